Source: an optimization exercise on an open RTL-to-GDS flow (aim: small area, a short achievable clock period and few clock cycles). Production flows keep margins and buffers that such runs may drop. RTL that was checked went through simulation tests only; none was proved equivalent to the original. Order is by start time. A run may have started before the one above it ended, and the first run may already hold edits. Some runs may be left out. An edit can pass the tests and still lose a function that they never use. For runs 3 to 15, 19 to 21 and 27, only the layout was checked, not whether the RTL still works. The flow treats the clock pin as an ideal source, which a real chip does not have.

<file path="config.mk">
export PLATFORM = sky130hd
export DESIGN_NAME = mult_div_unit
export DESIGN_NICKNAME = mult_div_unit
export VERILOG_FILES = /design/flow/design.v
export SDC_FILE = /design/flow/constraint.sdc
export NUM_CORES = 4
export LEC_CHECK = 0
export CAP_MARGIN = 20
export CORE_MARGIN = 2
export CORE_UTILIZATION = 40
export SLEW_MARGIN = 20
</file>
<file path="constraint.sdc">
create_clock -name core_clock -period 10.0 [get_ports {clk}]
set_input_delay 2.0000 -clock core_clock [delete_from_list [all_inputs] [get_ports {clk}]]
set_output_delay 2.0000 -clock core_clock [all_outputs]
set_load 0.01 [all_outputs]
</file>
<file path="design.v">
package mult_div_unit_pkg;
  localparam int MD_DATA_W    = 32;
  localparam int MD_DIV_STEPS = 32;
  localparam logic [5:0] FUNCT_MFHI  = 6'h10;
  localparam logic [5:0] FUNCT_MTHI  = 6'h11;
  localparam logic [5:0] FUNCT_MFLO  = 6'h12;
  localparam logic [5:0] FUNCT_MTLO  = 6'h13;
  localparam logic [5:0] FUNCT_MULT  = 6'h18;
  localparam logic [5:0] FUNCT_MULTU = 6'h19;
  localparam logic [5:0] FUNCT_DIV   = 6'h1A;
  localparam logic [5:0] FUNCT_DIVU  = 6'h1B;
  typedef enum logic [1:0] {
    MD_IDLE = 2'd0,
    MD_MUL  = 2'd1,
    MD_DIV  = 2'd2,
    MD_DONE = 2'd3
  } md_state_e;
  function automatic logic md_is_long_op(input logic [5:0] funct);
    md_is_long_op = (funct == FUNCT_MULT) || (funct == FUNCT_MULTU) ||
                    (funct == FUNCT_DIV)  || (funct == FUNCT_DIVU);
  endfunction
  function automatic logic md_is_signed_op(input logic [5:0] funct);
    md_is_signed_op = (funct == FUNCT_MULT) || (funct == FUNCT_DIV);
  endfunction
endpackage
module mult_div_unit_div_iter #(
  parameter int DATA_W = 32
) (
  input  logic [DATA_W-1:0] rem_in,
  input  logic [DATA_W-1:0] divisor,
  input  logic              dividend_bit,
  output logic [DATA_W-1:0] rem_out,
  output logic              q_bit
);
  logic [DATA_W:0] shifted;
  logic [DATA_W:0] diff;
  always_comb begin
    shifted = {rem_in, dividend_bit};
    diff    = shifted - {1'b0, divisor};
    q_bit   = ~diff[DATA_W];
    rem_out = q_bit ? diff[DATA_W-1:0] : shifted[DATA_W-1:0];
  end
endmodule
module mult_div_unit #(
  parameter int DATA_W    = mult_div_unit_pkg::MD_DATA_W,
  parameter int DIV_STEPS = mult_div_unit_pkg::MD_DIV_STEPS
) (
  input  logic              clk,
  input  logic              rst,
  input  logic              flush,
  input  logic              en,
  input  logic [5:0]        funct,
  input  logic [DATA_W-1:0] operand_1,
  input  logic [DATA_W-1:0] operand_2,
  output logic              busy,
  output logic [DATA_W-1:0] hi,
  output logic [DATA_W-1:0] lo,
  output logic              done
);
  localparam int              CNT_W     = $clog2(DIV_STEPS);
  localparam logic [CNT_W-1:0] LAST_STEP = CNT_W'(DIV_STEPS - 1);
  mult_div_unit_pkg::md_state_e           state;
  logic [DATA_W-1:0]   hi_q;
  logic [DATA_W-1:0]   lo_q;
  logic [DATA_W-1:0]   opa_q;
  logic [DATA_W-1:0]   opb_q;
  logic [DATA_W-1:0]   rem_q;
  logic [2*DATA_W-1:0] product_q;
  logic [CNT_W-1:0]    cnt_q;
  logic                is_signed_q;
  logic                is_div_q;
  logic                div_zero_q;
  logic                neg_quot_q;
  logic                neg_rem_q;
  logic                start;
  logic                start_signed;
  logic [DATA_W-1:0]   op1_mag;
  logic [DATA_W-1:0]   op2_mag;
  logic [2*DATA_W-1:0] mul_a;
  logic [2*DATA_W-1:0] mul_b;
  logic [DATA_W-1:0]   quot_final;
  logic [DATA_W-1:0]   rem_final;
  logic [DATA_W-1:0]   rem_next;
  logic                q_bit;
  always_comb begin
    start        = en && !flush && (state == mult_div_unit_pkg::MD_IDLE) && mult_div_unit_pkg::md_is_long_op(funct);
    start_signed = mult_div_unit_pkg::md_is_signed_op(funct);
    op1_mag      = (start_signed && operand_1[DATA_W-1]) ? -operand_1 : operand_1;
    op2_mag      = (start_signed && operand_2[DATA_W-1]) ? -operand_2 : operand_2;
    mul_a        = {{DATA_W{is_signed_q & opa_q[DATA_W-1]}}, opa_q};
    mul_b        = {{DATA_W{is_signed_q & opb_q[DATA_W-1]}}, opb_q};
    quot_final   = neg_quot_q ? -opa_q : opa_q;
    rem_final    = neg_rem_q ? -rem_q : rem_q;
  end
  mult_div_unit_div_iter #(.DATA_W(DATA_W)) u_div_iter (
    .rem_in       (rem_q),
    .divisor      (opb_q),
    .dividend_bit (opa_q[DATA_W-1]),
    .rem_out      (rem_next),
    .q_bit        (q_bit)
  );
  always_ff @(posedge clk) begin
    if (rst) begin
      state       <= mult_div_unit_pkg::MD_IDLE;
      hi_q        <= '0;
      lo_q        <= '0;
      opa_q       <= '0;
      opb_q       <= '0;
      rem_q       <= '0;
      product_q   <= '0;
      cnt_q       <= '0;
      is_signed_q <= 1'b0;
      is_div_q    <= 1'b0;
      div_zero_q  <= 1'b0;
      neg_quot_q  <= 1'b0;
      neg_rem_q   <= 1'b0;
    end else if (flush) begin
      state <= mult_div_unit_pkg::MD_IDLE;
    end else begin
      case (state)
        mult_div_unit_pkg::MD_IDLE: begin
          if (start) begin
            is_signed_q <= start_signed;
            if ((funct == mult_div_unit_pkg::FUNCT_MULT) || (funct == mult_div_unit_pkg::FUNCT_MULTU)) begin
              opa_q      <= operand_1;
              opb_q      <= operand_2;
              is_div_q   <= 1'b0;
              div_zero_q <= 1'b0;
              state      <= mult_div_unit_pkg::MD_MUL;
            end else if (operand_2 == '0) begin
              is_div_q   <= 1'b1;
              div_zero_q <= 1'b1;
              state      <= mult_div_unit_pkg::MD_DONE;
            end else begin
              opa_q      <= op1_mag;
              opb_q      <= op2_mag;
              rem_q      <= '0;
              cnt_q      <= '0;
              neg_quot_q <= start_signed && (operand_1[DATA_W-1] ^ operand_2[DATA_W-1]);
              neg_rem_q  <= start_signed && operand_1[DATA_W-1];
              is_div_q   <= 1'b1;
              div_zero_q <= 1'b0;
              state      <= mult_div_unit_pkg::MD_DIV;
            end
          end else if (en && (funct == mult_div_unit_pkg::FUNCT_MTHI)) begin
            hi_q <= operand_1;
          end else if (en && (funct == mult_div_unit_pkg::FUNCT_MTLO)) begin
            lo_q <= operand_1;
          end
        end
        mult_div_unit_pkg::MD_MUL: begin
          product_q <= mul_a * mul_b;
          state     <= mult_div_unit_pkg::MD_DONE;
        end
        mult_div_unit_pkg::MD_DIV: begin
          opa_q <= {opa_q[DATA_W-2:0], q_bit};
          rem_q <= rem_next;
          cnt_q <= cnt_q + 1'b1;
          if (cnt_q == LAST_STEP) begin
            state <= mult_div_unit_pkg::MD_DONE;
          end
        end
        mult_div_unit_pkg::MD_DONE: begin
          if (!div_zero_q) begin
            if (is_div_q) begin
              lo_q <= quot_final;
              hi_q <= rem_final;
            end else begin
              lo_q <= product_q[DATA_W-1:0];
              hi_q <= product_q[2*DATA_W-1:DATA_W];
            end
          end
          state <= mult_div_unit_pkg::MD_IDLE;
        end
        default: state <= mult_div_unit_pkg::MD_IDLE;
      endcase
    end
  end
  assign busy = (state == mult_div_unit_pkg::MD_MUL) || (state == mult_div_unit_pkg::MD_DIV) || start;
  assign done = (state == mult_div_unit_pkg::MD_DONE) && !flush;
  assign hi   = hi_q;
  assign lo   = lo_q;
endmodule
</file>
<file path="run.sh">
#!/bin/bash
# synth_recipe.tcl (not shown) runs the flow's synth.tcl, then flattens the netlist and writes it again
# the make line also repeats each setting of config.mk as NAME=value (left out here)
make -C /OpenROAD-flow-scripts/flow DESIGN_CONFIG=/design/flow/config.mk WORK_HOME=/design/flow/orfs CLKGATE_MAP_FILE= SYNTH_SCRIPT=/design/flow/synth_recipe.tcl finish
</file>
==> results of run 1 <==
[per-layer routing]
metal	share of wire [%]	routed length, µm
met3	7.6	12840
met5	0.029	49
met2	48	81330
met4	4.5	7619
met1	40	67820
[cells in the final DEF (no fill, tap or decap), drive strengths merged, types with 60 or more instances in the layout]
cell,instances
clkdlybuf4s50,138
and2,295
o211ai,60
a21oi,240
nand2,1029
dfxtp,236
fa,1126
a31oi,64
xor2,93
xnor2,110
o21ai,199
ha,255
nor2,276
buf,126
inv,1154
[path summary, 6_finish.rpt]
kind | cells after the start | end | start
setup / recovery | 24 | product_q[59] | opa_q[12]
hold / removal | 2 | product_q[1] | product_q[1]
setup reg to reg | 24 | product_q[59] | opa_q[12]
hold reg to reg | 2 | product_q[1] | product_q[1]
[worst max-delay path: cells and delay by family (launching register included)]
family                     cells  cell delay, ns
DFF                            1            0.86
AOI/OAI and AO/OA              6            2.04
buffers and inverters          4            0.61
and+or+nand+nor                5            1.26
adders and majority gates      9            4.38
[area by class of cell]
| type | count | share of cell area (%) |
|---|---|---|
| timing repair buffer | 264 | 4.224 |
| clock buffer | 39 | 1.411 |
| inverter | 1153 | 7.698 |
| multi-input combinational | 4328 | 73.99 |
| clock inverter | 13 | 0.3628 |
| tap | 1742 | 3.877 |
| sequential | 236 | 8.430 |
| antenna | 1 | 0.004451 |
[registers in the layout (all words and copies together), names as in the netlist]
signal	flops
product_q	64
hi_q	32
lo_q	32
opa_q	32
opb_q	32
rem_q	32
cnt_q	5
state	2
div_zero_q	1
is_div_q	1
is_signed_q	1
neg_quot_q	1
neg_rem_q	1
[logic make-up after synthesis]
logic type	Yosys count	synth area share, %
xor gates and xnor gates	203	3.416
AOI/OAI and AO/OA	816	9.766
buffers and inverters	1529	11.09
and+or+nand+nor	1893	16.53
DFF	236	9.076
muxes	35	0.6826
adders and majority gates	1381	49.43
[through the flow]
stage / setup slack [ns] / utilization (%) / instance area [µm²] / std cells
final: 0.6720 / 43.48 / 56220 / 7776
after global routing: 0.2738 / 43.47 / 56220 / 7775
after CTS: 0.7778 / 43.45 / 56190 / 7773
after detailed placement: 0.8415 / 42.68 / 55190 / 7721
after global placement: 0.8852 / 42.65 / 55160 / 7718
after floorplan: 2.170 / - / 52050 / 6093
==> flow_summary.yaml, run 1 <==
floorplan:
  floorplan.initialDensity_pct: 40.25
  rows: 132
  die_x_um: 364.7
  die-height_um: 364.7
  die_area_um2: 133000
  boundaryPins: 140
  fp.coreArea_um2: 129300
logic_synthesis:
  syn_area_um2: 52050
  largest_area_contributor_in_the_netlist: "fa_1"
  ys_top_cells_by_count: "inv_1 (1,152), fa_1 (1,126), nand2_1 (1,029)"
  synth_sequential_area_ratio_pct: 9.076
  postSynthAreaPerCell_um2: 8.543
  area_contributors_post_synth: "fa_1 (43%), dfxtp_1 (9.1%), inv_1 (8.3%)"
  post_synth_inst_count: 6093
  ys.warnings.count: 2
  syn_nets: 7548
  postSynth.topFlopCell: "dfxtp_1"
  yosys.cell_count.top_type: "inv_1"
  synth_top_area_share_pct: 43.30
  ys_async_sr_fraction_pct: 0
  synth.ff_latch_count: 236
  ys_types: 80
  synth_edf_count: 0
timing:
  slew-limit-headroom_pct: 19.41
  tightest_slew_ns: 1.206
  post-route-period-util_pct: 93.28
  fin_worst_skew_ns: 0.02352
  timing.final.max_slew_violations: 0
  finalCriticalPeriod_ns: 9.328
  finalHoldViolCount: 0
  setup_viol: 0
  hold_ws_ns: 0.4568
  tns_setup_ns: 0
  maxClockFrequency_mhz: 107.2
  rsz0062_at_grt: "false"
place:
  hpwl_after_detailed_placement_mm: 138.7
  placement.io_buffers: 139
  final_weighted_congestion_in_routability_driven_placement: 0.9496
worst_setup_path:
  cp_common_cell: "fa_1"
  crit_path_cell_trace: "buf_4, nand2_1, fa_1, inv_1, fa_1, fa_1, inv_1, fa_1, fa_1, inv_1, fa_1, fa_1, fa_1, ha_1, nand2_1, or3_1, or2_2, a2111oi_2, o31ai_1, a211oi_1, o211ai_1, and4_1, o21ai_0, a21oi_1"
  cell_type_of_the_slowest_stage_on_the_worst_timing_path: "dfxtp_1"
  worst_setup_path_end_kind: "register"
  worstPathArrival_ns: 9.79
  crit_required_ns: 10.46
  cp_slowest_stage_delay_ns: 0.86
  worst_setup_sp_type: "register"
  reg2reg_slack_ns: 0.67
  critPathMaxFanout: 25
  crit_type: "register to register"
grt:
  grt_pass1_wl_mm: 264.3
  grt_use_met3_pct: 4.485
  grt.overflow.total: 0
  use_met2_pct: 43.74
  track_usage_pct: 26.08
  first_global_vias: 43550
  grt.busiest_layer: "met2"
  initial_antenna_violation_count: 8
  grt_start_max_net_pins: 94
  global_route.usage.met1_pct: 33.65
run_status:
  run_status: "finished clean"
worst_hold_path:
  timing.hold.worst.class: "register to register"
clock_tree:
  clkLatencyLatePin_ns: 0.61
  cts_hold_buf: 0
  ctsRootBufferMaster: "clkbuf_16"
  clkSlewWorstSetupHoldPaths_ns: 0.06
  cts_inserted_buffers: 29
  cts_tree: "done"
  clock_tree.htree_level_count: 1
  cts_resized: 0
  buffer_depth_of_the_longest_clock_path: 3
  post_cts.repair.setup_buffers: 0
  clock_sinks: 236
routing:
  detail_route.wl_per_cell_um: 21.82
  detailedRoute.firstPassIterationCount: 6
  first_iter_violations: 3374
  vias: 41570
  vias_per_cell: 5.346
  drc_errors: 0
  ant_nets: 0
  routed_wirelength_mm: 169.7
cells_and_area:
  filler_cell_count: 12970
  multi_input_combinational_cell_area_um2: 41600
  area_delta_synth_final_pct: 8.007
  nNetsFinal: 7467
  ff_latch_area_um2: 4740
  fraction_of_final_layout_cells_with_drive_strength_greater_than_1_pct: 3.680
run:
  timing.max_cap.violations: 0
Testbench counts, summed over its fixed seeds: cycles 52,432.
Power of run 1 is not shown: the default activity estimate is doubtful for this run.
==> run 2: changes to the inputs <==
==> design.v (replaced) <==
package mult_div_unit_pkg;
  localparam int MD_DATA_W    = 32;
  localparam int MD_DIV_STEPS = 32;
  localparam logic [5:0] FUNCT_MFHI  = 6'h10;
  localparam logic [5:0] FUNCT_MTHI  = 6'h11;
  localparam logic [5:0] FUNCT_MFLO  = 6'h12;
  localparam logic [5:0] FUNCT_MTLO  = 6'h13;
  localparam logic [5:0] FUNCT_MULT  = 6'h18;
  localparam logic [5:0] FUNCT_MULTU = 6'h19;
  localparam logic [5:0] FUNCT_DIV   = 6'h1A;
  localparam logic [5:0] FUNCT_DIVU  = 6'h1B;
  typedef enum logic [1:0] {
    MD_IDLE = 2'd0,
    MD_MUL  = 2'd1,
    MD_NORM = 2'd2,
    MD_DIV  = 2'd3
  } md_state_e;
  function automatic logic md_is_long_op(input logic [5:0] funct);
    md_is_long_op = (funct[5:2] == 4'b0110);
  endfunction
  function automatic logic md_is_signed_op(input logic [5:0] funct);
    md_is_signed_op = (funct == FUNCT_MULT) || (funct == FUNCT_DIV);
  endfunction
endpackage
module mult_div_unit_lzc (
  input  logic [31:0] x,
  output logic [5:0]  n
);
  always_comb begin
    n = 6'd32;
    for (int i = 0; i < 32; i++) begin
      if (x[i]) n = 6'(31 - i);
    end
  end
endmodule
module mult_div_unit_booth_row (
  input  logic [32:0] a,
  input  logic [2:0]  w,
  output logic [34:0] pp,
  output logic        neg
);
  logic one, two;
  logic [34:0] mag;
  always_comb begin
    one = w[0] ^ w[1];
    two = (w[2] & ~w[1] & ~w[0]) | (~w[2] & w[1] & w[0]);
    neg = w[2] & ~(w[1] & w[0]);
    mag = one ? {{2{a[32]}}, a} : (two ? {a[32], a, 1'b0} : 35'd0);
    pp  = neg ? ~mag : mag;
  end
endmodule
module mult_div_unit #(
  parameter int DATA_W    = mult_div_unit_pkg::MD_DATA_W,
  parameter int DIV_STEPS = mult_div_unit_pkg::MD_DIV_STEPS
) (
  input  logic              clk,
  input  logic              rst,
  input  logic              flush,
  input  logic              en,
  input  logic [5:0]        funct,
  input  logic [DATA_W-1:0] operand_1,
  input  logic [DATA_W-1:0] operand_2,
  output logic              busy,
  output logic [DATA_W-1:0] hi,
  output logic [DATA_W-1:0] lo,
  output logic              done
);
  mult_div_unit_pkg::md_state_e state;
  logic        last_q;       
  logic [4:0]  cnt_q;        
  logic [4:0]  win_q;        
  logic        neg_quot_q;
  logic        neg_rem_q;
  logic [31:0] hi_q;
  logic [31:0] lo_q;
  logic [32:0] a_q;          
  logic [32:0] b_q;          
  logic [63:0] acc_q;        
  logic        start, start_mul, start_signed;
  logic [32:0] op1_x, op2_x;
  logic [31:0] op1_mag, op2_mag;
  logic        op2_zero;
  logic [31:0] diff_sign;
  logic [8:1]  fits;
  logic [4:0]  k_init;
  logic [36:0] b_ext_in;
  logic [4:0]  win_init;
  always_comb begin
    start        = en && !flush && (state == mult_div_unit_pkg::MD_IDLE) && mult_div_unit_pkg::md_is_long_op(funct);
    start_mul    = !funct[1];
    start_signed = !funct[0];
    op1_x        = {start_signed & operand_1[31], operand_1};
    op2_x        = {start_signed & operand_2[31], operand_2};
    op1_mag      = (start_signed && operand_1[31]) ? -operand_1 : operand_1;
    op2_mag      = (start_signed && operand_2[31]) ? -operand_2 : operand_2;
    op2_zero     = (operand_2 == 32'd0);
    diff_sign    = operand_2 ^ {32{op2_x[32]}};
    for (int k = 1; k <= 8; k++) fits[k] = (diff_sign >> (4*k-1)) == 32'd0;
    k_init = 5'd8;
    for (int k = 8; k >= 1; k--) if (fits[k]) k_init = 5'(k - 1);
    b_ext_in = {{3{op2_x[32]}}, op2_x, 1'b0};
    win_init = 5'd0;
    for (int j = 0; j < 9; j++) if (k_init == 5'(j)) win_init = b_ext_in[4*j +: 5];
  end
  logic [34:0] pp0, pp1;
  logic        neg0, neg1;
  logic [41:0] csa_x, csa_y, csa_z, csa_s, csa_c, u;
  logic [63:0] acc_next;
  logic [36:0] b_ext;
  logic [4:0]  cnt_dec;
  logic [4:0]  win_next;
  mult_div_unit_booth_row u_row0 (.a(a_q), .w(win_q[2:0]), .pp(pp0), .neg(neg0));
  mult_div_unit_booth_row u_row1 (.a(a_q), .w(win_q[4:2]), .pp(pp1), .neg(neg1));
  always_comb begin
    csa_x    = {2'b00, acc_q[35:0], 1'b0, neg1, 1'b0, neg0};
    csa_y    = {{7{pp0[34]}}, pp0};
    csa_z    = {{5{pp1[34]}}, pp1, 2'b00};
    csa_s    = csa_x ^ csa_y ^ csa_z;
    csa_c    = {(csa_x[40:0] & csa_y[40:0]) | (csa_x[40:0] & csa_z[40:0]) | (csa_y[40:0] & csa_z[40:0]), 1'b0};
    u        = csa_s + csa_c;
    acc_next = {acc_q[59:36] + {{22{u[41]}}, u[41:40]}, u[39:0]};
    cnt_dec  = cnt_q - 5'd1;
    b_ext    = {{3{b_q[32]}}, b_q, 1'b0};
    win_next = 5'd0;
    for (int j = 0; j < 8; j++) if (cnt_dec[2:0] == 3'(j)) win_next = b_ext[4*j +: 5];
  end
  logic [5:0]  clz_a, clz_b;
  logic [6:0]  shamt;
  logic [4:0]  sh;
  logic [32:0] dsub;
  logic        qbit;
  logic [31:0] rem_next, quot_next, rem_fix, quot_fix;
  mult_div_unit_lzc u_lzc_a (.x(a_q[31:0]), .n(clz_a));
  mult_div_unit_lzc u_lzc_b (.x(b_q[31:0]), .n(clz_b));
  always_comb begin
    shamt     = {1'b0, clz_b} - {1'b0, clz_a};
    sh        = shamt[6] ? 5'd0 : shamt[4:0];
    dsub      = {1'b0, a_q[31:0]} - {1'b0, b_q[31:0]};
    qbit      = !dsub[32];
    rem_next  = qbit ? dsub[31:0] : a_q[31:0];
    quot_next = {acc_q[30:0], qbit};
    rem_fix   = neg_rem_q ? -rem_next : rem_next;
    quot_fix  = neg_quot_q ? -quot_next : quot_next;
  end
  always_ff @(posedge clk) begin
    if (rst) begin
      state  <= mult_div_unit_pkg::MD_IDLE;
      last_q <= 1'b0;
      hi_q   <= '0;
      lo_q   <= '0;
    end else if (flush) begin
      state  <= mult_div_unit_pkg::MD_IDLE;
      last_q <= 1'b0;
    end else begin
      case (state)
        mult_div_unit_pkg::MD_IDLE: begin
          if (start) begin
            if (start_mul) begin
              a_q    <= op1_x;
              b_q    <= op2_x;
              acc_q  <= '0;
              cnt_q  <= k_init;
              win_q  <= win_init;
              last_q <= (k_init == 5'd0);
              state  <= mult_div_unit_pkg::MD_MUL;
            end else begin
              a_q        <= {1'b0, op1_mag};
              b_q        <= {1'b0, op2_mag};
              neg_quot_q <= start_signed && (operand_1[31] ^ operand_2[31]);
              neg_rem_q  <= start_signed && operand_1[31];
              last_q     <= op2_zero;
              state      <= mult_div_unit_pkg::MD_NORM;
            end
          end else if (en && (funct == mult_div_unit_pkg::FUNCT_MTHI)) begin
            hi_q <= operand_1;
          end else if (en && (funct == mult_div_unit_pkg::FUNCT_MTLO)) begin
            lo_q <= operand_1;
          end
        end
        mult_div_unit_pkg::MD_MUL: begin
          acc_q  <= acc_next;
          cnt_q  <= cnt_dec;
          win_q  <= win_next;
          last_q <= (cnt_q == 5'd1);
          if (last_q) begin
            hi_q  <= acc_next[63:32];
            lo_q  <= acc_next[31:0];
            state <= mult_div_unit_pkg::MD_IDLE;
          end
        end
        mult_div_unit_pkg::MD_NORM: begin
          b_q    <= b_q << sh;
          cnt_q  <= sh;
          acc_q  <= '0;
          last_q <= (sh == 5'd0);
          state  <= last_q ? mult_div_unit_pkg::MD_IDLE : mult_div_unit_pkg::MD_DIV;
          if (last_q) last_q <= 1'b0;
        end
        mult_div_unit_pkg::MD_DIV: begin
          a_q    <= {1'b0, rem_next};
          b_q    <= b_q >> 1;
          acc_q  <= {32'd0, quot_next};
          cnt_q  <= cnt_dec;
          last_q <= (cnt_q == 5'd1);
          if (last_q) begin
            hi_q  <= rem_fix;
            lo_q  <= quot_fix;
            state <= mult_div_unit_pkg::MD_IDLE;
          end
        end
        default: state <= mult_div_unit_pkg::MD_IDLE;
      endcase
    end
  end
  assign busy = mult_div_unit_pkg::md_is_long_op(funct) && !last_q;
  assign done = last_q && !flush;
  assign hi   = hi_q;
  assign lo   = lo_q;
endmodule
==> run 2 against run 1 <==
Against the previous run:
- utilization up 2.0 points
- still clean
- flip-flop and latch count shrank 31
- die area fell by 56%
- highest routed layer is now met4
- first-iteration DRC count is 30% lower
- design area fell by 54%
- clock-buffer cell count fell by 10
- area after synthesis shrank 56%
- synthesized cell count fell by 53%
==> flow_summary.yaml, run 2 <==
grt:
  initial_antenna_violation_count: 1
  grt_start_max_net_pins: 72
  track_usage_pct: 28.49
  grt.overflow.total: 0
  first_global_vias: 21650
  grt_pass1_wl_mm: 131.1
place:
  place_inst: 3585
  final_weighted_congestion_in_routability_driven_placement: 0.9497
  placement.io_buffers: 139
  dpl_cell_area_um2: 24680
  hpwl_after_detailed_placement_mm: 67.11
timing:
  post-route-period-util_pct: 86.04
  finalCriticalPeriod_ns: 8.604
  rsz0062_at_grt: "false"
  timing.final.max_slew_violations: 0
  maxClockFrequency_mhz: 116.2
  tightest_slew_ns: 1.124
  tns_setup_ns: 0
  slew-limit-headroom_pct: 25.04
  setup_viol: 0
  hold_ws_ns: 0.4914
  finalHoldViolCount: 0
  fin_worst_skew_ns: 0.01422
worst_setup_path:
  cp_slowest_stage_delay_ns: 0.67
  worst_setup_path_end_kind: "register"
  r2r_end: "hi_q[30]"
  cp-endpoint: "hi_q[30]"
  cell_type_of_the_slowest_stage_on_the_worst_timing_path: "ha_2"
  critPathMaxFanout: 34
  crit_type: "register to register"
  worstPathArrival_ns: 9.02
  crit-reg2reg-launch: "win_q[2]"
  worst_setup_sp_type: "register"
  worstSetupStartpoint: "win_q[2]"
  crit_required_ns: 10.42
  reg2reg_slack_ns: 1.40
  reg2regPathDepth: 30
cells_and_area:
  nNetsFinal: 3091
  most-common-layout-cells: "nor2_1 (314), nand2_1 (284), a21oi_1 (188), o21ai_0 (168), xnor2_1 (152)"
  final_area_um2: 25580
  layout_commonest_cell: "nor2_1"
  multi_input_combinational_cell_area_um2: 16220
  largest_registers: "acc_q x60, a_q x33, b_q x33"
  fraction_of_final_layout_cells_with_drive_strength_greater_than_1_pct: 5.038
  ff_latch_area_um2: 5485
  number_of_flip_flops_in_the_largest_register: 60
  area_delta_synth_final_pct: 12.41
  filler_cell_count: 5586
  registers.top_by_ff_count: "acc_q"
  finalNonFillerCells: 3635
clock_tree:
  cts_hold_buf: 0
  ctsRootBufferMaster: "clkbuf_16"
  clock_tree.htree_level_count: 1
  cts_inserted_buffers: 26
  clock_sinks: 205
  cts_resized: 0
  clkLatencyLatePin_ns: 0.58
  buffer_depth_of_the_longest_clock_path: 3
  cts_tree: "done"
  post_cts.repair.setup_buffers: 0
  clkSlewWorstSetupHoldPaths_ns: 0.06
routing:
  routed_wirelength_mm: 86.94
  ant_nets: 0
  vias_per_cell: 6.223
  detail_route.wl_per_cell_um: 23.92
  vias: 22620
  first_iter_violations: 2376
  drc_errors: 0
  detailedRoute.firstPassIterationCount: 8
floorplan:
  floorplan.initialDensity_pct: 40.44
  die_x_um: 242.5
  rows: 87
  die-height_um: 242.5
  die_area_um2: 58820
  boundaryPins: 140
  fp.coreArea_um2: 56280
run:
  timing.max_cap.violations: 0
worst_hold_path:
  timing.hold.worst.class: "register to register"
logic_synthesis:
  synth_edf_count: 138
  ys.warnings.count: 3
  ys_types: 90
  area_contributors_post_synth: "edfxtp_1 (18%), ha_1 (6.5%), dfxtp_1 (5.9%)"
  ys_top_cells_by_count: "nor2_1 (318), nand2_1 (284), a21oi_1 (192)"
  post_synth_inst_count: 2853
  postSynthAreaPerCell_um2: 7.977
  ys_async_sr_fraction_pct: 0
  yosys.cell_count.top_type: "nor2_1"
  postSynth.topFlopCell: "edfxtp_1"
  largest_area_contributor_in_the_netlist: "edfxtp_1"
  synth_top_area_share_pct: 18.21
  synth.ff_latch_count: 205
  synth_sequential_area_ratio_pct: 24.10
  syn_area_um2: 22760
  syn_nets: 3086
run_status:
  run_status: "finished clean"
-- run 2: metrics by stage --
step / utilization [%] / worst slack [ns]
after global placement: 43.86 / 1.631
after floorplan: - / 2.016
final: 45.46 / 1.396
after CTS: 45.44 / 1.397
after global routing: 45.46 / 0.7359
after detailed placement: 43.86 / 1.444
-- run 2: worst max-delay path: cells and delay by family (launching register included) --
family	cells	cell delay [ns]
AOI/OAI and AO/OA	18	5.12
adders and majority gates	5	1.91
DFF	1	0.49
and+or+nand+nor	4	0.44
xor gates and xnor gates	2	0.38
buffers and inverters	1	0.07
-- run 2: layout make-up --
| class | instances | area share [%] |
|---|---|---|
| antenna | 1 | 0.009781 |
| sequential | 205 | 21.44 |
| tap | 756 | 3.697 |
| timing repair buffer | 171 | 6.358 |
| inverter | 109 | 1.609 |
| clock buffer | 29 | 2.748 |
| multi-input combinational | 2345 | 63.41 |
| clock inverter | 19 | 0.7287 |
-- run 2: logic make-up after synthesis --
| family | count (synthesis) | synth area share (%) |
|---|---|---|
| AOI/OAI and AO/OA | 845 | 24.93 |
| and+or+nand+nor | 940 | 19.08 |
| DFF | 205 | 24.10 |
| xor gates and xnor gates | 251 | 9.659 |
| muxes | 150 | 7.009 |
| adders and majority gates | 159 | 10.06 |
| buffers and inverters | 303 | 5.168 |
-- run 2: routing by layer --
layer  vias up  GRT usage, %  wire length [µm]
li1      10530             -                 -
met1     10920         36.14             36060
met2       948         47.98             40810
met3       223         2.681              5011
met4         0         15.05              5063
met5         -             0                 0
-- run 2: worst min path at each step --
stage                        start        to  slack (ns)  cells after the start
after floorplan            hi_q[0]   hi_q[0]        0.51                      2
after global placement    lo_q[29]  lo_q[29]        0.48                      2
after detailed placement  hi_q[13]  hi_q[13]        0.48                      2
after CTS                 hi_q[13]  hi_q[13]        0.49                      2
after global routing      lo_q[16]  lo_q[16]        0.52                      2
final                     lo_q[25]  lo_q[25]        0.49                      2
Testbench counts for the RTL of run 2, summed over its fixed seeds: cycles 33,720.
Power of run 2 is not shown: the default activity estimate is doubtful for this run.
==> run 3: changes to the inputs <==
--- a/design.v
+++ b/design.v
@@ -11,7 +11,8 @@
   localparam logic [5:0] FUNCT_DIVU  = 6'h1B;
-  typedef enum logic [1:0] {
-    MD_IDLE = 2'd0,
-    MD_MUL  = 2'd1,
-    MD_NORM = 2'd2,
-    MD_DIV  = 2'd3
+  typedef enum logic [2:0] {
+    MD_IDLE = 3'd0,
+    MD_MUL  = 3'd1,
+    MD_NORM = 3'd2,
+    MD_DIV  = 3'd3,
+    MD_FIX  = 3'd4
   } md_state_e;
@@ -35,16 +36,21 @@
 endmodule
+module mult_div_unit_booth_dec (
+  input  logic [2:0] w,
+  output logic [2:0] sel
+);
+  always_comb begin
+    sel[0] = w[0] ^ w[1];
+    sel[1] = (w[2] & ~w[1] & ~w[0]) | (~w[2] & w[1] & w[0]);
+    sel[2] = w[2] & ~(w[1] & w[0]);
+  end
+endmodule
 module mult_div_unit_booth_row (
   input  logic [32:0] a,
-  input  logic [2:0]  w,
-  output logic [34:0] pp,
-  output logic        neg
-);
-  logic one, two;
+  input  logic [2:0]  sel,
+  output logic [34:0] pp
+);
   logic [34:0] mag;
   always_comb begin
-    one = w[0] ^ w[1];
-    two = (w[2] & ~w[1] & ~w[0]) | (~w[2] & w[1] & w[0]);
-    neg = w[2] & ~(w[1] & w[0]);
-    mag = one ? {{2{a[32]}}, a} : (two ? {a[32], a, 1'b0} : 35'd0);
-    pp  = neg ? ~mag : mag;
+    mag = ({35{sel[0]}} & {{2{a[32]}}, a}) | ({35{sel[1]}} & {a[32], a, 1'b0});
+    pp  = mag ^ {35{sel[2]}};
   end
@@ -70,3 +76,3 @@
   logic [4:0]  cnt_q;        
-  logic [4:0]  win_q;        
+  logic [5:0]  sel_q;        
   logic        neg_quot_q;
@@ -87,2 +93,3 @@
   logic [4:0]  win_init;
+  logic [5:0]  sel_init;
   always_comb begin
@@ -101,8 +108,10 @@
     b_ext_in = {{3{op2_x[32]}}, op2_x, 1'b0};
-    win_init = 5'd0;
-    for (int j = 0; j < 9; j++) if (k_init == 5'(j)) win_init = b_ext_in[4*j +: 5];
-  end
+    win_init = b_ext_in[36:32];
+    for (int j = 0; j < 8; j++) if (fits[j+1] && (j == 0 || !fits[j])) win_init = b_ext_in[4*j +: 5];
+  end
+  mult_div_unit_booth_dec u_dec_i0 (.w(win_init[2:0]), .sel(sel_init[2:0]));
+  mult_div_unit_booth_dec u_dec_i1 (.w(win_init[4:2]), .sel(sel_init[5:3]));
   logic [34:0] pp0, pp1;
-  logic        neg0, neg1;
   logic [41:0] csa_x, csa_y, csa_z, csa_s, csa_c, u;
+  logic [23:0] up_inc, up_dec, up_next;
   logic [63:0] acc_next;
@@ -111,6 +120,7 @@
   logic [4:0]  win_next;
-  mult_div_unit_booth_row u_row0 (.a(a_q), .w(win_q[2:0]), .pp(pp0), .neg(neg0));
-  mult_div_unit_booth_row u_row1 (.a(a_q), .w(win_q[4:2]), .pp(pp1), .neg(neg1));
-  always_comb begin
-    csa_x    = {2'b00, acc_q[35:0], 1'b0, neg1, 1'b0, neg0};
+  logic [5:0]  sel_next;
+  mult_div_unit_booth_row u_row0 (.a(a_q), .sel(sel_q[2:0]), .pp(pp0));
+  mult_div_unit_booth_row u_row1 (.a(a_q), .sel(sel_q[5:3]), .pp(pp1));
+  always_comb begin
+    csa_x    = {2'b00, acc_q[35:0], 1'b0, sel_q[5], 1'b0, sel_q[2]};
     csa_y    = {{7{pp0[34]}}, pp0};
@@ -120,3 +130,6 @@
     u        = csa_s + csa_c;
-    acc_next = {acc_q[59:36] + {{22{u[41]}}, u[41:40]}, u[39:0]};
+    up_inc   = acc_q[59:36] + 24'd1;
+    up_dec   = acc_q[59:36] - 24'd1;
+    up_next  = u[41] ? up_dec : (u[40] ? up_inc : acc_q[59:36]);
+    acc_next = {up_next, u[39:0]};
     cnt_dec  = cnt_q - 5'd1;
@@ -126,2 +139,4 @@
   end
+  mult_div_unit_booth_dec u_dec_n0 (.w(win_next[2:0]), .sel(sel_next[2:0]));
+  mult_div_unit_booth_dec u_dec_n1 (.w(win_next[4:2]), .sel(sel_next[5:3]));
   logic [5:0]  clz_a, clz_b;
@@ -131,3 +146,4 @@
   logic        qbit;
-  logic [31:0] rem_next, quot_next, rem_fix, quot_fix;
+  logic [31:0] rem_next, quot_next;
+  logic        need_fix;
   mult_div_unit_lzc u_lzc_a (.x(a_q[31:0]), .n(clz_a));
@@ -141,4 +157,3 @@
     quot_next = {acc_q[30:0], qbit};
-    rem_fix   = neg_rem_q ? -rem_next : rem_next;
-    quot_fix  = neg_quot_q ? -quot_next : quot_next;
+    need_fix  = neg_quot_q || neg_rem_q;
   end
@@ -162,3 +177,3 @@
               cnt_q  <= k_init;
-              win_q  <= win_init;
+              sel_q  <= sel_init;
               last_q <= (k_init == 5'd0);
@@ -182,3 +197,3 @@
           cnt_q  <= cnt_dec;
-          win_q  <= win_next;
+          sel_q  <= sel_next;
           last_q <= (cnt_q == 5'd1);
@@ -194,3 +209,3 @@
           acc_q  <= '0;
-          last_q <= (sh == 5'd0);
+          last_q <= (sh == 5'd0) && !need_fix;
           state  <= last_q ? mult_div_unit_pkg::MD_IDLE : mult_div_unit_pkg::MD_DIV;
@@ -203,8 +218,18 @@
           cnt_q  <= cnt_dec;
-          last_q <= (cnt_q == 5'd1);
-          if (last_q) begin
-            hi_q  <= rem_fix;
-            lo_q  <= quot_fix;
-            state <= mult_div_unit_pkg::MD_IDLE;
+          last_q <= ((cnt_q == 5'd1) && !need_fix) || ((cnt_q == 5'd0) && need_fix);
+          if (cnt_q == 5'd0) begin
+            if (last_q) begin
+              hi_q  <= rem_next;
+              lo_q  <= quot_next;
+              state <= mult_div_unit_pkg::MD_IDLE;
+            end else begin
+              state <= mult_div_unit_pkg::MD_FIX;
+            end
           end
+        end
+        mult_div_unit_pkg::MD_FIX: begin
+          hi_q   <= neg_rem_q ? -a_q[31:0] : a_q[31:0];
+          lo_q   <= neg_quot_q ? -acc_q[31:0] : acc_q[31:0];
+          last_q <= 1'b0;
+          state  <= mult_div_unit_pkg::MD_IDLE;
         end
--- a/config.mk
+++ b/config.mk
@@ -10,2 +10,3 @@
 export CORE_UTILIZATION = 40
+export SETUP_SLACK_MARGIN = 5
 export SLEW_MARGIN = 20
==> run 3 against run 2 <==
Against the previous run:
- global-route usage rose by 1.8 points
- still clean on timing, DRC and antenna
- cell count up 2.7%
- clock-buffer cell count up 13
- critical path depth is 6 lower
- largest cell class unchanged
==> flow_summary.yaml, run 3 <==
place:
  hpwl_after_detailed_placement_mm: 68.09
  final_weighted_congestion_in_routability_driven_placement: 0.9580
  place_ws_ns: 3.874
  placement.io_buffers: 139
clock_tree:
  clkLatencyLatePin_ns: 0.61
  clock_tree.htree_level_count: 1
  cts_tree: "done"
  buffer_depth_of_the_longest_clock_path: 3
  cts_inserted_buffers: 28
  ctsRootBufferMaster: "clkbuf_16"
  clkSlewWorstSetupHoldPaths_ns: 0.06
  clock_sinks: 207
cells_and_area:
  layout_commonest_cell: "nand2_1"
  largest_registers: "acc_q x60, a_q x33, b_q x33"
  filler_cell_count: 5412
  nNetsFinal: 3167
  registers.top_by_ff_count: "acc_q"
  number_of_flip_flops_in_the_largest_register: 60
  final_core_util_pct: 48.60
  area_delta_synth_final_pct: 20.61
  most-common-layout-cells: "nand2_1 (273), nor2_1 (227), a21oi_1 (205), o21ai_0 (204), xnor2_1 (176)"
  fraction_of_final_layout_cells_with_drive_strength_greater_than_1_pct: 13.64
  num_antenna_cells: 0
logic_synthesis:
  ys_top_cells_by_count: "nand2_1 (279), nor2_1 (238), a21oi_1 (222)"
  ys.warnings.count: 5
  ys_types: 89
  synth_sequential_area_ratio_pct: 24.50
  area_contributors_post_synth: "edfxtp_1 (18%), xnor2_1 (6.9%), dfxtp_1 (6.0%)"
  synth_top_area_share_pct: 18.48
  largest_area_contributor_in_the_netlist: "edfxtp_1"
  syn_area_um2: 22590
  synth_edf_count: 139
  syn_nets: 3070
  postSynth.topFlopCell: "edfxtp_1"
  synth.ff_latch_count: 207
  post_synth_inst_count: 2858
  postSynthAreaPerCell_um2: 7.904
  ys_async_sr_fraction_pct: 0
  yosys.cell_count.top_type: "nand2_1"
routing:
  vias: 23840
  routed_wirelength_mm: 92.94
  top_metal_used: "met4"
  met3WireLength_mm: 7.737
  detailedRoute.firstPassIterationCount: 6
  detail_route.wl_per_cell_um: 24.90
  ant_nets: 0
  first_iter_violations: 2701
  routed_wire_length_on_met2_mm: 41.92
  met1_length_mm: 37.56
  drc_errors: 0
  vias_per_cell: 6.386
floorplan:
  floorplan.initialDensity_pct: 40.30
  die_x_um: 241.6
  die_area_um2: 58390
  fp.coreArea_um2: 56060
  die-height_um: 241.6
  boundaryPins: 140
  rows: 87
timing:
  tightest_slew_ns: 0.9973
  finalCriticalPeriod_ns: 5.091
  rsz0062_at_grt: "true"
  fin_worst_skew_ns: 0.02836
  slew-limit-headroom_pct: 33.29
  post-route-period-util_pct: 50.91
  finalHoldViolCount: 0
  hold_ws_ns: 0.4639
  timing.final.max_slew_violations: 0
  tns_setup_ns: 0
  maxClockFrequency_mhz: 196.4
  setup_viol: 0
  setup_slack_ns: 4.909
grt:
  grt_start_max_net_pins: 66
  initial_antenna_violation_count: 0
  first_global_vias: 22470
  track_usage_pct: 30.28
  grt.overflow.total: 0
  grt_pass1_wl_mm: 139.0
worst_setup_path:
  worst_setup_path_end_kind: "register"
  crit_type: "register to register"
  worstPathArrival_ns: 5.42
  critPathMaxFanout: 8
  worst_setup_sp_type: "register"
  crit_required_ns: 10.33
worst_hold_path:
  timing.hold.worst.class: "register to register"
run:
  timing.max_cap.violations: 0
run_status:
  run_status: "finished clean"
## run 3: layer usage
| metal | up-vias | global-route usage [%] |
|---|---|---|
| met4 | 0 | 16.55 |
| met1 | 11470 | 39.41 |
| met5 | - | 0 |
| li1 | 10830 | - |
| met2 | 1302 | 48.64 |
| met3 | 238 | 3.996 |
## run 3: critical path: stages, from the launching register on
cell and delay (ns):
edfxtp_1 0.70, inv_1 0.16, a311oi_1 0.30, o31ai_1 0.10
a211oi_1 0.29, o31ai_1 0.11, a211oi_1 0.25, nor3_1 0.07
o31a_1 0.28, inv_1 0.10, fa_2 0.22, nor2b_1 0.05
o21a_1 0.19, o21a_1 0.21, o21a_4 0.24, o21ai_4 0.18
buf_12 0.16, buf_6 0.11, mux2i_4 0.27, buf_4 0.15
mux2i_2 0.09, nand2_1 0.11, nand2_2 0.09, a21oi_1 0.24
o221ai_1 0.15
## run 3: cells by family after synthesis
family	share of synthesized area, %
AOI/OAI and AO/OA	28.52
adders and majority gates	8.939
and+or+nand+nor	18.78
muxes	3.367
buffers and inverters	5.588
xor gates and xnor gates	10.30
DFF	24.50
## run 3: path summary, 6_finish.rpt
path         startpoint       end  slack, ns  depth (start not counted)
max              b_q[7]    b_q[9]       4.91                         24
min            lo_q[21]  lo_q[21]       0.46                          2
max reg2reg      b_q[7]    b_q[9]       4.91                         24
min reg2reg    lo_q[21]  lo_q[21]       0.46                          2
## run 3: layout make-up
cell class	count	area, µm²	area share [%]
Multi-Input combinational cell	2327	16700	61.29
Sequential cell	207	5535	20.32
Timing Repair Buffer	294	2759	10.13
Tap cell	756	945.9	3.472
Clock buffer	42	834.6	3.063
Inverter	97	364.1	1.336
Clock inverter	10	108.9	0.3995
## run 3: metrics by stage
stage / cell area [µm²] / std cells
floorplan: 22630 / 2858
global placement: 24430 / 3565
detailed placement: 24430 / 3565
global route: 27250 / 3733
CTS: 26420 / 3684
finish: 27250 / 3733
## run 3: what timing repair did
action	4_1_cts	5_1_grt
endpoints found under the setup margin	90	87
hold buffers	0	0
cloned	3	2
gates resized for setup	123	91
pin swaps	27	34
setup buffers	64	47
Power of run 3 is not shown: the default activity estimate is doubtful for this run.
==> run 4: changes to the inputs <==
--- a/design.v
+++ b/design.v
@@ -16,3 +16,4 @@
     MD_DIV  = 3'd3,
-    MD_FIX  = 3'd4
+    MD_FIX  = 3'd4,
+    MD_ABS  = 3'd5
   } md_state_e;
@@ -29,7 +30,32 @@
 );
-  always_comb begin
-    n = 6'd32;
-    for (int i = 0; i < 32; i++) begin
-      if (x[i]) n = 6'(31 - i);
-    end
+  logic [15:0] v1;
+  logic [15:0] c1;
+  logic [7:0]  v2;
+  logic [15:0] c2;
+  logic [3:0]  v3;
+  logic [11:0] c3;
+  logic [1:0]  v4;
+  logic [7:0]  c4;
+  logic        v5;
+  logic [4:0]  c5;
+  always_comb begin
+    for (int i = 0; i < 16; i++) begin
+      v1[i] = x[2*i+1] | x[2*i];
+      c1[i] = ~x[2*i+1];
+    end
+    for (int i = 0; i < 8; i++) begin
+      v2[i]         = v1[2*i+1] | v1[2*i];
+      c2[2*i +: 2]  = v1[2*i+1] ? {1'b0, c1[2*i+1]} : {1'b1, c1[2*i]};
+    end
+    for (int i = 0; i < 4; i++) begin
+      v3[i]         = v2[2*i+1] | v2[2*i];
+      c3[3*i +: 3]  = v2[2*i+1] ? {1'b0, c2[2*(2*i+1) +: 2]} : {1'b1, c2[2*(2*i) +: 2]};
+    end
+    for (int i = 0; i < 2; i++) begin
+      v4[i]         = v3[2*i+1] | v3[2*i];
+      c4[4*i +: 4]  = v3[2*i+1] ? {1'b0, c3[3*(2*i+1) +: 3]} : {1'b1, c3[3*(2*i) +: 3]};
+    end
+    v5 = v4[1] | v4[0];
+    c5 = v4[1] ? {1'b0, c4[7:4]} : {1'b1, c4[3:0]};
+    n  = v5 ? {1'b0, c5} : 6'd32;
   end
@@ -86,10 +112,23 @@
   logic [32:0] op1_x, op2_x;
-  logic [31:0] op1_mag, op2_mag;
   logic        op2_zero;
-  logic [31:0] diff_sign;
-  logic [8:1]  fits;
-  logic [4:0]  k_init;
-  logic [36:0] b_ext_in;
+  logic [4:0]  k1, k2;
+  logic [4:0]  win1, win2;
+  logic        swap;
   logic [4:0]  win_init;
   logic [5:0]  sel_init;
+  function automatic logic [9:0] md_chunks(input logic [32:0] x);
+    logic [31:0] d;
+    logic [8:1]  f;
+    logic [36:0] e;
+    logic [4:0]  k;
+    logic [4:0]  w;
+    d = x[31:0] ^ {32{x[32]}};
+    for (int i = 1; i <= 8; i++) f[i] = (d >> (4*i-1)) == 32'd0;
+    e = {{3{x[32]}}, x, 1'b0};
+    k = 5'd8;
+    w = e[36:32];
+    for (int i = 8; i >= 1; i--) if (f[i]) k = 5'(i - 1);
+    for (int j = 0; j < 8; j++) if (f[j+1] && (j == 0 || !f[j])) w = e[4*j +: 5];
+    md_chunks = {k, w};
+  endfunction
   always_comb begin
@@ -100,12 +139,7 @@
     op2_x        = {start_signed & operand_2[31], operand_2};
-    op1_mag      = (start_signed && operand_1[31]) ? -operand_1 : operand_1;
-    op2_mag      = (start_signed && operand_2[31]) ? -operand_2 : operand_2;
     op2_zero     = (operand_2 == 32'd0);
-    diff_sign    = operand_2 ^ {32{op2_x[32]}};
-    for (int k = 1; k <= 8; k++) fits[k] = (diff_sign >> (4*k-1)) == 32'd0;
-    k_init = 5'd8;
-    for (int k = 8; k >= 1; k--) if (fits[k]) k_init = 5'(k - 1);
-    b_ext_in = {{3{op2_x[32]}}, op2_x, 1'b0};
-    win_init = b_ext_in[36:32];
-    for (int j = 0; j < 8; j++) if (fits[j+1] && (j == 0 || !fits[j])) win_init = b_ext_in[4*j +: 5];
+    {k1, win1}   = md_chunks(op1_x);
+    {k2, win2}   = md_chunks(op2_x);
+    swap         = start_mul && (k1 < k2);
+    win_init     = swap ? win1 : win2;
   end
@@ -147,2 +181,3 @@
   logic [31:0] rem_next, quot_next;
+  logic [31:0] a_neg, b_neg;
   logic        need_fix;
@@ -157,2 +192,4 @@
     quot_next = {acc_q[30:0], qbit};
+    a_neg     = -a_q[31:0];
+    b_neg     = -b_q[31:0];
     need_fix  = neg_quot_q || neg_rem_q;
@@ -172,17 +209,16 @@
           if (start) begin
+            a_q        <= swap ? op2_x : op1_x;
+            b_q        <= swap ? op1_x : op2_x;
+            acc_q      <= '0;
+            neg_quot_q <= op1_x[32] ^ op2_x[32];
+            neg_rem_q  <= op1_x[32];
             if (start_mul) begin
-              a_q    <= op1_x;
-              b_q    <= op2_x;
-              acc_q  <= '0;
-              cnt_q  <= k_init;
+              cnt_q  <= swap ? k1 : k2;
               sel_q  <= sel_init;
-              last_q <= (k_init == 5'd0);
+              last_q <= ((swap ? k1 : k2) == 5'd0);
               state  <= mult_div_unit_pkg::MD_MUL;
             end else begin
-              a_q        <= {1'b0, op1_mag};
-              b_q        <= {1'b0, op2_mag};
-              neg_quot_q <= start_signed && (operand_1[31] ^ operand_2[31]);
-              neg_rem_q  <= start_signed && operand_1[31];
-              last_q     <= op2_zero;
-              state      <= mult_div_unit_pkg::MD_NORM;
+              last_q <= op2_zero;
+              state  <= (op1_x[32] || op2_x[32]) && !op2_zero ? mult_div_unit_pkg::MD_ABS
+                                                               : mult_div_unit_pkg::MD_NORM;
             end
@@ -205,2 +241,7 @@
         end
+        mult_div_unit_pkg::MD_ABS: begin
+          a_q   <= {1'b0, a_q[32] ? a_neg : a_q[31:0]};
+          b_q   <= {1'b0, b_q[32] ? b_neg : b_q[31:0]};
+          state <= mult_div_unit_pkg::MD_NORM;
+        end
         mult_div_unit_pkg::MD_NORM: begin
@@ -208,3 +249,2 @@
           cnt_q  <= sh;
-          acc_q  <= '0;
           last_q <= (sh == 5'd0) && !need_fix;
@@ -220,2 +260,3 @@
           if (cnt_q == 5'd0) begin
+            b_q <= {1'b0, quot_next};
             if (last_q) begin
@@ -230,4 +271,4 @@
         mult_div_unit_pkg::MD_FIX: begin
-          hi_q   <= neg_rem_q ? -a_q[31:0] : a_q[31:0];
-          lo_q   <= neg_quot_q ? -acc_q[31:0] : acc_q[31:0];
+          hi_q   <= neg_rem_q ? a_neg : a_q[31:0];
+          lo_q   <= neg_quot_q ? b_neg : b_q[31:0];
           last_q <= 1'b0;
==> flow/run.sh (new file) <==
#!/bin/bash
# Standard synthesis, then the standard layout with a tighter timing-repair target.
set -euo pipefail
bash standard.sh synth > synth.log 2>&1
bash standard.sh SETUP_SLACK_MARGIN=6.0 finish > layout.log 2>&1
==> standard.sh (new file) <==
#!/bin/bash
# synth_recipe.tcl (not shown) runs the flow's synth.tcl, then flattens the netlist and writes it again
# the make line also repeats each setting of config.mk as NAME=value (left out here)
make -C /OpenROAD-flow-scripts/flow DESIGN_CONFIG=/design/flow/config.mk WORK_HOME=/design/flow/orfs CLKGATE_MAP_FILE= SYNTH_SCRIPT=/design/flow/synth_recipe.tcl "${@:-finish}"
--- a/config.mk
+++ b/config.mk
@@ -10,3 +10,2 @@
 export CORE_UTILIZATION = 40
-export SETUP_SLACK_MARGIN = 5
 export SLEW_MARGIN = 20
removed: run.sh
==> run 4 against run 3 <==
Against the previous run:
- global-route usage increased by 13 points
- die area grew 9.0%
- register-to-register slack worse by 0.08 ns
- area after synthesis up 9.2%
- cell count grew 16%
- clock-buffer cell count shrank 1
- routed wire length up 55%
- hold slack improved by 0.034 ns
- synthesized cell count rose by 9.9%
- fmax down 1.6%
- critical path type unchanged
==> flow_summary.yaml, run 4 <==
timing:
  finalHoldViolCount: 0
  fin_worst_skew_ns: 0.03447
  post-route-period-util_pct: 51.74
  setup_viol: 0
  finalCriticalPeriod_ns: 5.174
  setup_slack_ns: 4.826
  tightest_slew_ns: 1.173
  slew-limit-headroom_pct: 21.63
  rsz0062_at_grt: "true"
  maxClockFrequency_mhz: 193.3
  tns_setup_ns: 0
  timing.final.max_slew_violations: 0
place:
  final_weighted_congestion_in_routability_driven_placement: 1.049
  placement.io_buffers: 139
  hpwl_after_detailed_placement_mm: 98.10
  place_ws_ns: 2.523
run:
  timing.max_cap.violations: 0
cells_and_area:
  fraction_of_final_layout_cells_with_drive_strength_greater_than_1_pct: 33.33
  largest_registers: "acc_q x60, a_q x33, b_q x33"
  layout_commonest_cell: "nand2_1"
  area_delta_synth_final_pct: 45.38
  registers.top_by_ff_count: "acc_q"
  most-common-layout-cells: "nand2_1 (333), buf_4 (325), nor2_1 (228), a21oi_1 (189), xnor2_1 (179)"
  nNetsFinal: 3723
  number_of_flip_flops_in_the_largest_register: 60
routing:
  vias_per_cell: 6.950
  first_iter_violations: 4067
  routed_wirelength_mm: 144.5
  drc_errors: 0
  detailedRoute.firstPassIterationCount: 8
  detail_route.wl_per_cell_um: 33.40
  ant_nets: 0
  vias: 30070
logic_synthesis:
  ys_async_sr_fraction_pct: 0
  synth_edf_count: 139
  postSynthAreaPerCell_um2: 7.855
  syn_nets: 3352
  area_contributors_post_synth: "edfxtp_1 (17%), xnor2_1 (7.0%), mux2i_1 (5.9%)"
  synth.ff_latch_count: 207
  synth_top_area_share_pct: 16.92
  ys_types: 90
  ys_top_cells_by_count: "nand2_1 (357), nor2_1 (257), a21oi_1 (240)"
  postSynth.topFlopCell: "edfxtp_1"
  yosys.cell_count.top_type: "nand2_1"
  ys.warnings.count: 6
  largest_area_contributor_in_the_netlist: "edfxtp_1"
  synth_sequential_area_ratio_pct: 22.44
  post_synth_inst_count: 3140
  syn_area_um2: 24660
worst_setup_path:
  r2r_end: "b_q[23]"
  critPathMaxFanout: 7
  crit-reg2reg-launch: "a_q[4]"
  crit_required_ns: 10.31
  reg2reg_slack_ns: 4.83
  crit_type: "register to register"
  worst_setup_sp_type: "register"
  worstPathArrival_ns: 5.49
  reg2regPathDepth: 25
  worst_setup_path_end_kind: "register"
clock_tree:
  clkLatencyLatePin_ns: 0.63
  cts_hold_buf: 0
  clock_tree.htree_level_count: 1
  clock_sinks: 207
  cts_inserted_buffers: 29
  ctsRootBufferMaster: "clkbuf_16"
  cts_tree: "done"
  buffer_depth_of_the_longest_clock_path: 3
  clkSlewWorstSetupHoldPaths_ns: 0.07
grt:
  grt_pass1_wl_mm: 201.4
  first_global_vias: 27920
  track_usage_pct: 43.50
  initial_antenna_violation_count: 5
  grt.overflow.total: 0
  grt_start_max_net_pins: 61
floorplan:
  boundaryPins: 140
  fp.coreArea_um2: 61370
  die_area_um2: 63660
  die_x_um: 252.3
  rows: 91
  floorplan.initialDensity_pct: 40.19
  die-height_um: 252.3
worst_hold_path:
  worst_hold_path_ep: "lo_q[13]"
  timing.hold.worst.start: "lo_q[13]"
  min_delay_path_depth: 2
  timing.hold.worst.class: "register to register"
run_status:
  run_status: "finished clean"
## run 4: cell types whose count changed after synthesis, moves of 19 or more
cell / change
mux2i_1: +88
xnor2_1: +20
xor2_1: -35
mux2_2: +21
nand2_1: +78
a211oi_1: +24
nand3_1: -21
clkbuf_1: +28
o221ai_1: +29
nor2_1: +19
o21ai_0: -42
## run 4: per-stage QoR
stage	cell area, µm²	util [%]	cells	hold WS, ns
after floorplan	25640	-	3140	0.5105
after global placement	27180	44.30	3860	0.4867
after detailed placement	27210	44.34	3861	0.4853
after CTS	34090	55.54	4237	0.5004
after global routing	35850	58.42	4324	0.5144
final	35860	58.43	4326	0.4976
## run 4: worst max path at each step
stage          cells past startpoint       to     startpoint
3_3_place_gp                      15   a_q[9]  operand_2[31]
2_1_floorplan                     12  b_q[28]  operand_1[29]
6_report                          25  b_q[23]         a_q[4]
5_1_grt                           25  b_q[23]         b_q[2]
3_5_place_dp                      16  b_q[28]  operand_2[31]
4_1_cts                           27  b_q[27]         a_q[2]
## run 4: worst max-delay path, stage by stage, from the launching register on
cell and delay [ns]:
edfxtp_1 0.47, o31ai_4 0.31, a211oi_2 0.10, nor3_1 0.22, o31ai_1 0.13, nand2_1 0.07
nand2_1 0.05, nand2_1 0.09, a211oi_2 0.09, o311ai_4 0.46, inv_2 0.08, fa_2 0.40
nor2b_1 0.12, o21a_1 0.14, o21a_2 0.17, o21ai_4 0.07, buf_12 0.15, buf_6 0.12
a21oi_4 0.18, buf_6 0.13, buf_12 0.13, mux4_2 0.34, o32a_1 0.19, a32o_2 0.31
a22oi_2 0.23, o211ai_1 0.11
## run 4: metal layers
metal | vias to the layer above | GRT usage (%) | wire length, µm
met3 | 630 | 11.73 | 17650
met1 | 14600 | 54.95 | 53700
met5 | - | 0 | 15
met2 | 2331 | 64.34 | 60290
li1 | 12510 | - | -
met4 | 2 | 30.36 | 12820
## run 4: timing repair
action,in CTS,in global routing
gates cloned,19,1
setup buffers,303,86
endpoints found under the setup margin,304,177
pin swaps,261,131
resized for setup,884,253
## run 4: logic make-up after synthesis
logic type      Yosys count  share of synthesized area (%)
mux                     182                          8.026
simple gates           1017                          19.48
buf+inv                 362                          5.763
flops                   207                          22.44
xor+xnor                249                          8.898
fa+ha+maj               138                          8.188
compound gates          985                          27.20
## run 4: layout make-up
class	instances	area, µm²
clock buffer	41	925.9
antenna	2	5.005
clock inverter	13	95.09
timing repair buffer	603	6018
inverter	94	372.9
tap	790	988.4
sequential	207	5535
fill	5385	25510
multi-input combinational	2576	21910
Power of run 4 is not shown: the default activity estimate is doubtful for this run.
==> run 5: changes to the inputs <==
==> flow/run.sh (replaced) <==
#!/bin/bash
# Standard synthesis, then the standard layout with a tighter timing-repair target.
set -euo pipefail
bash standard.sh synth > synth.log 2>&1
bash standard.sh SETUP_SLACK_MARGIN=5.5 finish > layout.log 2>&1
==> run 5 against run 4 <==
Against the previous run:
- via count is 0.88% lower
- die area is the same
- global-route usage hardly changed
- highest routed layer unchanged
- setup slack worse by 0.044 ns
- critical endpoint unchanged
- register-to-register slack got worse by 0.04 ns
==> flow_summary.yaml, run 5 <==
worst_setup_path:
  reg2regPathDepth: 18
  crit-reg2reg-launch: "b_q[4]"
  critPathMaxFanout: 26
  worst_setup_path_end_kind: "register"
  reg2reg_slack_ns: 4.78
  crit_type: "register to register"
  crit_required_ns: 10.35
  r2r_end: "b_q[23]"
  worstPathArrival_ns: 5.56
  worst_setup_sp_type: "register"
logic_synthesis:
  synth.ff_latch_count: 207
  ys_async_sr_fraction_pct: 0
  area_contributors_post_synth: "edfxtp_1 (17%), xnor2_1 (7.0%), mux2i_1 (5.9%)"
  synth_sequential_area_ratio_pct: 22.44
  synth_top_area_share_pct: 16.92
  synth_edf_count: 139
  ys_types: 90
  ys.warnings.count: 6
  postSynth.topFlopCell: "edfxtp_1"
  postSynthAreaPerCell_um2: 7.855
  ys_top_cells_by_count: "nand2_1 (357), nor2_1 (257), a21oi_1 (240)"
  syn_nets: 3352
  largest_area_contributor_in_the_netlist: "edfxtp_1"
  yosys.cell_count.top_type: "nand2_1"
  post_synth_inst_count: 3140
  syn_area_um2: 24660
timing:
  maxClockFrequency_mhz: 191.7
  finalCriticalPeriod_ns: 5.217
  rsz0062_at_grt: "true"
  setup_viol: 0
  fin_worst_skew_ns: 0.03226
  tns_setup_ns: 0
  hold_ws_ns: 0.4909
  setup_slack_ns: 4.783
  tightest_slew_ns: 1.075
  slew-limit-headroom_pct: 28.06
  timing.final.max_slew_violations: 0
  post-route-period-util_pct: 52.17
  finalHoldViolCount: 0
grt:
  grt.overflow.total: 0
  grt_start_max_net_pins: 61
  initial_antenna_violation_count: 7
  grt_pass1_wl_mm: 199.7
  track_usage_pct: 43.50
  first_global_vias: 26990
clock_tree:
  cts_hold_buf: 0
  cts_inserted_buffers: 28
  clock_sinks: 207
  clock_tree.htree_level_count: 1
  clkLatencyLatePin_ns: 0.62
  ctsRootBufferMaster: "clkbuf_16"
  clkSlewWorstSetupHoldPaths_ns: 0.07
  buffer_depth_of_the_longest_clock_path: 3
  cts_tree: "done"
routing:
  drc_errors: 0
  ant_nets: 0
  vias: 29800
  detailedRoute.firstPassIterationCount: 6
  first_iter_violations: 4295
  vias_per_cell: 6.944
  routed_wirelength_mm: 146.4
  detail_route.wl_per_cell_um: 34.11
floorplan:
  die_area_um2: 63660
  floorplan.initialDensity_pct: 40.19
  die-height_um: 252.3
  die_x_um: 252.3
  rows: 91
  fp.coreArea_um2: 61370
  boundaryPins: 140
cells_and_area:
  most-common-layout-cells: "buf_4 (339), nand2_1 (337), nor2_1 (230), a21oi_1 (203), xnor2_1 (188)"
  registers.top_by_ff_count: "acc_q"
  multi_input_combinational_cell_area_um2: 21060
  ff_latch_area_um2: 5535
  number_of_flip_flops_in_the_largest_register: 60
  layout_commonest_cell: "buf_4"
  largest_registers: "acc_q x60, a_q x33, b_q x33"
  finalNonFillerCells: 4292
  area_delta_synth_final_pct: 38.50
  filler_cell_count: 5556
  nNetsFinal: 3690
  fraction_of_final_layout_cells_with_drive_strength_greater_than_1_pct: 29.63
worst_hold_path:
  min_delay_path_depth: 2
  timing.hold.worst.class: "register to register"
  worst_hold_path_ep: "lo_q[20]"
  timing.hold.worst.start: "lo_q[20]"
place:
  place_inst: 3871
  place_ws_ns: 2.169
  final_weighted_congestion_in_routability_driven_placement: 1.035
  hpwl_after_detailed_placement_mm: 100.8
  placement.io_buffers: 139
run:
  timing.max_cap.violations: 0
run_status:
  run_status: "finished clean"
run 5: how the worst max path moves through the flow:
stage,start,to,slack (ns),cells after the start
finish,b_q[4],b_q[23],4.78,18
global route,b_q[2],b_q[23],4.70,23
floorplan,operand_1[29],b_q[28],4.82,12
global placement,operand_2[31],b_q[28],2.26,16
CTS,a_q[5],b_q[23],4.98,23
detailed placement,funct[0],b_q[28],2.17,16
run 5: kinds of logic after synthesis:
group	after synthesis	share of synthesized area (%)
flip-flops	207	22.44
adder cells (fa/ha/maj)	138	8.188
AND/OR/NAND/NOR	1017	19.48
buffers and inverters	362	5.763
AO/OA/AOI/OAI	985	27.20
multiplexers	182	8.026
XOR/XNOR	249	8.898
run 5: layout make-up:
type	instances	area share [%]
Timing Repair Buffer	569	15.46
Antenna cell	2	0.01465
Sequential cell	207	16.20
Clock inverter	18	0.4249
Tap cell	790	2.894
Multi-Input combinational cell	2578	61.66
Clock buffer	34	2.267
Inverter	94	1.081
run 5: timing repair:
action                                  in CTS  in global routing
gates cloned                                11                  2
resized for setup                          633                352
pin swaps                                   99                179
endpoints found under the setup margin     160                138
setup buffers                              221                133
run 5: metal layers:
| metal | up-vias | part of all wire [%] | GRT usage (%) |
|---|---|---|---|
| li1 | 12450 | - | - |
| met1 | 14420 | 37 | 56.61 |
| met2 | 2328 | 42 | 64.28 |
| met3 | 597 | 13 | 11.25 |
| met4 | 10 | 8.2 | 26.86 |
| met5 | - | 0.051 | 0 |
run 5: metrics by stage:
step	util (%)	area, µm²
after global routing	55.65	34150
after floorplan	-	24910
after CTS	51.50	31610
final	55.66	34160
after detailed placement	43.55	26730
after global placement	43.54	26720
run 5: critical path, stage by stage (launching register included):
cell and delay (ns):
edfxtp_1 0.47, buf_4 0.20, buf_4 0.18, or4_1 0.48
a21oi_1 0.30, o21ai_0 0.20, a211oi_2 0.35, ha_4 0.25
nor2b_1 0.13, o21a_1 0.19, o21a_1 0.21, o21a_2 0.28
o21ai_2 0.17, buf_8 0.26, nand2_1 0.19, o32a_1 0.39
a32o_2 0.32, a22oi_2 0.27, o211ai_1 0.12
Power of run 5 is not shown: the default activity estimate is doubtful for this run.
==> run 6: changes to the inputs <==
==> run.sh (new file) <==
#!/bin/bash
# synth_recipe.tcl (not shown) runs the flow's synth.tcl, then flattens the netlist and writes it again
# the make line also repeats each setting of config.mk as NAME=value (left out here)
make -C /OpenROAD-flow-scripts/flow DESIGN_CONFIG=/design/flow/config.mk WORK_HOME=/design/flow/orfs CLKGATE_MAP_FILE= SYNTH_SCRIPT=/design/flow/synth_recipe.tcl finish
--- a/config.mk
+++ b/config.mk
@@ -10,2 +10,3 @@
 export CORE_UTILIZATION = 40
+export SETUP_SLACK_MARGIN = 5
 export SLEW_MARGIN = 20
removed: flow/run.sh
removed: standard.sh
==> run 6 against run 5 <==
Against the previous run:
- non-clock buffer count down 106
- setup slack improved by 0.054 ns
- global-route usage is 3.1 points lower
- fmax rose by 1.0%
- first-iteration DRC count down 6.1%
- synthesized cell count unchanged
- design area shrank 7.8%
- clock skew is 0.013 ns lower
- via count shrank 2.8%
- hold slack improved by 0.0035 ns
- routed wire length decreased by 7.5%
- flip-flop and latch count unchanged
==> flow_summary.yaml, run 6 <==
grt:
  grt_pass1_wl_mm: 187.8
  initial_antenna_violation_count: 5
  grt.overflow.total: 0
  first_global_vias: 26090
  grt_start_max_net_pins: 61
  track_usage_pct: 40.36
clock_tree:
  cts_tree: "done"
  ctsRootBufferMaster: "clkbuf_16"
  clock_sinks: 207
  buffer_depth_of_the_longest_clock_path: 3
  cts_inserted_buffers: 29
  clkSlewWorstSetupHoldPaths_ns: 0.07
  clkLatencyLatePin_ns: 0.59
  clock_tree.htree_level_count: 1
run_status:
  run_status: "finished clean"
worst_hold_path:
  timing.hold.worst.class: "register to register"
place:
  place_inst: 3866
  final_weighted_congestion_in_routability_driven_placement: 1.058
  placement.io_buffers: 139
  hpwl_after_detailed_placement_mm: 96.71
worst_setup_path:
  critPathMaxFanout: 19
  crit_type: "register to register"
  crit_required_ns: 10.34
  worst_setup_path_end_kind: "register"
  reg2reg_slack_ns: 4.84
  worstPathArrival_ns: 5.51
  worst_setup_sp_type: "register"
logic_synthesis:
  yosys.cell_count.top_type: "nand2_1"
  syn_area_um2: 24660
  ys_top_cells_by_count: "nand2_1 (357), nor2_1 (257), a21oi_1 (240)"
  postSynthAreaPerCell_um2: 7.855
  largest_area_contributor_in_the_netlist: "edfxtp_1"
  synth.ff_latch_count: 207
  ys.warnings.count: 6
  syn_nets: 3352
  area_contributors_post_synth: "edfxtp_1 (17%), xnor2_1 (7.0%), mux2i_1 (5.9%)"
  synth_top_area_share_pct: 16.92
  ys_types: 90
  synth_sequential_area_ratio_pct: 22.44
  ys_async_sr_fraction_pct: 0
  synth_edf_count: 139
  post_synth_inst_count: 3140
  postSynth.topFlopCell: "edfxtp_1"
routing:
  ant_nets: 0
  drc_errors: 0
  routed_wire_length_on_met2_mm: 54.83
  detail_route.wl_per_cell_um: 32.36
  first_iter_violations: 4035
  vias_per_cell: 6.923
  routed_wirelength_mm: 135.4
  top_metal_used: "met4"
  met3WireLength_mm: 17.75
  detailedRoute.firstPassIterationCount: 6
  met1_length_mm: 51.89
  vias: 28970
timing:
  timing.final.max_slew_violations: 0
  maxClockFrequency_mhz: 193.7
  rsz0062_at_grt: "true"
  finalHoldViolCount: 0
  finalCriticalPeriod_ns: 5.163
  post-route-period-util_pct: 51.63
  tns_setup_ns: 0
  fin_worst_skew_ns: 0.01920
  hold_ws_ns: 0.4944
  tightest_slew_ns: 1.245
  setup_viol: 0
  slew-limit-headroom_pct: 16.24
floorplan:
  boundaryPins: 140
  die_area_um2: 63660
  floorplan.initialDensity_pct: 40.19
  rows: 91
  fp.coreArea_um2: 61370
  die_x_um: 252.3
  die-height_um: 252.3
cells_and_area:
  number_of_flip_flops_in_the_largest_register: 60
  ff_latch_area_um2: 5535
  fraction_of_final_layout_cells_with_drive_strength_greater_than_1_pct: 21.29
  area_delta_synth_final_pct: 27.63
  final_core_util_pct: 51.29
  finalNonFillerCells: 4184
  multi_input_combinational_cell_area_um2: 19310
  filler_cell_count: 5844
  most-common-layout-cells: "nand2_1 (350), buf_4 (269), nor2_1 (240), a21oi_1 (224), xnor2_1 (197)"
  largest_registers: "acc_q x60, a_q x33, b_q x33"
  nNetsFinal: 3580
  layout_commonest_cell: "nand2_1"
  registers.top_by_ff_count: "acc_q"
run:
  timing.max_cap.violations: 0
-- run 6: cell count changes in the layout (fill, tap and decap cells not counted), sizes merged, moves of 2 or more --
cell,before,now
buf,455,335
clkdlybuf4s50,78,83
clkinvlp,4,9
clkdlybuf4s15,11,15
dlygate4sd2,12,15
bufbuf,0,2
clkinv,16,14
inv,92,90
-- run 6: final cells by class --
type	instances	area share (%)
sequential	207	17.58
timing repair buffer	463	13.76
tap	790	3.140
clock inverter	20	0.5008
multi-input combinational	2573	61.35
inverter	94	1.185
clock buffer	34	2.460
antenna	3	0.02385
-- run 6: worst paths after layout --
path                                from        to  cells after the start
worst max register to register    a_q[7]   b_q[29]                     24
worst min-delay path            lo_q[20]  lo_q[20]                      2
worst min register to register  lo_q[20]  lo_q[20]                      2
worst max-delay path              a_q[7]   b_q[29]                     24
-- run 6: worst max-delay path, cell delays in order, from the launching register on --
cell and delay [ns]:
edfxtp_1 0.47, nor2_4 0.15, o31ai_4 0.09, a211oi_2 0.30, nor3_2 0.10, o31ai_2 0.24, nand2_1 0.09, nand2_1 0.07
nand2_1 0.09, a211oi_2 0.30, o311ai_2 0.16, inv_1 0.14, fa_2 0.21, nor2b_1 0.05, o21a_1 0.17, o21a_1 0.20
o21ai_2 0.18, buf_6 0.18, buf_4 0.14, nand2_1 0.18, nand2_2 0.28, buf_6 0.30, mux2i_4 0.36, nor2_1 0.07
or3_1 0.36
-- run 6: cell families after synthesis --
kind of cell / share of synthesized area, %
AOI/OAI and AO/OA: 27.20
DFF: 22.44
adders and majority gates: 8.188
muxes: 8.026
xor gates and xnor gates: 8.898
and+or+nand+nor: 19.48
buffers and inverters: 5.763
-- run 6: through the flow --
step	area, µm²	setup WS [ns]
global placement	26660	2.542
detailed placement	26660	2.456
global route	31470	4.722
finish	31480	4.837
floorplan	24880	4.819
CTS	29700	4.856
-- run 6: repair_timing --
item | 4_1_cts | 5_1_grt
cloned | 6 | 5
pin swaps | 50 | 59
setup buffers | 139 | 111
gates resized for setup | 358 | 200
hold buffers | 0 | 0
setup endpoints to repair | 127 | 119
-- run 6: per-layer routing --
metal	GRT usage, %	vias to the layer above
li1	-	12210
met1	53.46	13920
met2	58.70	2296
met3	10.58	541
met4	24.23	0
met5	0	-
Power of run 6 is not shown: the default activity estimate is doubtful for this run.
==> run 7: changes to the inputs <==
--- a/design.v
+++ b/design.v
@@ -105,2 +105,5 @@
   logic        neg_rem_q;
+  logic        div_zero_q;
+  logic [5:0]  clz_a_q;      
+  logic [5:0]  clz_b_q;
   logic [31:0] hi_q;
@@ -110,3 +113,3 @@
   logic [63:0] acc_q;        
-  logic        start, start_mul, start_signed;
+  logic        start, is_mul, is_signed, any_neg;
   logic [32:0] op1_x, op2_x;
@@ -115,5 +118,5 @@
   logic [4:0]  win1, win2;
+  logic [5:0]  sel1, sel2;
   logic        swap;
-  logic [4:0]  win_init;
-  logic [5:0]  sel_init;
+  logic [5:0]  clz_op1, clz_op2;
   function automatic logic [9:0] md_chunks(input logic [32:0] x);
@@ -134,15 +137,19 @@
   always_comb begin
-    start        = en && !flush && (state == mult_div_unit_pkg::MD_IDLE) && mult_div_unit_pkg::md_is_long_op(funct);
-    start_mul    = !funct[1];
-    start_signed = !funct[0];
-    op1_x        = {start_signed & operand_1[31], operand_1};
-    op2_x        = {start_signed & operand_2[31], operand_2};
-    op2_zero     = (operand_2 == 32'd0);
-    {k1, win1}   = md_chunks(op1_x);
-    {k2, win2}   = md_chunks(op2_x);
-    swap         = start_mul && (k1 < k2);
-    win_init     = swap ? win1 : win2;
+    start     = en && !flush && (state == mult_div_unit_pkg::MD_IDLE) && mult_div_unit_pkg::md_is_long_op(funct);
+    is_mul    = !funct[1];
+    is_signed = !funct[0];
+    op1_x     = {is_signed & operand_1[31], operand_1};
+    op2_x     = {is_signed & operand_2[31], operand_2};
+    any_neg   = op1_x[32] || op2_x[32];
+    op2_zero  = (operand_2 == 32'd0);
+    {k1, win1} = md_chunks(op1_x);
+    {k2, win2} = md_chunks(op2_x);
+    swap      = is_mul && (k1 < k2);
   end
-  mult_div_unit_booth_dec u_dec_i0 (.w(win_init[2:0]), .sel(sel_init[2:0]));
-  mult_div_unit_booth_dec u_dec_i1 (.w(win_init[4:2]), .sel(sel_init[5:3]));
+  mult_div_unit_booth_dec u_dec_10 (.w(win1[2:0]), .sel(sel1[2:0]));
+  mult_div_unit_booth_dec u_dec_11 (.w(win1[4:2]), .sel(sel1[5:3]));
+  mult_div_unit_booth_dec u_dec_20 (.w(win2[2:0]), .sel(sel2[2:0]));
+  mult_div_unit_booth_dec u_dec_21 (.w(win2[4:2]), .sel(sel2[5:3]));
+  mult_div_unit_lzc u_lzc_op1 (.x(operand_1), .n(clz_op1));
+  mult_div_unit_lzc u_lzc_op2 (.x(operand_2), .n(clz_op2));
   logic [34:0] pp0, pp1;
@@ -175,3 +182,2 @@
   mult_div_unit_booth_dec u_dec_n1 (.w(win_next[4:2]), .sel(sel_next[5:3]));
-  logic [5:0]  clz_a, clz_b;
   logic [6:0]  shamt;
@@ -181,8 +187,15 @@
   logic [31:0] rem_next, quot_next;
-  logic [31:0] a_neg, b_neg;
+  logic [31:0] a_neg, b_neg, a_abs, b_abs;
+  logic [5:0]  clz_a_abs, clz_b_abs;
   logic        need_fix;
-  mult_div_unit_lzc u_lzc_a (.x(a_q[31:0]), .n(clz_a));
-  mult_div_unit_lzc u_lzc_b (.x(b_q[31:0]), .n(clz_b));
   always_comb begin
-    shamt     = {1'b0, clz_b} - {1'b0, clz_a};
+    a_neg     = -a_q[31:0];
+    b_neg     = -b_q[31:0];
+    a_abs     = a_q[32] ? a_neg : a_q[31:0];
+    b_abs     = b_q[32] ? b_neg : b_q[31:0];
+  end
+  mult_div_unit_lzc u_lzc_a (.x(a_abs), .n(clz_a_abs));
+  mult_div_unit_lzc u_lzc_b (.x(b_abs), .n(clz_b_abs));
+  always_comb begin
+    shamt     = {1'b0, clz_b_q} - {1'b0, clz_a_q};
     sh        = shamt[6] ? 5'd0 : shamt[4:0];
@@ -192,4 +205,2 @@
     quot_next = {acc_q[30:0], qbit};
-    a_neg     = -a_q[31:0];
-    b_neg     = -b_q[31:0];
     need_fix  = neg_quot_q || neg_rem_q;
@@ -197,8 +208,3 @@
   always_ff @(posedge clk) begin
-    if (rst) begin
-      state  <= mult_div_unit_pkg::MD_IDLE;
-      last_q <= 1'b0;
-      hi_q   <= '0;
-      lo_q   <= '0;
-    end else if (flush) begin
+    if (rst || flush) begin
       state  <= mult_div_unit_pkg::MD_IDLE;
@@ -209,10 +215,3 @@
           if (start) begin
-            a_q        <= swap ? op2_x : op1_x;
-            b_q        <= swap ? op1_x : op2_x;
-            acc_q      <= '0;
-            neg_quot_q <= op1_x[32] ^ op2_x[32];
-            neg_rem_q  <= op1_x[32];
-            if (start_mul) begin
-              cnt_q  <= swap ? k1 : k2;
-              sel_q  <= sel_init;
+            if (is_mul) begin
               last_q <= ((swap ? k1 : k2) == 5'd0);
@@ -221,9 +220,4 @@
               last_q <= op2_zero;
-              state  <= (op1_x[32] || op2_x[32]) && !op2_zero ? mult_div_unit_pkg::MD_ABS
-                                                               : mult_div_unit_pkg::MD_NORM;
+              state  <= (any_neg && !op2_zero) ? mult_div_unit_pkg::MD_ABS : mult_div_unit_pkg::MD_NORM;
             end
-          end else if (en && (funct == mult_div_unit_pkg::FUNCT_MTHI)) begin
-            hi_q <= operand_1;
-          end else if (en && (funct == mult_div_unit_pkg::FUNCT_MTLO)) begin
-            lo_q <= operand_1;
           end
@@ -231,15 +225,6 @@
         mult_div_unit_pkg::MD_MUL: begin
-          acc_q  <= acc_next;
-          cnt_q  <= cnt_dec;
-          sel_q  <= sel_next;
           last_q <= (cnt_q == 5'd1);
-          if (last_q) begin
-            hi_q  <= acc_next[63:32];
-            lo_q  <= acc_next[31:0];
-            state <= mult_div_unit_pkg::MD_IDLE;
-          end
+          if (last_q) state <= mult_div_unit_pkg::MD_IDLE;
         end
         mult_div_unit_pkg::MD_ABS: begin
-          a_q   <= {1'b0, a_q[32] ? a_neg : a_q[31:0]};
-          b_q   <= {1'b0, b_q[32] ? b_neg : b_q[31:0]};
           state <= mult_div_unit_pkg::MD_NORM;
@@ -247,28 +232,10 @@
         mult_div_unit_pkg::MD_NORM: begin
-          b_q    <= b_q << sh;
-          cnt_q  <= sh;
-          last_q <= (sh == 5'd0) && !need_fix;
-          state  <= last_q ? mult_div_unit_pkg::MD_IDLE : mult_div_unit_pkg::MD_DIV;
-          if (last_q) last_q <= 1'b0;
+          last_q <= (sh == 5'd0) && !need_fix && !div_zero_q;
+          state  <= div_zero_q ? mult_div_unit_pkg::MD_IDLE : mult_div_unit_pkg::MD_DIV;
         end
         mult_div_unit_pkg::MD_DIV: begin
-          a_q    <= {1'b0, rem_next};
-          b_q    <= b_q >> 1;
-          acc_q  <= {32'd0, quot_next};
-          cnt_q  <= cnt_dec;
           last_q <= ((cnt_q == 5'd1) && !need_fix) || ((cnt_q == 5'd0) && need_fix);
-          if (cnt_q == 5'd0) begin
-            b_q <= {1'b0, quot_next};
-            if (last_q) begin
-              hi_q  <= rem_next;
-              lo_q  <= quot_next;
-              state <= mult_div_unit_pkg::MD_IDLE;
-            end else begin
-              state <= mult_div_unit_pkg::MD_FIX;
-            end
-          end
+          if (cnt_q == 5'd0) state <= last_q ? mult_div_unit_pkg::MD_IDLE : mult_div_unit_pkg::MD_FIX;
         end
         mult_div_unit_pkg::MD_FIX: begin
-          hi_q   <= neg_rem_q ? a_neg : a_q[31:0];
-          lo_q   <= neg_quot_q ? b_neg : b_q[31:0];
           last_q <= 1'b0;
@@ -278,2 +245,70 @@
       endcase
+    end
+  end
+  always_ff @(posedge clk) begin
+    case (state)
+      mult_div_unit_pkg::MD_IDLE: begin
+        a_q        <= swap ? op2_x : op1_x;
+        b_q        <= swap ? op1_x : op2_x;
+        acc_q      <= '0;
+        cnt_q      <= swap ? k1 : k2;
+        sel_q      <= swap ? sel1 : sel2;
+        neg_quot_q <= op1_x[32] ^ op2_x[32];
+        neg_rem_q  <= op1_x[32];
+        div_zero_q <= op2_zero;
+        clz_a_q    <= clz_op1;
+        clz_b_q    <= clz_op2;
+      end
+      mult_div_unit_pkg::MD_MUL: begin
+        acc_q <= acc_next;
+        cnt_q <= cnt_dec;
+        sel_q <= sel_next;
+      end
+      mult_div_unit_pkg::MD_ABS: begin
+        a_q     <= {1'b0, a_abs};
+        b_q     <= {1'b0, b_abs};
+        clz_a_q <= clz_a_abs;
+        clz_b_q <= clz_b_abs;
+      end
+      mult_div_unit_pkg::MD_NORM: begin
+        b_q   <= b_q << sh;
+        cnt_q <= sh;
+      end
+      mult_div_unit_pkg::MD_DIV: begin
+        a_q   <= {1'b0, rem_next};
+        b_q   <= (cnt_q == 5'd0) ? {1'b0, quot_next} : (b_q >> 1);
+        acc_q <= {32'd0, quot_next};
+        cnt_q <= cnt_dec;
+      end
+      default: ;
+    endcase
+  end
+  always_ff @(posedge clk) begin
+    if (rst) begin
+      hi_q <= '0;
+      lo_q <= '0;
+    end else if (!flush) begin
+      case (state)
+        mult_div_unit_pkg::MD_IDLE: begin
+          if (en && (funct == mult_div_unit_pkg::FUNCT_MTHI)) hi_q <= operand_1;
+          if (en && (funct == mult_div_unit_pkg::FUNCT_MTLO)) lo_q <= operand_1;
+        end
+        mult_div_unit_pkg::MD_MUL: begin
+          if (last_q) begin
+            hi_q <= acc_next[63:32];
+            lo_q <= acc_next[31:0];
+          end
+        end
+        mult_div_unit_pkg::MD_DIV: begin
+          if (last_q) begin
+            hi_q <= rem_next;
+            lo_q <= quot_next;
+          end
+        end
+        mult_div_unit_pkg::MD_FIX: begin
+          hi_q <= neg_rem_q ? a_neg : a_q[31:0];
+          lo_q <= neg_quot_q ? b_neg : b_q[31:0];
+        end
+        default: ;
+      endcase
     end
==> run 7 against run 6 <==
Against the previous run:
- design area grew 3.2%
- clock skew grew 0.0061 ns
- non-clock buffer count shrank 101
- hold slack lost 0.037 ns
- die area grew 11%
- setup slack gained 0.062 ns
- critical path type unchanged
==> flow_summary.yaml, run 7 <==
floorplan:
  die_x_um: 266.0
  floorplan.initialDensity_pct: 40.24
  die_area_um2: 70740
  die-height_um: 266.0
  boundaryPins: 140
  fp.coreArea_um2: 68230
  rows: 96
logic_synthesis:
  syn_area_um2: 27450
  largest_area_contributor_in_the_netlist: "edfxtp_1"
  post_synth_inst_count: 3601
  area_contributors_post_synth: "edfxtp_1 (17%), xnor2_1 (6.1%), nor2_1 (5.4%)"
  ys.warnings.count: 6
  synth_top_area_share_pct: 16.63
  ys_async_sr_fraction_pct: 0
  postSynth.topFlopCell: "edfxtp_1"
  ys_types: 113
  synth_sequential_area_ratio_pct: 21.59
  yosys.cell_count.top_type: "nor2_1"
  syn_nets: 3817
  postSynthAreaPerCell_um2: 7.623
  synth_edf_count: 152
  synth.ff_latch_count: 220
  ys_top_cells_by_count: "nor2_1 (394), nand2_1 (361), a21oi_1 (267)"
cells_and_area:
  fraction_of_final_layout_cells_with_drive_strength_greater_than_1_pct: 14.27
  number_of_flip_flops_in_the_largest_register: 60
  most-common-layout-cells: "nor2_1 (381), nand2_1 (356), a21oi_1 (255), buf_4 (191), xnor2_1 (189)"
  filler_cell_count: 6821
  nNetsFinal: 3893
  area_delta_synth_final_pct: 18.38
  registers.top_by_ff_count: "acc_q"
  final_area_um2: 32500
  largest_registers: "acc_q x60, a_q x33, b_q x33"
  layout_commonest_cell: "nor2_1"
clock_tree:
  buffer_depth_of_the_longest_clock_path: 3
  cts_tree: "done"
  clock_sinks: 220
  clkSlewWorstSetupHoldPaths_ns: 0.07
  cts_inserted_buffers: 30
  clock_tree.htree_level_count: 1
  cts_hold_buf: 0
  ctsRootBufferMaster: "clkbuf_16"
  clkLatencyLatePin_ns: 0.62
worst_setup_path:
  cp-endpoint: "clz_a_q[2]"
  reg2regPathDepth: 12
  worstSetupStartpoint: "a_q[4]"
  crit-reg2reg-launch: "a_q[4]"
  r2r_end: "clz_a_q[2]"
  reg2reg_slack_ns: 4.90
  worst_setup_path_end_kind: "register"
  worst_setup_sp_type: "register"
  crit_required_ns: 10.24
  worstPathArrival_ns: 5.35
  crit_type: "register to register"
  critPathMaxFanout: 12
routing:
  vias_per_cell: 6.828
  drc_errors: 0
  detailedRoute.firstPassIterationCount: 8
  first_iter_violations: 4860
  detail_route.wl_per_cell_um: 32.99
  ant_nets: 0
  routed_wirelength_mm: 151.3
  vias: 31310
grt:
  grt_start_max_net_pins: 71
  grt.overflow.total: 0
  initial_antenna_violation_count: 7
  track_usage_pct: 40.89
  first_global_vias: 28260
  grt_pass1_wl_mm: 209.2
run_status:
  run_status: "finished clean"
run:
  timing.max_cap.violations: 0
timing:
  finalCriticalPeriod_ns: 5.101
  tns_setup_ns: 0
  tightest_slew_ns: 1.288
  finalHoldViolCount: 0
  setup_viol: 0
  maxClockFrequency_mhz: 196.0
  fin_worst_skew_ns: 0.02534
  rsz0062_at_grt: "true"
  timing.final.max_slew_violations: 0
  post-route-period-util_pct: 51.01
  setup_slack_ns: 4.899
  hold_ws_ns: 0.4576
  slew-limit-headroom_pct: 13.19
worst_hold_path:
  timing.hold.worst.class: "register to register"
place:
  placement.io_buffers: 139
  final_weighted_congestion_in_routability_driven_placement: 1.060
  place_ws_ns: 3.158
  dpl_cell_area_um2: 29540
  hpwl_after_detailed_placement_mm: 112.1
==> run 7: changes by cell type after synthesis, sizes merged, moves of 28 or more <==
cell / change
a21oi: +28
clkbuf: +31
nor2: +137
o21ai: +51
xor2: +29
==> run 7: metal layers <==
metal	vias up	wire length, µm	GRT usage, %
met3	508	18170	8.669
met4	12	13440	27.86
met5	-	121	0
met1	15030	58130	54.48
met2	2279	61420	59.10
li1	13490	-	-
==> run 7: logic make-up after synthesis <==
logic type	after synthesis	share of synthesized area (%)
compound gates	1150	28.21
xor+xnor	271	8.706
fa+ha+maj	142	7.539
buf+inv	434	6.249
flops	220	21.59
mux	168	6.855
simple gates	1216	20.85
==> run 7: worst max-delay path, cell delays in order (launching register included) <==
cell and delay, ns:
edfxtp_1 0.55, buf_4 0.27, nor3_2 0.52, nand4_1 0.14
buf_4 0.19, or4_1 0.68, nand2_1 0.15, xor2_1 0.49
nand3_1 0.35, nor3_2 0.50, o21ai_1 0.13, o211ai_1 0.31
o311ai_1 0.42
==> run 7: how the worst min path moves through the flow <==
stage | from | to | slack [ns] | depth (start not counted)
global route | lo_q[28] | lo_q[28] | 0.48 | 2
global placement | lo_q[21] | lo_q[21] | 0.44 | 2
floorplan | lo_q[21] | lo_q[21] | 0.48 | 2
CTS | lo_q[28] | lo_q[28] | 0.45 | 2
detailed placement | lo_q[28] | lo_q[28] | 0.45 | 2
finish | lo_q[28] | lo_q[28] | 0.46 | 2
==> run 7: layout make-up <==
cell class / count / area [µm²] / share of cell area (%)
sequential: 220 / 5927 / 18.24
inverter: 114 / 439.2 / 1.351
timing repair buffer: 362 / 3252 / 10.01
clock buffer: 40 / 945.9 / 2.911
tap: 882 / 1104 / 3.396
antenna: 3 / 7.507 / 0.02310
clock inverter: 16 / 103.9 / 0.3196
multi-input combinational: 2949 / 20720 / 63.75
==> run 7: repair_timing <==
action,CTS,global route
setup buffers,85,37
resized for setup,163,162
endpoints found under the setup margin,145,139
pin swaps,22,26
hold endpoints to repair,0,0
gates cloned,5,3
==> run 7: metrics by stage <==
stage	instances	util, %
4_1_cts	4542	46.61
6_report	4586	47.63
2_1_floorplan	3601	-
3_5_place_dp	4396	43.30
3_3_place_gp	4393	43.26
5_1_grt	4583	47.62
Power of run 7 is not shown: the default activity estimate is doubtful for this run.
==> run 8: changes to the inputs <==
--- a/design.v
+++ b/design.v
@@ -102,3 +102,3 @@
   logic [4:0]  cnt_q;        
-  logic [5:0]  sel_q;        
+  logic [11:0] sel_q;        
   logic        neg_quot_q;
@@ -116,22 +116,9 @@
   logic        op2_zero;
-  logic [4:0]  k1, k2;
-  logic [4:0]  win1, win2;
-  logic [5:0]  sel1, sel2;
-  logic        swap;
+  logic [4:1]  fits;
+  logic [31:0] dsgn;
+  logic [40:0] e_in;
+  logic [2:0]  k_init;
+  logic [8:0]  win_init;
+  logic [11:0] sel_init;
   logic [5:0]  clz_op1, clz_op2;
-  function automatic logic [9:0] md_chunks(input logic [32:0] x);
-    logic [31:0] d;
-    logic [8:1]  f;
-    logic [36:0] e;
-    logic [4:0]  k;
-    logic [4:0]  w;
-    d = x[31:0] ^ {32{x[32]}};
-    for (int i = 1; i <= 8; i++) f[i] = (d >> (4*i-1)) == 32'd0;
-    e = {{3{x[32]}}, x, 1'b0};
-    k = 5'd8;
-    w = e[36:32];
-    for (int i = 8; i >= 1; i--) if (f[i]) k = 5'(i - 1);
-    for (int j = 0; j < 8; j++) if (f[j+1] && (j == 0 || !f[j])) w = e[4*j +: 5];
-    md_chunks = {k, w};
-  endfunction
   always_comb begin
@@ -144,40 +131,54 @@
     op2_zero  = (operand_2 == 32'd0);
-    {k1, win1} = md_chunks(op1_x);
-    {k2, win2} = md_chunks(op2_x);
-    swap      = is_mul && (k1 < k2);
-  end
-  mult_div_unit_booth_dec u_dec_10 (.w(win1[2:0]), .sel(sel1[2:0]));
-  mult_div_unit_booth_dec u_dec_11 (.w(win1[4:2]), .sel(sel1[5:3]));
-  mult_div_unit_booth_dec u_dec_20 (.w(win2[2:0]), .sel(sel2[2:0]));
-  mult_div_unit_booth_dec u_dec_21 (.w(win2[4:2]), .sel(sel2[5:3]));
+    dsgn      = operand_2 ^ {32{op2_x[32]}};
+    for (int k = 1; k <= 4; k++) fits[k] = (dsgn >> (8*k-1)) == 32'd0;
+    k_init    = 3'd4;
+    for (int k = 4; k >= 1; k--) if (fits[k]) k_init = 3'(k - 1);
+    e_in      = {{7{op2_x[32]}}, op2_x, 1'b0};
+    win_init  = e_in[40:32];
+    for (int j = 0; j < 4; j++) if (fits[j+1] && (j == 0 || !fits[j])) win_init = e_in[8*j +: 9];
+  end
+  for (genvar i = 0; i < 4; i++) begin : g_dec_init
+    mult_div_unit_booth_dec u_dec (.w(win_init[2*i +: 3]), .sel(sel_init[3*i +: 3]));
+  end
   mult_div_unit_lzc u_lzc_op1 (.x(operand_1), .n(clz_op1));
   mult_div_unit_lzc u_lzc_op2 (.x(operand_2), .n(clz_op2));
-  logic [34:0] pp0, pp1;
-  logic [41:0] csa_x, csa_y, csa_z, csa_s, csa_c, u;
-  logic [23:0] up_inc, up_dec, up_next;
+  localparam logic [49:0] MUL_K = 50'h3feac00000000;
+  logic [34:0] pp [4];
+  logic [49:0] r0, r1, r2, r3, r4;
+  logic [49:0] s1, c1, s2, c2, s3, c3, s4, c4, u;
+  logic [15:0] up_inc, up_dec, up_next;
   logic [63:0] acc_next;
-  logic [36:0] b_ext;
+  logic [40:0] b_ext;
   logic [4:0]  cnt_dec;
-  logic [4:0]  win_next;
-  logic [5:0]  sel_next;
-  mult_div_unit_booth_row u_row0 (.a(a_q), .sel(sel_q[2:0]), .pp(pp0));
-  mult_div_unit_booth_row u_row1 (.a(a_q), .sel(sel_q[5:3]), .pp(pp1));
+  logic [8:0]  win_next;
+  logic [11:0] sel_next;
+  for (genvar i = 0; i < 4; i++) begin : g_row
+    mult_div_unit_booth_row u_row (.a(a_q), .sel(sel_q[3*i +: 3]), .pp(pp[i]));
+  end
+  function automatic logic [99:0] md_csa(input logic [49:0] x, input logic [49:0] y, input logic [49:0] z);
+    md_csa = {x ^ y ^ z, ((x & y) | (x & z) | (y & z)) << 1};
+  endfunction
   always_comb begin
-    csa_x    = {2'b00, acc_q[35:0], 1'b0, sel_q[5], 1'b0, sel_q[2]};
-    csa_y    = {{7{pp0[34]}}, pp0};
-    csa_z    = {{5{pp1[34]}}, pp1, 2'b00};
-    csa_s    = csa_x ^ csa_y ^ csa_z;
-    csa_c    = {(csa_x[40:0] & csa_y[40:0]) | (csa_x[40:0] & csa_z[40:0]) | (csa_y[40:0] & csa_z[40:0]), 1'b0};
-    u        = csa_s + csa_c;
-    up_inc   = acc_q[59:36] + 24'd1;
-    up_dec   = acc_q[59:36] - 24'd1;
-    up_next  = u[41] ? up_dec : (u[40] ? up_inc : acc_q[59:36]);
-    acc_next = {up_next, u[39:0]};
+    r0       = {2'b00, acc_q[39:0], 1'b0, sel_q[11], 1'b0, sel_q[8], 1'b0, sel_q[5], 1'b0, sel_q[2]};
+    r1       = {15'd0, ~pp[0][34], pp[0][33:0]};
+    r2       = {13'd0, ~pp[1][34], pp[1][33:0], 2'b00};
+    r3       = {11'd0, ~pp[2][34], pp[2][33:0], 4'b0000};
+    r4       = {9'd0, ~pp[3][34], pp[3][33:0], 6'b000000};
+    {s1, c1} = md_csa(r1, r2, r3);
+    {s2, c2} = md_csa(r4, MUL_K, r0);
+    {s3, c3} = md_csa(s1, c1, s2);
+    {s4, c4} = md_csa(s3, c3, c2);
+    u        = s4 + c4;
+    up_inc   = acc_q[55:40] + 16'd1;
+    up_dec   = acc_q[55:40] - 16'd1;
+    up_next  = u[49] ? up_dec : (u[48] ? up_inc : acc_q[55:40]);
+    acc_next = {up_next, u[47:0]};
     cnt_dec  = cnt_q - 5'd1;
-    b_ext    = {{3{b_q[32]}}, b_q, 1'b0};
-    win_next = 5'd0;
-    for (int j = 0; j < 8; j++) if (cnt_dec[2:0] == 3'(j)) win_next = b_ext[4*j +: 5];
+    b_ext    = {{7{b_q[32]}}, b_q, 1'b0};
+    win_next = 9'd0;
+    for (int j = 0; j < 4; j++) if (cnt_dec[1:0] == 2'(j)) win_next = b_ext[8*j +: 9];
+  end
+  for (genvar i = 0; i < 4; i++) begin : g_dec_next
+    mult_div_unit_booth_dec u_dec (.w(win_next[2*i +: 3]), .sel(sel_next[3*i +: 3]));
   end
-  mult_div_unit_booth_dec u_dec_n0 (.w(win_next[2:0]), .sel(sel_next[2:0]));
-  mult_div_unit_booth_dec u_dec_n1 (.w(win_next[4:2]), .sel(sel_next[5:3]));
   logic [6:0]  shamt;
@@ -216,3 +217,3 @@
             if (is_mul) begin
-              last_q <= ((swap ? k1 : k2) == 5'd0);
+              last_q <= (k_init == 3'd0);
               state  <= mult_div_unit_pkg::MD_MUL;
@@ -250,7 +251,7 @@
       mult_div_unit_pkg::MD_IDLE: begin
-        a_q        <= swap ? op2_x : op1_x;
-        b_q        <= swap ? op1_x : op2_x;
+        a_q        <= op1_x;
+        b_q        <= op2_x;
         acc_q      <= '0;
-        cnt_q      <= swap ? k1 : k2;
-        sel_q      <= swap ? sel1 : sel2;
+        cnt_q      <= {2'b00, k_init};
+        sel_q      <= sel_init;
         neg_quot_q <= op1_x[32] ^ op2_x[32];
==> run 8 against run 7 <==
Against the previous run:
- synthesized cell count grew 1.9%
- via count increased by 0.19%
- still clean on timing, DRC and antenna
- fmax decreased by 11%
- critical path depth grew 9
- first-iteration DRC count rose by 3.7%
- clock-buffer cell count fell by 3
- flip-flop and latch count grew 2
- routed wire length down 3.7%
- global-route usage shrank 3.5 points
- design area rose by 11%
- critical endpoint is now hi_q[19]
==> flow_summary.yaml, run 8 <==
clock_tree:
  ctsRootBufferMaster: "clkbuf_16"
  cts_inserted_buffers: 31
  clkSlewWorstSetupHoldPaths_ns: 0.07
  clkLatencyLatePin_ns: 0.64
  cts_tree: "done"
  clock_tree.htree_level_count: 1
  cts_hold_buf: 0
  clock_sinks: 222
  buffer_depth_of_the_longest_clock_path: 3
routing:
  detail_route.wl_per_cell_um: 30.44
  vias_per_cell: 6.556
  first_iter_violations: 5039
  ant_nets: 0
  detailedRoute.firstPassIterationCount: 6
  vias: 31370
  drc_errors: 0
  routed_wirelength_mm: 145.7
floorplan:
  die_x_um: 272.4
  boundaryPins: 140
  rows: 98
  floorplan.initialDensity_pct: 40.37
  fp.coreArea_um2: 71360
  die-height_um: 272.4
  die_area_um2: 74180
cells_and_area:
  final_area_um2: 36210
  finalNonFillerCells: 4785
  largest_registers: "acc_q x56, a_q x33, b_q x33"
  fraction_of_final_layout_cells_with_drive_strength_greater_than_1_pct: 18.97
  layout_commonest_cell: "nand2_1"
  area_delta_synth_final_pct: 25.70
  nNetsFinal: 4140
  most-common-layout-cells: "nand2_1 (326), nor2_1 (283), inv_1 (278), xnor2_1 (242), a21oi_1 (201)"
  final_core_util_pct: 50.74
  number_of_flip_flops_in_the_largest_register: 56
  registers.top_by_ff_count: "acc_q"
timing:
  timing.final.max_slew_violations: 0
  tightest_slew_ns: 1.234
  fin_worst_skew_ns: 0.02503
  slew-limit-headroom_pct: 17.72
  post-route-period-util_pct: 57.20
  tns_setup_ns: 0
  finalHoldViolCount: 0
  rsz0062_at_grt: "true"
  maxClockFrequency_mhz: 174.8
  finalCriticalPeriod_ns: 5.720
  setup_viol: 0
logic_synthesis:
  post_synth_inst_count: 3669
  largest_area_contributor_in_the_netlist: "edfxtp_1"
  synth_edf_count: 154
  ys_types: 94
  syn_nets: 4001
  synth_top_area_share_pct: 16.05
  area_contributors_post_synth: "edfxtp_1 (16%), xnor2_1 (8.5%), ha_1 (6.9%)"
  yosys.cell_count.top_type: "nand2_1"
  postSynthAreaPerCell_um2: 7.851
  synth.ff_latch_count: 222
  postSynth.topFlopCell: "edfxtp_1"
  ys.warnings.count: 7
  ys_top_cells_by_count: "nand2_1 (336), nor2_1 (313), inv_1 (295)"
  ys_async_sr_fraction_pct: 0
  synth_sequential_area_ratio_pct: 20.78
  syn_area_um2: 28810
worst_setup_path:
  cp_slowest_stage_delay_ns: 0.52
  cp_common_cell: "fa_1"
  critPathMaxFanout: 11
  worst_setup_sp_type: "register"
  crit_type: "register to register"
  cell_type_of_the_slowest_stage_on_the_worst_timing_path: "fa_1"
  critical-path-top-delay-family: "adder cells"
  worst_setup_path_end_kind: "register"
  worstPathArrival_ns: 6.25
  crit_path_cell_trace: "buf_6, bufbuf_16, a22oi_1, xnor2_1, fa_1, fa_1, inv_1, fa_1, ha_1, nand2_1, o21ai_2, nor2b_1, o211ai_1, xor2_1, o21ai_4, a211oi_4, buf_6, a31oi_1, xor2_1, nor2_1, o221a_2"
  crit_required_ns: 10.53
  buffers_inverters_on_critical_path: 4
run_status:
  run_status: "finished clean"
place:
  final_weighted_congestion_in_routability_driven_placement: 1.030
  placement.io_buffers: 139
  hpwl_after_detailed_placement_mm: 104.6
  place_inst: 4550
  dpl_cell_area_um2: 31200
grt:
  track_usage_pct: 37.42
  initial_antenna_violation_count: 11
  grt_start_max_net_pins: 65
  grt_pass1_wl_mm: 205.3
  grt.overflow.total: 0
  first_global_vias: 28920
worst_hold_path:
  timing.hold.worst.class: "register to register"
run:
  timing.max_cap.violations: 0
==> run 8: cell types whose count changed after synthesis, sizes merged, moves of 58 or more <==
cell,change
inv,+187
nor2,-81
xnor2,+87
mux2i,-58
fa,+59
a22oi,+62
==> run 8: area by class of cell <==
type | count | area (µm²)
Antenna cell | 2 | 5.005
Tap cell | 950 | 1189
Sequential cell | 222 | 5987
Timing Repair Buffer | 394 | 3880
Fill cell | 6855 | 35150
Clock inverter | 21 | 197.7
Inverter | 300 | 1130
Clock buffer | 37 | 828.3
Multi-Input combinational cell | 2859 | 22990
==> run 8: cell families (layout without fill, tap and decap cells) <==
group / count (synthesis) / count (layout) / share of synthesized area [%]
AO/OA/AOI/OAI: 1079 / 1079 / 25.40
multiplexers: 118 / 118 / 4.765
other: 0 / 2 / 0
flip-flops: 222 / 222 / 20.78
XOR/XNOR: 349 / 349 / 10.61
AND/OR/NAND/NOR: 1053 / 1055 / 16.94
buffers and inverters: 590 / 752 / 7.749
adder cells (fa/ha/maj): 258 / 258 / 13.76
==> run 8: path summary, 6_finish.rpt <==
| path | start | end | slack [ns] | cells after the start |
|---|---|---|---|---|
| hold / removal | lo_q[6] | lo_q[6] | 0.47 | 2 |
| setup reg to reg | sel_q[6] | hi_q[19] | 4.28 | 21 |
| setup / recovery | sel_q[6] | hi_q[19] | 4.28 | 21 |
| hold reg to reg | lo_q[6] | lo_q[6] | 0.47 | 2 |
==> run 8: metal layers <==
| metal | routed length, µm | part of all wire, % | vias to the layer above | global-route usage (%) |
|---|---|---|---|---|
| met5 | 77 | 0.053 | - | 0 |
| met4 | 11770 | 8.1 | 12 | 22.76 |
| met3 | 15900 | 11 | 541 | 7.079 |
| met2 | 60630 | 42 | 2288 | 55.22 |
| met1 | 57300 | 39 | 15010 | 50.52 |
| li1 | - | - | 13520 | - |
==> run 8: metrics by stage <==
step	hold slack, ns	worst slack, ns
2_1_floorplan	0.4762	4.400
3_3_place_gp	0.4395	3.394
3_5_place_dp	0.4603	3.305
4_1_cts	0.4675	4.448
5_1_grt	0.4840	4.133
6_report	0.4666	4.280
==> run 8: tightest hold or removal path, delay by kind of cell (launching register included) <==
family | cells | cell delay, ns
flops | 1 | 0.32
simple gates | 1 | 0.05
compound gates | 1 | 0.05
==> run 8: what timing repair did <==
| action | in CTS | in global routing |
|---|---|---|
| cloned | 9 | 2 |
| setup buffers | 112 | 52 |
| pin swaps | 117 | 108 |
| setup endpoints to repair | 118 | 124 |
| gates resized for setup | 285 | 195 |
Power of run 8 is not shown: the default activity estimate is doubtful for this run.
==> run 9: changes to the inputs <==
==> flow/run.sh (new file) <==
#!/bin/bash
# Standard synthesis, then the standard layout with faster port buffers and a tighter
# timing-repair target aimed at the worst paths.
set -euo pipefail
bash standard.sh synth > synth.log 2>&1
bash standard.sh SETUP_SLACK_MARGIN=5.4 TNS_END_PERCENT=10 "BUFFER_PORTS_ARGS=-buffer_cell sky130_fd_sc_hd__buf_2" finish > layout.log 2>&1
==> standard.sh (new file) <==
#!/bin/bash
# synth_recipe.tcl (not shown) runs the flow's synth.tcl, then flattens the netlist and writes it again
# the make line also repeats each setting of config.mk as NAME=value (left out here)
make -C /OpenROAD-flow-scripts/flow DESIGN_CONFIG=/design/flow/config.mk WORK_HOME=/design/flow/orfs CLKGATE_MAP_FILE= SYNTH_SCRIPT=/design/flow/synth_recipe.tcl "${@:-finish}"
--- a/config.mk
+++ b/config.mk
@@ -10,3 +10,2 @@
 export CORE_UTILIZATION = 40
-export SETUP_SLACK_MARGIN = 5
 export SLEW_MARGIN = 20
removed: run.sh
==> run 9 against run 8 <==
Against the previous run:
- still clean
- cell count fell by 1.5%
- routed wire length fell by 4.2%
- clock skew shrank 0.0034 ns
- hold slack lost 0.012 ns
- setup slack better by 0.053 ns
- critical path type unchanged
- non-clock buffer count down 72
- die area stayed put
- register-to-register slack gained 0.05 ns
- via count fell by 1.7%
- sequential share of layout area increased by 1.5 points
- utilization decreased by 4.1 points
- clock-buffer cell count increased by 4
==> flow_summary.yaml, run 9 <==
grt:
  grt_start_max_net_pins: 65
  first_global_vias: 28420
  grt.overflow.total: 0
  initial_antenna_violation_count: 10
  track_usage_pct: 36.15
  grt_pass1_wl_mm: 198.9
timing:
  fin_worst_skew_ns: 0.02164
  post-route-period-util_pct: 56.67
  finalCriticalPeriod_ns: 5.667
  setup_viol: 0
  tightest_slew_ns: 1.168
  hold_ws_ns: 0.4547
  finalHoldViolCount: 0
  maxClockFrequency_mhz: 176.5
  rsz0062_at_grt: "true"
  tns_setup_ns: 0
  slew-limit-headroom_pct: 20.12
  timing.final.max_slew_violations: 0
clock_tree:
  buffer_depth_of_the_longest_clock_path: 3
  clkLatencyLatePin_ns: 0.64
  clock_sinks: 222
  cts_hold_buf: 0
  clock_tree.htree_level_count: 1
  cts_tree: "done"
  ctsRootBufferMaster: "clkbuf_16"
  clkSlewWorstSetupHoldPaths_ns: 0.07
  cts_inserted_buffers: 31
worst_setup_path:
  crit_required_ns: 10.49
  crit_path_cell_trace: "buf_4, buf_4, inv_1, ha_1, inv_1, fa_1, a211oi_1, o21a_1, nor3_1, a211o_1, o211ai_1, o2111ai_1, nand2_4, buf_4, mux2i_1, nor2_1, nor3_1, nor2_1"
  worstSetupStartpoint: "a_q[0]"
  worstPathArrival_ns: 6.16
  r2r_end: "hi_q[1]"
  cp_common_cell: "buf_4"
  crit-reg2reg-launch: "a_q[0]"
  crit_type: "register to register"
  cell_type_of_the_slowest_stage_on_the_worst_timing_path: "nor3_1"
  critPathMaxFanout: 32
  buffers_inverters_on_critical_path: 5
  reg2reg_slack_ns: 4.33
  worst_setup_path_end_kind: "register"
  reg2regPathDepth: 18
  critical-path-top-delay-family: "compound AO/OA/AOI/OAI gates"
  worst_setup_sp_type: "register"
  cp_slowest_stage_delay_ns: 0.59
run_status:
  run_status: "finished clean"
cells_and_area:
  registers.top_by_ff_count: "acc_q"
  largest_registers: "acc_q x56, a_q x33, b_q x33"
  area_delta_synth_final_pct: 15.45
  layout_commonest_cell: "nand2_1"
  number_of_flip_flops_in_the_largest_register: 56
  multi_input_combinational_cell_area_um2: 21570
  final_area_um2: 33260
  nNetsFinal: 4067
  filler_cell_count: 7143
  fraction_of_final_layout_cells_with_drive_strength_greater_than_1_pct: 15.80
  most-common-layout-cells: "nand2_1 (331), nor2_1 (300), inv_1 (292), xnor2_1 (273), a21oi_1 (224)"
  ff_latch_area_um2: 5987
logic_synthesis:
  postSynthAreaPerCell_um2: 7.851
  syn_area_um2: 28810
  yosys.cell_count.top_type: "nand2_1"
  ys.warnings.count: 7
  area_contributors_post_synth: "edfxtp_1 (16%), xnor2_1 (8.5%), ha_1 (6.9%)"
  largest_area_contributor_in_the_netlist: "edfxtp_1"
  synth.ff_latch_count: 222
  postSynth.topFlopCell: "edfxtp_1"
  synth_top_area_share_pct: 16.05
  ys_async_sr_fraction_pct: 0
  post_synth_inst_count: 3669
  synth_sequential_area_ratio_pct: 20.78
  synth_edf_count: 154
  syn_nets: 4001
  ys_top_cells_by_count: "nand2_1 (336), nor2_1 (313), inv_1 (295)"
  ys_types: 94
place:
  dpl_cell_area_um2: 30420
  placement.io_buffers: 139
  final_weighted_congestion_in_routability_driven_placement: 1.049
  hpwl_after_detailed_placement_mm: 102.3
routing:
  drc_errors: 0
  vias_per_cell: 6.541
  first_iter_violations: 5087
  vias: 30830
  detailedRoute.firstPassIterationCount: 8
  detail_route.wl_per_cell_um: 29.61
  ant_nets: 0
  routed_wirelength_mm: 139.6
worst_hold_path:
  min_delay_path_depth: 2
  timing.hold.worst.start: "lo_q[6]"
  timing.hold.worst.class: "register to register"
  worst_hold_path_ep: "lo_q[6]"
floorplan:
  die_area_um2: 74180
  rows: 98
  fp.coreArea_um2: 71360
  floorplan.initialDensity_pct: 40.37
  boundaryPins: 140
  die-height_um: 272.4
  die_x_um: 272.4
run:
  timing.max_cap.violations: 0
-- run 9: cell counts after synthesis --
Identical to the previous run, type by type.
-- run 9: final cells by class --
class,count,area share (%)
diodes,3,0.02257
clock buffers,41,2.536
clock inverters,17,0.6358
inverters,300,3.397
multi-input cells,2858,64.86
flip-flops and latches,222,18.00
well taps,950,3.574
repair buffers,322,6.975
-- run 9: through the flow --
stage | std cells | utilization (%) | setup slack [ns]
2_1_floorplan | 3669 | - | 4.398
3_3_place_gp | 4553 | 42.63 | 3.265
3_5_place_dp | 4553 | 42.63 | 3.191
4_1_cts | 4677 | 45.70 | 4.380
5_1_grt | 4710 | 46.59 | 4.184
6_report | 4713 | 46.60 | 4.333
-- run 9: worst register-to-register path, cell delays in order, from the launching register on --
cell and delay [ns]:
edfxtp_1 0.50, buf_4 0.24, buf_4 0.20, inv_1 0.15, ha_1 0.26, inv_1 0.08, fa_1 0.43, a211oi_1 0.29
o21a_1 0.17, nor3_1 0.06, a211o_1 0.32, o211ai_1 0.53, o2111ai_1 0.38, nand2_4 0.37, buf_4 0.48, mux2i_1 0.30
nor2_1 0.09, nor3_1 0.59, nor2_1 0.10
-- run 9: cells by family (layout without fill, tap and decap cells) --
logic type	after synthesis	in the layout	share of synthesized area, %
AO/OA/AOI/OAI	1079	1079	25.40
AND/OR/NAND/NOR	1053	1054	16.94
buffers and inverters	590	680	7.749
XOR/XNOR	349	349	10.61
adder cells (fa/ha/maj)	258	258	13.76
flip-flops	222	222	20.78
multiplexers	118	118	4.765
other	0	3	0
-- run 9: routing by layer --
layer / track usage (%) / vias to the layer above / routed length (µm)
met1: 47.46 / 14730 / 53290
met2: 53.23 / 2245 / 57650
met5: 0 / - / 82
met4: 22.14 / 12 / 10820
li1: - / 13360 / -
met3: 9.019 / 482 / 17720
-- run 9: worst max-delay path by stage --
stage | to | slack (ns) | cells past startpoint
2_1_floorplan | hi_q[20] | 4.40 | 25
3_3_place_gp | hi_q[10] | 3.27 | 20
3_5_place_dp | hi_q[20] | 3.19 | 19
4_1_cts | hi_q[20] | 4.38 | 20
5_1_grt | hi_q[20] | 4.18 | 20
6_report | hi_q[1] | 4.33 | 18
-- run 9: timing repair --
item / in CTS / in global routing
pin swaps: 32 / 38
setup buffers: 64 / 31
resized for setup: 113 / 71
gates cloned: 2 / 2
endpoints found under the setup margin: 164 / 185
Power of run 9 is not shown: the default activity estimate is doubtful for this run.
==> run 10: changes to the inputs <==
--- a/design.v
+++ b/design.v
@@ -16,4 +16,3 @@
     MD_DIV  = 3'd3,
-    MD_FIX  = 3'd4,
-    MD_ABS  = 3'd5
+    MD_FIX  = 3'd4
   } md_state_e;
@@ -102,5 +101,5 @@
   logic [4:0]  cnt_q;        
-  logic [11:0] sel_q;        
-  logic        neg_quot_q;
-  logic        neg_rem_q;
+  logic [5:0]  sel_q;        
+  logic        neg_a_q;      
+  logic        neg_b_q;
   logic        div_zero_q;
@@ -108,2 +107,4 @@
   logic [5:0]  clz_b_q;
+  logic        corr_a_q;
+  logic        corr_b_q;
   logic [31:0] hi_q;
@@ -111,14 +112,15 @@
   logic [32:0] a_q;          
-  logic [32:0] b_q;          
   logic [63:0] acc_q;        
-  logic        start, is_mul, is_signed, any_neg;
+  logic        start, is_mul, is_signed;
   logic [32:0] op1_x, op2_x;
   logic        op2_zero;
-  logic [4:1]  fits;
   logic [31:0] dsgn;
-  logic [40:0] e_in;
-  logic [2:0]  k_init;
-  logic [8:0]  win_init;
-  logic [11:0] sel_init;
-  logic [5:0]  clz_op1, clz_op2;
+  logic [8:1]  fits;
+  logic [36:0] e_in;
+  logic [4:0]  k_init;
+  logic [4:0]  win_init;
+  logic [5:0]  sel_init;
+  logic [31:0] y1, y2;
+  logic [5:0]  clz_y1, clz_y2;
+  logic        corr1, corr2;
   always_comb begin
@@ -129,58 +131,48 @@
     op2_x     = {is_signed & operand_2[31], operand_2};
-    any_neg   = op1_x[32] || op2_x[32];
     op2_zero  = (operand_2 == 32'd0);
     dsgn      = operand_2 ^ {32{op2_x[32]}};
-    for (int k = 1; k <= 4; k++) fits[k] = (dsgn >> (8*k-1)) == 32'd0;
-    k_init    = 3'd4;
-    for (int k = 4; k >= 1; k--) if (fits[k]) k_init = 3'(k - 1);
-    e_in      = {{7{op2_x[32]}}, op2_x, 1'b0};
-    win_init  = e_in[40:32];
-    for (int j = 0; j < 4; j++) if (fits[j+1] && (j == 0 || !fits[j])) win_init = e_in[8*j +: 9];
-  end
-  for (genvar i = 0; i < 4; i++) begin : g_dec_init
-    mult_div_unit_booth_dec u_dec (.w(win_init[2*i +: 3]), .sel(sel_init[3*i +: 3]));
-  end
-  mult_div_unit_lzc u_lzc_op1 (.x(operand_1), .n(clz_op1));
-  mult_div_unit_lzc u_lzc_op2 (.x(operand_2), .n(clz_op2));
-  localparam logic [49:0] MUL_K = 50'h3feac00000000;
-  logic [34:0] pp [4];
-  logic [49:0] r0, r1, r2, r3, r4;
-  logic [49:0] s1, c1, s2, c2, s3, c3, s4, c4, u;
-  logic [15:0] up_inc, up_dec, up_next;
+    for (int k = 1; k <= 8; k++) fits[k] = (dsgn >> (4*k-1)) == 32'd0;
+    k_init    = 5'd8;
+    for (int k = 8; k >= 1; k--) if (fits[k]) k_init = 5'(k - 1);
+    e_in      = {{3{op2_x[32]}}, op2_x, 1'b0};
+    win_init  = e_in[36:32];
+    for (int j = 0; j < 8; j++) if (fits[j+1] && (j == 0 || !fits[j])) win_init = e_in[4*j +: 5];
+    y1        = operand_1 ^ {32{op1_x[32]}};
+    y2        = dsgn;
+    corr1     = op1_x[32] && (((y1 >> 1) & ~y1) == 32'd0);
+    corr2     = op2_x[32] && (((y2 >> 1) & ~y2) == 32'd0);
+  end
+  mult_div_unit_booth_dec u_dec_i0 (.w(win_init[2:0]), .sel(sel_init[2:0]));
+  mult_div_unit_booth_dec u_dec_i1 (.w(win_init[4:2]), .sel(sel_init[5:3]));
+  mult_div_unit_lzc u_lzc_1 (.x(y1), .n(clz_y1));
+  mult_div_unit_lzc u_lzc_2 (.x(y2), .n(clz_y2));
+  logic [34:0] pp0, pp1;
+  logic [41:0] csa_x, csa_y, csa_z, csa_s, csa_c, u;
+  logic [23:0] up_inc, up_dec, up_next;
   logic [63:0] acc_next;
-  logic [40:0] b_ext;
   logic [4:0]  cnt_dec;
-  logic [8:0]  win_next;
-  logic [11:0] sel_next;
-  for (genvar i = 0; i < 4; i++) begin : g_row
-    mult_div_unit_booth_row u_row (.a(a_q), .sel(sel_q[3*i +: 3]), .pp(pp[i]));
-  end
-  function automatic logic [99:0] md_csa(input logic [49:0] x, input logic [49:0] y, input logic [49:0] z);
-    md_csa = {x ^ y ^ z, ((x & y) | (x & z) | (y & z)) << 1};
-  endfunction
+  logic [4:0]  win_next;
+  logic [5:0]  sel_next;
+  mult_div_unit_booth_row u_row0 (.a(a_q), .sel(sel_q[2:0]), .pp(pp0));
+  mult_div_unit_booth_row u_row1 (.a(a_q), .sel(sel_q[5:3]), .pp(pp1));
   always_comb begin
-    r0       = {2'b00, acc_q[39:0], 1'b0, sel_q[11], 1'b0, sel_q[8], 1'b0, sel_q[5], 1'b0, sel_q[2]};
-    r1       = {15'd0, ~pp[0][34], pp[0][33:0]};
-    r2       = {13'd0, ~pp[1][34], pp[1][33:0], 2'b00};
-    r3       = {11'd0, ~pp[2][34], pp[2][33:0], 4'b0000};
-    r4       = {9'd0, ~pp[3][34], pp[3][33:0], 6'b000000};
-    {s1, c1} = md_csa(r1, r2, r3);
-    {s2, c2} = md_csa(r4, MUL_K, r0);
-    {s3, c3} = md_csa(s1, c1, s2);
-    {s4, c4} = md_csa(s3, c3, c2);
-    u        = s4 + c4;
-    up_inc   = acc_q[55:40] + 16'd1;
-    up_dec   = acc_q[55:40] - 16'd1;
-    up_next  = u[49] ? up_dec : (u[48] ? up_inc : acc_q[55:40]);
-    acc_next = {up_next, u[47:0]};
+    csa_x    = {2'b00, acc_q[35:0], 1'b0, sel_q[5], 1'b0, sel_q[2]};
+    csa_y    = {{7{pp0[34]}}, pp0};
+    csa_z    = {{5{pp1[34]}}, pp1, 2'b00};
+    csa_s    = csa_x ^ csa_y ^ csa_z;
+    csa_c    = {(csa_x[40:0] & csa_y[40:0]) | (csa_x[40:0] & csa_z[40:0]) | (csa_y[40:0] & csa_z[40:0]), 1'b0};
+    u        = csa_s + csa_c;
+    up_inc   = acc_q[59:36] + 24'd1;
+    up_dec   = acc_q[59:36] - 24'd1;
+    up_next  = u[41] ? up_dec : (u[40] ? up_inc : acc_q[59:36]);
+    acc_next = {up_next, u[39:0]};
     cnt_dec  = cnt_q - 5'd1;
-    b_ext    = {{7{b_q[32]}}, b_q, 1'b0};
-    win_next = 9'd0;
-    for (int j = 0; j < 4; j++) if (cnt_dec[1:0] == 2'(j)) win_next = b_ext[8*j +: 9];
-  end
-  for (genvar i = 0; i < 4; i++) begin : g_dec_next
-    mult_div_unit_booth_dec u_dec (.w(win_next[2*i +: 3]), .sel(sel_next[3*i +: 3]));
+    win_next = 5'd0;
+    for (int j = 0; j < 8; j++) if (cnt_dec[2:0] == 3'(j)) win_next = e_in[4*j +: 5];
   end
-  logic [6:0]  shamt;
+  mult_div_unit_booth_dec u_dec_n0 (.w(win_next[2:0]), .sel(sel_next[2:0]));
+  mult_div_unit_booth_dec u_dec_n1 (.w(win_next[4:2]), .sel(sel_next[5:3]));
+  logic [7:0]  shamt;
   logic [4:0]  sh;
+  logic [31:0] a_neg, d_neg, a_abs, d_abs;
   logic [32:0] dsub;
@@ -188,17 +180,11 @@
   logic [31:0] rem_next, quot_next;
-  logic [31:0] a_neg, b_neg, a_abs, b_abs;
-  logic [5:0]  clz_a_abs, clz_b_abs;
   logic        need_fix;
   always_comb begin
+    shamt     = {2'b00, clz_b_q} - {2'b00, clz_a_q} + {7'd0, corr_a_q} - {7'd0, corr_b_q};
+    sh        = shamt[7] ? 5'd0 : shamt[4:0];
     a_neg     = -a_q[31:0];
-    b_neg     = -b_q[31:0];
-    a_abs     = a_q[32] ? a_neg : a_q[31:0];
-    b_abs     = b_q[32] ? b_neg : b_q[31:0];
-  end
-  mult_div_unit_lzc u_lzc_a (.x(a_abs), .n(clz_a_abs));
-  mult_div_unit_lzc u_lzc_b (.x(b_abs), .n(clz_b_abs));
-  always_comb begin
-    shamt     = {1'b0, clz_b_q} - {1'b0, clz_a_q};
-    sh        = shamt[6] ? 5'd0 : shamt[4:0];
-    dsub      = {1'b0, a_q[31:0]} - {1'b0, b_q[31:0]};
+    d_neg     = -acc_q[63:32];
+    a_abs     = neg_a_q ? a_neg : a_q[31:0];
+    d_abs     = neg_b_q ? d_neg : acc_q[63:32];
+    dsub      = {1'b0, a_q[31:0]} - {1'b0, acc_q[63:32]};
     qbit      = !dsub[32];
@@ -206,3 +192,3 @@
     quot_next = {acc_q[30:0], qbit};
-    need_fix  = neg_quot_q || neg_rem_q;
+    need_fix  = neg_a_q || neg_b_q;
   end
@@ -216,9 +202,4 @@
           if (start) begin
-            if (is_mul) begin
-              last_q <= (k_init == 3'd0);
-              state  <= mult_div_unit_pkg::MD_MUL;
-            end else begin
-              last_q <= op2_zero;
-              state  <= (any_neg && !op2_zero) ? mult_div_unit_pkg::MD_ABS : mult_div_unit_pkg::MD_NORM;
-            end
+            last_q <= is_mul ? (k_init == 5'd0) : op2_zero;
+            state  <= is_mul ? mult_div_unit_pkg::MD_MUL : mult_div_unit_pkg::MD_NORM;
           end
@@ -229,5 +210,2 @@
         end
-        mult_div_unit_pkg::MD_ABS: begin
-          state <= mult_div_unit_pkg::MD_NORM;
-        end
         mult_div_unit_pkg::MD_NORM: begin
@@ -252,11 +230,12 @@
         a_q        <= op1_x;
-        b_q        <= op2_x;
-        acc_q      <= '0;
-        cnt_q      <= {2'b00, k_init};
+        acc_q      <= {is_mul ? 32'd0 : operand_2, 32'd0};
+        cnt_q      <= k_init;
         sel_q      <= sel_init;
-        neg_quot_q <= op1_x[32] ^ op2_x[32];
-        neg_rem_q  <= op1_x[32];
+        neg_a_q    <= op1_x[32];
+        neg_b_q    <= op2_x[32];
         div_zero_q <= op2_zero;
-        clz_a_q    <= clz_op1;
-        clz_b_q    <= clz_op2;
+        clz_a_q    <= clz_y1;
+        clz_b_q    <= clz_y2;
+        corr_a_q   <= corr1;
+        corr_b_q   <= corr2;
       end
@@ -267,11 +246,6 @@
       end
-      mult_div_unit_pkg::MD_ABS: begin
-        a_q     <= {1'b0, a_abs};
-        b_q     <= {1'b0, b_abs};
-        clz_a_q <= clz_a_abs;
-        clz_b_q <= clz_b_abs;
-      end
       mult_div_unit_pkg::MD_NORM: begin
-        b_q   <= b_q << sh;
-        cnt_q <= sh;
+        a_q          <= {1'b0, a_abs};
+        acc_q[63:32] <= d_abs << sh;
+        cnt_q        <= sh;
       end
@@ -279,4 +253,3 @@
         a_q   <= {1'b0, rem_next};
-        b_q   <= (cnt_q == 5'd0) ? {1'b0, quot_next} : (b_q >> 1);
-        acc_q <= {32'd0, quot_next};
+        acc_q <= {(cnt_q == 5'd0) ? quot_next : {1'b0, acc_q[63:33]}, quot_next};
         cnt_q <= cnt_dec;
@@ -309,4 +282,4 @@
         mult_div_unit_pkg::MD_FIX: begin
-          hi_q <= neg_rem_q ? a_neg : a_q[31:0];
-          lo_q <= neg_quot_q ? b_neg : b_q[31:0];
+          hi_q <= neg_a_q ? a_neg : a_q[31:0];
+          lo_q <= (neg_a_q ^ neg_b_q) ? d_neg : acc_q[63:32];
         end
==> run.sh (new file) <==
#!/bin/bash
# synth_recipe.tcl (not shown) runs the flow's synth.tcl, then flattens the netlist and writes it again
# the make line also repeats each setting of config.mk as NAME=value (left out here)
make -C /OpenROAD-flow-scripts/flow DESIGN_CONFIG=/design/flow/config.mk WORK_HOME=/design/flow/orfs CLKGATE_MAP_FILE= SYNTH_SCRIPT=/design/flow/synth_recipe.tcl finish
--- a/config.mk
+++ b/config.mk
@@ -10,2 +10,4 @@
 export CORE_UTILIZATION = 40
+export SETUP_SLACK_MARGIN = 5
 export SLEW_MARGIN = 20
+export TNS_END_PERCENT = 10
removed: flow/run.sh
removed: standard.sh
==> run 10 against run 9 <==
Against the previous run:
- still clean on timing, DRC and antenna
- die area shrank 16%
- setup slack gained 0.53 ns
- area after synthesis shrank 17%
- sequential share of layout area grew 0.12 points
- flip-flop and latch count shrank 29
- routed wire length shrank 6.8%
- fmax grew 10%
==> flow_summary.yaml, run 10 <==
routing:
  routed_wirelength_mm: 130.1
  first_iter_violations: 3845
  detailedRoute.firstPassIterationCount: 8
  drc_errors: 0
  detail_route.wl_per_cell_um: 32.44
  vias_per_cell: 6.968
  ant_nets: 0
  vias: 27940
logic_synthesis:
  yosys.cell_count.top_type: "nand2_1"
  syn_nets: 3410
  ys_types: 101
  synth_edf_count: 125
  ys_top_cells_by_count: "nand2_1 (358), nor2_1 (281), a21oi_1 (272)"
  largest_area_contributor_in_the_netlist: "edfxtp_1"
  syn_area_um2: 24000
  synth_sequential_area_ratio_pct: 21.32
  synth.ff_latch_count: 193
  postSynth.topFlopCell: "edfxtp_1"
  area_contributors_post_synth: "edfxtp_1 (16%), xnor2_1 (6.6%), a21oi_1 (5.7%)"
  ys.warnings.count: 5
  postSynthAreaPerCell_um2: 7.517
  post_synth_inst_count: 3192
  ys_async_sr_fraction_pct: 0
  synth_top_area_share_pct: 15.64
timing:
  tns_setup_ns: 0
  maxClockFrequency_mhz: 194.8
  rsz0062_at_grt: "true"
  tightest_slew_ns: 1.191
  timing.final.max_slew_violations: 0
  finalHoldViolCount: 0
  setup_viol: 0
  fin_worst_skew_ns: 0.01755
  slew-limit-headroom_pct: 20.46
  finalCriticalPeriod_ns: 5.133
  post-route-period-util_pct: 51.33
floorplan:
  floorplan.initialDensity_pct: 40.58
  die-height_um: 248.9
  rows: 89
  fp.coreArea_um2: 59130
  boundaryPins: 140
  die_x_um: 248.9
  die_area_um2: 61960
grt:
  initial_antenna_violation_count: 11
  grt_start_max_net_pins: 56
  grt_pass1_wl_mm: 183.3
  track_usage_pct: 40.35
  first_global_vias: 25600
  grt.overflow.total: 0
worst_setup_path:
  worst_setup_path_end_kind: "register"
  cp_slowest_stage_delay_ns: 0.84
  worst_setup_sp_type: "register"
  reg2reg_slack_ns: 4.87
  cell_type_of_the_slowest_stage_on_the_worst_timing_path: "o21ai_0"
  buffers_inverters_on_critical_path: 2
  cp_common_cell: "a221o_1"
  crit_type: "register to register"
  crit_path_cell_trace: "buf_6, bufbuf_16, a22oi_2, xnor2_2, fa_1, ha_4, and3_4, a221o_1, a221o_1, o211ai_1, nand2_1, a311oi_1, xor2_1, o21ai_0, o221a_2"
  crit_required_ns: 10.48
  critical-path-top-delay-family: "compound AO/OA/AOI/OAI gates"
  critPathMaxFanout: 9
  worstPathArrival_ns: 5.61
cells_and_area:
  registers.top_by_ff_count: "acc_q"
  fraction_of_final_layout_cells_with_drive_strength_greater_than_1_pct: 12.88
  layout_commonest_cell: "nand2_1"
  number_of_flip_flops_in_the_largest_register: 64
  nNetsFinal: 3436
  largest_registers: "acc_q x64, a_q x33"
  area_delta_synth_final_pct: 17.63
  most-common-layout-cells: "nand2_1 (356), nor2_1 (269), a21oi_1 (263), o21ai_0 (204), xnor2_1 (173)"
run:
  timing.max_cap.violations: 0
clock_tree:
  cts_inserted_buffers: 17
  clock_sinks: 193
  clock_tree.htree_level_count: 4
  buffer_depth_of_the_longest_clock_path: 2
  clkLatencyLatePin_ns: 0.54
  cts_hold_buf: 0
  cts_tree: "done"
  clkSlewWorstSetupHoldPaths_ns: 0.08
  ctsRootBufferMaster: "clkbuf_16"
place:
  hpwl_after_detailed_placement_mm: 98.01
  final_weighted_congestion_in_routability_driven_placement: 1.029
  placement.io_buffers: 139
worst_hold_path:
  timing.hold.worst.class: "register to register"
run_status:
  run_status: "finished clean"
## run 10: changes by cell type in the layout (fill, tap and decap cells not counted), sizes merged, moves of 24 or more
cell / change
buf: -185
inv: -156
clkdlybuf4s50: +128
xnor2: -98
fa: -58
ha: -56
a22oi: -52
a21oi: +40
nor2: -32
xor2: -32
edfxtp: -29
clkbuf: -25
mux2i: -24
## run 10: final timing paths
path | to | cells past startpoint | start
max | lo_q[28] | 15 | sel_q[0]
min | lo_q[30] | 2 | lo_q[30]
max reg2reg | lo_q[28] | 15 | sel_q[0]
min reg2reg | lo_q[30] | 2 | lo_q[30]
## run 10: logic make-up (layout without fill, tap and decap cells)
group | count (synthesis) | after routing | share of synthesized area, %
AO/OA/AOI/OAI | 1092 | 1094 | 30.67
AND/OR/NAND/NOR | 1054 | 1054 | 20.76
buffers and inverters | 408 | 445 | 6.627
XOR/XNOR | 220 | 220 | 8.098
flip-flops | 193 | 193 | 21.32
adder cells (fa/ha/maj) | 144 | 144 | 8.760
multiplexers | 81 | 81 | 3.765
other | 0 | 6 | 0
## run 10: worst reg2reg max path, stage by stage, from the launching register on
cell	delay, ns
edfxtp_1	0.39
buf_6	0.16
bufbuf_16	0.29
a22oi_2	0.23
xnor2_2	0.15
fa_1	0.49
ha_4	0.29
and3_4	0.20
a221o_1	0.29
a221o_1	0.42
o211ai_1	0.34
nand2_1	0.16
a311oi_1	0.36
xor2_1	0.15
o21ai_0	0.84
o221a_2	0.34
## run 10: area by class of cell
cell class,instances,area [µm²]
clock buffer,17,425.4
tap,773,967.2
timing repair inverter,2,12.51
timing repair buffer,277,2659
fill,5949,30900
antenna,6,15.01
inverter,134,518.0
multi-input combinational,2593,18380
clock inverter,15,137.6
sequential,193,5116
## run 10: through the flow
step	setup WS, ns	hold slack [ns]	cells	utilization (%)	instance area, µm²
2_1_floorplan	5.085	0.4762	3192	-	24000
3_3_place_gp	3.570	0.4522	3890	43.63	25800
3_5_place_dp	3.520	0.4591	3890	43.63	25800
4_1_cts	4.928	0.4691	3962	46.09	27250
5_1_grt	4.862	0.5062	4004	47.71	28210
6_report	4.867	0.4668	4010	47.74	28230
## run 10: per-layer routing
layer / track usage (%) / part of all wire, % / vias up
met5: 0.5405 / 0.11 / -
met3: 9.310 / 12 / 391
li1: - / - / 11920
met1: 53.39 / 40 / 13590
met2: 59.46 / 42 / 2031
met4: 24.59 / 6.5 / 14
## run 10: what timing repair did
action                     CTS  global route
pin swaps                   20            31
setup endpoints to repair   86            86
cloned                       6             2
resized for setup          102           132
setup buffers               34            40
Power of run 10 is not shown: the default activity estimate is doubtful for this run.
==> run 11: changes to the inputs <==
==> flow/run.sh (new file) <==
#!/bin/bash
# Standard synthesis, then the standard layout with faster port buffers and a tighter
# timing-repair target aimed at the worst paths.
set -euo pipefail
bash standard.sh synth > synth.log 2>&1
bash standard.sh SETUP_SLACK_MARGIN=5.4 TNS_END_PERCENT=10 "BUFFER_PORTS_ARGS=-buffer_cell sky130_fd_sc_hd__buf_2" finish > layout.log 2>&1
==> standard.sh (new file) <==
#!/bin/bash
# synth_recipe.tcl (not shown) runs the flow's synth.tcl, then flattens the netlist and writes it again
# the make line also repeats each setting of config.mk as NAME=value (left out here)
make -C /OpenROAD-flow-scripts/flow DESIGN_CONFIG=/design/flow/config.mk WORK_HOME=/design/flow/orfs CLKGATE_MAP_FILE= SYNTH_SCRIPT=/design/flow/synth_recipe.tcl "${@:-finish}"
--- a/config.mk
+++ b/config.mk
@@ -10,4 +10,2 @@
 export CORE_UTILIZATION = 40
-export SETUP_SLACK_MARGIN = 5
 export SLEW_MARGIN = 20
-export TNS_END_PERCENT = 10
removed: run.sh
==> run 11 against run 10 <==
Against the previous run:
- synthesized cell count did not move
- flip-flop and latch count did not move
- cell count rose by 1.5%
- utilization rose by 0.40 points
- still clean on timing, DRC and antenna
==> flow_summary.yaml, run 11 <==
run_status:
  run_status: "finished clean"
logic_synthesis:
  ys_top_cells_by_count: "nand2_1 (358), nor2_1 (281), a21oi_1 (272)"
  ys_types: 101
  synth_edf_count: 125
  syn_nets: 3410
  synth-xor-area-share_pct: 8.098
  synth_top_area_share_pct: 15.64
  synth_comb_area_leader: "compound AO/OA/AOI/OAI gates"
  postSynth.topFlopCell: "edfxtp_1"
  ys.warnings.count: 5
  synthesized_area_fraction_occupied_by_ao_oa_aoi_and_oai_cells_pct: 30.67
  synth_simple_gate_area_share_pct: 20.76
  ys_async_sr_fraction_pct: 0
  post_synth_inst_count: 3192
  synth.ff_latch_count: 193
  largest_area_contributor_in_the_netlist: "edfxtp_1"
  yosys.cell_count.top_type: "nand2_1"
  area_contributors_post_synth: "edfxtp_1 (16%), xnor2_1 (6.6%), a21oi_1 (5.7%)"
  synth.area.mux_share_pct: 3.765
  postSynthAreaPerCell_um2: 7.517
  syn_area_um2: 24000
  synth_sequential_area_ratio_pct: 21.32
  synth_adder_area_share_pct: 8.760
cells_and_area:
  fraction_of_final_layout_cells_with_drive_strength_greater_than_1_pct: 20.05
  area_delta_synth_final_pct: 18.63
  filler_cell_count: 5839
  number_of_flip_flops_in_the_largest_register: 64
  layout_commonest_cell: "nand2_1"
  most-common-layout-cells: "nand2_1 (357), nor2_1 (269), a21oi_1 (257), o21ai_0 (205), buf_4 (172)"
  largest_registers: "acc_q x64, a_q x33"
  nNetsFinal: 3501
  registers.top_by_ff_count: "acc_q"
timing:
  slew-limit-headroom_pct: 17.65
  fin_worst_skew_ns: 0.01489
  finalCriticalPeriod_ns: 4.915
  tns_setup_ns: 0
  post-route-period-util_pct: 49.15
  finalHoldViolCount: 0
  timing.final.max_slew_violations: 0
  maxClockFrequency_mhz: 203.4
  rsz0062_at_grt: "true"
  tightest_slew_ns: 1.224
  hold_ws_ns: 0.4569
  setup_viol: 0
routing:
  vias_per_cell: 6.906
  drc_errors: 0
  vias: 28120
  routed_wirelength_mm: 127.3
  detailedRoute.firstPassIterationCount: 6
  detail_route.wl_per_cell_um: 31.26
  first_iter_violations: 4005
  ant_nets: 0
grt:
  grt_pass1_wl_mm: 179.0
  grt_start_max_net_pins: 58
  grt.overflow.total: 0
  track_usage_pct: 39.03
  first_global_vias: 25660
  initial_antenna_violation_count: 9
clock_tree:
  clock_sinks: 193
  cts_tree: "done"
  clock_tree.htree_level_count: 4
  clkLatencyLatePin_ns: 0.53
  buffer_depth_of_the_longest_clock_path: 2
  clkSlewWorstSetupHoldPaths_ns: 0.08
  cts_inserted_buffers: 17
  ctsRootBufferMaster: "clkbuf_16"
worst_setup_path:
  worst_setup_sp_type: "register"
  crit_path_cell_trace: "buf_6, clkbuf_16, a22oi_2, xnor2_1, fa_1, ha_4, buf_4, o21a_1, a21o_1, nand3_2, a21oi_2, o21ai_2, a211o_1, and3_4, nor2_1, a22oi_1, a31oi_1, o221a_2"
  worst_setup_path_end_kind: "register"
  reg2regPathDepth: 18
  cell_type_of_the_slowest_stage_on_the_worst_timing_path: "fa_1"
  cp_slowest_stage_delay_ns: 0.49
  critPathMaxFanout: 10
  worstPathArrival_ns: 5.39
  timing.critical_path.depth: 18
  crit_type: "register to register"
  critical-path-top-delay-family: "compound AO/OA/AOI/OAI gates"
  buffers_inverters_on_critical_path: 3
  crit_required_ns: 10.47
floorplan:
  boundaryPins: 140
  die-height_um: 248.9
  die_x_um: 248.9
  die_area_um2: 61960
  fp.coreArea_um2: 59130
  floorplan.initialDensity_pct: 40.58
  rows: 89
place:
  hpwl_after_detailed_placement_mm: 92.60
  placement.io_buffers: 139
  final_weighted_congestion_in_routability_driven_placement: 1.050
worst_hold_path:
  min_delay_path_depth: 2
  timing.hold.worst.class: "register to register"
run:
  timing.max_cap.violations: 0
==> run 11: cell types whose count changed in the layout (fill, tap and decap cells not counted), moves of 17 or more <==
cell and delta:
buf_4 +55, clkdlybuf4s50_1 -128, a22oi_2 +17, a22oi_1 -17, buf_2 +137
==> run 11: per-layer routing <==
metal	routed length, µm	share of wire (%)	track usage, %	vias up
li1	-	-	-	12060
met1	48790	38	51.12	13440
met2	51920	41	56.17	2160
met3	17100	13	11.24	453
met4	9435	7.4	24.54	10
met5	65	0.051	0	-
==> run 11: cell type report <==
type / count / area, µm² / area share (%)
antenna: 3 / 7.507 / 0.02637
multi-input combinational: 2591 / 18620 / 65.40
inverter: 134 / 519.2 / 1.824
clock inverter: 13 / 98.84 / 0.3473
clock buffer: 19 / 442.9 / 1.556
timing repair inverter: 1 / 5.005 / 0.01758
sequential: 193 / 5116 / 17.97
tap: 773 / 967.2 / 3.398
timing repair buffer: 345 / 2693 / 9.459
==> run 11: stage by stage <==
stage / worst slack, ns / utilization (%) / cell area [µm²] / std cells
6_report: 5.085 / 48.14 / 28460 / 4072
5_1_grt: 5.061 / 48.13 / 28460 / 4069
4_1_cts: 5.173 / 45.82 / 27090 / 3972
3_5_place_dp: 4.108 / 42.39 / 25060 / 3881
3_3_place_gp: 4.152 / 42.38 / 25060 / 3881
2_1_floorplan: 5.353 / - / 24020 / 3192
==> run 11: final timing paths <==
kind / start / end / slack, ns
max: sel_q[0] / hi_q[14] / 5.08
min: lo_q[30] / lo_q[30] / 0.46
max reg2reg: sel_q[0] / hi_q[14] / 5.08
min reg2reg: lo_q[30] / lo_q[30] / 0.46
==> run 11: worst register-to-register path: cells and delay by family, from the launching register on <==
kind,cells,cell delay (ns)
buffers and inverters,3,0.48
AOI/OAI and AO/OA,9,2.22
and+or+nand+nor,3,0.81
DFF,1,0.38
xor gates and xnor gates,1,0.17
adders and majority gates,2,0.81
==> run 11: cells by family (layout without fill, tap and decap cells) <==
logic type,count (synthesis),in the layout
xor gates and xnor gates,220,220
buffers and inverters,408,512
and+or+nand+nor,1054,1054
AOI/OAI and AO/OA,1092,1092
muxes,81,81
other,0,3
adders and majority gates,144,144
DFF,193,193
==> run 11: repair_timing <==
item | CTS | global route
gates cloned | 8 | 6
pin swaps | 49 | 77
resized for setup | 167 | 113
setup buffers | 51 | 90
hold buffers | 0 | 0
setup endpoints to repair | 97 | 121
Power of run 11 is not shown: the default activity estimate is doubtful for this run.
==> run 12: changes to the inputs <==
--- a/design.v
+++ b/design.v
@@ -82,2 +82,41 @@
 endmodule
+module mult_div_unit_add_bk #(parameter int W = 33) (
+  input  logic [W-1:0] a,
+  input  logic [W-1:0] b,
+  input  logic         cin,
+  output logic [W-1:0] s,
+  output logic         cout
+);
+  localparam int L = $clog2(W+1);
+  logic [W:0] g [L+1];
+  logic [W:0] p [L+1];
+  logic [W:0] gg, pp;
+  always_comb begin
+    g[0][0] = cin; p[0][0] = 1'b0;
+    for (int i = 0; i < W; i++) begin
+      g[0][i+1] = a[i] & b[i];
+      p[0][i+1] = a[i] ^ b[i];
+    end
+    for (int l = 1; l <= L; l++) begin
+      g[l] = g[l-1]; p[l] = p[l-1];
+      for (int i = 0; i <= W; i++) begin
+        if (((i + 1) % (1 << l)) == 0) begin
+          g[l][i] = g[l-1][i] | (p[l-1][i] & g[l-1][i - (1 << (l-1))]);
+          p[l][i] = p[l-1][i] & p[l-1][i - (1 << (l-1))];
+        end
+      end
+    end
+    gg = g[L]; pp = p[L];
+    for (int l = L - 1; l >= 1; l--) begin
+      for (int i = 0; i <= W; i++) begin
+        if (((i + 1) % (1 << l)) == (1 << (l-1)) && i >= (1 << l)) begin
+          gg[i] = gg[i] | (pp[i] & gg[i - (1 << (l-1))]);
+          pp[i] = pp[i] & pp[i - (1 << (l-1))];
+        end
+      end
+    end
+    for (int i = 0; i < W; i++) s[i] = p[0][i+1] ^ gg[i];
+    cout = gg[W];
+  end
+endmodule
 module mult_div_unit #(
@@ -157,2 +196,4 @@
   mult_div_unit_booth_row u_row1 (.a(a_q), .sel(sel_q[5:3]), .pp(pp1));
+  logic        u_co;
+  mult_div_unit_add_bk #(42) u_cpa (.a(csa_s), .b(csa_c), .cin(1'b0), .s(u), .cout(u_co));
   always_comb begin
@@ -163,3 +204,2 @@
     csa_c    = {(csa_x[40:0] & csa_y[40:0]) | (csa_x[40:0] & csa_z[40:0]) | (csa_y[40:0] & csa_z[40:0]), 1'b0};
-    u        = csa_s + csa_c;
     up_inc   = acc_q[59:36] + 24'd1;
@@ -181,2 +221,6 @@
   logic        need_fix;
+  logic        a_neg_co, d_neg_co, dsub_co;
+  mult_div_unit_add_bk #(32) u_neg_a (.a(~a_q[31:0]), .b(32'd0), .cin(1'b1), .s(a_neg), .cout(a_neg_co));
+  mult_div_unit_add_bk #(32) u_neg_d (.a(~acc_q[63:32]), .b(32'd0), .cin(1'b1), .s(d_neg), .cout(d_neg_co));
+  mult_div_unit_add_bk #(33) u_sub (.a({1'b0, a_q[31:0]}), .b({1'b1, ~acc_q[63:32]}), .cin(1'b1), .s(dsub), .cout(dsub_co));
   always_comb begin
@@ -184,7 +228,4 @@
     sh        = shamt[7] ? 5'd0 : shamt[4:0];
-    a_neg     = -a_q[31:0];
-    d_neg     = -acc_q[63:32];
     a_abs     = neg_a_q ? a_neg : a_q[31:0];
     d_abs     = neg_b_q ? d_neg : acc_q[63:32];
-    dsub      = {1'b0, a_q[31:0]} - {1'b0, acc_q[63:32]};
     qbit      = !dsub[32];
==> run 12 against run 11 <==
Against the previous run:
- routed wire length fell by 11%
- hold slack improved by 0.040 ns
- design area fell by 8.6%
- non-clock buffer count fell by 104
- clock skew barely moved
- setup slack got worse by 0.93 ns
- global-route usage fell by 1.9 points
- largest cell class unchanged
==> flow_summary.yaml, run 12 <==
cells_and_area:
  registers.top_by_ff_count: "acc_q"
  fraction_of_final_layout_cells_with_drive_strength_greater_than_1_pct: 14.22
  largest_registers: "acc_q x64, a_q x33"
  num_antenna_cells: 0
  layout_commonest_cell: "nor2_1"
  most-common-layout-cells: "nor2_1 (311), nand2_1 (310), a21oi_1 (200), inv_1 (161), buf_2 (139)"
  nNetsFinal: 3262
  final_core_util_pct: 45.11
  number_of_flip_flops_in_the_largest_register: 64
  area_delta_synth_final_pct: 11.32
  finalNonFillerCells: 3761
worst_setup_path:
  crit_required_ns: 10.26
  buffers_inverters_on_critical_path: 2
  worst_setup_sp_type: "register"
  critPathMaxFanout: 8
  worstPathArrival_ns: 6.11
  cp_slowest_stage_delay_ns: 0.50
  cell_type_of_the_slowest_stage_on_the_worst_timing_path: "fa_2"
  critical-path-top-delay-family: "simple AND/OR/NAND/NOR gates"
  cp_common_cell: "nand2_1"
  worst_setup_path_end_kind: "register"
  crit_type: "register to register"
timing:
  maxClockFrequency_mhz: 171.0
  slew-limit-headroom_pct: 17.25
  rsz0062_at_grt: "true"
  timing.final.max_slew_violations: 0
  tns_setup_ns: 0
  fin_worst_skew_ns: 0.01495
  setup_viol: 0
  finalCriticalPeriod_ns: 5.848
  tightest_slew_ns: 1.241
  finalHoldViolCount: 0
  post-route-period-util_pct: 58.48
logic_synthesis:
  synth_edf_count: 125
  synth_sequential_area_ratio_pct: 21.88
  synth.ff_latch_count: 193
  syn_area_um2: 23380
  syn_nets: 3265
  ys_top_cells_by_count: "nor2_1 (320), nand2_1 (312), clkbuf_1 (224)"
  synth_top_area_share_pct: 16.06
  postSynthAreaPerCell_um2: 7.829
  ys_async_sr_fraction_pct: 0
  area_contributors_post_synth: "edfxtp_1 (16%), ha_1 (7.0%), fa_1 (6.3%)"
  largest_area_contributor_in_the_netlist: "edfxtp_1"
  post_synth_inst_count: 2986
  postSynth.topFlopCell: "edfxtp_1"
  ys.warnings.count: 14
  ys_types: 98
  yosys.cell_count.top_type: "nor2_1"
place:
  placement.io_buffers: 139
  hpwl_after_detailed_placement_mm: 85.02
  place_inst: 3679
  final_weighted_congestion_in_routability_driven_placement: 1.048
grt:
  grt_use_met3_pct: 8.469
  first_global_vias: 23720
  grt_start_max_net_pins: 79
  use_met2_pct: 57.34
  track_usage_pct: 37.11
  global_route.usage.met1_pct: 48.18
  initial_antenna_violation_count: 6
  grt.busiest_layer: "met2"
  grt_pass1_wl_mm: 164.1
  grt.overflow.total: 0
floorplan:
  rows: 88
  die_area_um2: 60400
  die_x_um: 245.8
  die-height_um: 245.8
  floorplan.initialDensity_pct: 40.52
  fp.coreArea_um2: 57700
  boundaryPins: 140
clock_tree:
  ctsRootBufferMaster: "clkbuf_16"
  clkLatencyLatePin_ns: 0.53
  cts_inserted_buffers: 17
  clock_tree.htree_level_count: 4
  clkSlewWorstSetupHoldPaths_ns: 0.08
  cts_tree: "done"
  clock_sinks: 193
  buffer_depth_of_the_longest_clock_path: 2
routing:
  detailedRoute.firstPassIterationCount: 6
  first_iter_violations: 3601
  drc_errors: 0
  vias: 25480
  detail_route.wl_per_cell_um: 30.15
  vias_per_cell: 6.775
  routed_wirelength_mm: 113.4
  ant_nets: 0
run_status:
  run_status: "finished clean"
worst_hold_path:
  timing.hold.worst.class: "register to register"
run:
  timing.max_cap.violations: 0
## run 12: cell count changes in the layout (fill, tap and decap cells not counted), sizes merged, moves of 34 or more
cell / previous run / this run
xnor2: 180 / 115
buf: 334 / 239
a21oi: 273 / 205
nand2: 359 / 313
fa: 40 / 74
inv: 134 / 176
o21ai: 221 / 142
nor2: 281 / 321
## run 12: area by class of cell
cell class              count  area (µm²)
fillers                  5821       31670
multi-input cells        2358       17130
flip-flops and latches    193        5116
repair buffers            241        1619
well taps                 765       957.2
inverters                 172       646.9
clock buffers              18       439.2
clock inverters            14       122.6
## run 12: worst min-delay path, stage by stage, from the launching register on
cell,delay (ns)
dfxtp_1,0.31
nor2_1,0.09
a211oi_1,0.05
## run 12: path summary, 6_finish.rpt
path / end / cells past startpoint / slack, ns / startpoint
worst max-delay path: acc_q[59] / 25 / 4.15 / sel_q[3]
worst min register to register: lo_q[2] / 2 / 0.50 / lo_q[2]
worst min-delay path: lo_q[2] / 2 / 0.50 / lo_q[2]
worst max register to register: acc_q[59] / 25 / 4.15 / sel_q[3]
## run 12: cells by family after synthesis
| logic type | after synthesis | synth area share (%) |
|---|---|---|
| xor+xnor | 153 | 5.732 |
| fa+ha+maj | 205 | 13.35 |
| simple gates | 1031 | 20.70 |
| compound gates | 874 | 25.49 |
| buf+inv | 435 | 7.193 |
| mux | 95 | 5.662 |
| flops | 193 | 21.88 |
## run 12: what timing repair did
item	in CTS	in global routing
endpoints found under the setup margin	136	138
pin swaps	40	6
hold buffers	0	0
gates cloned	3	0
setup buffers	41	6
resized for setup	60	16
## run 12: metal layers
metal	part of all wire [%]	wire length, µm	vias to the layer above
li1	-	-	10940
met1	39	43690	12360
met2	44	49900	1800
met3	11	13010	373
met4	6.0	6750	4
met5	0.026	30	-
## run 12: stage by stage
stage / area (µm²) / hold WS [ns] / setup slack [ns]
6_report: 26030 / 0.4972 / 4.152
5_1_grt: 26030 / 0.5191 / 3.913
4_1_cts: 25910 / 0.5008 / 4.259
3_5_place_dp: 24620 / 0.4902 / 3.257
3_3_place_gp: 24570 / 0.4853 / 2.935
2_1_floorplan: 23570 / 0.5184 / 4.311
Power of run 12 is not shown: the default activity estimate is doubtful for this run.
==> run 13: changes to the inputs <==
--- a/config.mk
+++ b/config.mk
@@ -9,3 +9,3 @@
 export CORE_MARGIN = 2
-export CORE_UTILIZATION = 40
+export CORE_UTILIZATION = 65
 export SLEW_MARGIN = 20
==> run 13 against run 12 <==
Against the previous run:
- still clean on timing, DRC and antenna
- clock skew barely moved
- routed wire length down 6.9%
- hold slack improved by 0.0050 ns
- register-to-register slack lost 0.17 ns
- setup slack got worse by 0.17 ns
- design area is 0.21% lower
==> flow_summary.yaml, run 13 <==
grt:
  track_usage_pct: 53.48
  grt_start_max_net_pins: 79
  first_global_vias: 24090
  initial_antenna_violation_count: 8
  grt.overflow.total: 0
  grt_pass1_wl_mm: 151.9
routing:
  ant_nets: 0
  drc_errors: 0
  vias_per_cell: 7.749
  routed_wirelength_mm: 105.6
  detail_route.wl_per_cell_um: 30.30
  first_iter_violations: 5380
  vias: 27000
  detailedRoute.firstPassIterationCount: 13
worst_hold_path:
  timing.hold.worst.class: "register to register"
  timing.hold.worst.start: "lo_q[2]"
timing:
  maxClockFrequency_mhz: 166.1
  slew-limit-headroom_pct: 22.77
  setup_viol: 0
  fin_worst_skew_ns: 0.01543
  tns_setup_ns: 0
  timing.final.max_slew_violations: 0
  tightest_slew_ns: 1.156
  rsz0062_at_grt: "true"
  hold_ws_ns: 0.5022
  finalHoldViolCount: 0
  finalCriticalPeriod_ns: 6.021
  post-route-period-util_pct: 60.21
logic_synthesis:
  ys_types: 98
  yosys.cell_count.top_type: "nor2_1"
  synth_top_area_share_pct: 16.06
  largest_area_contributor_in_the_netlist: "edfxtp_1"
  syn_nets: 3265
  ys.warnings.count: 14
  area_contributors_post_synth: "edfxtp_1 (16%), ha_1 (7.0%), fa_1 (6.3%)"
  syn_area_um2: 23380
  synth.ff_latch_count: 193
  postSynth.topFlopCell: "edfxtp_1"
  post_synth_inst_count: 2986
  ys_top_cells_by_count: "nor2_1 (320), nand2_1 (312), clkbuf_1 (224)"
  synth_edf_count: 125
  ys_async_sr_fraction_pct: 0
  synth_sequential_area_ratio_pct: 21.88
  postSynthAreaPerCell_um2: 7.829
cells_and_area:
  finalNonFillerCells: 3484
  number_of_flip_flops_in_the_largest_register: 64
  nNetsFinal: 3283
  filler_cell_count: 2735
  layout_commonest_cell: "nor2_1"
  multi_input_combinational_cell_area_um2: 17230
  area_delta_synth_final_pct: 11.09
  ff_latch_area_um2: 5116
  largest_registers: "acc_q x64, a_q x33"
  registers.top_by_ff_count: "acc_q"
  most-common-layout-cells: "nor2_1 (309), nand2_1 (303), a21oi_1 (201), inv_1 (161), buf_2 (139)"
  fraction_of_final_layout_cells_with_drive_strength_greater_than_1_pct: 15.31
  final_area_um2: 25970
floorplan:
  die_area_um2: 37500
  die-height_um: 193.7
  boundaryPins: 140
  die_x_um: 193.7
  fp.coreArea_um2: 35480
  floorplan.initialDensity_pct: 65.89
  rows: 69
place:
  place_inst: 3367
  dpl_cell_area_um2: 24140
  placement.io_buffers: 139
  hpwl_after_detailed_placement_mm: 76.77
  final_weighted_congestion_in_routability_driven_placement: 1.089
worst_setup_path:
  crit_type: "register to register"
  worstPathArrival_ns: 6.26
  critPathMaxFanout: 5
  worst_setup_sp_type: "register"
  crit_required_ns: 10.24
  crit-reg2reg-launch: "a_q[4]"
  worstSetupStartpoint: "a_q[4]"
  worst_setup_path_end_kind: "register"
clock_tree:
  ctsRootBufferMaster: "clkbuf_16"
  cts_inserted_buffers: 17
  cts_tree: "done"
  clkSlewWorstSetupHoldPaths_ns: 0.09
  clkLatencyLatePin_ns: 0.49
  buffer_depth_of_the_longest_clock_path: 2
  clock_tree.htree_level_count: 4
  clock_sinks: 193
  cts_hold_buf: 0
run:
  timing.max_cap.violations: 0
run_status:
  run_status: "finished clean"
-- run 13: cell count changes in the layout (fill, tap and decap cells not counted), moves of 4 or more --
cell / before / now
buf_4: 87 / 102
nand2_1: 310 / 303
diode_2: 0 / 6
buf_8: 0 / 5
clkinv_8: 0 / 5
nand2_2: 3 / 8
clkinv_4: 5 / 1
nor2_4: 3 / 7
o21ai_1: 11 / 15
or3_4: 0 / 4
-- run 13: cells by family (layout without fill, tap and decap cells) --
family,after synthesis,in the layout,synth area share [%]
xor+xnor,153,153,5.732
compound gates,874,874,25.49
simple gates,1031,1033,20.70
other cells,0,6,0
mux,95,95,5.662
fa+ha+maj,205,205,13.35
buf+inv,435,464,7.193
flops,193,193,21.88
-- run 13: metal layers --
layer	track usage, %	routed length (µm)	share of wire [%]
met4	35.06	10890	10
met1	66.58	34120	32
met2	78.11	41630	39
met5	0	57	0.054
met3	19.46	18850	18
-- run 13: cell type report --
class                      count  area share, %
antenna                        6        0.05781
inverter                     172          2.491
clock buffer                  17          1.638
tap                          461          2.221
timing repair buffer         260          6.773
multi-input combinational   2360          66.33
clock inverter                15         0.7901
sequential                   193          19.70
-- run 13: path summary, 6_finish.rpt --
kind,endpoint,slack (ns),cells past startpoint
worst max-delay path,acc_q[61],3.98,26
worst min-delay path,lo_q[2],0.50,2
worst max register to register,acc_q[61],3.98,26
worst min register to register,lo_q[2],0.50,2
-- run 13: what timing repair did --
item | CTS | global route
pin swaps | 27 | 30
cloned | 1 | 2
gates resized for setup | 36 | 76
setup endpoints to repair | 146 | 145
setup buffers | 25 | 51
-- run 13: through the flow --
stage                     utilization (%)  worst slack, ns
after floorplan                         -            4.311
after global placement              68.03            3.053
after detailed placement            68.03            2.933
after CTS                           71.00            4.174
after global routing                73.16            3.867
final                               73.20            3.979
-- run 13: worst max-delay path, cell delays in order, from the launching register on --
cell and delay, ns:
edfxtp_1 0.51, buf_4 0.19, a22oi_2 0.12, xor2_1 0.11, fa_1 0.61, inv_2 0.06, ha_4 0.18, nor3_2 0.25
o21ai_4 0.11, a2111oi_4 0.46, o31a_4 0.21, nor2_4 0.04, nand2_1 0.07, nand2_1 0.08, a21o_1 0.21, a21o_1 0.17
fa_2 0.38, xor2_4 0.24, and4_4 0.28, nand4_1 0.18, nor3_2 0.30, buf_4 0.16, nand2_2 0.06, and3_4 0.19
o211ai_1 0.16, nand2_1 0.14, a2111o_1 0.30
Power of run 13 is not shown: the default activity estimate is doubtful for this run.
==> run 14: changes to the inputs <==
--- a/design.v
+++ b/design.v
@@ -144,2 +144,4 @@
   logic        div_zero_q;
+  logic        swap_q;       
+  logic        odd_q;        
   logic [5:0]  clz_a_q;      
@@ -156,7 +158,8 @@
   logic [31:0] dsgn;
-  logic [8:1]  fits;
-  logic [36:0] e_in;
-  logic [4:0]  k_init;
-  logic [4:0]  win_init;
+  logic [4:0]  k1, k2, k_init;
+  logic [4:0]  win1, win2, win_init;
   logic [5:0]  sel_init;
+  logic        swap;
+  logic [32:0] mplier;
+  logic [36:0] e_in;
   logic [31:0] y1, y2;
@@ -164,2 +167,17 @@
   logic        corr1, corr2;
+  function automatic logic [9:0] md_chunks(input logic [32:0] x);
+    logic [31:0] d;
+    logic [8:1]  f;
+    logic [36:0] e;
+    logic [4:0]  k;
+    logic [4:0]  w;
+    d = x[31:0] ^ {32{x[32]}};
+    for (int i = 1; i <= 8; i++) f[i] = (d >> (4*i-1)) == 32'd0;
+    e = {{3{x[32]}}, x, 1'b0};
+    k = 5'd8;
+    w = e[36:32];
+    for (int i = 8; i >= 1; i--) if (f[i]) k = 5'(i - 1);
+    for (int j = 0; j < 8; j++) if (f[j+1] && (j == 0 || !f[j])) w = e[4*j +: 5];
+    md_chunks = {k, w};
+  endfunction
   always_comb begin
@@ -172,8 +190,9 @@
     dsgn      = operand_2 ^ {32{op2_x[32]}};
-    for (int k = 1; k <= 8; k++) fits[k] = (dsgn >> (4*k-1)) == 32'd0;
-    k_init    = 5'd8;
-    for (int k = 8; k >= 1; k--) if (fits[k]) k_init = 5'(k - 1);
-    e_in      = {{3{op2_x[32]}}, op2_x, 1'b0};
-    win_init  = e_in[36:32];
-    for (int j = 0; j < 8; j++) if (fits[j+1] && (j == 0 || !fits[j])) win_init = e_in[4*j +: 5];
+    {k1, win1} = md_chunks(op1_x);
+    {k2, win2} = md_chunks(op2_x);
+    swap      = k1 < k2;
+    k_init    = swap ? k1 : k2;
+    win_init  = swap ? win1 : win2;
+    mplier    = swap_q ? op1_x : op2_x;
+    e_in      = {{3{mplier[32]}}, mplier, 1'b0};
     y1        = operand_1 ^ {32{op1_x[32]}};
@@ -196,4 +215,2 @@
   mult_div_unit_booth_row u_row1 (.a(a_q), .sel(sel_q[5:3]), .pp(pp1));
-  logic        u_co;
-  mult_div_unit_add_bk #(42) u_cpa (.a(csa_s), .b(csa_c), .cin(1'b0), .s(u), .cout(u_co));
   always_comb begin
@@ -204,2 +221,3 @@
     csa_c    = {(csa_x[40:0] & csa_y[40:0]) | (csa_x[40:0] & csa_z[40:0]) | (csa_y[40:0] & csa_z[40:0]), 1'b0};
+    u        = csa_s + csa_c;
     up_inc   = acc_q[59:36] + 24'd1;
@@ -217,10 +235,12 @@
   logic [31:0] a_neg, d_neg, a_abs, d_abs;
-  logic [32:0] dsub;
-  logic        qbit;
-  logic [31:0] rem_next, quot_next;
+  logic [32:0] dsub1, dsub2;
+  logic        q1, q2;
+  logic [31:0] rem1, rem2, rem_next, quot_next;
   logic        need_fix;
-  logic        a_neg_co, d_neg_co, dsub_co;
+  logic        a_neg_co, d_neg_co, dsub1_co, dsub2_co;
+  logic        single;
   mult_div_unit_add_bk #(32) u_neg_a (.a(~a_q[31:0]), .b(32'd0), .cin(1'b1), .s(a_neg), .cout(a_neg_co));
   mult_div_unit_add_bk #(32) u_neg_d (.a(~acc_q[63:32]), .b(32'd0), .cin(1'b1), .s(d_neg), .cout(d_neg_co));
-  mult_div_unit_add_bk #(33) u_sub (.a({1'b0, a_q[31:0]}), .b({1'b1, ~acc_q[63:32]}), .cin(1'b1), .s(dsub), .cout(dsub_co));
+  mult_div_unit_add_bk #(33) u_sub1 (.a({1'b0, a_q[31:0]}), .b({1'b1, ~acc_q[63:32]}), .cin(1'b1), .s(dsub1), .cout(dsub1_co));
+  mult_div_unit_add_bk #(33) u_sub2 (.a({1'b0, rem1}), .b({2'b11, ~acc_q[63:33]}), .cin(1'b1), .s(dsub2), .cout(dsub2_co));
   always_comb begin
@@ -230,5 +250,9 @@
     d_abs     = neg_b_q ? d_neg : acc_q[63:32];
-    qbit      = !dsub[32];
-    rem_next  = qbit ? dsub[31:0] : a_q[31:0];
-    quot_next = {acc_q[30:0], qbit};
+    q1        = !dsub1[32];
+    rem1      = q1 ? dsub1[31:0] : a_q[31:0];
+    q2        = !dsub2[32];
+    rem2      = q2 ? dsub2[31:0] : rem1;
+    single    = odd_q && (cnt_q == 5'd0);
+    rem_next  = single ? rem1 : rem2;
+    quot_next = single ? {acc_q[30:0], q1} : {acc_q[29:0], q1, q2};
     need_fix  = neg_a_q || neg_b_q;
@@ -252,3 +276,3 @@
         mult_div_unit_pkg::MD_NORM: begin
-          last_q <= (sh == 5'd0) && !need_fix && !div_zero_q;
+          last_q <= (sh[4:1] == 4'd0) && !need_fix && !div_zero_q;
           state  <= div_zero_q ? mult_div_unit_pkg::MD_IDLE : mult_div_unit_pkg::MD_DIV;
@@ -270,3 +294,4 @@
       mult_div_unit_pkg::MD_IDLE: begin
-        a_q        <= op1_x;
+        a_q        <= (is_mul && swap) ? op2_x : op1_x;
+        swap_q     <= swap;
         acc_q      <= {is_mul ? 32'd0 : operand_2, 32'd0};
@@ -290,3 +315,4 @@
         acc_q[63:32] <= d_abs << sh;
-        cnt_q        <= sh;
+        cnt_q        <= {1'b0, sh[4:1]};
+        odd_q        <= !sh[0];
       end
@@ -294,3 +320,3 @@
         a_q   <= {1'b0, rem_next};
-        acc_q <= {(cnt_q == 5'd0) ? quot_next : {1'b0, acc_q[63:33]}, quot_next};
+        acc_q <= {(cnt_q == 5'd0) ? quot_next : {2'b00, acc_q[63:34]}, quot_next};
         cnt_q <= cnt_dec;
--- a/config.mk
+++ b/config.mk
@@ -9,3 +9,3 @@
 export CORE_MARGIN = 2
-export CORE_UTILIZATION = 65
+export CORE_UTILIZATION = 40
 export SLEW_MARGIN = 20
==> run 14 against run 13 <==
Against the previous run:
- still clean on timing, DRC and antenna
- routed wire length grew 41%
- non-clock buffer count rose by 48
- synthesized cell count grew 22%
- critical path depth is 1 higher
- clock skew is 0.0042 ns higher
- cell count up 32%
- via count rose by 17%
- setup slack lost 0.53 ns
- area after synthesis rose by 18%
- sequential share of layout area down 3.3 points
- fmax down 8.0%
- register-to-register slack lost 0.53 ns
- largest cell class unchanged
==> flow_summary.yaml, run 14 <==
clock_tree:
  clkSlewWorstSetupHoldPaths_ns: 0.09
  clock_sinks: 195
  clkLatencyLatePin_ns: 0.54
  clock_tree.htree_level_count: 4
  cts_tree: "done"
  ctsRootBufferMaster: "clkbuf_16"
  cts_inserted_buffers: 17
  buffer_depth_of_the_longest_clock_path: 2
  cts_hold_buf: 0
worst_setup_path:
  worst_setup_sp_type: "register"
  crit_required_ns: 10.43
  cp_slowest_stage_delay_ns: 0.49
  r2r_end: "hi_q[29]"
  crit-reg2reg-launch: "acc_q[52]"
  crit_type: "register to register"
  cell_type_of_the_slowest_stage_on_the_worst_timing_path: "edfxtp_1"
  critPathMaxFanout: 13
  worst_setup_path_end_kind: "register"
  reg2regPathDepth: 27
  reg2reg_slack_ns: 3.45
  worstPathArrival_ns: 6.98
routing:
  ant_nets: 0
  vias: 31540
  vias_per_cell: 6.870
  detail_route.wl_per_cell_um: 32.43
  routed_wirelength_mm: 148.9
  detailedRoute.firstPassIterationCount: 9
  drc_errors: 0
  first_iter_violations: 4743
floorplan:
  die_x_um: 267.1
  boundaryPins: 140
  die_area_um2: 71370
  fp.coreArea_um2: 68590
  die-height_um: 267.1
  rows: 96
  floorplan.initialDensity_pct: 40.38
logic_synthesis:
  synth_edf_count: 127
  post_synth_inst_count: 3629
  synth_sequential_area_ratio_pct: 18.68
  syn_nets: 3938
  postSynthAreaPerCell_um2: 7.632
  area_contributors_post_synth: "edfxtp_1 (14%), ha_1 (7.5%), mux2i_1 (5.7%)"
  synth.ff_latch_count: 195
  ys_types: 92
  ys.warnings.count: 12
  postSynth.topFlopCell: "edfxtp_1"
  ys_top_cells_by_count: "nor2_1 (387), nand2_1 (307), clkbuf_1 (274)"
  synth_top_area_share_pct: 13.77
  largest_area_contributor_in_the_netlist: "edfxtp_1"
  yosys.cell_count.top_type: "nor2_1"
  ys_async_sr_fraction_pct: 0
  syn_area_um2: 27700
grt:
  first_global_vias: 29000
  grt_pass1_wl_mm: 207.8
  grt.overflow.total: 0
  initial_antenna_violation_count: 11
  track_usage_pct: 40.52
  grt_start_max_net_pins: 68
worst_hold_path:
  min_delay_path_depth: 2
  worst_hold_path_ep: "lo_q[17]"
  timing.hold.worst.class: "register to register"
  timing.hold.worst.start: "lo_q[17]"
cells_and_area:
  most-common-layout-cells: "nor2_1 (376), nand2_1 (298), a21oi_1 (209), o21ai_0 (181), buf_4 (152)"
  multi_input_combinational_cell_area_um2: 21680
  registers.top_by_ff_count: "acc_q"
  filler_cell_count: 6972
  final_area_um2: 31610
  nNetsFinal: 3951
  area_delta_synth_final_pct: 14.14
  ff_latch_area_um2: 5175
  fraction_of_final_layout_cells_with_drive_strength_greater_than_1_pct: 15.46
  largest_registers: "acc_q x64, a_q x33"
  layout_commonest_cell: "nor2_1"
  number_of_flip_flops_in_the_largest_register: 64
timing:
  tightest_slew_ns: 1.258
  maxClockFrequency_mhz: 152.7
  rsz0062_at_grt: "true"
  finalHoldViolCount: 0
  slew-limit-headroom_pct: 15.49
  timing.final.max_slew_violations: 0
  hold_ws_ns: 0.4590
  fin_worst_skew_ns: 0.01966
  setup_viol: 0
  finalCriticalPeriod_ns: 6.548
  tns_setup_ns: 0
  post-route-period-util_pct: 65.48
place:
  dpl_cell_area_um2: 29050
  placement.io_buffers: 139
  final_weighted_congestion_in_routability_driven_placement: 1.040
  hpwl_after_detailed_placement_mm: 109.3
run_status:
  run_status: "finished clean"
run:
  timing.max_cap.violations: 0
## run 14: changes by cell type after synthesis, sizes merged, moves of 22 or more
cell    previous run  this run
nand3             68        96
mux2i             58       159
nor2             321       387
o21ai            142       210
o221ai             9        31
xnor2            115       145
clkbuf           225       274
ha               131       165
a21o              26        75
## run 14: timing repair
item | in CTS | in global routing
resized for setup | 56 | 210
endpoints found under the setup margin | 132 | 145
cloned | 3 | 5
pin swaps | 15 | 46
setup buffers | 44 | 49
## run 14: layout make-up
| cell class | instances | share of cell area (%) |
|---|---|---|
| repair buffers | 308 | 7.350 |
| clock inverters | 15 | 0.4789 |
| multi-input cells | 2952 | 68.59 |
| well taps | 931 | 3.685 |
| diodes | 5 | 0.03958 |
| flip-flops and latches | 195 | 16.37 |
| inverters | 167 | 2.113 |
| repair inverters | 1 | 0.02770 |
| clock buffers | 17 | 1.346 |
## run 14: critical path, delay by kind of cell, from the launching register on
family / cells / cell delay, ns
flops: 1 / 0.49
buf+inv: 4 / 0.77
fa+ha+maj: 4 / 1.50
simple gates: 4 / 0.82
compound gates: 15 / 2.83
## run 14: worst max-delay path by stage
stage	startpoint	end	slack (ns)
finish	acc_q[52]	hi_q[29]	3.45
global route	acc_q[33]	hi_q[29]	3.24
CTS	acc_q[33]	hi_q[29]	3.63
detailed placement	acc_q[40]	hi_q[28]	2.44
global placement	acc_q[40]	hi_q[28]	2.52
floorplan	a_q[1]	hi_q[28]	3.88
## run 14: per-stage QoR
step                util [%]  setup slack, ns  cells
floorplan                  -            3.885   3629
global placement       42.35            2.525   4453
detailed placement     42.35            2.436   4453
CTS                    44.13            3.629   4532
global route           46.08            3.242   4587
finish                 46.09            3.452   4591
## run 14: metal layers
metal	global-route usage [%]	vias up	part of all wire, %
li1	-	13550	-
met1	50.39	15090	37
met2	59.80	2312	41
met3	11.69	587	13
met4	29.11	4	8.8
met5	0	-	0.016
## run 14: cell families (layout without fill, tap and decap cells)
group           after synthesis  after routing  synth area share [%]
simple gates               1190           1190                 20.11
compound gates             1157           1158                 28.78
buf+inv                     483            508                 6.668
fa+ha+maj                   235            235                 12.51
flops                       195            195                 18.68
mux                         193            193                 7.616
xor+xnor                    176            176                 5.624
other cells                   0              5                     0
Power of run 14 is not shown: the default activity estimate is doubtful for this run.
==> run 15: changes to the inputs <==
--- a/design.v
+++ b/design.v
@@ -145,3 +145,2 @@
   logic        swap_q;       
-  logic        odd_q;        
   logic [5:0]  clz_a_q;      
@@ -235,12 +234,10 @@
   logic [31:0] a_neg, d_neg, a_abs, d_abs;
-  logic [32:0] dsub1, dsub2;
-  logic        q1, q2;
-  logic [31:0] rem1, rem2, rem_next, quot_next;
+  logic [32:0] dsub;
+  logic        qbit;
+  logic [31:0] rem_next, quot_next;
   logic        need_fix;
-  logic        a_neg_co, d_neg_co, dsub1_co, dsub2_co;
-  logic        single;
+  logic        a_neg_co, d_neg_co, dsub_co;
   mult_div_unit_add_bk #(32) u_neg_a (.a(~a_q[31:0]), .b(32'd0), .cin(1'b1), .s(a_neg), .cout(a_neg_co));
   mult_div_unit_add_bk #(32) u_neg_d (.a(~acc_q[63:32]), .b(32'd0), .cin(1'b1), .s(d_neg), .cout(d_neg_co));
-  mult_div_unit_add_bk #(33) u_sub1 (.a({1'b0, a_q[31:0]}), .b({1'b1, ~acc_q[63:32]}), .cin(1'b1), .s(dsub1), .cout(dsub1_co));
-  mult_div_unit_add_bk #(33) u_sub2 (.a({1'b0, rem1}), .b({2'b11, ~acc_q[63:33]}), .cin(1'b1), .s(dsub2), .cout(dsub2_co));
+  mult_div_unit_add_bk #(33) u_sub (.a({1'b0, a_q[31:0]}), .b({1'b1, ~acc_q[63:32]}), .cin(1'b1), .s(dsub), .cout(dsub_co));
   always_comb begin
@@ -250,9 +247,5 @@
     d_abs     = neg_b_q ? d_neg : acc_q[63:32];
-    q1        = !dsub1[32];
-    rem1      = q1 ? dsub1[31:0] : a_q[31:0];
-    q2        = !dsub2[32];
-    rem2      = q2 ? dsub2[31:0] : rem1;
-    single    = odd_q && (cnt_q == 5'd0);
-    rem_next  = single ? rem1 : rem2;
-    quot_next = single ? {acc_q[30:0], q1} : {acc_q[29:0], q1, q2};
+    qbit      = !dsub[32];
+    rem_next  = qbit ? dsub[31:0] : a_q[31:0];
+    quot_next = {acc_q[30:0], qbit};
     need_fix  = neg_a_q || neg_b_q;
@@ -276,3 +269,3 @@
         mult_div_unit_pkg::MD_NORM: begin
-          last_q <= (sh[4:1] == 4'd0) && !need_fix && !div_zero_q;
+          last_q <= (sh == 5'd0) && !need_fix && !div_zero_q;
           state  <= div_zero_q ? mult_div_unit_pkg::MD_IDLE : mult_div_unit_pkg::MD_DIV;
@@ -315,4 +308,3 @@
         acc_q[63:32] <= d_abs << sh;
-        cnt_q        <= {1'b0, sh[4:1]};
-        odd_q        <= !sh[0];
+        cnt_q        <= sh;
       end
@@ -320,3 +312,3 @@
         a_q   <= {1'b0, rem_next};
-        acc_q <= {(cnt_q == 5'd0) ? quot_next : {2'b00, acc_q[63:34]}, quot_next};
+        acc_q <= {(cnt_q == 5'd0) ? quot_next : {1'b0, acc_q[63:33]}, quot_next};
         cnt_q <= cnt_dec;
==> run 15 against run 14 <==
Against the previous run:
- via count down 7.3%
- synthesized cell count is 9.0% lower
- clock skew down 0.0033 ns
- critical path depth down 12
- register-to-register slack better by 1.4 ns
- non-clock buffer count up 75
- fmax grew 28%
- setup slack gained 1.4 ns
- area after synthesis down 9.5%
- still clean
- sequential share of layout area grew 0.52 points
- critical endpoint is now a_q[10]
==> flow_summary.yaml, run 15 <==
logic_synthesis:
  syn_area_um2: 25070
  synth_sequential_area_ratio_pct: 20.53
  post_synth_inst_count: 3301
  synth.ff_latch_count: 194
  ys_top_cells_by_count: "nand2_1 (364), nor2_1 (362), clkbuf_1 (256)"
  ys_types: 104
  postSynthAreaPerCell_um2: 7.594
  largest_area_contributor_in_the_netlist: "edfxtp_1"
  ys.warnings.count: 12
  synth_top_area_share_pct: 15.09
  syn_nets: 3564
  yosys.cell_count.top_type: "nand2_1"
  postSynth.topFlopCell: "edfxtp_1"
  ys_async_sr_fraction_pct: 0
  area_contributors_post_synth: "edfxtp_1 (15%), ha_1 (6.7%), nand2_1 (5.5%)"
  synth_edf_count: 126
clock_tree:
  clkSlewWorstSetupHoldPaths_ns: 0.09
  clkLatencyLatePin_ns: 0.54
  cts_tree: "done"
  ctsRootBufferMaster: "clkbuf_16"
  clock_tree.htree_level_count: 4
  buffer_depth_of_the_longest_clock_path: 2
  cts_inserted_buffers: 17
  clock_sinks: 194
  cts_hold_buf: 0
place:
  hpwl_after_detailed_placement_mm: 97.10
  place_ws_ns: 3.098
  place_inst: 4044
  placement.io_buffers: 139
  final_weighted_congestion_in_routability_driven_placement: 1.057
worst_setup_path:
  critPathMaxFanout: 14
  reg2reg_slack_ns: 4.90
  crit_required_ns: 10.25
  crit_type: "input pin to register"
  crit_path_cell_trace: "buf_2, inv_1, nor3_2, a22oi_1, o311ai_2, ha_1, nand2_1, a31oi_1, o32a_4, nor2_4, buf_6, buf_12, buf_16, mux2i_1, o221ai_1"
  worst_setup_sp_type: "input pin"
  cell_type_of_the_slowest_stage_on_the_worst_timing_path: "o32a_4"
  worst_setup_path_end_kind: "register"
  worstPathArrival_ns: 5.38
  cp_slowest_stage_delay_ns: 0.42
routing:
  detail_route.wl_per_cell_um: 32.50
  vias_per_cell: 6.852
  first_iter_violations: 4264
  ant_nets: 0
  drc_errors: 0
  vias: 29230
  detailedRoute.firstPassIterationCount: 6
  routed_wirelength_mm: 138.6
grt:
  grt_use_met3_pct: 12.46
  global_route.usage.met1_pct: 53.53
  track_usage_pct: 41.76
  grt_pass1_wl_mm: 192.5
  grt.overflow.total: 0
  use_met2_pct: 59.87
  grt.busiest_layer: "met2"
  first_global_vias: 26310
  grt_start_max_net_pins: 69
  initial_antenna_violation_count: 7
floorplan:
  fp.coreArea_um2: 61830
  boundaryPins: 140
  rows: 91
  die_area_um2: 64680
  die_x_um: 254.3
  die-height_um: 254.3
  floorplan.initialDensity_pct: 40.54
timing:
  timing.final.max_slew_violations: 0
  finalCriticalPeriod_ns: 5.132
  tightest_slew_ns: 1.316
  rsz0062_at_grt: "true"
  setup_slack_ns: 4.868
  post-route-period-util_pct: 51.32
  setup_viol: 0
  fin_worst_skew_ns: 0.01637
  maxClockFrequency_mhz: 194.8
  slew-limit-headroom_pct: 11.15
  tns_setup_ns: 0
  finalHoldViolCount: 0
cells_and_area:
  filler_cell_count: 6119
  number_of_flip_flops_in_the_largest_register: 64
  finalNonFillerCells: 4266
  largest_registers: "acc_q x64, a_q x33"
  layout_commonest_cell: "nand2_1"
  fraction_of_final_layout_cells_with_drive_strength_greater_than_1_pct: 22.37
  registers.top_by_ff_count: "acc_q"
  area_delta_synth_final_pct: 21.54
  most-common-layout-cells: "nand2_1 (358), nor2_1 (346), buf_4 (210), a21oi_1 (195), o21ai_0 (159)"
  nNetsFinal: 3670
run:
  timing.max_cap.violations: 0
run_status:
  run_status: "finished clean"
worst_hold_path:
  timing.hold.worst.class: "register to register"
## run 15: changes by cell type after synthesis, sizes merged, moves of 13 or more
cell | previous run | this run
and3 | 37 | 19
a21o | 75 | 37
o21bai | 28 | 15
clkbuf | 274 | 257
inv | 165 | 129
nor2 | 387 | 364
nand2 | 307 | 365
a211oi | 70 | 50
mux2i | 159 | 114
ha | 165 | 134
fa | 70 | 55
## run 15: through the flow
step	hold slack (ns)	utilization [%]	instance area, µm²
final	0.4545	49.28	30470
after global routing	0.4971	49.24	30440
after floorplan	0.4674	-	25130
after detailed placement	0.4438	42.52	26290
after CTS	0.4534	47.01	29060
after global placement	0.4387	42.49	26270
## run 15: logic make-up after synthesis
| kind of cell | Yosys count | share of synthesized area (%) |
|---|---|---|
| buffers and inverters | 432 | 6.619 |
| adders and majority gates | 189 | 11.08 |
| muxes | 158 | 7.442 |
| DFF | 194 | 20.53 |
| AOI/OAI and AO/OA | 990 | 26.81 |
| xor gates and xnor gates | 177 | 6.269 |
| and+or+nand+nor | 1161 | 21.25 |
## run 15: routing by layer
| layer | routed length (µm) | share of wire [%] |
|---|---|---|
| met5 | 83 | 0.060 |
| met4 | 12170 | 8.8 |
| met3 | 17870 | 13 |
| met2 | 56540 | 41 |
| met1 | 51960 | 37 |
## run 15: worst max-delay path: cells and delay by family
family / cells / cell delay (ns)
muxes: 1 / 0.26
buffers and inverters: 5 / 0.97
adders and majority gates: 1 / 0.29
and+or+nand+nor: 3 / 0.65
AOI/OAI and AO/OA: 5 / 1.18
## run 15: worst paths after layout
path / start / endpoint / cells after the start
hold reg to reg: lo_q[14] / lo_q[14] / 2
hold / removal: lo_q[14] / lo_q[14] / 2
setup / recovery: operand_2[14] / a_q[10] / 15
setup reg to reg: sel_q[0] / hi_q[15] / 18
## run 15: area by class of cell
type	instances	area, µm²	area share [%]
multi-input combinational	2678	20070	65.88
sequential	194	5146	16.89
inverter	133	529.3	1.737
clock inverter	11	93.84	0.3080
antenna	9	22.52	0.07392
timing repair buffer	383	3085	10.13
clock buffer	21	470.5	1.544
tap	837	1047	3.437
## run 15: what timing repair did
item,in CTS,in global routing
pin swaps,67,75
setup buffers,93,72
cloned,10,6
setup endpoints to repair,117,117
resized for setup,264,140
Power of run 15 is not shown: the default activity estimate is doubtful for this run.
==> run 16: changes to the inputs <==
--- a/design.v
+++ b/design.v
@@ -145,2 +145,3 @@
   logic        swap_q;       
+  logic        short_q;      
   logic [5:0]  clz_a_q;      
@@ -166,2 +167,4 @@
   logic        corr1, corr2;
+  logic [7:0]  shamt_in;
+  logic        short_div;
   function automatic logic [9:0] md_chunks(input logic [32:0] x);
@@ -205,2 +208,6 @@
   mult_div_unit_lzc u_lzc_2 (.x(y2), .n(clz_y2));
+  always_comb begin
+    shamt_in  = {2'b00, clz_y2} - {2'b00, clz_y1} + {7'd0, corr1} - {7'd0, corr2};
+    short_div = shamt_in[7];
+  end
   logic [34:0] pp0, pp1;
@@ -260,3 +267,3 @@
           if (start) begin
-            last_q <= is_mul ? (k_init == 5'd0) : op2_zero;
+            last_q <= is_mul ? (k_init == 5'd0) : (op2_zero || short_div);
             state  <= is_mul ? mult_div_unit_pkg::MD_MUL : mult_div_unit_pkg::MD_NORM;
@@ -269,4 +276,4 @@
         mult_div_unit_pkg::MD_NORM: begin
-          last_q <= (sh == 5'd0) && !need_fix && !div_zero_q;
-          state  <= div_zero_q ? mult_div_unit_pkg::MD_IDLE : mult_div_unit_pkg::MD_DIV;
+          last_q <= (sh == 5'd0) && !need_fix && !last_q;
+          state  <= last_q ? mult_div_unit_pkg::MD_IDLE : mult_div_unit_pkg::MD_DIV;
         end
@@ -295,2 +302,3 @@
         div_zero_q <= op2_zero;
+        short_q    <= short_div;
         clz_a_q    <= clz_y1;
@@ -333,2 +341,8 @@
           end
+        end
+        mult_div_unit_pkg::MD_NORM: begin
+          if (short_q && !div_zero_q) begin
+            hi_q <= a_q[31:0];
+            lo_q <= 32'd0;
+          end
         end
==> run 16 against run 15 <==
Against the previous run:
- still clean
- setup slack worse by 0.24 ns
- sequential share of layout area is 0.65 points lower
- area after synthesis is 6.0% higher
- routed wire length is 1.2% lower
- clock-buffer cell count is 3 lower
- via count is 4.2% higher
- flip-flop and latch count is 1 higher
- synthesized cell count is 7.0% higher
- cell count is 5.7% higher
- die area is 5.9% higher
- fmax is 4.5% lower
- utilization is 0.76 points lower
- critical path type unchanged
- critical endpoint is now last_q
==> flow_summary.yaml, run 16 <==
grt:
  grt_pass1_wl_mm: 188.4
  first_global_vias: 27180
  grt_start_max_net_pins: 67
  grt.overflow.total: 0
  track_usage_pct: 37.86
  initial_antenna_violation_count: 4
timing:
  timing.final.max_slew_violations: 0
  rsz0062_at_grt: "true"
  setup_viol: 0
  fin_worst_skew_ns: 0.02566
  maxClockFrequency_mhz: 186.2
  tightest_slew_ns: 1.286
  tns_setup_ns: 0
  slew-limit-headroom_pct: 13.38
  finalCriticalPeriod_ns: 5.372
  post-route-period-util_pct: 53.72
  finalHoldViolCount: 0
cells_and_area:
  registers.top_by_ff_count: "acc_q"
  area_delta_synth_final_pct: 20.09
  largest_registers: "acc_q x64, a_q x33"
  fraction_of_final_layout_cells_with_drive_strength_greater_than_1_pct: 21.33
  ff_latch_area_um2: 5180
  most-common-layout-cells: "nor2_1 (361), nand2_1 (323), a21oi_1 (310), buf_4 (238), inv_1 (150)"
  nNetsFinal: 3906
  filler_cell_count: 6470
  number_of_flip_flops_in_the_largest_register: 64
  multi_input_combinational_cell_area_um2: 21170
  layout_commonest_cell: "nor2_1"
clock_tree:
  clock_tree.htree_level_count: 4
  clkSlewWorstSetupHoldPaths_ns: 0.08
  buffer_depth_of_the_longest_clock_path: 2
  cts_inserted_buffers: 17
  ctsRootBufferMaster: "clkbuf_16"
  clkLatencyLatePin_ns: 0.54
  cts_tree: "done"
  clock_sinks: 195
logic_synthesis:
  yosys.cell_count.top_type: "nor2_1"
  syn_nets: 3809
  area_contributors_post_synth: "edfxtp_1 (14%), ha_1 (6.9%), a21oi_1 (6.3%)"
  postSynth.topFlopCell: "edfxtp_1"
  synth.ff_latch_count: 195
  largest_area_contributor_in_the_netlist: "edfxtp_1"
  synth_top_area_share_pct: 14.36
  ys.warnings.count: 12
  ys_types: 99
  syn_area_um2: 26560
  synth_sequential_area_ratio_pct: 19.48
  postSynthAreaPerCell_um2: 7.520
  synth_edf_count: 127
  ys_top_cells_by_count: "nor2_1 (383), a21oi_1 (332), nand2_1 (326)"
  post_synth_inst_count: 3532
  ys_async_sr_fraction_pct: 0
place:
  final_weighted_congestion_in_routability_driven_placement: 1.012
  placement.io_buffers: 139
  hpwl_after_detailed_placement_mm: 95.80
routing:
  top_metal_used: "met5"
  detailedRoute.firstPassIterationCount: 9
  first_iter_violations: 5221
  vias_per_cell: 6.754
  ant_nets: 0
  routed_wire_length_on_met2_mm: 55.42
  met1_length_mm: 49.46
  vias: 30450
  detail_route.wl_per_cell_um: 30.38
  drc_errors: 0
  routed_wirelength_mm: 137.0
  met3WireLength_mm: 18.94
floorplan:
  die-height_um: 261.7
  rows: 94
  floorplan.initialDensity_pct: 40.40
  die_area_um2: 68480
  die_x_um: 261.7
  boundaryPins: 140
  fp.coreArea_um2: 65750
worst_setup_path:
  crit_path_cell_trace: "buf_12, nand2b_4, buf_4, inv_6, nand3_2, o41ai_4, nand2_1, or2_4, or3_4, a31oi_4, ha_1, a21o_1, a21o_1, a21o_1, a21o_1, xor2_1, inv_1, ha_4, a21oi_2, and3b_1, o21ai_1, a41oi_2"
  crit_type: "input pin to register"
  worstPathArrival_ns: 5.78
  cp_slowest_stage_delay_ns: 0.37
  worst_setup_sp_type: "input pin"
  crit_required_ns: 10.41
  cell_type_of_the_slowest_stage_on_the_worst_timing_path: "or3_4"
  critPathMaxFanout: 10
  reg2regPathDepth: 13
  cp_common_cell: "a21o_1"
  worst_setup_path_end_kind: "register"
worst_hold_path:
  timing.hold.worst.class: "register to register"
  min_delay_path_depth: 2
run_status:
  run_status: "finished clean"
run:
  timing.max_cap.violations: 0
run 16: cell count changes after synthesis, moves of 16 or more:
cell / delta
nor3_1: +42
clkbuf_1: +17
a21oi_1: +110
a221oi_1: -22
a22oi_1: +17
a21o_1: +17
nand2_1: -38
and3_1: +20
o21ai_0: -41
nor2_1: +21
a211oi_1: +16
inv_1: +31
nand3_1: -21
mux2i_1: +35
run 16: area by class of cell:
cell class / instances / area share, %
diodes: 2 / 0.01569
clock buffers: 18 / 1.377
clock inverters: 14 / 0.4433
inverters: 164 / 2.056
multi-input cells: 2859 / 66.37
flip-flops and latches: 195 / 16.24
well taps: 864 / 3.389
repair buffers: 389 / 10.02
repair inverters: 3 / 0.08238
run 16: what timing repair did:
item | CTS | global route
cloned | 7 | 9
setup endpoints to repair | 123 | 135
setup buffers | 46 | 136
hold buffers | 0 | 0
gates resized for setup | 173 | 270
pin swaps | 50 | 60
run 16: logic make-up after synthesis:
group,count (synthesis),synth area share [%]
buffers and inverters,480,7.048
XOR/XNOR,174,5.794
AO/OA/AOI/OAI,1074,26.85
AND/OR/NAND/NOR,1207,21.43
multiplexers,199,8.244
flip-flops,195,19.48
adder cells (fa/ha/maj),203,11.15
run 16: critical path, delay by kind of cell:
| kind | cells | cell delay (ns) |
|---|---|---|
| xor gates and xnor gates | 1 | 0.19 |
| adders and majority gates | 2 | 0.57 |
| AOI/OAI and AO/OA | 9 | 1.27 |
| buffers and inverters | 4 | 0.50 |
| and+or+nand+nor | 6 | 1.22 |
run 16: metrics by stage:
step / cell area (µm²) / util, % / setup WS [ns] / cells / hold slack [ns]
after global routing: 31890 / 48.51 / 4.469 / 4507 / 0.5006
after detailed placement: 27710 / 42.15 / 3.318 / 4275 / 0.4504
after floorplan: 26800 / - / 4.228 / 3532 / 0.4805
final: 31900 / 48.51 / 4.628 / 4508 / 0.4577
after global placement: 27710 / 42.15 / 3.355 / 4275 / 0.4447
after CTS: 29350 / 44.65 / 4.740 / 4360 / 0.4617
run 16: final timing paths:
path / start / to / slack, ns
setup / recovery: funct[0] / last_q / 4.63
hold / removal: lo_q[0] / lo_q[0] / 0.46
setup reg to reg: a_q[4] / acc_q[31] / 4.86
hold reg to reg: lo_q[0] / lo_q[0] / 0.46
run 16: metal layers:
metal / track usage [%] / vias up
met5: 1.181 / -
met4: 29.43 / 4
met3: 11.65 / 553
met2: 53.92 / 2401
met1: 47.37 / 14360
li1: - / 13130
Testbench counts for the RTL of run 16, summed over its fixed seeds: cycles 30,141.
Power of run 16 is not shown: the default activity estimate is doubtful for this run.
==> run 17: changes to the inputs <==
==> flow/run.sh (replaced) <==
#!/bin/bash
# Standard synthesis, then the standard layout with faster port buffers and a tighter
# timing-repair target aimed at the worst paths.
set -euo pipefail
bash standard.sh synth > synth.log 2>&1
bash standard.sh SETUP_SLACK_MARGIN=5.6 TNS_END_PERCENT=30 "BUFFER_PORTS_ARGS=-buffer_cell sky130_fd_sc_hd__buf_2" finish > layout.log 2>&1
==> run 17 against run 16 <==
Against the previous run:
- still clean on timing, DRC and antenna
- hold slack better by 0.0073 ns
- flip-flop and latch count stayed put
- global-route usage is 1.5 points higher
- non-clock buffer count is 16 higher
- clock-buffer cell count is 1 higher
- cell count is 0.29% higher
- fmax hardly changed
- area after synthesis stayed put
- critical path depth stayed put
- register-to-register slack better by 0.13 ns
- die area stayed put
- setup slack worse by 0.0012 ns
- critical path type unchanged
- largest cell class unchanged
==> flow_summary.yaml, run 17 <==
logic_synthesis:
  ys_types: 99
  ys_top_cells_by_count: "nor2_1 (383), a21oi_1 (332), nand2_1 (326)"
  syn_nets: 3809
  area_contributors_post_synth: "edfxtp_1 (14%), ha_1 (6.9%), a21oi_1 (6.3%)"
  ys.warnings.count: 12
  synth.ff_latch_count: 195
  yosys.cell_count.top_type: "nor2_1"
  synth_edf_count: 127
  postSynthAreaPerCell_um2: 7.520
  postSynth.topFlopCell: "edfxtp_1"
  ys_async_sr_fraction_pct: 0
  synth_sequential_area_ratio_pct: 19.48
  syn_area_um2: 26560
  largest_area_contributor_in_the_netlist: "edfxtp_1"
  post_synth_inst_count: 3532
  synth_top_area_share_pct: 14.36
floorplan:
  boundaryPins: 140
  floorplan.initialDensity_pct: 40.40
  rows: 94
  fp.coreArea_um2: 65750
  die_x_um: 261.7
  die-height_um: 261.7
  die_area_um2: 68480
timing:
  fin_worst_skew_ns: 0.02706
  finalHoldViolCount: 0
  slew-limit-headroom_pct: 27.21
  setup_viol: 0
  tightest_slew_ns: 1.089
  rsz0062_at_grt: "true"
  finalCriticalPeriod_ns: 5.373
  maxClockFrequency_mhz: 186.1
  setup_slack_ns: 4.627
  tns_setup_ns: 0
  timing.final.max_slew_violations: 0
  post-route-period-util_pct: 53.73
routing:
  drc_errors: 0
  routed_wirelength_mm: 138.5
  first_iter_violations: 4720
  detail_route.wl_per_cell_um: 30.64
  vias: 30680
  ant_nets: 0
  detailedRoute.firstPassIterationCount: 6
  vias_per_cell: 6.787
cells_and_area:
  multi_input_combinational_cell_area_um2: 21580
  number_of_flip_flops_in_the_largest_register: 64
  nNetsFinal: 3921
  largest_registers: "acc_q x64, a_q x33"
  num_antenna_cells: 0
  most-common-layout-cells: "nor2_1 (361), nand2_1 (321), a21oi_1 (301), buf_4 (239), inv_1 (151)"
  final_core_util_pct: 49.56
  registers.top_by_ff_count: "acc_q"
  filler_cell_count: 6306
  fraction_of_final_layout_cells_with_drive_strength_greater_than_1_pct: 23.11
  area_delta_synth_final_pct: 22.68
  ff_latch_area_um2: 5180
  layout_commonest_cell: "nor2_1"
worst_setup_path:
  worst_setup_path_end_kind: "register"
  worst_setup_sp_type: "input pin"
  reg2reg_slack_ns: 4.99
  worstPathArrival_ns: 5.76
  crit_type: "input pin to register"
  crit-reg2reg-launch: "sel_q[1]"
  cp-endpoint: "short_q"
  cp_slowest_stage_delay_ns: 0.55
  cell_type_of_the_slowest_stage_on_the_worst_timing_path: "fa_2"
  worstSetupStartpoint: "funct[0]"
  critPathMaxFanout: 7
  r2r_end: "acc_q[44]"
  reg2regPathDepth: 17
  cp_common_cell: "a21oi_2"
  crit_path_cell_trace: "buf_12, nand2b_4, buf_6, a21oi_2, a221o_1, a21boi_2, a2bb2oi_2, a21bo_2, a21boi_1, a2bb2oi_2, a32oi_1, ha_2, inv_2, fa_2, inv_2, ha_4, nor2b_4, a41o_1, a21o_1, a21oi_2, o21ai_2, a21oi_2"
  crit_required_ns: 10.38
grt:
  grt.overflow.total: 0
  initial_antenna_violation_count: 4
  first_global_vias: 28030
  track_usage_pct: 39.31
  grt_pass1_wl_mm: 194.9
  grt_start_max_net_pins: 67
run:
  timing.max_cap.violations: 0
place:
  place_ws_ns: 3.269
  final_weighted_congestion_in_routability_driven_placement: 1.035
  hpwl_after_detailed_placement_mm: 95.69
  placement.io_buffers: 139
clock_tree:
  cts_hold_buf: 0
  clkLatencyLatePin_ns: 0.54
  cts_tree: "done"
  clock_tree.htree_level_count: 4
  ctsRootBufferMaster: "clkbuf_16"
  buffer_depth_of_the_longest_clock_path: 2
  clkSlewWorstSetupHoldPaths_ns: 0.09
  clock_sinks: 195
  cts_inserted_buffers: 17
run_status:
  run_status: "finished clean"
worst_hold_path:
  timing.hold.worst.class: "register to register"
  timing.hold.worst.start: "lo_q[7]"
## run 17: cells by family (layout without fill, tap and decap cells)
logic type	Yosys count	after routing	synth area share, %
compound gates	1074	1074	26.85
xor+xnor	174	174	5.794
simple gates	1207	1208	21.43
flops	195	195	19.48
mux	199	199	8.244
fa+ha+maj	203	203	11.15
buf+inv	480	604	7.048
## run 17: final cells by class
| class | instances | area share [%] |
|---|---|---|
| inverter | 164 | 1.993 |
| timing repair buffer | 405 | 10.62 |
| clock inverter | 13 | 0.4723 |
| sequential | 195 | 15.90 |
| multi-input combinational | 2858 | 66.22 |
| timing repair inverter | 3 | 0.08064 |
| clock buffer | 19 | 1.394 |
| tap | 864 | 3.318 |
## run 17: routing by layer
layer | vias up | share of wire, % | track usage [%]
met1 | 14470 | 36 | 49.14
li1 | 13180 | - | -
met4 | 4 | 10 | 31.49
met5 | - | 0.019 | 0
met2 | 2440 | 40 | 55.92
met3 | 587 | 14 | 11.86
## run 17: worst min path at each step
stage                     endpoint  cells past startpoint
after floorplan            lo_q[0]                      2
after global placement     lo_q[0]                      2
after detailed placement   lo_q[7]                      2
after CTS                  lo_q[7]                      2
after global routing       lo_q[7]                      2
final                      lo_q[7]                      2
## run 17: worst max-delay path, delay by kind of cell
family | cells | cell delay, ns
buffers and inverters | 4 | 0.32
adder cells (fa/ha/maj) | 3 | 0.96
AO/OA/AOI/OAI | 13 | 2.12
AND/OR/NAND/NOR | 2 | 0.34
## run 17: metrics by stage
| stage | std cells | instance area (µm²) | hold slack [ns] |
|---|---|---|---|
| floorplan | 3532 | 26810 | 0.4805 |
| global placement | 4279 | 27740 | 0.4479 |
| detailed placement | 4279 | 27750 | 0.4528 |
| CTS | 4469 | 31410 | 0.4666 |
| global route | 4521 | 32580 | 0.4967 |
| finish | 4521 | 32580 | 0.4650 |
## run 17: what timing repair did
action                     CTS  global route
setup endpoints to repair  136           135
pin swaps                  119           103
gates cloned                15             1
setup buffers              143            51
gates resized for setup    364           168
Power of run 17 is not shown: the default activity estimate is doubtful for this run.
==> run 18: changes to the inputs <==
==> flow/run.sh (replaced) <==
#!/bin/bash
# Standard synthesis, then the standard layout with faster port buffers and a tighter
# timing-repair target aimed at the worst paths.
set -euo pipefail
bash standard.sh synth > synth.log 2>&1
bash standard.sh SETUP_SLACK_MARGIN=5.0 TNS_END_PERCENT=10 "BUFFER_PORTS_ARGS=-buffer_cell sky130_fd_sc_hd__buf_2" finish > layout.log 2>&1
==> run 18 against run 17 <==
Against the previous run:
- global-route usage decreased by 1.4 points
- clock-buffer cell count increased by 1
- sequential share of layout area increased by 0.95 points
- setup slack improved by 0.010 ns
- non-clock buffer count decreased by 75
- design area decreased by 5.6%
- still clean
- largest cell class unchanged
- hold slack got worse by 0.0073 ns
- clock skew decreased by 0.0087 ns
- utilization decreased by 2.8 points
- register-to-register slack got worse by 0.23 ns
==> flow_summary.yaml, run 18 <==
worst_setup_path:
  worst_setup_sp_type: "input pin"
  crit_type: "input pin to register"
  critical-path-top-delay-family: "buffers and inverters"
  worstPathArrival_ns: 5.61
  cell_type_of_the_slowest_stage_on_the_worst_timing_path: "bufbuf_16"
  critPathMaxFanout: 16
  cp_common_cell: "buf_4"
  crit_required_ns: 10.24
  buffers_inverters_on_critical_path: 7
  crit_path_cell_trace: "buf_6, nand2b_4, buf_4, buf_4, and2_1, o21ai_4, nor3_4, buf_4, a21oi_1, inv_1, ha_1, or3_1, o21ai_1, a31oi_1, a21o_4, nor2_4, buf_12, bufbuf_16, mux2i_1, o221ai_1"
  worst_setup_path_end_kind: "register"
  cp_slowest_stage_delay_ns: 0.35
cells_and_area:
  finalNonFillerCells: 4450
  area_delta_synth_final_pct: 15.77
  number_of_flip_flops_in_the_largest_register: 64
  most-common-layout-cells: "nor2_1 (364), nand2_1 (324), a21oi_1 (315), buf_4 (194), inv_1 (154)"
  fraction_of_final_layout_cells_with_drive_strength_greater_than_1_pct: 17.86
  layout_commonest_cell: "nor2_1"
  final_area_um2: 30750
  largest_registers: "acc_q x64, a_q x33"
  nNetsFinal: 3847
  registers.top_by_ff_count: "acc_q"
logic_synthesis:
  postSynth.topFlopCell: "edfxtp_1"
  synth.ff_latch_count: 195
  syn_nets: 3809
  ys_types: 99
  ys_top_cells_by_count: "nor2_1 (383), a21oi_1 (332), nand2_1 (326)"
  syn_area_um2: 26560
  postSynthAreaPerCell_um2: 7.520
  synth_sequential_area_ratio_pct: 19.48
  synth_top_area_share_pct: 14.36
  ys.warnings.count: 12
  synth_edf_count: 127
  yosys.cell_count.top_type: "nor2_1"
  post_synth_inst_count: 3532
  largest_area_contributor_in_the_netlist: "edfxtp_1"
  area_contributors_post_synth: "edfxtp_1 (14%), ha_1 (6.9%), a21oi_1 (6.3%)"
  ys_async_sr_fraction_pct: 0
routing:
  detail_route.wl_per_cell_um: 30.07
  detailedRoute.firstPassIterationCount: 7
  vias: 30150
  vias_per_cell: 6.776
  first_iter_violations: 4582
  ant_nets: 0
  drc_errors: 0
  routed_wirelength_mm: 133.8
clock_tree:
  cts_hold_buf: 0
  clkLatencyLatePin_ns: 0.53
  cts_inserted_buffers: 17
  clock_sinks: 195
  clkSlewWorstSetupHoldPaths_ns: 0.08
  clock_tree.htree_level_count: 4
  ctsRootBufferMaster: "clkbuf_16"
  buffer_depth_of_the_longest_clock_path: 2
  cts_tree: "done"
floorplan:
  boundaryPins: 140
  die_area_um2: 68480
  die_x_um: 261.7
  rows: 94
  die-height_um: 261.7
  fp.coreArea_um2: 65750
  floorplan.initialDensity_pct: 40.40
place:
  place_inst: 4275
  hpwl_after_detailed_placement_mm: 95.80
  placement.io_buffers: 139
  dpl_cell_area_um2: 27710
  final_weighted_congestion_in_routability_driven_placement: 1.027
run_status:
  run_status: "finished clean"
timing:
  fin_worst_skew_ns: 0.01831
  finalCriticalPeriod_ns: 5.363
  timing.final.max_slew_violations: 0
  slew-limit-headroom_pct: 27.62
  maxClockFrequency_mhz: 186.5
  finalHoldViolCount: 0
  post-route-period-util_pct: 53.63
  setup_viol: 0
  tightest_slew_ns: 1.055
  rsz0062_at_grt: "true"
  tns_setup_ns: 0
grt:
  first_global_vias: 26910
  grt_pass1_wl_mm: 188.1
  initial_antenna_violation_count: 8
  grt_start_max_net_pins: 80
  grt.overflow.total: 0
  track_usage_pct: 37.95
run:
  timing.max_cap.violations: 0
worst_hold_path:
  timing.hold.worst.class: "register to register"
[run 18: cell counts after synthesis]
No cell type changed its count.
[run 18: through the flow]
step	setup WS (ns)	hold slack, ns	util (%)
CTS	4.784	0.4612	44.84
global placement	3.346	0.4460	42.15
global route	4.524	0.5038	46.76
finish	4.637	0.4577	46.77
detailed placement	3.282	0.4495	42.15
floorplan	4.228	0.4805	-
[run 18: timing repair]
action / 4_1_cts / 5_1_grt
setup buffers: 49 / 81
pin swaps: 50 / 28
setup endpoints to repair: 108 / 118
resized for setup: 175 / 119
gates cloned: 8 / 2
[run 18: worst paths after layout]
path / start / end / slack [ns] / cells after the start
worst max-delay path: operand_2[31] / a_q[31] / 4.64 / 20
worst min-delay path: lo_q[7] / lo_q[7] / 0.46 / 2
worst max register to register: a_q[15] / acc_q[38] / 4.76 / 14
worst min register to register: lo_q[7] / lo_q[7] / 0.46 / 2
[run 18: tightest hold or removal path: stages, from the launching register on]
cell and delay [ns]:
dfxtp_1 0.31, nand2_1 0.05, a21oi_1 0.05
[run 18: kinds of logic after synthesis]
logic type / count (synthesis) / share of synthesized area [%]
simple gates: 1207 / 21.43
compound gates: 1074 / 26.85
xor+xnor: 174 / 5.794
buf+inv: 480 / 7.048
mux: 199 / 8.244
flops: 195 / 19.48
fa+ha+maj: 203 / 11.15
[run 18: metal layers]
metal,global-route usage (%),vias up,wire [µm]
met3,11.92,562,17900
met1,47.18,14200,48940
met2,54.57,2365,54180
met4,29.02,8,12740
met5,0,-,51
li1,-,13020,-
[run 18: final cells by class]
| cell class | count | area (µm²) |
|---|---|---|
| Clock buffer | 20 | 500.5 |
| Timing Repair Buffer | 330 | 2562 |
| Fill cell | 6515 | 35000 |
| Tap cell | 864 | 1081 |
| Clock inverter | 12 | 135.1 |
| Antenna cell | 3 | 7.507 |
| Multi-Input combinational cell | 2859 | 20600 |
| Inverter | 164 | 645.6 |
| Sequential cell | 195 | 5180 |
| Timing Repair inverter | 3 | 33.78 |
Power of run 18 is not shown: the default activity estimate is doubtful for this run.
==> run 19: changes to the inputs <==
--- a/design.v
+++ b/design.v
@@ -144,4 +144,2 @@
   logic        div_zero_q;
-  logic        swap_q;       
-  logic        short_q;      
   logic [5:0]  clz_a_q;      
@@ -158,8 +156,7 @@
   logic [31:0] dsgn;
-  logic [4:0]  k1, k2, k_init;
-  logic [4:0]  win1, win2, win_init;
-  logic [5:0]  sel_init;
-  logic        swap;
-  logic [32:0] mplier;
+  logic [8:1]  fits;
   logic [36:0] e_in;
+  logic [4:0]  k_init;
+  logic [4:0]  win_init;
+  logic [5:0]  sel_init;
   logic [31:0] y1, y2;
@@ -167,19 +164,2 @@
   logic        corr1, corr2;
-  logic [7:0]  shamt_in;
-  logic        short_div;
-  function automatic logic [9:0] md_chunks(input logic [32:0] x);
-    logic [31:0] d;
-    logic [8:1]  f;
-    logic [36:0] e;
-    logic [4:0]  k;
-    logic [4:0]  w;
-    d = x[31:0] ^ {32{x[32]}};
-    for (int i = 1; i <= 8; i++) f[i] = (d >> (4*i-1)) == 32'd0;
-    e = {{3{x[32]}}, x, 1'b0};
-    k = 5'd8;
-    w = e[36:32];
-    for (int i = 8; i >= 1; i--) if (f[i]) k = 5'(i - 1);
-    for (int j = 0; j < 8; j++) if (f[j+1] && (j == 0 || !f[j])) w = e[4*j +: 5];
-    md_chunks = {k, w};
-  endfunction
   always_comb begin
@@ -192,9 +172,8 @@
     dsgn      = operand_2 ^ {32{op2_x[32]}};
-    {k1, win1} = md_chunks(op1_x);
-    {k2, win2} = md_chunks(op2_x);
-    swap      = k1 < k2;
-    k_init    = swap ? k1 : k2;
-    win_init  = swap ? win1 : win2;
-    mplier    = swap_q ? op1_x : op2_x;
-    e_in      = {{3{mplier[32]}}, mplier, 1'b0};
+    for (int k = 1; k <= 8; k++) fits[k] = (dsgn >> (4*k-1)) == 32'd0;
+    k_init    = 5'd8;
+    for (int k = 8; k >= 1; k--) if (fits[k]) k_init = 5'(k - 1);
+    e_in      = {{3{op2_x[32]}}, op2_x, 1'b0};
+    win_init  = e_in[36:32];
+    for (int j = 0; j < 8; j++) if (fits[j+1] && (j == 0 || !fits[j])) win_init = e_in[4*j +: 5];
     y1        = operand_1 ^ {32{op1_x[32]}};
@@ -208,6 +187,2 @@
   mult_div_unit_lzc u_lzc_2 (.x(y2), .n(clz_y2));
-  always_comb begin
-    shamt_in  = {2'b00, clz_y2} - {2'b00, clz_y1} + {7'd0, corr1} - {7'd0, corr2};
-    short_div = shamt_in[7];
-  end
   logic [34:0] pp0, pp1;
@@ -267,3 +242,3 @@
           if (start) begin
-            last_q <= is_mul ? (k_init == 5'd0) : (op2_zero || short_div);
+            last_q <= is_mul ? (k_init == 5'd0) : op2_zero;
             state  <= is_mul ? mult_div_unit_pkg::MD_MUL : mult_div_unit_pkg::MD_NORM;
@@ -276,4 +251,4 @@
         mult_div_unit_pkg::MD_NORM: begin
-          last_q <= (sh == 5'd0) && !need_fix && !last_q;
-          state  <= last_q ? mult_div_unit_pkg::MD_IDLE : mult_div_unit_pkg::MD_DIV;
+          last_q <= (sh == 5'd0) && !need_fix && !div_zero_q;
+          state  <= div_zero_q ? mult_div_unit_pkg::MD_IDLE : mult_div_unit_pkg::MD_DIV;
         end
@@ -294,4 +269,3 @@
       mult_div_unit_pkg::MD_IDLE: begin
-        a_q        <= (is_mul && swap) ? op2_x : op1_x;
-        swap_q     <= swap;
+        a_q        <= op1_x;
         acc_q      <= {is_mul ? 32'd0 : operand_2, 32'd0};
@@ -302,3 +276,2 @@
         div_zero_q <= op2_zero;
-        short_q    <= short_div;
         clz_a_q    <= clz_y1;
@@ -341,8 +314,2 @@
           end
-        end
-        mult_div_unit_pkg::MD_NORM: begin
-          if (short_q && !div_zero_q) begin
-            hi_q <= a_q[31:0];
-            lo_q <= 32'd0;
-          end
         end
==> flow/run.sh (replaced) <==
#!/bin/bash
# Standard synthesis, then the standard layout with faster port buffers and a tighter
# timing-repair target aimed at the worst paths.
set -euo pipefail
bash standard.sh synth > synth.log 2>&1
bash standard.sh SETUP_SLACK_MARGIN=5.4 TNS_END_PERCENT=10 "BUFFER_PORTS_ARGS=-buffer_cell sky130_fd_sc_hd__buf_2" finish > layout.log 2>&1
==> run 19 against run 18 <==
Against the previous run:
- via count is 13% lower
- fmax is 9.8% higher
- clock-buffer cell count shrank 2
- register-to-register slack better by 0.36 ns
- largest cell class unchanged
- clock skew grew 0.0018 ns
- area after synthesis is 11% lower
- cell count is 13% lower
- critical endpoint is now acc_q[58]
==> flow_summary.yaml, run 19 <==
floorplan:
  rows: 89
  die_x_um: 246.9
  die-height_um: 246.9
  die_area_um2: 60960
  boundaryPins: 140
  floorplan.initialDensity_pct: 40.21
  fp.coreArea_um2: 58690
timing:
  fin_worst_skew_ns: 0.02011
  rsz0062_at_grt: "true"
  timing.final.max_slew_violations: 0
  setup_viol: 0
  finalCriticalPeriod_ns: 4.884
  maxClockFrequency_mhz: 204.8
  setup_slack_ns: 5.116
  post-route-period-util_pct: 48.84
  tightest_slew_ns: 0.9867
  slew-limit-headroom_pct: 33.71
  tns_setup_ns: 0
  finalHoldViolCount: 0
routing:
  vias_per_cell: 6.755
  drc_errors: 0
  ant_nets: 0
  detailedRoute.firstPassIterationCount: 7
  first_iter_violations: 3673
  detail_route.wl_per_cell_um: 29.58
  routed_wirelength_mm: 114.6
  vias: 26170
logic_synthesis:
  synth_edf_count: 125
  ys_top_cells_by_count: "nand2_1 (336), nor2_1 (264), clkbuf_1 (213)"
  synth_top_area_share_pct: 15.90
  syn_nets: 3271
  area_contributors_post_synth: "edfxtp_1 (16%), ha_1 (6.9%), dfxtp_1 (5.8%)"
  ys.warnings.count: 11
  postSynth.topFlopCell: "edfxtp_1"
  syn_area_um2: 23600
  yosys.cell_count.top_type: "nand2_1"
  ys_async_sr_fraction_pct: 0
  synth_sequential_area_ratio_pct: 21.67
  largest_area_contributor_in_the_netlist: "edfxtp_1"
  post_synth_inst_count: 3011
  postSynthAreaPerCell_um2: 7.838
  ys_types: 104
  synth.ff_latch_count: 193
worst_setup_path:
  cell_type_of_the_slowest_stage_on_the_worst_timing_path: "or4_4"
  worstPathArrival_ns: 5.14
  cp_common_cell: "buf_4"
  crit_path_cell_trace: "buf_12, buf_4, buf_6, a22oi_2, xnor2_2, fa_2, ha_4, a21o_1, a31oi_4, nor2_2, o41a_1, or4_4, and3_4, buf_4, buf_4, nand2_1, o32ai_2, o22ai_2, o311ai_2"
  critPathMaxFanout: 16
  crit_required_ns: 10.25
  crit_type: "register to register"
  worst_setup_path_end_kind: "register"
  critical-path-top-delay-family: "compound AO/OA/AOI/OAI gates"
  cp_slowest_stage_delay_ns: 0.51
  buffers_inverters_on_critical_path: 5
  worst_setup_sp_type: "register"
cells_and_area:
  fraction_of_final_layout_cells_with_drive_strength_greater_than_1_pct: 19.99
  most-common-layout-cells: "nand2_1 (333), nor2_1 (252), a21oi_1 (176), o21ai_0 (166), buf_4 (161)"
  largest_registers: "acc_q x64, a_q x33"
  final_area_um2: 27760
  number_of_flip_flops_in_the_largest_register: 64
  num_antenna_cells: 0
  layout_commonest_cell: "nand2_1"
  nNetsFinal: 3349
  registers.top_by_ff_count: "acc_q"
  area_delta_synth_final_pct: 17.64
  finalNonFillerCells: 3875
grt:
  initial_antenna_violation_count: 1
  grt_start_max_net_pins: 66
  grt.overflow.total: 0
  grt_pass1_wl_mm: 164.0
  first_global_vias: 24140
  track_usage_pct: 36.67
clock_tree:
  clock_tree.htree_level_count: 4
  cts_inserted_buffers: 17
  ctsRootBufferMaster: "clkbuf_16"
  clock_sinks: 193
  clkSlewWorstSetupHoldPaths_ns: 0.09
  cts_tree: "done"
  cts_hold_buf: 0
  clkLatencyLatePin_ns: 0.53
  buffer_depth_of_the_longest_clock_path: 2
place:
  hpwl_after_detailed_placement_mm: 83.42
  dpl_cell_area_um2: 24590
  place_ws_ns: 3.391
  placement.io_buffers: 139
  place_inst: 3699
  final_weighted_congestion_in_routability_driven_placement: 0.9931
run_status:
  run_status: "finished clean"
worst_hold_path:
  timing.hold.worst.class: "register to register"
run:
  timing.max_cap.violations: 0
==> run 19: cell count changes after synthesis, sizes merged, moves of 43 or more <==
cell / previous run / this run
a21oi: 332 / 192
nor2: 384 / 264
mux2i: 150 / 70
nor3: 134 / 71
clkbuf: 273 / 218
a221oi: 29 / 77
o21ai: 152 / 195
==> run 19: area by class of cell <==
type / instances / area [µm²]
fill: 5663 / 30920
multi-input combinational: 2409 / 18200
sequential: 193 / 5115
timing repair buffer: 324 / 2337
tap: 773 / 967.2
inverter: 143 / 543.0
clock buffer: 18 / 439.2
clock inverter: 14 / 155.1
timing repair inverter: 1 / 7.507
==> run 19: worst register-to-register path, stage by stage, from the launching register on <==
cell      delay, ns
edfxtp_1       0.43
buf_12         0.17
buf_4          0.14
buf_6          0.17
a22oi_2        0.24
xnor2_2        0.15
fa_2           0.49
ha_4           0.19
a21o_1         0.22
a31oi_4        0.19
nor2_2         0.07
o41a_1         0.48
or4_4          0.51
and3_4         0.24
buf_4          0.15
buf_4          0.14
nand2_1        0.13
o32ai_2        0.11
o22ai_2        0.22
o311ai_2       0.16
==> run 19: path summary, 6_finish.rpt <==
path,startpoint,to,slack (ns),cells past startpoint
worst min register to register,hi_q[23],hi_q[23],0.50,2
worst min-delay path,hi_q[23],hi_q[23],0.50,2
worst max-delay path,sel_q[1],acc_q[58],5.12,19
worst max register to register,sel_q[1],acc_q[58],5.12,19
==> run 19: cell families (layout without fill, tap and decap cells) <==
family                   after synthesis  count (layout)  synth area share, %
AND/OR/NAND/NOR                     1006            1008                20.00
AO/OA/AOI/OAI                        944             944                28.02
buffers and inverters                411             500                6.818
flip-flops                           193             193                21.67
adder cells (fa/ha/maj)              186             186                11.61
XOR/XNOR                             169             169                6.330
multiplexers                         102             102                5.546
==> run 19: per-layer routing <==
layer | vias up | wire, µm | track usage [%]
met5 | - | 13 | 0
met1 | 12640 | 44970 | 48.36
li1 | 11350 | - | -
met4 | 2 | 7284 | 19.61
met3 | 360 | 13870 | 9.713
met2 | 1822 | 48470 | 54.47
==> run 19: per-stage QoR <==
step	util [%]	hold WS [ns]
detailed placement	41.90	0.4821
CTS	46.30	0.5007
finish	47.31	0.4984
floorplan	-	0.5105
global route	47.31	0.5099
global placement	41.90	0.4820
==> run 19: timing repair <==
action | CTS | global route
endpoints found under the hold margin | 0 | 0
gates cloned | 4 | 1
resized for setup | 196 | 75
pin swaps | 66 | 46
setup buffers | 119 | 20
endpoints found under the setup margin | 139 | 85
Power of run 19 is not shown: the default activity estimate is doubtful for this run.
==> run 20: changes to the inputs <==
--- a/design.v
+++ b/design.v
@@ -82,41 +82,2 @@
 endmodule
-module mult_div_unit_add_bk #(parameter int W = 33) (
-  input  logic [W-1:0] a,
-  input  logic [W-1:0] b,
-  input  logic         cin,
-  output logic [W-1:0] s,
-  output logic         cout
-);
-  localparam int L = $clog2(W+1);
-  logic [W:0] g [L+1];
-  logic [W:0] p [L+1];
-  logic [W:0] gg, pp;
-  always_comb begin
-    g[0][0] = cin; p[0][0] = 1'b0;
-    for (int i = 0; i < W; i++) begin
-      g[0][i+1] = a[i] & b[i];
-      p[0][i+1] = a[i] ^ b[i];
-    end
-    for (int l = 1; l <= L; l++) begin
-      g[l] = g[l-1]; p[l] = p[l-1];
-      for (int i = 0; i <= W; i++) begin
-        if (((i + 1) % (1 << l)) == 0) begin
-          g[l][i] = g[l-1][i] | (p[l-1][i] & g[l-1][i - (1 << (l-1))]);
-          p[l][i] = p[l-1][i] & p[l-1][i - (1 << (l-1))];
-        end
-      end
-    end
-    gg = g[L]; pp = p[L];
-    for (int l = L - 1; l >= 1; l--) begin
-      for (int i = 0; i <= W; i++) begin
-        if (((i + 1) % (1 << l)) == (1 << (l-1)) && i >= (1 << l)) begin
-          gg[i] = gg[i] | (pp[i] & gg[i - (1 << (l-1))]);
-          pp[i] = pp[i] & pp[i - (1 << (l-1))];
-        end
-      end
-    end
-    for (int i = 0; i < W; i++) s[i] = p[0][i+1] ^ gg[i];
-    cout = gg[W];
-  end
-endmodule
 module mult_div_unit #(
@@ -220,6 +181,2 @@
   logic        need_fix;
-  logic        a_neg_co, d_neg_co, dsub_co;
-  mult_div_unit_add_bk #(32) u_neg_a (.a(~a_q[31:0]), .b(32'd0), .cin(1'b1), .s(a_neg), .cout(a_neg_co));
-  mult_div_unit_add_bk #(32) u_neg_d (.a(~acc_q[63:32]), .b(32'd0), .cin(1'b1), .s(d_neg), .cout(d_neg_co));
-  mult_div_unit_add_bk #(33) u_sub (.a({1'b0, a_q[31:0]}), .b({1'b1, ~acc_q[63:32]}), .cin(1'b1), .s(dsub), .cout(dsub_co));
   always_comb begin
@@ -227,4 +184,7 @@
     sh        = shamt[7] ? 5'd0 : shamt[4:0];
+    a_neg     = -a_q[31:0];
+    d_neg     = -acc_q[63:32];
     a_abs     = neg_a_q ? a_neg : a_q[31:0];
     d_abs     = neg_b_q ? d_neg : acc_q[63:32];
+    dsub      = {1'b0, a_q[31:0]} - {1'b0, acc_q[63:32]};
     qbit      = !dsub[32];
==> flow/run.sh (replaced) <==
#!/bin/bash
# Standard synthesis, then the standard layout with faster port buffers and a tighter
# timing-repair target aimed at the worst paths.
set -euo pipefail
bash standard.sh synth > synth.log 2>&1
bash standard.sh SETUP_SLACK_MARGIN=5.2 TNS_END_PERCENT=100 "BUFFER_PORTS_ARGS=-buffer_cell sky130_fd_sc_hd__buf_2" finish > layout.log 2>&1
==> run 20 against run 19 <==
Against the previous run:
- flip-flop and latch count unchanged
- die area increased by 1.6%
- routed wire length up 13%
- still clean
- area after synthesis grew 1.7%
- cell count up 4.2%
==> flow_summary.yaml, run 20 <==
floorplan:
  die_x_um: 248.9
  boundaryPins: 140
  fp.coreArea_um2: 59130
  floorplan.initialDensity_pct: 40.58
  die-height_um: 248.9
  die_area_um2: 61960
  rows: 89
timing:
  rsz0062_at_grt: "true"
  setup_viol: 0
  tns_setup_ns: 0
  timing.final.max_slew_violations: 0
  setup_slack_ns: 4.920
  post-route-period-util_pct: 50.80
  fin_worst_skew_ns: 0.02176
  tightest_slew_ns: 1.210
  finalHoldViolCount: 0
  finalCriticalPeriod_ns: 5.080
  maxClockFrequency_mhz: 196.9
  slew-limit-headroom_pct: 19.36
logic_synthesis:
  postSynth.topFlopCell: "edfxtp_1"
  postSynthAreaPerCell_um2: 7.517
  synth.area.mux_share_pct: 3.765
  synth_edf_count: 125
  syn_nets: 3410
  largest_area_contributor_in_the_netlist: "edfxtp_1"
  ys_top_cells_by_count: "nand2_1 (358), nor2_1 (281), a21oi_1 (272)"
  synth-xor-area-share_pct: 8.098
  syn_area_um2: 24000
  synth_top_area_share_pct: 15.64
  synthesized_area_fraction_occupied_by_ao_oa_aoi_and_oai_cells_pct: 30.67
  synth.ff_latch_count: 193
  yosys.cell_count.top_type: "nand2_1"
  post_synth_inst_count: 3192
  ys.warnings.count: 5
  area_contributors_post_synth: "edfxtp_1 (16%), xnor2_1 (6.6%), a21oi_1 (5.7%)"
  synth_adder_area_share_pct: 8.760
  ys_async_sr_fraction_pct: 0
  synth_sequential_area_ratio_pct: 21.32
  ys_types: 101
  synth_simple_gate_area_share_pct: 20.76
  synth_comb_area_leader: "compound AO/OA/AOI/OAI gates"
clock_tree:
  clkSlewWorstSetupHoldPaths_ns: 0.09
  buffer_depth_of_the_longest_clock_path: 2
  clock_sinks: 193
  cts_tree: "done"
  cts_hold_buf: 0
  cts_inserted_buffers: 17
  clock_tree.htree_level_count: 4
  ctsRootBufferMaster: "clkbuf_16"
  clkLatencyLatePin_ns: 0.53
cells_and_area:
  largest_registers: "acc_q x64, a_q x33"
  most-common-layout-cells: "nand2_1 (353), nor2_1 (267), a21oi_1 (253), o21ai_0 (197), xnor2_1 (173)"
  fraction_of_final_layout_cells_with_drive_strength_greater_than_1_pct: 19.04
  area_delta_synth_final_pct: 17.75
  layout_commonest_cell: "nand2_1"
  number_of_flip_flops_in_the_largest_register: 64
  registers.top_by_ff_count: "acc_q"
  finalNonFillerCells: 4036
  nNetsFinal: 3466
  filler_cell_count: 5924
routing:
  routed_wirelength_mm: 129.3
  detail_route.wl_per_cell_um: 32.04
  detailedRoute.firstPassIterationCount: 9
  first_iter_violations: 3955
  drc_errors: 0
  vias_per_cell: 6.952
  ant_nets: 0
  vias: 28060
run_status:
  run_status: "finished clean"
grt:
  track_usage_pct: 40.17
  grt.overflow.total: 0
  grt_pass1_wl_mm: 183.7
  initial_antenna_violation_count: 3
  grt_start_max_net_pins: 64
  first_global_vias: 25840
run:
  timing.max_cap.violations: 0
worst_setup_path:
  critical-path-top-delay-family: "compound AO/OA/AOI/OAI gates"
  worst_setup_path_end_kind: "register"
  cp_common_cell: "buf_6"
  cell_type_of_the_slowest_stage_on_the_worst_timing_path: "fa_1"
  crit_required_ns: 10.24
  cp_slowest_stage_delay_ns: 0.49
  crit_path_cell_trace: "buf_6, buf_12, a22oi_1, xnor2_1, fa_1, ha_4, and4_4, and3_4, nor4bb_4, buf_4, o2111ai_4, buf_6, a21boi_4, o2111ai_4, buf_6, nor3_4, a41oi_2, buf_4, xnor2_2, o21ai_1"
  worstPathArrival_ns: 5.32
  worst_setup_sp_type: "register"
  critPathMaxFanout: 9
  crit_type: "register to register"
  buffers_inverters_on_critical_path: 6
place:
  hpwl_after_detailed_placement_mm: 95.81
  placement.io_buffers: 139
  place_ws_ns: 4.025
  final_weighted_congestion_in_routability_driven_placement: 1.033
  place_inst: 3883
worst_hold_path:
  timing.hold.worst.class: "register to register"
-- run 20: cell count changes in the layout (fill, tap and decap cells not counted), sizes merged, moves of 17 or more --
cell,delta
a21oi,+81
a221oi,-36
ha,-27
nand2,+21
nand2b,-17
nor2,+17
nor2b,-24
o21ai,+26
xnor2,+30
xor2,+21
-- run 20: routing by layer --
metal	global-route usage (%)	share of wire (%)	vias to the layer above
met5	0	0.012	-
met4	26.10	7.8	2
met3	8.495	12	412
met2	57.33	41	2055
met1	54.61	40	13630
li1	-	-	11960
-- run 20: final cells by class --
cell class                      instances  area [µm²]  share of cell area (%)
Antenna cell                            2       5.005                 0.01771
Clock buffer                           20       467.9                   1.656
Clock inverter                         12       92.59                  0.3277
Inverter                              134       511.7                   1.811
Multi-Input combinational cell       2592       18790                   66.50
Sequential cell                       193        5116                   18.11
Tap cell                              773       967.2                   3.423
Timing Repair Buffer                  309        2298                   8.135
Timing Repair inverter                  1       5.005                 0.01771
-- run 20: cell families after synthesis --
family / Yosys count
buffers and inverters: 408
AOI/OAI and AO/OA: 1092
DFF: 193
adders and majority gates: 144
and+or+nand+nor: 1054
xor gates and xnor gates: 220
muxes: 81
-- run 20: worst paths after layout --
| path | from | to | slack [ns] | cells after the start |
|---|---|---|---|---|
| worst max-delay path | sel_q[0] | acc_q[51] | 4.92 | 20 |
| worst min-delay path | lo_q[30] | lo_q[30] | 0.47 | 2 |
| worst max register to register | sel_q[0] | acc_q[51] | 4.92 | 20 |
| worst min register to register | lo_q[30] | lo_q[30] | 0.47 | 2 |
-- run 20: repair_timing --
| item | in CTS | in global routing |
|---|---|---|
| endpoints found under the setup margin | 82 | 80 |
| gates resized for setup | 205 | 113 |
| setup buffers | 68 | 45 |
| pin swaps | 55 | 39 |
| cloned | 5 | 0 |
-- run 20: stage by stage --
step / cell area, µm² / hold slack [ns] / util [%]
finish: 28250 / 0.4734 / 47.78
global route: 28250 / 0.4944 / 47.78
CTS: 27330 / 0.4733 / 46.22
detailed placement: 25050 / 0.4611 / 42.37
global placement: 25050 / 0.4409 / 42.36
floorplan: 24000 / 0.4762 / -
-- run 20: worst reg2reg max path, delay by kind of cell (launching register included) --
kind | cells | cell delay, ns
adders and majority gates | 2 | 0.83
and+or+nand+nor | 4 | 0.89
xor gates and xnor gates | 2 | 0.40
AOI/OAI and AO/OA | 6 | 1.18
DFF | 1 | 0.38
buffers and inverters | 6 | 1.14
Power of run 20 is not shown: the default activity estimate is doubtful for this run.
==> run 21: changes to the inputs <==
--- a/design.v
+++ b/design.v
@@ -82,2 +82,41 @@
 endmodule
+module mult_div_unit_add_bk #(parameter int W = 33) (
+  input  logic [W-1:0] a,
+  input  logic [W-1:0] b,
+  input  logic         cin,
+  output logic [W-1:0] s,
+  output logic         cout
+);
+  localparam int L = $clog2(W+1);
+  logic [W:0] g [L+1];
+  logic [W:0] p [L+1];
+  logic [W:0] gg, pp;
+  always_comb begin
+    g[0][0] = cin; p[0][0] = 1'b0;
+    for (int i = 0; i < W; i++) begin
+      g[0][i+1] = a[i] & b[i];
+      p[0][i+1] = a[i] ^ b[i];
+    end
+    for (int l = 1; l <= L; l++) begin
+      g[l] = g[l-1]; p[l] = p[l-1];
+      for (int i = 0; i <= W; i++) begin
+        if (((i + 1) % (1 << l)) == 0) begin
+          g[l][i] = g[l-1][i] | (p[l-1][i] & g[l-1][i - (1 << (l-1))]);
+          p[l][i] = p[l-1][i] & p[l-1][i - (1 << (l-1))];
+        end
+      end
+    end
+    gg = g[L]; pp = p[L];
+    for (int l = L - 1; l >= 1; l--) begin
+      for (int i = 0; i <= W; i++) begin
+        if (((i + 1) % (1 << l)) == (1 << (l-1)) && i >= (1 << l)) begin
+          gg[i] = gg[i] | (pp[i] & gg[i - (1 << (l-1))]);
+          pp[i] = pp[i] & pp[i - (1 << (l-1))];
+        end
+      end
+    end
+    for (int i = 0; i < W; i++) s[i] = p[0][i+1] ^ gg[i];
+    cout = gg[W];
+  end
+endmodule
 module mult_div_unit #(
@@ -181,2 +220,6 @@
   logic        need_fix;
+  logic        a_neg_co, d_neg_co, dsub_co;
+  mult_div_unit_add_bk #(32) u_neg_a (.a(~a_q[31:0]), .b(32'd0), .cin(1'b1), .s(a_neg), .cout(a_neg_co));
+  mult_div_unit_add_bk #(32) u_neg_d (.a(~acc_q[63:32]), .b(32'd0), .cin(1'b1), .s(d_neg), .cout(d_neg_co));
+  mult_div_unit_add_bk #(33) u_sub (.a({1'b0, a_q[31:0]}), .b({1'b1, ~acc_q[63:32]}), .cin(1'b1), .s(dsub), .cout(dsub_co));
   always_comb begin
@@ -184,7 +227,4 @@
     sh        = shamt[7] ? 5'd0 : shamt[4:0];
-    a_neg     = -a_q[31:0];
-    d_neg     = -acc_q[63:32];
     a_abs     = neg_a_q ? a_neg : a_q[31:0];
     d_abs     = neg_b_q ? d_neg : acc_q[63:32];
-    dsub      = {1'b0, a_q[31:0]} - {1'b0, acc_q[63:32]};
     qbit      = !dsub[32];
==> flow/run.sh (replaced) <==
#!/bin/bash
# Standard synthesis, then the standard layout with faster port buffers, a tighter
# timing-repair target aimed at the worst paths, and gate downsizing after CTS
# (flow/downsize.tcl) that keeps the worst slack.
set -euo pipefail
F="$PWD/flow"
bash standard.sh synth > synth.log 2>&1
bash standard.sh SETUP_SLACK_MARGIN=5.4 TNS_END_PERCENT=10 \
  "BUFFER_PORTS_ARGS=-buffer_cell sky130_fd_sc_hd__buf_2" \
  "POST_CTS_TCL=$F/post_cts.tcl" finish > layout.log 2>&1
==> flow/downsize.tcl (new file) <==
# Gate downsizing: give each combinational cell the smallest drive strength that keeps the
# worst setup slack from getting worse. Flip-flops, clock buffers, delay cells and port
# buffers are left alone.
proc md_downsize {} {
  set floor [sta::worst_slack_cmd max]
  set block [ord::get_db_block]
  set saved 0.0
  set changed 0
  set sizes {0 1 2 4 6 8 12 16}
  foreach inst [$block getInsts] {
    set master [$inst getMaster]
    set mname [$master getName]
    if {![regexp {^(sky130_fd_sc_hd__[a-z0-9]+)_([0-9]+)$} $mname -> base size]} { continue }
    if {[string match "*df*" $base] || [string match "*clk*" $base] || [string match "*dly*" $base]
        || [string match "*fill*" $base] || [string match "*tap*" $base] || [string match "*conb*" $base]
        || [string match "*lpflow*" $base] || [string match "*probe*" $base]} { continue }
    set iname [$inst getName]
    if {[string match "input*" $iname] || [string match "output*" $iname]} { continue }
    set w0 [$master getWidth]
    foreach s $sizes {
      if {$s >= $size} { break }
      set cand "${base}_${s}"
      if {[llength [get_lib_cells -quiet "*/$cand"]] == 0} { continue }
      if {[catch {replace_cell $iname $cand}]} { continue }
      if {[sta::worst_slack_cmd max] >= $floor} {
        set m1 [$inst getMaster]
        set saved [expr {$saved + ($w0 - [$m1 getWidth]) * [$m1 getHeight] / 1e6}]
        incr changed
        break
      }
      replace_cell $iname $mname
    }
  }
  puts "downsize: $changed cells, [format %.0f $saved] um2 saved, worst slack [format %.3f [sta::worst_slack -max]]"
}
==> flow/post_cts.tcl (new file) <==
source [file join [file dirname [info script]] downsize.tcl]
md_downsize
==> run 21 against run 20 <==
Against the previous run:
- still clean on timing, DRC and antenna
- clock skew up 0.0072 ns
- cell count decreased by 3.0%
- hold slack gained 0.024 ns
- design area fell by 3.1%
- synthesized cell count fell by 5.7%
- fmax rose by 1.6%
- flip-flop and latch count unchanged
- non-clock buffer count increased by 48
==> flow_summary.yaml, run 21 <==
place:
  final_weighted_congestion_in_routability_driven_placement: 0.9931
  dpl_cell_area_um2: 24590
  place_ws_ns: 3.391
  hpwl_after_detailed_placement_mm: 83.42
  placement.io_buffers: 139
floorplan:
  fp.coreArea_um2: 58690
  die_area_um2: 60960
  floorplan.initialDensity_pct: 40.21
  die-height_um: 246.9
  boundaryPins: 140
  die_x_um: 246.9
  rows: 89
logic_synthesis:
  synth.area.mux_share_pct: 5.546
  area_contributors_post_synth: "edfxtp_1 (16%), ha_1 (6.9%), dfxtp_1 (5.8%)"
  synth.ff_latch_count: 193
  synth-xor-area-share_pct: 6.330
  syn_area_um2: 23600
  synth_top_area_share_pct: 15.90
  synthesized_area_fraction_occupied_by_ao_oa_aoi_and_oai_cells_pct: 28.02
  postSynth.topFlopCell: "edfxtp_1"
  largest_area_contributor_in_the_netlist: "edfxtp_1"
  synth_adder_area_share_pct: 11.61
  synth_simple_gate_area_share_pct: 20.00
  ys_types: 104
  postSynthAreaPerCell_um2: 7.838
  ys_async_sr_fraction_pct: 0
  syn_nets: 3271
  synth_edf_count: 125
  ys_top_cells_by_count: "nand2_1 (336), nor2_1 (264), clkbuf_1 (213)"
  ys.warnings.count: 11
  post_synth_inst_count: 3011
  yosys.cell_count.top_type: "nand2_1"
  synth_sequential_area_ratio_pct: 21.67
  synth_comb_area_leader: "compound AO/OA/AOI/OAI gates"
worst_hold_path:
  timing.hold.worst.class: "register to register"
  timing.hold.worst.start: "lo_q[29]"
  min_delay_path_depth: 2
grt:
  global_route.usage.met1_pct: 47.93
  grt_use_met3_pct: 10.09
  initial_antenna_violation_count: 6
  first_global_vias: 24240
  grt.busiest_layer: "met2"
  grt_start_max_net_pins: 66
  use_met2_pct: 54.20
  grt.overflow.total: 0
  track_usage_pct: 36.64
  grt_pass1_wl_mm: 164.2
timing:
  tns_setup_ns: 0
  finalCriticalPeriod_ns: 5.000
  setup_slack_ns: 5.000
  slew-limit-headroom_pct: 25.81
  rsz0062_at_grt: "true"
  fin_worst_skew_ns: 0.02898
  timing.final.max_slew_violations: 0
  maxClockFrequency_mhz: 200.0
  post-route-period-util_pct: 50.00
  tightest_slew_ns: 1.099
  finalHoldViolCount: 0
  setup_viol: 0
routing:
  first_iter_violations: 3757
  detailedRoute.firstPassIterationCount: 6
  ant_nets: 0
  detail_route.wl_per_cell_um: 29.67
  drc_errors: 0
  routed_wirelength_mm: 116.1
  vias_per_cell: 6.780
  vias: 26530
cells_and_area:
  final_core_util_pct: 46.63
  most-common-layout-cells: "nand2_1 (335), nor2_1 (256), a21oi_1 (173), o21ai_0 (168), buf_2 (158)"
  nNetsFinal: 3383
  number_of_flip_flops_in_the_largest_register: 64
  largest_registers: "acc_q x64, a_q x33"
  final_area_um2: 27370
  fraction_of_final_layout_cells_with_drive_strength_greater_than_1_pct: 16.20
  layout_commonest_cell: "nand2_1"
  area_delta_synth_final_pct: 15.95
  registers.top_by_ff_count: "acc_q"
worst_setup_path:
  worst_setup_path_end_kind: "register"
  worst_setup_sp_type: "register"
  crit-reg2reg-launch: "sel_q[0]"
  cp-endpoint: "acc_q[58]"
  reg2regPathDepth: 20
  cp_slowest_stage_delay_ns: 0.62
  reg2reg_slack_ns: 5.00
  worstSetupStartpoint: "sel_q[0]"
  crit_path_cell_trace: "buf_6, buf_6, buf_12, buf_12, a22oi_2, xnor2_2, fa_1, ha_4, a21oi_2, o21ai_2, nor3b_4, o41a_1, or4_4, and3_4, buf_1, buf_1, nand2_1, o32ai_2, o22ai_2, o311ai_1"
  crit_required_ns: 10.24
  crit_type: "register to register"
  worstPathArrival_ns: 5.24
  cell_type_of_the_slowest_stage_on_the_worst_timing_path: "or4_4"
  critPathMaxFanout: 8
  r2r_end: "acc_q[58]"
clock_tree:
  clkLatencyLatePin_ns: 0.53
  clkSlewWorstSetupHoldPaths_ns: 0.09
  cts_tree: "done"
  clock_sinks: 193
run:
  timing.max_cap.violations: 0
run_status:
  run_status: "finished clean"
## run 21: changes by cell type after synthesis, sizes merged, moves of 21 or more
cell,delta
xnor2,-30
ha,+27
o21ai,-26
nand2,-21
a21oi,-81
a221oi,+36
nor2b,+24
xor2,-21
## run 21: layer usage
layer | wire, µm | vias to the layer above
li1 | - | 11430
met4 | 7382 | 4
met5 | 24 | -
met2 | 48990 | 1928
met1 | 44860 | 12800
met3 | 14840 | 376
## run 21: how the worst min path moves through the flow
stage                          end
after floorplan            hi_q[3]
after global placement     hi_q[3]
after detailed placement   hi_q[3]
after global routing      lo_q[24]
final                     lo_q[29]
## run 21: cells by family after synthesis
family,after synthesis
buffers and inverters,411
adder cells (fa/ha/maj),186
flip-flops,193
XOR/XNOR,169
multiplexers,102
AND/OR/NAND/NOR,1006
AO/OA/AOI/OAI,944
## run 21: cell type report
cell class              count  area (µm²)
clock inverters            14       115.1
clock buffers              18       439.2
diodes                      4       10.01
multi-input cells        2410       17940
fillers                  5812       31320
well taps                 773       967.2
repair inverters            1       7.507
repair buffers            357        2222
inverters                 143       546.8
flip-flops and latches    193        5115
## run 21: metrics by stage
stage / std cells / hold slack [ns]
finish: 3913 / 0.4969
global route: 3909 / 0.5230
detailed placement: 3699 / 0.4821
global placement: 3699 / 0.4820
floorplan: 3011 / 0.5105
## run 21: worst max-delay path, delay by kind of cell, from the launching register on
kind / cells / cell delay, ns
AOI/OAI and AO/OA: 7 / 1.36
xor gates and xnor gates: 1 / 0.11
adders and majority gates: 2 / 0.82
buffers and inverters: 6 / 0.85
DFF: 1 / 0.44
and+or+nand+nor: 4 / 1.15
Power of run 21 is not shown: the default activity estimate is doubtful for this run.
==> run 22: changes to the inputs <==
--- a/design.v
+++ b/design.v
@@ -144,2 +144,3 @@
   logic        div_zero_q;
+  logic        swap_q;       
   logic [5:0]  clz_a_q;      
@@ -155,7 +156,8 @@
   logic        op2_zero;
-  logic [31:0] dsgn;
-  logic [8:1]  fits;
+  logic [4:0]  k1, k2, k_init;
+  logic [4:0]  win1, win2, win_init;
+  logic [8:1]  f1, f2;
+  logic        swap;
+  logic [32:0] mplier;
   logic [36:0] e_in;
-  logic [4:0]  k_init;
-  logic [4:0]  win_init;
   logic [5:0]  sel_init;
@@ -164,2 +166,17 @@
   logic        corr1, corr2;
+  function automatic logic [17:0] md_chunks(input logic [32:0] x);
+    logic [31:0] d;
+    logic [8:1]  f;
+    logic [36:0] e;
+    logic [4:0]  k;
+    logic [4:0]  w;
+    d = x[31:0] ^ {32{x[32]}};
+    for (int i = 1; i <= 8; i++) f[i] = (d >> (4*i-1)) == 32'd0;
+    e = {{3{x[32]}}, x, 1'b0};
+    k = 5'd8;
+    w = e[36:32];
+    for (int i = 8; i >= 1; i--) if (f[i]) k = 5'(i - 1);
+    for (int j = 0; j < 8; j++) if (f[j+1] && (j == 0 || !f[j])) w = e[4*j +: 5];
+    md_chunks = {f, k, w};
+  endfunction
   always_comb begin
@@ -171,11 +188,11 @@
     op2_zero  = (operand_2 == 32'd0);
-    dsgn      = operand_2 ^ {32{op2_x[32]}};
-    for (int k = 1; k <= 8; k++) fits[k] = (dsgn >> (4*k-1)) == 32'd0;
-    k_init    = 5'd8;
-    for (int k = 8; k >= 1; k--) if (fits[k]) k_init = 5'(k - 1);
-    e_in      = {{3{op2_x[32]}}, op2_x, 1'b0};
-    win_init  = e_in[36:32];
-    for (int j = 0; j < 8; j++) if (fits[j+1] && (j == 0 || !fits[j])) win_init = e_in[4*j +: 5];
+    {f1, k1, win1} = md_chunks(op1_x);
+    {f2, k2, win2} = md_chunks(op2_x);
+    swap      = is_mul && ((f1[3] && !f2[3]) || (f1[5] && !f2[5]));
+    k_init    = swap ? k1 : k2;
+    win_init  = swap ? win1 : win2;
+    mplier    = swap_q ? op1_x : op2_x;
+    e_in      = {{3{mplier[32]}}, mplier, 1'b0};
     y1        = operand_1 ^ {32{op1_x[32]}};
-    y2        = dsgn;
+    y2        = operand_2 ^ {32{op2_x[32]}};
     corr1     = op1_x[32] && (((y1 >> 1) & ~y1) == 32'd0);
@@ -269,3 +286,4 @@
       mult_div_unit_pkg::MD_IDLE: begin
-        a_q        <= op1_x;
+        a_q        <= swap ? op2_x : op1_x;
+        swap_q     <= swap;
         acc_q      <= {is_mul ? 32'd0 : operand_2, 32'd0};
==> flow/run.sh (replaced) <==
#!/bin/bash
# Standard synthesis, then the standard layout with faster port buffers and a tighter
# timing-repair target aimed at the worst paths.
set -euo pipefail
bash standard.sh synth > synth.log 2>&1
bash standard.sh SETUP_SLACK_MARGIN=5.4 TNS_END_PERCENT=10 "BUFFER_PORTS_ARGS=-buffer_cell sky130_fd_sc_hd__buf_2" finish > layout.log 2>&1
removed: flow/downsize.tcl
removed: flow/post_cts.tcl
==> run 22 against run 21 <==
Against the previous run:
- register-to-register slack improved by 0.08 ns
- clock skew rose by 0.0011 ns
- setup slack improved by 0.075 ns
- utilization rose by 1.8 points
- routed wire length rose by 14%
==> flow_summary.yaml, run 22 <==
logic_synthesis:
  synthesized_area_fraction_occupied_by_ao_oa_aoi_and_oai_cells_pct: 28.36
  syn_nets: 3574
  synth_top_area_share_pct: 15.05
  postSynthAreaPerCell_um2: 7.585
  post_synth_inst_count: 3314
  ys_top_cells_by_count: "nand2_1 (366), nor2_1 (309), clkbuf_1 (258)"
  synth_sequential_area_ratio_pct: 20.47
  synth.area.mux_share_pct: 6.720
  synth_edf_count: 126
  synth.ff_latch_count: 194
  synth_simple_gate_area_share_pct: 21.10
  ys_async_sr_fraction_pct: 0
  synth_comb_area_leader: "compound AO/OA/AOI/OAI gates"
  synth_adder_area_share_pct: 10.90
  ys_types: 91
  yosys.cell_count.top_type: "nand2_1"
  ys.warnings.count: 12
  area_contributors_post_synth: "edfxtp_1 (15%), ha_1 (6.5%), nand2_1 (5.5%)"
  synth-xor-area-share_pct: 5.699
  syn_area_um2: 25140
  largest_area_contributor_in_the_netlist: "edfxtp_1"
  postSynth.topFlopCell: "edfxtp_1"
clock_tree:
  cts_hold_buf: 0
  clkSlewWorstSetupHoldPaths_ns: 0.08
  ctsRootBufferMaster: "clkbuf_16"
  cts_tree: "done"
  clkLatencyLatePin_ns: 0.54
  clock_sinks: 194
  cts_inserted_buffers: 17
  buffer_depth_of_the_longest_clock_path: 2
  clock_tree.htree_level_count: 4
routing:
  detail_route.wl_per_cell_um: 31.17
  first_iter_violations: 4352
  ant_nets: 0
  routed_wirelength_mm: 132.6
  vias_per_cell: 6.830
  vias: 29050
  drc_errors: 0
  detailedRoute.firstPassIterationCount: 7
worst_setup_path:
  worstSetupStartpoint: "sel_q[1]"
  critPathMaxFanout: 30
  worst_setup_sp_type: "register"
  worstPathArrival_ns: 5.16
  crit-reg2reg-launch: "sel_q[1]"
  crit_required_ns: 10.23
  worst_setup_path_end_kind: "register"
  crit_type: "register to register"
  reg2reg_slack_ns: 5.07
floorplan:
  die_area_um2: 64860
  rows: 91
  die-height_um: 254.7
  fp.coreArea_um2: 61940
  floorplan.initialDensity_pct: 40.58
  boundaryPins: 140
  die_x_um: 254.7
timing:
  rsz0062_at_grt: "true"
  timing.final.max_slew_violations: 0
  tightest_slew_ns: 1.110
  setup_viol: 0
  finalHoldViolCount: 0
  finalCriticalPeriod_ns: 4.925
  tns_setup_ns: 0
  maxClockFrequency_mhz: 203.0
  fin_worst_skew_ns: 0.03005
  post-route-period-util_pct: 49.25
  slew-limit-headroom_pct: 25.03
place:
  final_weighted_congestion_in_routability_driven_placement: 1.125
  hpwl_after_detailed_placement_mm: 96.25
  placement.io_buffers: 139
grt:
  initial_antenna_violation_count: 9
  track_usage_pct: 39.41
  first_global_vias: 25670
  grt_pass1_wl_mm: 183.9
  grt_start_max_net_pins: 59
  grt.overflow.total: 0
cells_and_area:
  number_of_flip_flops_in_the_largest_register: 64
  area_delta_synth_final_pct: 19.30
  layout_commonest_cell: "nand2_1"
  registers.top_by_ff_count: "acc_q"
  fraction_of_final_layout_cells_with_drive_strength_greater_than_1_pct: 20.49
  nNetsFinal: 3659
  most-common-layout-cells: "nand2_1 (358), nor2_1 (296), a21oi_1 (228), buf_4 (194), o21ai_0 (172)"
  largest_registers: "acc_q x64, a_q x33"
run:
  timing.max_cap.violations: 0
run_status:
  run_status: "finished clean"
worst_hold_path:
  timing.hold.worst.class: "register to register"
  timing.hold.worst.start: "lo_q[29]"
run 22: changes by cell type in the layout (fill, tap and decap cells not counted), sizes merged, moves of 18 or more:
cell	change
o211ai	+35
buf	+35
a221o	-18
o22ai	+23
and3	+18
o221ai	+26
a211oi	-18
clkbuf	-27
mux2i	+38
a21oi	+56
nor2	+46
nand2	+28
a221oi	-39
run 22: routing by layer:
metal	global-route usage, %	up-vias	wire length (µm)
li1	-	12480	-
met1	50.99	13770	49640
met2	54.13	2290	51830
met3	14.00	499	19510
met4	27.27	10	11420
met5	1.429	-	172
run 22: kinds of logic (layout without fill, tap and decap cells):
kind of cell / count (synthesis) / count (layout)
and+or+nand+nor: 1125 / 1125
AOI/OAI and AO/OA: 1056 / 1056
buffers and inverters: 445 / 543
DFF: 194 / 194
adders and majority gates: 186 / 186
xor gates and xnor gates: 162 / 162
muxes: 146 / 146
other: 0 / 4
run 22: final cells by class:
class                      instances  area [µm²]
fill                            6185       31950
multi-input combinational       2675       19780
sequential                       194        5146
timing repair buffer             367        2834
tap                              837        1047
inverter                         141       566.8
clock buffer                      19       442.9
clock inverter                    13       142.6
timing repair inverter             3       22.52
antenna                            4       10.01
run 22: final timing paths:
path / endpoint / depth (start not counted)
max: acc_q[50] / 17
min: lo_q[29] / 2
max reg2reg: acc_q[50] / 17
min reg2reg: lo_q[29] / 2
run 22: stage by stage:
step / cells / util, % / instance area, µm² / hold slack, ns / worst slack, ns
after global placement: 4055 / 42.57 / 26370 / 0.4452 / 3.545
after detailed placement: 4055 / 42.57 / 26370 / 0.4432 / 3.460
after floorplan: 3314 / - / 25260 / 0.4762 / 5.251
after CTS: 4169 / 46.09 / 28550 / 0.4554 / 5.158
after global routing: 4250 / 48.40 / 29980 / 0.5007 / 5.031
final: 4253 / 48.42 / 29990 / 0.4564 / 5.075
run 22: worst max-delay path, cell delays in order, from the launching register on:
cell	delay, ns
edfxtp_1	0.39
buf_6	0.17
clkbuf_16	0.18
a22oi_2	0.16
xnor2_1	0.15
fa_1	0.48
ha_4	0.32
o211ai_1	0.10
o211ai_1	0.32
a21oi_2	0.17
o211ai_1	0.56
o2111a_2	0.36
nor2_2	0.07
buf_12	0.18
nor4_1	0.27
a41oi_1	0.10
xnor2_1	0.46
o221ai_1	0.19
run 22: repair_timing:
action                     CTS  global route
pin swaps                   27            41
setup buffers               75            76
gates resized for setup    181           146
setup endpoints to repair  115           106
cloned                       7             4
Testbench counts for the RTL of run 22, summed over its fixed seeds: cycles 31,046.
Power of run 22 is not shown: the default activity estimate is doubtful for this run.
==> run 23: changes to the inputs <==
--- a/config.mk
+++ b/config.mk
@@ -9,3 +9,3 @@
 export CORE_MARGIN = 2
-export CORE_UTILIZATION = 40
+export CORE_UTILIZATION = 50
 export SLEW_MARGIN = 20
==> run 23 against run 22 <==
Against the previous run:
- clock-buffer cell count grew 1
- non-clock buffer count shrank 19
- flip-flop and latch count is the same
- hold slack gained 0.0046 ns
- synthesized cell count is the same
- critical path depth grew 1
- global-route usage grew 12 points
- cell count shrank 4.3%
==> flow_summary.yaml, run 23 <==
timing:
  post-route-period-util_pct: 49.95
  tightest_slew_ns: 1.196
  finalCriticalPeriod_ns: 4.995
  fin_worst_skew_ns: 0.02046
  finalHoldViolCount: 0
  tns_setup_ns: 0
  maxClockFrequency_mhz: 200.2
  slew-limit-headroom_pct: 19.25
  rsz0062_at_grt: "true"
  timing.final.max_slew_violations: 0
  setup_viol: 0
worst_setup_path:
  worstPathArrival_ns: 5.26
  critical-path-top-delay-family: "compound AO/OA/AOI/OAI gates"
  crit_type: "register to register"
  cp_slowest_stage_delay_ns: 0.85
  critPathMaxFanout: 13
  cell_type_of_the_slowest_stage_on_the_worst_timing_path: "a221oi_1"
  crit_path_cell_trace: "inv_1, ha_1, inv_1, fa_2, a21o_1, a21oi_2, xnor2_2, inv_1, ha_4, nor2_2, nor3_2, o211a_1, o21ai_0, buf_4, nand2_1, nor2_1, a221oi_1, nand2_1"
  worst_setup_sp_type: "register"
  worst_setup_path_end_kind: "register"
  cp_common_cell: "inv_1"
  buffers_inverters_on_critical_path: 4
  crit_required_ns: 10.26
logic_synthesis:
  synth_top_area_share_pct: 15.05
  largest_area_contributor_in_the_netlist: "edfxtp_1"
  syn_area_um2: 25140
  postSynthAreaPerCell_um2: 7.585
  ys_top_cells_by_count: "nand2_1 (366), nor2_1 (309), clkbuf_1 (258)"
  post_synth_inst_count: 3314
  syn_nets: 3574
  ys_async_sr_fraction_pct: 0
  synth_sequential_area_ratio_pct: 20.47
  synth_adder_area_share_pct: 10.90
  postSynth.topFlopCell: "edfxtp_1"
  ys_types: 91
  synth_simple_gate_area_share_pct: 21.10
  synthesized_area_fraction_occupied_by_ao_oa_aoi_and_oai_cells_pct: 28.36
  yosys.cell_count.top_type: "nand2_1"
  synth-xor-area-share_pct: 5.699
  ys.warnings.count: 12
  synth_comb_area_leader: "compound AO/OA/AOI/OAI gates"
  synth_edf_count: 126
  area_contributors_post_synth: "edfxtp_1 (15%), ha_1 (6.5%), nand2_1 (5.5%)"
  synth.ff_latch_count: 194
  synth.area.mux_share_pct: 6.720
routing:
  routed_wirelength_mm: 139.7
  detail_route.wl_per_cell_um: 34.34
  vias: 30410
  detailedRoute.firstPassIterationCount: 13
  first_iter_violations: 5871
  vias_per_cell: 7.474
  drc_errors: 0
  ant_nets: 0
grt:
  grt_pass1_wl_mm: 194.9
  grt.busiest_layer: "met2"
  first_global_vias: 27430
  use_met2_pct: 70.84
  grt_start_max_net_pins: 61
  grt.overflow.total: 0
  initial_antenna_violation_count: 9
  grt_use_met3_pct: 23.53
  global_route.usage.met1_pct: 62.43
  track_usage_pct: 51.22
clock_tree:
  ctsRootBufferMaster: "clkbuf_16"
  clock_tree.htree_level_count: 4
  buffer_depth_of_the_longest_clock_path: 2
  clkSlewWorstSetupHoldPaths_ns: 0.09
  clkLatencyLatePin_ns: 0.53
  cts_inserted_buffers: 17
  cts_hold_buf: 0
  cts_tree: "done"
  clock_sinks: 194
cells_and_area:
  registers.top_by_ff_count: "acc_q"
  most-common-layout-cells: "nand2_1 (361), nor2_1 (297), a21oi_1 (221), o21ai_0 (163), buf_4 (158)"
  layout_commonest_cell: "nand2_1"
  filler_cell_count: 4554
  fraction_of_final_layout_cells_with_drive_strength_greater_than_1_pct: 19.95
  largest_registers: "acc_q x64, a_q x33"
  area_delta_synth_final_pct: 18.58
  number_of_flip_flops_in_the_largest_register: 64
  nNetsFinal: 3641
run:
  timing.max_cap.violations: 0
floorplan:
  die_x_um: 228.2
  floorplan.initialDensity_pct: 50.41
  die_area_um2: 52080
  boundaryPins: 140
  rows: 82
  die-height_um: 228.2
  fp.coreArea_um2: 49860
place:
  placement.io_buffers: 139
  final_weighted_congestion_in_routability_driven_placement: 1.072
  hpwl_after_detailed_placement_mm: 98.48
worst_hold_path:
  timing.hold.worst.class: "register to register"
run_status:
  run_status: "finished clean"
-- run 23: changes by cell type in the layout (fill, tap and decap cells not counted), sizes merged --
cell,previous run,this run
buf,359,336
nor2,310,311
clkbuf,23,25
dlymetal6s2s,0,1
clkinv,11,10
clkinvlp,5,6
inv,141,140
diode,4,3
bufbuf,4,6
-- run 23: layout make-up --
cell class,count,area (µm²),share of cell area (%)
multi-input combinational,2676,19790,66.38
timing repair inverter,3,22.52,0.07556
clock buffer,20,467.9,1.570
tap,672,840.8,2.821
clock inverter,12,135.1,0.4533
antenna,3,7.507,0.02519
inverter,141,578.1,1.939
sequential,194,5145,17.26
timing repair buffer,348,2825,9.478
-- run 23: worst paths after layout --
check / depth (start not counted) / slack (ns) / start / endpoint
worst max-delay path: 18 / 5.01 / clz_b_q[0] / acc_q[39]
worst min-delay path: 2 / 0.46 / lo_q[29] / lo_q[29]
worst max register to register: 18 / 5.01 / clz_b_q[0] / acc_q[39]
worst min register to register: 2 / 0.46 / lo_q[29] / lo_q[29]
-- run 23: cell families (layout without fill, tap and decap cells) --
| logic type | count (synthesis) | in the layout |
|---|---|---|
| xor gates and xnor gates | 162 | 162 |
| and+or+nand+nor | 1125 | 1126 |
| AOI/OAI and AO/OA | 1056 | 1056 |
| muxes | 146 | 146 |
| DFF | 194 | 194 |
| adders and majority gates | 186 | 186 |
| buffers and inverters | 445 | 524 |
| other | 0 | 3 |
-- run 23: worst min-delay path, delay by kind of cell, from the launching register on --
family	cells	cell delay (ns)
flops	1	0.32
simple gates	1	0.05
compound gates	1	0.05
-- run 23: per-stage QoR --
stage	hold WS [ns]	instance area [µm²]	util, %	setup slack, ns	std cells
after detailed placement	0.4443	26120	52.39	3.518	3886
after global placement	0.4384	26120	52.37	3.655	3885
final	0.4611	29810	59.78	5.005	4069
after CTS	0.4592	28870	57.91	5.189	4014
after floorplan	0.4762	25260	-	5.251	3314
after global routing	0.4939	29800	59.76	4.902	4066
-- run 23: routing by layer --
metal | wire (µm) | share of wire [%] | up-vias
met5 | 304 | 0.22 | -
met4 | 14030 | 10 | 18
met3 | 22580 | 16 | 851
met2 | 54100 | 39 | 2888
met1 | 48690 | 35 | 14210
li1 | - | - | 12440
-- run 23: timing repair --
item / 4_1_cts / 5_1_grt
setup buffers: 83 / 44
pin swaps: 47 / 36
resized for setup: 252 / 91
cloned: 13 / 5
endpoints found under the setup margin: 124 / 121
Power of run 23 is not shown: the default activity estimate is doubtful for this run.
==> run 24: changes to the inputs <==
==> flow/run.sh (replaced) <==
#!/bin/bash
# Standard synthesis, then the standard layout with faster port buffers and a tighter
# timing-repair target aimed at the worst paths.
set -euo pipefail
bash standard.sh synth > synth.log 2>&1
bash standard.sh SETUP_SLACK_MARGIN=5.5 TNS_END_PERCENT=5 "BUFFER_PORTS_ARGS=-buffer_cell sky130_fd_sc_hd__buf_2" finish > layout.log 2>&1
--- a/config.mk
+++ b/config.mk
@@ -9,3 +9,3 @@
 export CORE_MARGIN = 2
-export CORE_UTILIZATION = 50
+export CORE_UTILIZATION = 40
 export SLEW_MARGIN = 20
==> run 24 against run 23 <==
Against the previous run:
- still clean on timing, DRC and antenna
- first-iteration DRC count down 20%
- die area increased by 25%
- fmax increased by 0.20%
- sequential share of layout area decreased by 0.42 points
- flip-flop and latch count unchanged
- via count is 3.3% lower
- critical endpoint is now acc_q[51]
==> flow_summary.yaml, run 24 <==
cells_and_area:
  fraction_of_final_layout_cells_with_drive_strength_greater_than_1_pct: 21.72
  number_of_flip_flops_in_the_largest_register: 64
  layout_commonest_cell: "nand2_1"
  nNetsFinal: 3686
  area_delta_synth_final_pct: 21.53
  registers.top_by_ff_count: "acc_q"
  most-common-layout-cells: "nand2_1 (356), nor2_1 (296), a21oi_1 (219), buf_4 (208), o21ai_0 (167)"
  largest_registers: "acc_q x64, a_q x33"
floorplan:
  floorplan.initialDensity_pct: 40.58
  die_area_um2: 64860
  die_x_um: 254.7
  die-height_um: 254.7
  rows: 91
  boundaryPins: 140
  fp.coreArea_um2: 61940
logic_synthesis:
  synth_top_area_share_pct: 15.05
  synth_sequential_area_ratio_pct: 20.47
  postSynthAreaPerCell_um2: 7.585
  syn_nets: 3574
  yosys.cell_count.top_type: "nand2_1"
  area_contributors_post_synth: "edfxtp_1 (15%), ha_1 (6.5%), nand2_1 (5.5%)"
  ys.warnings.count: 12
  largest_area_contributor_in_the_netlist: "edfxtp_1"
  ys_types: 91
  post_synth_inst_count: 3314
  postSynth.topFlopCell: "edfxtp_1"
  syn_area_um2: 25140
  ys_async_sr_fraction_pct: 0
  ys_top_cells_by_count: "nand2_1 (366), nor2_1 (309), clkbuf_1 (258)"
  synth_edf_count: 126
  synth.ff_latch_count: 194
routing:
  first_iter_violations: 4695
  drc_errors: 0
  vias_per_cell: 6.877
  routed_wirelength_mm: 137.9
  ant_nets: 0
  detailedRoute.firstPassIterationCount: 6
  detail_route.wl_per_cell_um: 32.24
  vias: 29420
worst_hold_path:
  timing.hold.worst.class: "register to register"
  min_delay_path_depth: 2
clock_tree:
  clkLatencyLatePin_ns: 0.54
  clock_tree.htree_level_count: 4
  ctsRootBufferMaster: "clkbuf_16"
  clkSlewWorstSetupHoldPaths_ns: 0.09
  clock_sinks: 194
  cts_tree: "done"
  buffer_depth_of_the_longest_clock_path: 2
  cts_inserted_buffers: 17
grt:
  first_global_vias: 26300
  grt.overflow.total: 0
  track_usage_pct: 41.24
  grt_start_max_net_pins: 56
  grt_pass1_wl_mm: 191.8
  initial_antenna_violation_count: 5
worst_setup_path:
  crit_required_ns: 10.25
  cp-endpoint: "acc_q[51]"
  worstSetupStartpoint: "sel_q[0]"
  crit-reg2reg-launch: "sel_q[0]"
  reg2reg_slack_ns: 5.02
  worstPathArrival_ns: 5.24
  r2r_end: "acc_q[51]"
  critPathMaxFanout: 9
  crit_type: "register to register"
  worst_setup_path_end_kind: "register"
  reg2regPathDepth: 19
  worst_setup_sp_type: "register"
place:
  final_weighted_congestion_in_routability_driven_placement: 1.133
  placement.io_buffers: 139
  hpwl_after_detailed_placement_mm: 97.74
timing:
  fin_worst_skew_ns: 0.02577
  slew-limit-headroom_pct: 20.11
  maxClockFrequency_mhz: 200.6
  finalHoldViolCount: 0
  setup_viol: 0
  finalCriticalPeriod_ns: 4.985
  post-route-period-util_pct: 49.85
  tns_setup_ns: 0
  rsz0062_at_grt: "true"
  tightest_slew_ns: 1.197
  timing.final.max_slew_violations: 0
run_status:
  run_status: "finished clean"
run:
  timing.max_cap.violations: 0
run 24: what timing repair did:
action                                  4_1_cts  5_1_grt
endpoints found under the setup margin      121      114
cloned                                       14        5
setup buffers                               115       54
hold buffers                                  0        0
gates resized for setup                     224      140
pin swaps                                    48       47
run 24: worst max-delay path: stages, from the launching register on:
cell and delay, ns:
edfxtp_1 0.39, buf_6 0.16, bufbuf_16 0.29, a22oi_1 0.20
xnor2_1 0.16, fa_1 0.45, ha_2 0.45, nand3_1 0.16
nor2_2 0.20, nand4_1 0.11, o211ai_1 0.20, buf_4 0.19
o221ai_2 0.15, or2_4 0.29, buf_4 0.15, nor4b_4 0.40
buf_4 0.19, a31oi_1 0.12, mux2i_2 0.23, nand3b_1 0.20
run 24: worst min path at each step:
stage	slack, ns	start	end
2_1_floorplan	0.48	lo_q[29]	lo_q[29]
3_3_place_gp	0.48	lo_q[17]	lo_q[17]
3_5_place_dp	0.48	lo_q[9]	lo_q[9]
4_1_cts	0.49	lo_q[9]	lo_q[9]
5_1_grt	0.53	lo_q[29]	lo_q[29]
6_report	0.49	lo_q[9]	lo_q[9]
run 24: cell families (layout without fill, tap and decap cells):
family	Yosys count	after routing	synth area share, %
AND/OR/NAND/NOR	1125	1126	21.10
AO/OA/AOI/OAI	1056	1056	28.36
multiplexers	146	146	6.720
buffers and inverters	445	569	6.755
other	0	2	0
XOR/XNOR	162	162	5.699
flip-flops	194	194	20.47
adder cells (fa/ha/maj)	186	186	10.90
run 24: layout make-up:
type / count / area, µm²
fillers: 6158 / 31390
multi-input cells: 2676 / 19900
flip-flops and latches: 194 / 5145
repair buffers: 392 / 3236
well taps: 837 / 1047
inverters: 141 / 589.3
clock buffers: 19 / 442.9
clock inverters: 13 / 148.9
repair inverters: 4 / 31.28
diodes: 2 / 5.005
run 24: metal layers:
layer / vias up / GRT usage (%) / part of all wire, %
li1: 12530 / - / -
met1: 14120 / 53.85 / 38
met2: 2286 / 56.05 / 39
met3: 474 / 14.42 / 14
met4: 6 / 29.19 / 8.4
met5: - / 0 / 0.030
run 24: stage by stage:
stage                     area (µm²)  utilization, %  hold WS [ns]  cells  setup WS (ns)
after detailed placement       26390           42.61        0.4772   4056          3.482
after floorplan                25260               -        0.4762   3314          5.251
final                          30550           49.32        0.4925   4278          5.015
after global placement         26380           42.60        0.4785   4056          3.581
after CTS                      29320           47.34        0.4914   4217          5.101
after global routing           30550           49.32        0.5277   4277          4.936
Power of run 24 is not shown: the default activity estimate is doubtful for this run.
==> run 25: changes to the inputs <==
--- a/design.v
+++ b/design.v
@@ -305,7 +305,8 @@
       mult_div_unit_pkg::MD_NORM: begin
-        a_q          <= {1'b0, a_abs};
-        acc_q[63:32] <= d_abs << sh;
-        cnt_q        <= sh;
+        a_q   <= {1'b0, a_abs};
+        acc_q <= {d_abs << sh, 32'd0};
+        cnt_q <= sh;
+        sel_q <= sel_next;
       end
-      mult_div_unit_pkg::MD_DIV: begin
+      default: begin
         a_q   <= {1'b0, rem_next};
@@ -313,4 +314,4 @@
         cnt_q <= cnt_dec;
+        sel_q <= sel_next;
       end
-      default: ;
     endcase
==> flow/run.sh (replaced) <==
#!/bin/bash
# Standard synthesis, then the standard layout with faster port buffers and a tighter
# timing-repair target aimed at the worst paths.
set -euo pipefail
bash standard.sh synth > synth.log 2>&1
bash standard.sh SETUP_SLACK_MARGIN=5.4 TNS_END_PERCENT=10 "BUFFER_PORTS_ARGS=-buffer_cell sky130_fd_sc_hd__buf_2" finish > layout.log 2>&1
==> run 25 against run 24 <==
Against the previous run:
- cell count up 2.5%
- synthesized cell count grew 6.2%
- routed wire length is 3.8% lower
- first-iteration DRC count down 0.23%
- clock skew fell by 0.0033 ns
- area after synthesis increased by 0.93%
- utilization is 2.2 points lower
- sequential share of layout area is 1.8 points lower
- hold slack got worse by 0.034 ns
- flip-flop and latch count stayed put
- die area up 0.92%
- via count up 1.1%
- largest cell class unchanged
==> flow_summary.yaml, run 25 <==
grt:
  initial_antenna_violation_count: 15
  grt.busiest_layer: "met2"
  grt_use_met3_pct: 14.20
  use_met2_pct: 53.64
  global_route.usage.met1_pct: 48.83
  first_global_vias: 26340
  track_usage_pct: 38.15
  grt_pass1_wl_mm: 184.1
  grt.overflow.total: 0
  grt_start_max_net_pins: 86
logic_synthesis:
  post_synth_inst_count: 3518
  postSynthAreaPerCell_um2: 7.212
  largest_area_contributor_in_the_netlist: "dfxtp_1"
  postSynth.topFlopCell: "dfxtp_1"
  ys_types: 87
  ys_top_cells_by_count: "nand2_1 (406), nor2_1 (317), a21oi_1 (280)"
  ys.warnings.count: 12
  area_contributors_post_synth: "dfxtp_1 (11%), ha_1 (6.4%), edfxtp_1 (6.0%)"
  syn_area_um2: 25370
  synth_sequential_area_ratio_pct: 17.32
  yosys.cell_count.top_type: "nand2_1"
  synth_edf_count: 51
  ys_async_sr_fraction_pct: 0
  synth_top_area_share_pct: 11.28
  syn_nets: 3777
  synth.ff_latch_count: 194
routing:
  ant_nets: 0
  first_iter_violations: 4684
  detail_route.wl_per_cell_um: 30.28
  detailedRoute.firstPassIterationCount: 9
  routed_wirelength_mm: 132.7
  drc_errors: 0
  vias_per_cell: 6.787
  vias: 29760
timing:
  tightest_slew_ns: 1.139
  setup_viol: 0
  finalHoldViolCount: 0
  slew-limit-headroom_pct: 23.50
  fin_worst_skew_ns: 0.02251
  maxClockFrequency_mhz: 199.7
  tns_setup_ns: 0
  post-route-period-util_pct: 50.07
  timing.final.max_slew_violations: 0
  finalCriticalPeriod_ns: 5.007
  rsz0062_at_grt: "true"
worst_hold_path:
  min_delay_path_depth: 2
  timing.hold.worst.start: "lo_q[2]"
  worst_hold_path_ep: "lo_q[2]"
  timing.hold.worst.class: "register to register"
clock_tree:
  cts_hold_buf: 0
  clkLatencyLatePin_ns: 0.53
  cts_inserted_buffers: 17
  buffer_depth_of_the_longest_clock_path: 2
  clock_tree.htree_level_count: 4
  cts_tree: "done"
  clkSlewWorstSetupHoldPaths_ns: 0.08
  ctsRootBufferMaster: "clkbuf_16"
  clock_sinks: 194
cells_and_area:
  number_of_flip_flops_in_the_largest_register: 64
  largest_registers: "acc_q x64, a_q x33"
  area_delta_synth_final_pct: 16.69
  layout_commonest_cell: "nand2_1"
  fraction_of_final_layout_cells_with_drive_strength_greater_than_1_pct: 17.66
  most-common-layout-cells: "nand2_1 (404), nor2_1 (309), a21oi_1 (263), o21ai_0 (240), xnor2_1 (145)"
  registers.top_by_ff_count: "acc_q"
  nNetsFinal: 3773
floorplan:
  boundaryPins: 140
  floorplan.initialDensity_pct: 40.37
  die_area_um2: 65460
  rows: 92
  die-height_um: 255.8
  fp.coreArea_um2: 62850
  die_x_um: 255.8
worst_setup_path:
  critical-path-top-delay-family: "compound AO/OA/AOI/OAI gates"
  cp_common_cell: "buf_12"
  cell_type_of_the_slowest_stage_on_the_worst_timing_path: "fa_1"
  buffers_inverters_on_critical_path: 3
  worst_setup_sp_type: "register"
  crit_path_cell_trace: "buf_12, a22oi_2, xnor2_2, fa_1, ha_4, a21o_1, a21o_4, o31a_1, a221oi_4, nor4_2, or3_4, o21ai_4, xor2_4, buf_12, buf_12, a21oi_1, nor2_1, o311ai_0"
  crit-reg2reg-launch: "sel_q[0]"
  critPathMaxFanout: 5
  crit_required_ns: 10.35
  worst_setup_path_end_kind: "register"
  cp_slowest_stage_delay_ns: 0.57
  r2r_end: "acc_q[48]"
  timing.critical_path.depth: 18
  reg2reg_slack_ns: 4.99
  crit_type: "register to register"
  worstPathArrival_ns: 5.36
  reg2regPathDepth: 18
run:
  timing.max_cap.violations: 0
place:
  placement.io_buffers: 139
  final_weighted_congestion_in_routability_driven_placement: 1.028
  hpwl_after_detailed_placement_mm: 92.46
run_status:
  run_status: "finished clean"
==> run 25: area by class of cell <==
cell class | count | area [µm²]
clock inverter | 10 | 108.9
sequential | 194 | 4447
clock buffer | 22 | 496.7
inverter | 143 | 583.1
antenna | 11 | 27.53
timing repair buffer | 297 | 2436
multi-input combinational | 2861 | 20450
tap | 846 | 1059
fill | 6387 | 33240
==> run 25: cells by family (layout without fill, tap and decap cells) <==
| group | count (synthesis) | in the layout | synth area share, % |
|---|---|---|---|
| and+or+nand+nor | 1197 | 1199 | 21.89 |
| AOI/OAI and AO/OA | 1132 | 1132 | 29.11 |
| buffers and inverters | 465 | 472 | 6.959 |
| DFF | 194 | 194 | 17.32 |
| adders and majority gates | 185 | 185 | 10.75 |
| muxes | 173 | 173 | 7.979 |
| xor gates and xnor gates | 172 | 172 | 5.992 |
| other | 0 | 11 | 0 |
==> run 25: metrics by stage <==
step	util, %	instances	worst slack [ns]	hold slack [ns]	area (µm²)
3_3_place_gp	42.07	4229	3.772	0.4433	26440
2_1_floorplan	-	3518	5.366	0.4661	25550
3_5_place_dp	42.08	4229	3.705	0.4503	26450
4_1_cts	45.14	4325	5.107	0.4610	28370
6_report	47.11	4384	4.993	0.4590	29610
5_1_grt	47.07	4374	4.898	0.4969	29580
==> run 25: worst max-delay path by stage <==
stage / startpoint / endpoint / slack [ns]
after floorplan: funct[0] / sel_q[3] / 5.37
after global placement: funct[0] / sel_q[3] / 3.77
after detailed placement: funct[0] / sel_q[3] / 3.71
after CTS: sel_q[3] / hi_q[17] / 5.11
after global routing: sel_q[0] / acc_q[49] / 4.90
final: sel_q[0] / acc_q[48] / 4.99
==> run 25: what timing repair did <==
item / in CTS / in global routing
pin swaps: 30 / 47
setup buffers: 56 / 37
gates resized for setup: 149 / 143
gates cloned: 8 / 11
endpoints found under the setup margin: 115 / 109
==> run 25: routing by layer <==
layer / vias up / routed length (µm)
met2: 2267 / 52600
li1: 12870 / -
met3: 497 / 19340
met1: 14100 / 49760
met5: - / 127
met4: 16 / 10910
==> run 25: worst register-to-register path, stage by stage (launching register included) <==
cell,delay [ns]
dfxtp_4,0.47
buf_12,0.17
a22oi_2,0.11
xnor2_2,0.17
fa_1,0.57
ha_4,0.23
a21o_1,0.18
a21o_4,0.23
o31a_1,0.33
a221oi_4,0.42
nor4_2,0.07
or3_4,0.43
o21ai_4,0.26
xor2_4,0.27
buf_12,0.16
buf_12,0.11
a21oi_1,0.04
nor2_1,0.35
o311ai_0,0.27
Testbench counts for the RTL of run 25, summed over its fixed seeds: cycles 31,046.
Power of run 25 is not shown: the default activity estimate is doubtful for this run.
==> run 26: changes to the inputs <==
--- a/design.v
+++ b/design.v
@@ -141,4 +141,2 @@
   logic [5:0]  sel_q;        
-  logic        neg_a_q;      
-  logic        neg_b_q;
   logic        div_zero_q;
@@ -244,4 +242,4 @@
     sh        = shamt[7] ? 5'd0 : shamt[4:0];
-    a_abs     = neg_a_q ? a_neg : a_q[31:0];
-    d_abs     = neg_b_q ? d_neg : acc_q[63:32];
+    a_abs     = op1_x[32] ? a_neg : a_q[31:0];
+    d_abs     = op2_x[32] ? d_neg : acc_q[63:32];
     qbit      = !dsub[32];
@@ -249,3 +247,3 @@
     quot_next = {acc_q[30:0], qbit};
-    need_fix  = neg_a_q || neg_b_q;
+    need_fix  = op1_x[32] || op2_x[32];
   end
@@ -291,4 +289,2 @@
         sel_q      <= sel_init;
-        neg_a_q    <= op1_x[32];
-        neg_b_q    <= op2_x[32];
         div_zero_q <= op2_zero;
@@ -300,2 +296,3 @@
       mult_div_unit_pkg::MD_MUL: begin
+        a_q   <= swap_q ? op2_x : op1_x;
         acc_q <= acc_next;
@@ -341,4 +338,4 @@
         mult_div_unit_pkg::MD_FIX: begin
-          hi_q <= neg_a_q ? a_neg : a_q[31:0];
-          lo_q <= (neg_a_q ^ neg_b_q) ? d_neg : acc_q[63:32];
+          hi_q <= op1_x[32] ? a_neg : a_q[31:0];
+          lo_q <= (op1_x[32] ^ op2_x[32]) ? d_neg : acc_q[63:32];
         end
==> run 26 against run 25 <==
Against the previous run:
- still clean
- flip-flop and latch count shrank 2
- global-route usage increased by 1.3 points
- die area shrank 0.53%
- largest cell class unchanged
- highest routed layer unchanged
==> flow_summary.yaml, run 26 <==
clock_tree:
  clkSlewWorstSetupHoldPaths_ns: 0.08
  clock_sinks: 192
  cts_inserted_buffers: 17
  buffer_depth_of_the_longest_clock_path: 2
  clock_tree.htree_level_count: 4
  ctsRootBufferMaster: "clkbuf_16"
  cts_tree: "done"
  cts_hold_buf: 0
  clkLatencyLatePin_ns: 0.54
worst_setup_path:
  r2r_end: "hi_q[25]"
  crit_path_cell_trace: "buf_4, nor2b_4, buf_4, clkinvlp_4, buf_4, ha_4, nor2b_1, xnor2_1, o21ai_0, o21ai_0, a311oi_1"
  buffers_inverters_on_critical_path: 4
  crit-reg2reg-launch: "acc_q[34]"
  worstSetupStartpoint: "operand_1[31]"
  reg2reg_slack_ns: 5.28
  crit_type: "input pin to register"
  timing.critical_path.depth: 11
  crit_required_ns: 10.37
  cp_slowest_stage_delay_ns: 0.68
  critPathMaxFanout: 31
  cp_common_cell: "buf_4"
  cell_type_of_the_slowest_stage_on_the_worst_timing_path: "o21ai_0"
  worst_setup_path_end_kind: "register"
  worstPathArrival_ns: 5.16
  critical-path-top-delay-family: "compound AO/OA/AOI/OAI gates"
  reg2regPathDepth: 20
  worst_setup_sp_type: "input pin"
grt:
  grt_start_max_net_pins: 92
  track_usage_pct: 39.40
  first_global_vias: 26500
  grt_pass1_wl_mm: 186.5
  initial_antenna_violation_count: 5
  grt.overflow.total: 0
timing:
  finalCriticalPeriod_ns: 4.787
  fin_worst_skew_ns: 0.01837
  post-route-period-util_pct: 47.87
  tns_setup_ns: 0
  maxClockFrequency_mhz: 208.9
  rsz0062_at_grt: "true"
  slew-limit-headroom_pct: 19.47
  finalHoldViolCount: 0
  tightest_slew_ns: 1.197
  timing.final.max_slew_violations: 0
  setup_viol: 0
logic_synthesis:
  syn_nets: 3859
  ys_types: 98
  ys.warnings.count: 12
  postSynth.topFlopCell: "dfxtp_1"
  yosys.cell_count.top_type: "nand2_1"
  synth.ff_latch_count: 192
  ys_top_cells_by_count: "nand2_1 (427), nor2_1 (342), o21ai_0 (342)"
  synth_sequential_area_ratio_pct: 15.87
  post_synth_inst_count: 3600
  ys_async_sr_fraction_pct: 0
  syn_area_um2: 25230
  largest_area_contributor_in_the_netlist: "dfxtp_1"
  synth_top_area_share_pct: 13.96
  synth_edf_count: 16
  postSynthAreaPerCell_um2: 7.009
  area_contributors_post_synth: "dfxtp_1 (14%), o21ai_0 (6.8%), ha_1 (6.4%)"
place:
  hpwl_after_detailed_placement_mm: 95.58
  final_weighted_congestion_in_routability_driven_placement: 1.048
  placement.io_buffers: 139
routing:
  detail_route.wl_per_cell_um: 30.58
  vias_per_cell: 6.828
  drc_errors: 0
  detailedRoute.firstPassIterationCount: 11
  first_iter_violations: 4996
  routed_wirelength_mm: 135.6
  vias: 30280
  ant_nets: 0
worst_hold_path:
  min_delay_path_depth: 2
  worst_hold_path_ep: "lo_q[2]"
  timing.hold.worst.class: "register to register"
  timing.hold.worst.start: "lo_q[2]"
cells_and_area:
  final_core_util_pct: 46.78
  area_delta_synth_final_pct: 16.29
  layout_commonest_cell: "nand2_1"
  registers.top_by_ff_count: "acc_q"
  nNetsFinal: 3834
  fraction_of_final_layout_cells_with_drive_strength_greater_than_1_pct: 17.00
  number_of_flip_flops_in_the_largest_register: 64
  largest_registers: "acc_q x64, a_q x33"
  most-common-layout-cells: "nand2_1 (422), nor2_1 (333), o21ai_0 (306), a21oi_1 (240), xnor2_1 (150)"
floorplan:
  boundaryPins: 140
  die_x_um: 255.2
  fp.coreArea_um2: 62740
  die_area_um2: 65110
  die-height_um: 255.2
  rows: 92
  floorplan.initialDensity_pct: 40.22
run_status:
  run_status: "finished clean"
run:
  timing.max_cap.violations: 0
-- run 26: how the worst max path moves through the flow --
stage,end
floorplan,sel_q[1]
detailed placement,last_q
global placement,last_q
CTS,busy
finish,lo_q[30]
global route,acc_q[41]
-- run 26: layout make-up --
type,instances,area [µm²]
antenna,1,2.502
multi-input combinational,2945,20640
sequential,192,4104
timing repair buffer,277,2416
clock inverter,11,93.84
tap,846,1059
inverter,142,554.3
fill,6364,33390
clock buffer,21,470.5
-- run 26: repair_timing --
| item | CTS | global route |
|---|---|---|
| pin swaps | 18 | 68 |
| setup endpoints to repair | 152 | 104 |
| gates cloned | 9 | 13 |
| resized for setup | 200 | 162 |
| endpoints found under the hold margin | 0 | 0 |
| setup buffers | 31 | 44 |
-- run 26: kinds of logic after synthesis --
kind of cell	Yosys count	share of synthesized area, %
DFF	192	15.87
xor gates and xnor gates	179	6.297
muxes	149	6.292
buffers and inverters	465	7.036
adders and majority gates	185	10.81
and+or+nand+nor	1216	22.41
AOI/OAI and AO/OA	1214	31.28
-- run 26: worst min-delay path, cell delays in order, from the launching register on --
cell	delay, ns
dfxtp_1	0.31
nor2_1	0.09
a211oi_1	0.05
-- run 26: stage by stage --
step	setup WS (ns)	hold slack, ns	instances	cell area (µm²)
2_1_floorplan	5.372	0.4489	3600	25260
3_3_place_gp	3.478	0.4853	4304	26160
3_5_place_dp	3.456	0.4873	4304	26160
4_1_cts	5.253	0.4992	4376	28000
5_1_grt	5.152	0.5160	4434	29340
6_report	5.213	0.4972	4435	29340
-- run 26: layer usage --
metal / vias up / GRT usage, % / share of wire, %
met1: 14270 / 51.43 / 38
li1: 13130 / - / -
met5: - / 0 / 0.010
met3: 546 / 10.44 / 14
met4: 2 / 26.38 / 8.4
met2: 2332 / 56.69 / 40
Testbench counts for the RTL of run 26, summed over its fixed seeds: cycles 31,046.
Power of run 26 is not shown: the default activity estimate is doubtful for this run.
==> run 27: changes to the inputs <==
--- a/design.v
+++ b/design.v
@@ -282,2 +282,8 @@
   always_ff @(posedge clk) begin
+    swap_q     <= swap;
+    div_zero_q <= op2_zero;
+    clz_a_q    <= clz_y1;
+    clz_b_q    <= clz_y2;
+    corr_a_q   <= corr1;
+    corr_b_q   <= corr2;
     case (state)
@@ -285,3 +291,2 @@
         a_q        <= swap ? op2_x : op1_x;
-        swap_q     <= swap;
         acc_q      <= {is_mul ? 32'd0 : operand_2, 32'd0};
@@ -289,7 +294,2 @@
         sel_q      <= sel_init;
-        div_zero_q <= op2_zero;
-        clz_a_q    <= clz_y1;
-        clz_b_q    <= clz_y2;
-        corr_a_q   <= corr1;
-        corr_b_q   <= corr2;
       end
==> run 27 against run 26 <==
Against the previous run:
- first-iteration DRC count is 7.3% lower
- largest cell class unchanged
- critical path depth unchanged
- clock-buffer cell count is 1 lower
- hold slack worse by 0.0063 ns
- global-route usage is 1.5 points lower
- clock skew increased by 0.0034 ns
- non-clock buffer count increased by 14
- utilization is 0.19 points higher
- synthesized cell count is 4.7% lower
==> flow_summary.yaml, run 27 <==
logic_synthesis:
  postSynth.topFlopCell: "dfxtp_1"
  yosys.cell_count.top_type: "nor2_1"
  synth_top_area_share_pct: 15.62
  syn_area_um2: 24610
  syn_nets: 3690
  synth_sequential_area_ratio_pct: 15.62
  ys_async_sr_fraction_pct: 0
  post_synth_inst_count: 3431
  largest_area_contributor_in_the_netlist: "dfxtp_1"
  area_contributors_post_synth: "dfxtp_1 (16%), mux2i_1 (6.8%), ha_1 (6.6%)"
  ys_types: 98
  postSynthAreaPerCell_um2: 7.174
  synth_edf_count: 0
  ys_top_cells_by_count: "nor2_1 (342), nand2_1 (340), a21oi_1 (266)"
  ys.warnings.count: 12
  synth.ff_latch_count: 192
worst_setup_path:
  cp_slowest_stage_delay_ns: 0.97
  buffers_inverters_on_critical_path: 5
  crit_path_cell_trace: "buf_4, nor2b_4, buf_6, inv_1, buf_6, ha_1, buf_6, nand2_1, xnor2_1, a222oi_1, a311oi_1"
  worst_setup_sp_type: "input pin"
  crit_required_ns: 10.37
  cell_type_of_the_slowest_stage_on_the_worst_timing_path: "a222oi_1"
  worst_setup_path_end_kind: "register"
  worstPathArrival_ns: 5.38
  critPathMaxFanout: 41
  cp_common_cell: "buf_6"
  crit_type: "input pin to register"
  critical-path-top-delay-family: "buffers and inverters"
floorplan:
  die-height_um: 252.1
  boundaryPins: 140
  die_x_um: 252.1
  floorplan.initialDensity_pct: 40.63
  rows: 90
  die_area_um2: 63530
  fp.coreArea_um2: 60580
worst_hold_path:
  timing.hold.worst.class: "register to register"
cells_and_area:
  nNetsFinal: 3688
  fraction_of_final_layout_cells_with_drive_strength_greater_than_1_pct: 18.59
  area_delta_synth_final_pct: 15.61
  most-common-layout-cells: "nand2_1 (336), nor2_1 (332), a21oi_1 (245), o21ai_0 (218), xnor2_1 (157)"
  layout_commonest_cell: "nand2_1"
  number_of_flip_flops_in_the_largest_register: 64
  largest_registers: "acc_q x64, a_q x33"
  finalNonFillerCells: 4227
  registers.top_by_ff_count: "acc_q"
timing:
  finalCriticalPeriod_ns: 5.013
  setup_slack_ns: 4.987
  finalHoldViolCount: 0
  timing.final.max_slew_violations: 0
  tns_setup_ns: 0
  slew-limit-headroom_pct: 21.42
  maxClockFrequency_mhz: 199.5
  post-route-period-util_pct: 50.13
  rsz0062_at_grt: "true"
  tightest_slew_ns: 1.179
  fin_worst_skew_ns: 0.02177
  setup_viol: 0
  hold_ws_ns: 0.4908
routing:
  top_metal_used: "met5"
  routed_wirelength_mm: 126.9
  vias: 29120
  routed_wire_length_on_met2_mm: 50.46
  first_iter_violations: 4630
  detail_route.wl_per_cell_um: 30.02
  met3WireLength_mm: 18.41
  detailedRoute.firstPassIterationCount: 10
  met1_length_mm: 47.03
  vias_per_cell: 6.888
  ant_nets: 0
  drc_errors: 0
grt:
  grt_pass1_wl_mm: 177.5
  grt_start_max_net_pins: 86
  first_global_vias: 25560
  grt.overflow.total: 0
  track_usage_pct: 37.91
  initial_antenna_violation_count: 12
run:
  timing.max_cap.violations: 0
run_status:
  run_status: "finished clean"
clock_tree:
  cts_tree: "done"
  buffer_depth_of_the_longest_clock_path: 2
  ctsRootBufferMaster: "clkbuf_16"
  clkLatencyLatePin_ns: 0.54
  cts_inserted_buffers: 17
  clkSlewWorstSetupHoldPaths_ns: 0.08
  clock_tree.htree_level_count: 4
  clock_sinks: 192
place:
  hpwl_after_detailed_placement_mm: 90.20
  place_inst: 4096
  place_ws_ns: 3.373
  placement.io_buffers: 139
  final_weighted_congestion_in_routability_driven_placement: 1.093
-- run 27: cell count changes after synthesis, moves of 25 or more --
cell / change
nand3_1: -25
o211ai_1: -27
mux2i_1: +50
nand2_1: -87
o21ai_0: -96
-- run 27: kinds of logic after synthesis --
logic type | after synthesis | synth area share (%)
AOI/OAI and AO/OA | 1107 | 29.83
and+or+nand+nor | 1101 | 20.81
buffers and inverters | 450 | 7.000
muxes | 214 | 9.125
DFF | 192 | 15.62
adders and majority gates | 185 | 11.08
xor gates and xnor gates | 182 | 6.538
-- run 27: final timing paths --
path	start	end	slack, ns	cells after the start
max	operand_1[31]	lo_q[31]	4.99	11
min	lo_q[23]	lo_q[23]	0.49	2
max reg2reg	acc_q[38]	hi_q[16]	5.07	20
min reg2reg	lo_q[23]	lo_q[23]	0.49	2
-- run 27: cell type report --
| type | count | area (µm²) |
|---|---|---|
| diodes | 3 | 7.507 |
| clock buffers | 20 | 466.7 |
| clock inverters | 12 | 97.59 |
| fillers | 6083 | 32130 |
| inverters | 137 | 550.5 |
| multi-input cells | 2790 | 20130 |
| flip-flops and latches | 192 | 3931 |
| well taps | 782 | 978.4 |
| repair buffers | 291 | 2291 |
-- run 27: timing repair --
| item | CTS | global route |
|---|---|---|
| resized for setup | 170 | 173 |
| hold endpoints to repair | 0 | 0 |
| hold buffers | 0 | 0 |
| endpoints found under the setup margin | 148 | 117 |
| cloned | 6 | 10 |
| pin swaps | 29 | 59 |
| setup buffers | 37 | 43 |
-- run 27: worst reg2reg max path, stage by stage (launching register included) --
cell and delay [ns]:
dfxtp_2 0.32, buf_6 0.11, clkinvlp_4 0.20, ha_4 0.28, o21a_1 0.17, o21a_1 0.19
o21ai_2 0.16, a21oi_2 0.07, o21ai_2 0.20, a21oi_2 0.08, o41a_1 0.39, a41oi_2 0.26
a211oi_2 0.14, a31o_2 0.26, fa_2 0.46, buf_4 0.20, bufbuf_16 0.29, o21ai_0 0.29
o211ai_1 0.12, o21ai_1 0.40, a311oi_1 0.19
-- run 27: stage by stage --
stage / util (%) / area (µm²)
3_3_place_gp: 42.24 / 25590
2_1_floorplan: - / 24620
4_1_cts: 44.85 / 27170
5_1_grt: 46.95 / 28450
6_report: 46.97 / 28450
3_5_place_dp: 42.25 / 25600
-- run 27: metal layers --
layer / GRT usage, % / up-vias
met3: 14.04 / 559
met2: 53.09 / 2182
met1: 48.18 / 13820
li1: - / 12550
met5: 0 / -
met4: 25.39 / 12
Power of run 27 is not shown: the default activity estimate is doubtful for this run.

[static timing again, ports no longer ideal]
The results above use ideal ports. As a check the final layouts listed here were re-extracted and re-timed, cells and wires unchanged. Step 1, drivers: a clkbuf_16 drives clk and a buf_2 each remaining input, both assumed. Step 2 times the ports against the registers' clock, not the clock port: input delays grow and output delays shrink by t, the midpoint of the rising clock arrivals with the driver on. Slacks: ideal ports / drivers / drivers and shift; pairs: ideal ports / drivers.
run	t (ns)	setup slack, ns	worst setup path after step 2
run 1	0.661	0.672 / 0.672 / 0.672	register to register
run 2	0.633	1.396 / 1.396 / 1.396	register to register
run 3	0.654	4.909 / 4.909 / 4.540	input to register
run 4	0.675	4.826 / 4.826 / 4.353	input to register
run 5	0.673	4.783 / 4.783 / 4.321	input to register
run 6	0.649	4.837 / 4.837 / 4.234	input to register
run 7	0.684	4.899 / 4.899 / 4.388	input to register
run 8	0.695	4.280 / 4.280 / 4.280	register to register
run 9	0.693	4.333 / 4.333 / 3.848	input to register
run 10	0.593	4.867 / 4.867 / 4.435	input to register
run 11	0.579	5.085 / 5.085 / 4.859	input to register
run 12	0.589	4.152 / 4.152 / 3.745	input to register
run 13	0.544	3.979 / 3.979 / 3.872	input to register
run 14	0.595	3.452 / 3.452 / 3.452	register to register
run 15	0.599	4.868 / 4.902 / 4.312	input to register
run 16	0.588	4.628 / 4.641 / 4.053	input to register
run 17	0.591	4.627 / 4.631 / 4.041	input to register
run 18	0.594	4.637 / 4.670 / 4.076	input to register
run 19	0.578	5.116 / 5.116 / 4.702	input to register
run 20	0.574	4.920 / 4.920 / 4.684	input to register
run 21	0.576	5.000 / 5.000 / 4.518	input to register
run 22	0.591	5.075 / 5.075 / 4.655	input to register
run 23	0.587	5.005 / 5.005 / 4.571	input to register
run 24	0.597	5.015 / 5.015 / 4.817	input to register
run 25	0.595	4.993 / 4.993 / 4.684	input to register
run 26	0.589	5.213 / 5.234 / 4.658	input to register
run 27	0.591	4.987 / 5.027 / 4.436	input to register
After both steps setup and hold are still met in every run listed. The setup slack of run 6, which loses most, moves by 0.000 ns with the drivers and by -0.603 ns with both steps.
